Context: an optimization exercise on an open-source flow, tuned for small area, a short achievable clock period and few clock cycles. The choices shown serve that exercise and are no tape-out recipe. Where RTL was checked, it was by simulation tests only, not by an equivalence proof against the original. Order is by start time. A run may have started before the one above it ended, and the first run may already hold edits. The series may have gaps, and a smaller design here may also do less where the tests do not look. Only the layout flow was run in runs 4 to 9, 14 to 19, 22, 27, 29, 31, 40 and 41; the RTL was not checked for function there. Power is estimated from default activity; no workload was simulated.

## flow/design.v

```verilog
    localparam [19:0] POS_CAP  = 20'hFFFFF;
    localparam [15:0] LINE_CAP = 16'hFFFF;
    localparam TOK_W = 86;
    localparam BUN_W = 4 * TOK_W + 3;
    localparam [5:0] K_LPAREN  = 6'd0;
    localparam [5:0] K_RPAREN  = 6'd1;
    localparam [5:0] K_LBRACE  = 6'd2;
    localparam [5:0] K_RBRACE  = 6'd3;
    localparam [5:0] K_COMMA   = 6'd4;
    localparam [5:0] K_DOT     = 6'd5;
    localparam [5:0] K_MINUS   = 6'd6;
    localparam [5:0] K_PLUS    = 6'd7;
    localparam [5:0] K_SEMI    = 6'd8;
    localparam [5:0] K_SLASH   = 6'd9;
    localparam [5:0] K_STAR    = 6'd10;
    localparam [5:0] K_BANG    = 6'd11;
    localparam [5:0] K_EQUAL   = 6'd13;
    localparam [5:0] K_GREATER = 6'd15;
    localparam [5:0] K_LESS    = 6'd17;
    localparam [5:0] K_IDENT   = 6'd19;
    localparam [5:0] K_STRING  = 6'd20;
    localparam [5:0] K_NUMBER  = 6'd21;
    localparam [5:0] K_KW_BASE = 6'd22;
    localparam [5:0] K_END     = 6'd38;
    localparam [5:0] K_ERROR   = 6'd39;
    localparam [3:0] S_IDLE    = 4'd0;
    localparam [3:0] S_OP      = 4'd1;
    localparam [3:0] S_SLASH   = 4'd2;
    localparam [3:0] S_COMMENT = 4'd3;
    localparam [3:0] S_STR     = 4'd4;
    localparam [3:0] S_IDENT   = 4'd5;
    localparam [3:0] S_INT     = 4'd6;
    localparam [3:0] S_INTDOT  = 4'd7;
    localparam [3:0] S_FRAC    = 4'd8;
    function automatic is_digit(input [7:0] c);
        is_digit = (c >= 8'h30) && (c <= 8'h39);
    endfunction
    function automatic is_alpha(input [7:0] c);
        is_alpha = ((c >= 8'h61) && (c <= 8'h7A)) || ((c >= 8'h41) && (c <= 8'h5A)) ||
                   (c == 8'h5F);
    endfunction
    function automatic [5:0] op_kind(input [7:0] c, input paired);
        reg [5:0] k;
        begin
            k = K_BANG;
            if (c == "=") k = K_EQUAL;
            else if (c == ">") k = K_GREATER;
            else if (c == "<") k = K_LESS;
            op_kind = paired ? k + 6'd1 : k;
        end
    endfunction
    function automatic [5:0] word_kind(input [47:0] ww, input too_long);
        reg [5:0] k;
        begin
            k = K_IDENT;
            if (!too_long) begin
                if      (ww == "and")    k = K_KW_BASE + 6'd0;
                else if (ww == "class")  k = K_KW_BASE + 6'd1;
                else if (ww == "else")   k = K_KW_BASE + 6'd2;
                else if (ww == "false")  k = K_KW_BASE + 6'd3;
                else if (ww == "fun")    k = K_KW_BASE + 6'd4;
                else if (ww == "for")    k = K_KW_BASE + 6'd5;
                else if (ww == "if")     k = K_KW_BASE + 6'd6;
                else if (ww == "nil")    k = K_KW_BASE + 6'd7;
                else if (ww == "or")     k = K_KW_BASE + 6'd8;
                else if (ww == "print")  k = K_KW_BASE + 6'd9;
                else if (ww == "return") k = K_KW_BASE + 6'd10;
                else if (ww == "super")  k = K_KW_BASE + 6'd11;
                else if (ww == "this")   k = K_KW_BASE + 6'd12;
                else if (ww == "true")   k = K_KW_BASE + 6'd13;
                else if (ww == "var")    k = K_KW_BASE + 6'd14;
                else if (ww == "while")  k = K_KW_BASE + 6'd15;
            end
            word_kind = k;
        end
    endfunction
    function automatic [19:0] pos_inc(input [19:0] p);
        pos_inc = (p < POS_CAP) ? p + 20'd1 : p;
    endfunction
    function automatic [15:0] col_inc(input [15:0] c);
        col_inc = (c != 16'hFFFF) ? c + 16'd1 : c;
    endfunction
    function automatic [15:0] line_inc(input [15:0] l);
        line_inc = (l < LINE_CAP) ? l + 16'd1 : l;
    endfunction
    function automatic [BUN_W-1:0] push_tok(input [BUN_W-1:0] b, input [5:0] kind,
                                            input [19:0] start, input [19:0] len,
                                            input [15:0] line, input [15:0] col,
                                            input [7:0] bad);
        reg [BUN_W-1:0] r;
        reg [TOK_W-1:0] t;
        begin
            r = b;
            t = {kind, start, len, line, col, bad};
            case (b[2:0])
                3'd0: begin r[3 + 0*TOK_W +: TOK_W] = t; r[2:0] = 3'd1; end
                3'd1: begin r[3 + 1*TOK_W +: TOK_W] = t; r[2:0] = 3'd2; end
                3'd2: begin r[3 + 2*TOK_W +: TOK_W] = t; r[2:0] = 3'd3; end
                3'd3: begin r[3 + 3*TOK_W +: TOK_W] = t; r[2:0] = 3'd4; end
                default: ;
            endcase
            push_tok = r;
        end
    endfunction
`timescale 1ns / 1ps
module slx_front (
    input  logic              i_clk,
    input  logic              i_rst_n,
    input  logic              i_accept,
    input  logic [7:0]        i_ch,
    input  logic              i_final_byte,
    output logic [346:0]      o_bundle
);
    localparam [19:0] POS_CAP  = 20'hFFFFF;
    localparam [15:0] LINE_CAP = 16'hFFFF;
    localparam TOK_W = 86;
    localparam BUN_W = 4 * TOK_W + 3;
    localparam [5:0] K_LPAREN  = 6'd0;
    localparam [5:0] K_RPAREN  = 6'd1;
    localparam [5:0] K_LBRACE  = 6'd2;
    localparam [5:0] K_RBRACE  = 6'd3;
    localparam [5:0] K_COMMA   = 6'd4;
    localparam [5:0] K_DOT     = 6'd5;
    localparam [5:0] K_MINUS   = 6'd6;
    localparam [5:0] K_PLUS    = 6'd7;
    localparam [5:0] K_SEMI    = 6'd8;
    localparam [5:0] K_SLASH   = 6'd9;
    localparam [5:0] K_STAR    = 6'd10;
    localparam [5:0] K_BANG    = 6'd11;
    localparam [5:0] K_EQUAL   = 6'd13;
    localparam [5:0] K_GREATER = 6'd15;
    localparam [5:0] K_LESS    = 6'd17;
    localparam [5:0] K_IDENT   = 6'd19;
    localparam [5:0] K_STRING  = 6'd20;
    localparam [5:0] K_NUMBER  = 6'd21;
    localparam [5:0] K_KW_BASE = 6'd22;
    localparam [5:0] K_END     = 6'd38;
    localparam [5:0] K_ERROR   = 6'd39;
    localparam [3:0] S_IDLE    = 4'd0;
    localparam [3:0] S_OP      = 4'd1;
    localparam [3:0] S_SLASH   = 4'd2;
    localparam [3:0] S_COMMENT = 4'd3;
    localparam [3:0] S_STR     = 4'd4;
    localparam [3:0] S_IDENT   = 4'd5;
    localparam [3:0] S_INT     = 4'd6;
    localparam [3:0] S_INTDOT  = 4'd7;
    localparam [3:0] S_FRAC    = 4'd8;
    function automatic is_digit(input [7:0] c);
        is_digit = (c >= 8'h30) && (c <= 8'h39);
    endfunction
    function automatic is_alpha(input [7:0] c);
        is_alpha = ((c >= 8'h61) && (c <= 8'h7A)) || ((c >= 8'h41) && (c <= 8'h5A)) ||
                   (c == 8'h5F);
    endfunction
    function automatic [5:0] op_kind(input [7:0] c, input paired);
        reg [5:0] k;
        begin
            k = K_BANG;
            if (c == "=") k = K_EQUAL;
            else if (c == ">") k = K_GREATER;
            else if (c == "<") k = K_LESS;
            op_kind = paired ? k + 6'd1 : k;
        end
    endfunction
    function automatic [5:0] word_kind(input [47:0] ww, input too_long);
        reg [5:0] k;
        begin
            k = K_IDENT;
            if (!too_long) begin
                if      (ww == "and")    k = K_KW_BASE + 6'd0;
                else if (ww == "class")  k = K_KW_BASE + 6'd1;
                else if (ww == "else")   k = K_KW_BASE + 6'd2;
                else if (ww == "false")  k = K_KW_BASE + 6'd3;
                else if (ww == "fun")    k = K_KW_BASE + 6'd4;
                else if (ww == "for")    k = K_KW_BASE + 6'd5;
                else if (ww == "if")     k = K_KW_BASE + 6'd6;
                else if (ww == "nil")    k = K_KW_BASE + 6'd7;
                else if (ww == "or")     k = K_KW_BASE + 6'd8;
                else if (ww == "print")  k = K_KW_BASE + 6'd9;
                else if (ww == "return") k = K_KW_BASE + 6'd10;
                else if (ww == "super")  k = K_KW_BASE + 6'd11;
                else if (ww == "this")   k = K_KW_BASE + 6'd12;
                else if (ww == "true")   k = K_KW_BASE + 6'd13;
                else if (ww == "var")    k = K_KW_BASE + 6'd14;
                else if (ww == "while")  k = K_KW_BASE + 6'd15;
            end
            word_kind = k;
        end
    endfunction
    function automatic [19:0] pos_inc(input [19:0] p);
        pos_inc = (p < POS_CAP) ? p + 20'd1 : p;
    endfunction
    function automatic [15:0] col_inc(input [15:0] c);
        col_inc = (c != 16'hFFFF) ? c + 16'd1 : c;
    endfunction
    function automatic [15:0] line_inc(input [15:0] l);
        line_inc = (l < LINE_CAP) ? l + 16'd1 : l;
    endfunction
    function automatic [BUN_W-1:0] push_tok(input [BUN_W-1:0] b, input [5:0] kind,
                                            input [19:0] start, input [19:0] len,
                                            input [15:0] line, input [15:0] col,
                                            input [7:0] bad);
        reg [BUN_W-1:0] r;
        reg [TOK_W-1:0] t;
        begin
            r = b;
            t = {kind, start, len, line, col, bad};
            case (b[2:0])
                3'd0: begin r[3 + 0*TOK_W +: TOK_W] = t; r[2:0] = 3'd1; end
                3'd1: begin r[3 + 1*TOK_W +: TOK_W] = t; r[2:0] = 3'd2; end
                3'd2: begin r[3 + 2*TOK_W +: TOK_W] = t; r[2:0] = 3'd3; end
                3'd3: begin r[3 + 3*TOK_W +: TOK_W] = t; r[2:0] = 3'd4; end
                default: ;
            endcase
            push_tok = r;
        end
    endfunction
    logic [3:0]  r_mode, n_mode;
    logic [7:0]  r_pend, n_pend;
    logic [19:0] r_tb, n_tb;
    logic [19:0] r_pos, n_pos;
    logic [15:0] r_line, n_line;
    logic [15:0] r_col, n_col;
    logic [47:0] r_ww, n_ww;
    logic        r_wtl, n_wtl;
    logic [BUN_W-1:0] n_b;
    logic        n_do_idle;
    logic [19:0] n_dot_at;
    always_comb begin
        n_mode = r_mode; n_pend = r_pend; n_tb = r_tb; n_pos = r_pos;
        n_line = r_line; n_col = r_col; n_ww = r_ww; n_wtl = r_wtl;
        n_b = '0; n_do_idle = 1'b1; n_dot_at = '0;
        case (r_mode)
            S_OP: begin
                n_mode = S_IDLE;
                if (i_ch == "=") begin
                    n_pos = pos_inc(n_pos); n_col = col_inc(n_col);
                    n_b = push_tok(n_b, op_kind(r_pend, 1'b1), n_tb, n_pos - n_tb,
                                   n_line, n_col, 8'd0);
                    n_do_idle = 1'b0;
                end else begin
                    n_b = push_tok(n_b, op_kind(r_pend, 1'b0), n_tb, n_pos - n_tb,
                                   n_line, n_col, 8'd0);
                end
            end
            S_SLASH: begin
                if (i_ch == "/") begin
                    n_pos = pos_inc(n_pos); n_col = col_inc(n_col);
                    n_mode = S_COMMENT; n_do_idle = 1'b0;
                end else begin
                    n_mode = S_IDLE;
                    n_b = push_tok(n_b, K_SLASH, n_tb, n_pos - n_tb, n_line, n_col, 8'd0);
                end
            end
            S_COMMENT: begin
                if (i_ch != 8'h0A) begin
                    n_pos = pos_inc(n_pos); n_col = col_inc(n_col); n_do_idle = 1'b0;
                end else begin
                    n_mode = S_IDLE;
                end
            end
            S_STR: begin
                if (i_ch == 8'h0A) n_line = line_inc(n_line);
                n_pos = pos_inc(n_pos); n_col = col_inc(n_col);
                if (i_ch == "\"") begin
                    n_b = push_tok(n_b, K_STRING, n_tb, n_pos - n_tb, n_line, n_col, 8'd0);
                    n_mode = S_IDLE;
                end
                n_do_idle = 1'b0;
            end
            S_IDENT: begin
                if (is_alpha(i_ch) || is_digit(i_ch)) begin
                    if (n_ww[47:40] != 8'd0) n_wtl = 1'b1;
                    else n_ww = {n_ww[39:0], i_ch};
                    n_pos = pos_inc(n_pos); n_col = col_inc(n_col); n_do_idle = 1'b0;
                end else begin
                    n_mode = S_IDLE;
                    n_b = push_tok(n_b, word_kind(n_ww, n_wtl), n_tb, n_pos - n_tb,
                                   n_line, n_col, 8'd0);
                end
            end
            S_INT, S_FRAC: begin
                if (is_digit(i_ch)) begin
                    n_pos = pos_inc(n_pos); n_col = col_inc(n_col); n_do_idle = 1'b0;
                end else if (i_ch == "." && r_mode == S_INT) begin
                    n_mode = S_INTDOT; n_do_idle = 1'b0;
                end else begin
                    n_mode = S_IDLE;
                    n_b = push_tok(n_b, K_NUMBER, n_tb, n_pos - n_tb, n_line, n_col, 8'd0);
                end
            end
            S_INTDOT: begin
                if (is_digit(i_ch)) begin
                    n_pos = pos_inc(pos_inc(n_pos)); n_col = col_inc(col_inc(n_col));
                    n_mode = S_FRAC; n_do_idle = 1'b0;
                end else begin
                    n_mode = S_IDLE;
                    n_dot_at = n_pos;
                    n_b = push_tok(n_b, K_NUMBER, n_tb, n_pos - n_tb, n_line, n_col, 8'd0);
                    n_pos = pos_inc(n_pos); n_col = col_inc(n_col);
                    n_b = push_tok(n_b, K_DOT, n_dot_at, 20'd1, n_line, n_col, 8'd0);
                end
            end
            default: n_mode = S_IDLE;
        endcase
        if (n_do_idle) begin
            n_tb = n_pos;
            n_pos = pos_inc(n_pos); n_col = col_inc(n_col);
            case (i_ch)
                "(": n_b = push_tok(n_b, K_LPAREN, n_tb, n_pos - n_tb, n_line, n_col, 8'd0);
                ")": n_b = push_tok(n_b, K_RPAREN, n_tb, n_pos - n_tb, n_line, n_col, 8'd0);
                "{": n_b = push_tok(n_b, K_LBRACE, n_tb, n_pos - n_tb, n_line, n_col, 8'd0);
                "}": n_b = push_tok(n_b, K_RBRACE, n_tb, n_pos - n_tb, n_line, n_col, 8'd0);
                ",": n_b = push_tok(n_b, K_COMMA, n_tb, n_pos - n_tb, n_line, n_col, 8'd0);
                ".": n_b = push_tok(n_b, K_DOT, n_tb, n_pos - n_tb, n_line, n_col, 8'd0);
                "-": n_b = push_tok(n_b, K_MINUS, n_tb, n_pos - n_tb, n_line, n_col, 8'd0);
                "+": n_b = push_tok(n_b, K_PLUS, n_tb, n_pos - n_tb, n_line, n_col, 8'd0);
                ";": n_b = push_tok(n_b, K_SEMI, n_tb, n_pos - n_tb, n_line, n_col, 8'd0);
                "*": n_b = push_tok(n_b, K_STAR, n_tb, n_pos - n_tb, n_line, n_col, 8'd0);
                "!", "=", "<", ">": begin
                    n_pend = i_ch; n_mode = S_OP;
                end
                "/": n_mode = S_SLASH;
                "\"": n_mode = S_STR;
                " ", 8'h0D, 8'h09: ;
                8'h0A: begin
                    n_col = 16'd1; n_line = line_inc(n_line);
                end
                default: begin
                    if (is_digit(i_ch)) begin
                        n_mode = S_INT;
                    end else if (is_alpha(i_ch)) begin
                        n_ww = {40'd0, i_ch}; n_wtl = 1'b0; n_mode = S_IDENT;
                    end else begin
                        n_b = push_tok(n_b, K_ERROR, n_tb, 20'd1, n_line, n_col, i_ch);
                    end
                end
            endcase
        end
        if (i_final_byte) begin
            case (n_mode)
                S_OP: n_b = push_tok(n_b, op_kind(n_pend, 1'b0), n_tb, n_pos - n_tb,
                                     n_line, n_col, 8'd0);
                S_SLASH: n_b = push_tok(n_b, K_SLASH, n_tb, n_pos - n_tb, n_line, n_col, 8'd0);
                S_IDENT: n_b = push_tok(n_b, word_kind(n_ww, n_wtl), n_tb, n_pos - n_tb,
                                        n_line, n_col, 8'd0);
                S_INT, S_FRAC: n_b = push_tok(n_b, K_NUMBER, n_tb, n_pos - n_tb,
                                              n_line, n_col, 8'd0);
                S_INTDOT: begin
                    n_dot_at = n_pos;
                    n_b = push_tok(n_b, K_NUMBER, n_tb, n_pos - n_tb, n_line, n_col, 8'd0);
                    n_pos = pos_inc(n_pos); n_col = col_inc(n_col);
                    n_b = push_tok(n_b, K_DOT, n_dot_at, 20'd1, n_line, n_col, 8'd0);
                end
                default: ;
            endcase
            n_b = push_tok(n_b, K_END, n_pos, 20'd0, n_line, n_col, 8'd0);
            n_mode = S_IDLE; n_pend = '0; n_tb = '0; n_pos = '0;
            n_line = 16'd1; n_col = '0; n_ww = '0; n_wtl = 1'b0;
        end
    end
    assign o_bundle = n_b;
    always_ff @(posedge i_clk) begin
        if (!i_rst_n) begin
            r_mode <= S_IDLE; r_pend <= '0; r_tb <= '0; r_pos <= '0;
            r_line <= 16'd1; r_col <= '0; r_ww <= '0; r_wtl <= 1'b0;
        end else if (i_accept) begin
            r_mode <= n_mode; r_pend <= n_pend; r_tb <= n_tb; r_pos <= n_pos;
            r_line <= n_line; r_col <= n_col; r_ww <= n_ww; r_wtl <= n_wtl;
        end
    end
endmodule
`timescale 1ns / 1ps
module slx_queue (
    input  logic              i_clk,
    input  logic              i_rst_n,
    input  logic              i_push,
    input  logic [346:0]      i_bundle,
    input  logic              i_pop,
    output logic              o_full,
    output logic              o_head_valid,
    output logic [346:0]      o_head
);
    localparam [19:0] POS_CAP  = 20'hFFFFF;
    localparam [15:0] LINE_CAP = 16'hFFFF;
    localparam TOK_W = 86;
    localparam BUN_W = 4 * TOK_W + 3;
    localparam [5:0] K_LPAREN  = 6'd0;
    localparam [5:0] K_RPAREN  = 6'd1;
    localparam [5:0] K_LBRACE  = 6'd2;
    localparam [5:0] K_RBRACE  = 6'd3;
    localparam [5:0] K_COMMA   = 6'd4;
    localparam [5:0] K_DOT     = 6'd5;
    localparam [5:0] K_MINUS   = 6'd6;
    localparam [5:0] K_PLUS    = 6'd7;
    localparam [5:0] K_SEMI    = 6'd8;
    localparam [5:0] K_SLASH   = 6'd9;
    localparam [5:0] K_STAR    = 6'd10;
    localparam [5:0] K_BANG    = 6'd11;
    localparam [5:0] K_EQUAL   = 6'd13;
    localparam [5:0] K_GREATER = 6'd15;
    localparam [5:0] K_LESS    = 6'd17;
    localparam [5:0] K_IDENT   = 6'd19;
    localparam [5:0] K_STRING  = 6'd20;
    localparam [5:0] K_NUMBER  = 6'd21;
    localparam [5:0] K_KW_BASE = 6'd22;
    localparam [5:0] K_END     = 6'd38;
    localparam [5:0] K_ERROR   = 6'd39;
    localparam [3:0] S_IDLE    = 4'd0;
    localparam [3:0] S_OP      = 4'd1;
    localparam [3:0] S_SLASH   = 4'd2;
    localparam [3:0] S_COMMENT = 4'd3;
    localparam [3:0] S_STR     = 4'd4;
    localparam [3:0] S_IDENT   = 4'd5;
    localparam [3:0] S_INT     = 4'd6;
    localparam [3:0] S_INTDOT  = 4'd7;
    localparam [3:0] S_FRAC    = 4'd8;
    function automatic is_digit(input [7:0] c);
        is_digit = (c >= 8'h30) && (c <= 8'h39);
    endfunction
    function automatic is_alpha(input [7:0] c);
        is_alpha = ((c >= 8'h61) && (c <= 8'h7A)) || ((c >= 8'h41) && (c <= 8'h5A)) ||
                   (c == 8'h5F);
    endfunction
    function automatic [5:0] op_kind(input [7:0] c, input paired);
        reg [5:0] k;
        begin
            k = K_BANG;
            if (c == "=") k = K_EQUAL;
            else if (c == ">") k = K_GREATER;
            else if (c == "<") k = K_LESS;
            op_kind = paired ? k + 6'd1 : k;
        end
    endfunction
    function automatic [5:0] word_kind(input [47:0] ww, input too_long);
        reg [5:0] k;
        begin
            k = K_IDENT;
            if (!too_long) begin
                if      (ww == "and")    k = K_KW_BASE + 6'd0;
                else if (ww == "class")  k = K_KW_BASE + 6'd1;
                else if (ww == "else")   k = K_KW_BASE + 6'd2;
                else if (ww == "false")  k = K_KW_BASE + 6'd3;
                else if (ww == "fun")    k = K_KW_BASE + 6'd4;
                else if (ww == "for")    k = K_KW_BASE + 6'd5;
                else if (ww == "if")     k = K_KW_BASE + 6'd6;
                else if (ww == "nil")    k = K_KW_BASE + 6'd7;
                else if (ww == "or")     k = K_KW_BASE + 6'd8;
                else if (ww == "print")  k = K_KW_BASE + 6'd9;
                else if (ww == "return") k = K_KW_BASE + 6'd10;
                else if (ww == "super")  k = K_KW_BASE + 6'd11;
                else if (ww == "this")   k = K_KW_BASE + 6'd12;
                else if (ww == "true")   k = K_KW_BASE + 6'd13;
                else if (ww == "var")    k = K_KW_BASE + 6'd14;
                else if (ww == "while")  k = K_KW_BASE + 6'd15;
            end
            word_kind = k;
        end
    endfunction
    function automatic [19:0] pos_inc(input [19:0] p);
        pos_inc = (p < POS_CAP) ? p + 20'd1 : p;
    endfunction
    function automatic [15:0] col_inc(input [15:0] c);
        col_inc = (c != 16'hFFFF) ? c + 16'd1 : c;
    endfunction
    function automatic [15:0] line_inc(input [15:0] l);
        line_inc = (l < LINE_CAP) ? l + 16'd1 : l;
    endfunction
    function automatic [BUN_W-1:0] push_tok(input [BUN_W-1:0] b, input [5:0] kind,
                                            input [19:0] start, input [19:0] len,
                                            input [15:0] line, input [15:0] col,
                                            input [7:0] bad);
        reg [BUN_W-1:0] r;
        reg [TOK_W-1:0] t;
        begin
            r = b;
            t = {kind, start, len, line, col, bad};
            case (b[2:0])
                3'd0: begin r[3 + 0*TOK_W +: TOK_W] = t; r[2:0] = 3'd1; end
                3'd1: begin r[3 + 1*TOK_W +: TOK_W] = t; r[2:0] = 3'd2; end
                3'd2: begin r[3 + 2*TOK_W +: TOK_W] = t; r[2:0] = 3'd3; end
                3'd3: begin r[3 + 3*TOK_W +: TOK_W] = t; r[2:0] = 3'd4; end
                default: ;
            endcase
            push_tok = r;
        end
    endfunction
    logic [BUN_W-1:0] r_mem0, r_mem1;
    logic       r_wr, r_rd;
    logic [1:0] r_count;
    assign o_full       = (r_count == 2'd2);
    assign o_head_valid = (r_count != 2'd0);
    assign o_head       = r_rd ? r_mem1 : r_mem0;
    always_ff @(posedge i_clk) begin
        if (i_push && !r_wr) r_mem0 <= i_bundle;
        if (i_push && r_wr) r_mem1 <= i_bundle;
    end
    always_ff @(posedge i_clk) begin
        if (!i_rst_n) begin
            r_wr <= 1'b0; r_rd <= 1'b0; r_count <= '0;
        end else begin
            if (i_push) r_wr <= ~r_wr;
            if (i_pop) r_rd <= ~r_rd;
            r_count <= r_count + 2'(i_push) - 2'(i_pop);
        end
    end
endmodule
`timescale 1ns / 1ps
module slx_back (
    input  logic              i_clk,
    input  logic              i_rst_n,
    input  logic              i_head_valid,
    input  logic [346:0]      i_head,
    output logic              o_pop,
    input  logic              i_tok_ready,
    output logic              o_tok_valid,
    output logic [5:0]        o_tok_kind,
    output logic [19:0]       o_tok_start,
    output logic [19:0]       o_tok_len,
    output logic [15:0]       o_tok_line,
    output logic [15:0]       o_tok_col,
    output logic [7:0]        o_tok_bad,
    output logic              o_tok_last
);
    localparam [19:0] POS_CAP  = 20'hFFFFF;
    localparam [15:0] LINE_CAP = 16'hFFFF;
    localparam TOK_W = 86;
    localparam BUN_W = 4 * TOK_W + 3;
    localparam [5:0] K_LPAREN  = 6'd0;
    localparam [5:0] K_RPAREN  = 6'd1;
    localparam [5:0] K_LBRACE  = 6'd2;
    localparam [5:0] K_RBRACE  = 6'd3;
    localparam [5:0] K_COMMA   = 6'd4;
    localparam [5:0] K_DOT     = 6'd5;
    localparam [5:0] K_MINUS   = 6'd6;
    localparam [5:0] K_PLUS    = 6'd7;
    localparam [5:0] K_SEMI    = 6'd8;
    localparam [5:0] K_SLASH   = 6'd9;
    localparam [5:0] K_STAR    = 6'd10;
    localparam [5:0] K_BANG    = 6'd11;
    localparam [5:0] K_EQUAL   = 6'd13;
    localparam [5:0] K_GREATER = 6'd15;
    localparam [5:0] K_LESS    = 6'd17;
    localparam [5:0] K_IDENT   = 6'd19;
    localparam [5:0] K_STRING  = 6'd20;
    localparam [5:0] K_NUMBER  = 6'd21;
    localparam [5:0] K_KW_BASE = 6'd22;
    localparam [5:0] K_END     = 6'd38;
    localparam [5:0] K_ERROR   = 6'd39;
    localparam [3:0] S_IDLE    = 4'd0;
    localparam [3:0] S_OP      = 4'd1;
    localparam [3:0] S_SLASH   = 4'd2;
    localparam [3:0] S_COMMENT = 4'd3;
    localparam [3:0] S_STR     = 4'd4;
    localparam [3:0] S_IDENT   = 4'd5;
    localparam [3:0] S_INT     = 4'd6;
    localparam [3:0] S_INTDOT  = 4'd7;
    localparam [3:0] S_FRAC    = 4'd8;
    function automatic is_digit(input [7:0] c);
        is_digit = (c >= 8'h30) && (c <= 8'h39);
    endfunction
    function automatic is_alpha(input [7:0] c);
        is_alpha = ((c >= 8'h61) && (c <= 8'h7A)) || ((c >= 8'h41) && (c <= 8'h5A)) ||
                   (c == 8'h5F);
    endfunction
    function automatic [5:0] op_kind(input [7:0] c, input paired);
        reg [5:0] k;
        begin
            k = K_BANG;
            if (c == "=") k = K_EQUAL;
            else if (c == ">") k = K_GREATER;
            else if (c == "<") k = K_LESS;
            op_kind = paired ? k + 6'd1 : k;
        end
    endfunction
    function automatic [5:0] word_kind(input [47:0] ww, input too_long);
        reg [5:0] k;
        begin
            k = K_IDENT;
            if (!too_long) begin
                if      (ww == "and")    k = K_KW_BASE + 6'd0;
                else if (ww == "class")  k = K_KW_BASE + 6'd1;
                else if (ww == "else")   k = K_KW_BASE + 6'd2;
                else if (ww == "false")  k = K_KW_BASE + 6'd3;
                else if (ww == "fun")    k = K_KW_BASE + 6'd4;
                else if (ww == "for")    k = K_KW_BASE + 6'd5;
                else if (ww == "if")     k = K_KW_BASE + 6'd6;
                else if (ww == "nil")    k = K_KW_BASE + 6'd7;
                else if (ww == "or")     k = K_KW_BASE + 6'd8;
                else if (ww == "print")  k = K_KW_BASE + 6'd9;
                else if (ww == "return") k = K_KW_BASE + 6'd10;
                else if (ww == "super")  k = K_KW_BASE + 6'd11;
                else if (ww == "this")   k = K_KW_BASE + 6'd12;
                else if (ww == "true")   k = K_KW_BASE + 6'd13;
                else if (ww == "var")    k = K_KW_BASE + 6'd14;
                else if (ww == "while")  k = K_KW_BASE + 6'd15;
            end
            word_kind = k;
        end
    endfunction
    function automatic [19:0] pos_inc(input [19:0] p);
        pos_inc = (p < POS_CAP) ? p + 20'd1 : p;
    endfunction
    function automatic [15:0] col_inc(input [15:0] c);
        col_inc = (c != 16'hFFFF) ? c + 16'd1 : c;
    endfunction
    function automatic [15:0] line_inc(input [15:0] l);
        line_inc = (l < LINE_CAP) ? l + 16'd1 : l;
    endfunction
    function automatic [BUN_W-1:0] push_tok(input [BUN_W-1:0] b, input [5:0] kind,
                                            input [19:0] start, input [19:0] len,
                                            input [15:0] line, input [15:0] col,
                                            input [7:0] bad);
        reg [BUN_W-1:0] r;
        reg [TOK_W-1:0] t;
        begin
            r = b;
            t = {kind, start, len, line, col, bad};
            case (b[2:0])
                3'd0: begin r[3 + 0*TOK_W +: TOK_W] = t; r[2:0] = 3'd1; end
                3'd1: begin r[3 + 1*TOK_W +: TOK_W] = t; r[2:0] = 3'd2; end
                3'd2: begin r[3 + 2*TOK_W +: TOK_W] = t; r[2:0] = 3'd3; end
                3'd3: begin r[3 + 3*TOK_W +: TOK_W] = t; r[2:0] = 3'd4; end
                default: ;
            endcase
            push_tok = r;
        end
    endfunction
    logic [1:0]       r_idx;
    logic             r_valid;
    logic [TOK_W-1:0] r_tok;
    logic             r_last;
    logic             n_load;
    logic             n_is_last;
    logic [TOK_W-1:0] n_tok;
    assign n_load    = i_head_valid && (!r_valid || i_tok_ready);
    assign n_is_last = ({1'b0, r_idx} == i_head[2:0] - 3'd1);
    assign o_pop     = n_load && n_is_last;
    always_comb begin
        case (r_idx)
            2'd0:    n_tok = i_head[3 + 0*TOK_W +: TOK_W];
            2'd1:    n_tok = i_head[3 + 1*TOK_W +: TOK_W];
            2'd2:    n_tok = i_head[3 + 2*TOK_W +: TOK_W];
            default: n_tok = i_head[3 + 3*TOK_W +: TOK_W];
        endcase
    end
    always_ff @(posedge i_clk) begin
        if (!i_rst_n) begin
            r_valid <= 1'b0; r_idx <= '0;
        end else begin
            if (n_load) begin
                r_valid <= 1'b1;
                r_idx   <= n_is_last ? 2'd0 : r_idx + 2'd1;
            end else if (i_tok_ready) begin
                r_valid <= 1'b0;
            end
        end
    end
    always_ff @(posedge i_clk) begin
        if (n_load) begin
            r_tok  <= n_tok;
            r_last <= n_is_last;
        end
    end
    assign o_tok_valid = r_valid;
    assign o_tok_kind  = r_tok[85:80];
    assign o_tok_start = r_tok[79:60];
    assign o_tok_len   = r_tok[59:40];
    assign o_tok_line  = r_tok[39:24];
    assign o_tok_col   = r_tok[23:8];
    assign o_tok_bad   = r_tok[7:0];
    assign o_tok_last  = r_last;
endmodule
`timescale 1ns / 1ps
module script_lexer_tokenizer_unit (
    input  logic        i_clk,
    input  logic        i_rst_n,
    input  logic        i_byte_valid,
    output logic        o_byte_ready,
    input  logic [7:0]  i_byte_ch,
    input  logic        i_byte_final,
    output logic        o_tok_valid,
    input  logic        i_tok_ready,
    output logic [5:0]  o_tok_kind,
    output logic [19:0] o_tok_start,
    output logic [19:0] o_tok_len,
    output logic [15:0] o_tok_line,
    output logic [15:0] o_tok_col,
    output logic [7:0]  o_tok_bad,
    output logic        o_tok_last
);
    localparam [19:0] POS_CAP  = 20'hFFFFF;
    localparam [15:0] LINE_CAP = 16'hFFFF;
    localparam TOK_W = 86;
    localparam BUN_W = 4 * TOK_W + 3;
    localparam [5:0] K_LPAREN  = 6'd0;
    localparam [5:0] K_RPAREN  = 6'd1;
    localparam [5:0] K_LBRACE  = 6'd2;
    localparam [5:0] K_RBRACE  = 6'd3;
    localparam [5:0] K_COMMA   = 6'd4;
    localparam [5:0] K_DOT     = 6'd5;
    localparam [5:0] K_MINUS   = 6'd6;
    localparam [5:0] K_PLUS    = 6'd7;
    localparam [5:0] K_SEMI    = 6'd8;
    localparam [5:0] K_SLASH   = 6'd9;
    localparam [5:0] K_STAR    = 6'd10;
    localparam [5:0] K_BANG    = 6'd11;
    localparam [5:0] K_EQUAL   = 6'd13;
    localparam [5:0] K_GREATER = 6'd15;
    localparam [5:0] K_LESS    = 6'd17;
    localparam [5:0] K_IDENT   = 6'd19;
    localparam [5:0] K_STRING  = 6'd20;
    localparam [5:0] K_NUMBER  = 6'd21;
    localparam [5:0] K_KW_BASE = 6'd22;
    localparam [5:0] K_END     = 6'd38;
    localparam [5:0] K_ERROR   = 6'd39;
    localparam [3:0] S_IDLE    = 4'd0;
    localparam [3:0] S_OP      = 4'd1;
    localparam [3:0] S_SLASH   = 4'd2;
    localparam [3:0] S_COMMENT = 4'd3;
    localparam [3:0] S_STR     = 4'd4;
    localparam [3:0] S_IDENT   = 4'd5;
    localparam [3:0] S_INT     = 4'd6;
    localparam [3:0] S_INTDOT  = 4'd7;
    localparam [3:0] S_FRAC    = 4'd8;
    function automatic is_digit(input [7:0] c);
        is_digit = (c >= 8'h30) && (c <= 8'h39);
    endfunction
    function automatic is_alpha(input [7:0] c);
        is_alpha = ((c >= 8'h61) && (c <= 8'h7A)) || ((c >= 8'h41) && (c <= 8'h5A)) ||
                   (c == 8'h5F);
    endfunction
    function automatic [5:0] op_kind(input [7:0] c, input paired);
        reg [5:0] k;
        begin
            k = K_BANG;
            if (c == "=") k = K_EQUAL;
            else if (c == ">") k = K_GREATER;
            else if (c == "<") k = K_LESS;
            op_kind = paired ? k + 6'd1 : k;
        end
    endfunction
    function automatic [5:0] word_kind(input [47:0] ww, input too_long);
        reg [5:0] k;
        begin
            k = K_IDENT;
            if (!too_long) begin
                if      (ww == "and")    k = K_KW_BASE + 6'd0;
                else if (ww == "class")  k = K_KW_BASE + 6'd1;
                else if (ww == "else")   k = K_KW_BASE + 6'd2;
                else if (ww == "false")  k = K_KW_BASE + 6'd3;
                else if (ww == "fun")    k = K_KW_BASE + 6'd4;
                else if (ww == "for")    k = K_KW_BASE + 6'd5;
                else if (ww == "if")     k = K_KW_BASE + 6'd6;
                else if (ww == "nil")    k = K_KW_BASE + 6'd7;
                else if (ww == "or")     k = K_KW_BASE + 6'd8;
                else if (ww == "print")  k = K_KW_BASE + 6'd9;
                else if (ww == "return") k = K_KW_BASE + 6'd10;
                else if (ww == "super")  k = K_KW_BASE + 6'd11;
                else if (ww == "this")   k = K_KW_BASE + 6'd12;
                else if (ww == "true")   k = K_KW_BASE + 6'd13;
                else if (ww == "var")    k = K_KW_BASE + 6'd14;
                else if (ww == "while")  k = K_KW_BASE + 6'd15;
            end
            word_kind = k;
        end
    endfunction
    function automatic [19:0] pos_inc(input [19:0] p);
        pos_inc = (p < POS_CAP) ? p + 20'd1 : p;
    endfunction
    function automatic [15:0] col_inc(input [15:0] c);
        col_inc = (c != 16'hFFFF) ? c + 16'd1 : c;
    endfunction
    function automatic [15:0] line_inc(input [15:0] l);
        line_inc = (l < LINE_CAP) ? l + 16'd1 : l;
    endfunction
    function automatic [BUN_W-1:0] push_tok(input [BUN_W-1:0] b, input [5:0] kind,
                                            input [19:0] start, input [19:0] len,
                                            input [15:0] line, input [15:0] col,
                                            input [7:0] bad);
        reg [BUN_W-1:0] r;
        reg [TOK_W-1:0] t;
        begin
            r = b;
            t = {kind, start, len, line, col, bad};
            case (b[2:0])
                3'd0: begin r[3 + 0*TOK_W +: TOK_W] = t; r[2:0] = 3'd1; end
                3'd1: begin r[3 + 1*TOK_W +: TOK_W] = t; r[2:0] = 3'd2; end
                3'd2: begin r[3 + 2*TOK_W +: TOK_W] = t; r[2:0] = 3'd3; end
                3'd3: begin r[3 + 3*TOK_W +: TOK_W] = t; r[2:0] = 3'd4; end
                default: ;
            endcase
            push_tok = r;
        end
    endfunction
    logic [BUN_W-1:0] w_bundle;
    logic [BUN_W-1:0] w_head;
    logic    w_full;
    logic    w_head_valid;
    logic    w_pop;
    logic    w_accept;
    assign o_byte_ready = !w_full;
    assign w_accept     = i_byte_valid && !w_full;
    slx_front u_front (
        .i_clk        (i_clk),
        .i_rst_n      (i_rst_n),
        .i_accept     (w_accept),
        .i_ch         (i_byte_ch),
        .i_final_byte (i_byte_final),
        .o_bundle     (w_bundle)
    );
    slx_queue u_queue (
        .i_clk        (i_clk),
        .i_rst_n      (i_rst_n),
        .i_push       (w_accept && (w_bundle[2:0] != 3'd0)),
        .i_bundle     (w_bundle),
        .i_pop        (w_pop),
        .o_full       (w_full),
        .o_head_valid (w_head_valid),
        .o_head       (w_head)
    );
    slx_back u_back (
        .i_clk        (i_clk),
        .i_rst_n      (i_rst_n),
        .i_head_valid (w_head_valid),
        .i_head       (w_head),
        .o_pop        (w_pop),
        .i_tok_ready  (i_tok_ready),
        .o_tok_valid  (o_tok_valid),
        .o_tok_kind   (o_tok_kind),
        .o_tok_start  (o_tok_start),
        .o_tok_len    (o_tok_len),
        .o_tok_line   (o_tok_line),
        .o_tok_col    (o_tok_col),
        .o_tok_bad    (o_tok_bad),
        .o_tok_last   (o_tok_last)
    );
endmodule
```

## flow/config.mk

```make
export PLATFORM = sky130hd
export DESIGN_NAME = script_lexer_tokenizer_unit
export DESIGN_NICKNAME = script_lexer_tokenizer_unit
export VERILOG_FILES = /design/flow/design.v
export SDC_FILE = /design/flow/constraint.sdc
export NUM_CORES = 4
export LEC_CHECK = 0
export CAP_MARGIN = 20
export CORE_MARGIN = 2
export CORE_UTILIZATION = 40
export SLEW_MARGIN = 20
```

## flow/run.sh

```bash
#!/bin/bash
# synth_recipe.tcl (not shown) runs the flow's synth.tcl, then flattens the netlist and writes it again
# the make line also repeats each setting of config.mk as NAME=value (left out here)
make -C /OpenROAD-flow-scripts/flow DESIGN_CONFIG=/design/flow/config.mk WORK_HOME=/design/flow/orfs CLKGATE_MAP_FILE= SYNTH_SCRIPT=/design/flow/synth_recipe.tcl finish
```

## flow/constraint.sdc

```tcl
create_clock -name core_clock -period 11.0 [get_ports {i_clk}]
set_input_delay 2.2000 -clock core_clock [delete_from_list [all_inputs] [get_ports {i_clk}]]
set_output_delay 2.2000 -clock core_clock [all_outputs]
set_load 0.01 [all_outputs]
```

==> results of run 1 <==
-- worst paths after layout --
| check | startpoint | to | slack (ps) | cells after the start |
|---|---|---|---|---|
| worst max-delay path | i_byte_ch[0] | u_queue.r_mem1[145] | 820 | 40 |
| worst min-delay path | u_front.r_pend[4] | u_front.r_pend[4] | 470 | 2 |
| worst max register to register | u_front.r_pos[1] | u_queue.r_mem1[145] | 970 | 42 |
| worst min register to register | u_front.r_pend[4] | u_front.r_pend[4] | 470 | 2 |
-- state kept, by name, indices dropped and copies added (netlist names), 8 cells and up --
signal and cells:
u_front.r_col 16, u_front.r_pos 20, u_front.r_ww 48, u_front.r_tb 20
u_back.r_tok 86, u_front.r_line 16, u_queue.r_mem1 347, u_queue.r_mem0 347
u_front.r_pend 8
-- metrics by stage --
stage	setup WS [ps]	area [sq um]	cells	hold WS, ps
4_1_cts	979	63700	7773	472
3_5_place_dp	252	60400	7588	464
3_3_place_gp	330	60400	7587	454
6_report	817	63700	7780	466
2_1_floorplan	4.28	56200	5761	439
5_1_grt	156	63700	7774	496
-- logic make-up (layout without fill, tap and decap cells) --
family | after synthesis | in the layout | synth area share, %
other cells | 1 | 8 | 0.00667
flops | 921 | 921 | 46.7
fa+ha+maj | 101 | 101 | 2.30
compound gates | 1840 | 1840 | 22.3
mux | 149 | 149 | 4.61
buf+inv | 768 | 905 | 5.27
simple gates | 1817 | 1817 | 16.3
xor+xnor | 163 | 163 | 2.54
-- worst max-delay path: cells and delay by family --
kind            cells  cell delay [ps]
simple gates        9             1720
buf+inv             7             1400
xor+xnor            1              400
fa+ha+maj           4             1280
compound gates     18             3620
mux                 1               70
-- power by group through the flow --
stage	Combinational, W	Clock, W	Sequential [W]
floorplan	0.00203	0	0.00501
global placement	0.00368	0	0.00491
detailed placement	0.00370	0	0.00492
CTS	0.00371	0.00346	0.00486
global route	0.00399	0.00359	0.00491
finish	0.00379	0.00341	0.00485
-- cells in the final DEF (no fill, tap or decap), drive strengths merged, types with 41 or more instances in the layout --
cell / n
and3: 63
mux4: 86
mux2i: 44
o22ai: 129
a222oi: 180
o221ai: 48
clkinv: 46
nor3: 142
dfxtp: 140
inv: 323
a211oi: 57
nand2b: 41
o21ai: 421
o211ai: 43
buf: 298
a21oi: 409
clkdlybuf4s50: 99
nand3: 171
and2: 105
nor2b: 113
edfxtp: 781
ha: 97
or3: 42
nor4: 66
clkbuf: 123
a22oi: 130
a221oi: 43
xnor2: 125
nand4: 71
nor2: 412
nand2: 455
-- metal layers --
| layer | vias up | part of all wire (%) | GRT usage [%] |
|---|---|---|---|
| met3 | 767 | 13 | 11.4 |
| met5 | - | 0.11 | 0.892 |
| li1 | 22400 | - | - |
| met2 | 3809 | 40 | 49.7 |
| met1 | 26300 | 41 | 50.1 |
| met4 | 26 | 5.3 | 16.3 |
-- cell type report --
class                      instances  share of cell area (%)
multi-input combinational       4072                    42.7
inverter                         323                    1.91
sequential                       921                    41.2
clock inverter                    62                    1.07
clock buffer                     123                    4.10
tap                             1876                    3.68
antenna                            6                  0.0236
timing repair buffer             397                    5.27
==> impl_results.md, run 1 <==
* Clock Sinks at 921
* Die ar. at 0.144 sq mm
* NetSw at 0.00418 W
* Crit path time final at 10,180 ps
* First-pass GRT wire length at 368 mm
* Die Width at 379 microns
* Max Clock Freq at 0.0982 GHz
* Starting Density at 40.3%
* Endpoints failing hold at 0
* Vias at 53,300
* Relative slew slack at 17.7%
* Drt pass-1 iters at 9
* Share of cells above drive strength 1 at 11.2%
* Final Slew Violations at 0
* Post-DP HPWL at 191 mm
* CP max-delay cell: clkdlybuf4s50_1
* CP Capture Type: register
* CP Launch Type: input pin
* Clk buf depth at 3
* Resize count post-CTS at 0
* Critical path peak fanout at 28
* CTS tree: done
* Hold WC Path Type: register to register
* Critical Path Max Stage Delay at 500 ps
* Library cells used by synthesis at 114
* Post-synth top area cell: edfxtp_1
* Most common library cells after synthesis: edfxtp_1 (781), nand2_1 (455), nor2_1 (412)
* Asr flop ratio synth at 0%
* FILL cells at 13,400
* Critical Path RT at 11,510 ps
* FF+latch count, synth at 921
* Count leader, synth: edfxtp_1
* Clock power frac at 28.3%
* Drt first-iter violations at 9,204
* Area of the multi-input gates at 0.0272 sq mm
* Period utilization at 92.6%
* Hold_buf cts at 0
* Initial antenna violation count at 19
* RSZ-0062 raised after global routing: false
* CP dominant cell by count: o21ai_0
* P_int at 0.00787 W
* Final ANT Viol Nets at 0
* Area grow syn2layout at 13.4%
* Synth Cell Area at 0.0562 sq mm
* DRC at 0
* Die height at 379 microns
* Mapped Cells at 5,760
* Main synth FF type: edfxtp_1
* Gp weighted congestion at 1.11
* Final WL at 262 mm
* Sw Share at 34.7%
* CP arrival at 10,690 ps
* Fin util at 45.7%
* Storage cell area at 0.0263 sq mm
* Global Route Usage Sum at 35.7%
* Status: complete, no violations
* Syn avg cell area at 9.76 sq um
* Combinational share of power at 31.4%
* Clock root cell: clkbuf_16
* Largest net degree at the start of global routing at 133
* Overall power at 0.0120 W
* Vias in the first global route at 49,500
* WS Path Type: input pin to register
* Max IR drop VDD at 0.144 mV
* Wirelength per Cell at 33.7 microns
* # IOs at 102
* Synth top area share at 41.7%
* Clock latency (worst-skew pair) at 760 ps
* Slew at the pin closest to its max-slew limit at 1230 ps
* Global route total overflow at 0
* CTS Buf Count at 98
* Layout Skew at 46.7 ps
* Cell Rows at 137
* Synth top area cells: edfxtp_1 (42%), dfxtp_1 (5.0%), a21oi_1 (3.6%), o21ai_0 (3.6%), mux4_2 (3.4%)
* Leakage power at 21.5 nW
* Final setup TNS at 0 ps
* Post-synth EDFFs at 781
* Max cap viols at 0
* Post-synthesis sequential area ratio at 46.7%
* PwrDens at 189 mW/mm^2
* Setup violations, final at 0
* Core area at 0.140 sq mm
* Port bufs at 101
* Total Nets Final at 5,927
* Clock-pin slew on the worst setup and hold paths at 60 ps
* Vias per Instance at 6.85
* Flop pwr share at 40.3%
* H-tree depth at 3
* Ys Warns at 3
* Post-CTS Setup Bufs at 0
Testbench counts, summed over its fixed seeds: cycles 22,796.
==> inputs of run 2 (changes only) <==
==> flow/design.v (replaced) <==
    localparam [19:0] POS_CAP  = 20'hFFFFF;
    localparam [15:0] LINE_CAP = 16'hFFFF;
    localparam [5:0] K_LPAREN  = 6'd0;
    localparam [5:0] K_RPAREN  = 6'd1;
    localparam [5:0] K_LBRACE  = 6'd2;
    localparam [5:0] K_RBRACE  = 6'd3;
    localparam [5:0] K_COMMA   = 6'd4;
    localparam [5:0] K_DOT     = 6'd5;
    localparam [5:0] K_MINUS   = 6'd6;
    localparam [5:0] K_PLUS    = 6'd7;
    localparam [5:0] K_SEMI    = 6'd8;
    localparam [5:0] K_SLASH   = 6'd9;
    localparam [5:0] K_STAR    = 6'd10;
    localparam [5:0] K_BANG    = 6'd11;
    localparam [5:0] K_EQUAL   = 6'd13;
    localparam [5:0] K_GREATER = 6'd15;
    localparam [5:0] K_LESS    = 6'd17;
    localparam [5:0] K_IDENT   = 6'd19;
    localparam [5:0] K_STRING  = 6'd20;
    localparam [5:0] K_NUMBER  = 6'd21;
    localparam [5:0] K_KW_BASE = 6'd22;
    localparam [5:0] K_END     = 6'd38;
    localparam [5:0] K_ERROR   = 6'd39;
    localparam [3:0] S_IDLE    = 4'd0;
    localparam [3:0] S_OP      = 4'd1;
    localparam [3:0] S_SLASH   = 4'd2;
    localparam [3:0] S_COMMENT = 4'd3;
    localparam [3:0] S_STR     = 4'd4;
    localparam [3:0] S_IDENT   = 4'd5;
    localparam [3:0] S_INT     = 4'd6;
    localparam [3:0] S_INTDOT  = 4'd7;
    localparam [3:0] S_FRAC    = 4'd8;
    function automatic is_digit(input [7:0] c);
        is_digit = (c >= 8'h30) && (c <= 8'h39);
    endfunction
    function automatic is_alpha(input [7:0] c);
        is_alpha = ((c >= 8'h61) && (c <= 8'h7A)) || ((c >= 8'h41) && (c <= 8'h5A)) ||
                   (c == 8'h5F);
    endfunction
    function automatic [5:0] single_kind(input [7:0] c);
        case (c)
            "(": single_kind = K_LPAREN;
            ")": single_kind = K_RPAREN;
            "{": single_kind = K_LBRACE;
            "}": single_kind = K_RBRACE;
            ",": single_kind = K_COMMA;
            ".": single_kind = K_DOT;
            "-": single_kind = K_MINUS;
            "+": single_kind = K_PLUS;
            ";": single_kind = K_SEMI;
            default: single_kind = K_STAR;
        endcase
    endfunction
    function automatic is_single(input [7:0] c);
        case (c)
            "(", ")", "{", "}", ",", ".", "-", "+", ";", "*": is_single = 1'b1;
            default: is_single = 1'b0;
        endcase
    endfunction
    function automatic [5:0] op_kind(input [7:0] c);
        case (c)
            "=":     op_kind = K_EQUAL;
            ">":     op_kind = K_GREATER;
            "<":     op_kind = K_LESS;
            default: op_kind = K_BANG;
        endcase
    endfunction
    localparam [5:0] KW_ROOT = 6'd1;
    function automatic [5:0] kw_step(input [5:0] s, input [7:0] c);
        begin
            kw_step = 6'd0;
            case (s)
                6'd1: case (c)
                    "a": kw_step = 6'd2;
                    "c": kw_step = 6'd5;
                    "e": kw_step = 6'd10;
                    "f": kw_step = 6'd14;
                    "i": kw_step = 6'd23;
                    "n": kw_step = 6'd25;
                    "o": kw_step = 6'd28;
                    "p": kw_step = 6'd30;
                    "r": kw_step = 6'd35;
                    "s": kw_step = 6'd41;
                    "t": kw_step = 6'd46;
                    "v": kw_step = 6'd53;
                    "w": kw_step = 6'd56;
                    default: ;
                endcase
                6'd2: case (c)
                    "n": kw_step = 6'd3;
                    default: ;
                endcase
                6'd3: case (c)
                    "d": kw_step = 6'd4;
                    default: ;
                endcase
                6'd5: case (c)
                    "l": kw_step = 6'd6;
                    default: ;
                endcase
                6'd6: case (c)
                    "a": kw_step = 6'd7;
                    default: ;
                endcase
                6'd7: case (c)
                    "s": kw_step = 6'd8;
                    default: ;
                endcase
                6'd8: case (c)
                    "s": kw_step = 6'd9;
                    default: ;
                endcase
                6'd10: case (c)
                    "l": kw_step = 6'd11;
                    default: ;
                endcase
                6'd11: case (c)
                    "s": kw_step = 6'd12;
                    default: ;
                endcase
                6'd12: case (c)
                    "e": kw_step = 6'd13;
                    default: ;
                endcase
                6'd14: case (c)
                    "a": kw_step = 6'd15;
                    "o": kw_step = 6'd21;
                    "u": kw_step = 6'd19;
                    default: ;
                endcase
                6'd15: case (c)
                    "l": kw_step = 6'd16;
                    default: ;
                endcase
                6'd16: case (c)
                    "s": kw_step = 6'd17;
                    default: ;
                endcase
                6'd17: case (c)
                    "e": kw_step = 6'd18;
                    default: ;
                endcase
                6'd19: case (c)
                    "n": kw_step = 6'd20;
                    default: ;
                endcase
                6'd21: case (c)
                    "r": kw_step = 6'd22;
                    default: ;
                endcase
                6'd23: case (c)
                    "f": kw_step = 6'd24;
                    default: ;
                endcase
                6'd25: case (c)
                    "i": kw_step = 6'd26;
                    default: ;
                endcase
                6'd26: case (c)
                    "l": kw_step = 6'd27;
                    default: ;
                endcase
                6'd28: case (c)
                    "r": kw_step = 6'd29;
                    default: ;
                endcase
                6'd30: case (c)
                    "r": kw_step = 6'd31;
                    default: ;
                endcase
                6'd31: case (c)
                    "i": kw_step = 6'd32;
                    default: ;
                endcase
                6'd32: case (c)
                    "n": kw_step = 6'd33;
                    default: ;
                endcase
                6'd33: case (c)
                    "t": kw_step = 6'd34;
                    default: ;
                endcase
                6'd35: case (c)
                    "e": kw_step = 6'd36;
                    default: ;
                endcase
                6'd36: case (c)
                    "t": kw_step = 6'd37;
                    default: ;
                endcase
                6'd37: case (c)
                    "u": kw_step = 6'd38;
                    default: ;
                endcase
                6'd38: case (c)
                    "r": kw_step = 6'd39;
                    default: ;
                endcase
                6'd39: case (c)
                    "n": kw_step = 6'd40;
                    default: ;
                endcase
                6'd41: case (c)
                    "u": kw_step = 6'd42;
                    default: ;
                endcase
                6'd42: case (c)
                    "p": kw_step = 6'd43;
                    default: ;
                endcase
                6'd43: case (c)
                    "e": kw_step = 6'd44;
                    default: ;
                endcase
                6'd44: case (c)
                    "r": kw_step = 6'd45;
                    default: ;
                endcase
                6'd46: case (c)
                    "h": kw_step = 6'd47;
                    "r": kw_step = 6'd50;
                    default: ;
                endcase
                6'd47: case (c)
                    "i": kw_step = 6'd48;
                    default: ;
                endcase
                6'd48: case (c)
                    "s": kw_step = 6'd49;
                    default: ;
                endcase
                6'd50: case (c)
                    "u": kw_step = 6'd51;
                    default: ;
                endcase
                6'd51: case (c)
                    "e": kw_step = 6'd52;
                    default: ;
                endcase
                6'd53: case (c)
                    "a": kw_step = 6'd54;
                    default: ;
                endcase
                6'd54: case (c)
                    "r": kw_step = 6'd55;
                    default: ;
                endcase
                6'd56: case (c)
                    "h": kw_step = 6'd57;
                    default: ;
                endcase
                6'd57: case (c)
                    "i": kw_step = 6'd58;
                    default: ;
                endcase
                6'd58: case (c)
                    "l": kw_step = 6'd59;
                    default: ;
                endcase
                6'd59: case (c)
                    "e": kw_step = 6'd60;
                    default: ;
                endcase
                default: ;
            endcase
        end
    endfunction
    function automatic [5:0] kw_kind(input [5:0] s);
        begin
            case (s)
                6'd4: kw_kind = 6'd22;
                6'd9: kw_kind = 6'd23;
                6'd13: kw_kind = 6'd24;
                6'd18: kw_kind = 6'd25;
                6'd20: kw_kind = 6'd26;
                6'd22: kw_kind = 6'd27;
                6'd24: kw_kind = 6'd28;
                6'd27: kw_kind = 6'd29;
                6'd29: kw_kind = 6'd30;
                6'd34: kw_kind = 6'd31;
                6'd40: kw_kind = 6'd32;
                6'd45: kw_kind = 6'd33;
                6'd49: kw_kind = 6'd34;
                6'd52: kw_kind = 6'd35;
                6'd55: kw_kind = 6'd36;
                6'd60: kw_kind = 6'd37;
                default: kw_kind = 6'd19;
            endcase
        end
    endfunction
`timescale 1ns / 1ps
module script_lexer_tokenizer_unit (
    input  logic        i_clk,
    input  logic        i_rst_n,
    input  logic        i_byte_valid,
    output logic        o_byte_ready,
    input  logic [7:0]  i_byte_ch,
    input  logic        i_byte_final,
    output logic        o_tok_valid,
    input  logic        i_tok_ready,
    output logic [5:0]  o_tok_kind,
    output logic [19:0] o_tok_start,
    output logic [19:0] o_tok_len,
    output logic [15:0] o_tok_line,
    output logic [15:0] o_tok_col,
    output logic [7:0]  o_tok_bad,
    output logic        o_tok_last
);
    localparam [19:0] POS_CAP  = 20'hFFFFF;
    localparam [15:0] LINE_CAP = 16'hFFFF;
    localparam [5:0] K_LPAREN  = 6'd0;
    localparam [5:0] K_RPAREN  = 6'd1;
    localparam [5:0] K_LBRACE  = 6'd2;
    localparam [5:0] K_RBRACE  = 6'd3;
    localparam [5:0] K_COMMA   = 6'd4;
    localparam [5:0] K_DOT     = 6'd5;
    localparam [5:0] K_MINUS   = 6'd6;
    localparam [5:0] K_PLUS    = 6'd7;
    localparam [5:0] K_SEMI    = 6'd8;
    localparam [5:0] K_SLASH   = 6'd9;
    localparam [5:0] K_STAR    = 6'd10;
    localparam [5:0] K_BANG    = 6'd11;
    localparam [5:0] K_EQUAL   = 6'd13;
    localparam [5:0] K_GREATER = 6'd15;
    localparam [5:0] K_LESS    = 6'd17;
    localparam [5:0] K_IDENT   = 6'd19;
    localparam [5:0] K_STRING  = 6'd20;
    localparam [5:0] K_NUMBER  = 6'd21;
    localparam [5:0] K_KW_BASE = 6'd22;
    localparam [5:0] K_END     = 6'd38;
    localparam [5:0] K_ERROR   = 6'd39;
    localparam [3:0] S_IDLE    = 4'd0;
    localparam [3:0] S_OP      = 4'd1;
    localparam [3:0] S_SLASH   = 4'd2;
    localparam [3:0] S_COMMENT = 4'd3;
    localparam [3:0] S_STR     = 4'd4;
    localparam [3:0] S_IDENT   = 4'd5;
    localparam [3:0] S_INT     = 4'd6;
    localparam [3:0] S_INTDOT  = 4'd7;
    localparam [3:0] S_FRAC    = 4'd8;
    function automatic is_digit(input [7:0] c);
        is_digit = (c >= 8'h30) && (c <= 8'h39);
    endfunction
    function automatic is_alpha(input [7:0] c);
        is_alpha = ((c >= 8'h61) && (c <= 8'h7A)) || ((c >= 8'h41) && (c <= 8'h5A)) ||
                   (c == 8'h5F);
    endfunction
    function automatic [5:0] single_kind(input [7:0] c);
        case (c)
            "(": single_kind = K_LPAREN;
            ")": single_kind = K_RPAREN;
            "{": single_kind = K_LBRACE;
            "}": single_kind = K_RBRACE;
            ",": single_kind = K_COMMA;
            ".": single_kind = K_DOT;
            "-": single_kind = K_MINUS;
            "+": single_kind = K_PLUS;
            ";": single_kind = K_SEMI;
            default: single_kind = K_STAR;
        endcase
    endfunction
    function automatic is_single(input [7:0] c);
        case (c)
            "(", ")", "{", "}", ",", ".", "-", "+", ";", "*": is_single = 1'b1;
            default: is_single = 1'b0;
        endcase
    endfunction
    function automatic [5:0] op_kind(input [7:0] c);
        case (c)
            "=":     op_kind = K_EQUAL;
            ">":     op_kind = K_GREATER;
            "<":     op_kind = K_LESS;
            default: op_kind = K_BANG;
        endcase
    endfunction
    localparam [5:0] KW_ROOT = 6'd1;
    function automatic [5:0] kw_step(input [5:0] s, input [7:0] c);
        begin
            kw_step = 6'd0;
            case (s)
                6'd1: case (c)
                    "a": kw_step = 6'd2;
                    "c": kw_step = 6'd5;
                    "e": kw_step = 6'd10;
                    "f": kw_step = 6'd14;
                    "i": kw_step = 6'd23;
                    "n": kw_step = 6'd25;
                    "o": kw_step = 6'd28;
                    "p": kw_step = 6'd30;
                    "r": kw_step = 6'd35;
                    "s": kw_step = 6'd41;
                    "t": kw_step = 6'd46;
                    "v": kw_step = 6'd53;
                    "w": kw_step = 6'd56;
                    default: ;
                endcase
                6'd2: case (c)
                    "n": kw_step = 6'd3;
                    default: ;
                endcase
                6'd3: case (c)
                    "d": kw_step = 6'd4;
                    default: ;
                endcase
                6'd5: case (c)
                    "l": kw_step = 6'd6;
                    default: ;
                endcase
                6'd6: case (c)
                    "a": kw_step = 6'd7;
                    default: ;
                endcase
                6'd7: case (c)
                    "s": kw_step = 6'd8;
                    default: ;
                endcase
                6'd8: case (c)
                    "s": kw_step = 6'd9;
                    default: ;
                endcase
                6'd10: case (c)
                    "l": kw_step = 6'd11;
                    default: ;
                endcase
                6'd11: case (c)
                    "s": kw_step = 6'd12;
                    default: ;
                endcase
                6'd12: case (c)
                    "e": kw_step = 6'd13;
                    default: ;
                endcase
                6'd14: case (c)
                    "a": kw_step = 6'd15;
                    "o": kw_step = 6'd21;
                    "u": kw_step = 6'd19;
                    default: ;
                endcase
                6'd15: case (c)
                    "l": kw_step = 6'd16;
                    default: ;
                endcase
                6'd16: case (c)
                    "s": kw_step = 6'd17;
                    default: ;
                endcase
                6'd17: case (c)
                    "e": kw_step = 6'd18;
                    default: ;
                endcase
                6'd19: case (c)
                    "n": kw_step = 6'd20;
                    default: ;
                endcase
                6'd21: case (c)
                    "r": kw_step = 6'd22;
                    default: ;
                endcase
                6'd23: case (c)
                    "f": kw_step = 6'd24;
                    default: ;
                endcase
                6'd25: case (c)
                    "i": kw_step = 6'd26;
                    default: ;
                endcase
                6'd26: case (c)
                    "l": kw_step = 6'd27;
                    default: ;
                endcase
                6'd28: case (c)
                    "r": kw_step = 6'd29;
                    default: ;
                endcase
                6'd30: case (c)
                    "r": kw_step = 6'd31;
                    default: ;
                endcase
                6'd31: case (c)
                    "i": kw_step = 6'd32;
                    default: ;
                endcase
                6'd32: case (c)
                    "n": kw_step = 6'd33;
                    default: ;
                endcase
                6'd33: case (c)
                    "t": kw_step = 6'd34;
                    default: ;
                endcase
                6'd35: case (c)
                    "e": kw_step = 6'd36;
                    default: ;
                endcase
                6'd36: case (c)
                    "t": kw_step = 6'd37;
                    default: ;
                endcase
                6'd37: case (c)
                    "u": kw_step = 6'd38;
                    default: ;
                endcase
                6'd38: case (c)
                    "r": kw_step = 6'd39;
                    default: ;
                endcase
                6'd39: case (c)
                    "n": kw_step = 6'd40;
                    default: ;
                endcase
                6'd41: case (c)
                    "u": kw_step = 6'd42;
                    default: ;
                endcase
                6'd42: case (c)
                    "p": kw_step = 6'd43;
                    default: ;
                endcase
                6'd43: case (c)
                    "e": kw_step = 6'd44;
                    default: ;
                endcase
                6'd44: case (c)
                    "r": kw_step = 6'd45;
                    default: ;
                endcase
                6'd46: case (c)
                    "h": kw_step = 6'd47;
                    "r": kw_step = 6'd50;
                    default: ;
                endcase
                6'd47: case (c)
                    "i": kw_step = 6'd48;
                    default: ;
                endcase
                6'd48: case (c)
                    "s": kw_step = 6'd49;
                    default: ;
                endcase
                6'd50: case (c)
                    "u": kw_step = 6'd51;
                    default: ;
                endcase
                6'd51: case (c)
                    "e": kw_step = 6'd52;
                    default: ;
                endcase
                6'd53: case (c)
                    "a": kw_step = 6'd54;
                    default: ;
                endcase
                6'd54: case (c)
                    "r": kw_step = 6'd55;
                    default: ;
                endcase
                6'd56: case (c)
                    "h": kw_step = 6'd57;
                    default: ;
                endcase
                6'd57: case (c)
                    "i": kw_step = 6'd58;
                    default: ;
                endcase
                6'd58: case (c)
                    "l": kw_step = 6'd59;
                    default: ;
                endcase
                6'd59: case (c)
                    "e": kw_step = 6'd60;
                    default: ;
                endcase
                default: ;
            endcase
        end
    endfunction
    function automatic [5:0] kw_kind(input [5:0] s);
        begin
            case (s)
                6'd4: kw_kind = 6'd22;
                6'd9: kw_kind = 6'd23;
                6'd13: kw_kind = 6'd24;
                6'd18: kw_kind = 6'd25;
                6'd20: kw_kind = 6'd26;
                6'd22: kw_kind = 6'd27;
                6'd24: kw_kind = 6'd28;
                6'd27: kw_kind = 6'd29;
                6'd29: kw_kind = 6'd30;
                6'd34: kw_kind = 6'd31;
                6'd40: kw_kind = 6'd32;
                6'd45: kw_kind = 6'd33;
                6'd49: kw_kind = 6'd34;
                6'd52: kw_kind = 6'd35;
                6'd55: kw_kind = 6'd36;
                6'd60: kw_kind = 6'd37;
                default: kw_kind = 6'd19;
            endcase
        end
    endfunction
    logic        r_bv, r_fin;
    logic [7:0]  r_ch;
    logic        r_bvb, r_finb;
    logic [7:0]  r_chb;
    logic        r_vout, r_lout;
    logic [3:0]  r_mode, n_mode;
    logic        r_pend, n_pend;     
    logic        r_plast, n_plast;   
    logic        r_post, n_post;     
    logic        r_endp, n_endp;     
    logic [5:0]  r_kind, n_kind;
    logic [5:0]  r_trie, n_trie;
    logic [19:0] r_tb, n_tb;
    logic [19:0] r_len, n_len;
    logic [19:0] r_pos, n_pos;
    logic [15:0] r_line, n_line;
    logic [15:0] r_col, n_col;
    logic [7:0]  r_bad, n_bad;
    logic        consume;
    wire [7:0] c        = r_ch;
    wire       c_dig    = is_digit(c);
    wire       c_alp    = is_alpha(c);
    wire       c_aln    = c_dig || c_alp;
    wire       c_single = is_single(c);
    wire       c_op     = (c == "!") || (c == "=") || (c == "<") || (c == ">");
    wire       c_slash  = (c == "/");
    wire       c_quote  = (c == "\"");
    wire       c_nl     = (c == 8'h0A);
    wire       c_ws     = (c == " ") || (c == 8'h0D) || (c == 8'h09);
    wire       c_eq     = (c == "=");
    wire       c_dot    = (c == ".");
    wire       c_err    = !(c_single || c_op || c_slash || c_quote || c_nl || c_ws || c_aln);
    wire        pos_sat = &r_pos;
    wire [19:0] pos_i   = pos_sat ? r_pos : r_pos + 20'd1;
    wire [19:0] len_i   = pos_sat ? r_len : r_len + 20'd1;
    wire [15:0] col_i   = (&r_col) ? r_col : r_col + 16'd1;
    wire [15:0] line_i  = (&r_line) ? r_line : r_line + 16'd1;
    logic terminates, closable;
    always_comb begin
        terminates = 1'b0;
        closable   = 1'b1;
        case (r_mode)
            S_OP:     terminates = !c_eq;
            S_SLASH:  terminates = !c_slash;
            S_IDENT:  terminates = !c_aln;
            S_INT:    terminates = !c_dig && !c_dot;
            S_INTDOT: terminates = !c_dig;
            S_FRAC:   terminates = !c_dig;
            default:  closable = 1'b0;
        endcase
    end
    assign o_tok_valid = r_vout;
    assign o_tok_last  = r_lout;
    assign o_tok_kind  = r_kind;
    assign o_tok_start = r_tb;
    assign o_tok_len   = r_len;
    assign o_tok_line  = r_line;
    assign o_tok_col   = r_col;
    assign o_tok_bad   = r_bad;
    wire stall = r_vout && !i_tok_ready;
    always_comb begin
        logic do_idle, hold;
        n_mode = r_mode; n_pend = r_pend; n_plast = r_plast; n_post = r_post;
        n_endp = r_endp; n_kind = r_kind; n_trie = r_trie; n_tb = r_tb; n_len = r_len;
        n_pos = r_pos; n_line = r_line; n_col = r_col; n_bad = r_bad;
        consume = 1'b0; do_idle = 1'b0; hold = 1'b0;
        if (!stall) begin
            n_pend = 1'b0; n_plast = 1'b1;
            if (r_endp) begin
                n_endp = 1'b0; n_post = 1'b0; n_mode = S_IDLE;
                n_pos = '0; n_line = 16'd1; n_col = '0;
                consume = 1'b1;
            end else if (r_post) begin
                if (r_mode == S_INTDOT) begin
                    n_tb = r_pos; n_len = {19'd0, !pos_sat}; n_pos = pos_i; n_col = col_i;
                    n_kind = K_DOT; n_bad = '0; n_pend = 1'b1; n_plast = 1'b0;
                    n_mode = S_IDLE;
                end else begin
                    n_tb = r_pos; n_len = '0; n_kind = K_END; n_bad = '0;
                    n_pend = 1'b1; n_plast = 1'b1; n_endp = 1'b1; n_mode = S_IDLE;
                end
            end else if (r_bv) begin
                case (r_mode)
                    S_OP: begin
                        if (c_eq) begin
                            n_pos = pos_i; n_col = col_i; n_len = len_i;
                            n_kind = r_kind + 6'd1; n_pend = 1'b1; n_mode = S_IDLE;
                        end else do_idle = 1'b1;
                    end
                    S_SLASH: begin
                        if (c_slash) begin
                            n_pos = pos_i; n_col = col_i; n_len = len_i; n_mode = S_COMMENT;
                        end else do_idle = 1'b1;
                    end
                    S_COMMENT: begin
                        if (!c_nl) begin
                            n_pos = pos_i; n_col = col_i;
                        end else do_idle = 1'b1;
                    end
                    S_STR: begin
                        if (c_nl) n_line = line_i;
                        n_pos = pos_i; n_col = col_i; n_len = len_i;
                        if (c_quote) begin
                            n_kind = K_STRING; n_pend = 1'b1; n_mode = S_IDLE;
                        end
                    end
                    S_IDENT: begin
                        if (c_aln) begin
                            n_trie = kw_step(r_trie, c); n_kind = kw_kind(n_trie);
                            n_pos = pos_i; n_col = col_i; n_len = len_i;
                        end else do_idle = 1'b1;
                    end
                    S_INT: begin
                        if (c_dig) begin
                            n_pos = pos_i; n_col = col_i; n_len = len_i;
                        end else if (c_dot) n_mode = S_INTDOT;
                        else do_idle = 1'b1;
                    end
                    S_FRAC: begin
                        if (c_dig) begin
                            n_pos = pos_i; n_col = col_i; n_len = len_i;
                        end else do_idle = 1'b1;
                    end
                    S_INTDOT: begin
                        hold = 1'b1;
                        if (c_dig) begin
                            n_pos = pos_i; n_col = col_i; n_len = len_i; n_mode = S_FRAC;
                        end else begin
                            n_tb = r_pos; n_len = {19'd0, !pos_sat}; n_pos = pos_i;
                            n_col = col_i; n_kind = K_DOT; n_bad = '0; n_pend = 1'b1;
                            n_plast = !r_fin && !c_single && !c_err; n_mode = S_IDLE;
                        end
                    end
                    default: do_idle = 1'b1;
                endcase
                if (do_idle) begin
                    n_tb = r_pos; n_pos = pos_i; n_col = col_i; n_len = {19'd0, !pos_sat};
                    n_bad = '0; n_mode = S_IDLE;
                    if (c_single) begin
                        n_kind = single_kind(c); n_pend = 1'b1;
                    end else if (c_op) begin
                        n_kind = op_kind(c); n_mode = S_OP;
                    end else if (c_slash) begin
                        n_kind = K_SLASH; n_mode = S_SLASH;
                    end else if (c_quote) begin
                        n_kind = K_STRING; n_mode = S_STR;
                    end else if (c_nl) begin
                        n_col = 16'd1; n_line = line_i;
                    end else if (c_dig) begin
                        n_kind = K_NUMBER; n_mode = S_INT;
                    end else if (c_alp) begin
                        n_trie = kw_step(KW_ROOT, c); n_kind = K_IDENT; n_mode = S_IDENT;
                    end else if (c_err) begin
                        n_kind = K_ERROR; n_len = 20'd1; n_bad = c; n_pend = 1'b1;
                    end
                end
                if (!hold) begin
                    if (r_fin) begin
                        n_post = 1'b1; n_plast = 1'b0;
                    end else consume = 1'b1;
                end
            end
        end
    end
    wire       accept = i_byte_valid && !r_bvb;
    wire       a_free = !r_bv || consume;
    logic       x_bv, x_fin;
    logic [7:0] x_ch;
    always_comb begin
        if (!a_free) begin
            x_bv = 1'b1; x_ch = r_ch; x_fin = r_fin;
        end else if (r_bvb) begin
            x_bv = 1'b1; x_ch = r_chb; x_fin = r_finb;
        end else begin
            x_bv = accept; x_ch = i_byte_ch; x_fin = i_byte_final;
        end
    end
    logic x_term, x_closable;
    always_comb begin
        x_term = 1'b0;
        x_closable = 1'b1;
        case (n_mode)
            S_OP:     x_term = (x_ch != "=");
            S_SLASH:  x_term = (x_ch != "/");
            S_IDENT:  x_term = !(is_digit(x_ch) || is_alpha(x_ch));
            S_INT:    x_term = !is_digit(x_ch) && (x_ch != ".");
            S_INTDOT: x_term = !is_digit(x_ch);
            S_FRAC:   x_term = !is_digit(x_ch);
            default:  x_closable = 1'b0;
        endcase
    end
    wire x_tokbyte = is_single(x_ch) ||
                     !(is_digit(x_ch) || is_alpha(x_ch) || (x_ch == "!") || (x_ch == "=") ||
                       (x_ch == "<") || (x_ch == ">") || (x_ch == "/") || (x_ch == "\"") ||
                       (x_ch == 8'h0A) || (x_ch == " ") || (x_ch == 8'h0D) || (x_ch == 8'h09));
    wire x_close = x_bv && !n_post && x_term;
    assign o_byte_ready = !r_bvb;
    always_ff @(posedge i_clk) begin
        if (!i_rst_n) begin
            r_bv <= 1'b0; r_bvb <= 1'b0; r_vout <= 1'b0;
        end else begin
            r_bv  <= x_bv;
            r_bvb <= !a_free && (r_bvb || accept);
            r_vout <= n_pend || x_close || (n_post && x_closable);
        end
    end
    always_ff @(posedge i_clk) begin
        r_ch  <= x_ch;
        r_fin <= x_fin;
        if (accept) begin
            r_chb  <= i_byte_ch;
            r_finb <= i_byte_final;
        end
        r_lout <= n_pend ? n_plast :
                  x_close && !x_fin && (n_mode != S_INTDOT) && !x_tokbyte;
    end
    always_ff @(posedge i_clk) begin
        if (!i_rst_n) begin
            r_mode <= S_IDLE; r_pend <= 1'b0; r_post <= 1'b0; r_endp <= 1'b0;
            r_pos <= '0; r_line <= 16'd1; r_col <= '0;
        end else begin
            r_mode <= n_mode; r_pend <= n_pend; r_post <= n_post; r_endp <= n_endp;
            r_pos <= n_pos; r_line <= n_line; r_col <= n_col;
        end
    end
    always_ff @(posedge i_clk) begin
        r_plast <= n_plast; r_kind <= n_kind; r_trie <= n_trie; r_tb <= n_tb;
        r_len <= n_len; r_bad <= n_bad;
    end
endmodule
==> run 2 against run 1 <==
Against the previous run: sequential power fell by 85%; via count fell by 80%; core utilization rose by 1.7 points; highest routed layer is now met4; still clean on timing, DRC and antenna; critical path type unchanged; sequential share of layout area decreased by 13 points; combinational power down 86%; routed wire length is 87% lower; largest power group unchanged; final cell count is 78% lower; worst hold slack worse by 24 ps; critical path depth shrank 30; synthesized cell count shrank 78%; clock power decreased by 84%; final area down 81%.
==> impl_results.md, run 2 <==
* Die Width at 167 microns (-56%)
* Count leader, synth: nor2_1
* Area grow syn2layout at 16.5%
* CP Capture Type: register
* CP Launch Type: input pin
* Adder-cell share of the synthesized area at 1.06% (-1.2 points)
* Post-CTS Setup Bufs at 0 (unchanged)
* Endpoints failing hold at 0 (unchanged)
* Core area at 0.0260 sq mm (-81%)
* Commonest non-fill, non-tap cell in the layout: nor2_1
* Drt pass-1 iters at 8 (-1)
* Mapped Cells at 1,280 (-78%)
* Die ar. at 0.0278 sq mm (-81%)
* Global Route Usage Sum at 24.5% (-11 points)
* CTS Buf Count at 17 (-83%)
* Critical Path RT at 11,330 ps (-180 ps)
* Simple-gate portion of the synthesized area at 31.8% (+16 points)
* RSZ-0062 raised after global routing: false
* Post-synth top area cell: edfxtp_1
* Final setup TNS at 0 ps (unchanged)
* Die height at 167 microns (-56%)
* Gp weighted congestion at 0.958 (-13%)
* Share of cells above drive strength 1 at 8.09% (-3.1 points)
* Hold_buf cts at 0 (unchanged)
* Status: complete, no violations
* Synth top area cells: edfxtp_1 (20%), dfxtp_1 (14%), nor2_1 (4.4%), nand2_1 (3.7%), a21oi_1 (3.2%)
* Post-DP HPWL at 24.7 mm (-87%)
* Biggest regs: r_len x20, r_pos x20, r_tb x20
* First-pass GRT wire length at 55.6 mm (-85%)
* Clock root cell: clkbuf_16
* Main combinational cell family by area after synthesis: simple AND/OR/NAND/NOR gates
* Max cap viols at 0 (unchanged)
* Library cells used by synthesis at 97 (-15%)
* PwrDens at 144 mW/mm^2 (-24%)
* Final ANT Viol Nets at 0 (unchanged)
* Initial antenna violation count at 0 (-19)
* CTS tree: done
* Post-synthesis mux area share at 3.10% (-1.5 points)
* Main synth FF type: dfxtp_1
* Fin util at 47.4% (+1.7 points)
* Post-synthesis sequential area ratio at 33.4% (-13 points)
* Wirelength per Cell at 20.8 microns (-38%)
* Hold WC Path Type: register to register
* Vias in the first global route at 10,100 (-80%)
* Synth top area share at 19.6% (-22 points)
* Largest net degree at the start of global routing at 42 (-68%)
* Synth Cell Area at 0.0106 sq mm (-81%)
* Slew at the pin closest to its max-slew limit at 1100 ps (-126 ps)
* Diode count at 0 (-6)
* Final Slew Violations at 0 (unchanged)
* Port bufs at 101 (unchanged)
* XOR/XNOR Fraction of Synth Area at 3.81% (+1.3 points)
* Syn avg cell area at 8.26 sq um (-15%)
* Pre-CTS setup slack at 4810 ps (+4560 ps)
* Setup WS post-layout at 5220 ps (+4400 ps)
* Relative slew slack at 25.6% (+7.9 points)
* CP arrival at 6100 ps (-4590 ps)
* WS Path Type: input pin to register
* Resize count post-CTS at 0 (unchanged)
* Setup violations, final at 0 (unchanged)
* Most common library cells after synthesis: nor2_1 (124), nand2_1 (104), dfxtp_1 (73)
* Clock latency (worst-skew pair) at 430 ps (-330 ps)
* Finished Layout Cells at 1,683 (-78%)
* Vias per Instance at 6.34 (-7.4%)
* FF+latch count, synth at 142 (-85%)
* H-tree depth at 4 (+1)
* Period utilization at 52.5% (-40 points)
* Max Clock Freq at 0.173 GHz (+76%)
* Final WL at 35.0 mm (-87%)
* Clock-pin slew on the worst setup and hold paths at 60 ps (about the same)
* Ys Warns at 1 (-2)
* Asr flop ratio synth at 0% (unchanged)
* Max IR drop VDD at 0.0821 mV (-43%)
* Clk buf depth at 2 (-1)
* Starting Density at 40.7% (+0.42 points)
* Post-placement cell count at 1,651 (-78%)
* FILL cells at 2,569 (-81%)
* Drt first-iter violations at 1,044 (-89%)
* Cell Rows at 59 (-57%)
* Total Nets Final at 1,357 (-77%)
* Compound-Gate Fraction of Synth Area at 22.3% (+0.049 points)
* Post-synth EDFFs at 69 (-91%)
* DRC at 0 (unchanged)
* Layout Skew at 16.0 ps (-30.7 ps)
* Global route total overflow at 0 (unchanged)
* Critical path peak fanout at 21 (-25%)
* Most frequent cells in the layout: nor2_1 (123), nand2_1 (104), clkdlybuf4s50_1 (101)
* # IOs at 102 (unchanged)
* Leakage power at 4.25 nW (-80%)
* Crit path time final at 5780 ps (-4400 ps)
* Vias at 10,700 (-80%)
* Clock Sinks at 142 (-85%)
## run 2: cell count changes in the layout (fill, tap and decap cells not counted), sizes merged, moves of 127 or more
| cell | change |
|---|---|
| edfxtp | -712 |
| o21ai | -351 |
| nand2 | -350 |
| a21oi | -340 |
| inv | -298 |
| nor2 | -288 |
| buf | -277 |
| a222oi | -180 |
| a22oi | -127 |
## run 2: worst max-delay path: stages
cell             delay, ps
clkdlybuf4s50_1        490
nand2b_1               460
nand3_1                640
inv_1                  840
a221o_1                280
a31oi_2                 90
or4b_1                 560
nand3_1                100
a31oi_1                130
o41ai_2                320
## run 2: routing by layer
layer  wire [microns]  GRT usage [%]
met5                0              0
met4             1190           10.0
met3             2670           4.16
met1            15900           34.4
met2            15300           37.5
## run 2: worst paths after layout
check,start,endpoint,slack (ps),cells past startpoint
worst max-delay path,i_tok_ready,r_lout,5220,10
worst min-delay path,r_pos[10],r_tb[10],440,0
worst max register to register,r_ch[3],r_kind[1],6730,10
worst min register to register,r_pos[10],r_tb[10],440,0
## run 2: cell families (layout without fill, tap and decap cells)
group                      count (synthesis)  after routing
DFF                                      142            142
and+or+nand+nor                          607            607
muxes                                     31             31
xor gates and xnor gates                  46             46
buffers and inverters                    109            177
AOI/OAI and AO/OA                        336            336
adders and majority gates                  9              9
## run 2: layout make-up
cell class	count	area, sq um	share of cell area [%]
multi-input cells	1029	6580	53.4
flip-flops and latches	142	3530	28.7
repair buffers	122	1180	9.55
clock buffers	20	437	3.54
well taps	335	419	3.40
clock inverters	12	90.1	0.731
inverters	23	86.3	0.701
## run 2: report_power, final
part | leakage, nW | internal (W) | total, W | switching, W
sequential | 1.26 | 0.000628 | 0.000708 | 0.0000799
clock | 0.256 | 0.000291 | 0.000536 | 0.000246
combinational | 2.73 | 0.000209 | 0.000530 | 0.000321
## run 2: metrics by stage
step / instance area, sq um / hold slack [ps] / power [W]
global route: 12300 / 461 / 0.00186
finish: 12300 / 442 / 0.00177
global placement: 11800 / 420 / 0.00124
detailed placement: 11800 / 428 / 0.00124
CTS: 12300 / 445 / 0.00178
floorplan: 10600 / 408 / 0.00103
Testbench counts for the RTL of run 2, summed over its fixed seeds: cycles 22,580.
==> inputs of run 3 (changes only) <==
--- a/flow/config.mk
+++ b/flow/config.mk
@@ -5,6 +5,7 @@
 export SDC_FILE = /design/flow/constraint.sdc
 export NUM_CORES = 4
 export LEC_CHECK = 0
+export ABC_CLOCK_PERIOD_IN_PS = 3000
 export CAP_MARGIN = 20
 export CORE_MARGIN = 2
 export CORE_UTILIZATION = 40
==> run 3 against run 2 <==
Against the previous run: setup slack stayed put; clock-buffer cell count stayed put; fmax stayed put; final area stayed put; clock skew did not move; combinational power hardly changed; sequential power about the same; first-iteration DRC count is the same; critical path type unchanged; largest cell class unchanged; synthesized cell count is the same.
==> impl_results.md, run 3 <==
* Global route total overflow at 0 (unchanged)
* Slew at the pin closest to its max-slew limit at 1100 ps (unchanged)
* Overall power at 0.00177 W (unchanged)
* Die ar. at 0.0278 sq mm (unchanged)
* H-tree depth at 4 (unchanged)
* RSZ-0062 raised after global routing: false
* CTS Buf Count at 17 (unchanged)
* Clock-pin slew on the worst setup and hold paths at 60 ps (about the same)
* Largest net degree at the start of global routing at 42 (unchanged)
* Count leader, synth: nor2_1
* Clock latency (worst-skew pair) at 430 ps (about the same)
* WS Path Type: input pin to register
* Wirelength per Cell at 20.8 microns (unchanged)
* Endpoints failing hold at 0 (unchanged)
* CP arrival at 6100 ps (about the same)
* Fin area at 0.0123 sq mm (unchanged)
* Drt pass-1 iters at 8 (unchanged)
* Final setup TNS at 0 ps (unchanged)
* Global Route Usage Sum at 24.5% (unchanged)
* Setup crit start: i_tok_ready
* Gp weighted congestion at 0.958 (unchanged)
* CP dominant cell by count: nand3_1
* Post-synthesis sequential area ratio at 33.4% (unchanged)
* Period utilization at 52.5% (unchanged)
* Area grow syn2layout at 16.5% (unchanged)
* Critical Path RT at 11,330 ps (about the same)
* Syn avg cell area at 8.26 sq um (unchanged)
* Setup violations, final at 0 (unchanged)
* Vias at 10,700 (unchanged)
* Finished Layout Cells at 1,683 (unchanged)
* Clock root cell: clkbuf_16
* Drt first-iter violations at 1,044 (unchanged)
* FF+latch count, synth at 142 (unchanged)
* Core area at 0.0260 sq mm (unchanged)
* Setup WS post-layout at 5220 ps (unchanged)
* Cell area after placement at 0.0118 sq mm (unchanged)
* Synth top area cells: edfxtp_1 (20%), dfxtp_1 (14%), nor2_1 (4.4%), nand2_1 (3.7%), a21oi_1 (3.2%)
* Post-DP HPWL at 24.7 mm (unchanged)
* First-pass GRT wire length at 55.6 mm (unchanged)
* Clk buf depth at 2 (unchanged)
* Final WL at 35.0 mm (unchanged)
* Max IR drop VDD at 0.0821 mV (unchanged)
* Final Slew Violations at 0 (unchanged)
* # IOs at 102 (unchanged)
* Crit path time final at 5780 ps (unchanged)
* Vias per Instance at 6.34 (unchanged)
* DRC at 0 (unchanged)
* Most common library cells after synthesis: nor2_1 (124), nand2_1 (104), dfxtp_1 (73)
* Max cap viols at 0 (unchanged)
* Status: complete, no violations
* Leakage power at 4.25 nW (unchanged)
* Layout Skew at 16.0 ps (unchanged)
* Library cells used by synthesis at 97 (unchanged)
* Main synth FF type: dfxtp_1
* Pre-CTS setup slack at 4810 ps (unchanged)
* Hold_buf cts at 0 (unchanged)
* Hold_sp: r_pos[10]
* CP Launch Type: input pin
* Final ANT Viol Nets at 0 (unchanged)
* Port bufs at 101 (unchanged)
* Biggest regs: r_len x20, r_pos x20, r_tb x20
* Ys Warns at 1 (unchanged)
* CP bufs+invs at 2 (unchanged)
* CP Capture Type: register
* Post-placement cell count at 1,651 (unchanged)
* Vias in the first global route at 10,100 (unchanged)
* Die height at 167 microns (unchanged)
* Critical path peak fanout at 21 (unchanged)
* Post-synth top area cell: edfxtp_1
* Post-CTS Setup Bufs at 0 (unchanged)
* Hold WC Path Type: register to register
* Relative slew slack at 25.6% (unchanged)
* Die Width at 167 microns (unchanged)
* Total Nets Final at 1,357 (unchanged)
* Diode count at 0 (unchanged)
* CP max-delay cell: inv_1
* Max Clock Freq at 0.173 GHz (unchanged)
* Starting Density at 40.7% (unchanged)
* PwrDens at 144 mW/mm^2 (unchanged)
* Cell Rows at 59 (unchanged)
* Post-synth EDFFs at 69 (unchanged)
* Delay-heaviest family, CP: simple AND/OR/NAND/NOR gates
* Initial antenna violation count at 0 (unchanged)
* Mapped Cells at 1,280 (unchanged)
* Clock Sinks at 142 (unchanged)
* Critical-path cell list: clkdlybuf4s50_1 -> nand2b_1 -> nand3_1 -> inv_1 -> a221o_1 -> a31oi_2 -> or4b_1 -> nand3_1 -> a31oi_1 -> o41ai_2
* Commonest non-fill, non-tap cell in the layout: nor2_1
* Asr flop ratio synth at 0% (unchanged)
* Worst r2r src: r_ch[3]
* Most frequent cells in the layout: nor2_1 (123), nand2_1 (104), clkdlybuf4s50_1 (101)
* CTS tree: done
* Synth Cell Area at 0.0106 sq mm (unchanged)
* Share of cells above drive strength 1 at 8.09% (unchanged)
* Synth top area share at 19.6% (unchanged)
* Resize count post-CTS at 0 (unchanged)
* Critical Path Max Stage Delay at 840 ps (about the same)
run 3: cell counts after synthesis:
Identical to the previous run, type by type.
run 3: final cells by class:
type,count,area (sq um)
well taps,335,419
fillers,2569,13700
clock inverters,12,90.1
flip-flops and latches,142,3530
multi-input cells,1029,6580
inverters,23,86.3
clock buffers,20,437
repair buffers,122,1180
run 3: worst paths after layout:
path / slack [ps] / endpoint / cells past startpoint
setup / recovery: 5220 / r_lout / 10
hold reg to reg: 440 / r_tb[10] / 0
setup reg to reg: 6730 / r_kind[1] / 10
hold / removal: 440 / r_tb[10] / 0
run 3: worst reg2reg max path, delay by kind of cell (launching register included):
family	cells	cell delay [ps]
simple gates	5	1610
flops	1	790
compound gates	4	1260
buf+inv	1	380
run 3: where the power goes:
group / switching, W / leakage [nW] / internal [W]
combinational: 0.000321 / 2.73 / 0.000209
clock: 0.000246 / 0.256 / 0.000291
sequential: 0.0000799 / 1.26 / 0.000628
total: 0.000647 / 4.25 / 0.00113
run 3: layer usage:
metal,track usage [%],routed length (microns)
met2,37.5,15300
met5,0,0
met4,10.0,1190
met3,4.16,2670
met1,34.4,15900
run 3: cell families after synthesis:
family          after synthesis  share of synthesized area (%)
mux                          31                           3.10
simple gates                607                           31.8
compound gates              336                           22.3
flops                       142                           33.4
fa+ha+maj                     9                           1.06
buf+inv                     109                           4.50
xor+xnor                     46                           3.81
run 3: metrics by stage:
| stage | utilization [%] | hold slack [ps] |
|---|---|---|
| floorplan | - | 408 |
| global placement | 45.3 | 420 |
| detailed placement | 45.4 | 428 |
| CTS | 47.4 | 445 |
| global route | 47.4 | 461 |
| finish | 47.4 | 442 |
==> inputs of run 4 (changes only) <==
--- a/flow/design.v
+++ b/flow/design.v
@@ -662,7 +662,7 @@
         n_endp = r_endp; n_kind = r_kind; n_trie = r_trie; n_tb = r_tb; n_len = r_len;
         n_pos = r_pos; n_line = r_line; n_col = r_col; n_bad = r_bad;
         consume = 1'b0; do_idle = 1'b0; hold = 1'b0;
-        if (!stall) begin
+        begin
             n_pend = 1'b0; n_plast = 1'b1;
             if (r_endp) begin
                 n_endp = 1'b0; n_post = 1'b0; n_mode = S_IDLE;
@@ -761,7 +761,7 @@
         end
     end
     wire       accept = i_byte_valid && !r_bvb;
-    wire       a_free = !r_bv || consume;
+    wire       a_free = !r_bv || consume;    
     logic       x_bv, x_fin;
     logic [7:0] x_ch;
     always_comb begin
@@ -797,32 +797,44 @@
         if (!i_rst_n) begin
             r_bv <= 1'b0; r_bvb <= 1'b0; r_vout <= 1'b0;
         end else begin
-            r_bv  <= x_bv;
-            r_bvb <= !a_free && (r_bvb || accept);
-            r_vout <= n_pend || x_close || (n_post && x_closable);
+            if (!stall) begin
+                r_bv   <= x_bv;
+                r_bvb  <= !a_free && (r_bvb || accept);
+                r_vout <= n_pend || x_close || (n_post && x_closable);
+            end else begin
+                if (!r_bv) r_bv <= accept;
+                r_bvb <= r_bv && (r_bvb || accept);
+            end
         end
     end
     always_ff @(posedge i_clk) begin
-        r_ch  <= x_ch;
-        r_fin <= x_fin;
+        if (!stall) begin
+            r_ch  <= x_ch;
+            r_fin <= x_fin;
+            r_lout <= n_pend ? n_plast :
+                      x_close && !x_fin && (n_mode != S_INTDOT) && !x_tokbyte;
+        end else if (!r_bv) begin
+            r_ch  <= i_byte_ch;
+            r_fin <= i_byte_final;
+        end
         if (accept) begin
             r_chb  <= i_byte_ch;
             r_finb <= i_byte_final;
         end
-        r_lout <= n_pend ? n_plast :
-                  x_close && !x_fin && (n_mode != S_INTDOT) && !x_tokbyte;
     end
     always_ff @(posedge i_clk) begin
         if (!i_rst_n) begin
             r_mode <= S_IDLE; r_pend <= 1'b0; r_post <= 1'b0; r_endp <= 1'b0;
             r_pos <= '0; r_line <= 16'd1; r_col <= '0;
-        end else begin
+        end else if (!stall) begin
             r_mode <= n_mode; r_pend <= n_pend; r_post <= n_post; r_endp <= n_endp;
             r_pos <= n_pos; r_line <= n_line; r_col <= n_col;
         end
     end
     always_ff @(posedge i_clk) begin
-        r_plast <= n_plast; r_kind <= n_kind; r_trie <= n_trie; r_tb <= n_tb;
-        r_len <= n_len; r_bad <= n_bad;
+        if (!stall) begin
+            r_plast <= n_plast; r_kind <= n_kind; r_trie <= n_trie; r_tb <= n_tb;
+            r_len <= n_len; r_bad <= n_bad;
+        end
     end
 endmodule
--- a/flow/config.mk
+++ b/flow/config.mk
@@ -5,7 +5,6 @@
 export SDC_FILE = /design/flow/constraint.sdc
 export NUM_CORES = 4
 export LEC_CHECK = 0
-export ABC_CLOCK_PERIOD_IN_PS = 3000
 export CAP_MARGIN = 20
 export CORE_MARGIN = 2
 export CORE_UTILIZATION = 40
==> run 4 against run 3 <==
Against the previous run: largest power group is now combinational logic; sequential share of layout area is 0.060 points higher; critical endpoint is now r_line[9]; setup slack better by 700 ps; still clean on timing, DRC and antenna; clock power grew 6.7%; routed wire length fell by 0.49%; fmax rose by 14%; non-clock buffer count down 6; core utilization decreased by 0.51 points; first-iteration DRC count rose by 20%; highest routed layer unchanged.
==> impl_results.md, run 4 <==
* H-tree depth at 4 (unchanged)
* Endpoints failing hold at 0 (unchanged)
* Core area at 0.0267 sq mm (+2.6%)
* Vias per Instance at 6.32 (-0.27%)
* Synth top area share at 22.0% (+2.4 points)
* Final setup TNS at 0 ps (unchanged)
* CTS tree: done
* Pre-CTS setup slack at 5420 ps (+610 ps)
* Critical Path RT at 11,330 ps (about the same)
* CP Launch Type: input pin
* Clock latency (worst-skew pair) at 440 ps (about the same)
* Clock-pin slew on the worst setup and hold paths at 70 ps (about the same)
* Main synth FF type: edfxtp_1
* Most frequent cells in the layout: nor2_1 (127), nand2_1 (108), clkdlybuf4s50_1 (101)
* Count leader, synth: nor2_1
* Largest net degree at the start of global routing at 50 (+19%)
* Sw Share at 44.7% (+8.2 points)
* Clock Sinks at 140 (-1.4%)
* CP bufs+invs at 6 (+4)
* P_int at 0.00152 W (+35%)
* CP max-delay cell: clkinv_1
* Mapped Cells at 1,280 (unchanged)
* Max IR drop VDD at 0.179 mV (+120%)
* Critical Path Max Stage Delay at 800 ps (-40 ps)
* Share of cells above drive strength 1 at 8.56% (+0.47 points)
* Initial antenna violation count at 0 (unchanged)
* Post-synth EDFFs at 79 (+14%)
* Post-synthesis sequential area ratio at 33.4% (about the same)
* Final Slew Violations at 0 (unchanged)
* NetSw at 0.00123 W (+90%)
* First-pass GRT wire length at 55.2 mm (-0.72%)
* Vias at 10,700 (-0.15%)
* Fin util at 46.9% (-0.51 points)
* Commonest non-fill, non-tap cell in the layout: nor2_1
* Post-DP HPWL at 24.9 mm (+1.1%)
* CP arrival at 5410 ps (-690 ps)
* Post-placement cell count at 1,653 (+0.12%)
* Layout Skew at 32.1 ps (+16.1 ps)
* Cell Rows at 60 (+1.7%)
* Hold_sp: r_pos[18]
* WS Path Type: input pin to register
* Hold WC Path Type: register to register
* Global route total overflow at 0 (unchanged)
* Resize count post-CTS at 0 (unchanged)
* Status: complete, no violations
* Critical path peak fanout at 28 (+33%)
* Most common library cells after synthesis: nor2_1 (127), nand2_1 (108), edfxtp_1 (79)
* Global Route Usage Sum at 24.4% (-0.19 points)
* DRC at 0 (unchanged)
* Reg2reg setup slack at 6250 ps (-480 ps)
* Relative slew slack at 24.3% (-1.3 points)
* Setup WS post-layout at 5920 ps (+699 ps)
* Period utilization at 46.2% (-6.4 points)
* Vias in the first global route at 9,868 (-1.8%)
* Finished Layout Cells at 1,685 (+0.12%)
* Port bufs at 101 (unchanged)
* Worst r2r src: r_ch[5]
* Flop pwr share at 32.7% (-7.2 points)
* Clock power frac at 20.8% (-9.4 points)
* Final ANT Viol Nets at 0 (unchanged)
* Drt first-iter violations at 1,253 (+20%)
* PwrDens at 220 mW/mm^2 (+53%)
* Library cells used by synthesis at 113 (+16%)
* Asr flop ratio synth at 0% (unchanged)
* Synth top area cells: edfxtp_1 (22%), dfxtp_1 (11%), nor2_1 (4.4%), nand2_1 (3.8%), a21oi_1 (3.4%)
* Biggest regs: r_len x20, r_pos x20, r_tb x20
* Critical-path cell list: clkdlybuf4s50_1 -> nor2b_2 -> buf_4 -> inv_1 -> nand3_1 -> clkinv_1 -> o21ai_1 -> buf_4 -> inv_1 -> o211ai_1 -> o21ai_1
* Starting Density at 40.4% (-0.31 points)
* Crit path time final at 5080 ps (-699 ps)
* Die ar. at 0.0282 sq mm (+1.7%)
* Gp weighted congestion at 0.975 (+1.8%)
* Die Width at 168 microns (+0.86%)
* Max Clock Freq at 0.197 GHz (+14%)
* Leakage power at 4.17 nW (-1.9%)
* Wirelength per Cell at 20.7 microns (-0.60%)
* Ys Warns at 1 (unchanged)
* Max cap viols at 0 (unchanged)
* Die height at 168 microns (+0.86%)
* Total Nets Final at 1,355 (-0.15%)
* CP Capture Type: register
* Area grow syn2layout at 16.1%
* Setup crit start: i_tok_ready
* Delay-heaviest family, CP: buffers and inverters
* Synth Cell Area at 0.0108 sq mm (+1.8%)
* Clock root cell: clkbuf_16
* Hold_buf cts at 0 (unchanged)
* Syn avg cell area at 8.41 sq um (+1.8%)
* Setup violations, final at 0 (unchanged)
* FF+latch count, synth at 140 (-1.4%)
* Diode count at 0 (unchanged)
* Combinational share of power at 46.5% (+17 points)
* Final WL at 34.9 mm (-0.49%)
* Drt pass-1 iters at 8 (unchanged)
* Post-synth top area cell: edfxtp_1
* # IOs at 102 (unchanged)
* Clk buf depth at 2 (unchanged)
* Slew at the pin closest to its max-slew limit at 1120 ps (+20.0 ps)
* Post-CTS Setup Bufs at 0 (unchanged)
* RSZ-0062 raised after global routing: false
* CTS Buf Count at 17 (unchanged)
run 4: cell count changes in the layout (fill, tap and decap cells not counted), moves of 7 or more:
cell / change
nor3_1: -13
nor3_2: +7
o31ai_1: -7
nor4_1: -7
edfxtp_1: +10
dfxtp_1: -11
a21boi_0: -8
and3_1: -11
nand2b_1: -10
inv_1: +8
run 4: logic make-up after synthesis:
family                     count (synthesis)  synth area share [%]
AOI/OAI and AO/OA                        321                  20.9
xor gates and xnor gates                  50                  4.07
adders and majority gates                 12                  1.37
buffers and inverters                    117                  4.85
DFF                                      140                  33.4
muxes                                     24                  2.34
and+or+nand+nor                          616                  33.1
run 4: through the flow:
stage | power, W | hold WS, ps | area [sq um]
final | 0.00275 | 486 | 12500
after global routing | 0.00290 | 502 | 12500
after CTS | 0.00273 | 483 | 12500
after detailed placement | 0.00215 | 454 | 11900
after global placement | 0.00215 | 461 | 11900
after floorplan | 0.00169 | 432 | 10800
run 4: power by group through the flow:
stage | clock network [W] | logic (W) | registers [W]
2_1_floorplan | 0 | 0.000828 | 0.000859
3_3_place_gp | 0 | 0.00125 | 0.000902
3_5_place_dp | 0 | 0.00125 | 0.000905
4_1_cts | 0.000587 | 0.00125 | 0.000894
5_1_grt | 0.000607 | 0.00138 | 0.000914
6_report | 0.000572 | 0.00128 | 0.000898
run 4: layout make-up:
| cell class | count | area (sq um) |
|---|---|---|
| clock inverters | 15 | 149 |
| clock buffers | 17 | 425 |
| well taps | 341 | 427 |
| inverters | 33 | 124 |
| repair buffers | 116 | 1120 |
| flip-flops and latches | 140 | 3590 |
| fillers | 2566 | 14200 |
| multi-input cells | 1023 | 6660 |
run 4: layer usage:
layer / routed length [microns] / global-route usage, % / vias to the layer above / part of all wire [%]
met1: 15500 / 35.0 / 4998 / 45
met2: 15300 / 36.6 / 586 / 44
met5: 0 / 0 / - / 0
li1: - / - / 5029 / -
met3: 3410 / 5.45 / 43 / 9.8
met4: 634 / 7.22 / 0 / 1.8
run 4: path summary, 6_finish.rpt:
check	end	cells past startpoint
max reg2reg	r_kind[5]	14
min reg2reg	r_tb[18]	0
max	r_line[9]	11
min	r_tb[18]	0
==> inputs of run 5 (changes only) <==
==> flow/flow/run.sh (new file) <==
#!/bin/bash
# Standard layout, with ORFS's timing repair asked to leave more setup slack
# than the clock needs (the clock, constraints and steps are unchanged).
set -euo pipefail
export SETUP_SLACK_MARGIN=6.5
bash standard.sh > standard_flow.log 2>&1
==> flow/standard.sh (new file) <==
#!/bin/bash
# synth_recipe.tcl (not shown) runs the flow's synth.tcl, then flattens the netlist and writes it again
# the make line also repeats each setting of config.mk as NAME=value (left out here)
make -C /OpenROAD-flow-scripts/flow DESIGN_CONFIG=/design/flow/config.mk WORK_HOME=/design/flow/orfs CLKGATE_MAP_FILE= SYNTH_SCRIPT=/design/flow/synth_recipe.tcl "${@:-finish}"
removed: flow/run.sh
==> run 5 against run 4 <==
Against the previous run: sequential cell count did not move; sequential share of layout area fell by 0.49 points; die area did not move; register-to-register slack improved by 460 ps; synthesized cell count did not move; first-iteration DRC count did not move; clock power rose by 3%.
==> impl_results.md, run 5 <==
* Die ar. at 0.0282 sq mm (unchanged)
* Ys Warns at 1 (unchanged)
* FF+latch count, synth at 140 (unchanged)
* Max IR drop VDD at 0.232 mV (+29%)
* Max Clock Freq at 0.231 GHz (+17%)
* Total Nets Final at 1,366 (+0.81%)
* Post-synthesis sequential area ratio at 33.4% (unchanged)
* Clock-pin slew on the worst setup and hold paths at 70 ps (about the same)
* Count leader, synth: nor2_1
* Drt pass-1 iters at 6 (-2)
* Clock latency (worst-skew pair) at 440 ps (about the same)
* Overall power at 0.00281 W (+2.4%)
* Library cells used by synthesis at 113 (unchanged)
* Slew at the pin closest to its max-slew limit at 933 ps (-187 ps)
* Drt first-iter violations at 1,253 (unchanged)
* FILL cells at 2,519 (-1.8%)
* Die Width at 168 microns (unchanged)
* Largest net degree at the start of global routing at 50 (unchanged)
* Port bufs at 101 (unchanged)
* Post-synth top area cell: edfxtp_1
* Layout Skew at 28.5 ps (-3.53 ps)
* DRC at 0 (unchanged)
* Synth top area share at 22.0% (unchanged)
* Most common library cells after synthesis: nor2_1 (127), nand2_1 (108), edfxtp_1 (79)
* Hold WC Path Type: register to register
* FF-to-FF path depth at 11 (-3)
* Crit path time final at 4330 ps (-752 ps)
* Starting Density at 40.4% (unchanged)
* Core area at 0.0267 sq mm (unchanged)
* Global route total overflow at 0 (unchanged)
* CP max-delay cell: or4b_1
* Final setup TNS at 0 ps (unchanged)
* CTS tree: done
* Wirelength per Cell at 20.5 microns (-0.91%)
* Vias in the first global route at 9,695 (-1.8%)
* Synth Cell Area at 0.0108 sq mm (unchanged)
* Final WL at 34.8 mm (-0.26%)
* Die height at 168 microns (unchanged)
* Final ANT Viol Nets at 0 (unchanged)
* Hold path depth at 0 (unchanged)
* Syn avg cell area at 8.41 sq um (unchanged)
* RSZ-0062 raised after global routing: false
* Initial antenna violation count at 0 (unchanged)
* Mapped Cells at 1,280 (unchanged)
* Area grow syn2layout at 18.1%
* H-tree depth at 4 (unchanged)
* Critical path peak fanout at 14 (-50%)
* WS Path Type: input pin to register
* Clock Sinks at 140 (unchanged)
* Share of cells above drive strength 1 at 10.3% (+1.8 points)
* Critical Path Max Stage Delay at 550 ps (-250 ps)
* Vias at 10,600 (-0.18%)
* CP Launch Type: input pin
* Relative slew slack at 37.7% (+13 points)
* Synth top area cells: edfxtp_1 (22%), dfxtp_1 (11%), nor2_1 (4.4%), nand2_1 (3.8%), a21oi_1 (3.4%)
* CP Capture Type: register
* CP arrival at 4640 ps (-770 ps)
* Post-synth EDFFs at 79 (unchanged)
* Diode count at 0 (unchanged)
* Setup violations, final at 0 (unchanged)
* Clock root cell: clkbuf_16
* Clk buf depth at 2 (unchanged)
* Biggest regs: r_len x20, r_pos x20, r_tb x20
* Gp weighted congestion at 0.983 (+0.89%)
* Leakage power at 4.25 nW (+1.8%)
* Status: complete, no violations
* Critical Path RT at 11,310 ps (-20 ps)
* Final Slew Violations at 0 (unchanged)
* CTS Buf Count at 17 (unchanged)
* First-pass GRT wire length at 54.6 mm (-1.1%)
* Commonest non-fill, non-tap cell in the layout: nor2_1
* Most frequent cells in the layout: nor2_1 (127), nand2_1 (108), clkdlybuf4s50_1 (100)
* Endpoints failing hold at 0 (unchanged)
* Post-DP HPWL at 25.1 mm (+0.53%)
* Cell Rows at 60 (unchanged)
* Main synth FF type: edfxtp_1
* Vias per Instance at 6.27 (-0.83%)
* Max cap viols at 0 (unchanged)
* Period utilization at 39.3% (-6.8 points)
* # IOs at 102 (unchanged)
* Critical-path cell list: clkdlybuf4s50_1 -> mux2_2 -> mux2i_4 -> inv_2 -> or4b_1 -> a311oi_1 -> o211ai_1 -> o211ai_2 -> a41o_1
* Asr flop ratio synth at 0% (unchanged)
* Global Route Usage Sum at 24.2% (-0.20 points)
* PwrDens at 221 mW/mm^2 (+0.61%)
* Hold_buf cts at 0 (unchanged)
run 5: cell families (layout without fill, tap and decap cells):
group	count (synthesis)	after routing	synth area share [%]
AO/OA/AOI/OAI	321	321	20.9
XOR/XNOR	50	50	4.07
adder cells (fa/ha/maj)	12	12	1.37
buffers and inverters	117	192	4.85
flip-flops	140	140	33.4
multiplexers	24	24	2.34
AND/OR/NAND/NOR	616	616	33.1
run 5: cell type report:
cell class                 instances  area (sq um)  area share (%)
sequential                       140          3590            28.3
clock buffer                      17           425            3.35
clock inverter                    15           194            1.53
multi-input combinational       1023          6730            52.9
tap                              341           427            3.36
inverter                          33           129            1.01
timing repair buffer             127          1220            9.57
run 5: metal layers:
layer	vias to the layer above	global-route usage (%)	wire length, microns
met1	5100	34.8	16000
met2	450	37.1	15500
li1	5037	-	-
met5	-	0	0
met4	0	5.78	569
met3	50	4.96	2610
run 5: worst paths after layout:
check	start	end	slack [ps]
worst min-delay path	r_pos[6]	r_tb[6]	470
worst min register to register	r_pos[6]	r_tb[6]	470
worst max-delay path	i_byte_ch[4]	r_lout	6670
worst max register to register	r_trie[5]	r_kind[5]	6710
run 5: critical path: cells and delay by family:
kind	cells	cell delay [ps]
buffers and inverters	2	500
AO/OA/AOI/OAI	4	700
AND/OR/NAND/NOR	1	550
multiplexers	2	680
run 5: report_power, final:
| part | leakage [nW] | internal [W] | switching, W |
|---|---|---|---|
| clock network | 0.299 | 0.000310 | 0.000281 |
| logic | 2.68 | 0.000509 | 0.000868 |
| registers | 1.27 | 0.000726 | 0.000118 |
| total | 4.25 | 0.00154 | 0.00127 |
run 5: metrics by stage:
| stage | cells | hold slack, ps | util [%] | instance area (sq um) | setup slack (ps) |
|---|---|---|---|---|---|
| 5_1_grt | 1696 | 502 | 47.7 | 12700 | 6500 |
| 6_report | 1696 | 471 | 47.7 | 12700 | 6670 |
| 3_3_place_gp | 1655 | 453 | 44.8 | 11900 | 5440 |
| 2_1_floorplan | 1280 | 432 | - | 10800 | 6780 |
| 4_1_cts | 1688 | 479 | 47.3 | 12600 | 6450 |
| 3_5_place_dp | 1655 | 463 | 44.8 | 11900 | 5300 |
run 5: repair_timing:
| action | in CTS | in global routing |
|---|---|---|
| pin swaps | 0 | 0 |
| gates resized for setup | 6 | 13 |
| setup buffers | 1 | 8 |
| endpoints found under the hold margin | 0 | 0 |
| endpoints found under the setup margin | 46 | 47 |
==> inputs of run 6 (changes only) <==
--- a/flow/design.v
+++ b/flow/design.v
@@ -773,24 +773,30 @@
             x_bv = accept; x_ch = i_byte_ch; x_fin = i_byte_final;
         end
     end
-    logic x_term, x_closable;
-    always_comb begin
-        x_term = 1'b0;
-        x_closable = 1'b1;
-        case (n_mode)
-            S_OP:     x_term = (x_ch != "=");
-            S_SLASH:  x_term = (x_ch != "/");
-            S_IDENT:  x_term = !(is_digit(x_ch) || is_alpha(x_ch));
-            S_INT:    x_term = !is_digit(x_ch) && (x_ch != ".");
-            S_INTDOT: x_term = !is_digit(x_ch);
-            S_FRAC:   x_term = !is_digit(x_ch);
-            default:  x_closable = 1'b0;
+    function automatic term_of(input [3:0] m, input [7:0] ch);
+        case (m)
+            S_OP:     term_of = (ch != "=");
+            S_SLASH:  term_of = (ch != "/");
+            S_IDENT:  term_of = !(is_digit(ch) || is_alpha(ch));
+            S_INT:    term_of = !is_digit(ch) && (ch != ".");
+            S_INTDOT: term_of = !is_digit(ch);
+            S_FRAC:   term_of = !is_digit(ch);
+            default:  term_of = 1'b0;
         endcase
-    end
-    wire x_tokbyte = is_single(x_ch) ||
-                     !(is_digit(x_ch) || is_alpha(x_ch) || (x_ch == "!") || (x_ch == "=") ||
-                       (x_ch == "<") || (x_ch == ">") || (x_ch == "/") || (x_ch == "\"") ||
-                       (x_ch == 8'h0A) || (x_ch == " ") || (x_ch == 8'h0D) || (x_ch == 8'h09));
+    endfunction
+    function automatic tokbyte_of(input [7:0] ch);
+        tokbyte_of = is_single(ch) ||
+                     !(is_digit(ch) || is_alpha(ch) || (ch == "!") || (ch == "=") ||
+                       (ch == "<") || (ch == ">") || (ch == "/") || (ch == "\"") ||
+                       (ch == 8'h0A) || (ch == " ") || (ch == 8'h0D) || (ch == 8'h09));
+    endfunction
+    wire x_closable = (n_mode == S_OP) || (n_mode == S_SLASH) || (n_mode == S_IDENT) ||
+                      (n_mode == S_INT) || (n_mode == S_INTDOT) || (n_mode == S_FRAC);
+    wire t_a = term_of(n_mode, r_ch),      k_a = tokbyte_of(r_ch);
+    wire t_b = term_of(n_mode, r_chb),     k_b = tokbyte_of(r_chb);
+    wire t_i = term_of(n_mode, i_byte_ch), k_i = tokbyte_of(i_byte_ch);
+    wire x_term    = !a_free ? t_a : r_bvb ? t_b : t_i;
+    wire x_tokbyte = !a_free ? k_a : r_bvb ? k_b : k_i;
     wire x_close = x_bv && !n_post && x_term;
     assign o_byte_ready = !r_bvb;
     always_ff @(posedge i_clk) begin
==> run 6 against run 5 <==
Against the previous run: die area fell by 3.3%; critical path type is now register to register; sequential share of layout area rose by 1.1 points; largest cell class unchanged; non-clock buffer count is 9 lower; largest power group unchanged; sequential cell count is the same.
==> impl_results.md, run 6 <==
* PwrDens at 199 mW/mm^2 (-10%)
* Finished Layout Cells at 1,660 (-2.1%)
* Cell area after placement at 0.0116 sq mm (-3.0%)
* Adder-cell share of the synthesized area at 1.42% (+0.048 points)
* Endpoints failing hold at 0 (unchanged)
* CP Capture Type: register
* Initial antenna violation count at 0 (unchanged)
* Final WL at 34.0 mm (-2.2%)
* Diode count at 0 (unchanged)
* Post-DP HPWL at 24.5 mm (-2.1%)
* Hold WC Path Type: register to register
* Status: complete, no violations
* Gp weighted congestion at 0.966 (-1.8%)
* CTS Buf Count at 17 (unchanged)
* Wirelength per Cell at 20.5 microns (about the same)
* Relative slew slack at 32.7% (-4.9 points)
* Largest net degree at the start of global routing at 43 (-14%)
* Biggest regs: r_len x20, r_pos x20, r_tb x20
* Combinational share of power at 41.0% (-8.0 points)
* FF-to-FF path depth at 9 (-2)
* Clock power frac at 23.6% (+2.6 points)
* NetSw at 0.00102 W (-20%)
* Sw Share at 41.9% (-3.2 points)
* Vias at 10,400 (-2.4%)
* Most common library cells after synthesis: nor2_1 (136), nand2_1 (110), edfxtp_1 (79)
* Area grow syn2layout at 17.7%
* Starting Density at 40.4% (about the same)
* Post-synthesis sequential area ratio at 34.5% (+1.2 points)
* Max cap viols at 0 (unchanged)
* Simple-gate portion of the synthesized area at 32.0% (-1.1 points)
* Clock Sinks at 140 (unchanged)
* Synth Cell Area at 0.0104 sq mm (-3.4%)
* Asr flop ratio synth at 0% (unchanged)
* XOR/XNOR Fraction of Synth Area at 4.21% (+0.14 points)
* Global route total overflow at 0 (unchanged)
* Post-synth EDFFs at 79 (unchanged)
* Clk buf depth at 2 (unchanged)
* Main combinational cell family by area after synthesis: simple AND/OR/NAND/NOR gates
* Vias per Instance at 6.25 (-0.30%)
* Setup crit start: r_ch[6]
* Drt pass-1 iters at 6 (unchanged)
* Port bufs at 101 (unchanged)
* Global Route Usage Sum at 24.9% (+0.70 points)
* Storage cell area at 0.00359 sq mm (unchanged)
* # IOs at 102 (unchanged)
* Share of cells above drive strength 1 at 7.85% (-2.5 points)
* Synth top area share at 22.8% (+0.77 points)
* Commonest non-fill, non-tap cell in the layout: nor2_1
* Setup violations, final at 0 (unchanged)
* Flop pwr share at 35.4% (+5.4 points)
* Hold_buf cts at 0 (unchanged)
* Library cells used by synthesis at 91 (-19%)
* Total Nets Final at 1,336 (-2.2%)
* CTS tree: done
* Final hold slack at 486 ps (+14.6 ps)
* Slew at the pin closest to its max-slew limit at 1010 ps (+72.4 ps)
* Crit path to: r_lout
* Vias in the first global route at 9,569 (-1.3%)
* Period utilization at 39.4% (+0.11 points)
* Ys Warns at 1 (unchanged)
* Setup WS post-layout at 6660 ps (-11.7 ps)
* Final setup TNS at 0 ps (unchanged)
* Reg2reg setup slack at 6660 ps (-50 ps)
* FF+latch count, synth at 140 (unchanged)
* Count leader, synth: nor2_1
* Max IR drop VDD at 0.113 mV (-51%)
* Clock latency (worst-skew pair) at 430 ps (about the same)
* First-pass GRT wire length at 53.6 mm (-1.7%)
* Die height at 165 microns (-1.7%)
* Syn avg cell area at 8.20 sq um (-2.5%)
* Worst r2r src: r_ch[6]
* Fin area at 0.0122 sq mm (-3.7%)
* Critical path peak fanout at 13 (-1)
* Post-placement cell count at 1,623 (-1.9%)
* Most frequent cells in the layout: nor2_1 (136), nand2_1 (110), clkdlybuf4s50_1 (101)
* RSZ-0062 raised after global routing: true
* Drt first-iter violations at 1,030 (-18%)
* Post-synthesis mux area share at 2.56% (+0.23 points)
* CP Launch Type: register
* Pre-CTS setup slack at 5900 ps (+593 ps)
* Crit path time final at 4340 ps (+11.7 ps)
* Leakage power at 4.01 nW (-5.5%)
* FILL cells at 2,497 (-0.87%)
* Die ar. at 0.0273 sq mm (-3.3%)
* Final ANT Viol Nets at 0 (unchanged)
* Cell Rows at 59 (-1.7%)
* Synth top area cells: edfxtp_1 (23%), dfxtp_1 (12%), nor2_1 (4.9%), nand2_1 (4.0%), nand3_1 (3.2%)
* Post-synth top area cell: edfxtp_1
* Mapped Cells at 1,269 (-0.86%)
* Compound-Gate Fraction of Synth Area at 20.5% (-0.44 points)
* Die Width at 165 microns (-1.7%)
* CP arrival at 4630 ps (about the same)
* Core area at 0.0258 sq mm (-3.3%)
* Clock-pin slew on the worst setup and hold paths at 70 ps (about the same)
* Final Slew Violations at 0 (unchanged)
* DRC at 0 (unchanged)
* Clock root cell: clkbuf_16
* Layout Skew at 15.8 ps (-12.7 ps)
* H-tree depth at 4 (unchanged)
* Main synth FF type: edfxtp_1
* P_int at 0.00142 W (-8.3%)
* Max Clock Freq at 0.231 GHz (-0.27%)
* Worst r2r dst: r_lout
* WS Path Type: register to register
* Area of the multi-input gates at 0.00638 sq mm (-5.2%)
* Critical Path RT at 11,290 ps (-20 ps)
[run 6: power by group through the flow]
stage	clock (W)	sequential, W	combinational, W
2_1_floorplan	0	0.000821	0.000641
3_3_place_gp	0	0.000875	0.000974
3_5_place_dp	0	0.000876	0.000976
4_1_cts	0.000585	0.000864	0.000985
5_1_grt	0.000607	0.000881	0.00109
6_report	0.000575	0.000864	0.000998
[run 6: worst min path at each step]
| stage | cells past startpoint | startpoint | end | slack (ps) |
|---|---|---|---|---|
| global route | 0 | r_pos[9] | r_tb[9] | 500 |
| CTS | 0 | r_pos[9] | r_tb[9] | 490 |
| floorplan | 0 | r_pos[12] | r_tb[12] | 430 |
| finish | 0 | r_pos[9] | r_tb[9] | 490 |
| detailed placement | 0 | r_pos[9] | r_tb[9] | 470 |
| global placement | 0 | r_pos[12] | r_tb[12] | 470 |
[run 6: layout make-up]
class | count | area share (%)
Sequential cell | 140 | 29.4
Timing Repair Buffer | 118 | 9.30
Multi-Input combinational cell | 1005 | 52.1
Clock inverter | 15 | 1.40
Inverter | 30 | 0.951
Clock buffer | 17 | 3.48
Tap cell | 335 | 3.42
[run 6: critical path, cell delays in order, from the launching register on]
cell,delay (ps)
edfxtp_1,640
nand4bb_1,400
nor2_1,830
o32a_2,330
nand3_1,440
a221oi_1,690
nor3_1,90
a221oi_1,380
o311a_1,240
a31o_1,160
[run 6: stage by stage]
step,util (%),power [W]
2_1_floorplan,-,0.00146
3_3_place_gp,44.9,0.00185
3_5_place_dp,45.0,0.00185
4_1_cts,47.4,0.00243
5_1_grt,47.5,0.00258
6_report,47.5,0.00244
[run 6: kinds of logic (layout without fill, tap and decap cells)]
logic type	count (synthesis)	in the layout
AO/OA/AOI/OAI	307	307
XOR/XNOR	50	50
adder cells (fa/ha/maj)	12	12
buffers and inverters	124	180
flip-flops	140	140
multiplexers	25	25
AND/OR/NAND/NOR	611	611
[run 6: metal layers]
| layer | share of wire, % | vias up | global-route usage, % |
|---|---|---|---|
| met3 | 6.1 | 57 | 3.92 |
| met5 | 0 | - | 0 |
| li1 | - | 4924 | - |
| met4 | 2.6 | 0 | 7.55 |
| met1 | 46 | 5002 | 35.7 |
| met2 | 45 | 397 | 38.4 |
[run 6: timing repair]
item | 4_1_cts | 5_1_grt
setup buffers | 3 | 2
endpoints found under the setup margin | 6 | 12
resized for setup | 1 | 4
gates cloned | 0 | 0
==> inputs of run 7 (changes only) <==
--- a/flow/design.v
+++ b/flow/design.v
@@ -598,8 +598,8 @@
     endfunction
     logic        r_bv, r_fin;
     logic [7:0]  r_ch;
-    logic        r_bvb, r_finb;
-    logic [7:0]  r_chb;
+    logic        r_bv1, r_fin1, r_bv2, r_fin2;
+    logic [7:0]  r_ch1, r_ch2;
     logic        r_vout, r_lout;
     logic [3:0]  r_mode, n_mode;
     logic        r_pend, n_pend;     
@@ -760,73 +760,68 @@
             end
         end
     end
-    wire       accept = i_byte_valid && !r_bvb;
+    wire       accept = i_byte_valid && !r_bv2;
     wire       a_free = !r_bv || consume;    
-    logic       x_bv, x_fin;
-    logic [7:0] x_ch;
+    wire       x_bv   = a_free ? r_bv1 : 1'b1;
+    wire [7:0] x_ch   = a_free ? r_ch1 : r_ch;
+    wire       x_fin  = a_free ? r_fin1 : r_fin;
+    logic x_term, x_closable;
     always_comb begin
-        if (!a_free) begin
-            x_bv = 1'b1; x_ch = r_ch; x_fin = r_fin;
-        end else if (r_bvb) begin
-            x_bv = 1'b1; x_ch = r_chb; x_fin = r_finb;
-        end else begin
-            x_bv = accept; x_ch = i_byte_ch; x_fin = i_byte_final;
-        end
-    end
-    function automatic term_of(input [3:0] m, input [7:0] ch);
-        case (m)
-            S_OP:     term_of = (ch != "=");
-            S_SLASH:  term_of = (ch != "/");
-            S_IDENT:  term_of = !(is_digit(ch) || is_alpha(ch));
-            S_INT:    term_of = !is_digit(ch) && (ch != ".");
-            S_INTDOT: term_of = !is_digit(ch);
-            S_FRAC:   term_of = !is_digit(ch);
-            default:  term_of = 1'b0;
+        x_term = 1'b0;
+        x_closable = 1'b1;
+        case (n_mode)
+            S_OP:     x_term = (x_ch != "=");
+            S_SLASH:  x_term = (x_ch != "/");
+            S_IDENT:  x_term = !(is_digit(x_ch) || is_alpha(x_ch));
+            S_INT:    x_term = !is_digit(x_ch) && (x_ch != ".");
+            S_INTDOT: x_term = !is_digit(x_ch);
+            S_FRAC:   x_term = !is_digit(x_ch);
+            default:  x_closable = 1'b0;
         endcase
-    endfunction
-    function automatic tokbyte_of(input [7:0] ch);
-        tokbyte_of = is_single(ch) ||
-                     !(is_digit(ch) || is_alpha(ch) || (ch == "!") || (ch == "=") ||
-                       (ch == "<") || (ch == ">") || (ch == "/") || (ch == "\"") ||
-                       (ch == 8'h0A) || (ch == " ") || (ch == 8'h0D) || (ch == 8'h09));
-    endfunction
-    wire x_closable = (n_mode == S_OP) || (n_mode == S_SLASH) || (n_mode == S_IDENT) ||
-                      (n_mode == S_INT) || (n_mode == S_INTDOT) || (n_mode == S_FRAC);
-    wire t_a = term_of(n_mode, r_ch),      k_a = tokbyte_of(r_ch);
-    wire t_b = term_of(n_mode, r_chb),     k_b = tokbyte_of(r_chb);
-    wire t_i = term_of(n_mode, i_byte_ch), k_i = tokbyte_of(i_byte_ch);
-    wire x_term    = !a_free ? t_a : r_bvb ? t_b : t_i;
-    wire x_tokbyte = !a_free ? k_a : r_bvb ? k_b : k_i;
+    end
+    wire x_tokbyte = is_single(x_ch) ||
+                     !(is_digit(x_ch) || is_alpha(x_ch) || (x_ch == "!") || (x_ch == "=") ||
+                       (x_ch == "<") || (x_ch == ">") || (x_ch == "/") || (x_ch == "\"") ||
+                       (x_ch == 8'h0A) || (x_ch == " ") || (x_ch == 8'h0D) || (x_ch == 8'h09));
     wire x_close = x_bv && !n_post && x_term;
-    assign o_byte_ready = !r_bvb;
+    assign o_byte_ready = !r_bv2;
+    wire q_move  = stall ? !r_bv : a_free;
+    wire q1_move = q_move && r_bv1;
     always_ff @(posedge i_clk) begin
         if (!i_rst_n) begin
-            r_bv <= 1'b0; r_bvb <= 1'b0; r_vout <= 1'b0;
+            r_bv <= 1'b0; r_bv1 <= 1'b0; r_bv2 <= 1'b0; r_vout <= 1'b0;
         end else begin
-            if (!stall) begin
-                r_bv   <= x_bv;
-                r_bvb  <= !a_free && (r_bvb || accept);
-                r_vout <= n_pend || x_close || (n_post && x_closable);
+            if (q_move) r_bv <= r_bv1;
+            if (q1_move) begin
+                r_bv1 <= r_bv2 || accept;
+                r_bv2 <= 1'b0;
+            end else if (r_bv1) begin
+                if (accept) r_bv2 <= 1'b1;
             end else begin
-                if (!r_bv) r_bv <= accept;
-                r_bvb <= r_bv && (r_bvb || accept);
+                r_bv1 <= accept;
             end
+            if (!stall) r_vout <= n_pend || x_close || (n_post && x_closable);
         end
     end
     always_ff @(posedge i_clk) begin
-        if (!stall) begin
-            r_ch  <= x_ch;
-            r_fin <= x_fin;
-            r_lout <= n_pend ? n_plast :
-                      x_close && !x_fin && (n_mode != S_INTDOT) && !x_tokbyte;
-        end else if (!r_bv) begin
-            r_ch  <= i_byte_ch;
-            r_fin <= i_byte_final;
+        if (q_move) begin
+            r_ch  <= r_ch1;
+            r_fin <= r_fin1;
+        end
+        if (q1_move ? !r_bv2 : !r_bv1) begin
+            r_ch1  <= i_byte_ch;
+            r_fin1 <= i_byte_final;
+        end else if (q1_move) begin
+            r_ch1  <= r_ch2;
+            r_fin1 <= r_fin2;
         end
         if (accept) begin
-            r_chb  <= i_byte_ch;
-            r_finb <= i_byte_final;
+            r_ch2  <= i_byte_ch;
+            r_fin2 <= i_byte_final;
         end
+        if (!stall)
+            r_lout <= n_pend ? n_plast :
+                      x_close && !x_fin && (n_mode != S_INTDOT) && !x_tokbyte;
     end
     always_ff @(posedge i_clk) begin
         if (!i_rst_n) begin
==> run 7 against run 6 <==
Against the previous run: register-to-register slack better by 70 ps; core utilization is 0.75 points higher; final area is 0.44% lower; sequential power is 14% lower; clock skew is 2.3 ps higher; still clean on timing, DRC and antenna; first-iteration DRC count is 26% higher; clock-buffer cell count is 1 higher; combinational power is 53% lower; largest cell class unchanged.
==> impl_results.md, run 7 <==
* Status: complete, no violations
* WS Path Type: register to register
* Diode count at 0 (unchanged)
* Setup violations, final at 0 (unchanged)
* Gp weighted congestion at 0.912 (-5.6%)
* Critical Path RT at 11,170 ps (-120 ps)
* Asr flop ratio synth at 0% (unchanged)
* Mapped Cells at 1,200 (-5.4%)
* Largest net degree at the start of global routing at 44 (+2.3%)
* Die ar. at 0.0271 sq mm (-0.77%)
* Count leader, synth: nor2_1
* Share of cells above drive strength 1 at 9.30% (+1.5 points)
* Fin util at 48.3% (+0.75 points)
* Vias at 9,915 (-4.5%)
* Critical-path cell list: buf_4 -> nor2b_1 -> buf_4 -> nand2_1 -> nor3_1 -> o21ai_0 -> o2111ai_1 -> or4_1 -> a211oi_1 -> buf_4 -> ha_1 -> inv_1 -> mux2_2 -> a221oi_2 -> nor4b_1 -> a221o_1
* Ys Warns at 1 (unchanged)
* Core area at 0.0253 sq mm (-2.0%)
* Clk buf depth at 2 (unchanged)
* Syn avg cell area at 8.60 sq um (+4.9%)
* Max Clock Freq at 0.234 GHz (+1.6%)
* Post-placement cell count at 1,571 (-3.2%)
* Final setup TNS at 0 ps (unchanged)
* Starting Density at 40.9% (+0.49 points)
* Met1 Track Usage GR at 32.9% (-2.8 points)
* Max cap viols at 0 (unchanged)
* Slew at the pin closest to its max-slew limit at 1010 ps (+0.882 ps)
* Synth top area share at 25.6% (+2.8 points)
* GR peak layer: met2
* Total Nets Final at 1,290 (-3.4%)
* NetSw at 0.000611 W (-40%)
* Combinational share of power at 26.4% (-15 points)
* Final WL at 30.8 mm (-9.5%)
* Clock latency (worst-skew pair) at 430 ps (about the same)
* First-pass GRT wire length at 48.3 mm (-9.9%)
* Vias per Instance at 6.16 (-1.5%)
* Clock Sinks at 150 (+7.1%)
* Hold WC Path Type: register to register
* Die Width at 165 microns (-0.38%)
* Vias in the first global route at 8,907 (-6.9%)
* Post-synth EDFFs at 88 (+11%)
* CP Capture Type: register
* Synth Cell Area at 0.0103 sq mm (-0.78%)
* Most common library cells after synthesis: nor2_1 (123), nand2_1 (108), edfxtp_1 (88)
* Drt first-iter violations at 1,294 (+26%)
* Commonest non-fill, non-tap cell in the layout: nor2_1
* Drt pass-1 iters at 6 (unchanged)
* Endpoints failing hold at 0 (unchanged)
* Relative slew slack at 31.2% (-1.5 points)
* Layout Skew at 18.1 ps (+2.31 ps)
* Clock power frac at 32.0% (+8.4 points)
* P_int at 0.00116 W (-18%)
* Initial antenna violation count at 0 (unchanged)
* Sw Share at 34.4% (-7.4 points)
* Cell Rows at 58 (-1.7%)
* Global Route Usage Sum at 22.4% (-2.4 points)
* Global route total overflow at 0 (unchanged)
* Post-synthesis sequential area ratio at 37.6% (+3.1 points)
* CP Launch Type: register
* CP dominant cell by count: buf_4
* DRC at 0 (unchanged)
* Critical Path Max Stage Delay at 560 ps (-270 ps)
* Port bufs at 101 (unchanged)
* Final Slew Violations at 0 (unchanged)
* Final ANT Viol Nets at 0 (unchanged)
* PwrDens at 146 mW/mm^2 (-27%)
* CTS Buf Count at 17 (unchanged)
* Clock-pin slew on the worst setup and hold paths at 70 ps (about the same)
* Main synth FF type: edfxtp_1
* Wirelength per Cell at 19.1 microns (-6.7%)
* Flop pwr share at 41.6% (+6.2 points)
* Crit path time final at 4270 ps (-66.9 ps)
* CP arrival at 4440 ps (-190 ps)
* Area grow syn2layout at 18.1%
* Leakage power at 3.96 nW (-1.2%)
* CTS tree: done
* Period utilization at 38.8% (-0.61 points)
* RSZ-0062 raised after global routing: false
* FILL cells at 2,455 (-1.7%)
* Synth top area cells: edfxtp_1 (26%), dfxtp_1 (12%), nor2_1 (4.5%), nand2_1 (3.9%), o21ai_0 (3.4%)
* CP max-delay cell: or4_1
* Biggest regs: r_len x20, r_pos x20, r_tb x20
* FF+latch count, synth at 150 (+7.1%)
* Clock root cell: clkbuf_16
* Die height at 165 microns (-0.38%)
* Finished Layout Cells at 1,609 (-3.1%)
* H-tree depth at 4 (unchanged)
* Max IR drop VDD at 0.105 mV (-6.4%)
* Met3 Use GR at 4.50% (+0.57 points)
* Overall power at 0.00178 W (-27%)
* Met2 usage at 33.1% (-5.3 points)
* # IOs at 102 (unchanged)
* Library cells used by synthesis at 101 (+11%)
* Post-synth top area cell: edfxtp_1
* Post-DP HPWL at 22.0 mm (-10%)
* Critical path peak fanout at 34 (+21)
* Most frequent cells in the layout: nor2_1 (123), nand2_1 (107), clkdlybuf4s50_1 (101)
run 7: logic make-up (layout without fill, tap and decap cells):
kind of cell,count (synthesis),count (layout),synth area share (%)
DFF,150,150,37.6
AOI/OAI and AO/OA,317,317,21.0
adders and majority gates,11,11,1.33
xor gates and xnor gates,44,44,3.73
muxes,30,30,3.10
and+or+nand+nor,544,544,28.7
buffers and inverters,104,183,4.49
run 7: routing by layer:
layer,wire [microns],vias up
met4,676,0
met2,13400,426
met3,2300,52
li1,-,4750
met1,14400,4687
met5,0,-
run 7: timing repair:
item                                    4_1_cts  5_1_grt
setup buffers                                 0        6
endpoints found under the setup margin       24       12
hold buffers                                  0        0
gates resized for setup                       3        5
run 7: metrics by stage:
stage / setup slack (ps) / instance area (sq um) / hold slack, ps
detailed placement: 5400 / 11500 / 438
floorplan: 6720 / 10300 / 427
global route: 6500 / 12200 / 495
CTS: 6580 / 12100 / 473
global placement: 5550 / 11500 / 449
finish: 6730 / 12200 / 472
run 7: power by group through the flow:
| stage | Clock, W | Sequential, W | Combinational (W) |
|---|---|---|---|
| finish | 0.000568 | 0.000739 | 0.000469 |
| detailed placement | 0 | 0.000753 | 0.000451 |
| global placement | 0 | 0.000751 | 0.000448 |
| global route | 0.000600 | 0.000748 | 0.000509 |
| floorplan | 0 | 0.000737 | 0.000288 |
| CTS | 0.000580 | 0.000741 | 0.000454 |
run 7: final cells by class:
| type | count | area (sq um) | area share [%] |
|---|---|---|---|
| clock buffer | 18 | 439 | 3.60 |
| multi-input combinational | 946 | 6040 | 49.6 |
| inverter | 29 | 110 | 0.903 |
| timing repair buffer | 122 | 1170 | 9.59 |
| sequential | 150 | 3880 | 31.9 |
| clock inverter | 14 | 130 | 1.07 |
| tap | 330 | 413 | 3.39 |
run 7: worst max-delay path: cells and delay by family (launching register included):
| kind | cells | cell delay [ps] |
|---|---|---|
| compound gates | 5 | 1290 |
| buf+inv | 4 | 750 |
| fa+ha+maj | 1 | 160 |
| flops | 1 | 520 |
| simple gates | 5 | 990 |
| mux | 1 | 270 |
run 7: final timing paths:
| kind | start | end | slack [ps] | cells past startpoint |
|---|---|---|---|---|
| max | r_ch[0] | r_kind[5] | 6730 | 16 |
| min | r_fin1 | r_fin | 470 | 0 |
| max reg2reg | r_ch[0] | r_kind[5] | 6730 | 16 |
| min reg2reg | r_fin1 | r_fin | 470 | 0 |
==> inputs of run 8 (changes only) <==
==> flow/flow/run.sh (replaced) <==
#!/bin/bash
# Standard layout, with ORFS's timing repair asked to leave more setup slack
# than the clock needs (the clock, constraints and steps are unchanged).
set -euo pipefail
export SETUP_SLACK_MARGIN=7.5
bash standard.sh > standard_flow.log 2>&1
==> run 8 against run 7 <==
Against the previous run: still clean; clock power grew 5.8%; via count grew 9.3%; setup slack better by 630 ps; first-iteration DRC count is 3.7% lower; final cell count up 8.3%; die area did not move; synthesized cell count is the same; power up 9.5%; global-route usage increased by 1.7 points; non-clock buffer count grew 127; combinational power increased by 34%; sequential share of layout area is 4.0 points lower; critical path type unchanged; critical endpoint unchanged; largest cell class unchanged.
==> impl_results.md, run 8 <==
* Max IR drop VDD at 0.109 mV (+3.1%)
* Total Nets Final at 1,423 (+10%)
* Endpoints failing hold at 0 (unchanged)
* Period utilization at 33.1% (-5.7 points)
* Wirelength per Cell at 19.5 microns (+1.8%)
* DRC at 0 (unchanged)
* Worst r2r dst: r_kind[5]
* Most frequent cells in the layout: buf_4 (130), nor2_1 (114), nand2_1 (102)
* Clk buf depth at 2 (unchanged)
* Critical Path RT at 11,170 ps (about the same)
* Storage cell area at 0.00390 sq mm (+0.52%)
* NetSw at 0.000667 W (+9.2%)
* Layout Skew at 14.6 ps (-3.53 ps)
* Synth top area share at 25.6% (unchanged)
* Max cap viols at 0 (unchanged)
* Gp weighted congestion at 0.965 (+5.9%)
* Worst r2r src: r_ch[0]
* Post-DP HPWL at 21.2 mm (-3.6%)
* Slew at the pin closest to its max-slew limit at 996 ps (-9.94 ps)
* CP max-delay cell: edfxtp_1
* Port bufs at 101 (unchanged)
* Starting Density at 40.9% (unchanged)
* Global Route Usage Sum at 24.1% (+1.7 points)
* Count leader, synth: nor2_1
* Ys Warns at 1 (unchanged)
* Cell Rows at 58 (unchanged)
* CP bufs+invs at 3 (-1)
* Most common library cells after synthesis: nor2_1 (123), nand2_1 (108), edfxtp_1 (88)
* Final ANT Viol Nets at 0 (unchanged)
* Hold worst-path end: r_fin
* Final WL at 33.9 mm (+10%)
* Hold WC Path Type: register to register
* Clock latency (worst-skew pair) at 420 ps (about the same)
* Cell area after placement at 0.0115 sq mm (about the same)
* Vias per Instance at 6.22 (+0.99%)
* RSZ-0062 raised after global routing: true
* Vias in the first global route at 9,762 (+9.6%)
* Delay-heaviest family, CP: compound AO/OA/AOI/OAI gates
* CP Launch Type: register
* Relative slew slack at 33.1% (+1.9 points)
* CTS Buf Count at 17 (unchanged)
* Die ar. at 0.0271 sq mm (unchanged)
* Combinational share of power at 32.3% (+5.9 points)
* Reg2reg setup slack at 7360 ps (+630 ps)
* Area grow syn2layout at 35.6%
* H-tree depth at 4 (unchanged)
* Post-synthesis sequential area ratio at 37.6% (unchanged)
* PwrDens at 139 mW/mm^2 (-4.7%)
* Post-synth EDFFs at 88 (unchanged)
* Initial antenna violation count at 0 (unchanged)
* Synth top area cells: edfxtp_1 (26%), dfxtp_1 (12%), nor2_1 (4.5%), nand2_1 (3.9%), o21ai_0 (3.4%)
* Max Clock Freq at 0.275 GHz (+17%)
* Syn avg cell area at 8.60 sq um (unchanged)
* Critical-path cell list: buf_12 -> buf_16 -> or3b_4 -> a2111o_1 -> a21oi_2 -> or4_4 -> a211oi_4 -> ha_4 -> inv_2 -> mux2_4 -> a221oi_4 -> nor4b_2 -> a221o_1
* Hold_buf cts at 0 (unchanged)
* Critical Path Max Stage Delay at 530 ps (-30 ps)
* CTS tree: done
* Die height at 165 microns (unchanged)
* FF+latch count, synth at 150 (unchanged)
* Die Width at 165 microns (unchanged)
* Hold path depth at 0 (unchanged)
* Drt pass-1 iters at 7 (+1)
* Critical path peak fanout at 5 (-85%)
* Core area at 0.0253 sq mm (unchanged)
* Crit path time final at 3640 ps (-629 ps)
* Setup violations, final at 0 (unchanged)
* WS Path Type: register to register
* Final Slew Violations at 0 (unchanged)
* First-pass GRT wire length at 52.4 mm (+8.4%)
* Drt first-iter violations at 1,246 (-3.7%)
* Clock-pin slew on the worst setup and hold paths at 70 ps (about the same)
* # IOs at 102 (unchanged)
* Largest net degree at the start of global routing at 44 (unchanged)
* P_int at 0.00128 W (+9.6%)
* Clock Sinks at 150 (unchanged)
* Flop pwr share at 36.8% (-4.8 points)
* Post-synth top area cell: edfxtp_1
* Vias at 10,800 (+9.3%)
* Mapped Cells at 1,200 (unchanged)
* Diode count at 0 (unchanged)
* Sw Share at 34.3% (-0.078 points)
* Area of the multi-input gates at 0.00671 sq mm (+11%)
* Status: complete, no violations
* Library cells used by synthesis at 101 (unchanged)
* Leakage power at 5.19 nW (+31%)
* Final setup TNS at 0 ps (unchanged)
* FILL cells at 2,282 (-7.0%)
* Fin area at 0.0140 sq mm (+15%)
* Commonest non-fill, non-tap cell in the layout: buf_4
* Global route total overflow at 0 (unchanged)
* Synth Cell Area at 0.0103 sq mm (unchanged)
* FF-to-FF path depth at 13 (-3)
* Share of cells above drive strength 1 at 24.3% (+15 points)
* Clock root cell: clkbuf_16
* Asr flop ratio synth at 0% (unchanged)
* Clock power frac at 30.9% (-1.1 points)
* CP Capture Type: register
* Main synth FF type: edfxtp_1
* Biggest regs: r_len x20, r_pos x20, r_tb x20
* Hold_sp: r_fin1
* CP arrival at 3810 ps (-630 ps)
-- run 8: how the worst max path moves through the flow --
stage                     start  slack, ps        end  depth (start not counted)
floorplan           i_tok_ready       7350   r_bad[0]                          4
detailed placement  i_tok_ready       5920  r_line[9]                          9
global route            r_ch[0]       7250  r_kind[2]                         15
CTS                     r_ch[0]       7340  r_kind[2]                         15
global placement    i_tok_ready       6050  r_line[3]                          9
finish                  r_ch[0]       7360  r_kind[5]                         13
-- run 8: metrics by stage --
step / util [%] / worst slack [ps] / hold WS, ps / std cells / power, W
after floorplan: - / 7350 / 427 / 1200 / 0.00103
after CTS: 52.7 / 7340 / 469 / 1695 / 0.00190
final: 55.4 / 7360 / 468 / 1742 / 0.00194
after detailed placement: 45.6 / 5920 / 457 / 1565 / 0.00120
after global routing: 55.4 / 7250 / 483 / 1742 / 0.00203
after global placement: 45.6 / 6050 / 451 / 1565 / 0.00120
-- run 8: final cells by class --
cell class,instances,area share (%)
Multi-Input combinational cell,950,48.0
Sequential cell,150,27.9
Timing Repair Buffer,249,15.9
Clock buffer,17,3.04
Tap cell,330,2.95
Clock inverter,15,1.27
Inverter,29,0.876
Timing Repair inverter,2,0.0894
-- run 8: power groups by stage --
stage | clock network (W) | logic, W | registers [W]
global route | 0.000640 | 0.000670 | 0.000722
CTS | 0.000615 | 0.000573 | 0.000714
floorplan | 0 | 0.000294 | 0.000737
finish | 0.000601 | 0.000627 | 0.000715
global placement | 0 | 0.000454 | 0.000747
detailed placement | 0 | 0.000456 | 0.000748
-- run 8: logic make-up after synthesis --
family	after synthesis	share of synthesized area [%]
flip-flops	150	37.6
multiplexers	30	3.10
AO/OA/AOI/OAI	317	21.0
adder cells (fa/ha/maj)	11	1.33
XOR/XNOR	44	3.73
AND/OR/NAND/NOR	544	28.7
buffers and inverters	104	4.49
-- run 8: per-layer routing --
layer,vias up,share of wire (%),GRT usage (%)
li1,5021,-,-
met1,5107,43,34.0
met2,592,44,37.6
met3,121,9.4,4.90
met4,0,3.2,6.96
met5,-,0,0
-- run 8: repair_timing --
item / in CTS / in global routing
gates resized for setup: 184 / 75
gates cloned: 9 / 1
setup endpoints to repair: 220 / 80
pin swaps: 17 / 40
setup buffers: 89 / 46
==> inputs of run 9 (changes only) <==
==> flow/flow/run.sh (replaced) <==
#!/bin/bash
# Standard layout, with ORFS's timing repair asked to leave more setup slack
# than the clock needs (the clock, constraints and steps are unchanged).
set -euo pipefail
export SETUP_SLACK_MARGIN=9
bash standard.sh > standard_flow.log 2>&1
==> run 9 against run 8 <==
Against the previous run: clock power rose by 1%; power rose by 18%; synthesized cell count did not move; sequential cell count did not move.
==> impl_results.md, run 9 <==
* Status: complete, no violations
* Post-synthesis mux area share at 3.10% (unchanged)
* Area grow syn2layout at 64.5%
* Final WL at 42.6 mm (+26%)
* Library cells used by synthesis at 101 (unchanged)
* Critical-path cell list: buf_4 -> nand4b_1 -> buf_4 -> buf_4 -> buf_4 -> buf_4 -> o21ai_0 -> a31oi_1 -> nor2_2 -> nor3_4 -> ha_4 -> inv_2 -> mux2_4 -> a221oi_4 -> nor4b_2 -> a221o_1
* Simple-gate portion of the synthesized area at 28.7% (unchanged)
* Final hold slack at 463 ps (-4.72 ps)
* XOR/XNOR Fraction of Synth Area at 3.73% (unchanged)
* CP dominant cell by count: buf_4
* Setup crit start: r_ch[7]
* Die Width at 165 microns (unchanged)
* Post-DP HPWL at 23.1 mm (+9.3%)
* Slew at the pin closest to its max-slew limit at 945 ps (-51.3 ps)
* Core area at 0.0253 sq mm (unchanged)
* CP bufs+invs at 6 (+3)
* Vias per Instance at 6.35 (+2.1%)
* Global Route Usage Sum at 30.0% (+5.9 points)
* Levels on crit path at 16 (+3)
* Count leader, synth: nor2_1
* CTS tree: done
* Cell Rows at 58 (unchanged)
* FF+latch count, synth at 150 (unchanged)
* Largest net degree at the start of global routing at 25 (-43%)
* Biggest regs: r_len x20, r_pos x20, r_tb x20
* Mapped Cells at 1,200 (unchanged)
* Main combinational cell family by area after synthesis: simple AND/OR/NAND/NOR gates
* Post-synth EDFFs at 88 (unchanged)
* Ys Warns at 1 (unchanged)
* Syn avg cell area at 8.60 sq um (unchanged)
* Gp weighted congestion at 0.928 (-3.9%)
* Post-synth top area cell: edfxtp_1
* Clock latency (worst-skew pair) at 430 ps (about the same)
* Leakage power at 6.33 nW (+22%)
* Most common library cells after synthesis: nor2_1 (123), nand2_1 (108), edfxtp_1 (88)
* Most frequent cells in the layout: buf_4 (213), buf_6 (111), nand2_1 (95)
* H-tree depth at 4 (unchanged)
* FF-to-FF path depth at 16 (+3)
* Critical Path RT at 11,170 ps (about the same)
* Post-synthesis sequential area ratio at 37.6% (unchanged)
* Setup violations, final at 0 (unchanged)
* Drt first-iter violations at 1,554 (+25%)
* Synth top area share at 25.6% (unchanged)
* Setup WS post-layout at 7370 ps (+12.8 ps)
* Hold_buf cts at 0 (unchanged)
* Synth top area cells: edfxtp_1 (26%), dfxtp_1 (12%), nor2_1 (4.5%), nand2_1 (3.9%), o21ai_0 (3.4%)
* Max cap viols at 0 (unchanged)
* Compound-Gate Fraction of Synth Area at 21.0% (unchanged)
* Global route total overflow at 0 (unchanged)
* Vias in the first global route at 11,700 (+19%)
* Diode count at 0 (unchanged)
* # IOs at 102 (unchanged)
* Clock Sinks at 150 (unchanged)
* Delay-heaviest family, CP: compound AO/OA/AOI/OAI gates
* Adder-cell share of the synthesized area at 1.33% (unchanged)
* Crit path to: r_kind[5]
* Share of cells above drive strength 1 at 48.4% (+24 points)
* Relative slew slack at 36.8% (+3.7 points)
* Reg2reg setup slack at 7370 ps (about the same)
* Clk buf depth at 2 (unchanged)
* Drt pass-1 iters at 6 (-1)
* Commonest non-fill, non-tap cell in the layout: buf_4
* CTS Buf Count at 17 (unchanged)
* Vias at 12,200 (+13%)
* Starting Density at 40.9% (unchanged)
* WS Path Type: register to register
* Synth Cell Area at 0.0103 sq mm (unchanged)
* Period utilization at 33.0% (-0.12 points)
* PwrDens at 136 mW/mm^2 (-2.4%)
* DRC at 0 (unchanged)
* Worst r2r src: r_ch[7]
* Main synth FF type: edfxtp_1
* RSZ-0062 raised after global routing: true
* Die ar. at 0.0271 sq mm (unchanged)
* Layout Skew at 16.0 ps (+1.40 ps)
* Clock-pin slew on the worst setup and hold paths at 60 ps (about the same)
* First-pass GRT wire length at 63.7 mm (+22%)
* Worst r2r dst: r_kind[5]
* Critical Path Max Stage Delay at 450 ps (-80 ps)
* Port bufs at 101 (unchanged)
* CP Launch Type: register
* Final Slew Violations at 0 (unchanged)
* Pre-CTS setup slack at 6010 ps (+84.2 ps)
* Max IR drop VDD at 0.103 mV (-5.5%)
* Wirelength per Cell at 22.2 microns (+14%)
* Endpoints failing hold at 0 (unchanged)
* Total Nets Final at 1,601 (+13%)
* Die height at 165 microns (unchanged)
* FILL cells at 1,931 (-15%)
* Hold WC Path Type: register to register
* CP max-delay cell: edfxtp_1
* Crit path time final at 3630 ps (-12.8 ps)
* CP Capture Type: register
* Clock root cell: clkbuf_16
* Max Clock Freq at 0.276 GHz (+0.35%)
* Final ANT Viol Nets at 0 (unchanged)
* Initial antenna violation count at 0 (unchanged)
* CP arrival at 3800 ps (about the same)
* Critical path peak fanout at 4 (-1)
* Asr flop ratio synth at 0% (unchanged)
* Final setup TNS at 0 ps (unchanged)
[run 9: cell count changes in the layout (fill, tap and decap cells not counted), moves of 12 or more]
cell / previous run / this run
dlymetal6s2s_1: 14 / 0
nor3_1: 33 / 19
nor2_1: 114 / 92
nor3_4: 5 / 17
buf_2: 0 / 54
buf_6: 9 / 111
buf_4: 130 / 213
buf_12: 5 / 19
dlygate4sd2_1: 77 / 0
o21ai_1: 5 / 17
dfxtp_1: 46 / 25
o21ai_0: 65 / 46
nor2_4: 6 / 24
dfxtp_4: 0 / 20
[run 9: area by class of cell]
| type | count | area (sq um) | area share [%] |
|---|---|---|---|
| clock inverter | 13 | 168 | 0.988 |
| inverter | 29 | 170 | 1.00 |
| timing repair inverter | 4 | 48.8 | 0.287 |
| clock buffer | 19 | 433 | 2.55 |
| sequential | 150 | 3980 | 23.4 |
| tap | 330 | 413 | 2.43 |
| multi-input combinational | 960 | 7880 | 46.4 |
| timing repair buffer | 415 | 3880 | 22.9 |
[run 9: timing repair]
| item | in CTS | in global routing |
|---|---|---|
| pin swaps | 91 | 95 |
| hold endpoints to repair | 0 | 0 |
| endpoints found under the setup margin | 298 | 298 |
| gates resized for setup | 714 | 142 |
| setup buffers | 227 | 67 |
| gates cloned | 26 | 0 |
[run 9: report_power, final]
part	switching [W]	internal [W]	total (W)	leakage, nW
logic	0.000519	0.000463	0.000982	4.66
clock network	0.000250	0.000360	0.000610	0.289
registers	0.0000422	0.000667	0.000709	1.38
[run 9: worst min path at each step]
stage | startpoint | to | slack, ps | depth (start not counted)
final | r_fin1 | r_fin | 460 | 0
after global placement | r_line[11] | r_line[11] | 450 | 1
after global routing | r_fin1 | r_fin | 480 | 0
after floorplan | r_fin1 | r_fin | 430 | 0
after CTS | r_fin1 | r_fin | 470 | 0
after detailed placement | r_line[11] | r_line[11] | 460 | 1
[run 9: logic make-up (layout without fill, tap and decap cells)]
group | count (synthesis) | count (layout)
AO/OA/AOI/OAI | 317 | 322
XOR/XNOR | 44 | 44
adder cells (fa/ha/maj) | 11 | 11
buffers and inverters | 104 | 480
flip-flops | 150 | 150
multiplexers | 30 | 30
AND/OR/NAND/NOR | 544 | 553
[run 9: through the flow]
stage	std cells	cell area [sq um]	total power (W)	utilization, %
after floorplan	1200	11000	0.00107	-
after global placement	1568	12000	0.00124	47.5
after detailed placement	1568	12000	0.00124	47.5
after CTS	1853	15800	0.00214	62.5
after global routing	1920	17000	0.00238	67.2
final	1920	17000	0.00230	67.2
[run 9: routing by layer]
metal	global-route usage [%]	wire [microns]
met1	39.3	16700
met2	49.4	20000
met3	7.08	4390
met4	8.97	1520
met5	0	0
==> inputs of run 10 (changes only) <==
--- a/flow/design.v
+++ b/flow/design.v
@@ -37,6 +37,14 @@
         is_alpha = ((c >= 8'h61) && (c <= 8'h7A)) || ((c >= 8'h41) && (c <= 8'h5A)) ||
                    (c == 8'h5F);
     endfunction
+    function automatic [5:0] paired_kind(input [5:0] k);
+        case (k[2:0])
+            3'd3:    paired_kind = 6'd12;
+            3'd5:    paired_kind = 6'd14;
+            3'd7:    paired_kind = 6'd16;
+            default: paired_kind = 6'd18;
+        endcase
+    endfunction
     function automatic [5:0] single_kind(input [7:0] c);
         case (c)
             "(": single_kind = K_LPAREN;
@@ -345,6 +353,14 @@
         is_alpha = ((c >= 8'h61) && (c <= 8'h7A)) || ((c >= 8'h41) && (c <= 8'h5A)) ||
                    (c == 8'h5F);
     endfunction
+    function automatic [5:0] paired_kind(input [5:0] k);
+        case (k[2:0])
+            3'd3:    paired_kind = 6'd12;
+            3'd5:    paired_kind = 6'd14;
+            3'd7:    paired_kind = 6'd16;
+            default: paired_kind = 6'd18;
+        endcase
+    endfunction
     function automatic [5:0] single_kind(input [7:0] c);
         case (c)
             "(": single_kind = K_LPAREN;
@@ -613,7 +629,7 @@
     logic [19:0] r_pos, n_pos;
     logic [15:0] r_line, n_line;
     logic [15:0] r_col, n_col;
-    logic [7:0]  r_bad, n_bad;
+    logic        r_errh, n_errh;     
     logic        consume;
     wire [7:0] c        = r_ch;
     wire       c_dig    = is_digit(c);
@@ -654,13 +670,13 @@
     assign o_tok_len   = r_len;
     assign o_tok_line  = r_line;
     assign o_tok_col   = r_col;
-    assign o_tok_bad   = r_bad;
+    assign o_tok_bad   = r_errh ? r_ch : 8'd0;
     wire stall = r_vout && !i_tok_ready;
     always_comb begin
         logic do_idle, hold;
         n_mode = r_mode; n_pend = r_pend; n_plast = r_plast; n_post = r_post;
         n_endp = r_endp; n_kind = r_kind; n_trie = r_trie; n_tb = r_tb; n_len = r_len;
-        n_pos = r_pos; n_line = r_line; n_col = r_col; n_bad = r_bad;
+        n_pos = r_pos; n_line = r_line; n_col = r_col; n_errh = 1'b0;
         consume = 1'b0; do_idle = 1'b0; hold = 1'b0;
         begin
             n_pend = 1'b0; n_plast = 1'b1;
@@ -668,13 +684,16 @@
                 n_endp = 1'b0; n_post = 1'b0; n_mode = S_IDLE;
                 n_pos = '0; n_line = 16'd1; n_col = '0;
                 consume = 1'b1;
+            end else if (r_errh) begin
+                if (r_fin) n_post = 1'b1;
+                else consume = 1'b1;
             end else if (r_post) begin
                 if (r_mode == S_INTDOT) begin
                     n_tb = r_pos; n_len = {19'd0, !pos_sat}; n_pos = pos_i; n_col = col_i;
-                    n_kind = K_DOT; n_bad = '0; n_pend = 1'b1; n_plast = 1'b0;
+                    n_kind = K_DOT; n_pend = 1'b1; n_plast = 1'b0;
                     n_mode = S_IDLE;
                 end else begin
-                    n_tb = r_pos; n_len = '0; n_kind = K_END; n_bad = '0;
+                    n_tb = r_pos; n_len = '0; n_kind = K_END;
                     n_pend = 1'b1; n_plast = 1'b1; n_endp = 1'b1; n_mode = S_IDLE;
                 end
             end else if (r_bv) begin
@@ -682,7 +701,7 @@
                     S_OP: begin
                         if (c_eq) begin
                             n_pos = pos_i; n_col = col_i; n_len = len_i;
-                            n_kind = r_kind + 6'd1; n_pend = 1'b1; n_mode = S_IDLE;
+                            n_kind = paired_kind(r_kind); n_pend = 1'b1; n_mode = S_IDLE;
                         end else do_idle = 1'b1;
                     end
                     S_SLASH: begin
@@ -725,7 +744,7 @@
                             n_pos = pos_i; n_col = col_i; n_len = len_i; n_mode = S_FRAC;
                         end else begin
                             n_tb = r_pos; n_len = {19'd0, !pos_sat}; n_pos = pos_i;
-                            n_col = col_i; n_kind = K_DOT; n_bad = '0; n_pend = 1'b1;
+                            n_col = col_i; n_kind = K_DOT; n_pend = 1'b1;
                             n_plast = !r_fin && !c_single && !c_err; n_mode = S_IDLE;
                         end
                     end
@@ -733,7 +752,7 @@
                 endcase
                 if (do_idle) begin
                     n_tb = r_pos; n_pos = pos_i; n_col = col_i; n_len = {19'd0, !pos_sat};
-                    n_bad = '0; n_mode = S_IDLE;
+                    n_mode = S_IDLE;
                     if (c_single) begin
                         n_kind = single_kind(c); n_pend = 1'b1;
                     end else if (c_op) begin
@@ -749,7 +768,8 @@
                     end else if (c_alp) begin
                         n_trie = kw_step(KW_ROOT, c); n_kind = K_IDENT; n_mode = S_IDENT;
                     end else if (c_err) begin
-                        n_kind = K_ERROR; n_len = 20'd1; n_bad = c; n_pend = 1'b1;
+                        n_kind = K_ERROR; n_len = 20'd1; n_pend = 1'b1; n_errh = 1'b1;
+                        n_plast = !r_fin; hold = 1'b1;
                     end
                 end
                 if (!hold) begin
@@ -825,17 +845,17 @@
     end
     always_ff @(posedge i_clk) begin
         if (!i_rst_n) begin
-            r_mode <= S_IDLE; r_pend <= 1'b0; r_post <= 1'b0; r_endp <= 1'b0;
+            r_mode <= S_IDLE; r_pend <= 1'b0; r_errh <= 1'b0; r_post <= 1'b0; r_endp <= 1'b0;
             r_pos <= '0; r_line <= 16'd1; r_col <= '0;
         end else if (!stall) begin
-            r_mode <= n_mode; r_pend <= n_pend; r_post <= n_post; r_endp <= n_endp;
+            r_mode <= n_mode; r_pend <= n_pend; r_errh <= n_errh; r_post <= n_post; r_endp <= n_endp;
             r_pos <= n_pos; r_line <= n_line; r_col <= n_col;
         end
     end
     always_ff @(posedge i_clk) begin
         if (!stall) begin
             r_plast <= n_plast; r_kind <= n_kind; r_trie <= n_trie; r_tb <= n_tb;
-            r_len <= n_len; r_bad <= n_bad;
+            r_len <= n_len;
         end
     end
 endmodule
==> flow/flow/run.sh (replaced) <==
#!/bin/bash
# Standard layout (standard.sh: ORFS synthesis to finish, same clock and
# constraints), with two changes to how the layout is made:
#  - the port buffers that ORFS inserts are plain buffers (buf_1) rather than the
#    delay cell ORFS picks by default; every port still gets its own buffer;
#  - ORFS's timing repair aims for more setup slack than the clock needs.
set -euo pipefail
export SETUP_SLACK_MARGIN=7.0
export BUFFER_PORTS_ARGS="-buffer_cell sky130_fd_sc_hd__buf_1"
bash standard.sh > standard_flow.log 2>&1
==> run 10 against run 9 <==
Against the previous run: fmax is 7.7% lower; clock power decreased by 9.2%; setup slack got worse by 300 ps; first-iteration DRC count decreased by 49%; power decreased by 17%; via count down 22%; clock-buffer cell count fell by 2; final area shrank 32%.
==> impl_results.md, run 10 <==
* Status: complete, no violations
* Core area at 0.0241 sq mm (-4.5%)
* Vias at 9,499 (-22%)
* Mapped Cells at 1,169 (-2.6%)
* Pre-CTS setup slack at 6180 ps (+169 ps)
* Hold_buf cts at 0 (unchanged)
* Hold_sp: r_pos[19]
* Drt pass-1 iters at 6 (unchanged)
* Final WL at 29.0 mm (-32%)
* Syn avg cell area at 8.35 sq um (-2.9%)
* Most frequent cells in the layout: nor2_1 (140), nand2_1 (110), buf_1 (101)
* Worst r2r dst: r_kind[3]
* Clock latency (worst-skew pair) at 420 ps (about the same)
* Final ANT Viol Nets at 0 (unchanged)
* Biggest regs: r_len x20, r_pos x20, r_tb x20
* Period utilization at 35.8% (+2.8 points)
* Post-synthesis sequential area ratio at 37.5% (-0.10 points)
* Initial antenna violation count at 0 (unchanged)
* Share of cells above drive strength 1 at 11.9% (-36 points)
* Library cells used by synthesis at 88 (-13%)
* Vias per Instance at 5.92 (-6.8%)
* Hold WC Path Type: register to register
* Clock Sinks at 143 (-4.7%)
* Vias in the first global route at 8,745 (-25%)
* Wirelength per Cell at 18.1 microns (-19%)
* Synth top area cells: edfxtp_1 (25%), dfxtp_1 (13%), nor2_1 (5.4%), nand2_1 (4.3%), xor2_1 (3.6%)
* FF+latch count, synth at 143 (-4.7%)
* Slew at the pin closest to its max-slew limit at 998 ps (+53.4 ps)
* Die ar. at 0.0257 sq mm (-5.3%)
* Hold path depth at 0 (unchanged)
* CTS tree: done
* XOR/XNOR Fraction of Synth Area at 5.02% (+1.3 points)
* Cell Rows at 57 (-1.7%)
* Main combinational cell family by area after synthesis: simple AND/OR/NAND/NOR gates
* Fin util at 47.6% (-20 points)
* # IOs at 102 (unchanged)
* Die Width at 160 microns (-2.7%)
* Global route total overflow at 0 (unchanged)
* Leakage power at 3.97 nW (-37%)
* Count leader, synth: nor2_1
* Critical Path RT at 11,260 ps (+90 ps)
* Ys Warns at 1 (unchanged)
* Main synth FF type: edfxtp_1
* Commonest non-fill, non-tap cell in the layout: nor2_1
* Synth Cell Area at 0.00976 sq mm (-5.4%)
* Port bufs at 101 (unchanged)
* Post-synth top area cell: edfxtp_1
* Critical path peak fanout at 37 (+33)
* Worst r2r src: r_ch[0]
* Starting Density at 40.5% (-0.37 points)
* Gp weighted congestion at 0.954 (+2.8%)
* Post-DP HPWL at 20.0 mm (-14%)
* Flop pwr share at 39.1% (+8.3 points)
* Global Route Usage Sum at 21.8% (-8.2 points)
* Clock root cell: clkbuf_16
* H-tree depth at 4 (unchanged)
* Combinational share of power at 32.0% (-11 points)
* NetSw at 0.000714 W (-12%)
* Post-synth EDFFs at 80 (-9.1%)
* Clk buf depth at 2 (unchanged)
* Clock power frac at 28.9% (+2.4 points)
* Hold worst-path end: r_tb[19]
* P_int at 0.00120 W (-19%)
* Asr flop ratio synth at 0% (unchanged)
* Area grow syn2layout at 17.4%
* Largest net degree at the start of global routing at 40 (+60%)
* Most common library cells after synthesis: nor2_1 (141), nand2_1 (111), edfxtp_1 (80)
* Final setup TNS at 0 ps (unchanged)
* Overall power at 0.00192 W (-17%)
* Adder-cell share of the synthesized area at 1.13% (-0.21 points)
* Clock-pin slew on the worst setup and hold paths at 70 ps (about the same)
* FF-to-FF path depth at 14 (-2)
* Crit path time final at 3930 ps (+304 ps)
* Total Nets Final at 1,288 (-20%)
* Synth top area share at 24.6% (-0.99 points)
* CP Launch Type: register
* Diode count at 0 (unchanged)
* WS Path Type: register to register
* RSZ-0062 raised after global routing: true
* Post-synthesis mux area share at 3.42% (+0.32 points)
* DRC at 0 (unchanged)
* Reg2reg setup slack at 7070 ps (-300 ps)
* Setup WS post-layout at 7070 ps (-304 ps)
* CTS Buf Count at 17 (unchanged)
* CP Capture Type: register
* Max IR drop VDD at 0.0996 mV (-2.9%)
* Simple-gate portion of the synthesized area at 30.7% (+2.0 points)
* Final Slew Violations at 0 (unchanged)
* Max Clock Freq at 0.254 GHz (-7.7%)
* Sw Share at 37.3% (+2.0 points)
* CP arrival at 4190 ps (+390 ps)
* First-pass GRT wire length at 45.6 mm (-28%)
* Max cap viols at 0 (unchanged)
* Layout Skew at 20.4 ps (+4.41 ps)
* Compound-Gate Fraction of Synth Area at 17.8% (-3.2 points)
* Setup violations, final at 0 (unchanged)
* Endpoints failing hold at 0 (unchanged)
* PwrDens at 167 mW/mm^2 (+23%)
* Relative slew slack at 33.3% (-3.5 points)
* Drt first-iter violations at 788 (-49%)
* Die height at 160 microns (-2.7%)
## run 10: changes by cell type after synthesis, sizes merged, moves of 10 or more
| cell | before | now |
|---|---|---|
| and2 | 12 | 25 |
| buf | 40 | 14 |
| nor2b | 16 | 29 |
| nor2 | 124 | 141 |
| a21oi | 67 | 57 |
| clkbuf | 35 | 68 |
## run 10: kinds of logic after synthesis
family / after synthesis
flops: 143
compound gates: 261
fa+ha+maj: 9
simple gates: 564
mux: 27
xor+xnor: 56
buf+inv: 109
## run 10: metal layers
layer	vias up	global-route usage (%)	wire (microns)
met1	4573	29.6	13200
met4	0	7.70	691
met3	59	3.45	1590
met5	-	0	0
li1	4516	-	-
met2	351	35.2	13400
## run 10: power groups by stage
stage	clock, W	combinational (W)	sequential [W]
2_1_floorplan	0	0.000383	0.000746
3_3_place_gp	0	0.000519	0.000782
3_5_place_dp	0	0.000519	0.000783
4_1_cts	0.000565	0.000567	0.000757
5_1_grt	0.000585	0.000667	0.000760
6_report	0.000554	0.000614	0.000749
## run 10: worst max path at each step
stage / slack, ps / end / cells after the start / from
2_1_floorplan: 6730 / r_len[0] / 5 / i_tok_ready
5_1_grt: 6940 / r_lout / 12 / r_ch[7]
4_1_cts: 7020 / r_lout / 11 / r_ch[5]
3_5_place_dp: 6180 / r_line[6] / 10 / i_tok_ready
3_3_place_gp: 6280 / r_line[6] / 10 / i_tok_ready
6_report: 7070 / r_kind[3] / 14 / r_ch[0]
## run 10: through the flow
step / hold slack (ps) / std cells / cell area [sq um]
2_1_floorplan: 408 / 1169 / 9760
3_3_place_gp: 431 / 1528 / 10400
3_5_place_dp: 434 / 1528 / 10400
4_1_cts: 448 / 1587 / 11200
5_1_grt: 466 / 1604 / 11500
6_report: 448 / 1604 / 11500
## run 10: critical path, stage by stage, from the launching register on
cell       delay [ps]
edfxtp_1          380
buf_6             210
nor2b_1           160
buf_4             210
a32oi_2           220
nor2_1             90
mux4_2            480
or4_1             620
inv_1             120
ha_2              300
o21a_1            190
o31a_1            260
o211ai_1          210
o2111ai_1         140
a21oi_1           150
## run 10: cell type report
class | count | area, sq um
clock buffers | 17 | 425
well taps | 324 | 405
multi-input cells | 917 | 5840
fillers | 2409 | 12600
flip-flops and latches | 143 | 3670
clock inverters | 15 | 136
inverters | 27 | 105
repair buffers | 161 | 886
## run 10: repair_timing
item                       CTS  global route
setup endpoints to repair   78            31
pin swaps                    2             3
setup buffers               27            17
resized for setup           11            28
Testbench counts for the RTL of run 10, summed over its fixed seeds: cycles 22,586.
==> inputs of run 11 (changes only) <==
--- a/flow/config.mk
+++ b/flow/config.mk
@@ -5,6 +5,7 @@
 export SDC_FILE = /design/flow/constraint.sdc
 export NUM_CORES = 4
 export LEC_CHECK = 0
+export ABC_AREA = 1
 export CAP_MARGIN = 20
 export CORE_MARGIN = 2
 export CORE_UTILIZATION = 40
==> run 11 against run 10 <==
Against the previous run: highest routed layer unchanged; clock power is 4.9% higher; final cell count is 16% higher; worst hold slack lost 13 ps; global-route usage down 0.34 points; setup slack gained 180 ps; critical endpoint is now r_col[9]; largest cell class unchanged; fmax is 4.7% higher; via count increased by 4.1%; clock-buffer cell count did not move; sequential cell count stayed put.
==> impl_results.md, run 11 <==
* Die ar. at 0.0259 sq mm (+0.78%)
* Main synth FF type: edfxtp_1
* PwrDens at 284 mW/mm^2 (+70%)
* Hold path depth at 0 (unchanged)
* XOR/XNOR Fraction of Synth Area at 2.31% (-2.7 points)
* Adder-cell share of the synthesized area at 1.02% (-0.11 points)
* Largest net degree at the start of global routing at 21 (-48%)
* Crit path time final at 3760 ps (-176 ps)
* Vias at 9,890 (+4.1%)
* Global route total overflow at 0 (unchanged)
* CTS tree: done
* Worst r2r dst: r_kind[3]
* Ys Warns at 1 (unchanged)
* Starting Density at 40.6% (+0.082 points)
* Post-DP HPWL at 21.3 mm (+6.6%)
* Commonest non-fill, non-tap cell in the layout: nand2_1
* Critical-path cell list: buf_1 -> nor2_4 -> clkinvlp_4 -> nand2_1 -> a21oi_1 -> nand2_2 -> buf_12 -> o21ai_1 -> a221oi_1
* RSZ-0062 raised after global routing: true
* CP Capture Type: register
* Post-synth top area cell: edfxtp_1
* CP Launch Type: input pin
* Final WL at 27.9 mm (-3.7%)
* Clock root cell: clkbuf_16
* Synth top area cells: edfxtp_1 (24%), dfxtp_1 (13%), nand2_1 (12%), inv_1 (7.1%), nor2_1 (6.7%)
* Main combinational cell family by area after synthesis: simple AND/OR/NAND/NOR gates
* Synth top area share at 24.4% (-0.19 points)
* Clock-pin slew on the worst setup and hold paths at 70 ps (about the same)
* # IOs at 102 (unchanged)
* Most frequent cells in the layout: nand2_1 (312), inv_1 (187), nor2_1 (171)
* Biggest regs: r_len x20, r_pos x20, r_tb x20
* Diode count at 0 (unchanged)
* Hold worst-path end: r_tb[2]
* Syn avg cell area at 7.02 sq um (-16%)
* Asr flop ratio synth at 0% (unchanged)
* Max cap viols at 0 (unchanged)
* FF+latch count, synth at 143 (unchanged)
* Global Route Usage Sum at 21.4% (-0.34 points)
* Critical path peak fanout at 14 (-62%)
* FF-to-FF path depth at 17 (+3)
* Clock Sinks at 143 (unchanged)
* Max Clock Freq at 0.266 GHz (+4.7%)
* Core area at 0.0242 sq mm (+0.59%)
* Finished Layout Cells at 1,862 (+16%)
* Total Nets Final at 1,546 (+20%)
* Die Width at 161 microns (+0.39%)
* Period utilization at 34.2% (-1.6 points)
* Cell Rows at 57 (unchanged)
* Drt first-iter violations at 833 (+5.7%)
* Clk buf depth at 2 (unchanged)
* Layout Skew at 9.60 ps (-10.8 ps)
* CP max-delay cell: o21ai_1
* Die height at 161 microns (+0.39%)
* Hold_buf cts at 0 (unchanged)
* Hold WC Path Type: register to register
* Post-synthesis sequential area ratio at 37.2% (-0.30 points)
* Critical Path RT at 11,250 ps (about the same)
* Final Slew Violations at 0 (unchanged)
* CTS Buf Count at 17 (unchanged)
* Post-synthesis mux area share at 1.48% (-1.9 points)
* Gp weighted congestion at 0.959 (+0.51%)
* Simple-gate portion of the synthesized area at 36.7% (+6.0 points)
* Max IR drop VDD at 0.129 mV (+30%)
* Clock latency (worst-skew pair) at 430 ps (about the same)
* Status: complete, no violations
* Compound-Gate Fraction of Synth Area at 12.2% (-5.7 points)
* Final ANT Viol Nets at 0 (unchanged)
* Fin util at 47.2% (-0.37 points)
* Area grow syn2layout at 16.3%
* Hold_sp: r_pos[2]
* Vias in the first global route at 9,173 (+4.9%)
* Reg2reg setup slack at 7320 ps (+250 ps)
* Synth Cell Area at 0.00984 sq mm (+0.79%)
* Vias per Instance at 5.31 (-10%)
* Most common library cells after synthesis: nand2_1 (315), inv_1 (187), nor2_1 (176)
* Drt pass-1 iters at 5 (-1)
* Post-synth EDFFs at 80 (unchanged)
* Final setup TNS at 0 ps (unchanged)
* CP arrival at 4000 ps (-190 ps)
* Critical Path Max Stage Delay at 790 ps (+170 ps)
* Mapped Cells at 1,401 (+20%)
* Post-placement cell count at 1,806 (+18%)
* Relative slew slack at 31.5% (-1.8 points)
* Setup violations, final at 0 (unchanged)
* Worst r2r src: r_ch[0]
* Wirelength per Cell at 15.0 microns (-17%)
* Count leader, synth: nand2_1
* DRC at 0 (unchanged)
* WS Path Type: input pin to register
* Port bufs at 101 (unchanged)
* Share of cells above drive strength 1 at 11.2% (-0.63 points)
* First-pass GRT wire length at 45.2 mm (-0.85%)
* Slew at the pin closest to its max-slew limit at 1020 ps (+22.1 ps)
* Endpoints failing hold at 0 (unchanged)
* Library cells used by synthesis at 60 (-32%)
* Initial antenna violation count at 0 (unchanged)
* Leakage power at 4.62 nW (+16%)
* H-tree depth at 4 (unchanged)
-- run 11: metrics by stage --
| stage | hold WS (ps) | power, W | worst slack, ps | area (sq um) |
|---|---|---|---|---|
| final | 434 | 0.00325 | 7240 | 11400 |
| after global routing | 452 | 0.00352 | 6930 | 11400 |
| after CTS | 437 | 0.00313 | 7010 | 11100 |
| after detailed placement | 419 | 0.00254 | 6560 | 10500 |
| after global placement | 417 | 0.00254 | 6640 | 10500 |
| after floorplan | 408 | 0.00213 | 7200 | 9850 |
-- run 11: layer usage --
| layer | vias to the layer above | part of all wire (%) | GRT usage, % |
|---|---|---|---|
| met4 | 0 | 2.4 | 7.10 |
| li1 | 4944 | - | - |
| met2 | 327 | 45 | 33.7 |
| met3 | 53 | 6.1 | 4.44 |
| met5 | - | 0 | 0 |
| met1 | 4566 | 46 | 29.5 |
-- run 11: final cells by class --
type	count	area, sq um
repair buffers	125	584
well taps	324	405
inverters	210	793
clock inverters	15	173
multi-input cells	1028	5400
fillers	2522	12800
clock buffers	17	425
flip-flops and latches	143	3660
-- run 11: logic make-up after synthesis --
kind of cell / Yosys count
xor+xnor: 26
mux: 10
flops: 143
simple gates: 784
buf+inv: 231
fa+ha+maj: 8
compound gates: 199
-- run 11: timing repair --
item | 4_1_cts | 5_1_grt
cloned | 0 | 1
pin swaps | 0 | 7
endpoints found under the setup margin | 10 | 65
resized for setup | 1 | 22
hold endpoints to repair | 0 | 0
setup buffers | 0 | 22
-- run 11: power breakdown --
| group | total (W) | internal, W | switching [W] |
|---|---|---|---|
| clock network | 0.000581 | 0.000306 | 0.000275 |
| registers | 0.000988 | 0.000820 | 0.000168 |
| logic | 0.00168 | 0.000518 | 0.00116 |
| total | 0.00325 | 0.00164 | 0.00161 |
-- run 11: worst max-delay path by stage --
stage / from / endpoint / slack, ps / depth (start not counted)
final: i_tok_ready / r_col[9] / 7240 / 9
after global routing: r_ch[0] / r_kind[3] / 6930 / 22
after CTS: i_tok_ready / r_line[12] / 7010 / 9
after detailed placement: i_tok_ready / r_line[12] / 6560 / 9
after global placement: i_tok_ready / r_line[12] / 6640 / 9
after floorplan: i_tok_ready / r_pos[12] / 7200 / 10
-- run 11: worst max-delay path, delay by kind of cell --
kind	cells	cell delay [ps]
AO/OA/AOI/OAI	3	1060
buffers and inverters	3	440
AND/OR/NAND/NOR	3	310
==> inputs of run 12 (changes only) <==
--- a/flow/flow/run.sh
+++ b/flow/flow/run.sh
@@ -5,6 +5,6 @@
 #    delay cell ORFS picks by default; every port still gets its own buffer;
 #  - ORFS's timing repair aims for more setup slack than the clock needs.
 set -euo pipefail
-export SETUP_SLACK_MARGIN=7.0
+export SETUP_SLACK_MARGIN=7.6
 export BUFFER_PORTS_ARGS="-buffer_cell sky130_fd_sc_hd__buf_1"
 bash standard.sh > standard_flow.log 2>&1
==> run 12 against run 11 <==
Against the previous run: die area stayed put; final cell count is 3.5% higher; power is 13% higher; clock-buffer cell count stayed put.
==> impl_results.md, run 12 <==
* Status: complete, no violations
* Clock power frac at 16.7% (-1.2 points)
* H-tree depth at 4 (unchanged)
* Setup violations, final at 0 (unchanged)
* Max IR drop VDD at 0.131 mV (+1.8%)
* # IOs at 102 (unchanged)
* CP Launch Type: register
* Finished Layout Cells at 1,928 (+3.5%)
* FF+latch count, synth at 143 (unchanged)
* Main synth FF type: edfxtp_1
* Clock root cell: clkbuf_16
* Vias in the first global route at 9,576 (+4.4%)
* Final setup TNS at 0 ps (unchanged)
* Global route total overflow at 0 (unchanged)
* Drt first-iter violations at 839 (+0.72%)
* Fin util at 51.9% (+4.7 points)
* Synth top area share at 24.4% (unchanged)
* Period utilization at 31.6% (-2.6 points)
* Worst r2r dst: r_kind[3]
* Post-synth EDFFs at 80 (unchanged)
* Ys Warns at 1 (unchanged)
* Most common library cells after synthesis: nand2_1 (315), inv_1 (187), nor2_1 (176)
* Port bufs at 101 (unchanged)
* Core area at 0.0242 sq mm (unchanged)
* Hold path depth at 0 (unchanged)
* First-pass GRT wire length at 47.8 mm (+5.8%)
* Clock Sinks at 143 (unchanged)
* Vias at 10,300 (+3.9%)
* Commonest non-fill, non-tap cell in the layout: nand2_1
* Die height at 161 microns (unchanged)
* Post-synthesis sequential area ratio at 37.2% (unchanged)
* Leakage power at 5.12 nW (+11%)
* Synth Cell Area at 0.00984 sq mm (unchanged)
* Count leader, synth: nand2_1
* Max cap viols at 0 (unchanged)
* Vias per Instance at 5.33 (+0.33%)
* RSZ-0062 raised after global routing: true
* Die ar. at 0.0259 sq mm (unchanged)
* Share of cells above drive strength 1 at 22.1% (+11 points)
* Starting Density at 40.6% (unchanged)
* Hold worst-path end: r_tb[16]
* Final WL at 30.5 mm (+9.3%)
* Overall power at 0.00368 W (+13%)
* Asr flop ratio synth at 0% (unchanged)
* Post-DP HPWL at 21.7 mm (+1.8%)
* Flop pwr share at 26.8% (-3.6 points)
* Syn avg cell area at 7.02 sq um (unchanged)
* Initial antenna violation count at 0 (unchanged)
* Total Nets Final at 1,612 (+4.3%)
* Clock-pin slew on the worst setup and hold paths at 60 ps (about the same)
* Post-synth top area cell: edfxtp_1
* Final Slew Violations at 0 (unchanged)
* Library cells used by synthesis at 60 (unchanged)
* Sw Share at 48.9% (-0.51 points)
* Reg2reg setup slack at 7530 ps (+210 ps)
* Critical Path RT at 8800 ps (-2450 ps)
* Critical path peak fanout at 4 (-10)
* FF-to-FF path depth at 19 (+2)
* P_int at 0.00188 W (+14%)
* Hold_sp: r_pos[16]
* Max Clock Freq at 0.288 GHz (+8.2%)
* CP Capture Type: output pin
* Combinational share of power at 56.4% (+4.7 points)
* Cell Rows at 57 (unchanged)
* Post-placement cell count at 1,806 (unchanged)
* Storage cell area at 0.00367 sq mm (+0.17%)
* Mapped Cells at 1,401 (unchanged)
* Clock latency (worst-skew pair) at 440 ps (about the same)
* CTS tree: done
* FILL cells at 2,424 (-3.9%)
* Area of the multi-input gates at 0.00595 sq mm (+10%)
* Largest net degree at the start of global routing at 21 (unchanged)
* Most frequent cells in the layout: nand2_1 (281), inv_1 (168), nor2_1 (149)
* CTS Buf Count at 17 (unchanged)
* Area grow syn2layout at 28.0%
* Biggest regs: r_len x20, r_pos x20, r_tb x20
* Relative slew slack at 48.2% (+17 points)
* Hold_buf cts at 0 (unchanged)
* Crit path time final at 3470 ps (-283 ps)
* Clk buf depth at 2 (unchanged)
* Wirelength per Cell at 15.8 microns (+5.6%)
* Slew at the pin closest to its max-slew limit at 774 ps (-247 ps)
* Worst r2r src: r_ch[7]
* WS Path Type: register to output pin
* DRC at 0 (unchanged)
* Gp weighted congestion at 0.995 (+3.8%)
* Synth top area cells: edfxtp_1 (24%), dfxtp_1 (13%), nand2_1 (12%), inv_1 (7.1%), nor2_1 (6.7%)
* Global Route Usage Sum at 22.7% (+1.3 points)
* Endpoints failing hold at 0 (unchanged)
* NetSw at 0.00180 W (+12%)
* Layout Skew at 15.1 ps (+5.50 ps)
* PwrDens at 292 mW/mm^2 (+2.9%)
* Hold WC Path Type: register to register
* Drt pass-1 iters at 5 (unchanged)
* Die Width at 161 microns (unchanged)
* CP arrival at 1270 ps (-2730 ps)
* Final ANT Viol Nets at 0 (unchanged)
* Diode count at 0 (unchanged)
run 12: changes by cell type in the layout (fill, tap and decap cells not counted), sizes merged:
cell,before,now
clkinv,9,10
bufinv,0,2
buf,125,185
nand3,110,111
inv,212,210
clkbuf,17,20
nor2,198,199
a21oi,72,73
clkinvlp,4,3
run 12: per-stage QoR:
stage          worst slack [ps]  cell area, sq um  hold slack [ps]
2_1_floorplan              7400              9900              408
3_3_place_gp               6810             10600              412
3_5_place_dp               6760             10600              416
4_1_cts                    7470             11800              432
5_1_grt                    7300             12600              452
6_report                   7530             12600              442
run 12: timing repair:
item | CTS | global route
pin swaps | 14 | 35
setup buffers | 36 | 50
cloned | 2 | 2
gates resized for setup | 67 | 124
setup endpoints to repair | 136 | 110
endpoints found under the hold margin | 0 | 0
run 12: logic make-up (layout without fill, tap and decap cells):
logic type                 count (synthesis)  in the layout  share of synthesized area [%]
AOI/OAI and AO/OA                        199            200                           12.2
xor gates and xnor gates                  26             26                           2.31
adders and majority gates                  8              8                           1.02
buffers and inverters                    231            430                           9.13
DFF                                      143            143                           37.2
muxes                                     10             10                           1.48
and+or+nand+nor                          784            787                           36.7
run 12: area by class of cell:
class | instances | area share, %
sequential | 143 | 29.1
inverter | 210 | 6.46
timing repair buffer | 188 | 9.01
tap | 324 | 3.22
clock buffer | 17 | 3.38
clock inverter | 15 | 1.56
multi-input combinational | 1031 | 47.2
run 12: worst max-delay path: stages, from the launching register on:
cell and delay [ps]:
edfxtp_1 470, buf_6 160, nand2_2 60, inv_1 30
buf_2 130
run 12: layer usage:
metal | GRT usage [%] | up-vias | share of wire [%]
met5 | 0 | - | 0
met4 | 8.36 | 0 | 2.6
met3 | 4.05 | 67 | 5.8
met2 | 36.7 | 379 | 47
met1 | 30.6 | 4734 | 45
li1 | - | 5094 | -
run 12: how the worst max path moves through the flow:
stage	start	end	slack, ps	depth (start not counted)
floorplan	i_tok_ready	r_pos[15]	7400	13
global placement	i_tok_ready	r_len[18]	6810	5
detailed placement	i_tok_ready	r_len[16]	6760	5
CTS	i_tok_ready	r_tb[0]	7470	5
global route	r_ch[3]	r_kind[4]	7300	26
finish	r_ch[7]	o_tok_bad[7]	7530	4
run 12: power by group through the flow:
stage,registers [W],clock network [W],logic (W)
finish,0.000989,0.000616,0.00208
global route,0.00101,0.000650,0.00228
CTS,0.000985,0.000628,0.00179
detailed placement,0.00101,0,0.00156
global placement,0.00100,0,0.00157
floorplan,0.000984,0,0.00116
==> inputs of run 13 (changes only) <==
--- a/flow/flow/run.sh
+++ b/flow/flow/run.sh
@@ -5,6 +5,6 @@
 #    delay cell ORFS picks by default; every port still gets its own buffer;
 #  - ORFS's timing repair aims for more setup slack than the clock needs.
 set -euo pipefail
-export SETUP_SLACK_MARGIN=7.6
+export SETUP_SLACK_MARGIN=7.0
 export BUFFER_PORTS_ARGS="-buffer_cell sky130_fd_sc_hd__buf_1"
 bash standard.sh > standard_flow.log 2>&1
--- a/flow/config.mk
+++ b/flow/config.mk
@@ -8,5 +8,5 @@
 export ABC_AREA = 1
 export CAP_MARGIN = 20
 export CORE_MARGIN = 2
-export CORE_UTILIZATION = 40
+export CORE_UTILIZATION = 60
 export SLEW_MARGIN = 20
==> run 13 against run 12 <==
Against the previous run: sequential share of layout area is 3.4 points higher; clock-buffer cell count did not move; routed wire length down 13%; sequential cell count stayed put; global-route usage increased by 6.8 points; clock power decreased by 5.7%; worst hold slack got worse by 2.4 ps; combinational power is about 20% lower; highest routed layer unchanged.
==> impl_results.md, run 13 <==
* Final Slew Violations at 0 (unchanged)
* Library cells used by synthesis at 60 (unchanged)
* Die height at 132 microns (-18%)
* Gp weighted congestion at 0.976 (-1.9%)
* # IOs at 102 (unchanged)
* Sw Share at 49.1% (+0.12 points)
* Critical path peak fanout at 16 (+12)
* Relative slew slack at 34.0% (-14 points)
* Synth Cell Area at 0.00984 sq mm (unchanged)
* DRC at 0 (unchanged)
* Hold WC Path Type: register to register
* Drt pass-1 iters at 8 (+3)
* Diode count at 0 (unchanged)
* Port bufs at 101 (unchanged)
* CP arrival at 4040 ps (+2770 ps)
* Core area at 0.0159 sq mm (-34%)
* PwrDens at 288 mW/mm^2 (-1.5%)
* Clock power frac at 17.9% (+1.2 points)
* Syn avg cell area at 7.02 sq um (unchanged)
* Asr flop ratio synth at 0% (unchanged)
* Final WL at 26.7 mm (-13%)
* CP Launch Type: register
* Global Route Usage Sum at 29.5% (+6.8 points)
* RSZ-0062 raised after global routing: true
* Mapped Cells at 1,401 (unchanged)
* CP Capture Type: register
* Die Width at 132 microns (-18%)
* Setup violations, final at 0 (unchanged)
* Global route total overflow at 0 (unchanged)
* Max Clock Freq at 0.260 GHz (-9.7%)
* Die ar. at 0.0174 sq mm (-33%)
* Clk buf depth at 2 (unchanged)
* Critical Path RT at 11,190 ps (+2390 ps)
* Combinational share of power at 51.5% (-4.9 points)
* CTS Buf Count at 17 (unchanged)
* Post-synth top area cell: edfxtp_1
* Status: complete, no violations
* Layout Skew at 9.44 ps (-5.66 ps)
* Vias in the first global route at 9,021 (-5.8%)
* P_int at 0.00165 W (-12%)
* Clock Sinks at 143 (unchanged)
* Area grow syn2layout at 14.4%
* Final ANT Viol Nets at 0 (unchanged)
* Drt first-iter violations at 1,005 (+20%)
* Final hold slack at 439 ps (-2.41 ps)
* Count leader, synth: nand2_1
* Most frequent cells in the layout: nand2_1 (313), inv_1 (186), nor2_1 (169)
* Share of cells above drive strength 1 at 11.4% (-11 points)
* Cell Rows at 46 (-19%)
* Endpoints failing hold at 0 (unchanged)
* Max cap viols at 0 (unchanged)
* Vias at 9,991 (-2.8%)
* Post-DP HPWL at 19.9 mm (-8.3%)
* Wirelength per Cell at 15.2 microns (-3.8%)
* Post-synth EDFFs at 80 (unchanged)
* H-tree depth at 4 (unchanged)
* Max IR drop VDD at 0.198 mV (+50%)
* Synth top area cells: edfxtp_1 (24%), dfxtp_1 (13%), nand2_1 (12%), inv_1 (7.1%), nor2_1 (6.7%)
* Pre-CTS setup slack at 6640 ps (-121 ps)
* First-pass GRT wire length at 42.6 mm (-11%)
* Largest net degree at the start of global routing at 21 (unchanged)
* Ys Warns at 1 (unchanged)
* FF+latch count, synth at 143 (unchanged)
* Total Nets Final at 1,544 (-4.2%)
* Synth top area share at 24.4% (unchanged)
* Final setup TNS at 0 ps (unchanged)
* Starting Density at 61.7% (+21 points)
* Clock-pin slew on the worst setup and hold paths at 70 ps (about the same)
* WS Path Type: register to register
* Leakage power at 4.59 nW (-10%)
* NetSw at 0.00159 W (-12%)
* Most common library cells after synthesis: nand2_1 (315), inv_1 (187), nor2_1 (176)
* Setup WS post-layout at 7150 ps (-375 ps)
* Flop pwr share at 30.6% (+3.8 points)
* CTS tree: done
* Crit path time final at 3850 ps (+375 ps)
* Post-synthesis sequential area ratio at 37.2% (unchanged)
* Clock latency (worst-skew pair) at 430 ps (about the same)
* Main synth FF type: edfxtp_1
* Vias per Instance at 5.70 (+7.0%)
* Commonest non-fill, non-tap cell in the layout: nand2_1
* Clock root cell: clkbuf_16
* Initial antenna violation count at 0 (unchanged)
* Slew at the pin closest to its max-slew limit at 984 ps (+210 ps)
* Period utilization at 35.0% (+3.4 points)
* Biggest regs: r_len x20, r_pos x20, r_tb x20
## run 13: power groups by stage
stage / Sequential (W) / Clock [W] / Combinational (W)
after floorplan: 0.000985 / 0 / 0.00114
after global placement: 0.000997 / 0 / 0.00150
after detailed placement: 0.00100 / 0 / 0.00151
after CTS: 0.000992 / 0.000584 / 0.00153
after global routing: 0.00101 / 0.000604 / 0.00185
final: 0.000992 / 0.000581 / 0.00167
## run 13: metal layers
layer	wire length (microns)	track usage, %	part of all wire, %	vias up
met5	0	0	0	-
li1	-	-	-	4946
met3	1990	6.19	7.5	75
met4	729	11.5	2.7	0
met2	12200	47.1	46	456
met1	11800	39.6	44	4514
## run 13: worst max-delay path, stage by stage (launching register included)
cell      delay [ps]
edfxtp_1         440
inv_1            150
nand2_1          170
nor2_4           200
nand2_2          110
nand2_2          160
nand3_1          110
nor2_2           220
nand3_4          200
nand3_2          210
nand3_2           90
nand2_2          210
nand2_4          190
nand2_1          130
nand2_2          100
nor2_2           170
inv_1             80
nor2_1           170
nand2_1          120
nand3_1           90
nand3_1          110
nand3_1          110
nand2_1           50
## run 13: kinds of logic (layout without fill, tap and decap cells)
logic type | Yosys count | count (layout) | share of synthesized area [%]
XOR/XNOR | 26 | 26 | 2.31
adder cells (fa/ha/maj) | 8 | 8 | 1.02
AO/OA/AOI/OAI | 199 | 199 | 12.2
multiplexers | 10 | 10 | 1.48
flip-flops | 143 | 143 | 37.2
AND/OR/NAND/NOR | 784 | 785 | 36.7
buffers and inverters | 231 | 365 | 9.13
## run 13: path summary, 6_finish.rpt
kind,to,slack [ps],depth (start not counted),start
max,r_lout,7150,22,r_ch[6]
max reg2reg,r_lout,7150,22,r_ch[6]
min reg2reg,r_tb[16],440,0,r_pos[16]
min,r_tb[16],440,0,r_pos[16]
## run 13: what timing repair did
item | 4_1_cts | 5_1_grt
resized for setup | 1 | 22
pin swaps | 0 | 4
setup buffers | 1 | 20
setup endpoints to repair | 12 | 57
hold buffers | 0 | 0
cloned | 0 | 1
## run 13: cell type report
type	count	area, sq um
clock buffers	17	425
clock inverters	15	168
fillers	1356	4680
inverters	210	797
multi-input cells	1028	5390
flip-flops and latches	143	3660
well taps	216	270
repair buffers	123	544
## run 13: per-stage QoR
stage          total power, W  instances  utilization (%)  instance area, sq um
5_1_grt               0.00347       1752             70.6                 11300
6_report              0.00324       1752             70.6                 11300
3_3_place_gp          0.00249       1698             65.2                 10400
2_1_floorplan         0.00213       1401                -                  9850
3_5_place_dp          0.00251       1698             65.2                 10400
4_1_cts               0.00310       1731             69.0                 11000
==> run 14: too many edits to list; what changed since run 13 <==
flow/design.v: 861 -> 857 lines; modules unchanged: 0
  script_lexer_tokenizer_unit: edited, 562 -> 560 lines, shown in part
  code outside the modules changed too, not shown
==> module script_lexer_tokenizer_unit as of run 14, first 47 of 560 lines <==
module script_lexer_tokenizer_unit (
    input  logic        i_clk,
    input  logic        i_rst_n,
    input  logic        i_byte_valid,
    output logic        o_byte_ready,
    input  logic [7:0]  i_byte_ch,
    input  logic        i_byte_final,
    output logic        o_tok_valid,
    input  logic        i_tok_ready,
    output logic [5:0]  o_tok_kind,
    output logic [19:0] o_tok_start,
    output logic [19:0] o_tok_len,
    output logic [15:0] o_tok_line,
    output logic [15:0] o_tok_col,
    output logic [7:0]  o_tok_bad,
    output logic        o_tok_last
);
    localparam [19:0] POS_CAP  = 20'hFFFFF;
    localparam [15:0] LINE_CAP = 16'hFFFF;
    localparam [5:0] K_LPAREN  = 6'd0;
    localparam [5:0] K_RPAREN  = 6'd1;
    localparam [5:0] K_LBRACE  = 6'd2;
    localparam [5:0] K_RBRACE  = 6'd3;
    localparam [5:0] K_COMMA   = 6'd4;
    localparam [5:0] K_DOT     = 6'd5;
    localparam [5:0] K_MINUS   = 6'd6;
    localparam [5:0] K_PLUS    = 6'd7;
    localparam [5:0] K_SEMI    = 6'd8;
    localparam [5:0] K_SLASH   = 6'd9;
    localparam [5:0] K_STAR    = 6'd10;
    localparam [5:0] K_BANG    = 6'd11;
    localparam [5:0] K_EQUAL   = 6'd13;
    localparam [5:0] K_GREATER = 6'd15;
    localparam [5:0] K_LESS    = 6'd17;
    localparam [5:0] K_IDENT   = 6'd19;
    localparam [5:0] K_STRING  = 6'd20;
    localparam [5:0] K_NUMBER  = 6'd21;
    localparam [5:0] K_KW_BASE = 6'd22;
    localparam [5:0] K_END     = 6'd38;
    localparam [5:0] K_ERROR   = 6'd39;
    localparam [3:0] S_IDLE    = 4'd0;
    localparam [3:0] S_OP      = 4'd1;
    localparam [3:0] S_SLASH   = 4'd2;
    localparam [3:0] S_COMMENT = 4'd3;
    localparam [3:0] S_STR     = 4'd4;
    localparam [3:0] S_IDENT   = 4'd5;
    localparam [3:0] S_INT     = 4'd6;
--- a/flow/config.mk
+++ b/flow/config.mk
@@ -8,5 +8,6 @@
 export ABC_AREA = 1
 export CAP_MARGIN = 20
 export CORE_MARGIN = 2
-export CORE_UTILIZATION = 60
+export CORE_UTILIZATION = 40
+export CTS_BUF_LIST = sky130_fd_sc_hd__clkbuf_8
 export SLEW_MARGIN = 20
==> run 14 against run 13 <==
Against the previous run: final area down 2.6%; die area up 43%; sequential cell count up 1; register-to-register slack better by 250 ps; area after synthesis down 3.5%; largest cell class unchanged; highest routed layer unchanged.
==> impl_results.md, run 14 <==
* CP Launch Type: input pin
* Critical path peak fanout at 6 (-10)
* Status: complete, no violations
* Most common library cells after synthesis: nand2_1 (298), nor2_1 (212), inv_1 (193)
* Setup WS post-layout at 7120 ps (-29.3 ps)
* Syn avg cell area at 6.97 sq um (-0.77%)
* FILL cells at 2,462 (+82%)
* WS Path Type: input pin to register
* Hold_buf cts at 0 (unchanged)
* Share of cells above drive strength 1 at 9.41% (-2.0 points)
* Post-DP HPWL at 21.1 mm (+6.2%)
* Endpoints failing hold at 0 (unchanged)
* Worst r2r dst: r_lout
* Wl on met1 at 12.7 mm (+8.1%)
* Clock-pin slew on the worst setup and hold paths at 90 ps (+20 ps)
* Final Slew Violations at 0 (unchanged)
* Synth top area share at 25.6% (+1.2 points)
* Critical Path Max Stage Delay at 210 ps (-230 ps)
* FF-to-FF path depth at 26 (+18%)
* Worst r2r src: r_ch[1]
* Hold path depth at 0 (unchanged)
* CP arrival at 4270 ps (+230 ps)
* Global Route Usage Sum at 22.3% (-7.2 points)
* Clock latency (worst-skew pair) at 440 ps (about the same)
* Library cells used by synthesis at 52 (-13%)
* Hold_sp: r_pos[19]
* Pre-CTS setup slack at 6180 ps (-459 ps)
* Largest net degree at the start of global routing at 25 (+19%)
* Final WL at 27.6 mm (+3.7%)
* Clock Sinks at 144 (+0.70%)
* Metal2 WL at 12.8 mm (+5.3%)
* Commonest non-fill, non-tap cell in the layout: nand2_1
* Biggest regs: r_len x20, r_pos x20, r_tb x20
* Vias at 9,584 (-4.1%)
* Area grow syn2layout at 15.5%
* Hold WC Path Type: register to register
* Starting Density at 40.6% (-21 points)
* Critical-path cell list: buf_6 -> nor2_4 -> buf_6 -> inv_8 -> nand2_8 -> a21oi_4 -> clkinv_4 -> o21ai_4 -> nand2_2 -> inv_4 -> nand2_8 -> nor3_4 -> nand2_2 -> nor2_4 -> nand4_1 -> nor2_2 -> nand2_1 -> a21oi_2 -> o21a_1
* Asr flop ratio synth at 0% (unchanged)
* Compound-Gate Fraction of Synth Area at 12.2% (+0.024 points)
* Core area at 0.0234 sq mm (+47%)
* DRC at 0 (unchanged)
* Slew at the pin closest to its max-slew limit at 887 ps (-97.1 ps)
* Post-synthesis mux area share at 1.42% (-0.051 points)
* Crit path time final at 3880 ps (+29.3 ps)
* Period utilization at 35.3% (+0.27 points)
* # IOs at 102 (unchanged)
* Initial antenna violation count at 0 (unchanged)
* Max cap viols at 0 (unchanged)
* CP max-delay cell: nor3_4
* Die Width at 158 microns (+20%)
* Setup violations, final at 0 (unchanged)
* Relative slew slack at 40.7% (+6.7 points)
* Vias in the first global route at 8,993 (-0.31%)
* XOR/XNOR Fraction of Synth Area at 2.49% (+0.18 points)
* Most frequent cells in the layout: nand2_1 (297), nor2_1 (208), inv_1 (191)
* Total Nets Final at 1,513 (-2.0%)
* Vias per Instance at 5.24 (-8.1%)
* PwrDens at 184 mW/mm^2 (-36%)
* First-pass GRT wire length at 44.7 mm (+4.9%)
* Clk buf depth at 2 (unchanged)
* Main combinational cell family by area after synthesis: simple AND/OR/NAND/NOR gates
* Drt first-iter violations at 681 (-32%)
* Post-synth top area cell: edfxtp_1
* Met3 WL post-DR at 1.45 mm (-27%)
* Max Clock Freq at 0.258 GHz (-0.76%)
* Leakage power at 4.52 nW (-1.5%)
* Die height at 158 microns (+20%)
* Critical Path RT at 11,390 ps (+200 ps)
* Drt pass-1 iters at 6 (-2)
* Wirelength per Cell at 15.1 microns (-0.60%)
* Die ar. at 0.0250 sq mm (+43%)
* Clock root cell: clkbuf_8
* Synth top area cells: edfxtp_1 (26%), dfxtp_1 (13%), nand2_1 (12%), nor2_1 (8.4%), inv_1 (7.6%)
* Synth Cell Area at 0.00949 sq mm (-3.5%)
* Post-synthesis sequential area ratio at 38.9% (+1.7 points)
* Global route total overflow at 0 (unchanged)
* Layout Skew at 13.1 ps (+3.64 ps)
* Reg2reg setup slack at 7400 ps (+250 ps)
* Ys Warns at 1 (unchanged)
* Delay-heaviest family, CP: simple AND/OR/NAND/NOR gates
* H-tree depth at 4 (unchanged)
* CP Capture Type: register
* Final setup TNS at 0 ps (unchanged)
* FF+latch count, synth at 144 (+0.70%)
* Levels on crit path at 19 (-14%)
* Area of the multi-input gates at 0.00500 sq mm (-7.3%)
* Mapped Cells at 1,362 (-2.8%)
* Max IR drop VDD at 0.108 mV (-45%)
* Adder-cell share of the synthesized area at 0.527% (-0.49 points)
* Final ANT Viol Nets at 0 (unchanged)
* CTS Buf Count at 17 (unchanged)
* Count leader, synth: nand2_1
* Main synth FF type: edfxtp_1
* Port bufs at 101 (unchanged)
* Hold worst-path end: r_tb[19]
* Post-synth EDFFs at 81 (+1.3%)
* Diode count at 0 (unchanged)
* Max layer used: met4
* CP bufs+invs at 5 (+3)
* Storage cell area at 0.00369 sq mm (+0.82%)
* Cell Rows at 56 (+22%)
* Simple-gate portion of the synthesized area at 35.0% (-1.7 points)
* CTS tree: done
* Gp weighted congestion at 0.947 (-3.0%)
* RSZ-0062 raised after global routing: true
## run 14: cell types whose count changed in the layout (fill, tap and decap cells not counted), moves of 9 or more
cell	delta
nand2_1	-16
nand2_2	-9
clkbuf_16	-17
nand3_1	-17
nor2_2	-15
buf_4	+9
nor2_1	+39
clkbuf_8	+17
## run 14: layout make-up
cell class	count	share of cell area, %
Clock buffer	17	2.13
Inverter	214	7.46
Multi-Input combinational cell	985	45.6
Sequential cell	144	33.7
Tap cell	319	3.64
Clock inverter	15	1.71
Timing Repair Buffer	134	5.80
## run 14: worst max path at each step
stage / start / end / slack [ps]
finish: i_tok_ready / r_pos[17] / 7120
global route: i_tok_ready / r_pos[19] / 6950
CTS: i_tok_ready / r_pos[17] / 7000
detailed placement: i_tok_ready / r_pos[17] / 6180
global placement: i_tok_ready / r_pos[19] / 6290
floorplan: i_tok_ready / r_len[0] / 6890
## run 14: power breakdown
part | switching (W) | leakage [nW] | internal, W
Clock | 0.000239 | 0.218 | 0.000214
Combinational | 0.000528 | 3.00 | 0.000251
Sequential | 0.0000838 | 1.30 | 0.000699
Total | 0.000851 | 4.52 | 0.00116
## run 14: timing repair
action,in CTS,in global routing
pin swaps,2,10
gates cloned,0,1
setup buffers,4,21
resized for setup,6,22
endpoints found under the setup margin,50,59
## run 14: kinds of logic after synthesis
family          Yosys count
compound gates          196
fa+ha+maj                 4
flops                   144
mux                       9
simple gates            749
xor+xnor                 27
buf+inv                 233
## run 14: layer usage
layer,vias to the layer above,global-route usage (%)
li1,4812,-
met1,4472,29.8
met2,255,36.7
met3,45,4.05
met4,0,6.86
met5,-,0
## run 14: through the flow
stage	utilization [%]	instance area, sq um	hold WS, ps	std cells	power, W
global route	46.9	11000	448	1828	0.00216
floorplan	-	9500	408	1362	0.00128
finish	46.9	11000	439	1828	0.00202
CTS	45.8	10700	444	1806	0.00197
detailed placement	43.7	10200	423	1770	0.00150
global placement	43.7	10200	424	1770	0.00150
==> inputs of run 15 (changes only) <==
--- a/flow/config.mk
+++ b/flow/config.mk
@@ -9,5 +9,4 @@
 export CAP_MARGIN = 20
 export CORE_MARGIN = 2
 export CORE_UTILIZATION = 40
-export CTS_BUF_LIST = sky130_fd_sc_hd__clkbuf_8
 export SLEW_MARGIN = 20
==> run 15 against run 14 <==
Against the previous run: final area is 2.2% higher; synthesized cell count stayed put; clock skew is 2.8 ps lower; setup slack worse by 26 ps; core utilization is 1.0 points higher; power is 8.4% higher; still clean; largest power group is now combinational logic; clock-buffer cell count stayed put; first-iteration DRC count is 8.2% higher; non-clock buffer count is 4 higher.
==> impl_results.md, run 15 <==
* WS Path Type: input pin to register
* CP arrival at 4270 ps (about the same)
* Most frequent cells in the layout: nand2_1 (297), nor2_1 (207), inv_1 (191)
* Die Width at 158 microns (unchanged)
* Core area at 0.0234 sq mm (unchanged)
* Biggest regs: r_len x20, r_pos x20, r_tb x20
* DRC at 0 (unchanged)
* Gp weighted congestion at 0.947 (unchanged)
* Library cells used by synthesis at 52 (unchanged)
* Post-synth EDFFs at 81 (unchanged)
* Main synth FF type: edfxtp_1
* Clock-pin slew on the worst setup and hold paths at 60 ps (-30 ps)
* # IOs at 102 (unchanged)
* Commonest non-fill, non-tap cell in the layout: nand2_1
* Clock Sinks at 144 (unchanged)
* H-tree depth at 4 (unchanged)
* Final setup TNS at 0 ps (unchanged)
* Crit path time final at 3900 ps (+26.0 ps)
* Syn avg cell area at 6.97 sq um (unchanged)
* Slew at the pin closest to its max-slew limit at 906 ps (+19.3 ps)
* Port bufs at 101 (unchanged)
* Relative slew slack at 39.4% (-1.3 points)
* Die ar. at 0.0250 sq mm (unchanged)
* Final WL at 28.0 mm (+1.2%)
* Asr flop ratio synth at 0% (unchanged)
* Setup violations, final at 0 (unchanged)
* Synth Cell Area at 0.00949 sq mm (unchanged)
* Wirelength per Cell at 15.3 microns (+1.0%)
* Clk buf depth at 2 (unchanged)
* Critical Path RT at 11,370 ps (-20 ps)
* Clock root cell: clkbuf_16
* FF+latch count, synth at 144 (unchanged)
* Max Clock Freq at 0.256 GHz (-0.67%)
* Overall power at 0.00218 W (+8.4%)
* Leakage power at 4.63 nW (+2.5%)
* Largest net degree at the start of global routing at 25 (unchanged)
* CTS tree: done
* Vias per Instance at 5.28 (+0.61%)
* Vias in the first global route at 9,029 (+0.40%)
* Drt first-iter violations at 737 (+8.2%)
* Post-synthesis sequential area ratio at 38.9% (unchanged)
* Hold path depth at 0 (unchanged)
* Max IR drop VDD at 0.115 mV (+6.4%)
* First-pass GRT wire length at 44.9 mm (+0.43%)
* Max cap viols at 0 (unchanged)
* CP Capture Type: register
* Hold WC Path Type: register to register
* Period utilization at 35.5% (+0.24 points)
* Endpoints failing hold at 0 (unchanged)
* Most common library cells after synthesis: nand2_1 (298), nor2_1 (212), inv_1 (193)
* Mapped Cells at 1,362 (unchanged)
* Layout Skew at 10.3 ps (-2.77 ps)
* FF-to-FF path depth at 26 (unchanged)
* Total Nets Final at 1,517 (+0.26%)
* Critical path peak fanout at 6 (unchanged)
* RSZ-0062 raised after global routing: true
* Final ANT Viol Nets at 0 (unchanged)
* Area grow syn2layout at 18.1%
* Cell Rows at 56 (unchanged)
* Post-DP HPWL at 21.1 mm (unchanged)
* PwrDens at 195 mW/mm^2 (+6.0%)
* CTS Buf Count at 17 (unchanged)
* Ys Warns at 1 (unchanged)
* Final Slew Violations at 0 (unchanged)
* Clock latency (worst-skew pair) at 420 ps (-20 ps)
* Drt pass-1 iters at 5 (-1)
* Diode count at 0 (unchanged)
* Die height at 158 microns (unchanged)
* Initial antenna violation count at 0 (unchanged)
* Synth top area cells: edfxtp_1 (26%), dfxtp_1 (13%), nand2_1 (12%), nor2_1 (8.4%), inv_1 (7.6%)
* Global route total overflow at 0 (unchanged)
* Global Route Usage Sum at 22.5% (+0.19 points)
* Synth top area share at 25.6% (unchanged)
* Vias at 9,664 (+0.83%)
* Post-synth top area cell: edfxtp_1
* Status: complete, no violations
* Starting Density at 40.6% (unchanged)
* Share of cells above drive strength 1 at 9.72% (+0.31 points)
* Count leader, synth: nand2_1
* CP Launch Type: input pin
## run 15: changes by cell type in the layout (fill, tap and decap cells not counted)
cell and change:
buf_4 +3, nor2_2 +1, a21oi_2 -1, xnor2_2 +1
a21oi_1 +1, clkbuf_16 +17, buf_12 +1, clkbuf_8 -17
xnor2_1 -1, nor2_1 -1
## run 15: final cells by class
cell class              instances  area, sq um
clock inverters                15          188
clock buffers                  17          425
repair buffers                138          678
well taps                     319          399
multi-input cells             985         5000
inverters                     214          818
flip-flops and latches        144         3690
fillers                      2431        12200
## run 15: power breakdown
group	switching, W	total, W	internal, W
combinational	0.000533	0.000791	0.000258
sequential	0.0000849	0.000785	0.000700
clock	0.000261	0.000608	0.000347
## run 15: per-layer routing
layer / up-vias / share of wire, % / track usage, % / wire, microns
met5: - / 0 / 0 / 0
met4: 0 / 2.4 / 7.76 / 669
met3: 47 / 5.7 / 3.97 / 1590
met2: 286 / 47 / 36.7 / 13000
met1: 4517 / 45 / 30.1 / 12700
li1: 4814 / - / - / -
## run 15: repair_timing
| item | 4_1_cts | 5_1_grt |
|---|---|---|
| hold buffers | 0 | 0 |
| pin swaps | 2 | 11 |
| gates cloned | 0 | 1 |
| resized for setup | 6 | 23 |
| setup endpoints to repair | 52 | 61 |
| setup buffers | 4 | 25 |
## run 15: worst paths after layout
check	slack, ps	to	startpoint
hold / removal	430	r_tb[19]	r_pos[19]
setup / recovery	7100	r_pos[17]	i_tok_ready
hold reg to reg	430	r_tb[19]	r_pos[19]
setup reg to reg	7380	r_lout	r_ch[0]
## run 15: cell families (layout without fill, tap and decap cells)
group	Yosys count	after routing	synth area share [%]
buffers and inverters	233	384	9.51
XOR/XNOR	27	27	2.49
AO/OA/AOI/OAI	196	196	12.2
multiplexers	9	9	1.42
adder cells (fa/ha/maj)	4	4	0.527
flip-flops	144	144	38.9
AND/OR/NAND/NOR	749	749	35.0
## run 15: critical path, stage by stage
cell and delay, ps:
buf_6 70, nor2_4 30, buf_6 130, inv_8 70
nand2_8 50, a21oi_4 160, clkinv_4 80, o21ai_4 70
nand2_2 110, inv_4 100, nand2_8 60, nor3_4 210
nand2_2 100, nor2_4 150, nand4_1 150, nor2_2 150
nand2_1 90, a21oi_1 140, o21a_1 140
## run 15: per-stage QoR
stage	hold slack (ps)	setup slack [ps]	cell area (sq um)	instances	util, %
floorplan	408	6890	9500	1362	-
global placement	424	6290	10200	1770	43.7
detailed placement	423	6180	10200	1770	43.7
CTS	439	6960	10900	1806	46.6
global route	441	6930	11200	1832	47.9
finish	434	7100	11200	1832	47.9
==> inputs of run 16 (changes only) <==
==> flow/flow/run.sh (replaced) <==
#!/bin/bash
# Standard layout (standard.sh: ORFS synthesis to finish, same clock and
# constraints), with these changes to how the layout is made:
#  - the port buffers that ORFS inserts are plain buffers (buf_1) rather than the
#    delay cell ORFS picks by default; every port still gets its own buffer;
#  - ORFS's timing repair aims for more setup slack than the clock needs;
#  - clock tree: clkbuf_8 buffers, larger sink clusters, no dummy loads.
set -euo pipefail
export SETUP_SLACK_MARGIN=7.0
export BUFFER_PORTS_ARGS="-buffer_cell sky130_fd_sc_hd__buf_1"
export CTS_ARGS="-sink_clustering_enable -repair_clock_nets -buf_list sky130_fd_sc_hd__clkbuf_8 -sink_clustering_size 30 -sink_clustering_max_diameter 100 -dont_use_dummy_load"
bash standard.sh > standard_flow.log 2>&1
==> run 16 against run 15 <==
Against the previous run: power decreased by 14%; first-iteration DRC count decreased by 14%; largest cell class unchanged; clock power decreased by 49%; die area unchanged; via count decreased by 0.94%; final area decreased by 3.8%; routed wire length decreased by 1.4%; worst hold slack improved by 2.2 ps; setup slack got worse by 24 ps; core utilization decreased by 1.8 points; clock skew increased by 31 ps; combinational power decreased by 1%; highest routed layer unchanged.
==> impl_results.md, run 16 <==
* RSZ-0062 raised after global routing: true
* # IOs at 102 (unchanged)
* Clk buf depth at 2 (unchanged)
* Clock-pin slew on the worst setup and hold paths at 70 ps (about the same)
* PwrDens at 174 mW/mm^2 (-11%)
* FF+latch count, synth at 144 (unchanged)
* Library cells used by synthesis at 52 (unchanged)
* Drt first-iter violations at 632 (-14%)
* Flop pwr share at 41.8% (+5.9 points)
* Most common library cells after synthesis: nand2_1 (298), nor2_1 (212), inv_1 (193)
* Status: complete, no violations
* P_int at 0.00109 W (-17%)
* Most frequent cells in the layout: nand2_1 (297), nor2_1 (207), inv_1 (191)
* Biggest regs: r_len x20, r_pos x20, r_tb x20
* Synth top area cells: edfxtp_1 (26%), dfxtp_1 (13%), nand2_1 (12%), nor2_1 (8.4%), inv_1 (7.6%)
* Period utilization at 35.7% (+0.22 points)
* Post-placement cell count at 1,770 (unchanged)
* Final setup TNS at 0 ps (unchanged)
* Final Slew Violations at 0 (unchanged)
* Max Clock Freq at 0.255 GHz (-0.61%)
* Overall power at 0.00188 W (-14%)
* Delay-heaviest family, CP: simple AND/OR/NAND/NOR gates
* Vias at 9,573 (-0.94%)
* Syn avg cell area at 6.97 sq um (unchanged)
* Post-synthesis sequential area ratio at 38.9% (unchanged)
* Global Route Usage Sum at 22.2% (-0.29 points)
* Total Nets Final at 1,513 (-0.26%)
* Crit path time final at 3930 ps (+24.1 ps)
* Vias in the first global route at 8,944 (-0.94%)
* Max IR drop VDD at 0.0793 mV (-31%)
* Critical Path Max Stage Delay at 210 ps (about the same)
* Share of cells above drive strength 1 at 8.57% (-1.1 points)
* WS Path Type: input pin to register
* NetSw at 0.000790 W (-10%)
* Area grow syn2layout at 13.6%
* Final ANT Viol Nets at 0 (unchanged)
* Met3 Use GR at 3.70% (-0.27 points)
* Count leader, synth: nand2_1
* Clock power frac at 16.7% (-11 points)
* Die ar. at 0.0250 sq mm (unchanged)
* Post-DP HPWL at 21.1 mm (unchanged)
* Die height at 158 microns (unchanged)
* Wirelength per Cell at 15.2 microns (-0.32%)
* CP Capture Type: register
* Synth Cell Area at 0.00949 sq mm (unchanged)
* Commonest non-fill, non-tap cell in the layout: nand2_1
* CTS Buf Count at 17 (unchanged)
* Met2 usage at 36.2% (-0.48 points)
* Die Width at 158 microns (unchanged)
* Asr flop ratio synth at 0% (unchanged)
* Combinational share of power at 41.6% (+5.4 points)
* First-pass GRT wire length at 44.5 mm (-0.97%)
* Setup violations, final at 0 (unchanged)
* CP Launch Type: input pin
* Post-synth top area cell: edfxtp_1
* Layout Skew at 40.9 ps (+30.6 ps)
* Pre-CTS setup slack at 6180 ps (unchanged)
* H-tree depth at 4 (unchanged)
* GR peak layer: met2
* Clock Sinks at 144 (unchanged)
* Finished Layout Cells at 1,813 (-1.0%)
* CP bufs+invs at 5 (unchanged)
* Synth top area share at 25.6% (unchanged)
* Relative slew slack at 41.2% (+1.9 points)
* Final hold slack at 436 ps (+2.18 ps)
* Critical-path cell list: buf_6 -> nor2_4 -> buf_6 -> inv_8 -> nand2_8 -> a21oi_4 -> clkinv_4 -> o21ai_4 -> nand2_2 -> inv_4 -> nand2_8 -> nor3_4 -> nand2_2 -> nor2_4 -> nand4_1 -> nor2_2 -> nand2_1 -> a21oi_2 -> o21a_1
* Gp weighted congestion at 0.947 (unchanged)
* CP arrival at 4300 ps (+30 ps)
* CTS tree: done
* Core area at 0.0234 sq mm (unchanged)
* Met1 Track Usage GR at 29.7% (-0.46 points)
* Ys Warns at 1 (unchanged)
* Cell Rows at 56 (unchanged)
* Sw Share at 42.1% (+1.9 points)
* Post-synth EDFFs at 81 (unchanged)
* Clock root cell: clkbuf_8
* Slew at the pin closest to its max-slew limit at 878 ps (-27.7 ps)
* Critical path peak fanout at 6 (unchanged)
* DRC at 0 (unchanged)
* Max cap viols at 0 (unchanged)
* Critical Path RT at 11,370 ps (about the same)
* Largest net degree at the start of global routing at 25 (unchanged)
* Leakage power at 4.42 nW (-4.5%)
* Endpoints failing hold at 0 (unchanged)
* Setup WS post-layout at 7070 ps (-24.1 ps)
* Main synth FF type: edfxtp_1
* Initial antenna violation count at 0 (unchanged)
* Final WL at 27.6 mm (-1.4%)
* Starting Density at 40.6% (unchanged)
* Port bufs at 101 (unchanged)
* Hold WC Path Type: register to register
* Diode count at 0 (unchanged)
* Vias per Instance at 5.28 (about the same)
* Clock latency (worst-skew pair) at 440 ps (+20 ps)
* Global route total overflow at 0 (unchanged)
* Drt pass-1 iters at 6 (+1)
* CP max-delay cell: nor3_4
* Mapped Cells at 1,362 (unchanged)
-- run 16: cell counts after synthesis --
Identical to the previous run, type by type.
-- run 16: cells by family after synthesis --
group           share of synthesized area (%)
compound gates                           12.2
xor+xnor                                 2.49
fa+ha+maj                               0.527
buf+inv                                  9.51
flops                                    38.9
mux                                      1.42
simple gates                             35.0
-- run 16: final cells by class --
type	instances	area, sq um
Fill cell	2488	12600
Multi-Input combinational cell	985	5000
Sequential cell	144	3690
Inverter	214	818
Timing Repair Buffer	134	636
Tap cell	319	399
Clock buffer	17	234
-- run 16: power by group through the flow --
stage                     clock (W)  combinational, W  sequential (W)
after floorplan                   0          0.000483        0.000802
after global placement            0          0.000699        0.000797
after detailed placement          0          0.000700        0.000798
after CTS                  0.000324          0.000716        0.000786
after global routing       0.000340          0.000871        0.000798
final                      0.000313          0.000780        0.000783
-- run 16: metal layers --
metal / vias up / part of all wire (%)
li1: 4799 / -
met1: 4406 / 45
met2: 307 / 46
met3: 61 / 5.9
met4: 0 / 2.7
met5: - / 0
-- run 16: path summary, 6_finish.rpt --
path | end | start | slack [ps] | cells past startpoint
hold / removal | r_tb[19] | r_pos[19] | 440 | 0
setup reg to reg | r_lout | r_ch[1] | 7380 | 26
hold reg to reg | r_tb[19] | r_pos[19] | 440 | 0
setup / recovery | r_pos[17] | i_tok_ready | 7070 | 19
-- run 16: what timing repair did --
| action | 4_1_cts | 5_1_grt |
|---|---|---|
| pin swaps | 2 | 11 |
| hold buffers | 0 | 0 |
| cloned | 0 | 1 |
| endpoints found under the setup margin | 51 | 61 |
| setup buffers | 4 | 21 |
| gates resized for setup | 6 | 23 |
-- run 16: through the flow --
step	cell area, sq um	util [%]
3_3_place_gp	10200	43.7
3_5_place_dp	10200	43.7
2_1_floorplan	9500	-
6_report	10800	46.1
5_1_grt	10800	46.1
4_1_cts	10500	45.0
==> inputs of run 17 (changes only) <==
--- a/flow/design.v
+++ b/flow/design.v
@@ -620,11 +620,8 @@
     logic        r_endp, n_endp;     
     logic [5:0]  r_kind, n_kind;
     logic [KW_W-1:0] r_trie, n_trie;
-    logic [19:0] r_tb, n_tb;
-    logic [19:0] r_len, n_len;
-    logic [19:0] r_pos, n_pos;
-    logic [15:0] r_line, n_line;
-    logic [15:0] r_col, n_col;
+    logic [19:0] r_tb, r_len, r_pos;
+    logic [15:0] r_line, r_col;
     logic        r_errh, n_errh;     
     logic        consume;
     wire [7:0] c        = r_ch;
@@ -640,11 +637,10 @@
     wire       c_eq     = (c == "=");
     wire       c_dot    = (c == ".");
     wire       c_err    = !(c_single || c_op || c_slash || c_quote || c_nl || c_ws || c_aln);
-    wire        pos_sat = &r_pos;
-    wire [19:0] pos_i   = pos_sat ? r_pos : r_pos + 20'd1;
-    wire [19:0] len_i   = pos_sat ? r_len : r_len + 20'd1;
-    wire [15:0] col_i   = (&r_col) ? r_col : r_col + 16'd1;
-    wire [15:0] line_i  = (&r_line) ? r_line : r_line + 16'd1;
+    wire        pos_sat  = &r_pos;
+    wire        col_sat  = &r_col;
+    wire        line_sat = &r_line;
+    logic adv, len_adv, line_adv, tb_ld, len_ld, len_v, col_set1, clr;
     logic terminates, closable;
     always_comb begin
         terminates = 1'b0;
@@ -671,48 +667,49 @@
     always_comb begin
         logic do_idle, hold;
         n_mode = r_mode; n_pend = r_pend; n_plast = r_plast; n_post = r_post;
-        n_endp = r_endp; n_kind = r_kind; n_trie = r_trie; n_tb = r_tb; n_len = r_len;
-        n_pos = r_pos; n_line = r_line; n_col = r_col; n_errh = 1'b0;
+        n_endp = r_endp; n_kind = r_kind; n_trie = r_trie; n_errh = 1'b0;
+        adv = 1'b0; len_adv = 1'b0; line_adv = 1'b0; tb_ld = 1'b0; len_ld = 1'b0;
+        len_v = 1'b0; col_set1 = 1'b0; clr = 1'b0;
         consume = 1'b0; do_idle = 1'b0; hold = 1'b0;
         begin
             n_pend = 1'b0; n_plast = 1'b1;
             if (r_endp) begin
                 n_endp = 1'b0; n_post = 1'b0; n_mode = S_IDLE;
-                n_pos = '0; n_line = 16'd1; n_col = '0;
+                clr = 1'b1;
                 consume = 1'b1;
             end else if (r_errh) begin
                 if (r_fin) n_post = 1'b1;
                 else consume = 1'b1;
             end else if (r_post) begin
                 if (r_mode == S_INTDOT) begin
-                    n_tb = r_pos; n_len = {19'd0, !pos_sat}; n_pos = pos_i; n_col = col_i;
+                    tb_ld = 1'b1; len_ld = 1'b1; len_v = !pos_sat; adv = 1'b1;
                     n_kind = K_DOT; n_pend = 1'b1; n_plast = 1'b0;
                     n_mode = S_IDLE;
                 end else begin
-                    n_tb = r_pos; n_len = '0; n_kind = K_END;
+                    tb_ld = 1'b1; len_ld = 1'b1; n_kind = K_END;
                     n_pend = 1'b1; n_plast = 1'b1; n_endp = 1'b1; n_mode = S_IDLE;
                 end
             end else if (r_bv) begin
                 case (r_mode)
                     S_OP: begin
                         if (c_eq) begin
-                            n_pos = pos_i; n_col = col_i; n_len = len_i;
+                            adv = 1'b1; len_adv = 1'b1;
                             n_kind = paired_kind(r_kind); n_pend = 1'b1; n_mode = S_IDLE;
                         end else do_idle = 1'b1;
                     end
                     S_SLASH: begin
                         if (c_slash) begin
-                            n_pos = pos_i; n_col = col_i; n_len = len_i; n_mode = S_COMMENT;
+                            adv = 1'b1; len_adv = 1'b1; n_mode = S_COMMENT;
                         end else do_idle = 1'b1;
                     end
                     S_COMMENT: begin
                         if (!c_nl) begin
-                            n_pos = pos_i; n_col = col_i;
+                            adv = 1'b1;
                         end else do_idle = 1'b1;
                     end
                     S_STR: begin
-                        if (c_nl) n_line = line_i;
-                        n_pos = pos_i; n_col = col_i; n_len = len_i;
+                        if (c_nl) line_adv = 1'b1;
+                        adv = 1'b1; len_adv = 1'b1;
                         if (c_quote) begin
                             n_kind = K_STRING; n_pend = 1'b1; n_mode = S_IDLE;
                         end
@@ -720,34 +717,34 @@
                     S_IDENT: begin
                         if (c_aln) begin
                             n_trie = kw_step(r_trie, c); n_kind = kw_kind(n_trie);
-                            n_pos = pos_i; n_col = col_i; n_len = len_i;
+                            adv = 1'b1; len_adv = 1'b1;
                         end else do_idle = 1'b1;
                     end
                     S_INT: begin
                         if (c_dig) begin
-                            n_pos = pos_i; n_col = col_i; n_len = len_i;
+                            adv = 1'b1; len_adv = 1'b1;
                         end else if (c_dot) n_mode = S_INTDOT;
                         else do_idle = 1'b1;
                     end
                     S_FRAC: begin
                         if (c_dig) begin
-                            n_pos = pos_i; n_col = col_i; n_len = len_i;
+                            adv = 1'b1; len_adv = 1'b1;
                         end else do_idle = 1'b1;
                     end
                     S_INTDOT: begin
                         hold = 1'b1;
                         if (c_dig) begin
-                            n_pos = pos_i; n_col = col_i; n_len = len_i; n_mode = S_FRAC;
+                            adv = 1'b1; len_adv = 1'b1; n_mode = S_FRAC;
                         end else begin
-                            n_tb = r_pos; n_len = {19'd0, !pos_sat}; n_pos = pos_i;
-                            n_col = col_i; n_kind = K_DOT; n_pend = 1'b1;
+                            tb_ld = 1'b1; len_ld = 1'b1; len_v = !pos_sat; adv = 1'b1;
+                            n_kind = K_DOT; n_pend = 1'b1;
                             n_plast = !r_fin && !c_single && !c_err; n_mode = S_IDLE;
                         end
                     end
                     default: do_idle = 1'b1;
                 endcase
                 if (do_idle) begin
-                    n_tb = r_pos; n_pos = pos_i; n_col = col_i; n_len = {19'd0, !pos_sat};
+                    tb_ld = 1'b1; len_ld = 1'b1; len_v = !pos_sat; adv = 1'b1;
                     n_mode = S_IDLE;
                     if (c_single) begin
                         n_kind = single_kind(c); n_pend = 1'b1;
@@ -758,13 +755,13 @@
                     end else if (c_quote) begin
                         n_kind = K_STRING; n_mode = S_STR;
                     end else if (c_nl) begin
-                        n_col = 16'd1; n_line = line_i;
+                        col_set1 = 1'b1; line_adv = 1'b1;
                     end else if (c_dig) begin
                         n_kind = K_NUMBER; n_mode = S_INT;
                     end else if (c_alp) begin
                         n_trie = kw_first(c); n_kind = K_IDENT; n_mode = S_IDENT;
                     end else if (c_err) begin
-                        n_kind = K_ERROR; n_len = 20'd1; n_pend = 1'b1; n_errh = 1'b1;
+                        n_kind = K_ERROR; len_v = 1'b1; n_pend = 1'b1; n_errh = 1'b1;
                         n_plast = !r_fin; hold = 1'b1;
                     end
                 end
@@ -776,6 +773,10 @@
             end
         end
     end
+    wire [19:0] n_pos  = clr ? 20'd0 : r_pos + {19'd0, adv && !pos_sat};
+    wire [15:0] n_col  = clr ? 16'd0 : col_set1 ? 16'd1 : r_col + {15'd0, adv && !col_sat};
+    wire [15:0] n_line = clr ? 16'd1 : r_line + {15'd0, line_adv && !line_sat};
+    wire [19:0] n_len  = len_ld ? {19'd0, len_v} : r_len + {19'd0, len_adv && !pos_sat};
     wire       accept = i_byte_valid && !r_bv2;
     wire       a_free = !r_bv || consume;    
     wire       x_bv   = a_free ? r_bv1 : 1'b1;
@@ -850,8 +851,8 @@
     end
     always_ff @(posedge i_clk) begin
         if (!stall) begin
-            r_plast <= n_plast; r_kind <= n_kind; r_trie <= n_trie; r_tb <= n_tb;
-            r_len <= n_len;
+            r_plast <= n_plast; r_kind <= n_kind; r_trie <= n_trie; r_len <= n_len;
+            if (tb_ld) r_tb <= r_pos;
         end
     end
 endmodule
--- a/flow/flow/run.sh
+++ b/flow/flow/run.sh
@@ -6,7 +6,7 @@
 #  - ORFS's timing repair aims for more setup slack than the clock needs;
 #  - clock tree: clkbuf_8 buffers, larger sink clusters, no dummy loads.
 set -euo pipefail
-export SETUP_SLACK_MARGIN=7.0
+export SETUP_SLACK_MARGIN=7.3
 export BUFFER_PORTS_ARGS="-buffer_cell sky130_fd_sc_hd__buf_1"
 export CTS_ARGS="-sink_clustering_enable -repair_clock_nets -buf_list sky130_fd_sc_hd__clkbuf_8 -sink_clustering_size 30 -sink_clustering_max_diameter 100 -dont_use_dummy_load"
 bash standard.sh > standard_flow.log 2>&1
==> run 17 against run 16 <==
Against the previous run: largest cell class unchanged; fmax up 5.9%; still clean on timing, DRC and antenna; synthesized cell count is 3.1% lower; sequential cell count is the same; global-route usage rose by 1.4 points; clock power about the same; critical path type is now register to output pin; sequential power grew 2.9%.
==> impl_results.md, run 17 <==
* Status: complete, no violations
* Finished Layout Cells at 1,847 (+1.9%)
* Total Nets Final at 1,557 (+2.9%)
* Die height at 157 microns (-0.82%)
* RSZ-0062 raised after global routing: true
* Initial antenna violation count at 0 (unchanged)
* Synth top area share at 26.1% (+0.44 points)
* CP bufs+invs at 5 (unchanged)
* Largest net degree at the start of global routing at 36 (+44%)
* Hold WC Path Type: register to register
* Die ar. at 0.0246 sq mm (-1.6%)
* Relative slew slack at 38.9% (-2.3 points)
* Reg2reg setup slack at 7350 ps (-30 ps)
* FF-to-FF path depth at 28 (+7.7%)
* Leakage power at 4.90 nW (+11%)
* Final ANT Viol Nets at 0 (unchanged)
* Setup violations, final at 0 (unchanged)
* Commonest non-fill, non-tap cell in the layout: nand2_1
* # IOs at 102 (unchanged)
* Met2 usage at 38.1% (+1.8 points)
* Pre-CTS setup slack at 6210 ps (+30.6 ps)
* Post-synthesis sequential area ratio at 39.6% (+0.66 points)
* Final WL at 30.2 mm (+9.4%)
* Syn avg cell area at 7.07 sq um (+1.5%)
* DRC at 0 (unchanged)
* Vias in the first global route at 9,096 (+1.7%)
* CP Launch Type: register
* CP arrival at 1510 ps (-2790 ps)
* Worst r2r src: r_ch[3]
* Clock-pin slew on the worst setup and hold paths at 100 ps (+30 ps)
* CTS Buf Count at 17 (unchanged)
* Setup crit start: r_ch[7]
* Biggest regs: r_len x20, r_pos x20, r_tb x20
* Hold_buf cts at 0 (unchanged)
* Post-DP HPWL at 21.5 mm (+1.6%)
* Drt first-iter violations at 801 (+27%)
* Slew at the pin closest to its max-slew limit at 909 ps (+31.0 ps)
* WS Path Type: register to output pin
* Vias per Instance at 5.35 (+1.3%)
* Worst r2r dst: r_len[18]
* Critical path peak fanout at 3 (-3)
* CTS tree: done
* Critical Path Max Stage Delay at 470 ps (+260 ps)
* Synth top area cells: edfxtp_1 (26%), dfxtp_1 (14%), nand2_1 (10%), inv_1 (7.9%), nor2_1 (7.2%)
* Delay-heaviest family, CP: buffers and inverters
* PwrDens at 172 mW/mm^2 (-1.2%)
* Library cells used by synthesis at 63 (+21%)
* Endpoints failing hold at 0 (unchanged)
* GR peak layer: met2
* Max cap viols at 0 (unchanged)
* Levels on crit path at 6 (-13)
* Ys Warns at 1 (unchanged)
* CP max-delay cell: edfxtp_1
* Wirelength per Cell at 16.4 microns (+7.4%)
* Post-placement cell count at 1,714 (-3.2%)
* Most common library cells after synthesis: nand2_1 (253), inv_1 (196), nor2_1 (179)
* Most frequent cells in the layout: nand2_1 (223), inv_1 (182), nor2_1 (142)
* Gp weighted congestion at 0.986 (+4.1%)
* Core area at 0.0228 sq mm (-2.7%)
* Met3 Use GR at 3.60% (-0.095 points)
* Diode count at 0 (unchanged)
* Fin util at 52.7% (+6.7 points)
* Share of cells above drive strength 1 at 22.1% (+14 points)
* Global route total overflow at 0 (unchanged)
* H-tree depth at 4 (unchanged)
* Clock latency (worst-skew pair) at 450 ps (about the same)
* Critical Path RT at 8800 ps (-2570 ps)
* Clock Sinks at 144 (unchanged)
* Clk buf depth at 2 (unchanged)
* Post-synth EDFFs at 81 (unchanged)
* Crit path time final at 3710 ps (-221 ps)
* Max Clock Freq at 0.270 GHz (+5.9%)
* Final Slew Violations at 0 (unchanged)
* Period utilization at 33.7% (-2.0 points)
* Mapped Cells at 1,320 (-3.1%)
* Vias at 9,878 (+3.2%)
* Final setup TNS at 0 ps (unchanged)
* CP dominant cell by count: buf_6
* Drt pass-1 iters at 5 (-1)
* Main synth FF type: edfxtp_1
* FILL cells at 2,187 (-12%)
* Area grow syn2layout at 28.7%
* Clock root cell: clkbuf_8
* Post-synth top area cell: edfxtp_1
* First-pass GRT wire length at 46.2 mm (+4.0%)
* Crit path to: o_tok_bad[7]
* CP Capture Type: output pin
* Die Width at 157 microns (-0.82%)
* Starting Density at 41.0% (+0.41 points)
* Port bufs at 101 (unchanged)
* Critical-path cell list: buf_6 -> buf_6 -> buf_6 -> nand2_2 -> inv_1 -> buf_2
* Cell Rows at 55 (-1.8%)
* Layout Skew at 41.3 ps (+0.353 ps)
* FF+latch count, synth at 144 (unchanged)
* Met1 Track Usage GR at 32.3% (+2.6 points)
* Global Route Usage Sum at 23.6% (+1.4 points)
* Setup WS post-layout at 7290 ps (+221 ps)
* Max IR drop VDD at 0.113 mV (+43%)
* Asr flop ratio synth at 0% (unchanged)
* Count leader, synth: nand2_1
* Synth Cell Area at 0.00933 sq mm (-1.7%)
-- run 17: changes by cell type in the layout (fill, tap and decap cells not counted), sizes merged, moves of 5 or more --
cell    previous run  this run
nand2            315       274
o311ai             0         5
inv              208       202
xnor2              8         2
buf              134       221
xor2              19         6
nor2             222       189
nand3             88       102
nand4             32        27
a211oi            13         3
a21oi             62        93
-- run 17: worst min path at each step --
stage / slack (ps) / endpoint / cells past startpoint / startpoint
after floorplan: 430 / r_ch[2] / 0 / r_ch1[2]
after global placement: 430 / r_ch[6] / 0 / r_ch1[6]
after detailed placement: 440 / r_ch[6] / 0 / r_ch1[6]
after CTS: 440 / r_tb[14] / 0 / r_pos[14]
after global routing: 460 / r_tb[14] / 0 / r_pos[14]
final: 440 / r_tb[14] / 0 / r_pos[14]
-- run 17: where the power goes --
| part | internal [W] | total [W] | switching [W] |
|---|---|---|---|
| sequential | 0.000701 | 0.000806 | 0.000105 |
| combinational | 0.000345 | 0.000945 | 0.000601 |
| clock | 0.000136 | 0.000314 | 0.000178 |
| total | 0.00118 | 0.00207 | 0.000884 |
-- run 17: cell families (layout without fill, tap and decap cells) --
group,after synthesis,in the layout,synth area share [%]
XOR/XNOR,8,8,0.751
flip-flops,144,144,39.6
adder cells (fa/ha/maj),8,8,1.07
multiplexers,9,9,1.09
buffers and inverters,232,445,9.65
AO/OA/AOI/OAI,227,227,14.4
AND/OR/NAND/NOR,692,693,33.5
-- run 17: repair_timing --
item                       CTS  global route
setup endpoints to repair   99            69
gates cloned                 1             1
resized for setup           72           151
setup buffers               63            51
pin swaps                   34            67
-- run 17: layer usage --
metal	vias to the layer above	share of wire, %
li1	4882	-
met1	4577	44
met2	368	47
met3	51	6.4
met4	0	2.3
met5	-	0
-- run 17: per-stage QoR --
stage | total power [W] | hold WS (ps) | area, sq um
after floorplan | 0.00129 | 426 | 9340
after global routing | 0.00220 | 458 | 12000
final | 0.00207 | 442 | 12000
after detailed placement | 0.00152 | 445 | 10000
after CTS | 0.00193 | 443 | 11000
after global placement | 0.00153 | 434 | 10000
-- run 17: cell type report --
type                            count  area, sq um  share of cell area, %
Multi-Input combinational cell    945         5420                   45.2
Sequential cell                   144         3700                   30.8
Timing Repair Buffer              222         1460                   12.2
Inverter                          206          797                   6.64
Tap cell                          313          392                   3.26
Clock buffer                       17          234                   1.95
==> inputs of run 18 (changes only) <==
--- a/flow/flow/run.sh
+++ b/flow/flow/run.sh
@@ -6,7 +6,7 @@
 #  - ORFS's timing repair aims for more setup slack than the clock needs;
 #  - clock tree: clkbuf_8 buffers, larger sink clusters, no dummy loads.
 set -euo pipefail
-export SETUP_SLACK_MARGIN=7.3
+export SETUP_SLACK_MARGIN=7.0
 export BUFFER_PORTS_ARGS="-buffer_cell sky130_fd_sc_hd__buf_1"
 export CTS_ARGS="-sink_clustering_enable -repair_clock_nets -buf_list sky130_fd_sc_hd__clkbuf_8 -sink_clustering_size 30 -sink_clustering_max_diameter 100 -dont_use_dummy_load"
 bash standard.sh > standard_flow.log 2>&1
==> run 18 against run 17 <==
Against the previous run: still clean; first-iteration DRC count decreased by 9.4%; register-to-register slack got worse by 350 ps; clock-buffer cell count did not move; largest cell class unchanged; largest power group unchanged.
==> impl_results.md, run 18 <==
* Library cells used by synthesis at 63 (unchanged)
* Global Route Usage Sum at 23.3% (-0.32 points)
* Starting Density at 41.0% (unchanged)
* WS Path Type: register to register
* Post-DP HPWL at 21.1 mm (-1.8%)
* CP Launch Type: register
* Final ANT Viol Nets at 0 (unchanged)
* Met2 usage at 36.5% (-1.5 points)
* Max IR drop VDD at 0.0830 mV (-27%)
* Post-synth top area cell: edfxtp_1
* Final setup TNS at 0 ps (unchanged)
* Total Nets Final at 1,513 (-2.8%)
* Clock latency (worst-skew pair) at 460 ps (about the same)
* First-pass GRT wire length at 45.6 mm (-1.3%)
* Levels on crit path at 28 (+22)
* Status: complete, no violations
* Final hold slack at 431 ps (-10.9 ps)
* Period utilization at 36.3% (+2.6 points)
* Post-synthesis sequential area ratio at 39.6% (unchanged)
* Most common library cells after synthesis: nand2_1 (253), inv_1 (196), nor2_1 (179)
* Most frequent cells in the layout: nand2_1 (240), inv_1 (188), nor2_1 (159)
* Delay-heaviest family, CP: buffers and inverters
* CP arrival at 4140 ps (+2630 ps)
* Critical Path Max Stage Delay at 440 ps (-30 ps)
* Final WL at 29.1 mm (-3.8%)
* Setup violations, final at 0 (unchanged)
* Vias per Instance at 5.38 (+0.55%)
* Clock Sinks at 144 (unchanged)
* Ys Warns at 1 (unchanged)
* Main synth FF type: edfxtp_1
* GR peak layer: met2
* Critical Path RT at 11,140 ps (+2340 ps)
* CTS tree: done
* Gp weighted congestion at 0.975 (-1.1%)
* Relative slew slack at 25.4% (-13 points)
* H-tree depth at 4 (unchanged)
* DRC at 0 (unchanged)
* Area grow syn2layout at 19.6%
* Synth top area share at 26.1% (unchanged)
* Die height at 157 microns (unchanged)
* Met1 Track Usage GR at 32.5% (+0.27 points)
* Drt pass-1 iters at 6 (+1)
* Slew at the pin closest to its max-slew limit at 1110 ps (+201 ps)
* Count leader, synth: nand2_1
* FF-to-FF path depth at 28 (unchanged)
* Hold path depth at 0 (unchanged)
* PwrDens at 175 mW/mm^2 (+2.0%)
* Global route total overflow at 0 (unchanged)
* Syn avg cell area at 7.07 sq um (unchanged)
* Cell Rows at 55 (unchanged)
* # IOs at 102 (unchanged)
* Die ar. at 0.0246 sq mm (unchanged)
* Layout Skew at 39.4 ps (-1.82 ps)
* Biggest regs: r_len x20, r_pos x20, r_tb x20
* Leakage power at 4.55 nW (-7.3%)
* Hold WC Path Type: register to register
* Final Slew Violations at 0 (unchanged)
* Clock-pin slew on the worst setup and hold paths at 80 ps (-20 ps)
* Critical path peak fanout at 4 (+1)
* Crit path time final at 4000 ps (+287 ps)
* Vias at 9,696 (-1.8%)
* CP dominant cell by count: buf_4
* Initial antenna violation count at 0 (unchanged)
* Diode count at 0 (unchanged)
* Commonest non-fill, non-tap cell in the layout: nand2_1
* Met3 Use GR at 3.96% (+0.36 points)
* Endpoints failing hold at 0 (unchanged)
* Port bufs at 101 (unchanged)
* Mapped Cells at 1,320 (unchanged)
* Asr flop ratio synth at 0% (unchanged)
* Post-synth EDFFs at 81 (unchanged)
* Largest net degree at the start of global routing at 36 (unchanged)
* Die Width at 157 microns (unchanged)
* Max cap viols at 0 (unchanged)
* CP bufs+invs at 22 (+17)
* Synth Cell Area at 0.00933 sq mm (unchanged)
* Vias in the first global route at 8,795 (-3.3%)
* CP Capture Type: register
* CTS Buf Count at 17 (unchanged)
* Clock root cell: clkbuf_8
* Max Clock Freq at 0.250 GHz (-7.2%)
* Synth top area cells: edfxtp_1 (26%), dfxtp_1 (14%), nand2_1 (10%), inv_1 (7.9%), nor2_1 (7.2%)
* Core area at 0.0228 sq mm (unchanged)
* RSZ-0062 raised after global routing: true
* Share of cells above drive strength 1 at 15.4% (-6.7 points)
* Clk buf depth at 2 (unchanged)
* Wirelength per Cell at 16.1 microns (-1.5%)
* Hold_buf cts at 0 (unchanged)
* FF+latch count, synth at 144 (unchanged)
* CP max-delay cell: edfxtp_1
* Drt first-iter violations at 726 (-9.4%)
## run 18: final cells by class
type / instances / area [sq um]
Sequential cell: 144 / 3700
Fill cell: 2265 / 11600
Tap cell: 313 / 392
Multi-Input combinational cell: 945 / 5030
Timing Repair Buffer: 178 / 1020
Inverter: 206 / 786
Clock buffer: 17 / 234
## run 18: cell families (layout without fill, tap and decap cells)
kind of cell    Yosys count  count (layout)  synth area share, %
mux                       9               9                 1.09
compound gates          227             227                 14.4
xor+xnor                  8               8                0.751
buf+inv                 232             401                 9.65
fa+ha+maj                 8               8                 1.07
simple gates            692             693                 33.5
flops                   144             144                 39.6
## run 18: metal layers
metal / wire [microns] / vias to the layer above
met5: 0 / -
met4: 843 / 0
met3: 1750 / 81
met2: 13000 / 403
met1: 13500 / 4423
li1: - / 4789
## run 18: path summary, 6_finish.rpt
kind	slack (ps)	startpoint	to
setup / recovery	7000	r_ch[1]	r_trie[4]
hold / removal	430	r_fin1	r_fin
setup reg to reg	7000	r_ch[1]	r_trie[4]
hold reg to reg	430	r_fin1	r_fin
## run 18: where the power goes
group / internal, W / total (W) / switching [W]
Sequential: 0.000701 / 0.000801 / 0.000100
Clock: 0.000136 / 0.000315 / 0.000179
Combinational: 0.000290 / 0.000841 / 0.000551
Total: 0.00113 / 0.00196 / 0.000831
## run 18: repair_timing
item	CTS	global route
cloned	0	1
gates resized for setup	24	77
pin swaps	9	32
endpoints found under the setup margin	48	37
setup buffers	45	26
## run 18: per-stage QoR
stage / instances / setup slack (ps) / util, % / power (W) / area (sq um)
finish: 1803 / 7000 / 49.0 / 0.00196 / 11200
global route: 1803 / 6830 / 49.0 / 0.00210 / 11200
CTS: 1776 / 6960 / 46.8 / 0.00190 / 10700
detailed placement: 1714 / 6130 / 44.0 / 0.00152 / 10000
global placement: 1714 / 6330 / 44.0 / 0.00152 / 10000
floorplan: 1320 / 7210 / - / 0.00129 / 9330
==> inputs of run 19 (changes only) <==
==> flow/design.v: back to that of run 14 <==
==> flow/flow/run.sh (replaced) <==
#!/bin/bash
# Standard layout (standard.sh: ORFS synthesis to finish, same clock and
# constraints), with these changes to how the layout is made:
#  - after the floorplan step's own work, the combinational logic is re-mapped
#    for area by OpenROAD's restructure (flow/restructure.tcl), using the
#    platform library without its don't-use cells (flow/filter_lib.py);
#  - the port buffers that ORFS inserts are plain buffers (buf_1) rather than the
#    delay cell ORFS picks by default; every port still gets its own buffer;
#  - ORFS's timing repair aims for more setup slack than the clock needs;
#  - clock tree: clkbuf_8 buffers, larger sink clusters, no dummy loads.
set -euo pipefail
python3 flow/filter_lib.py "$FLOW_HOME/platforms/sky130hd/lib/sky130_fd_sc_hd__tt_025C_1v80.lib" \
  "$PWD/hd_nodontuse.lib" > filter_lib.log 2>&1
mkdir -p "$PWD/restructure_work"
export RESTRUCTURE_LIB="$PWD/hd_nodontuse.lib"
export RESTRUCTURE_WORK="$PWD/restructure_work"
export POST_FLOORPLAN_TCL="$PWD/flow/restructure.tcl"
export SETUP_SLACK_MARGIN=7.0
export BUFFER_PORTS_ARGS="-buffer_cell sky130_fd_sc_hd__buf_1"
export CTS_ARGS="-sink_clustering_enable -repair_clock_nets -buf_list sky130_fd_sc_hd__clkbuf_8 -sink_clustering_size 30 -sink_clustering_max_diameter 100 -dont_use_dummy_load"
bash standard.sh > standard_flow.log 2>&1
==> flow/flow/filter_lib.py (new file) <==
#!/usr/bin/env python3
# filter_lib.py IN OUT: copy a liberty file without the platform's don't-use cells
# (probe and lpflow cells), for the area restructuring step's ABC run.
import re, sys
src = open(sys.argv[1]).read()
out = []
pos = 0
pat = re.compile(r'\n(\s*)cell\s*\(\s*"?([\w]+)"?\s*\)\s*\{')
for m in pat.finditer(src):
    if m.start() < pos:
        continue
    name = m.group(2)
    if not (re.match(r'sky130_fd_sc_hd__(probe|probec)_p_8$', name) or
            name.startswith('sky130_fd_sc_hd__lpflow_')):
        continue
    # find the matching closing brace
    depth = 0
    i = m.end() - 1
    while True:
        ch = src[i]
        if ch == '{':
            depth += 1
        elif ch == '}':
            depth -= 1
            if depth == 0:
                break
        i += 1
    out.append(src[pos:m.start()])
    pos = i + 1
out.append(src[pos:])
open(sys.argv[2], 'w').write(''.join(out))
==> flow/flow/restructure.tcl (new file) <==
# POST_FLOORPLAN hook: area-oriented re-mapping of the combinational logic with
# OpenROAD's restructure (ABC). Registers are untouched.
restructure -target area \
  -abc_logfile $::env(LOG_DIR)/2_1_restructure_abc.log \
  -liberty_file $::env(RESTRUCTURE_LIB) \
  -tielo_port sky130_fd_sc_hd__conb_1/LO -tiehi_port sky130_fd_sc_hd__conb_1/HI \
  -work_dir $::env(RESTRUCTURE_WORK)
==> run 19 against run 18 <==
Against the previous run: sequential cell count is the same; sequential share of layout area shrank 2.3 points; sequential power grew 3.4%; final area grew 7.6%; routed wire length grew 10%; largest cell class unchanged; core utilization grew 2.3 points; die area grew 1.7%; highest routed layer unchanged; critical endpoint is now r_lout; critical path type unchanged; worst hold slack gained 39 ps.
==> impl_results.md, run 19 <==
* Largest net degree at the start of global routing at 21 (-42%)
* Clock Sinks at 144 (unchanged)
* Total Nets Final at 1,328 (-12%)
* Clk buf depth at 2 (unchanged)
* Mapped Cells at 1,362 (+3.2%)
* Finished Layout Cells at 1,632 (-9.5%)
* Slew at the pin closest to its max-slew limit at 974 ps (-136 ps)
* RSZ-0062 raised after global routing: true
* Most common library cells after synthesis: nand2_1 (298), nor2_1 (212), inv_1 (193)
* Status: complete, no violations
* Synth top area share at 25.6% (-0.44 points)
* Post-placement cell count at 1,407 (-18%)
* Vias per Instance at 5.86 (+8.9%)
* Drt pass-1 iters at 6 (unchanged)
* Worst r2r src: r_ch[4]
* Drt first-iter violations at 1,157 (+59%)
* FILL cells at 2,129 (-6.0%)
* # IOs at 102 (unchanged)
* Die height at 158 microns (+0.83%)
* CP Launch Type: register
* Max Clock Freq at 0.208 GHz (-17%)
* Die ar. at 0.0250 sq mm (+1.7%)
* CP arrival at 4970 ps (+830 ps)
* Final setup TNS at 0 ps (unchanged)
* Critical path peak fanout at 6 (+2)
* Core area at 0.0234 sq mm (+2.7%)
* Clock power frac at 13.7% (-2.4 points)
* Vias at 9,558 (-1.4%)
* Count leader, synth: nand2_1
* Cell Rows at 56 (+1.8%)
* CP Capture Type: register
* Final ANT Viol Nets at 0 (unchanged)
* Synth Cell Area at 0.00949 sq mm (+1.7%)
* Most frequent cells in the layout: buf_4 (151), nor2_1 (127), buf_1 (101)
* Hold_sp: r_col[15]
* Wirelength per Cell at 19.6 microns (+22%)
* Commonest non-fill, non-tap cell in the layout: buf_4
* First-pass GRT wire length at 45.4 mm (-0.53%)
* Post-synth EDFFs at 81 (unchanged)
* Area of the multi-input gates at 0.00474 sq mm (-5.8%)
* Overall power at 0.00228 W (+16%)
* Port bufs at 101 (unchanged)
* Crit path to: r_lout
* Global route total overflow at 0 (unchanged)
* NetSw at 0.000957 W (+15%)
* Period utilization at 43.7% (+7.4 points)
* Clock root cell: clkbuf_8
* Ys Warns at 1 (unchanged)
* Final WL at 32.1 mm (+10%)
* Worst r2r dst: r_lout
* Sw Share at 42.1% (-0.36 points)
* H-tree depth at 4 (unchanged)
* Pre-CTS setup slack at 5190 ps (-941 ps)
* Synth top area cells: edfxtp_1 (26%), dfxtp_1 (13%), nand2_1 (12%), nor2_1 (8.4%), inv_1 (7.6%)
* Crit path time final at 4810 ps (+813 ps)
* Combinational share of power at 49.9% (+6.9 points)
* Syn avg cell area at 6.97 sq um (-1.4%)
* Final Slew Violations at 0 (unchanged)
* Max cap viols at 0 (unchanged)
* CTS Buf Count at 17 (unchanged)
* Main synth FF type: edfxtp_1
* Post-synth top area cell: edfxtp_1
* FF-to-FF path depth at 21 (-25%)
* Die Width at 158 microns (+0.83%)
* Setup crit start: r_ch[4]
* Critical Path RT at 11,160 ps (+20 ps)
* Setup violations, final at 0 (unchanged)
* Post-synthesis sequential area ratio at 38.9% (-0.66 points)
* Relative slew slack at 34.2% (+8.8 points)
* Initial antenna violation count at 0 (unchanged)
* DRC at 0 (unchanged)
* Hold_buf cts at 0 (unchanged)
* Leakage power at 4.56 nW (+0.38%)
* Flop pwr share at 36.4% (-4.5 points)
* Share of cells above drive strength 1 at 31.7% (+16 points)
* Fin util at 51.3% (+2.3 points)
* PwrDens at 189 mW/mm^2 (+8.0%)
* Clock latency (worst-skew pair) at 450 ps (about the same)
* Starting Density at 40.6% (-0.41 points)
* Storage cell area at 0.00371 sq mm (+0.30%)
* Vias in the first global route at 8,618 (-2.0%)
* Gp weighted congestion at 0.949 (-2.6%)
* CTS tree: done
* Biggest regs: r_len x20, r_pos x20, r_tb x20
* Setup WS post-layout at 6190 ps (-813 ps)
* Area grow syn2layout at 26.6%
* FF+latch count, synth at 144 (unchanged)
* Post-DP HPWL at 19.1 mm (-9.4%)
* Global Route Usage Sum at 23.2% (-0.099 points)
* Layout Skew at 37.4 ps (-2.03 ps)
* Library cells used by synthesis at 52 (-17%)
* Diode count at 0 (unchanged)
* Endpoints failing hold at 0 (unchanged)
* P_int at 0.00132 W (+17%)
* WS Path Type: register to register
* Clock-pin slew on the worst setup and hold paths at 80 ps (about the same)
* Asr flop ratio synth at 0% (unchanged)
* Hold WC Path Type: register to register
* Max IR drop VDD at 0.111 mV (+34%)
* Reg2reg setup slack at 6190 ps (-810 ps)
==> run 19: changes by cell type after synthesis, sizes merged, moves of 6 or more <==
| cell | previous run | this run |
|---|---|---|
| nand3 | 102 | 88 |
| xnor2 | 2 | 8 |
| xor2 | 6 | 19 |
| a211oi | 3 | 13 |
| nor2 | 189 | 222 |
| nand2 | 273 | 315 |
| a21oi | 93 | 62 |
==> run 19: through the flow <==
stage / hold slack (ps) / instance area (sq um)
global placement: 452 / 9030
CTS: 472 / 11000
detailed placement: 449 / 9030
finish: 470 / 12000
floorplan: 408 / 9500
global route: 495 / 12000
==> run 19: cells by family (layout without fill, tap and decap cells) <==
group | count (synthesis) | after routing | share of synthesized area, %
and+or+nand+nor | 749 | 436 | 35.0
buffers and inverters | 233 | 484 | 9.51
AOI/OAI and AO/OA | 196 | 249 | 12.2
DFF | 144 | 144 | 38.9
xor gates and xnor gates | 27 | 0 | 2.49
muxes | 9 | 0 | 1.42
adders and majority gates | 4 | 0 | 0.527
==> run 19: power by group through the flow <==
stage / registers, W / logic (W) / clock network (W)
6_report: 0.000828 / 0.00114 / 0.000312
5_1_grt: 0.000840 / 0.00120 / 0.000344
4_1_cts: 0.000816 / 0.000943 / 0.000320
3_5_place_dp: 0.000819 / 0.000707 / 0
3_3_place_gp: 0.000820 / 0.000714 / 0
2_1_floorplan: 0.000802 / 0.000483 / 0
==> run 19: cell type report <==
| class | instances | area share (%) |
|---|---|---|
| repair buffers | 320 | 19.0 |
| inverters | 147 | 5.38 |
| clock buffers | 17 | 1.95 |
| well taps | 319 | 3.32 |
| multi-input cells | 685 | 39.4 |
| flip-flops and latches | 144 | 30.9 |
==> run 19: worst max-delay path, cell delays in order, from the launching register on <==
cell and delay, ps:
edfxtp_1 490, buf_6 170, nor4_4 220, nand4_1 340, o22ai_2 350, nor4_4 80
buf_4 150, nor4_4 360, nor4_2 90, o32ai_2 270, nand2_2 120, buf_6 160
buf_4 130, buf_4 130, a22oi_2 340, a41oi_1 190, a21oi_1 160, nor2_1 100
a311oi_2 270, o2111ai_1 160, o211ai_1 140, o32ai_1 100
==> run 19: metal layers <==
metal | vias to the layer above | share of wire (%) | GRT usage (%)
met5 | - | 0 | 0
met4 | 0 | 5.3 | 10.8
met3 | 152 | 8.2 | 5.89
met2 | 575 | 47 | 36.9
met1 | 4505 | 40 | 29.6
li1 | 4326 | - | -
==> run 19: worst min-delay path by stage <==
stage | slack (ps) | to | cells after the start
6_report | 470 | r_col[15] | 2
2_1_floorplan | 410 | r_tb[19] | 0
3_3_place_gp | 450 | r_tb[4] | 0
4_1_cts | 470 | r_tb[4] | 0
5_1_grt | 500 | r_tb[4] | 0
3_5_place_dp | 450 | r_tb[4] | 0
==> run 19: timing repair <==
action | 4_1_cts | 5_1_grt
setup buffers | 156 | 52
pin swaps | 50 | 49
endpoints found under the setup margin | 139 | 50
gates resized for setup | 172 | 157
==> inputs of run 20 (changes only) <==
--- a/flow/design.v
+++ b/flow/design.v
@@ -620,11 +620,8 @@
     logic        r_endp, n_endp;     
     logic [5:0]  r_kind, n_kind;
     logic [KW_W-1:0] r_trie, n_trie;
-    logic [19:0] r_tb, n_tb;
-    logic [19:0] r_len, n_len;
-    logic [19:0] r_pos, n_pos;
-    logic [15:0] r_line, n_line;
-    logic [15:0] r_col, n_col;
+    logic [19:0] r_tb, r_len, r_pos;
+    logic [15:0] r_line, r_col;
     logic        r_errh, n_errh;     
     logic        consume;
     wire [7:0] c        = r_ch;
@@ -640,11 +637,10 @@
     wire       c_eq     = (c == "=");
     wire       c_dot    = (c == ".");
     wire       c_err    = !(c_single || c_op || c_slash || c_quote || c_nl || c_ws || c_aln);
-    wire        pos_sat = &r_pos;
-    wire [19:0] pos_i   = pos_sat ? r_pos : r_pos + 20'd1;
-    wire [19:0] len_i   = pos_sat ? r_len : r_len + 20'd1;
-    wire [15:0] col_i   = (&r_col) ? r_col : r_col + 16'd1;
-    wire [15:0] line_i  = (&r_line) ? r_line : r_line + 16'd1;
+    wire        pos_sat  = &r_pos;
+    wire        col_sat  = &r_col;
+    wire        line_sat = &r_line;
+    logic adv, len_adv, line_adv, tb_ld, len_ld, len_v, col_set1, clr;
     logic terminates, closable;
     always_comb begin
         terminates = 1'b0;
@@ -671,48 +667,49 @@
     always_comb begin
         logic do_idle, hold;
         n_mode = r_mode; n_pend = r_pend; n_plast = r_plast; n_post = r_post;
-        n_endp = r_endp; n_kind = r_kind; n_trie = r_trie; n_tb = r_tb; n_len = r_len;
-        n_pos = r_pos; n_line = r_line; n_col = r_col; n_errh = 1'b0;
+        n_endp = r_endp; n_kind = r_kind; n_trie = r_trie; n_errh = 1'b0;
+        adv = 1'b0; len_adv = 1'b0; line_adv = 1'b0; tb_ld = 1'b0; len_ld = 1'b0;
+        len_v = 1'b0; col_set1 = 1'b0; clr = 1'b0;
         consume = 1'b0; do_idle = 1'b0; hold = 1'b0;
         begin
             n_pend = 1'b0; n_plast = 1'b1;
             if (r_endp) begin
                 n_endp = 1'b0; n_post = 1'b0; n_mode = S_IDLE;
-                n_pos = '0; n_line = 16'd1; n_col = '0;
+                clr = 1'b1;
                 consume = 1'b1;
             end else if (r_errh) begin
                 if (r_fin) n_post = 1'b1;
                 else consume = 1'b1;
             end else if (r_post) begin
                 if (r_mode == S_INTDOT) begin
-                    n_tb = r_pos; n_len = {19'd0, !pos_sat}; n_pos = pos_i; n_col = col_i;
+                    tb_ld = 1'b1; len_ld = 1'b1; len_v = !pos_sat; adv = 1'b1;
                     n_kind = K_DOT; n_pend = 1'b1; n_plast = 1'b0;
                     n_mode = S_IDLE;
                 end else begin
-                    n_tb = r_pos; n_len = '0; n_kind = K_END;
+                    tb_ld = 1'b1; len_ld = 1'b1; n_kind = K_END;
                     n_pend = 1'b1; n_plast = 1'b1; n_endp = 1'b1; n_mode = S_IDLE;
                 end
             end else if (r_bv) begin
                 case (r_mode)
                     S_OP: begin
                         if (c_eq) begin
-                            n_pos = pos_i; n_col = col_i; n_len = len_i;
+                            adv = 1'b1; len_adv = 1'b1;
                             n_kind = paired_kind(r_kind); n_pend = 1'b1; n_mode = S_IDLE;
                         end else do_idle = 1'b1;
                     end
                     S_SLASH: begin
                         if (c_slash) begin
-                            n_pos = pos_i; n_col = col_i; n_len = len_i; n_mode = S_COMMENT;
+                            adv = 1'b1; len_adv = 1'b1; n_mode = S_COMMENT;
                         end else do_idle = 1'b1;
                     end
                     S_COMMENT: begin
                         if (!c_nl) begin
-                            n_pos = pos_i; n_col = col_i;
+                            adv = 1'b1;
                         end else do_idle = 1'b1;
                     end
                     S_STR: begin
-                        if (c_nl) n_line = line_i;
-                        n_pos = pos_i; n_col = col_i; n_len = len_i;
+                        if (c_nl) line_adv = 1'b1;
+                        adv = 1'b1; len_adv = 1'b1;
                         if (c_quote) begin
                             n_kind = K_STRING; n_pend = 1'b1; n_mode = S_IDLE;
                         end
@@ -720,34 +717,34 @@
                     S_IDENT: begin
                         if (c_aln) begin
                             n_trie = kw_step(r_trie, c); n_kind = kw_kind(n_trie);
-                            n_pos = pos_i; n_col = col_i; n_len = len_i;
+                            adv = 1'b1; len_adv = 1'b1;
                         end else do_idle = 1'b1;
                     end
                     S_INT: begin
                         if (c_dig) begin
-                            n_pos = pos_i; n_col = col_i; n_len = len_i;
+                            adv = 1'b1; len_adv = 1'b1;
                         end else if (c_dot) n_mode = S_INTDOT;
                         else do_idle = 1'b1;
                     end
                     S_FRAC: begin
                         if (c_dig) begin
-                            n_pos = pos_i; n_col = col_i; n_len = len_i;
+                            adv = 1'b1; len_adv = 1'b1;
                         end else do_idle = 1'b1;
                     end
                     S_INTDOT: begin
                         hold = 1'b1;
                         if (c_dig) begin
-                            n_pos = pos_i; n_col = col_i; n_len = len_i; n_mode = S_FRAC;
+                            adv = 1'b1; len_adv = 1'b1; n_mode = S_FRAC;
                         end else begin
-                            n_tb = r_pos; n_len = {19'd0, !pos_sat}; n_pos = pos_i;
-                            n_col = col_i; n_kind = K_DOT; n_pend = 1'b1;
+                            tb_ld = 1'b1; len_ld = 1'b1; len_v = !pos_sat; adv = 1'b1;
+                            n_kind = K_DOT; n_pend = 1'b1;
                             n_plast = !r_fin && !c_single && !c_err; n_mode = S_IDLE;
                         end
                     end
                     default: do_idle = 1'b1;
                 endcase
                 if (do_idle) begin
-                    n_tb = r_pos; n_pos = pos_i; n_col = col_i; n_len = {19'd0, !pos_sat};
+                    tb_ld = 1'b1; len_ld = 1'b1; len_v = !pos_sat; adv = 1'b1;
                     n_mode = S_IDLE;
                     if (c_single) begin
                         n_kind = single_kind(c); n_pend = 1'b1;
@@ -758,13 +755,13 @@
                     end else if (c_quote) begin
                         n_kind = K_STRING; n_mode = S_STR;
                     end else if (c_nl) begin
-                        n_col = 16'd1; n_line = line_i;
+                        col_set1 = 1'b1; line_adv = 1'b1;
                     end else if (c_dig) begin
                         n_kind = K_NUMBER; n_mode = S_INT;
                     end else if (c_alp) begin
                         n_trie = kw_first(c); n_kind = K_IDENT; n_mode = S_IDENT;
                     end else if (c_err) begin
-                        n_kind = K_ERROR; n_len = 20'd1; n_pend = 1'b1; n_errh = 1'b1;
+                        n_kind = K_ERROR; len_v = 1'b1; n_pend = 1'b1; n_errh = 1'b1;
                         n_plast = !r_fin; hold = 1'b1;
                     end
                 end
@@ -776,6 +773,14 @@
             end
         end
     end
+    wire [19:0] pos_i  = pos_sat ? r_pos : r_pos + 20'd1;
+    wire [19:0] len_i  = pos_sat ? r_len : r_len + 20'd1;
+    wire [15:0] col_i  = col_sat ? r_col : r_col + 16'd1;
+    wire [15:0] line_i = line_sat ? r_line : r_line + 16'd1;
+    wire [19:0] n_pos  = clr ? 20'd0 : adv ? pos_i : r_pos;
+    wire [15:0] n_col  = clr ? 16'd0 : col_set1 ? 16'd1 : adv ? col_i : r_col;
+    wire [15:0] n_line = clr ? 16'd1 : line_adv ? line_i : r_line;
+    wire [19:0] n_len  = len_ld ? {19'd0, len_v} : len_adv ? len_i : r_len;
     wire       accept = i_byte_valid && !r_bv2;
     wire       a_free = !r_bv || consume;    
     wire       x_bv   = a_free ? r_bv1 : 1'b1;
@@ -850,8 +855,8 @@
     end
     always_ff @(posedge i_clk) begin
         if (!stall) begin
-            r_plast <= n_plast; r_kind <= n_kind; r_trie <= n_trie; r_tb <= n_tb;
-            r_len <= n_len;
+            r_plast <= n_plast; r_kind <= n_kind; r_trie <= n_trie; r_len <= n_len;
+            if (tb_ld) r_tb <= r_pos;
         end
     end
 endmodule
==> flow/flow/run.sh (replaced) <==
#!/bin/bash
# Standard layout (standard.sh: ORFS synthesis to finish, same clock and
# constraints), with these changes to how the layout is made:
#  - the port buffers that ORFS inserts are plain buffers (buf_1) rather than the
#    delay cell ORFS picks by default; every port still gets its own buffer;
#  - ORFS's timing repair aims for more setup slack than the clock needs;
#  - clock tree: clkbuf_8 buffers, larger sink clusters, no dummy loads.
set -euo pipefail
export SETUP_SLACK_MARGIN=7.0
export BUFFER_PORTS_ARGS="-buffer_cell sky130_fd_sc_hd__buf_1"
export CTS_ARGS="-sink_clustering_enable -repair_clock_nets -buf_list sky130_fd_sc_hd__clkbuf_8 -sink_clustering_size 30 -sink_clustering_max_diameter 100 -dont_use_dummy_load"
bash standard.sh > standard_flow.log 2>&1
removed: flow/flow/filter_lib.py
removed: flow/flow/restructure.tcl
==> run 20 against run 19 <==
Against the previous run: first-iteration DRC count is 26% lower; synthesized cell count shrank 1.8%; clock skew is 5.1 ps higher; sequential power is 2% lower; largest cell class unchanged.
==> impl_results.md, run 20 <==
* CTS tree: done
* FILL cells at 2,364 (+11%)
* Synth top area cells: edfxtp_1 (26%), dfxtp_1 (13%), nand2_1 (12%), inv_1 (8.0%), nor2_1 (6.9%)
* Mapped Cells at 1,337 (-1.8%)
* Final WL at 27.7 mm (-14%)
* Syn avg cell area at 6.99 sq um (+0.33%)
* Max Clock Freq at 0.265 GHz (+27%)
* Global Route Usage Sum at 22.5% (-0.74 points)
* Hold_buf cts at 0 (unchanged)
* Share of cells above drive strength 1 at 6.60% (-25 points)
* Port bufs at 101 (unchanged)
* Cell Rows at 55 (-1.8%)
* Vias in the first global route at 8,843 (+2.6%)
* Gp weighted congestion at 0.985 (+3.8%)
* CTS Buf Count at 17 (unchanged)
* Diode count at 0 (unchanged)
* Leakage power at 4.26 nW (-6.7%)
* Largest net degree at the start of global routing at 25 (+19%)
* Most frequent cells in the layout: nand2_1 (290), inv_1 (198), nor2_1 (171)
* Clock root cell: clkbuf_8
* P_int at 0.00109 W (-17%)
* Storage cell area at 0.00369 sq mm (-0.41%)
* Critical Path Max Stage Delay at 360 ps (-130 ps)
* Delay-heaviest family, CP: simple AND/OR/NAND/NOR gates
* Period utilization at 34.3% (-9.4 points)
* Starting Density at 41.0% (+0.48 points)
* Combinational share of power at 41.8% (-8.1 points)
* Drt pass-1 iters at 9 (+3)
* Flop pwr share at 41.6% (+5.2 points)
* NetSw at 0.000863 W (-9.9%)
* Ys Warns at 1 (unchanged)
* Fin area at 0.0103 sq mm (-14%)
* Clock latency (worst-skew pair) at 460 ps (about the same)
* Critical-path cell list: buf_1 -> nor2_4 -> clkinvlp_4 -> nand2_1 -> nand2_1 -> clkinvlp_4 -> o21ai_0 -> a2bb2oi_1
* Post-synth top area cell: edfxtp_1
* Core area at 0.0228 sq mm (-2.7%)
* Clk buf depth at 2 (unchanged)
* Synth top area share at 26.0% (+0.39 points)
* Cell area after placement at 0.0100 sq mm (+11%)
* Wirelength per Cell at 15.8 microns (-19%)
* CP max-delay cell: clkinvlp_4
* Vias at 9,452 (-1.1%)
* Global route total overflow at 0 (unchanged)
* Synth Cell Area at 0.00935 sq mm (-1.5%)
* Post-DP HPWL at 21.4 mm (+12%)
* Final setup TNS at 0 ps (unchanged)
* Area grow syn2layout at 10.5%
* Post-synthesis sequential area ratio at 39.5% (+0.60 points)
* Sw Share at 44.1% (+2.0 points)
* Endpoints failing hold at 0 (unchanged)
* # IOs at 102 (unchanged)
* Most common library cells after synthesis: nand2_1 (290), inv_1 (200), nor2_1 (173)
* Final ANT Viol Nets at 0 (unchanged)
* Crit path time final at 3780 ps (-1030 ps)
* Die height at 157 microns (-0.74%)
* Asr flop ratio synth at 0% (unchanged)
* Die ar. at 0.0246 sq mm (-1.5%)
* Clock-pin slew on the worst setup and hold paths at 80 ps (about the same)
* Initial antenna violation count at 0 (unchanged)
* Clock Sinks at 144 (unchanged)
* FF+latch count, synth at 144 (unchanged)
* Status: complete, no violations
* Clock power frac at 16.6% (+2.9 points)
* Setup violations, final at 0 (unchanged)
* Commonest non-fill, non-tap cell in the layout: nand2_1
* Post-synth EDFFs at 81 (unchanged)
* Slew at the pin closest to its max-slew limit at 911 ps (-63.9 ps)
* DRC at 0 (unchanged)
* Library cells used by synthesis at 56 (+7.7%)
* Layout Skew at 42.6 ps (+5.14 ps)
* Final Slew Violations at 0 (unchanged)
* CP arrival at 4150 ps (-820 ps)
* Critical path peak fanout at 16 (+10)
* WS Path Type: input pin to register
* Die Width at 157 microns (-0.74%)
* Total Nets Final at 1,458 (+9.8%)
* Relative slew slack at 38.7% (+4.5 points)
* Critical Path RT at 11,370 ps (+210 ps)
* Main synth FF type: edfxtp_1
* Biggest regs: r_len x20, r_pos x20, r_tb x20
* CP bufs+invs at 3 (-2)
* Max IR drop VDD at 0.110 mV (-1.2%)
* RSZ-0062 raised after global routing: false
* Count leader, synth: nand2_1
* Hold WC Path Type: register to register
* CP Launch Type: input pin
* CP Capture Type: register
* Max cap viols at 0 (unchanged)
* Vias per Instance at 5.39 (-7.9%)
* H-tree depth at 4 (unchanged)
* First-pass GRT wire length at 44.3 mm (-2.3%)
* Drt first-iter violations at 851 (-26%)
* PwrDens at 189 mW/mm^2 (about the same)
* Area of the multi-input gates at 0.00481 sq mm (+1.5%)
[run 20: changes by cell type after synthesis, moves of 8 or more]
cell      change
xor2_1       -14
nor2_1       -39
a21oi_1      +27
inv_2         -9
a211oi_1     -10
nand2_1       -8
mux2_2        +9
nor3_1       +21
mux2_4        -9
[run 20: area by class of cell]
class | count | share of cell area, %
multi-input combinational | 965 | 46.5
sequential | 144 | 35.8
inverter | 208 | 7.64
timing repair buffer | 104 | 3.92
tap | 313 | 3.79
clock buffer | 17 | 2.27
timing repair inverter | 1 | 0.0727
[run 20: worst paths after layout]
path	from	to	slack [ps]	cells past startpoint
hold reg to reg	r_pos[6]	r_tb[6]	470	0
setup reg to reg	r_ch[6]	r_ch1[1]	7320	14
hold / removal	r_pos[6]	r_tb[6]	470	0
setup / recovery	i_tok_ready	r_line[8]	7220	8
[run 20: per-stage QoR]
step	hold WS [ps]	utilization [%]	power [W]	worst slack [ps]	instances
finish	465	45.3	0.00196	7220	1752
global route	475	45.3	0.00211	7000	1752
CTS	464	45.1	0.00195	7060	1749
detailed placement	443	44.0	0.00162	6130	1732
global placement	438	44.0	0.00162	6270	1732
floorplan	408	-	0.00139	7090	1337
[run 20: kinds of logic after synthesis]
kind of cell             Yosys count  synth area share (%)
adder cells (fa/ha/maj)            4                 0.535
buffers and inverters            228                  9.54
multiplexers                       9                  1.08
AO/OA/AOI/OAI                    217                  13.5
flip-flops                       144                  39.5
AND/OR/NAND/NOR                  728                  35.2
XOR/XNOR                           7                 0.656
[run 20: per-layer routing]
layer,routed length [microns],global-route usage (%),up-vias
met2,12100,34.6,367
met1,13300,31.9,4334
met3,1880,4.51,50
met5,0,0,-
met4,487,6.42,0
li1,-,-,4701
[run 20: power by group through the flow]
stage | Sequential, W | Clock, W | Combinational, W
6_report | 0.000815 | 0.000325 | 0.000818
5_1_grt | 0.000830 | 0.000354 | 0.000921
4_1_cts | 0.000816 | 0.000337 | 0.000800
3_5_place_dp | 0.000828 | 0 | 0.000794
3_3_place_gp | 0.000827 | 0 | 0.000795
2_1_floorplan | 0.000829 | 0 | 0.000562
[run 20: what timing repair did]
item / in CTS / in global routing
gates cloned: 0 / 1
resized for setup: 5 / 7
setup buffers: 0 / 1
pin swaps: 0 / 1
endpoints found under the setup margin: 63 / 55
[run 20: worst reg2reg max path, stage by stage (launching register included)]
cell      delay (ps)
edfxtp_1         440
nor2_1           220
nand3_1          220
nor2_4           250
inv_2            120
nand3_2          160
nand3_4          210
nand4_2          160
nand3_1           90
nand2_2           90
nand2_4          160
o21ai_4          390
inv_1            190
o21ai_4          330
mux2_2           390
Testbench counts for the RTL of run 20, summed over its fixed seeds: cycles 22,586.
==> inputs of run 21 (changes only) <==
==> flow/flow/run.sh (replaced) <==
#!/bin/bash
# Standard layout (standard.sh: ORFS synthesis to finish, same clock and
# constraints), with these changes to how the layout is made:
#  - after the floorplan step's own work, the combinational logic is re-mapped
#    for area by OpenROAD's restructure (flow/restructure.tcl), using the
#    platform library without its don't-use cells (flow/filter_lib.py);
#  - the port buffers that ORFS inserts are plain buffers (buf_1) rather than the
#    delay cell ORFS picks by default; every port still gets its own buffer;
#  - ORFS's timing repair aims for more setup slack than the clock needs;
#  - clock tree: clkbuf_8 buffers, larger sink clusters, no dummy loads.
set -euo pipefail
python3 flow/filter_lib.py "$FLOW_HOME/platforms/sky130hd/lib/sky130_fd_sc_hd__tt_025C_1v80.lib" \
  "$PWD/hd_nodontuse.lib" > filter_lib.log 2>&1
mkdir -p "$PWD/restructure_work"
export RESTRUCTURE_LIB="$PWD/hd_nodontuse.lib"
export RESTRUCTURE_WORK="$PWD/restructure_work"
export POST_FLOORPLAN_TCL="$PWD/flow/restructure.tcl"
export SETUP_SLACK_MARGIN=7.0
export BUFFER_PORTS_ARGS="-buffer_cell sky130_fd_sc_hd__buf_1"
export CTS_ARGS="-sink_clustering_enable -repair_clock_nets -buf_list sky130_fd_sc_hd__clkbuf_8 -sink_clustering_size 30 -sink_clustering_max_diameter 100 -dont_use_dummy_load"
bash standard.sh > standard_flow.log 2>&1
==> flow/flow/filter_lib.py (new file) <==
#!/usr/bin/env python3
# filter_lib.py IN OUT: copy a liberty file without the platform's don't-use cells
# (probe and lpflow cells), for the area restructuring step's ABC run.
import re, sys
src = open(sys.argv[1]).read()
out = []
pos = 0
pat = re.compile(r'\n(\s*)cell\s*\(\s*"?([\w]+)"?\s*\)\s*\{')
for m in pat.finditer(src):
    if m.start() < pos:
        continue
    name = m.group(2)
    if not (re.match(r'sky130_fd_sc_hd__(probe|probec)_p_8$', name) or
            name.startswith('sky130_fd_sc_hd__lpflow_')):
        continue
    # find the matching closing brace
    depth = 0
    i = m.end() - 1
    while True:
        ch = src[i]
        if ch == '{':
            depth += 1
        elif ch == '}':
            depth -= 1
            if depth == 0:
                break
        i += 1
    out.append(src[pos:m.start()])
    pos = i + 1
out.append(src[pos:])
open(sys.argv[2], 'w').write(''.join(out))
==> flow/flow/restructure.tcl (new file) <==
# POST_FLOORPLAN hook: area-oriented re-mapping of the combinational logic with
# OpenROAD's restructure (ABC). Registers are untouched.
restructure -target area \
  -abc_logfile $::env(LOG_DIR)/2_1_restructure_abc.log \
  -liberty_file $::env(RESTRUCTURE_LIB) \
  -tielo_port sky130_fd_sc_hd__conb_1/LO -tiehi_port sky130_fd_sc_hd__conb_1/HI \
  -work_dir $::env(RESTRUCTURE_WORK)
==> run 21 against run 20 <==
Against the previous run: final area up 3.5%; first-iteration DRC count fell by 4.9%; worst hold slack improved by 1.2 ps.
==> impl_results.md, run 21 <==
* Status: complete, no violations
* Most common library cells after synthesis: nand2_1 (290), inv_1 (200), nor2_1 (173)
* Biggest regs: r_len x20, r_pos x20, r_tb x20
* Critical path peak fanout at 5 (-11)
* Setup WS post-layout at 6230 ps (-996 ps)
* Hold_buf cts at 0 (unchanged)
* Relative slew slack at 16.3% (-22 points)
* Main combinational cell family by area after synthesis: simple AND/OR/NAND/NOR gates
* XOR/XNOR Fraction of Synth Area at 0.656% (unchanged)
* Hold worst-path end: r_fin
* Hold WC Path Type: register to register
* Synth top area cells: edfxtp_1 (26%), dfxtp_1 (13%), nand2_1 (12%), inv_1 (8.0%), nor2_1 (6.9%)
* Clock Sinks at 144 (unchanged)
* Leakage power at 3.76 nW (-12%)
* Simple-gate portion of the synthesized area at 35.2% (unchanged)
* CP bufs+invs at 6 (+3)
* Most frequent cells in the layout: nor2_1 (136), buf_1 (101), buf_4 (98)
* CP Capture Type: register
* Post-placement cell count at 1,368 (-21%)
* Layout Skew at 39.9 ps (-2.63 ps)
* Largest net degree at the start of global routing at 29 (+16%)
* Diode count at 0 (unchanged)
* Clock-pin slew on the worst setup and hold paths at 80 ps (about the same)
* Final ANT Viol Nets at 0 (unchanged)
* Die Width at 157 microns (unchanged)
* CTS tree: done
* FF+latch count, synth at 144 (unchanged)
* Endpoints failing hold at 0 (unchanged)
* H-tree depth at 4 (unchanged)
* Gp weighted congestion at 0.980 (-0.48%)
* Adder-cell share of the synthesized area at 0.535% (unchanged)
* Starting Density at 41.0% (unchanged)
* Count leader, synth: nand2_1
* Area grow syn2layout at 14.4%
* Post-synthesis sequential area ratio at 39.5% (unchanged)
* Drt first-iter violations at 809 (-4.9%)
* # IOs at 102 (unchanged)
* CTS Buf Count at 17 (unchanged)
* Vias at 8,570 (-9.3%)
* Clock root cell: clkbuf_8
* Slew at the pin closest to its max-slew limit at 1240 ps (+334 ps)
* Hold_sp: r_fin1
* Final WL at 26.7 mm (-3.7%)
* Final setup TNS at 0 ps (unchanged)
* Drt pass-1 iters at 5 (-4)
* Worst r2r dst: r_vout
* Post-synth EDFFs at 81 (unchanged)
* Clock latency (worst-skew pair) at 460 ps (about the same)
* Share of cells above drive strength 1 at 24.4% (+18 points)
* Post-DP HPWL at 17.7 mm (-17%)
* Cell Rows at 55 (unchanged)
* Delay-heaviest family, CP: simple AND/OR/NAND/NOR gates
* Setup violations, final at 0 (unchanged)
* Vias in the first global route at 7,926 (-10%)
* Cell area after placement at 0.00872 sq mm (-13%)
* Critical Path RT at 11,320 ps (-50 ps)
* Initial antenna violation count at 0 (unchanged)
* Fin area at 0.0107 sq mm (+3.5%)
* Finished Layout Cells at 1,491 (-15%)
* Global Route Usage Sum at 20.7% (-1.8 points)
* Area of the multi-input gates at 0.00451 sq mm (-6.1%)
* Crit path time final at 4770 ps (+996 ps)
* Port bufs at 101 (unchanged)
* PwrDens at 192 mW/mm^2 (+1.5%)
* WS Path Type: register to register
* Reg2reg setup slack at 6230 ps (-1090 ps)
* Max Clock Freq at 0.209 GHz (-21%)
* Asr flop ratio synth at 0% (unchanged)
* Post-synth top area cell: edfxtp_1
* RSZ-0062 raised after global routing: true
* Post-synthesis mux area share at 1.08% (unchanged)
* Hold path depth at 0 (unchanged)
* First-pass GRT wire length at 40.5 mm (-8.6%)
* Ys Warns at 1 (unchanged)
* Synth top area share at 26.0% (unchanged)
* Mapped Cells at 1,337 (unchanged)
* Die height at 157 microns (unchanged)
* CP max-delay cell: edfxtp_1
* Commonest non-fill, non-tap cell in the layout: nor2_1
* Compound-Gate Fraction of Synth Area at 13.5% (unchanged)
* CP dominant cell by count: nor4_2
* Total Nets Final at 1,193 (-18%)
* Final Slew Violations at 0 (unchanged)
* Core area at 0.0228 sq mm (unchanged)
* Main synth FF type: edfxtp_1
* Syn avg cell area at 6.99 sq um (unchanged)
* Storage cell area at 0.00370 sq mm (about the same)
* Vias per Instance at 5.75 (+6.5%)
* Critical Path Max Stage Delay at 480 ps (+120 ps)
* FILL cells at 2,165 (-8.4%)
* CP Launch Type: register
* Max cap viols at 0 (unchanged)
* Max IR drop VDD at 0.0935 mV (-15%)
* Wirelength per Cell at 17.9 microns (+13%)
* CP arrival at 5090 ps (+940 ps)
* Pre-CTS setup slack at 4520 ps (-1610 ps)
* Period utilization at 43.4% (+9.1 points)
* FF-to-FF path depth at 25 (+11)
* Global route total overflow at 0 (unchanged)
* Synth Cell Area at 0.00935 sq mm (unchanged)
* Library cells used by synthesis at 56 (unchanged)
* Die ar. at 0.0246 sq mm (unchanged)
* Clk buf depth at 2 (unchanged)
* DRC at 0 (unchanged)
* Worst r2r src: r_ch[6]
[run 21: changes by cell type in the layout (fill, tap and decap cells not counted), moves of 14 or more]
| cell | delta |
|---|---|
| inv_1 | -198 |
| clkinv_2 | +14 |
| nor2_1 | -35 |
| nor3_1 | -24 |
| nand2_1 | -234 |
| o21a_1 | +17 |
| o21ai_0 | -22 |
| nor2_4 | +14 |
| buf_4 | +96 |
| buf_6 | +15 |
| clkinv_1 | +89 |
| a21oi_1 | -62 |
| nand3_1 | -60 |
[run 21: worst max path at each step]
stage	from	to	slack (ps)	cells after the start
floorplan	i_tok_ready	r_ch1[0]	7090	5
global placement	r_ch[7]	r_lout	4800	23
detailed placement	r_ch[0]	r_pos[18]	4520	25
CTS	r_ch[4]	r_lout	6480	24
global route	r_ch[4]	r_vout	6030	26
finish	r_ch[6]	r_vout	6230	25
[run 21: timing repair]
action | CTS | global route
gates resized for setup | 161 | 91
pin swaps | 37 | 39
setup endpoints to repair | 163 | 66
cloned | 0 | 0
setup buffers | 75 | 31
[run 21: final cells by class]
type                    count  share of cell area [%]
multi-input cells         674                    42.2
flip-flops and latches    144                    34.6
repair buffers            215                    12.1
inverters                 128                    5.24
well taps                 313                    3.66
clock buffers              17                    2.19
[run 21: logic make-up (layout without fill, tap and decap cells)]
logic type	Yosys count	count (layout)
buf+inv	228	360
fa+ha+maj	4	0
flops	144	144
mux	9	0
simple gates	728	454
compound gates	217	220
xor+xnor	7	0
[run 21: worst register-to-register path, stage by stage (launching register included)]
cell	delay (ps)
edfxtp_1	480
buf_4	200
nor4_2	380
nor2b_1	260
clkinv_1	310
o311ai_2	280
nor3_4	100
inv_2	100
nor2_4	50
nor4_2	130
o22ai_1	140
nand2_2	170
buf_6	120
buf_6	90
o2bb2ai_2	50
nand2b_1	180
or2_4	260
nor2_4	160
inv_4	50
nor4_4	300
nor4_2	60
o21a_1	190
nor2_2	140
a221oi_2	90
nor4_1	290
nor2_1	70
[run 21: where the power goes]
part	internal, W	switching, W
Combinational	0.000365	0.000584
Sequential	0.000712	0.0000898
Clock	0.000136	0.000170
Total	0.00121	0.000844
[run 21: per-layer routing]
| layer | track usage [%] | part of all wire [%] | up-vias |
|---|---|---|---|
| met1 | 26.7 | 42 | 3992 |
| met2 | 32.5 | 46 | 489 |
| met5 | 0 | 0 | - |
| met4 | 10.1 | 4.2 | 0 |
| li1 | - | - | 3976 |
| met3 | 4.96 | 7.8 | 113 |
[run 21: through the flow]
stage                     power (W)  hold slack [ps]  util (%)
after floorplan             0.00139              408         -
after global placement      0.00147              457      38.3
after detailed placement    0.00146              456      38.3
after CTS                   0.00195              457      44.4
after global routing        0.00217              463      46.9
final                       0.00206              466      46.9
==> inputs of run 22 (changes only) <==
--- a/flow/design.v
+++ b/flow/design.v
@@ -829,12 +829,9 @@
             r_ch  <= r_ch1;
             r_fin <= r_fin1;
         end
-        if (q1_move ? !r_bv2 : !r_bv1) begin
-            r_ch1  <= i_byte_ch;
-            r_fin1 <= i_byte_final;
-        end else if (q1_move) begin
-            r_ch1  <= r_ch2;
-            r_fin1 <= r_fin2;
+        if (q1_move || !r_bv1) begin
+            r_ch1  <= r_bv2 ? r_ch2 : i_byte_ch;
+            r_fin1 <= r_bv2 ? r_fin2 : i_byte_final;
         end
         if (accept) begin
             r_ch2  <= i_byte_ch;
==> flow/flow/run.sh (replaced) <==
#!/bin/bash
# Standard layout (standard.sh: ORFS synthesis to finish, same clock and
# constraints), with these changes to how the layout is made:
#  - the port buffers that ORFS inserts are plain buffers (buf_1) rather than the
#    delay cell ORFS picks by default; every port still gets its own buffer;
#  - ORFS's timing repair aims for more setup slack than the clock needs;
#  - clock tree: clkbuf_8 buffers, larger sink clusters, no dummy loads.
set -euo pipefail
export SETUP_SLACK_MARGIN=7.0
export BUFFER_PORTS_ARGS="-buffer_cell sky130_fd_sc_hd__buf_1"
export CTS_ARGS="-sink_clustering_enable -repair_clock_nets -buf_list sky130_fd_sc_hd__clkbuf_8 -sink_clustering_size 30 -sink_clustering_max_diameter 100 -dont_use_dummy_load"
bash standard.sh > standard_flow.log 2>&1
removed: flow/flow/filter_lib.py
removed: flow/flow/restructure.tcl
==> run 22 against run 21 <==
Against the previous run: register-to-register slack improved by 1000 ps; synthesized cell count increased by 1.3%; clock skew decreased by 4.4 ps; via count increased by 11%; first-iteration DRC count increased by 10%; non-clock buffer count decreased by 108; critical path type is now register to output pin; critical endpoint is now o_byte_ready; highest routed layer unchanged.
==> impl_results.md, run 22 <==
* Clock root cell: clkbuf_8
* WS Path Type: register to output pin
* DRC at 0 (unchanged)
* Critical path peak fanout at 13 (+8)
* Ys Warns at 1 (unchanged)
* Cell area after placement at 0.0101 sq mm (+16%)
* Largest net degree at the start of global routing at 21 (-28%)
* Gp weighted congestion at 0.997 (+1.7%)
* CTS Buf Count at 17 (unchanged)
* Endpoints failing hold at 0 (unchanged)
* Relative slew slack at 39.8% (+24 points)
* PwrDens at 265 mW/mm^2 (+38%)
* Die height at 158 microns (+0.42%)
* Final ANT Viol Nets at 0 (unchanged)
* Period utilization at 34.4% (-9.0 points)
* Synth Cell Area at 0.00943 sq mm (+0.87%)
* Post-synth EDFFs at 81 (unchanged)
* Total Nets Final at 1,475 (+24%)
* Clk buf depth at 2 (unchanged)
* CTS tree: done
* Library cells used by synthesis at 52 (-7.1%)
* Die ar. at 0.0248 sq mm (+0.85%)
* Vias per Instance at 5.38 (-6.5%)
* Global route total overflow at 0 (unchanged)
* CP Launch Type: register
* Post-synth top area cell: edfxtp_1
* Clock Sinks at 144 (unchanged)
* Initial antenna violation count at 0 (unchanged)
* Wirelength per Cell at 15.9 microns (-11%)
* Area grow syn2layout at 10.3%
* Vias in the first global route at 8,968 (+13%)
* H-tree depth at 4 (unchanged)
* Final setup TNS at 0 ps (unchanged)
* First-pass GRT wire length at 44.9 mm (+11%)
* Port bufs at 101 (unchanged)
* Asr flop ratio synth at 0% (unchanged)
* CP Capture Type: output pin
* Max Clock Freq at 0.264 GHz (+26%)
* Fin area at 0.0104 sq mm (-2.7%)
* Max IR drop VDD at 0.104 mV (+11%)
* Drt first-iter violations at 890 (+10%)
* Post-DP HPWL at 21.6 mm (+23%)
* Final Slew Violations at 0 (unchanged)
* Hold WC Path Type: register to register
* Global Route Usage Sum at 22.8% (+2.1 points)
* Setup violations, final at 0 (unchanged)
* Clock-pin slew on the worst setup and hold paths at 100 ps (+20 ps)
* Max layer used: met4
* Die Width at 158 microns (+0.42%)
* Starting Density at 40.4% (-0.63 points)
* Wl on met1 at 13.0 mm (+15%)
* Count leader, synth: nand2_1
* Storage cell area at 0.00369 sq mm (about the same)
* Leakage power at 4.26 nW (+13%)
* FF+latch count, synth at 144 (unchanged)
* Area of the multi-input gates at 0.00482 sq mm (+6.9%)
* Commonest non-fill, non-tap cell in the layout: nand2_1
* Max cap viols at 0 (unchanged)
* Biggest regs: r_len x20, r_pos x20, r_tb x20
* # IOs at 102 (unchanged)
* RSZ-0062 raised after global routing: false
* Clock latency (worst-skew pair) at 470 ps (about the same)
* Metal2 WL at 12.7 mm (+4.1%)
* Drt pass-1 iters at 6 (+1)
* Share of cells above drive strength 1 at 7.01% (-17 points)
* Critical Path RT at 8800 ps (-2520 ps)
* Main synth FF type: edfxtp_1
* Slew at the pin closest to its max-slew limit at 900 ps (-345 ps)
* Cell Rows at 56 (+1.8%)
* Hold_buf cts at 0 (unchanged)
* Synth top area share at 25.8% (-0.22 points)
* Synth top area cells: edfxtp_1 (26%), dfxtp_1 (13%), nand2_1 (11%), inv_1 (7.9%), nor2_1 (6.6%)
* Diode count at 0 (unchanged)
* CP arrival at 1590 ps (-3500 ps)
* Core area at 0.0233 sq mm (+2.4%)
* Syn avg cell area at 6.96 sq um (-0.40%)
* Final WL at 28.2 mm (+5.7%)
* Mapped Cells at 1,354 (+1.3%)
* Status: complete, no violations
* Crit path time final at 3790 ps (-985 ps)
* Most common library cells after synthesis: nand2_1 (284), inv_1 (199), nor2_1 (166)
* Most frequent cells in the layout: nand2_1 (283), inv_1 (195), nor2_1 (164)
* Met3 WL post-DR at 1.62 mm (-22%)
* Post-synthesis sequential area ratio at 39.2% (-0.34 points)
* Layout Skew at 35.6 ps (-4.37 ps)
* Vias at 9,544 (+11%)
* FILL cells at 2,457 (+13%)
==> run 22: changes by cell type after synthesis, moves of 6 or more <==
cell | before | now
nor2_1 | 173 | 166
nand3_1 | 80 | 86
mux2_2 | 9 | 0
o21ai_1 | 2 | 8
o21ai_0 | 65 | 77
nand2_1 | 290 | 284
==> run 22: cell type report <==
cell class,count,area share [%]
clock buffers,17,2.25
inverters,212,7.80
multi-input cells,974,46.4
well taps,319,3.84
flip-flops and latches,144,35.5
repair buffers,107,4.08
repair inverters,2,0.144
==> run 22: final timing paths <==
| check | start | end | slack, ps | depth (start not counted) |
|---|---|---|---|---|
| max | r_bv2 | o_byte_ready | 7210 | 2 |
| min | r_pos[9] | r_tb[9] | 460 | 0 |
| max reg2reg | r_ch[1] | r_kind[1] | 7270 | 18 |
| min reg2reg | r_pos[9] | r_tb[9] | 460 | 0 |
==> run 22: cell families (layout without fill, tap and decap cells) <==
kind of cell / count (synthesis) / in the layout / synth area share [%]
xor gates and xnor gates: 5 / 5 / 0.464
adders and majority gates: 4 / 4 / 0.531
DFF: 144 / 144 / 39.2
AOI/OAI and AO/OA: 239 / 239 / 14.4
buffers and inverters: 236 / 338 / 9.90
and+or+nand+nor: 726 / 726 / 35.5
==> run 22: power breakdown <==
part / switching, W / internal [W] / leakage, nW
registers: 0.000161 / 0.000808 / 1.30
logic: 0.00105 / 0.000425 / 2.84
clock network: 0.000179 / 0.000136 / 0.122
total: 0.00139 / 0.00137 / 4.26
==> run 22: timing repair <==
action | CTS | global route
pin swaps | 0 | 1
setup endpoints to repair | 50 | 50
gates cloned | 1 | 1
gates resized for setup | 3 | 10
setup buffers | 0 | 5
endpoints found under the hold margin | 0 | 0
==> run 22: layer usage <==
layer  global-route usage, %  up-vias
met4                    9.57        0
met5                       0        -
met3                    3.91       72
met2                    36.2      361
li1                        -     4753
met1                    30.6     4358
==> run 22: worst max-delay path: stages (launching register included) <==
cell      delay, ps
dfxtp_1         570
clkinv_1        370
buf_1           220
==> run 22: stage by stage <==
stage | setup slack [ps] | power, W | hold slack [ps] | std cells | util [%]
2_1_floorplan | 7280 | 0.00201 | 408 | 1354 | -
3_3_place_gp | 6420 | 0.00240 | 440 | 1751 | 43.2
3_5_place_dp | 6320 | 0.00240 | 438 | 1751 | 43.2
4_1_cts | 7020 | 0.00272 | 461 | 1769 | 44.3
5_1_grt | 6980 | 0.00299 | 487 | 1775 | 44.6
6_report | 7210 | 0.00276 | 458 | 1775 | 44.6
==> inputs of run 23 (changes only) <==
--- a/flow/design.v
+++ b/flow/design.v
@@ -829,9 +829,12 @@
             r_ch  <= r_ch1;
             r_fin <= r_fin1;
         end
-        if (q1_move || !r_bv1) begin
-            r_ch1  <= r_bv2 ? r_ch2 : i_byte_ch;
-            r_fin1 <= r_bv2 ? r_fin2 : i_byte_final;
+        if (q1_move ? !r_bv2 : !r_bv1) begin
+            r_ch1  <= i_byte_ch;
+            r_fin1 <= i_byte_final;
+        end else if (q1_move) begin
+            r_ch1  <= r_ch2;
+            r_fin1 <= r_fin2;
         end
         if (accept) begin
             r_ch2  <= i_byte_ch;
--- a/flow/flow/run.sh
+++ b/flow/flow/run.sh
@@ -8,5 +8,5 @@
 set -euo pipefail
 export SETUP_SLACK_MARGIN=7.0
 export BUFFER_PORTS_ARGS="-buffer_cell sky130_fd_sc_hd__buf_1"
-export CTS_ARGS="-sink_clustering_enable -repair_clock_nets -buf_list sky130_fd_sc_hd__clkbuf_8 -sink_clustering_size 30 -sink_clustering_max_diameter 100 -dont_use_dummy_load"
+export CTS_ARGS="-sink_clustering_enable -repair_clock_nets -buf_list sky130_fd_sc_hd__clkbuf_16 -sink_clustering_size 40 -sink_clustering_max_diameter 300 -dont_use_dummy_load"
 bash standard.sh > standard_flow.log 2>&1
==> run 23 against run 22 <==
Against the previous run: still clean; worst hold slack better by 3.2 ps; clock-buffer cell count unchanged; area after synthesis decreased by 0.86%; fmax shrank 0.91%; routed wire length is 1.1% lower; sequential power decreased by 16%; critical endpoint is now r_line[15].
==> impl_results.md, run 23 <==
* Initial antenna violation count at 0 (unchanged)
* CP arrival at 4180 ps (+2590 ps)
* Clock Sinks at 144 (unchanged)
* H-tree depth at 4 (unchanged)
* Mapped Cells at 1,337 (-1.3%)
* PwrDens at 201 mW/mm^2 (-24%)
* Vias in the first global route at 8,889 (-0.88%)
* Max Clock Freq at 0.262 GHz (-0.91%)
* Biggest regs: r_len x20, r_pos x20, r_tb x20
* Relative slew slack at 39.1% (-0.71 points)
* Most frequent cells in the layout: nand2_1 (290), inv_1 (198), nor2_1 (170)
* Period utilization at 34.8% (+0.31 points)
* Vias per Instance at 5.40 (+0.47%)
* Final setup TNS at 0 ps (unchanged)
* Critical path peak fanout at 16 (+3)
* Final Slew Violations at 0 (unchanged)
* Asr flop ratio synth at 0% (unchanged)
* Setup WS post-layout at 7180 ps (-34.7 ps)
* Commonest non-fill, non-tap cell in the layout: nand2_1
* Syn avg cell area at 6.99 sq um (+0.40%)
* Ys Warns at 1 (unchanged)
* Hold_buf cts at 0 (unchanged)
* Slew at the pin closest to its max-slew limit at 905 ps (+5.64 ps)
* Hold WC Path Type: register to register
* Critical Path RT at 11,360 ps (+2560 ps)
* Post-synth EDFFs at 81 (unchanged)
* CTS Buf Count at 17 (unchanged)
* Drt pass-1 iters at 9 (+3)
* Pre-CTS setup slack at 6130 ps (-188 ps)
* Setup violations, final at 0 (unchanged)
* Starting Density at 41.0% (+0.63 points)
* Clock root cell: clkbuf_16
* Die ar. at 0.0246 sq mm (-0.84%)
* Clock-pin slew on the worst setup and hold paths at 60 ps (-40 ps)
* Diode count at 0 (unchanged)
* Post-synth top area cell: edfxtp_1
* Global Route Usage Sum at 22.6% (-0.18 points)
* Final ANT Viol Nets at 0 (unchanged)
* CP Capture Type: register
* Port bufs at 101 (unchanged)
* Synth top area share at 26.0% (+0.22 points)
* Post-synthesis sequential area ratio at 39.5% (+0.34 points)
* Share of cells above drive strength 1 at 6.74% (-0.27 points)
* CP Launch Type: input pin
* RSZ-0062 raised after global routing: true
* Crit path time final at 3820 ps (+34.7 ps)
* Core area at 0.0228 sq mm (-2.4%)
* Endpoints failing hold at 0 (unchanged)
* Max IR drop VDD at 0.146 mV (+40%)
* Final WL at 27.9 mm (-1.1%)
* Synth Cell Area at 0.00935 sq mm (-0.86%)
* CTS tree: done
* First-pass GRT wire length at 44.5 mm (-0.82%)
* Global route total overflow at 0 (unchanged)
* Vias at 9,470 (-0.78%)
* Total Nets Final at 1,459 (-1.1%)
* Library cells used by synthesis at 56 (+7.7%)
* Main synth FF type: edfxtp_1
* Largest net degree at the start of global routing at 25 (+19%)
* Count leader, synth: nand2_1
* Max cap viols at 0 (unchanged)
* Leakage power at 4.34 nW (+2.0%)
* Most common library cells after synthesis: nand2_1 (290), inv_1 (200), nor2_1 (173)
* Status: complete, no violations
* Gp weighted congestion at 0.985 (-1.2%)
* Clk buf depth at 2 (unchanged)
* Wirelength per Cell at 15.9 microns (+0.14%)
* # IOs at 102 (unchanged)
* Die height at 157 microns (-0.42%)
* Cell Rows at 55 (-1.8%)
* FILL cells at 2,334 (-5.0%)
* Area grow syn2layout at 12.7%
* Post-DP HPWL at 21.4 mm (-1.1%)
* Synth top area cells: edfxtp_1 (26%), dfxtp_1 (13%), nand2_1 (12%), inv_1 (8.0%), nor2_1 (6.9%)
* WS Path Type: input pin to register
* Drt first-iter violations at 820 (-7.9%)
* Layout Skew at 34.1 ps (-1.50 ps)
* Clock latency (worst-skew pair) at 440 ps (-30 ps)
* Die Width at 157 microns (-0.42%)
* FF+latch count, synth at 144 (unchanged)
* DRC at 0 (unchanged)
* Overall power at 0.00211 W (-23%)
==> run 23: cell count changes after synthesis, moves of 6 or more <==
| cell | change |
|---|---|
| o21ai_0 | -12 |
| mux2_2 | +9 |
| nor2_1 | +7 |
| nand2_1 | +6 |
| nand3_1 | -6 |
| o21ai_1 | -6 |
==> run 23: cell families after synthesis <==
kind of cell	count (synthesis)	synth area share, %
multiplexers	9	1.08
AND/OR/NAND/NOR	728	35.2
adder cells (fa/ha/maj)	4	0.535
XOR/XNOR	7	0.656
flip-flops	144	39.5
AO/OA/AOI/OAI	217	13.5
buffers and inverters	228	9.54
==> run 23: cell type report <==
type / instances / area, sq um / share of cell area [%]
multi-input combinational: 965 / 4810 / 45.7
sequential: 144 / 3690 / 35.1
inverter: 208 / 790 / 7.50
clock buffer: 17 / 425 / 4.04
timing repair buffer: 104 / 405 / 3.85
tap: 313 / 392 / 3.72
timing repair inverter: 2 / 15.0 / 0.143
==> run 23: routing by layer <==
metal	track usage (%)	wire (microns)	up-vias	part of all wire (%)
li1	-	-	4698	-
met1	31.9	13500	4386	48
met2	35.0	12200	343	44
met3	4.60	1770	43	6.3
met4	6.33	464	0	1.7
met5	0	0	-	0
==> run 23: timing repair <==
action | CTS | global route
setup buffers | 0 | 1
gates cloned | 0 | 2
resized for setup | 5 | 9
setup endpoints to repair | 63 | 58
pin swaps | 0 | 1
==> run 23: final timing paths <==
check                    from    endpoint  slack [ps]  cells after the start
setup / recovery  i_tok_ready  r_line[15]        7180                      8
hold / removal         r_fin1       r_fin         460                      0
setup reg to reg      r_ch[6]    r_ch1[1]        7310                     14
hold reg to reg        r_fin1       r_fin         460                      0
==> run 23: power breakdown <==
group	switching [W]	leakage [nW]	internal [W]
Clock	0.000208	0.209	0.000268
Sequential	0.0000961	1.29	0.000720
Combinational	0.000580	2.84	0.000240
Total	0.000885	4.34	0.00123
==> run 23: critical path: stages <==
cell	delay, ps
buf_1	100
nor2_4	300
clkinvlp_4	330
nand2_1	200
nand2_1	390
clkinvlp_4	400
o21ai_0	130
a21oi_1	120
==> run 23: stage by stage <==
step	cell area (sq um)	cells	utilization (%)	hold WS, ps
after floorplan	9350	1337	-	408
after global placement	10000	1732	44.0	438
after detailed placement	10000	1732	44.0	443
after CTS	10500	1749	45.9	459
after global routing	10500	1753	46.2	469
final	10500	1753	46.2	461
Testbench counts for the RTL of run 23, summed over its fixed seeds: cycles 22,586.
==> inputs of run 24 (changes only) <==
--- a/flow/flow/run.sh
+++ b/flow/flow/run.sh
@@ -6,7 +6,7 @@
 #  - ORFS's timing repair aims for more setup slack than the clock needs;
 #  - clock tree: clkbuf_8 buffers, larger sink clusters, no dummy loads.
 set -euo pipefail
-export SETUP_SLACK_MARGIN=7.0
+export SETUP_SLACK_MARGIN=7.5
 export BUFFER_PORTS_ARGS="-buffer_cell sky130_fd_sc_hd__buf_1"
-export CTS_ARGS="-sink_clustering_enable -repair_clock_nets -buf_list sky130_fd_sc_hd__clkbuf_16 -sink_clustering_size 40 -sink_clustering_max_diameter 300 -dont_use_dummy_load"
+export CTS_ARGS="-sink_clustering_enable -repair_clock_nets -buf_list sky130_fd_sc_hd__clkbuf_8 -sink_clustering_size 30 -sink_clustering_max_diameter 100 -dont_use_dummy_load"
 bash standard.sh > standard_flow.log 2>&1
==> run 24 against run 23 <==
Against the previous run: setup slack improved by 280 ps; core utilization increased by 3.1 points; final area up 6.7%; critical path type is now register to output pin.
==> impl_results.md, run 24 <==
* Die Width at 157 microns (unchanged)
* Count leader, synth: nand2_1
* First-pass GRT wire length at 44.3 mm (-0.46%)
* Crit path time final at 3540 ps (-280 ps)
* Library cells used by synthesis at 56 (unchanged)
* Vias per Instance at 5.46 (+0.99%)
* Critical Path RT at 8800 ps (-2560 ps)
* Synth Cell Area at 0.00935 sq mm (unchanged)
* Synth top area share at 26.0% (unchanged)
* Post-synth top area cell: edfxtp_1
* Clock latency (worst-skew pair) at 450 ps (about the same)
* Period utilization at 32.2% (-2.5 points)
* Ys Warns at 1 (unchanged)
* Hold WC Path Type: register to register
* PwrDens at 190 mW/mm^2 (-5.3%)
* Setup WS post-layout at 7460 ps (+280 ps)
* # IOs at 102 (unchanged)
* Die height at 157 microns (unchanged)
* Diode count at 0 (unchanged)
* Max IR drop VDD at 0.0943 mV (-35%)
* Leakage power at 4.61 nW (+6.2%)
* Slew at the pin closest to its max-slew limit at 750 ps (-155 ps)
* Clock root cell: clkbuf_8
* H-tree depth at 4 (unchanged)
* Reg2reg setup slack at 7640 ps (+330 ps)
* CTS Buf Count at 17 (unchanged)
* Asr flop ratio synth at 0% (unchanged)
* Port bufs at 101 (unchanged)
* NetSw at 0.000941 W (+6.4%)
* Fin util at 49.3% (+3.1 points)
* Hold_sp: r_pos[13]
* Gp weighted congestion at 0.948 (-3.8%)
* Finished Layout Cells at 1,806 (+3.0%)
* Sw Share at 44.1% (+2.2 points)
* Drt first-iter violations at 1,063 (+30%)
* Largest net degree at the start of global routing at 24 (-4.0%)
* CP Capture Type: output pin
* Vias in the first global route at 8,767 (-1.4%)
* FF-to-FF path depth at 17 (+3)
* Share of cells above drive strength 1 at 15.9% (+9.2 points)
* Endpoints failing hold at 0 (unchanged)
* Wirelength per Cell at 16.0 microns (+0.23%)
* Cell area after placement at 0.0101 sq mm (+0.47%)
* P_int at 0.00119 W (-2.8%)
* Setup violations, final at 0 (unchanged)
* Total Nets Final at 1,512 (+3.6%)
* Clock Sinks at 144 (unchanged)
* Worst r2r src: r_ch[1]
* CP arrival at 1340 ps (-2840 ps)
* Critical path peak fanout at 3 (-13)
* Final setup TNS at 0 ps (unchanged)
* Post-synth EDFFs at 81 (unchanged)
* Final ANT Viol Nets at 0 (unchanged)
* Post-placement cell count at 1,732 (unchanged)
* Hold_buf cts at 0 (unchanged)
* Area grow syn2layout at 20.2%
* CTS tree: done
* RSZ-0062 raised after global routing: true
* Most frequent cells in the layout: nand2_1 (255), inv_1 (190), nor2_1 (148)
* Syn avg cell area at 6.99 sq um (unchanged)
* Global route total overflow at 0 (unchanged)
* Combinational share of power at 47.0% (+8.2 points)
* FF+latch count, synth at 144 (unchanged)
* Max Clock Freq at 0.282 GHz (+7.9%)
* Clk buf depth at 2 (unchanged)
* Final Slew Violations at 0 (unchanged)
* Synth top area cells: edfxtp_1 (26%), dfxtp_1 (13%), nand2_1 (12%), inv_1 (8.0%), nor2_1 (6.9%)
* Post-DP HPWL at 21.0 mm (-1.8%)
* Starting Density at 41.0% (unchanged)
* Biggest regs: r_len x20, r_pos x20, r_tb x20
* Fin area at 0.0112 sq mm (+6.7%)
* Clock-pin slew on the worst setup and hold paths at 80 ps (+20 ps)
* Cell Rows at 55 (unchanged)
* CP Launch Type: register
* Main synth FF type: edfxtp_1
* Worst r2r dst: r_fin1
* WS Path Type: register to output pin
* Core area at 0.0228 sq mm (unchanged)
* Final WL at 28.8 mm (+3.3%)
* Pre-CTS setup slack at 6540 ps (+409 ps)
* FILL cells at 2,284 (-2.1%)
* Status: complete, no violations
* Vias at 9,853 (+4.0%)
* Commonest non-fill, non-tap cell in the layout: nand2_1
* Global Route Usage Sum at 22.5% (-0.085 points)
* Mapped Cells at 1,337 (unchanged)
* Most common library cells after synthesis: nand2_1 (290), inv_1 (200), nor2_1 (173)
* Max cap viols at 0 (unchanged)
* Drt pass-1 iters at 6 (-3)
* Clock power frac at 14.6% (-7.9 points)
* Hold path depth at 0 (unchanged)
* Die ar. at 0.0246 sq mm (unchanged)
* Relative slew slack at 49.8% (+11 points)
* Hold worst-path end: r_tb[13]
* Post-synthesis sequential area ratio at 39.5% (unchanged)
* Initial antenna violation count at 0 (unchanged)
* Flop pwr share at 38.4% (-0.2 points)
* Layout Skew at 37.6 ps (+3.57 ps)
* DRC at 0 (unchanged)
run 24: worst max path at each step:
stage	startpoint	end	slack, ps
after floorplan	i_tok_ready	r_ch1[0]	7480
after global placement	i_tok_ready	r_pos[8]	6580
after CTS	r_ch[0]	r_len[0]	7480
after detailed placement	i_tok_ready	r_pos[8]	6540
final	r_ch[5]	o_tok_bad[5]	7460
after global routing	r_ch[5]	o_tok_bad[5]	7390
run 24: routing by layer:
layer / up-vias / part of all wire [%] / global-route usage, %
met5: - / 0 / 0
met4: 0 / 2.4 / 6.29
met3: 56 / 6.7 / 3.66
met2: 432 / 45 / 35.2
met1: 4541 / 46 / 32.1
li1: 4824 / - / -
run 24: power groups by stage:
stage                     Sequential [W]  Combinational, W  Clock (W)
after detailed placement        0.000828          0.000796          0
final                           0.000819           0.00100   0.000311
after floorplan                 0.000829          0.000566          0
after global placement          0.000828          0.000795          0
after global routing            0.000832           0.00111   0.000340
after CTS                       0.000814          0.000839   0.000323
run 24: layout make-up:
type	count	area (sq um)	share of cell area, %
multi-input combinational	968	5290	47.1
sequential	144	3700	32.9
inverter	208	802	7.14
timing repair buffer	153	800	7.12
tap	313	392	3.49
clock buffer	17	234	2.08
timing repair inverter	3	20.0	0.178
run 24: cells by family after synthesis:
| logic type | synth area share, % |
|---|---|
| buffers and inverters | 9.54 |
| AO/OA/AOI/OAI | 13.5 |
| AND/OR/NAND/NOR | 35.2 |
| adder cells (fa/ha/maj) | 0.535 |
| multiplexers | 1.08 |
| flip-flops | 39.5 |
| XOR/XNOR | 0.656 |
run 24: timing repair:
action | CTS | global route
pin swaps | 4 | 32
gates resized for setup | 17 | 123
cloned | 3 | 3
endpoints found under the setup margin | 73 | 56
setup buffers | 17 | 33
run 24: stage by stage:
step                hold slack, ps  total power (W)
global placement               439          0.00162
finish                         465          0.00213
CTS                            466          0.00198
floorplan                      408          0.00139
detailed placement             444          0.00162
global route                   479          0.00228
run 24: critical path, cell delays in order (launching register included):
cell	delay, ps
edfxtp_1	470
buf_4	180
nand2_1	80
inv_1	50
buf_1	120
==> inputs of run 25 (changes only) <==
--- a/flow/flow/run.sh
+++ b/flow/flow/run.sh
@@ -6,7 +6,7 @@
 #  - ORFS's timing repair aims for more setup slack than the clock needs;
 #  - clock tree: clkbuf_8 buffers, larger sink clusters, no dummy loads.
 set -euo pipefail
-export SETUP_SLACK_MARGIN=7.5
+export SETUP_SLACK_MARGIN=7.4
 export BUFFER_PORTS_ARGS="-buffer_cell sky130_fd_sc_hd__buf_1"
 export CTS_ARGS="-sink_clustering_enable -repair_clock_nets -buf_list sky130_fd_sc_hd__clkbuf_8 -sink_clustering_size 30 -sink_clustering_max_diameter 100 -dont_use_dummy_load"
 bash standard.sh > standard_flow.log 2>&1
==> run 25 against run 24 <==
Against the previous run: critical endpoint is now o_tok_bad[2]; global-route usage up 0.081 points; setup slack worse by 49 ps; non-clock buffer count down 18; worst hold slack worse by 15 ps; fmax down 1.4%; power down 4.0%; via count down 2.8%; highest routed layer unchanged; routed wire length down 2.4%; critical path type unchanged; area after synthesis unchanged; register-to-register slack worse by 20 ps; still clean; combinational power down 8%; critical path depth unchanged.
==> impl_results.md, run 25 <==
* Final setup TNS at 0 ps (unchanged)
* Hold worst-path end: r_ch[6]
* Clock latency (worst-skew pair) at 470 ps (+20 ps)
* Clock Sinks at 144 (unchanged)
* Max IR drop VDD at 0.105 mV (+11%)
* XOR/XNOR Fraction of Synth Area at 0.656% (unchanged)
* Simple-gate portion of the synthesized area at 35.2% (unchanged)
* WS Path Type: register to output pin
* Cell Rows at 55 (unchanged)
* Post-DP HPWL at 21.1 mm (+0.37%)
* Commonest non-fill, non-tap cell in the layout: nand2_1
* Critical-path cell list: buf_4 -> nand2_1 -> inv_1 -> buf_1
* Diode count at 0 (unchanged)
* Most frequent cells in the layout: nand2_1 (278), inv_1 (197), nor2_1 (158)
* # IOs at 102 (unchanged)
* FF-to-FF path depth at 24 (+7)
* Global Route Usage Sum at 22.6% (+0.081 points)
* Drt first-iter violations at 830 (-22%)
* Library cells used by synthesis at 56 (unchanged)
* Critical Path RT at 8800 ps (about the same)
* Total Nets Final at 1,491 (-1.4%)
* CTS tree: done
* FF+latch count, synth at 144 (unchanged)
* Mapped Cells at 1,337 (unchanged)
* Count leader, synth: nand2_1
* Most common library cells after synthesis: nand2_1 (290), inv_1 (200), nor2_1 (173)
* CP bufs+invs at 3 (unchanged)
* Core area at 0.0228 sq mm (unchanged)
* Fin util at 47.3% (-2.0 points)
* Status: complete, no violations
* Max cap viols at 0 (unchanged)
* Post-synthesis mux area share at 1.08% (unchanged)
* Worst r2r src: r_ch[2]
* Area grow syn2layout at 15.3%
* CTS Buf Count at 17 (unchanged)
* PwrDens at 190 mW/mm^2 (about the same)
* Period utilization at 32.7% (+0.45 points)
* Share of cells above drive strength 1 at 11.1% (-4.9 points)
* Synth top area share at 26.0% (unchanged)
* Reg2reg setup slack at 7620 ps (-20 ps)
* Asr flop ratio synth at 0% (unchanged)
* Hold_buf cts at 0 (unchanged)
* Critical Path Max Stage Delay at 530 ps (+60 ps)
* Port bufs at 101 (unchanged)
* Syn avg cell area at 6.99 sq um (unchanged)
* Vias in the first global route at 8,750 (-0.19%)
* Compound-Gate Fraction of Synth Area at 13.5% (unchanged)
* Wirelength per Cell at 15.8 microns (-1.3%)
* Die ar. at 0.0246 sq mm (unchanged)
* Vias at 9,579 (-2.8%)
* Hold_sp: r_ch1[6]
* Clk buf depth at 2 (unchanged)
* Die height at 157 microns (unchanged)
* Largest net degree at the start of global routing at 24 (unchanged)
* CP max-delay cell: edfxtp_1
* Post-synthesis sequential area ratio at 39.5% (unchanged)
* Starting Density at 41.0% (unchanged)
* Vias per Instance at 5.37 (-1.6%)
* Final WL at 28.1 mm (-2.4%)
* Critical path peak fanout at 7 (+4)
* Crit path time final at 3590 ps (+49.2 ps)
* CP Launch Type: register
* Clock-pin slew on the worst setup and hold paths at 80 ps (about the same)
* Drt pass-1 iters at 6 (unchanged)
* Setup violations, final at 0 (unchanged)
* Delay-heaviest family, CP: flip-flops
* Main combinational cell family by area after synthesis: simple AND/OR/NAND/NOR gates
* CP Capture Type: output pin
* Endpoints failing hold at 0 (unchanged)
* Final hold slack at 450 ps (-14.9 ps)
* Final Slew Violations at 0 (unchanged)
* Biggest regs: r_len x20, r_pos x20, r_tb x20
* Post-synth EDFFs at 81 (unchanged)
* Worst r2r dst: r_lout
* Initial antenna violation count at 0 (unchanged)
* First-pass GRT wire length at 44.4 mm (+0.11%)
* Overall power at 0.00205 W (-4.0%)
* Die Width at 157 microns (unchanged)
* Main synth FF type: edfxtp_1
* Global route total overflow at 0 (unchanged)
* Adder-cell share of the synthesized area at 0.535% (unchanged)
* H-tree depth at 4 (unchanged)
* Hold path depth at 0 (unchanged)
* Synth top area cells: edfxtp_1 (26%), dfxtp_1 (13%), nand2_1 (12%), inv_1 (8.0%), nor2_1 (6.9%)
* Max Clock Freq at 0.278 GHz (-1.4%)
* Hold WC Path Type: register to register
* DRC at 0 (unchanged)
* Leakage power at 4.42 nW (-4.2%)
* Clock root cell: clkbuf_8
* Ys Warns at 1 (unchanged)
* Slew at the pin closest to its max-slew limit at 817 ps (+66.9 ps)
* Final ANT Viol Nets at 0 (unchanged)
* CP arrival at 1390 ps (+50 ps)
* Setup crit start: r_ch[2]
* Relative slew slack at 45.0% (-4.8 points)
* Layout Skew at 38.2 ps (+0.623 ps)
* Synth Cell Area at 0.00935 sq mm (unchanged)
* Post-synth top area cell: edfxtp_1
* Gp weighted congestion at 0.988 (+4.2%)
* RSZ-0062 raised after global routing: true
## run 25: cell counts after synthesis
Identical to the previous run, type by type.
## run 25: logic make-up (layout without fill, tap and decap cells)
group | after synthesis | in the layout
muxes | 9 | 9
xor gates and xnor gates | 7 | 7
AOI/OAI and AO/OA | 217 | 217
and+or+nand+nor | 728 | 729
DFF | 144 | 144
buffers and inverters | 228 | 362
adders and majority gates | 4 | 4
## run 25: layout make-up
type	count	area [sq um]
tap	313	392
multi-input combinational	966	4990
sequential	144	3700
inverter	208	802
fill	2341	12000
clock buffer	17	234
timing repair inverter	2	15.0
timing repair buffer	135	647
## run 25: worst max path at each step
stage          depth (start not counted)      endpoint
3_5_place_dp                           8      r_pos[8]
5_1_grt                               12    r_line[14]
6_report                               4  o_tok_bad[2]
2_1_floorplan                         11    r_line[15]
4_1_cts                                3  o_tok_bad[5]
3_3_place_gp                           8     r_pos[16]
## run 25: power by group
group | total [W] | switching, W | internal, W | leakage [nW]
Clock | 0.000316 | 0.000180 | 0.000136 | 0.122
Combinational | 0.000918 | 0.000620 | 0.000298 | 3.00
Sequential | 0.000815 | 0.0000968 | 0.000718 | 1.30
## run 25: metal layers
metal / vias to the layer above / track usage [%] / routed length, microns
met2: 370 / 35.4 / 12500
met3: 50 / 4.21 / 1930
li1: 4780 / - / -
met5: - / 0 / 0
met4: 0 / 6.33 / 556
met1: 4379 / 31.8 / 13200
## run 25: repair_timing
item,CTS,global route
pin swaps,2,10
gates resized for setup,15,46
endpoints found under the setup margin,66,63
setup buffers,13,20
cloned,2,1
## run 25: metrics by stage
step | std cells | setup slack [ps] | cell area [sq um]
floorplan | 1337 | 7430 | 9370
finish | 1785 | 7410 | 10800
detailed placement | 1732 | 6380 | 10000
global route | 1785 | 7350 | 10800
CTS | 1764 | 7410 | 10400
global placement | 1732 | 6440 | 10000
==> inputs of run 26 (changes only) <==
--- a/flow/flow/run.sh
+++ b/flow/flow/run.sh
@@ -6,7 +6,7 @@
 #  - ORFS's timing repair aims for more setup slack than the clock needs;
 #  - clock tree: clkbuf_8 buffers, larger sink clusters, no dummy loads.
 set -euo pipefail
-export SETUP_SLACK_MARGIN=7.4
+export SETUP_SLACK_MARGIN=7.25
 export BUFFER_PORTS_ARGS="-buffer_cell sky130_fd_sc_hd__buf_1"
 export CTS_ARGS="-sink_clustering_enable -repair_clock_nets -buf_list sky130_fd_sc_hd__clkbuf_8 -sink_clustering_size 30 -sink_clustering_max_diameter 100 -dont_use_dummy_load"
 bash standard.sh > standard_flow.log 2>&1
==> run 26 against run 25 <==
Against the previous run: routed wire length down 0.39%; clock skew up 2.7 ps; first-iteration DRC count down 2.9%; largest cell class unchanged; via count down 0.45%; still clean on timing, DRC and antenna.
==> impl_results.md, run 26 <==
* Final WL at 28.0 mm (-0.39%)
* Commonest non-fill, non-tap cell in the layout: nand2_1
* Clock-pin slew on the worst setup and hold paths at 100 ps (+20 ps)
* Largest net degree at the start of global routing at 24 (unchanged)
* Leakage power at 4.32 nW (-2.1%)
* FILL cells at 2,372 (+1.3%)
* Post-synth EDFFs at 81 (unchanged)
* Final ANT Viol Nets at 0 (unchanged)
* Synth top area share at 26.0% (unchanged)
* Clock root cell: clkbuf_8
* Mapped Cells at 1,337 (unchanged)
* Die ar. at 0.0246 sq mm (unchanged)
* Vias per Instance at 5.39 (+0.39%)
* Final setup TNS at 0 ps (unchanged)
* Biggest regs: r_len x20, r_pos x20, r_tb x20
* Status: complete, no violations
* Max cap viols at 0 (unchanged)
* Asr flop ratio synth at 0% (unchanged)
* Main synth FF type: edfxtp_1
* Vias in the first global route at 8,687 (-0.72%)
* H-tree depth at 4 (unchanged)
* Critical Path Max Stage Delay at 530 ps (about the same)
* Pre-CTS setup slack at 6100 ps (-286 ps)
* Synth top area cells: edfxtp_1 (26%), dfxtp_1 (13%), nand2_1 (12%), inv_1 (8.0%), nor2_1 (6.9%)
* Max Clock Freq at 0.278 GHz (-0.24%)
* Hold_buf cts at 0 (unchanged)
* Relative slew slack at 39.2% (-5.8 points)
* Global Route Usage Sum at 23.0% (+0.37 points)
* Core area at 0.0228 sq mm (unchanged)
* Setup WS post-layout at 7400 ps (-8.70 ps)
* Library cells used by synthesis at 56 (unchanged)
* Max IR drop VDD at 0.0921 mV (-12%)
* Syn avg cell area at 6.99 sq um (unchanged)
* Critical-path cell list: buf_4 -> nand2_1 -> inv_1 -> buf_1
* Drt pass-1 iters at 5 (-1)
* Die height at 157 microns (unchanged)
* Layout Skew at 41.0 ps (+2.73 ps)
* CP Launch Type: register
* Area grow syn2layout at 12.6%
* DRC at 0 (unchanged)
* Total Nets Final at 1,476 (-1.0%)
* CP Capture Type: output pin
* First-pass GRT wire length at 45.1 mm (+1.8%)
* Cell Rows at 55 (unchanged)
* Starting Density at 41.0% (unchanged)
* Period utilization at 32.7% (+0.079 points)
* Share of cells above drive strength 1 at 8.72% (-2.4 points)
* # IOs at 102 (unchanged)
* Count leader, synth: nand2_1
* Global route total overflow at 0 (unchanged)
* Synth Cell Area at 0.00935 sq mm (unchanged)
* Most common library cells after synthesis: nand2_1 (290), inv_1 (200), nor2_1 (173)
* Initial antenna violation count at 0 (unchanged)
* Clk buf depth at 2 (unchanged)
* Most frequent cells in the layout: nand2_1 (287), inv_1 (197), nor2_1 (166)
* Ys Warns at 1 (unchanged)
* Vias at 9,536 (-0.45%)
* Storage cell area at 0.00370 sq mm (about the same)
* CP max-delay cell: edfxtp_1
* PwrDens at 190 mW/mm^2 (-0.19%)
* Drt first-iter violations at 806 (-2.9%)
* Wirelength per Cell at 15.8 microns (+0.45%)
* Crit path time final at 3600 ps (+8.70 ps)
* Setup violations, final at 0 (unchanged)
* Clock latency (worst-skew pair) at 460 ps (about the same)
* Gp weighted congestion at 1.01 (+2.2%)
* Post-DP HPWL at 21.6 mm (+2.6%)
* WS Path Type: register to output pin
* CP arrival at 1400 ps (about the same)
* Hold WC Path Type: register to register
* Endpoints failing hold at 0 (unchanged)
* Area of the multi-input gates at 0.00487 sq mm (-2.6%)
* Critical path peak fanout at 7 (unchanged)
* CTS tree: done
* Post-synthesis sequential area ratio at 39.5% (unchanged)
* Port bufs at 101 (unchanged)
* CTS Buf Count at 17 (unchanged)
* FF+latch count, synth at 144 (unchanged)
* Diode count at 0 (unchanged)
* Post-synth top area cell: edfxtp_1
* Slew at the pin closest to its max-slew limit at 903 ps (+86.0 ps)
* Critical Path RT at 8800 ps (about the same)
* Clock Sinks at 144 (unchanged)
* Final Slew Violations at 0 (unchanged)
* Die Width at 157 microns (unchanged)
* RSZ-0062 raised after global routing: true
==> run 26: cell counts after synthesis <==
No cell type changed its count.
==> run 26: cells by family (layout without fill, tap and decap cells) <==
logic type	Yosys count	after routing	share of synthesized area, %
multiplexers	9	9	1.08
flip-flops	144	144	39.5
AND/OR/NAND/NOR	728	728	35.2
buffers and inverters	228	348	9.54
AO/OA/AOI/OAI	217	217	13.5
XOR/XNOR	7	7	0.656
adder cells (fa/ha/maj)	4	4	0.535
==> run 26: repair_timing <==
item,CTS,global route
resized for setup,13,18
pin swaps,0,3
cloned,3,0
hold endpoints to repair,0,0
endpoints found under the setup margin,72,76
setup buffers,0,18
==> run 26: critical path: cells and delay by family (launching register included) <==
kind	cells	cell delay, ps
buffers and inverters	3	370
and+or+nand+nor	1	50
DFF	1	530
==> run 26: cell type report <==
class | instances | area share (%)
Multi-Input combinational cell | 965 | 46.2
Sequential cell | 144 | 35.1
Inverter | 208 | 7.56
Timing Repair Buffer | 120 | 4.96
Tap cell | 313 | 3.72
Clock buffer | 17 | 2.22
Timing Repair inverter | 3 | 0.214
==> run 26: worst paths after layout <==
| path | from | endpoint | slack, ps | cells after the start |
|---|---|---|---|---|
| max | r_ch[3] | o_tok_bad[3] | 7400 | 4 |
| min | r_pos[6] | r_tb[6] | 430 | 0 |
| max reg2reg | r_ch[3] | r_lout | 7520 | 24 |
| min reg2reg | r_pos[6] | r_tb[6] | 430 | 0 |
==> run 26: stage by stage <==
stage               hold WS [ps]  instances  util, %  area, sq um  power [W]
floorplan                    408       1337        -         9350    0.00139
global placement             438       1732     44.0        10000    0.00162
detailed placement           434       1732     44.0        10000    0.00163
CTS                          434       1752     45.3        10300    0.00196
global route                 452       1770     46.2        10500    0.00215
finish                       431       1770     46.2        10500    0.00200
==> run 26: report_power, final <==
part	switching, W	internal [W]	total [W]
Sequential	0.0000987	0.000719	0.000818
Combinational	0.000602	0.000264	0.000866
Clock	0.000177	0.000136	0.000314
==> run 26: metal layers <==
metal / GRT usage (%) / vias to the layer above / share of wire (%) / wire, microns
met3: 3.93 / 49 / 7.1 / 1980
li1: - / 4724 / - / -
met2: 34.2 / 379 / 44 / 12300
met1: 33.6 / 4384 / 47 / 13100
met4: 7.51 / 0 / 2.1 / 578
met5: 0 / - / 0 / 0
==> inputs of run 27 (changes only) <==
--- a/flow/design.v
+++ b/flow/design.v
@@ -783,9 +783,8 @@
     wire [19:0] n_len  = len_ld ? {19'd0, len_v} : len_adv ? len_i : r_len;
     wire       accept = i_byte_valid && !r_bv2;
     wire       a_free = !r_bv || consume;    
-    wire       x_bv   = a_free ? r_bv1 : 1'b1;
-    wire [7:0] x_ch   = a_free ? r_ch1 : r_ch;
-    wire       x_fin  = a_free ? r_fin1 : r_fin;
+    wire [7:0] x_ch   = r_ch1;
+    wire       x_fin  = r_fin1;
     logic x_term, x_closable;
     always_comb begin
         x_term = 1'b0;
@@ -804,7 +803,7 @@
                      !(is_digit(x_ch) || is_alpha(x_ch) || (x_ch == "!") || (x_ch == "=") ||
                        (x_ch == "<") || (x_ch == ">") || (x_ch == "/") || (x_ch == "\"") ||
                        (x_ch == 8'h0A) || (x_ch == " ") || (x_ch == 8'h0D) || (x_ch == 8'h09));
-    wire x_close = x_bv && !n_post && x_term;
+    wire x_close = a_free && r_bv1 && x_term;
     assign o_byte_ready = !r_bv2;
     wire q_move  = stall ? !r_bv : a_free;
     wire q1_move = q_move && r_bv1;
==> run 27 against run 26 <==
Against the previous run: area after synthesis increased by 1.2%; non-clock buffer count shrank 13; global-route usage is 1.2 points lower; clock-buffer cell count is the same; clock skew decreased by 6.4 ps; final area is 0.87% lower; first-iteration DRC count is 1.4% lower; worst hold slack improved by 41 ps; highest routed layer unchanged.
==> impl_results.md, run 27 <==
* Status: complete, no violations
* Cell Rows at 56 (+1.8%)
* Synth Cell Area at 0.00946 sq mm (+1.2%)
* Port bufs at 101 (unchanged)
* RSZ-0062 raised after global routing: true
* Biggest regs: r_len x20, r_pos x20, r_tb x20
* Cell area after placement at 0.0102 sq mm (+1.4%)
* Overall power at 0.00216 W (+8.0%)
* Max cap viols at 0 (unchanged)
* Die ar. at 0.0249 sq mm (+1.2%)
* Storage cell area at 0.00369 sq mm (about the same)
* Die Width at 158 microns (+0.61%)
* Die height at 158 microns (+0.61%)
* Final WL at 26.9 mm (-4.1%)
* Max Clock Freq at 0.280 GHz (+0.84%)
* Final setup TNS at 0 ps (unchanged)
* Post-synthesis sequential area ratio at 39.0% (-0.49 points)
* Drt pass-1 iters at 5 (unchanged)
* Setup violations, final at 0 (unchanged)
* # IOs at 102 (unchanged)
* DRC at 0 (unchanged)
* CP Launch Type: register
* Hold WC Path Type: register to register
* Largest net degree at the start of global routing at 21 (-13%)
* Post-synth top area cell: edfxtp_1
* Area of the multi-input gates at 0.00490 sq mm (+0.75%)
* H-tree depth at 4 (unchanged)
* Main synth FF type: edfxtp_1
* Wirelength per Cell at 15.4 microns (-2.8%)
* Ys Warns at 1 (unchanged)
* Area grow syn2layout at 10.3%
* CP arrival at 3750 ps (+2350 ps)
* Slew at the pin closest to its max-slew limit at 726 ps (-178 ps)
* Synth top area share at 25.7% (-0.32 points)
* Vias per Instance at 5.31 (-1.4%)
* Hold_buf cts at 0 (unchanged)
* Post-synth EDFFs at 81 (unchanged)
* PwrDens at 207 mW/mm^2 (+9.0%)
* Clock root cell: clkbuf_8
* CTS Buf Count at 17 (unchanged)
* Post-DP HPWL at 20.6 mm (-4.9%)
* Endpoints failing hold at 0 (unchanged)
* Finished Layout Cells at 1,746 (-1.4%)
* First-pass GRT wire length at 43.3 mm (-4.0%)
* Critical path peak fanout at 8 (+1)
* Leakage power at 4.32 nW (about the same)
* Asr flop ratio synth at 0% (unchanged)
* CTS tree: done
* FF+latch count, synth at 144 (unchanged)
* Max IR drop VDD at 0.120 mV (+30%)
* Clock-pin slew on the worst setup and hold paths at 90 ps (about the same)
* Vias in the first global route at 8,444 (-2.8%)
* Most common library cells after synthesis: nand2_1 (267), inv_1 (189), nor2_1 (153)
* Layout Skew at 34.6 ps (-6.38 ps)
* Fin area at 0.0104 sq mm (-0.87%)
* Mapped Cells at 1,323 (-1.0%)
* Gp weighted congestion at 0.949 (-6.0%)
* Period utilization at 32.5% (-0.27 points)
* Clock Sinks at 144 (unchanged)
* Total Nets Final at 1,446 (-2.0%)
* Core area at 0.0233 sq mm (+2.4%)
* Diode count at 0 (unchanged)
* Library cells used by synthesis at 62 (+11%)
* WS Path Type: register to register
* Starting Density at 40.6% (-0.48 points)
* Fin util at 44.7% (-1.5 points)
* Post-placement cell count at 1,727 (-0.29%)
* Initial antenna violation count at 0 (unchanged)
* Most frequent cells in the layout: nand2_1 (266), inv_1 (188), nor2_1 (151)
* Global Route Usage Sum at 21.8% (-1.2 points)
* Vias at 9,271 (-2.8%)
* Relative slew slack at 51.4% (+12 points)
* Critical Path RT at 11,180 ps (+2380 ps)
* Final ANT Viol Nets at 0 (unchanged)
* Syn avg cell area at 7.15 sq um (+2.3%)
* Global route total overflow at 0 (unchanged)
* Crit path time final at 3570 ps (-30.1 ps)
* FILL cells at 2,428 (+2.4%)
* Commonest non-fill, non-tap cell in the layout: nand2_1
* Clock latency (worst-skew pair) at 460 ps (about the same)
* CP Capture Type: register
* Count leader, synth: nand2_1
* Clk buf depth at 2 (unchanged)
* Share of cells above drive strength 1 at 8.48% (-0.24 points)
* Drt first-iter violations at 795 (-1.4%)
* Synth top area cells: edfxtp_1 (26%), dfxtp_1 (13%), nand2_1 (11%), inv_1 (7.5%), nor2_1 (6.1%)
* Final Slew Violations at 0 (unchanged)
[run 27: where the power goes]
group          total, W  internal, W  switching (W)  leakage (nW)
clock network  0.000316     0.000136       0.000180         0.122
registers      0.000875     0.000746       0.000129          1.30
logic          0.000966     0.000298       0.000668          2.90
total           0.00216      0.00118       0.000977          4.32
[run 27: final cells by class]
cell class / count / area share, %
flip-flops and latches: 144 / 35.4
inverters: 206 / 7.49
multi-input cells: 953 / 47.0
clock buffers: 17 / 2.24
repair buffers: 107 / 4.06
well taps: 319 / 3.82
[run 27: cells by family after synthesis]
logic type                 count (synthesis)  share of synthesized area [%]
AOI/OAI and AO/OA                        229                           14.3
adders and majority gates                  4                          0.529
buffers and inverters                    226                           9.39
DFF                                      144                           39.0
and+or+nand+nor                          706                           35.5
xor gates and xnor gates                  14                           1.30
[run 27: metrics by stage]
step           worst slack, ps  hold WS [ps]
6_report                  7430           471
5_1_grt                   7170           495
4_1_cts                   7330           477
3_5_place_dp              6460           451
3_3_place_gp              6540           455
2_1_floorplan             7340           427
[run 27: path summary, 6_finish.rpt]
check | endpoint | cells past startpoint | start | slack, ps
setup / recovery | r_kind[1] | 20 | r_ch[7] | 7430
setup reg to reg | r_kind[1] | 20 | r_ch[7] | 7430
hold reg to reg | r_fin | 0 | r_fin1 | 470
hold / removal | r_fin | 0 | r_fin1 | 470
[run 27: what timing repair did]
item,CTS,global route
endpoints found under the setup margin,28,34
gates resized for setup,2,4
hold endpoints to repair,0,0
setup buffers,2,0
[run 27: critical path, stage by stage, from the launching register on]
cell	delay, ps
edfxtp_1	420
inv_1	90
nand2_1	100
nor2_1	340
nand2_1	280
inv_2	240
nand4_1	240
o21ai_1	320
inv_1	120
nand2_1	120
nor2_1	40
nand2_1	80
nand4_1	100
o211ai_1	100
nand4_1	230
nor2_1	160
nor2_1	50
nand2_1	60
nand2_1	40
nand2_1	80
nand2_1	70
[run 27: routing by layer]
metal	wire length, microns	vias up	track usage [%]
li1	-	4671	-
met1	12700	4245	31.3
met2	12000	320	33.2
met3	1740	35	3.91
met4	418	0	6.45
met5	0	-	0
==> inputs of run 28 (changes only) <==
--- a/flow/design.v
+++ b/flow/design.v
@@ -610,8 +610,8 @@
     endfunction
     logic        r_bv, r_fin;
     logic [7:0]  r_ch;
-    logic        r_bv1, r_fin1, r_bv2, r_fin2;
-    logic [7:0]  r_ch1, r_ch2;
+    logic        r_bvb, r_finb;
+    logic [7:0]  r_chb;
     logic        r_vout, r_lout;
     logic [3:0]  r_mode, n_mode;
     logic        r_pend, n_pend;     
@@ -781,67 +781,54 @@
     wire [15:0] n_col  = clr ? 16'd0 : col_set1 ? 16'd1 : adv ? col_i : r_col;
     wire [15:0] n_line = clr ? 16'd1 : line_adv ? line_i : r_line;
     wire [19:0] n_len  = len_ld ? {19'd0, len_v} : len_adv ? len_i : r_len;
-    wire       accept = i_byte_valid && !r_bv2;
-    wire       a_free = !r_bv || consume;    
-    wire [7:0] x_ch   = r_ch1;
-    wire       x_fin  = r_fin1;
-    logic x_term, x_closable;
-    always_comb begin
-        x_term = 1'b0;
-        x_closable = 1'b1;
-        case (n_mode)
-            S_OP:     x_term = (x_ch != "=");
-            S_SLASH:  x_term = (x_ch != "/");
-            S_IDENT:  x_term = !(is_digit(x_ch) || is_alpha(x_ch));
-            S_INT:    x_term = !is_digit(x_ch) && (x_ch != ".");
-            S_INTDOT: x_term = !is_digit(x_ch);
-            S_FRAC:   x_term = !is_digit(x_ch);
-            default:  x_closable = 1'b0;
+    wire accept = i_byte_valid && !r_bvb;
+    wire a_free = !r_bv || consume;             
+    wire q_free = stall ? !r_bv : a_free;
+    function automatic term_of(input [3:0] m, input [7:0] ch);
+        case (m)
+            S_OP:     term_of = (ch != "=");
+            S_SLASH:  term_of = (ch != "/");
+            S_IDENT:  term_of = !(is_digit(ch) || is_alpha(ch));
+            S_INT:    term_of = !is_digit(ch) && (ch != ".");
+            S_INTDOT: term_of = !is_digit(ch);
+            S_FRAC:   term_of = !is_digit(ch);
+            default:  term_of = 1'b0;
         endcase
-    end
-    wire x_tokbyte = is_single(x_ch) ||
-                     !(is_digit(x_ch) || is_alpha(x_ch) || (x_ch == "!") || (x_ch == "=") ||
-                       (x_ch == "<") || (x_ch == ">") || (x_ch == "/") || (x_ch == "\"") ||
-                       (x_ch == 8'h0A) || (x_ch == " ") || (x_ch == 8'h0D) || (x_ch == 8'h09));
-    wire x_close = a_free && r_bv1 && x_term;
-    assign o_byte_ready = !r_bv2;
-    wire q_move  = stall ? !r_bv : a_free;
-    wire q1_move = q_move && r_bv1;
+    endfunction
+    function automatic tokbyte_of(input [7:0] ch);
+        tokbyte_of = is_single(ch) ||
+                     !(is_digit(ch) || is_alpha(ch) || (ch == "!") || (ch == "=") ||
+                       (ch == "<") || (ch == ">") || (ch == "/") || (ch == "\"") ||
+                       (ch == 8'h0A) || (ch == " ") || (ch == 8'h0D) || (ch == 8'h09));
+    endfunction
+    wire x_closable = (n_mode == S_OP) || (n_mode == S_SLASH) || (n_mode == S_IDENT) ||
+                      (n_mode == S_INT) || (n_mode == S_INTDOT) || (n_mode == S_FRAC);
+    wire x_close_b  = r_bvb && term_of(n_mode, r_chb);
+    wire x_close_i  = accept && term_of(n_mode, i_byte_ch);
+    wire x_close    = a_free && (r_bvb ? x_close_b : x_close_i);
+    wire x_last_b   = !r_finb && !tokbyte_of(r_chb);
+    wire x_last_i   = !i_byte_final && !tokbyte_of(i_byte_ch);
+    wire x_last     = x_close && (n_mode != S_INTDOT) && (r_bvb ? x_last_b : x_last_i);
+    assign o_byte_ready = !r_bvb;
     always_ff @(posedge i_clk) begin
         if (!i_rst_n) begin
-            r_bv <= 1'b0; r_bv1 <= 1'b0; r_bv2 <= 1'b0; r_vout <= 1'b0;
+            r_bv <= 1'b0; r_bvb <= 1'b0; r_vout <= 1'b0;
         end else begin
-            if (q_move) r_bv <= r_bv1;
-            if (q1_move) begin
-                r_bv1 <= r_bv2 || accept;
-                r_bv2 <= 1'b0;
-            end else if (r_bv1) begin
-                if (accept) r_bv2 <= 1'b1;
-            end else begin
-                r_bv1 <= accept;
-            end
+            if (q_free) r_bv <= r_bvb || accept;
+            r_bvb <= !q_free && (r_bvb || accept);
             if (!stall) r_vout <= n_pend || x_close || (n_post && x_closable);
         end
     end
     always_ff @(posedge i_clk) begin
-        if (q_move) begin
-            r_ch  <= r_ch1;
-            r_fin <= r_fin1;
-        end
-        if (q1_move ? !r_bv2 : !r_bv1) begin
-            r_ch1  <= i_byte_ch;
-            r_fin1 <= i_byte_final;
-        end else if (q1_move) begin
-            r_ch1  <= r_ch2;
-            r_fin1 <= r_fin2;
+        if (q_free) begin
+            r_ch  <= r_bvb ? r_chb : i_byte_ch;
+            r_fin <= r_bvb ? r_finb : i_byte_final;
         end
         if (accept) begin
-            r_ch2  <= i_byte_ch;
-            r_fin2 <= i_byte_final;
+            r_chb  <= i_byte_ch;
+            r_finb <= i_byte_final;
         end
-        if (!stall)
-            r_lout <= n_pend ? n_plast :
-                      x_close && !x_fin && (n_mode != S_INTDOT) && !x_tokbyte;
+        if (!stall) r_lout <= n_pend ? n_plast : x_last;
     end
     always_ff @(posedge i_clk) begin
         if (!i_rst_n) begin
==> run 28 against run 27 <==
Against the previous run: still clean; die area shrank 2.8%; final cell count shrank 0.74%; combinational power grew 44%; sequential power grew 4.9%; power grew 21%; highest routed layer unchanged.
==> impl_results.md, run 28 <==
* WS Path Type: input pin to register
* Initial antenna violation count at 0 (unchanged)
* Cell Rows at 55 (-1.8%)
* Total Nets Final at 1,467 (+1.5%)
* Ys Warns at 1 (unchanged)
* CP arrival at 3990 ps (+240 ps)
* Diode count at 0 (unchanged)
* Combinational share of power at 53.3% (+8.5 points)
* Clk buf depth at 2 (unchanged)
* Synth Cell Area at 0.00920 sq mm (-2.8%)
* XOR/XNOR Fraction of Synth Area at 0.762% (-0.53 points)
* Post-placement cell count at 1,699 (-1.6%)
* CP Launch Type: input pin
* Global Route Usage Sum at 22.4% (+0.61 points)
* CTS tree: done
* Biggest regs: r_len x20, r_pos x20, r_tb x20
* Final WL at 27.2 mm (+1.4%)
* Wirelength per Cell at 15.7 microns (+2.1%)
* Relative slew slack at 44.3% (-7.1 points)
* Main combinational cell family by area after synthesis: simple AND/OR/NAND/NOR gates
* Vias per Instance at 5.46 (+2.9%)
* Leakage power at 4.16 nW (-3.8%)
* Vias at 9,467 (+2.1%)
* Sw Share at 49.3% (+4.0 points)
* Syn avg cell area at 6.90 sq um (-3.5%)
* Most common library cells after synthesis: nand2_1 (253), inv_1 (193), nor2_1 (178)
* Clock-pin slew on the worst setup and hold paths at 60 ps (-30 ps)
* FF+latch count, synth at 134 (-6.9%)
* CP max-delay cell: nand2_1
* Max cap viols at 0 (unchanged)
* Compound-Gate Fraction of Synth Area at 16.6% (+2.3 points)
* Vias in the first global route at 8,671 (+2.7%)
* Port bufs at 101 (unchanged)
* Crit path time final at 3640 ps (+72.4 ps)
* Count leader, synth: nand2_1
* Critical Path Max Stage Delay at 340 ps (-80 ps)
* Starting Density at 40.7% (+0.19 points)
* Post-synthesis sequential area ratio at 37.0% (-2.0 points)
* Share of cells above drive strength 1 at 9.46% (+0.98 points)
* Finished Layout Cells at 1,733 (-0.74%)
* Post-synth top area cell: edfxtp_1
* First-pass GRT wire length at 44.2 mm (+1.9%)
* Layout Skew at 36.8 ps (+2.17 ps)
* Synth top area cells: edfxtp_1 (24%), dfxtp_1 (13%), nand2_1 (10%), inv_1 (7.9%), nor2_1 (7.3%)
* Slew at the pin closest to its max-slew limit at 814 ps (+88.3 ps)
* Clock root cell: clkbuf_8
* Most frequent cells in the layout: nand2_1 (252), inv_1 (188), nor2_1 (177)
* PwrDens at 255 mW/mm^2 (+24%)
* NetSw at 0.00129 W (+32%)
* H-tree depth at 4 (unchanged)
* Clock power frac at 11.6% (-3.1 points)
* CTS Buf Count at 17 (unchanged)
* Die ar. at 0.0242 sq mm (-2.8%)
* DRC at 0 (unchanged)
* Flop pwr share at 35.1% (-5.5 points)
* # IOs at 102 (unchanged)
* Critical path peak fanout at 10 (+2)
* Commonest non-fill, non-tap cell in the layout: nand2_1
* Clock Sinks at 134 (-6.9%)
* Final setup TNS at 0 ps (unchanged)
* Synth top area share at 23.5% (-2.2 points)
* Clock latency (worst-skew pair) at 450 ps (about the same)
* Global route total overflow at 0 (unchanged)
* Die height at 156 microns (-1.4%)
* CP Capture Type: register
* Endpoints failing hold at 0 (unchanged)
* Critical Path RT at 11,350 ps (+170 ps)
* Main synth FF type: edfxtp_1
* Setup violations, final at 0 (unchanged)
* Period utilization at 33.1% (+0.66 points)
* Simple-gate portion of the synthesized area at 35.0% (-0.47 points)
* Hold WC Path Type: register to register
* Library cells used by synthesis at 63 (+1.6%)
* Largest net degree at the start of global routing at 23 (+9.5%)
* Max IR drop VDD at 0.149 mV (+25%)
* Gp weighted congestion at 0.990 (+4.3%)
* Drt pass-1 iters at 6 (+1)
* Status: complete, no violations
* Post-synth EDFFs at 72 (-11%)
* Post-DP HPWL at 20.9 mm (+1.6%)
* Asr flop ratio synth at 0% (unchanged)
* Final Slew Violations at 0 (unchanged)
* RSZ-0062 raised after global routing: true
* Final ANT Viol Nets at 0 (unchanged)
* Core area at 0.0226 sq mm (-3.3%)
* Post-synthesis mux area share at 0% (unchanged)
* Adder-cell share of the synthesized area at 0.544% (+0.015 points)
* Drt first-iter violations at 660 (-17%)
* P_int at 0.00133 W (+12%)
* Die Width at 156 microns (-1.4%)
* Mapped Cells at 1,332 (+0.68%)
* Final hold slack at 486 ps (+14.6 ps)
* Area grow syn2layout at 11.4%
* Critical-path cell list: buf_1 -> nor2_4 -> clkinvlp_4 -> nand2_1 -> nand2_1 -> clkinvlp_4 -> buf_4 -> o21ai_0 -> a21oi_1
* Max Clock Freq at 0.274 GHz (-2.0%)
==> run 28: worst max-delay path: cells and delay by family <==
kind,cells,cell delay [ps]
AND/OR/NAND/NOR,3,810
buffers and inverters,4,790
AO/OA/AOI/OAI,2,180
==> run 28: layout make-up <==
cell class	instances	area (sq um)
timing repair inverter	2	12.5
tap	285	357
sequential	134	3400
inverter	211	813
fill	2353	12300
timing repair buffer	120	522
clock buffer	17	234
multi-input combinational	964	4900
==> run 28: worst paths after layout <==
path	slack, ps	to	depth (start not counted)	start
min reg2reg	490	r_tb[0]	0	r_pos[0]
max reg2reg	7530	r_len[0]	16	r_ch[0]
min	490	r_tb[0]	0	r_pos[0]
max	7360	r_pos[0]	9	i_tok_ready
==> run 28: routing by layer <==
metal	track usage, %	up-vias	part of all wire (%)
li1	-	4752	-
met1	29.9	4317	45
met2	37.0	334	47
met3	3.44	64	5.8
met4	7.78	0	2.7
met5	0	-	0
==> run 28: repair_timing <==
action                                  in CTS  in global routing
hold buffers                                 0                  0
cloned                                       1                  1
resized for setup                            7                  8
pin swaps                                    0                  1
setup buffers                                0                 15
endpoints found under the setup margin      54                 79
==> run 28: power groups by stage <==
| stage | Sequential (W) | Clock, W | Combinational (W) |
|---|---|---|---|
| 3_3_place_gp | 0.000927 | 0 | 0.00132 |
| 2_1_floorplan | 0.000918 | 0 | 0.000962 |
| 6_report | 0.000918 | 0.000303 | 0.00139 |
| 4_1_cts | 0.000917 | 0.000316 | 0.00134 |
| 3_5_place_dp | 0.000928 | 0 | 0.00132 |
| 5_1_grt | 0.000943 | 0.000332 | 0.00157 |
==> run 28: logic make-up (layout without fill, tap and decap cells) <==
kind of cell    count (synthesis)  in the layout
fa+ha+maj                       4              4
simple gates                  698            698
flops                         134            134
buf+inv                       234            350
compound gates                254            254
xor+xnor                        8              8
==> run 28: per-stage QoR <==
step / utilization (%) / power, W / setup slack, ps / cell area (sq um)
2_1_floorplan: - / 0.00188 / 7280 / 9200
3_3_place_gp: 43.6 / 0.00225 / 6380 / 9830
4_1_cts: 44.7 / 0.00257 / 7270 / 10100
5_1_grt: 45.4 / 0.00285 / 7190 / 10200
6_report: 45.4 / 0.00262 / 7360 / 10200
3_5_place_dp: 43.6 / 0.00225 / 6280 / 9830
Testbench counts for the RTL of run 28, summed over its fixed seeds: cycles 22,580.
==> inputs of run 29 (changes only) <==
--- a/flow/design.v
+++ b/flow/design.v
@@ -777,9 +777,10 @@
     wire [19:0] len_i  = pos_sat ? r_len : r_len + 20'd1;
     wire [15:0] col_i  = col_sat ? r_col : r_col + 16'd1;
     wire [15:0] line_i = line_sat ? r_line : r_line + 16'd1;
-    wire [19:0] n_pos  = clr ? 20'd0 : adv ? pos_i : r_pos;
-    wire [15:0] n_col  = clr ? 16'd0 : col_set1 ? 16'd1 : adv ? col_i : r_col;
-    wire [15:0] n_line = clr ? 16'd1 : line_adv ? line_i : r_line;
+    wire        clr_any = clr || !i_rst_n;
+    wire [19:0] n_pos  = clr_any ? 20'd0 : adv ? pos_i : r_pos;
+    wire [15:0] n_col  = clr_any ? 16'd0 : col_set1 ? 16'd1 : adv ? col_i : r_col;
+    wire [15:0] n_line = clr_any ? 16'd1 : line_adv ? line_i : r_line;
     wire [19:0] n_len  = len_ld ? {19'd0, len_v} : len_adv ? len_i : r_len;
     wire accept = i_byte_valid && !r_bvb;
     wire a_free = !r_bv || consume;             
@@ -831,11 +832,12 @@
         if (!stall) r_lout <= n_pend ? n_plast : x_last;
     end
     always_ff @(posedge i_clk) begin
-        if (!i_rst_n) begin
-            r_mode <= S_IDLE; r_pend <= 1'b0; r_errh <= 1'b0; r_post <= 1'b0; r_endp <= 1'b0;
-            r_pos <= '0; r_line <= 16'd1; r_col <= '0;
-        end else if (!stall) begin
-            r_mode <= n_mode; r_pend <= n_pend; r_errh <= n_errh; r_post <= n_post; r_endp <= n_endp;
+        if (!stall || !i_rst_n) begin
+            r_mode <= i_rst_n ? n_mode : S_IDLE;
+            r_pend <= i_rst_n && n_pend;
+            r_errh <= i_rst_n && n_errh;
+            r_post <= i_rst_n && n_post;
+            r_endp <= i_rst_n && n_endp;
             r_pos <= n_pos; r_line <= n_line; r_col <= n_col;
         end
     end
==> run 29 against run 28 <==
Against the previous run: sequential power rose by 24%; via count is 5.5% lower; fmax fell by 1.3%; area after synthesis rose by 1.4%; final cell count decreased by 2.6%; sequential share of layout area is 5.4 points higher; largest cell class unchanged; still clean; sequential cell count stayed put; register-to-register slack worse by 30 ps; synthesized cell count down 4.7%; combinational power up 4%; clock skew is 2.1 ps lower; critical path depth shrank 3.
==> impl_results.md, run 29 <==
* Post-synth EDFFs at 131 (+82%)
* Worst r2r src: r_ch[4]
* Synth Cell Area at 0.00932 sq mm (+1.4%)
* Total Nets Final at 1,394 (-5.0%)
* Port bufs at 101 (unchanged)
* RSZ-0062 raised after global routing: true
* Most frequent cells in the layout: nand2_1 (261), inv_1 (194), nor2_1 (192)
* Area grow syn2layout at 10.9%
* Mapped Cells at 1,270 (-4.7%)
* Clock latency (worst-skew pair) at 460 ps (about the same)
* Vias per Instance at 5.30 (-3.0%)
* Vias in the first global route at 8,464 (-2.4%)
* CTS Buf Count at 17 (unchanged)
* Endpoints failing hold at 0 (unchanged)
* Clk buf depth at 2 (unchanged)
* Critical path peak fanout at 16 (+6)
* Synth top area share at 42.2% (+19 points)
* Global Route Usage Sum at 22.5% (+0.18 points)
* Max IR drop VDD at 0.129 mV (-14%)
* Reg2reg setup slack at 7500 ps (-30 ps)
* Crit path time final at 3690 ps (+48.0 ps)
* FF+latch count, synth at 134 (unchanged)
* Slew at the pin closest to its max-slew limit at 1040 ps (+230 ps)
* Combinational share of power at 49.9% (-3.4 points)
* Die Width at 157 microns (+0.66%)
* First-pass GRT wire length at 43.5 mm (-1.4%)
* Setup violations, final at 0 (unchanged)
* Clock power frac at 10.7% (-0.9 points)
* FF-to-FF path depth at 18 (+2)
* Hold path depth at 0 (unchanged)
* Synth top area cells: edfxtp_1 (42%), nand2_1 (11%), nor2_1 (7.9%), inv_1 (7.8%), nand3_1 (4.2%)
* Global route total overflow at 0 (unchanged)
* DRC at 0 (unchanged)
* NetSw at 0.00142 W (+9.9%)
* Diode count at 0 (unchanged)
* Layout Skew at 34.6 ps (-2.12 ps)
* Worst r2r dst: r_kind[1]
* Post-synthesis sequential area ratio at 42.8% (+5.8 points)
* Hold_buf cts at 0 (unchanged)
* Hold WC Path Type: register to register
* Status: complete, no violations
* Die height at 157 microns (+0.66%)
* Most common library cells after synthesis: nand2_1 (261), nor2_1 (195), inv_1 (194)
* Post-synth top area cell: edfxtp_1
* H-tree depth at 4 (unchanged)
* CP Capture Type: register
* Critical Path RT at 11,080 ps (-270 ps)
* Relative slew slack at 29.9% (-14 points)
* Vias at 8,944 (-5.5%)
* Drt pass-1 iters at 5 (-1)
* Wirelength per Cell at 16.1 microns (+2.8%)
* Post-DP HPWL at 20.8 mm (-0.32%)
* Share of cells above drive strength 1 at 6.69% (-2.8 points)
* Core area at 0.0228 sq mm (+0.91%)
* Drt first-iter violations at 771 (+17%)
* Max cap viols at 0 (unchanged)
* Clock Sinks at 134 (unchanged)
* PwrDens at 280 mW/mm^2 (+9.7%)
* Hold worst-path end: r_tb[5]
* Hold_sp: r_pos[5]
* CP arrival at 3770 ps (-220 ps)
* Max Clock Freq at 0.271 GHz (-1.3%)
* Cell Rows at 55 (unchanged)
* Library cells used by synthesis at 53 (-16%)
* Sw Share at 49.0% (-0.33 points)
* Flop pwr share at 39.4% (+4.3 points)
* # IOs at 102 (unchanged)
* Final WL at 27.3 mm (about the same)
* Biggest regs: r_len x20, r_pos x20, r_tb x20
* Final Slew Violations at 0 (unchanged)
* Leakage power at 4.36 nW (+4.8%)
* Count leader, synth: nand2_1
* Initial antenna violation count at 0 (unchanged)
* Main synth FF type: edfxtp_1
* CTS tree: done
* Ys Warns at 1 (unchanged)
* P_int at 0.00148 W (+11%)
* Syn avg cell area at 7.34 sq um (+6.3%)
* Commonest non-fill, non-tap cell in the layout: nand2_1
* Finished Layout Cells at 1,688 (-2.6%)
* Die ar. at 0.0245 sq mm (+1.3%)
* Period utilization at 33.6% (+0.44 points)
* Gp weighted congestion at 0.975 (-1.4%)
* Post-placement cell count at 1,668 (-1.8%)
* Starting Density at 40.9% (+0.18 points)
* Final setup TNS at 0 ps (unchanged)
* Clock root cell: clkbuf_8
* Asr flop ratio synth at 0% (unchanged)
* WS Path Type: input pin to register
* CP Launch Type: input pin
* Final ANT Viol Nets at 0 (unchanged)
* Largest net degree at the start of global routing at 29 (+26%)
* Clock-pin slew on the worst setup and hold paths at 100 ps (+40 ps)
-- run 29: changes by cell type after synthesis, sizes merged, moves of 5 or more --
| cell | delta |
|---|---|
| dfxtp | -59 |
| a31oi | -5 |
| nor3b | +7 |
| o21ai | -26 |
| edfxtp | +59 |
| a211oi | -5 |
| o21bai | -5 |
| nand4 | -5 |
| buf | -5 |
| a21oi | -19 |
| nor2 | +12 |
| nor3 | -6 |
-- run 29: worst max path at each step --
stage,from,end,depth (start not counted),slack [ps]
final,i_rst_n,r_col[7],6,7310
after global routing,i_rst_n,r_col[2],6,7190
after CTS,r_errh,o_tok_bad[6],3,7290
after detailed placement,i_rst_n,r_col[4],5,6460
after global placement,i_rst_n,r_line[15],6,6460
after floorplan,i_tok_ready,r_len[0],2,7300
-- run 29: critical path: stages --
cell	delay, ps
buf_1	80
inv_1	430
nor2_1	230
inv_1	280
nand2_1	90
inv_1	440
-- run 29: cells by family after synthesis --
family	after synthesis	synth area share [%]
AO/OA/AOI/OAI	192	12.3
XOR/XNOR	13	1.22
adder cells (fa/ha/maj)	4	0.537
buffers and inverters	231	9.37
flip-flops	134	42.8
multiplexers	1	0.107
AND/OR/NAND/NOR	695	33.7
-- run 29: through the flow --
stage | hold slack [ps] | power, W | setup WS, ps | cell area, sq um | utilization, %
2_1_floorplan | 426 | 0.00211 | 7300 | 9330 | -
3_3_place_gp | 433 | 0.00257 | 6460 | 10100 | 44.2
3_5_place_dp | 433 | 0.00258 | 6460 | 10100 | 44.2
4_1_cts | 457 | 0.00290 | 7290 | 10300 | 45.2
5_1_grt | 474 | 0.00315 | 7190 | 10300 | 45.4
6_report | 454 | 0.00289 | 7310 | 10300 | 45.4
-- run 29: layout make-up --
cell class	instances	area (sq um)
fill	2390	12400
inverter	212	796
tap	313	392
multi-input combinational	906	4500
clock buffer	17	234
sequential	134	4000
timing repair buffer	106	419
-- run 29: repair_timing --
item	CTS	global route
setup endpoints to repair	61	33
pin swaps	0	2
gates cloned	0	1
setup buffers	0	2
resized for setup	1	7
-- run 29: metal layers --
metal	wire length [microns]	vias up	part of all wire [%]	global-route usage (%)
met3	1360	51	5.0	3.05
li1	-	4494	-	-
met5	0	-	0	0
met2	12900	276	47	36.8
met1	12200	4123	45	30.5
met4	818	0	3.0	8.78
-- run 29: power by group through the flow --
stage / Combinational [W] / Clock [W] / Sequential [W]
5_1_grt: 0.00163 / 0.000336 / 0.00118
2_1_floorplan: 0.000970 / 0 / 0.00114
4_1_cts: 0.00143 / 0.000320 / 0.00114
3_5_place_dp: 0.00143 / 0 / 0.00115
3_3_place_gp: 0.00142 / 0 / 0.00115
6_report: 0.00144 / 0.000310 / 0.00114
==> inputs of run 30 (changes only) <==
--- a/flow/design.v
+++ b/flow/design.v
@@ -777,10 +777,9 @@
     wire [19:0] len_i  = pos_sat ? r_len : r_len + 20'd1;
     wire [15:0] col_i  = col_sat ? r_col : r_col + 16'd1;
     wire [15:0] line_i = line_sat ? r_line : r_line + 16'd1;
-    wire        clr_any = clr || !i_rst_n;
-    wire [19:0] n_pos  = clr_any ? 20'd0 : adv ? pos_i : r_pos;
-    wire [15:0] n_col  = clr_any ? 16'd0 : col_set1 ? 16'd1 : adv ? col_i : r_col;
-    wire [15:0] n_line = clr_any ? 16'd1 : line_adv ? line_i : r_line;
+    wire [19:0] n_pos  = clr ? 20'd0 : adv ? pos_i : r_pos;
+    wire [15:0] n_col  = clr ? 16'd0 : col_set1 ? 16'd1 : adv ? col_i : r_col;
+    wire [15:0] n_line = clr ? 16'd1 : line_adv ? line_i : r_line;
     wire [19:0] n_len  = len_ld ? {19'd0, len_v} : len_adv ? len_i : r_len;
     wire accept = i_byte_valid && !r_bvb;
     wire a_free = !r_bv || consume;             
@@ -832,12 +831,11 @@
         if (!stall) r_lout <= n_pend ? n_plast : x_last;
     end
     always_ff @(posedge i_clk) begin
-        if (!stall || !i_rst_n) begin
-            r_mode <= i_rst_n ? n_mode : S_IDLE;
-            r_pend <= i_rst_n && n_pend;
-            r_errh <= i_rst_n && n_errh;
-            r_post <= i_rst_n && n_post;
-            r_endp <= i_rst_n && n_endp;
+        if (!i_rst_n) begin
+            r_mode <= S_IDLE; r_pend <= 1'b0; r_errh <= 1'b0; r_post <= 1'b0; r_endp <= 1'b0;
+            r_pos <= '0; r_line <= 16'd1; r_col <= '0;
+        end else if (!stall) begin
+            r_mode <= n_mode; r_pend <= n_pend; r_errh <= n_errh; r_post <= n_post; r_endp <= n_endp;
             r_pos <= n_pos; r_line <= n_line; r_col <= n_col;
         end
     end
--- a/flow/config.mk
+++ b/flow/config.mk
@@ -8,5 +8,6 @@
 export ABC_AREA = 1
 export CAP_MARGIN = 20
 export CORE_MARGIN = 2
-export CORE_UTILIZATION = 40
+export CORE_UTILIZATION = 55
+export PLACE_DENSITY = 0.75
 export SLEW_MARGIN = 20
==> run 30 against run 29 <==
Against the previous run: largest cell class unchanged; register-to-register slack lost 20 ps; critical endpoint is now r_pos[18]; first-iteration DRC count rose by 1.8%; clock power is 4% lower; final area decreased by 2.1%; core utilization up 16 points; global-route usage rose by 5.9 points; area after synthesis shrank 1.3%.
==> impl_results.md, run 30 <==
* FILL cells at 1,590 (-33%)
* Worst r2r src: r_ch[3]
* Commonest non-fill, non-tap cell in the layout: nand2_1
* Diode count at 0 (unchanged)
* Gp weighted congestion at 0.974 (-0.18%)
* Hold_sp: r_pos[17]
* Layout Skew at 29.5 ps (-5.17 ps)
* Endpoints failing hold at 0 (unchanged)
* Critical-path cell list: buf_1 -> nor2_4 -> nor4_2 -> o211ai_2 -> nand2_2 -> inv_2 -> nor2_1 -> inv_2 -> nor2_4 -> nand2_2 -> nor3_2 -> nand2_1 -> nand2_1 -> nor2_1
* Critical path peak fanout at 7 (-9)
* Clock Sinks at 134 (unchanged)
* Leakage power at 4.13 nW (-5.2%)
* # IOs at 102 (unchanged)
* H-tree depth at 4 (unchanged)
* Max IR drop VDD at 0.217 mV (+68%)
* Post-synthesis sequential area ratio at 37.0% (-5.8 points)
* Global route total overflow at 0 (unchanged)
* Share of cells above drive strength 1 at 9.15% (+2.5 points)
* Core area at 0.0165 sq mm (-28%)
* Critical Path Max Stage Delay at 330 ps (-110 ps)
* RSZ-0062 raised after global routing: true
* Most frequent cells in the layout: nand2_1 (251), inv_1 (189), nor2_1 (177)
* Initial antenna violation count at 0 (unchanged)
* Syn avg cell area at 6.90 sq um (-5.9%)
* Pre-CTS setup slack at 6370 ps (-88.3 ps)
* Drt pass-1 iters at 6 (+1)
* Setup crit start: i_tok_ready
* CP bufs+invs at 3 (-1)
* Slew at the pin closest to its max-slew limit at 777 ps (-267 ps)
* Max Clock Freq at 0.278 GHz (+2.6%)
* Library cells used by synthesis at 63 (+19%)
* Die ar. at 0.0178 sq mm (-28%)
* CTS tree: done
* Fin util at 61.5% (+16 points)
* Vias per Instance at 5.73 (+8.2%)
* Starting Density at 55.9% (+15 points)
* Drt first-iter violations at 785 (+1.8%)
* Critical Path RT at 11,330 ps (+250 ps)
* CP Capture Type: register
* DRC at 0 (unchanged)
* Delay-heaviest family, CP: simple AND/OR/NAND/NOR gates
* Vias in the first global route at 8,676 (+2.5%)
* Wirelength per Cell at 15.7 microns (-3.1%)
* Post-synth top area cell: edfxtp_1
* Final Slew Violations at 0 (unchanged)
* Clock latency (worst-skew pair) at 450 ps (about the same)
* Biggest regs: r_len x20, r_pos x20, r_tb x20
* Finished Layout Cells at 1,663 (-1.5%)
* PwrDens at 255 mW/mm^2 (-9.0%)
* Post-synth EDFFs at 72 (-45%)
* Period utilization at 32.7% (-0.86 points)
* FF+latch count, synth at 134 (unchanged)
* Max cap viols at 0 (unchanged)
* CP max-delay cell: nor4_2
* Global Route Usage Sum at 28.4% (+5.9 points)
* Final WL at 26.0 mm (-4.5%)
* Port bufs at 101 (unchanged)
* Vias at 9,532 (+6.6%)
* Synth Cell Area at 0.00920 sq mm (-1.3%)
* Total Nets Final at 1,462 (+4.9%)
* Die height at 133 microns (-15%)
* Synth top area share at 23.5% (-19 points)
* Clock root cell: clkbuf_8
* Most common library cells after synthesis: nand2_1 (253), inv_1 (193), nor2_1 (178)
* Count leader, synth: nand2_1
* Clk buf depth at 2 (unchanged)
* Synth top area cells: edfxtp_1 (24%), dfxtp_1 (13%), nand2_1 (10%), inv_1 (7.9%), nor2_1 (7.3%)
* Crit path time final at 3600 ps (-94.1 ps)
* Largest net degree at the start of global routing at 22 (-24%)
* Setup WS post-layout at 7400 ps (+94.1 ps)
* Mapped Cells at 1,332 (+4.9%)
* Ys Warns at 1 (unchanged)
* Hold WC Path Type: register to register
* Status: complete, no violations
* Final setup TNS at 0 ps (unchanged)
* Post-DP HPWL at 20.0 mm (-4.2%)
* Area grow syn2layout at 10.0%
* Die Width at 133 microns (-15%)
* Final ANT Viol Nets at 0 (unchanged)
* Hold_buf cts at 0 (unchanged)
* Setup violations, final at 0 (unchanged)
* CP Launch Type: input pin
* First-pass GRT wire length at 41.3 mm (-5.1%)
* Relative slew slack at 48.0% (+18 points)
* WS Path Type: input pin to register
* Main synth FF type: edfxtp_1
* CTS Buf Count at 17 (unchanged)
* Post-placement cell count at 1,634 (-2.0%)
* CP arrival at 3930 ps (+160 ps)
* Clock-pin slew on the worst setup and hold paths at 60 ps (-40 ps)
* Asr flop ratio synth at 0% (unchanged)
* Cell Rows at 47 (-15%)
[run 30: area by class of cell]
| class | instances | area [sq um] | share of cell area (%) |
|---|---|---|---|
| clock buffers | 17 | 234 | 2.31 |
| inverters | 211 | 810 | 8.00 |
| multi-input cells | 964 | 4900 | 48.4 |
| flip-flops and latches | 134 | 3400 | 33.6 |
| well taps | 220 | 275 | 2.72 |
| repair buffers | 115 | 484 | 4.78 |
| repair inverters | 2 | 12.5 | 0.124 |
[run 30: final timing paths]
kind,endpoint,slack [ps],cells past startpoint
setup / recovery,r_pos[18],7400,14
hold / removal,r_tb[17],470,0
setup reg to reg,r_len[5],7480,18
hold reg to reg,r_tb[17],470,0
[run 30: metrics by stage]
step	total power, W	cell area, sq um	hold WS (ps)
floorplan	0.00188	9200	430
global placement	0.00221	9750	455
detailed placement	0.00223	9750	455
CTS	0.00253	10000	470
global route	0.00278	10100	492
finish	0.00258	10100	472
[run 30: what timing repair did]
item | CTS | global route
gates resized for setup | 4 | 10
gates cloned | 1 | 1
setup buffers | 0 | 10
setup endpoints to repair | 38 | 82
[run 30: worst reg2reg max path, stage by stage (launching register included)]
cell and delay (ps):
edfxtp_1 490, buf_4 190, inv_2 40, nor2_2 90, nand2_1 100, nor2_2 270, inv_2 100, o21ai_2 160
nor2_4 70, nand2_2 270, inv_2 180, nand2_2 130, inv_1 110, o21ai_0 130, nand2_1 240, clkinvlp_4 140
a31oi_1 40, nor2_1 150, buf_4 310
[run 30: layer usage]
metal / share of wire, % / GRT usage, % / wire [microns]
met2: 47 / 47.7 / 12300
met4: 2.8 / 11.2 / 727
met1: 43 / 36.3 / 11200
met3: 6.7 / 5.37 / 1740
met5: 0 / 0 / 0
[run 30: power by group]
part | total, W | internal, W | leakage (nW) | switching (W)
clock | 0.000297 | 0.000136 | 0.122 | 0.000161
combinational | 0.00137 | 0.000410 | 2.81 | 0.000960
sequential | 0.000914 | 0.000763 | 1.20 | 0.000150
total | 0.00258 | 0.00131 | 4.13 | 0.00127
[run 30: kinds of logic (layout without fill, tap and decap cells)]
logic type / after synthesis / in the layout / share of synthesized area [%]
simple gates: 698 / 698 / 35.0
compound gates: 254 / 254 / 16.6
buf+inv: 234 / 345 / 10.1
flops: 134 / 134 / 37.0
xor+xnor: 8 / 8 / 0.762
fa+ha+maj: 4 / 4 / 0.544
Testbench counts for the RTL of run 30, summed over its fixed seeds: cycles 22,580.
==> inputs of run 31 (changes only) <==
--- a/flow/design.v
+++ b/flow/design.v
@@ -625,17 +625,18 @@
     logic        r_errh, n_errh;     
     logic        consume;
     wire [7:0] c        = r_ch;
-    wire       c_dig    = is_digit(c);
-    wire       c_alp    = is_alpha(c);
+    logic [9:0] r_cls;
+    wire       c_dig    = r_cls[0];
+    wire       c_alp    = r_cls[1];
     wire       c_aln    = c_dig || c_alp;
-    wire       c_single = is_single(c);
-    wire       c_op     = (c == "!") || (c == "=") || (c == "<") || (c == ">");
-    wire       c_slash  = (c == "/");
-    wire       c_quote  = (c == "\"");
-    wire       c_nl     = (c == 8'h0A);
-    wire       c_ws     = (c == " ") || (c == 8'h0D) || (c == 8'h09);
-    wire       c_eq     = (c == "=");
-    wire       c_dot    = (c == ".");
+    wire       c_single = r_cls[2];
+    wire       c_op     = r_cls[3];
+    wire       c_slash  = r_cls[4];
+    wire       c_quote  = r_cls[5];
+    wire       c_nl     = r_cls[6];
+    wire       c_ws     = r_cls[7];
+    wire       c_eq     = r_cls[8];
+    wire       c_dot    = r_cls[9];
     wire       c_err    = !(c_single || c_op || c_slash || c_quote || c_nl || c_ws || c_aln);
     wire        pos_sat  = &r_pos;
     wire        col_sat  = &r_col;
@@ -810,6 +811,7 @@
     wire x_last_i   = !i_byte_final && !tokbyte_of(i_byte_ch);
     wire x_last     = x_close && (n_mode != S_INTDOT) && (r_bvb ? x_last_b : x_last_i);
     assign o_byte_ready = !r_bvb;
+    wire [7:0] a_in = r_bvb ? r_chb : i_byte_ch;    
     always_ff @(posedge i_clk) begin
         if (!i_rst_n) begin
             r_bv <= 1'b0; r_bvb <= 1'b0; r_vout <= 1'b0;
@@ -821,8 +823,13 @@
     end
     always_ff @(posedge i_clk) begin
         if (q_free) begin
-            r_ch  <= r_bvb ? r_chb : i_byte_ch;
+            r_ch  <= a_in;
             r_fin <= r_bvb ? r_finb : i_byte_final;
+            r_cls <= {a_in == ".", a_in == "=",
+                      (a_in == " ") || (a_in == 8'h0D) || (a_in == 8'h09), a_in == 8'h0A,
+                      a_in == "\"", a_in == "/",
+                      (a_in == "!") || (a_in == "=") || (a_in == "<") || (a_in == ">"),
+                      is_single(a_in), is_alpha(a_in), is_digit(a_in)};
         end
         if (accept) begin
             r_chb  <= i_byte_ch;
==> run 31 against run 30 <==
Against the previous run: first-iteration DRC count up 37%; sequential power is 3.7% lower; setup slack lost 58 ps; register-to-register slack improved by 50 ps; clock-buffer cell count is the same; non-clock buffer count fell by 7; critical path type is now register to output pin; critical endpoint is now o_byte_ready.
==> impl_results.md, run 31 <==
* Status: complete, no violations
* Max Clock Freq at 0.274 GHz (-1.6%)
* Relative slew slack at 28.5% (-20 points)
* Biggest regs: r_len x20, r_pos x20, r_tb x20
* Vias in the first global route at 8,573 (-1.2%)
* Final ANT Viol Nets at 0 (unchanged)
* Wirelength per Cell at 15.5 microns (-1.1%)
* Final WL at 25.8 mm (-0.76%)
* Post-DP HPWL at 19.6 mm (-1.8%)
* Pre-CTS setup slack at 6280 ps (-89.0 ps)
* # IOs at 102 (unchanged)
* Final Slew Violations at 0 (unchanged)
* Most common library cells after synthesis: nand2_1 (259), inv_1 (201), nor2_1 (180)
* Synth top area cells: edfxtp_1 (26%), dfxtp_1 (13%), nand2_1 (10%), inv_1 (8.1%), nor2_1 (7.2%)
* CP Capture Type: output pin
* Gp weighted congestion at 1.01 (+3.9%)
* FF+latch count, synth at 144 (+7.5%)
* Share of cells above drive strength 1 at 5.87% (-3.3 points)
* RSZ-0062 raised after global routing: false
* Leakage power at 4.24 nW (+2.5%)
* Die Width at 134 microns (+0.74%)
* Endpoints failing hold at 0 (unchanged)
* Vias per Instance at 5.81 (+1.4%)
* Critical Path RT at 8800 ps (-2530 ps)
* Commonest non-fill, non-tap cell in the layout: nand2_1
* Slew at the pin closest to its max-slew limit at 1060 ps (+287 ps)
* Clock root cell: clkbuf_8
* PwrDens at 198 mW/mm^2 (-22%)
* Clock-pin slew on the worst setup and hold paths at 60 ps (about the same)
* Syn avg cell area at 6.97 sq um (+0.93%)
* Diode count at 0 (unchanged)
* Asr flop ratio synth at 0% (unchanged)
* CP Launch Type: register
* Global route total overflow at 0 (unchanged)
* Clock latency (worst-skew pair) at 460 ps (about the same)
* Post-synth top area cell: edfxtp_1
* Synth top area share at 26.4% (+2.9 points)
* Port bufs at 101 (unchanged)
* Largest net degree at the start of global routing at 23 (+4.5%)
* Critical path peak fanout at 22 (+15)
* Max cap viols at 0 (unchanged)
* Crit path time final at 3660 ps (+58.1 ps)
* CTS tree: done
* Most frequent cells in the layout: nand2_1 (258), inv_1 (199), nor2_1 (179)
* Count leader, synth: nand2_1
* Setup WS post-layout at 7340 ps (-58.1 ps)
* H-tree depth at 4 (unchanged)
* Starting Density at 56.3% (+0.46 points)
* Initial antenna violation count at 0 (unchanged)
* Fin util at 61.7% (+0.24 points)
* Die height at 134 microns (+0.74%)
* Mapped Cells at 1,340 (+0.60%)
* Period utilization at 33.2% (+0.53 points)
* Cell Rows at 47 (unchanged)
* Hold WC Path Type: register to register
* Setup violations, final at 0 (unchanged)
* CP arrival at 1460 ps (-2470 ps)
* WS Path Type: register to output pin
* DRC at 0 (unchanged)
* Ys Warns at 1 (unchanged)
* Max IR drop VDD at 0.102 mV (-53%)
* First-pass GRT wire length at 42.1 mm (+1.9%)
* Core area at 0.0166 sq mm (+0.71%)
* Area grow syn2layout at 9.57%
* CTS Buf Count at 17 (unchanged)
* Final setup TNS at 0 ps (unchanged)
* Drt pass-1 iters at 6 (unchanged)
* Total Nets Final at 1,467 (+0.34%)
* Post-synth EDFFs at 82 (+14%)
* Drt first-iter violations at 1,077 (+37%)
* Die ar. at 0.0180 sq mm (+1.5%)
* Layout Skew at 38.9 ps (+9.40 ps)
* Global Route Usage Sum at 28.8% (+0.43 points)
* Library cells used by synthesis at 59 (-6.3%)
* Post-synthesis sequential area ratio at 39.7% (+2.7 points)
* Vias at 9,695 (+1.7%)
* Main synth FF type: edfxtp_1
* Clk buf depth at 2 (unchanged)
* Synth Cell Area at 0.00934 sq mm (+1.5%)
* Hold_buf cts at 0 (unchanged)
* Clock Sinks at 144 (+7.5%)
[run 31: cell types whose count changed after synthesis, moves of 5 or more]
cell      previous run  this run
edfxtp_1            72        82
inv_1              193       201
nand2_1            253       259
nand2_2             26         6
nand3_1             83        97
nor2_2              12         6
o21ai_0             84        92
or2_2                6         1
[run 31: final timing paths]
kind | start | to | slack (ps) | cells after the start
worst max-delay path | r_bvb | o_byte_ready | 7340 | 2
worst min-delay path | r_pos[19] | r_tb[19] | 440 | 0
worst max register to register | r_cls[0] | r_cls[1] | 7530 | 10
worst min register to register | r_pos[19] | r_tb[19] | 440 | 0
[run 31: metrics by stage]
step | instances | hold WS (ps) | area, sq um | power [W]
after global placement | 1645 | 418 | 9930 | 0.00168
final | 1668 | 444 | 10200 | 0.00202
after CTS | 1663 | 452 | 10200 | 0.00200
after global routing | 1668 | 467 | 10200 | 0.00215
after floorplan | 1340 | 408 | 9340 | 0.00144
after detailed placement | 1645 | 437 | 9930 | 0.00169
[run 31: layout make-up]
type	count	area, sq um
Fill cell	1561	6350
Multi-Input combinational cell	957	4740
Sequential cell	144	3700
Inverter	221	840
Timing Repair Buffer	108	433
Tap cell	220	275
Clock buffer	17	234
Timing Repair inverter	1	7.51
[run 31: logic make-up (layout without fill, tap and decap cells)]
group | after synthesis | after routing | synth area share (%)
flip-flops | 144 | 144 | 39.7
AO/OA/AOI/OAI | 252 | 252 | 15.6
buffers and inverters | 239 | 347 | 9.77
XOR/XNOR | 7 | 7 | 0.657
adder cells (fa/ha/maj) | 4 | 4 | 0.536
AND/OR/NAND/NOR | 693 | 693 | 33.6
multiplexers | 1 | 1 | 0.107
[run 31: routing by layer]
| metal | wire length [microns] | vias to the layer above | track usage, % | part of all wire (%) |
|---|---|---|---|---|
| met3 | 2170 | 55 | 4.76 | 8.4 |
| li1 | - | 4766 | - | - |
| met4 | 499 | 0 | 8.60 | 1.9 |
| met5 | 0 | - | 0 | 0 |
| met2 | 11800 | 458 | 45.5 | 46 |
| met1 | 11400 | 4416 | 40.9 | 44 |
[run 31: power breakdown]
group          switching, W  internal, W
registers          0.000129     0.000751
logic              0.000583     0.000244
clock network      0.000179     0.000136
[run 31: what timing repair did]
action | CTS | global route
setup buffers | 0 | 5
setup endpoints to repair | 26 | 41
pin swaps | 0 | 1
cloned | 1 | 0
resized for setup | 4 | 5
[run 31: critical path, stage by stage (launching register included)]
cell and delay, ps:
dfxtp_1 740, inv_1 120, buf_1 160
==> inputs of run 32 (changes only) <==
--- a/flow/design.v
+++ b/flow/design.v
@@ -625,18 +625,17 @@
     logic        r_errh, n_errh;     
     logic        consume;
     wire [7:0] c        = r_ch;
-    logic [9:0] r_cls;
-    wire       c_dig    = r_cls[0];
-    wire       c_alp    = r_cls[1];
+    wire       c_dig    = is_digit(c);
+    wire       c_alp    = is_alpha(c);
     wire       c_aln    = c_dig || c_alp;
-    wire       c_single = r_cls[2];
-    wire       c_op     = r_cls[3];
-    wire       c_slash  = r_cls[4];
-    wire       c_quote  = r_cls[5];
-    wire       c_nl     = r_cls[6];
-    wire       c_ws     = r_cls[7];
-    wire       c_eq     = r_cls[8];
-    wire       c_dot    = r_cls[9];
+    wire       c_single = is_single(c);
+    wire       c_op     = (c == "!") || (c == "=") || (c == "<") || (c == ">");
+    wire       c_slash  = (c == "/");
+    wire       c_quote  = (c == "\"");
+    wire       c_nl     = (c == 8'h0A);
+    wire       c_ws     = (c == " ") || (c == 8'h0D) || (c == 8'h09);
+    wire       c_eq     = (c == "=");
+    wire       c_dot    = (c == ".");
     wire       c_err    = !(c_single || c_op || c_slash || c_quote || c_nl || c_ws || c_aln);
     wire        pos_sat  = &r_pos;
     wire        col_sat  = &r_col;
@@ -811,7 +810,6 @@
     wire x_last_i   = !i_byte_final && !tokbyte_of(i_byte_ch);
     wire x_last     = x_close && (n_mode != S_INTDOT) && (r_bvb ? x_last_b : x_last_i);
     assign o_byte_ready = !r_bvb;
-    wire [7:0] a_in = r_bvb ? r_chb : i_byte_ch;    
     always_ff @(posedge i_clk) begin
         if (!i_rst_n) begin
             r_bv <= 1'b0; r_bvb <= 1'b0; r_vout <= 1'b0;
@@ -823,13 +821,8 @@
     end
     always_ff @(posedge i_clk) begin
         if (q_free) begin
-            r_ch  <= a_in;
+            r_ch  <= r_bvb ? r_chb : i_byte_ch;
             r_fin <= r_bvb ? r_finb : i_byte_final;
-            r_cls <= {a_in == ".", a_in == "=",
-                      (a_in == " ") || (a_in == 8'h0D) || (a_in == 8'h09), a_in == 8'h0A,
-                      a_in == "\"", a_in == "/",
-                      (a_in == "!") || (a_in == "=") || (a_in == "<") || (a_in == ">"),
-                      is_single(a_in), is_alpha(a_in), is_digit(a_in)};
         end
         if (accept) begin
             r_chb  <= i_byte_ch;
--- a/flow/config.mk
+++ b/flow/config.mk
@@ -8,6 +8,6 @@
 export ABC_AREA = 1
 export CAP_MARGIN = 20
 export CORE_MARGIN = 2
-export CORE_UTILIZATION = 55
-export PLACE_DENSITY = 0.75
+export CORE_UTILIZATION = 40
+export PLACE_DENSITY = 0.9
 export SLEW_MARGIN = 20
==> run 32 against run 31 <==
Against the previous run: area after synthesis is 1.5% lower; critical path type is now input pin to register; highest routed layer unchanged; worst hold slack better by 57 ps; synthesized cell count decreased by 0.60%; core utilization is 16 points lower; final cell count up 4.1%; critical endpoint is now r_pos[18].
==> impl_results.md, run 32 <==
* Relative slew slack at 45.9% (+17 points)
* Ys Warns at 1 (unchanged)
* Most frequent cells in the layout: nand2_1 (251), inv_1 (189), nor2_1 (176)
* CP max-delay cell: nor4_2
* Vias per Instance at 5.75 (-1.0%)
* Clock root cell: clkbuf_8
* Clock Sinks at 134 (-6.9%)
* Max Clock Freq at 0.272 GHz (-0.43%)
* Clock-pin slew on the worst setup and hold paths at 80 ps (+20 ps)
* Count leader, synth: nand2_1
* Clk buf depth at 2 (unchanged)
* Mapped Cells at 1,332 (-0.60%)
* Period utilization at 33.4% (+0.14 points)
* Critical Path RT at 11,340 ps (+2540 ps)
* Critical-path cell list: buf_1 -> nor2_4 -> nor4_2 -> o211ai_2 -> nand2_2 -> inv_2 -> nor2_1 -> inv_2 -> nor2_4 -> nand2_2 -> nor3_2 -> nand2_1 -> nand2_1 -> nor2_1
* Port bufs at 101 (unchanged)
* CP Capture Type: register
* Final WL at 27.8 mm (+7.4%)
* Asr flop ratio synth at 0% (unchanged)
* Cell Rows at 55 (+17%)
* Synth Cell Area at 0.00920 sq mm (-1.5%)
* Overall power at 0.00265 W (+31%)
* Synth top area share at 23.5% (-2.9 points)
* Share of cells above drive strength 1 at 9.92% (+4.1 points)
* Global Route Usage Sum at 22.3% (-6.6 points)
* Max cap viols at 0 (unchanged)
* Setup violations, final at 0 (unchanged)
* Post-placement cell count at 1,699 (+3.3%)
* DRC at 0 (unchanged)
* Slew at the pin closest to its max-slew limit at 808 ps (-256 ps)
* Critical path peak fanout at 7 (-68%)
* Critical Path Max Stage Delay at 370 ps (-370 ps)
* Endpoints failing hold at 0 (unchanged)
* Global route total overflow at 0 (unchanged)
* Diode count at 0 (unchanged)
* Biggest regs: r_len x20, r_pos x20, r_tb x20
* Delay-heaviest family, CP: simple AND/OR/NAND/NOR gates
* Synth top area cells: edfxtp_1 (24%), dfxtp_1 (13%), nand2_1 (10%), inv_1 (7.9%), nor2_1 (7.3%)
* Most common library cells after synthesis: nand2_1 (253), inv_1 (193), nor2_1 (178)
* WS Path Type: input pin to register
* Drt pass-1 iters at 6 (unchanged)
* Post-synth top area cell: edfxtp_1
* Gp weighted congestion at 0.951 (-6.0%)
* Final ANT Viol Nets at 0 (unchanged)
* Final Slew Violations at 0 (unchanged)
* Total Nets Final at 1,470 (+0.20%)
* H-tree depth at 4 (unchanged)
* Clock latency (worst-skew pair) at 460 ps (about the same)
* Vias at 9,985 (+3.0%)
* Library cells used by synthesis at 63 (+6.8%)
* Post-synthesis sequential area ratio at 37.0% (-2.7 points)
* Final hold slack at 501 ps (+57.0 ps)
* CP bufs+invs at 3 (+1)
* CTS tree: done
* Leakage power at 4.17 nW (-1.5%)
* Post-synth EDFFs at 72 (-12%)
* Pre-CTS setup slack at 6450 ps (+166 ps)
* CP arrival at 4010 ps (+2550 ps)
* Setup WS post-layout at 7330 ps (-15.9 ps)
* Die ar. at 0.0242 sq mm (+34%)
* Core area at 0.0226 sq mm (+36%)
* Largest net degree at the start of global routing at 24 (+4.3%)
* First-pass GRT wire length at 43.8 mm (+4.0%)
* Vias in the first global route at 8,825 (+2.9%)
* Finished Layout Cells at 1,736 (+4.1%)
* Initial antenna violation count at 0 (unchanged)
* # IOs at 102 (unchanged)
* Die Width at 156 microns (+16%)
* Status: complete, no violations
* Final setup TNS at 0 ps (unchanged)
* RSZ-0062 raised after global routing: true
* Wirelength per Cell at 16.0 microns (+3.2%)
* Max IR drop VDD at 0.140 mV (+37%)
* Commonest non-fill, non-tap cell in the layout: nand2_1
* Starting Density at 40.7% (-16 points)
* Main synth FF type: edfxtp_1
* CTS Buf Count at 17 (unchanged)
* Crit path time final at 3670 ps (+15.9 ps)
* Area grow syn2layout at 11.6%
* Hold_buf cts at 0 (unchanged)
* FF+latch count, synth at 134 (-6.9%)
* CP Launch Type: input pin
* Layout Skew at 38.0 ps (-0.864 ps)
* Post-DP HPWL at 20.7 mm (+5.8%)
* Drt first-iter violations at 1,211 (+12%)
* PwrDens at 258 mW/mm^2 (+30%)
* Die height at 156 microns (+16%)
* Hold WC Path Type: register to register
* Syn avg cell area at 6.90 sq um (-0.92%)
[run 32: cell types whose count changed after synthesis, moves of 5 or more]
cell      delta
nand2_2     +20
nand3_1     -14
edfxtp_1    -10
inv_1        -8
o21ai_0      -8
nand2_1      -6
nor2_2       +6
or2_2        +5
[run 32: power breakdown]
| part | internal, W | switching (W) | leakage (nW) |
|---|---|---|---|
| registers | 0.000763 | 0.000152 | 1.20 |
| clock network | 0.000136 | 0.000169 | 0.122 |
| logic | 0.000436 | 0.000991 | 2.85 |
| total | 0.00134 | 0.00131 | 4.17 |
[run 32: path summary, 6_finish.rpt]
| check | from | to | slack, ps | cells after the start |
|---|---|---|---|---|
| worst min register to register | r_line[9] | r_line[9] | 500 | 2 |
| worst min-delay path | r_line[9] | r_line[9] | 500 | 2 |
| worst max-delay path | i_tok_ready | r_pos[18] | 7330 | 14 |
| worst max register to register | r_ch[4] | r_len[1] | 7390 | 17 |
[run 32: worst min-delay path: cells and delay by family, from the launching register on]
family,cells,cell delay (ps)
AOI/OAI and AO/OA,1,60
buffers and inverters,1,80
DFF,1,320
[run 32: kinds of logic after synthesis]
group | Yosys count | synth area share (%)
AND/OR/NAND/NOR | 698 | 35.0
XOR/XNOR | 8 | 0.762
adder cells (fa/ha/maj) | 4 | 0.544
AO/OA/AOI/OAI | 254 | 16.6
buffers and inverters | 234 | 10.1
flip-flops | 134 | 37.0
[run 32: through the flow]
step	util, %	instance area [sq um]
after floorplan	-	9200
after global placement	43.6	9830
after detailed placement	43.6	9830
after CTS	44.8	10100
after global routing	45.5	10300
final	45.5	10300
[run 32: cell type report]
type                            count  area (sq um)
Timing Repair Buffer              121           532
Clock buffer                       17           234
Fill cell                        2266         12300
Inverter                          211           810
Multi-Input combinational cell    964          4910
Sequential cell                   134          3400
Tap cell                          285           357
Timing Repair inverter              4          22.5
[run 32: layer usage]
layer,track usage (%),part of all wire (%)
met5,0,0
met4,8.52,3.6
met3,4.81,8.5
met2,36.4,46
met1,28.9,42
[run 32: what timing repair did]
| item | in CTS | in global routing |
|---|---|---|
| pin swaps | 0 | 1 |
| gates cloned | 2 | 2 |
| resized for setup | 6 | 13 |
| setup buffers | 3 | 13 |
| setup endpoints to repair | 58 | 89 |
Testbench counts for the RTL of run 32, summed over its fixed seeds: cycles 22,580.
==> inputs of run 33 (changes only) <==
--- a/flow/config.mk
+++ b/flow/config.mk
@@ -9,5 +9,5 @@
 export CAP_MARGIN = 20
 export CORE_MARGIN = 2
 export CORE_UTILIZATION = 40
-export PLACE_DENSITY = 0.9
+export PLACE_DENSITY = 0.75
 export SLEW_MARGIN = 20
==> run 33 against run 32 <==
Against the previous run: final cell count shrank 0.35%; critical path depth decreased by 10; clock skew down 2.1 ps; largest cell class unchanged; first-iteration DRC count down 36%; worst hold slack worse by 55 ps; sequential power hardly changed; final area shrank 0.35%; non-clock buffer count shrank 4; area after synthesis is the same; still clean on timing, DRC and antenna; power shrank 1.0%; register-to-register slack better by 60 ps.
==> impl_results.md, run 33 <==
* Synth top area cells: edfxtp_1 (24%), dfxtp_1 (13%), nand2_1 (10%), inv_1 (7.9%), nor2_1 (7.3%)
* Synth Cell Area at 0.00920 sq mm (unchanged)
* WS Path Type: register to output pin
* Most common library cells after synthesis: nand2_1 (253), inv_1 (193), nor2_1 (178)
* Drt first-iter violations at 781 (-36%)
* Post-DP HPWL at 20.7 mm (-0.39%)
* Global route total overflow at 0 (unchanged)
* Mapped Cells at 1,332 (unchanged)
* Area of the multi-input gates at 0.00491 sq mm (about the same)
* Hold_sp: r_pos[17]
* CP max-delay cell: edfxtp_1
* PwrDens at 256 mW/mm^2 (-0.66%)
* Clock latency (worst-skew pair) at 450 ps (about the same)
* Wirelength per Cell at 15.6 microns (-2.1%)
* Crit path time final at 3600 ps (-74.8 ps)
* Slew at the pin closest to its max-slew limit at 876 ps (+68.1 ps)
* Status: complete, no violations
* Die height at 156 microns (unchanged)
* Count leader, synth: nand2_1
* Vias in the first global route at 8,663 (-1.8%)
* Post-synthesis sequential area ratio at 37.0% (unchanged)
* Most frequent cells in the layout: nand2_1 (252), inv_1 (189), nor2_1 (176)
* Critical Path Max Stage Delay at 540 ps (+170 ps)
* Diode count at 0 (unchanged)
* Worst r2r src: r_ch[2]
* Starting Density at 40.7% (unchanged)
* Final Slew Violations at 0 (unchanged)
* Post-synth top area cell: edfxtp_1
* Hold_buf cts at 0 (unchanged)
* Setup violations, final at 0 (unchanged)
* Flop pwr share at 34.9% (+0.3 points)
* Die Width at 156 microns (unchanged)
* Final WL at 27.1 mm (-2.5%)
* Cell Rows at 55 (unchanged)
* FILL cells at 2,308 (+1.9%)
* Layout Skew at 36.0 ps (-2.05 ps)
* Vias per Instance at 5.55 (-3.5%)
* Clock power frac at 11.6% (about the same)
* Commonest non-fill, non-tap cell in the layout: nand2_1
* Max Clock Freq at 0.278 GHz (+2.1%)
* Initial antenna violation count at 0 (unchanged)
* Largest net degree at the start of global routing at 23 (-4.2%)
* Overall power at 0.00262 W (-1.0%)
* Ys Warns at 1 (unchanged)
* CP bufs+invs at 3 (unchanged)
* Syn avg cell area at 6.90 sq um (unchanged)
* Synth top area share at 23.5% (unchanged)
* Die ar. at 0.0242 sq mm (unchanged)
* Period utilization at 32.7% (-0.68 points)
* Setup crit start: r_ch[3]
* CTS tree: done
* Final setup TNS at 0 ps (unchanged)
* Sw Share at 49.5% (-0.080 points)
* Reg2reg setup slack at 7450 ps (+60 ps)
* Combinational share of power at 53.5% (-0.4 points)
* CP Capture Type: output pin
* Post-synth EDFFs at 72 (unchanged)
* CP Launch Type: register
* Leakage power at 4.15 nW (-0.51%)
* Library cells used by synthesis at 63 (unchanged)
* Total Nets Final at 1,464 (-0.41%)
* Biggest regs: r_len x20, r_pos x20, r_tb x20
* RSZ-0062 raised after global routing: true
* Area grow syn2layout at 11.3%
* Global Route Usage Sum at 21.8% (-0.47 points)
* P_int at 0.00132 W (-0.85%)
* Final hold slack at 446 ps (-54.8 ps)
* Asr flop ratio synth at 0% (unchanged)
* H-tree depth at 4 (unchanged)
* NetSw at 0.00130 W (-1.2%)
* Core area at 0.0226 sq mm (unchanged)
* Share of cells above drive strength 1 at 9.55% (-0.37 points)
* CP arrival at 1400 ps (-2610 ps)
* Main synth FF type: edfxtp_1
* FF+latch count, synth at 134 (unchanged)
* Vias at 9,598 (-3.9%)
* # IOs at 102 (unchanged)
* Endpoints failing hold at 0 (unchanged)
* CTS Buf Count at 17 (unchanged)
* Final ANT Viol Nets at 0 (unchanged)
* Clock root cell: clkbuf_8
* Max IR drop VDD at 0.117 mV (-17%)
* Hold WC Path Type: register to register
* Drt pass-1 iters at 6 (unchanged)
* Critical-path cell list: buf_4 -> nand2_1 -> inv_1 -> buf_1
* Storage cell area at 0.00340 sq mm (unchanged)
* First-pass GRT wire length at 43.0 mm (-1.8%)
* Port bufs at 101 (unchanged)
* Critical Path RT at 8800 ps (-2540 ps)
* Gp weighted congestion at 0.992 (+4.4%)
* Critical path peak fanout at 7 (unchanged)
* Delay-heaviest family, CP: flip-flops
* Clock Sinks at 134 (unchanged)
* Clock-pin slew on the worst setup and hold paths at 70 ps (about the same)
* Max cap viols at 0 (unchanged)
* Relative slew slack at 41.1% (-4.9 points)
* Clk buf depth at 2 (unchanged)
* DRC at 0 (unchanged)
## run 33: cell counts after synthesis
Identical to the previous run, type by type.
## run 33: final timing paths
kind                  end  cells after the start
max          o_tok_bad[3]                      4
min              r_tb[17]                      0
max reg2reg     r_len[19]                     16
min reg2reg      r_tb[17]                      0
## run 33: repair_timing
item,in CTS,in global routing
pin swaps,0,1
gates resized for setup,6,12
cloned,1,1
endpoints found under the setup margin,47,81
setup buffers,0,13
## run 33: cells by family (layout without fill, tap and decap cells)
| kind of cell | after synthesis | in the layout | share of synthesized area, % |
|---|---|---|---|
| AND/OR/NAND/NOR | 698 | 698 | 35.0 |
| flip-flops | 134 | 134 | 37.0 |
| adder cells (fa/ha/maj) | 4 | 4 | 0.544 |
| XOR/XNOR | 8 | 8 | 0.762 |
| buffers and inverters | 234 | 347 | 10.1 |
| AO/OA/AOI/OAI | 254 | 254 | 16.6 |
## run 33: power groups by stage
stage,logic [W],clock network (W),registers (W)
6_report,0.00140,0.000304,0.000914
5_1_grt,0.00156,0.000326,0.000936
4_1_cts,0.00133,0.000309,0.000912
3_5_place_dp,0.00132,0,0.000922
3_3_place_gp,0.00130,0,0.000918
2_1_floorplan,0.000962,0,0.000918
## run 33: area by class of cell
class	instances	area share, %
clock buffer	17	2.29
inverter	211	7.91
multi-input combinational	964	48.0
sequential	134	33.3
tap	285	3.49
timing repair buffer	117	4.90
timing repair inverter	2	0.122
## run 33: layer usage
metal	vias up	share of wire (%)	global-route usage (%)
li1	4742	-	-
met4	0	3.6	9.61
met1	4328	44	28.6
met5	-	0	0
met3	84	7.4	3.81
met2	444	45	35.4
## run 33: through the flow
stage / setup slack [ps] / area, sq um / util, % / instances
global route: 7200 / 10200 / 45.3 / 1730
detailed placement: 6350 / 9820 / 43.5 / 1698
finish: 7400 / 10200 / 45.3 / 1730
CTS: 7270 / 10100 / 44.7 / 1716
global placement: 6480 / 9820 / 43.5 / 1698
floorplan: 7280 / 9200 / - / 1332
==> inputs of run 34 (changes only) <==
--- a/flow/flow/run.sh
+++ b/flow/flow/run.sh
@@ -6,7 +6,7 @@
 #  - ORFS's timing repair aims for more setup slack than the clock needs;
 #  - clock tree: clkbuf_8 buffers, larger sink clusters, no dummy loads.
 set -euo pipefail
-export SETUP_SLACK_MARGIN=7.25
+export SETUP_SLACK_MARGIN=7.4
 export BUFFER_PORTS_ARGS="-buffer_cell sky130_fd_sc_hd__buf_1"
 export CTS_ARGS="-sink_clustering_enable -repair_clock_nets -buf_list sky130_fd_sc_hd__clkbuf_8 -sink_clustering_size 30 -sink_clustering_max_diameter 100 -dont_use_dummy_load"
 bash standard.sh > standard_flow.log 2>&1
==> run 34 against run 33 <==
Against the previous run: die area unchanged; combinational power about the same; critical path type unchanged; core utilization increased by 0.38 points; non-clock buffer count increased by 4; sequential power about the same; via count increased by 0.29%; first-iteration DRC count increased by 22%; area after synthesis unchanged; power increased by 1.2%.
==> impl_results.md, run 34 <==
* Final WL at 27.4 mm (+1.1%)
* Syn avg cell area at 6.90 sq um (unchanged)
* Max Clock Freq at 0.284 GHz (+2.0%)
* CP max-delay cell: edfxtp_1
* Largest net degree at the start of global routing at 23 (unchanged)
* Most common library cells after synthesis: nand2_1 (253), inv_1 (193), nor2_1 (178)
* Crit path time final at 3520 ps (-71.9 ps)
* Pre-CTS setup slack at 6580 ps (+230 ps)
* Layout Skew at 33.5 ps (-2.42 ps)
* Max IR drop VDD at 0.127 mV (+8.8%)
* Finished Layout Cells at 1,735 (+0.29%)
* Clock root cell: clkbuf_8
* CTS tree: done
* Die height at 156 microns (unchanged)
* Initial antenna violation count at 0 (unchanged)
* # IOs at 102 (unchanged)
* Mapped Cells at 1,332 (unchanged)
* Vias per Instance at 5.55 (about the same)
* Post-DP HPWL at 20.9 mm (+0.94%)
* Period utilization at 32.0% (-0.65 points)
* Port bufs at 101 (unchanged)
* Diode count at 0 (unchanged)
* WS Path Type: register to output pin
* Library cells used by synthesis at 63 (unchanged)
* RSZ-0062 raised after global routing: true
* Post-synth EDFFs at 72 (unchanged)
* Critical path peak fanout at 6 (-1)
* Area grow syn2layout at 12.2%
* Ys Warns at 1 (unchanged)
* Main synth FF type: edfxtp_1
* Final hold slack at 475 ps (+29.1 ps)
* FF+latch count, synth at 134 (unchanged)
* Share of cells above drive strength 1 at 10.4% (+0.86 points)
* Final ANT Viol Nets at 0 (unchanged)
* PwrDens at 257 mW/mm^2 (+0.37%)
* Post-synthesis sequential area ratio at 37.0% (unchanged)
* Total Nets Final at 1,469 (+0.34%)
* Final Slew Violations at 0 (unchanged)
* Leakage power at 4.18 nW (+0.83%)
* Hold WC Path Type: register to register
* CP bufs+invs at 3 (unchanged)
* Critical Path RT at 8800 ps (about the same)
* Drt pass-1 iters at 7 (+1)
* Asr flop ratio synth at 0% (unchanged)
* Clock latency (worst-skew pair) at 450 ps (about the same)
* Die ar. at 0.0242 sq mm (unchanged)
* Delay-heaviest family, CP: flip-flops
* CP Launch Type: register
* Global Route Usage Sum at 22.2% (+0.39 points)
* Relative slew slack at 46.8% (+5.8 points)
* Final setup TNS at 0 ps (unchanged)
* CP arrival at 1320 ps (-80 ps)
* First-pass GRT wire length at 43.4 mm (+1.0%)
* Commonest non-fill, non-tap cell in the layout: nand2_1
* Critical Path Max Stage Delay at 490 ps (-50 ps)
* Overall power at 0.00265 W (+1.2%)
* Most frequent cells in the layout: nand2_1 (251), inv_1 (189), nor2_1 (174)
* Cell Rows at 55 (unchanged)
* Count leader, synth: nand2_1
* Starting Density at 40.7% (unchanged)
* Slew at the pin closest to its max-slew limit at 794 ps (-81.6 ps)
* Endpoints failing hold at 0 (unchanged)
* Global route total overflow at 0 (unchanged)
* Clock-pin slew on the worst setup and hold paths at 80 ps (about the same)
* Post-synth top area cell: edfxtp_1
* DRC at 0 (unchanged)
* H-tree depth at 4 (unchanged)
* Wirelength per Cell at 15.8 microns (+0.78%)
* Clock Sinks at 134 (unchanged)
* Synth top area share at 23.5% (unchanged)
* Critical-path cell list: buf_4 -> nand2_1 -> inv_1 -> buf_1
* Core area at 0.0226 sq mm (unchanged)
* CP Capture Type: output pin
* Max cap viols at 0 (unchanged)
* Hold_buf cts at 0 (unchanged)
* Synth top area cells: edfxtp_1 (24%), dfxtp_1 (13%), nand2_1 (10%), inv_1 (7.9%), nor2_1 (7.3%)
* Setup violations, final at 0 (unchanged)
* Vias in the first global route at 8,685 (+0.25%)
* FILL cells at 2,275 (-1.4%)
* Synth Cell Area at 0.00920 sq mm (unchanged)
* Die Width at 156 microns (unchanged)
* Biggest regs: r_len x20, r_pos x20, r_tb x20
* Gp weighted congestion at 0.955 (-3.7%)
* Status: complete, no violations
* Setup WS post-layout at 7480 ps (+71.9 ps)
* Vias at 9,626 (+0.29%)
* Drt first-iter violations at 956 (+22%)
* Post-placement cell count at 1,699 (+0.059%)
* CTS Buf Count at 17 (unchanged)
* Clk buf depth at 2 (unchanged)
## run 34: cell counts after synthesis
Identical to the previous run, type by type.
## run 34: worst paths after layout
| check | to | start | cells past startpoint | slack, ps |
|---|---|---|---|---|
| setup / recovery | o_tok_bad[1] | r_ch[1] | 4 | 7480 |
| hold / removal | r_line[9] | r_line[9] | 2 | 470 |
| setup reg to reg | r_len[6] | r_ch[4] | 17 | 7530 |
| hold reg to reg | r_line[9] | r_line[9] | 2 | 470 |
## run 34: routing by layer
layer / up-vias / part of all wire [%] / GRT usage [%]
li1: 4737 / - / -
met3: 71 / 8.0 / 4.25
met1: 4373 / 43 / 29.3
met4: 0 / 3.3 / 8.78
met2: 445 / 46 / 35.9
met5: - / 0 / 0
## run 34: repair_timing
action	CTS	global route
setup buffers	9	7
setup endpoints to repair	66	68
resized for setup	9	21
pin swaps	0	1
cloned	3	0
## run 34: tightest hold or removal path: stages (launching register included)
cell and delay [ps]:
dfxtp_1 310, inv_1 60, a21oi_1 60
## run 34: per-stage QoR
step	cell area (sq um)	util, %
global placement	9840	43.6
detailed placement	9840	43.6
finish	10300	45.7
global route	10300	45.7
CTS	10200	45.1
floorplan	9210	-
## run 34: kinds of logic (layout without fill, tap and decap cells)
family / count (synthesis) / count (layout) / share of synthesized area [%]
XOR/XNOR: 8 / 8 / 0.762
AO/OA/AOI/OAI: 254 / 254 / 16.6
flip-flops: 134 / 134 / 37.0
adder cells (fa/ha/maj): 4 / 4 / 0.544
buffers and inverters: 234 / 352 / 10.1
AND/OR/NAND/NOR: 698 / 698 / 35.0
## run 34: area by class of cell
class | count | area (sq um) | share of cell area (%)
repair buffers | 121 | 534 | 5.18
multi-input cells | 964 | 4950 | 48.0
repair inverters | 3 | 20.0 | 0.194
flip-flops and latches | 134 | 3410 | 33.0
inverters | 211 | 811 | 7.86
clock buffers | 17 | 234 | 2.27
well taps | 285 | 357 | 3.46
## run 34: report_power, final
| group | leakage [nW] | internal [W] | switching (W) |
|---|---|---|---|
| combinational | 2.86 | 0.000440 | 0.000994 |
| sequential | 1.20 | 0.000764 | 0.000150 |
| clock | 0.122 | 0.000136 | 0.000168 |
==> inputs of run 35 (changes only) <==
--- a/flow/design.v
+++ b/flow/design.v
@@ -682,7 +682,7 @@
                 else consume = 1'b1;
             end else if (r_post) begin
                 if (r_mode == S_INTDOT) begin
-                    tb_ld = 1'b1; len_ld = 1'b1; len_v = !pos_sat; adv = 1'b1;
+                    tb_ld = 1'b1; len_ld = 1'b1; len_v = 1'b1;  adv = 1'b1;
                     n_kind = K_DOT; n_pend = 1'b1; n_plast = 1'b0;
                     n_mode = S_IDLE;
                 end else begin
@@ -736,7 +736,7 @@
                         if (c_dig) begin
                             adv = 1'b1; len_adv = 1'b1; n_mode = S_FRAC;
                         end else begin
-                            tb_ld = 1'b1; len_ld = 1'b1; len_v = !pos_sat; adv = 1'b1;
+                            tb_ld = 1'b1; len_ld = 1'b1; len_v = 1'b1;  adv = 1'b1;
                             n_kind = K_DOT; n_pend = 1'b1;
                             n_plast = !r_fin && !c_single && !c_err; n_mode = S_IDLE;
                         end
--- a/flow/flow/run.sh
+++ b/flow/flow/run.sh
@@ -6,7 +6,7 @@
 #  - ORFS's timing repair aims for more setup slack than the clock needs;
 #  - clock tree: clkbuf_8 buffers, larger sink clusters, no dummy loads.
 set -euo pipefail
-export SETUP_SLACK_MARGIN=7.4
+export SETUP_SLACK_MARGIN=7.25
 export BUFFER_PORTS_ARGS="-buffer_cell sky130_fd_sc_hd__buf_1"
 export CTS_ARGS="-sink_clustering_enable -repair_clock_nets -buf_list sky130_fd_sc_hd__clkbuf_8 -sink_clustering_size 30 -sink_clustering_max_diameter 100 -dont_use_dummy_load"
 bash standard.sh > standard_flow.log 2>&1
==> run 35 against run 34 <==
Against the previous run: global-route usage grew 0.072 points; final cell count shrank 2.7%; clock skew shrank 2.2 ps; critical path depth grew 7; power grew 2.5%; area after synthesis shrank 2.0%; non-clock buffer count shrank 18; die area shrank 2.0%; clock power shrank 2%; via count shrank 2.2%; register-to-register slack lost 140 ps; critical path type is now input pin to register; critical endpoint is now r_lout; largest cell class unchanged; largest power group unchanged.
==> impl_results.md, run 35 <==
* Status: complete, no violations
* Syn avg cell area at 6.92 sq um (+0.23%)
* WS Path Type: input pin to register
* Post-DP HPWL at 20.5 mm (-1.9%)
* Critical path peak fanout at 6 (unchanged)
* Final Slew Violations at 0 (unchanged)
* Hold WC Path Type: register to register
* Die ar. at 0.0237 sq mm (-2.0%)
* Library cells used by synthesis at 57 (-9.5%)
* First-pass GRT wire length at 43.5 mm (+0.14%)
* Synth top area share at 24.0% (+0.49 points)
* Max IR drop VDD at 0.133 mV (+5.1%)
* Critical Path Max Stage Delay at 540 ps (+50 ps)
* Commonest non-fill, non-tap cell in the layout: nand2_1
* Biggest regs: r_len x20, r_pos x20, r_tb x20
* RSZ-0062 raised after global routing: true
* Post-synth EDFFs at 72 (unchanged)
* Area grow syn2layout at 10.7%
* Final WL at 26.2 mm (-4.3%)
* Asr flop ratio synth at 0% (unchanged)
* Drt first-iter violations at 873 (-8.7%)
* Setup violations, final at 0 (unchanged)
* Starting Density at 41.0% (+0.29 points)
* Drt pass-1 iters at 5 (-2)
* Vias in the first global route at 8,714 (+0.33%)
* Period utilization at 33.1% (+1.1 points)
* Fin util at 45.4% (-0.30 points)
* DRC at 0 (unchanged)
* Worst r2r src: r_ch[0]
* # IOs at 102 (unchanged)
* Vias per Instance at 5.58 (+0.52%)
* Slew at the pin closest to its max-slew limit at 1050 ps (+255 ps)
* NetSw at 0.00138 W (+5.0%)
* CP bufs+invs at 2 (-1)
* Reg2reg setup slack at 7390 ps (-140 ps)
* CTS tree: done
* Endpoints failing hold at 0 (unchanged)
* CTS Buf Count at 17 (unchanged)
* FF+latch count, synth at 134 (unchanged)
* Count leader, synth: nand2_1
* Hold_sp: r_pos[6]
* Global route total overflow at 0 (unchanged)
* Overall power at 0.00272 W (+2.5%)
* Clock-pin slew on the worst setup and hold paths at 70 ps (about the same)
* Die Width at 154 microns (-0.99%)
* Diode count at 0 (unchanged)
* Crit path time final at 3640 ps (+120 ps)
* Clock power frac at 10.9% (-0.6 points)
* Clock root cell: clkbuf_8
* Most common library cells after synthesis: nand2_1 (272), inv_1 (188), nor2_1 (175)
* Largest net degree at the start of global routing at 28 (+22%)
* CP arrival at 3920 ps (+2600 ps)
* PwrDens at 273 mW/mm^2 (+6.1%)
* Max cap viols at 0 (unchanged)
* Core area at 0.0220 sq mm (-2.7%)
* P_int at 0.00134 W (+0.10%)
* Final setup TNS at 0 ps (unchanged)
* Vias at 9,414 (-2.2%)
* Cell Rows at 54 (-1.8%)
* Critical-path cell list: buf_1 -> inv_1 -> nor2_1 -> nand3_1 -> a2111oi_0 -> a21oi_1 -> nand4_1 -> nand2_1 -> nand2_1 -> o2111ai_1 -> o21ai_2
* Wirelength per Cell at 15.5 microns (-1.6%)
* Global Route Usage Sum at 22.3% (+0.072 points)
* Sw Share at 50.7% (+1.2 points)
* Synth Cell Area at 0.00901 sq mm (-2.0%)
* Main synth FF type: edfxtp_1
* CP Capture Type: register
* Critical Path RT at 11,280 ps (+2480 ps)
* Leakage power at 4.12 nW (-1.5%)
* Mapped Cells at 1,302 (-2.3%)
* Share of cells above drive strength 1 at 7.03% (-3.4 points)
* Gp weighted congestion at 0.967 (+1.2%)
* Post-synth top area cell: edfxtp_1
* CP max-delay cell: a2111oi_0
* Die height at 154 microns (-0.99%)
* Ys Warns at 1 (unchanged)
* H-tree depth at 4 (unchanged)
* Total Nets Final at 1,427 (-2.9%)
* CP Launch Type: input pin
* Port bufs at 101 (unchanged)
* Delay-heaviest family, CP: compound AO/OA/AOI/OAI gates
* Final ANT Viol Nets at 0 (unchanged)
* Relative slew slack at 30.0% (-17 points)
* Synth top area cells: edfxtp_1 (24%), dfxtp_1 (14%), nand2_1 (11%), inv_1 (7.8%), nor2_1 (7.3%)
* Initial antenna violation count at 0 (unchanged)
* CP dominant cell by count: nand2_1
* Most frequent cells in the layout: nand2_1 (271), inv_1 (187), nor2_1 (172)
* Clock latency (worst-skew pair) at 440 ps (about the same)
* Clock Sinks at 134 (unchanged)
* Clk buf depth at 2 (unchanged)
* FILL cells at 2,237 (-1.7%)
* Max Clock Freq at 0.274 GHz (-3.3%)
* Layout Skew at 31.3 ps (-2.19 ps)
* Post-synthesis sequential area ratio at 37.8% (+0.77 points)
* Flop pwr share at 35.1% (+0.7 points)
* Setup crit start: i_byte_ch[1]
* Combinational share of power at 53.9% (-0.2 points)
run 35: kinds of logic after synthesis:
group	after synthesis	share of synthesized area [%]
AO/OA/AOI/OAI	222	14.7
XOR/XNOR	6	0.583
adder cells (fa/ha/maj)	4	0.556
buffers and inverters	221	9.36
flip-flops	134	37.8
AND/OR/NAND/NOR	715	37.0
run 35: area by class of cell:
class / instances / area, sq um / area share, %
timing repair inverter: 2 / 15.0 / 0.151
clock buffer: 17 / 234 / 2.35
timing repair buffer: 103 / 394 / 3.95
inverter: 205 / 774 / 7.77
sequential: 134 / 3410 / 34.2
tap: 280 / 350 / 3.51
multi-input combinational: 947 / 4800 / 48.1
run 35: power groups by stage:
stage          Combinational (W)  Clock [W]  Sequential, W
4_1_cts                  0.00145   0.000309       0.000953
3_3_place_gp             0.00142          0       0.000958
6_report                 0.00147   0.000297       0.000955
5_1_grt                  0.00165   0.000324       0.000982
3_5_place_dp             0.00144          0       0.000963
2_1_floorplan            0.00104          0       0.000951
run 35: what timing repair did:
item / CTS / global route
setup endpoints to repair: 63 / 38
setup buffers: 0 / 2
gates resized for setup: 5 / 6
pin swaps: 0 / 1
gates cloned: 0 / 2
hold buffers: 0 / 0
run 35: per-stage QoR:
stage / cells / hold WS, ps / area [sq um] / setup slack, ps
5_1_grt: 1688 / 482 / 9970 / 7200
3_3_place_gp: 1667 / 438 / 9690 / 5900
3_5_place_dp: 1667 / 443 / 9690 / 5790
4_1_cts: 1684 / 474 / 9930 / 7270
2_1_floorplan: 1302 / 430 / 9030 / 7300
6_report: 1688 / 468 / 9970 / 7360
run 35: worst register-to-register path, delay by kind of cell, from the launching register on:
kind | cells | cell delay (ps)
compound gates | 2 | 1240
simple gates | 6 | 1050
flops | 1 | 510
buf+inv | 2 | 450
run 35: worst paths after layout:
| path | to | cells after the start |
|---|---|---|
| min reg2reg | r_tb[6] | 0 |
| min | r_tb[6] | 0 |
| max reg2reg | r_len[3] | 10 |
| max | r_lout | 11 |
run 35: layer usage:
metal  vias to the layer above  share of wire (%)  global-route usage [%]  wire length, microns
met2                       375                 45                    35.4                 11800
li1                       4618                  -                       -                     -
met4                         0                2.8                    8.37                   721
met1                      4362                 46                    30.4                 12000
met3                        59                6.4                    3.75                  1670
met5                         -                  0                       0                     0
Testbench counts for the RTL of run 35, summed over its fixed seeds: cycles 22,580.
==> inputs of run 36 (changes only) <==
--- a/flow/flow/run.sh
+++ b/flow/flow/run.sh
@@ -6,7 +6,7 @@
 #  - ORFS's timing repair aims for more setup slack than the clock needs;
 #  - clock tree: clkbuf_8 buffers, larger sink clusters, no dummy loads.
 set -euo pipefail
-export SETUP_SLACK_MARGIN=7.25
+export SETUP_SLACK_MARGIN=7.4
 export BUFFER_PORTS_ARGS="-buffer_cell sky130_fd_sc_hd__buf_1"
 export CTS_ARGS="-sink_clustering_enable -repair_clock_nets -buf_list sky130_fd_sc_hd__clkbuf_8 -sink_clustering_size 30 -sink_clustering_max_diameter 100 -dont_use_dummy_load"
 bash standard.sh > standard_flow.log 2>&1
==> run 36 against run 35 <==
Against the previous run: still clean on timing, DRC and antenna; routed wire length rose by 0.86%; sequential cell count did not move; first-iteration DRC count rose by 1.6%; setup slack improved by 110 ps; power rose by 0.29%; sequential power rose by 0.5%; clock power barely moved; fmax rose by 3.1%; global-route usage fell by 0.20 points; critical endpoint is now r_len[3]; largest power group unchanged.
==> impl_results.md, run 36 <==
* Die height at 154 microns (unchanged)
* Library cells used by synthesis at 57 (unchanged)
* H-tree depth at 4 (unchanged)
* Drt first-iter violations at 887 (+1.6%)
* Commonest non-fill, non-tap cell in the layout: nand2_1
* Critical path peak fanout at 20 (+14)
* Synth Cell Area at 0.00901 sq mm (unchanged)
* Global Route Usage Sum at 22.1% (-0.20 points)
* Relative slew slack at 31.8% (+1.7 points)
* Critical Path RT at 11,050 ps (-230 ps)
* Starting Density at 41.0% (unchanged)
* Syn avg cell area at 6.92 sq um (unchanged)
* CTS tree: done
* CP Capture Type: register
* Clock latency (worst-skew pair) at 450 ps (about the same)
* Asr flop ratio synth at 0% (unchanged)
* Hold WC Path Type: register to register
* Most common library cells after synthesis: nand2_1 (272), inv_1 (188), nor2_1 (175)
* FF+latch count, synth at 134 (unchanged)
* Diode count at 0 (unchanged)
* Mapped Cells at 1,302 (unchanged)
* Final Slew Violations at 0 (unchanged)
* Vias per Instance at 5.49 (-1.5%)
* Port bufs at 101 (unchanged)
* Clock Sinks at 134 (unchanged)
* Cell Rows at 54 (unchanged)
* First-pass GRT wire length at 42.6 mm (-2.0%)
* CP arrival at 3580 ps (-340 ps)
* Wirelength per Cell at 15.6 microns (+0.80%)
* Total Nets Final at 1,428 (+0.070%)
* Core area at 0.0220 sq mm (unchanged)
* Status: complete, no violations
* Fin util at 45.6% (+0.16 points)
* Slew at the pin closest to its max-slew limit at 1020 ps (-34.0 ps)
* Initial antenna violation count at 0 (unchanged)
* Endpoints failing hold at 0 (unchanged)
* Vias at 9,275 (-1.5%)
* Post-synth EDFFs at 72 (unchanged)
* CP Launch Type: input pin
* Layout Skew at 31.4 ps (+0.0447 ps)
* Synth top area share at 24.0% (unchanged)
* CP bufs+invs at 1 (-1)
* Final ANT Viol Nets at 0 (unchanged)
* Post-synth top area cell: edfxtp_1
* Clock root cell: clkbuf_8
* PwrDens at 273 mW/mm^2 (about the same)
* Main synth FF type: edfxtp_1
* Biggest regs: r_len x20, r_pos x20, r_tb x20
* Final setup TNS at 0 ps (unchanged)
* Post-synthesis sequential area ratio at 37.8% (unchanged)
* RSZ-0062 raised after global routing: true
* Share of cells above drive strength 1 at 7.45% (+0.42 points)
* Crit path time final at 3540 ps (-108 ps)
* # IOs at 102 (unchanged)
* Setup violations, final at 0 (unchanged)
* Vias in the first global route at 8,523 (-2.2%)
* Period utilization at 32.1% (-0.98 points)
* Synth top area cells: edfxtp_1 (24%), dfxtp_1 (14%), nand2_1 (11%), inv_1 (7.8%), nor2_1 (7.3%)
* Max Clock Freq at 0.283 GHz (+3.1%)
* Critical Path Max Stage Delay at 860 ps (+320 ps)
* Gp weighted congestion at 0.980 (+1.4%)
* Area grow syn2layout at 11.1%
* Die ar. at 0.0237 sq mm (unchanged)
* Global route total overflow at 0 (unchanged)
* CTS Buf Count at 17 (unchanged)
* DRC at 0 (unchanged)
* Most frequent cells in the layout: nand2_1 (270), inv_1 (187), nor2_1 (172)
* Max IR drop VDD at 0.144 mV (+8.0%)
* Drt pass-1 iters at 5 (unchanged)
* Count leader, synth: nand2_1
* Delay-heaviest family, CP: compound AO/OA/AOI/OAI gates
* Final WL at 26.4 mm (+0.86%)
* CP max-delay cell: o32ai_4
* Largest net degree at the start of global routing at 22 (-21%)
* Ys Warns at 1 (unchanged)
* Clk buf depth at 2 (unchanged)
* Critical-path cell list: buf_1 -> nor2_4 -> nor2_1 -> nand3_1 -> o32ai_4
* Hold_buf cts at 0 (unchanged)
* WS Path Type: input pin to register
* Clock-pin slew on the worst setup and hold paths at 80 ps (about the same)
* Max cap viols at 0 (unchanged)
* Die Width at 154 microns (unchanged)
* Post-DP HPWL at 20.5 mm (+0.20%)
* Leakage power at 4.13 nW (+0.19%)
## run 36: cell count changes in the layout (fill, tap and decap cells not counted), moves of 2 or more
cell,change
nor3_1,-3
a2111oi_0,-2
a2111oi_1,+2
clkinvlp_2,+2
nor3_2,+2
## run 36: where the power goes
group | switching (W) | leakage, nW | internal [W]
clock network | 0.000161 | 0.122 | 0.000136
logic | 0.00105 | 2.80 | 0.000420
registers | 0.000172 | 1.20 | 0.000789
total | 0.00138 | 4.13 | 0.00134
## run 36: cell families after synthesis
| logic type | after synthesis | synth area share (%) |
|---|---|---|
| fa+ha+maj | 4 | 0.556 |
| xor+xnor | 6 | 0.583 |
| flops | 134 | 37.8 |
| simple gates | 715 | 37.0 |
| compound gates | 222 | 14.7 |
| buf+inv | 221 | 9.36 |
## run 36: through the flow
step	setup WS, ps	std cells	hold WS [ps]	power (W)	area [sq um]
after floorplan	7460	1302	430	0.00199	9030
after global placement	6450	1667	452	0.00238	9690
after detailed placement	6320	1667	448	0.00240	9690
after CTS	7400	1685	454	0.00271	9950
after global routing	7330	1689	479	0.00296	10000
final	7460	1689	448	0.00273	10000
## run 36: final timing paths
path | depth (start not counted) | slack, ps | start | end
hold reg to reg | 0 | 450 | r_pos[19] | r_tb[19]
hold / removal | 0 | 450 | r_pos[19] | r_tb[19]
setup reg to reg | 9 | 7630 | r_ch[7] | r_len[3]
setup / recovery | 5 | 7460 | i_tok_ready | r_len[3]
## run 36: final cells by class
type / instances / area [sq um]
clock buffer: 17 / 234
fill: 2226 / 12000
inverter: 205 / 774
multi-input combinational: 947 / 4830
sequential: 134 / 3410
tap: 280 / 350
timing repair buffer: 103 / 395
timing repair inverter: 3 / 17.5
## run 36: layer usage
metal  global-route usage (%)  share of wire [%]  vias to the layer above
li1                         -                  -                     4608
met1                     30.0                 45                     4251
met2                     35.6                 46                      367
met3                     3.78                6.5                       49
met4                     7.61                2.4                        0
met5                        0                  0                        -
## run 36: worst reg2reg max path, delay by kind of cell, from the launching register on
| kind | cells | cell delay [ps] |
|---|---|---|
| buffers and inverters | 2 | 370 |
| and+or+nand+nor | 5 | 1140 |
| DFF | 1 | 440 |
| AOI/OAI and AO/OA | 2 | 1020 |
## run 36: what timing repair did
item	CTS	global route
setup buffers	0	2
endpoints found under the setup margin	75	56
pin swaps	1	1
gates cloned	1	2
gates resized for setup	7	10
==> inputs of run 37 (changes only) <==
--- a/flow/flow/run.sh
+++ b/flow/flow/run.sh
@@ -6,7 +6,7 @@
 #  - ORFS's timing repair aims for more setup slack than the clock needs;
 #  - clock tree: clkbuf_8 buffers, larger sink clusters, no dummy loads.
 set -euo pipefail
-export SETUP_SLACK_MARGIN=7.4
+export SETUP_SLACK_MARGIN=7.7
 export BUFFER_PORTS_ARGS="-buffer_cell sky130_fd_sc_hd__buf_1"
 export CTS_ARGS="-sink_clustering_enable -repair_clock_nets -buf_list sky130_fd_sc_hd__clkbuf_8 -sink_clustering_size 30 -sink_clustering_max_diameter 100 -dont_use_dummy_load"
 bash standard.sh > standard_flow.log 2>&1
==> run 37 against run 36 <==
Against the previous run: routed wire length increased by 5.2%; critical path depth down 2; global-route usage rose by 0.61 points; sequential share of layout area shrank 2.7 points; fmax is 5.6% higher; final area grew 8.9%; worst hold slack improved by 16 ps; die area did not move; critical path type is now register to output pin.
==> impl_results.md, run 37 <==
* Critical Path Max Stage Delay at 480 ps (-380 ps)
* CP bufs+invs at 2 (+1)
* # IOs at 102 (unchanged)
* Period utilization at 30.4% (-1.7 points)
* Critical path peak fanout at 6 (-70%)
* Syn avg cell area at 6.92 sq um (unchanged)
* Max Clock Freq at 0.299 GHz (+5.6%)
* Post-synth EDFFs at 72 (unchanged)
* Most common library cells after synthesis: nand2_1 (272), inv_1 (188), nor2_1 (175)
* Final setup TNS at 0 ps (unchanged)
* Post-DP HPWL at 20.6 mm (+0.62%)
* Mapped Cells at 1,302 (unchanged)
* Post-synthesis sequential area ratio at 37.8% (unchanged)
* CP max-delay cell: edfxtp_1
* Status: complete, no violations
* Largest net degree at the start of global routing at 22 (unchanged)
* FF+latch count, synth at 134 (unchanged)
* Max cap viols at 0 (unchanged)
* Gp weighted congestion at 0.973 (-0.72%)
* Drt pass-1 iters at 6 (+1)
* Setup WS post-layout at 7650 ps (+187 ps)
* Cell Rows at 54 (unchanged)
* Slew at the pin closest to its max-slew limit at 843 ps (-172 ps)
* Clock latency (worst-skew pair) at 430 ps (-20 ps)
* Vias in the first global route at 8,787 (+3.1%)
* Final hold slack at 464 ps (+15.8 ps)
* Relative slew slack at 43.6% (+12 points)
* Die height at 154 microns (unchanged)
* Vias per Instance at 5.56 (+1.2%)
* Synth top area share at 24.0% (unchanged)
* FILL cells at 2,135 (-4.1%)
* Main synth FF type: edfxtp_1
* Asr flop ratio synth at 0% (unchanged)
* Endpoints failing hold at 0 (unchanged)
* CP arrival at 1150 ps (-2430 ps)
* Final WL at 27.8 mm (+5.2%)
* CTS tree: done
* Clock Sinks at 134 (unchanged)
* Global route total overflow at 0 (unchanged)
* Area grow syn2layout at 21.0%
* Final Slew Violations at 0 (unchanged)
* Die Width at 154 microns (unchanged)
* Die ar. at 0.0237 sq mm (unchanged)
* CP Capture Type: output pin
* Clk buf depth at 2 (unchanged)
* Diode count at 0 (unchanged)
* Ys Warns at 1 (unchanged)
* Commonest non-fill, non-tap cell in the layout: nand2_1
* Max IR drop VDD at 0.155 mV (+7.3%)
* Hold_buf cts at 0 (unchanged)
* Crit path time final at 3350 ps (-187 ps)
* Synth Cell Area at 0.00901 sq mm (unchanged)
* Delay-heaviest family, CP: flip-flops
* Synth top area cells: edfxtp_1 (24%), dfxtp_1 (14%), nand2_1 (11%), inv_1 (7.8%), nor2_1 (7.3%)
* Biggest regs: r_len x20, r_pos x20, r_tb x20
* Hold WC Path Type: register to register
* Storage cell area at 0.00342 sq mm (+0.29%)
* H-tree depth at 4 (unchanged)
* RSZ-0062 raised after global routing: true
* PwrDens at 281 mW/mm^2 (+3.1%)
* Share of cells above drive strength 1 at 16.0% (+8.6 points)
* Count leader, synth: nand2_1
* Setup violations, final at 0 (unchanged)
* Total Nets Final at 1,486 (+4.1%)
* Critical-path cell list: nand2_1 -> inv_1 -> buf_2
* Initial antenna violation count at 0 (unchanged)
* Drt first-iter violations at 861 (-2.9%)
* Overall power at 0.00306 W (+12%)
* Fin area at 0.0109 sq mm (+8.9%)
* CP Launch Type: register
* Vias at 9,710 (+4.7%)
* Clock root cell: clkbuf_8
* Critical Path RT at 8800 ps (-2250 ps)
* Core area at 0.0220 sq mm (unchanged)
* Port bufs at 101 (unchanged)
* Pre-CTS setup slack at 6840 ps (+521 ps)
* Layout Skew at 20.3 ps (-11.1 ps)
* WS Path Type: register to output pin
* Clock-pin slew on the worst setup and hold paths at 70 ps (about the same)
* Global Route Usage Sum at 22.7% (+0.61 points)
* Library cells used by synthesis at 57 (unchanged)
* Area of the multi-input gates at 0.00518 sq mm (+7.3%)
* Starting Density at 41.0% (unchanged)
* Leakage power at 4.66 nW (+13%)
* DRC at 0 (unchanged)
* Final ANT Viol Nets at 0 (unchanged)
* First-pass GRT wire length at 44.1 mm (+3.4%)
* Cell area after placement at 0.00979 sq mm (+1.0%)
* Post-synth top area cell: edfxtp_1
* Wirelength per Cell at 15.9 microns (+1.7%)
* Most frequent cells in the layout: nand2_1 (259), inv_1 (180), nor2_1 (161)
* CTS Buf Count at 17 (unchanged)
[run 37: cell count changes in the layout (fill, tap and decap cells not counted), sizes merged]
cell / previous run / this run
inv: 200 / 202
clkbuf: 18 / 31
buf: 102 / 148
o32ai: 2 / 3
clkinv: 4 / 3
clkinvlp: 4 / 1
[run 37: report_power, final]
group          switching [W]  total [W]  internal, W  leakage, nW
logic                0.00119    0.00183     0.000645         3.34
clock network       0.000162   0.000298     0.000136        0.122
registers           0.000146   0.000932     0.000786         1.20
[run 37: stage by stage]
stage	cells	util, %
final	1747	49.6
after global routing	1747	49.6
after floorplan	1302	-
after CTS	1707	47.0
after global placement	1668	44.6
after detailed placement	1668	44.6
[run 37: cells by family (layout without fill, tap and decap cells)]
logic type / Yosys count / in the layout / synth area share [%]
compound gates: 222 / 223 / 14.7
flops: 134 / 134 / 37.8
xor+xnor: 6 / 6 / 0.583
fa+ha+maj: 4 / 4 / 0.556
simple gates: 715 / 715 / 37.0
buf+inv: 221 / 385 / 9.36
[run 37: final cells by class]
cell class / instances / share of cell area, %
Clock buffer: 17 / 2.15
Inverter: 205 / 7.26
Multi-Input combinational cell: 948 / 47.5
Sequential cell: 134 / 31.3
Tap cell: 280 / 3.21
Timing Repair Buffer: 162 / 8.47
Timing Repair inverter: 1 / 0.0574
[run 37: path summary, 6_finish.rpt]
kind / from / endpoint / slack [ps] / cells after the start
max: r_ch[1] / o_tok_bad[1] / 7650 / 3
min: r_pos[7] / r_tb[7] / 460 / 0
min reg2reg: r_pos[7] / r_tb[7] / 460 / 0
max reg2reg: r_ch[0] / r_len[19] / 7830 / 14
[run 37: layer usage]
layer	track usage, %	part of all wire, %
met2	36.5	47
met1	30.8	44
met5	0	0
met4	8.10	2.6
met3	3.86	6.7
[run 37: repair_timing]
action | in CTS | in global routing
endpoints found under the setup margin | 81 | 109
resized for setup | 33 | 78
gates cloned | 2 | 0
pin swaps | 13 | 24
setup buffers | 20 | 40
==> inputs of run 38 (changes only) <==
--- a/flow/flow/run.sh
+++ b/flow/flow/run.sh
@@ -6,7 +6,7 @@
 #  - ORFS's timing repair aims for more setup slack than the clock needs;
 #  - clock tree: clkbuf_8 buffers, larger sink clusters, no dummy loads.
 set -euo pipefail
-export SETUP_SLACK_MARGIN=7.7
+export SETUP_SLACK_MARGIN=7.55
 export BUFFER_PORTS_ARGS="-buffer_cell sky130_fd_sc_hd__buf_1"
 export CTS_ARGS="-sink_clustering_enable -repair_clock_nets -buf_list sky130_fd_sc_hd__clkbuf_8 -sink_clustering_size 30 -sink_clustering_max_diameter 100 -dont_use_dummy_load"
 bash standard.sh > standard_flow.log 2>&1
--- a/flow/config.mk
+++ b/flow/config.mk
@@ -9,5 +9,6 @@
 export CAP_MARGIN = 20
 export CORE_MARGIN = 2
 export CORE_UTILIZATION = 40
+export GPL_TIMING_DRIVEN = 0
 export PLACE_DENSITY = 0.75
 export SLEW_MARGIN = 20
==> run 38 against run 37 <==
Against the previous run: clock power about the same; register-to-register slack got worse by 20 ps; synthesized cell count unchanged; sequential share of layout area increased by 1.6 points; global-route usage decreased by 0.80 points; clock skew increased by 8.4 ps; first-iteration DRC count decreased by 5.5%; area after synthesis unchanged; power decreased by 7.1%; setup slack got worse by 94 ps.
==> impl_results.md, run 38 <==
* Status: complete, no violations
* Met1 Track Usage GR at 28.9% (-1.9 points)
* Drt first-iter violations at 814 (-5.5%)
* Sw Share at 50.3% (+1.5 points)
* Clock Sinks at 134 (unchanged)
* Clock power frac at 10.5% (+0.8 points)
* Setup violations, final at 0 (unchanged)
* CP Launch Type: register
* Critical path peak fanout at 5 (-1)
* Drt pass-1 iters at 6 (unchanged)
* GR peak layer: met2
* Largest net degree at the start of global routing at 21 (-4.5%)
* Count leader, synth: nand2_1
* Die height at 154 microns (unchanged)
* Clock latency (worst-skew pair) at 450 ps (+20 ps)
* FF-to-FF path depth at 17 (+3)
* Post-placement cell count at 1,683 (+0.90%)
* Max IR drop VDD at 0.136 mV (-12%)
* Post-synth top area cell: edfxtp_1
* Hold path depth at 0 (unchanged)
* CTS Buf Count at 17 (unchanged)
* Core area at 0.0220 sq mm (unchanged)
* Port bufs at 101 (unchanged)
* Final Slew Violations at 0 (unchanged)
* Global Route Usage Sum at 21.9% (-0.80 points)
* Synth top area cells: edfxtp_1 (24%), dfxtp_1 (14%), nand2_1 (11%), inv_1 (7.8%), nor2_1 (7.3%)
* Crit path time final at 3440 ps (+93.6 ps)
* P_int at 0.00141 W (-9.8%)
* Global route total overflow at 0 (unchanged)
* Final setup TNS at 0 ps (unchanged)
* RSZ-0062 raised after global routing: true
* CP Capture Type: output pin
* PwrDens at 276 mW/mm^2 (-1.9%)
* Ys Warns at 1 (unchanged)
* Most common library cells after synthesis: nand2_1 (272), inv_1 (188), nor2_1 (175)
* Biggest regs: r_len x20, r_pos x20, r_tb x20
* Slew at the pin closest to its max-slew limit at 1250 ps (+406 ps)
* Die ar. at 0.0237 sq mm (unchanged)
* Die Width at 154 microns (unchanged)
* Vias per Instance at 5.55 (-0.16%)
* Asr flop ratio synth at 0% (unchanged)
* CTS tree: done
* Relative slew slack at 16.1% (-27 points)
* Starting Density at 41.0% (unchanged)
* Synth top area share at 24.0% (unchanged)
* Max Clock Freq at 0.290 GHz (-2.7%)
* Max cap viols at 0 (unchanged)
* Mapped Cells at 1,302 (unchanged)
* Library cells used by synthesis at 57 (unchanged)
* FILL cells at 2,224 (+4.2%)
* WS Path Type: register to output pin
* Hold WC Path Type: register to register
* First-pass GRT wire length at 42.4 mm (-3.7%)
* DRC at 0 (unchanged)
* Leakage power at 4.31 nW (-7.6%)
* Flop pwr share at 32.8% (+2.4 points)
* Share of cells above drive strength 1 at 10.6% (-5.5 points)
* Final ANT Viol Nets at 0 (unchanged)
* Main synth FF type: edfxtp_1
* Final WL at 26.5 mm (-4.6%)
* CP arrival at 1240 ps (+90 ps)
* Combinational share of power at 56.7% (-3.2 points)
* Endpoints failing hold at 0 (unchanged)
* Syn avg cell area at 6.92 sq um (unchanged)
* H-tree depth at 4 (unchanged)
* Met2 usage at 35.5% (-0.94 points)
* FF+latch count, synth at 134 (unchanged)
* Cell Rows at 54 (unchanged)
* Finished Layout Cells at 1,709 (-2.2%)
* Diode count at 0 (unchanged)
* Wirelength per Cell at 15.5 microns (-2.4%)
* Area grow syn2layout at 14.6%
* Hold_buf cts at 0 (unchanged)
* Synth Cell Area at 0.00901 sq mm (unchanged)
* Critical Path RT at 8800 ps (about the same)
* Most frequent cells in the layout: nand2_1 (261), inv_1 (179), nor2_1 (171)
* Total Nets Final at 1,448 (-2.6%)
* Post-DP HPWL at 20.4 mm (-1.1%)
* Period utilization at 31.3% (+0.85 points)
* Vias at 9,484 (-2.3%)
* Post-synthesis sequential area ratio at 37.8% (unchanged)
* NetSw at 0.00143 W (-4.2%)
* Layout Skew at 28.7 ps (+8.44 ps)
* Vias in the first global route at 8,730 (-0.65%)
* Initial antenna violation count at 0 (unchanged)
* Met3 Use GR at 3.86% (unchanged)
* Clk buf depth at 2 (unchanged)
* Clock-pin slew on the worst setup and hold paths at 80 ps (about the same)
* Gp weighted congestion at 0.989 (+1.6%)
* Post-synth EDFFs at 72 (unchanged)
* Commonest non-fill, non-tap cell in the layout: nand2_1
* # IOs at 102 (unchanged)
* Clock root cell: clkbuf_8
## run 38: stage by stage
stage	cell area, sq um	power [W]	hold slack, ps	setup WS (ps)	utilization [%]
after floorplan	9040	0.00200	430	7480	-
after global placement	9770	0.00241	451	6810	44.5
after detailed placement	9770	0.00243	450	6830	44.5
after CTS	10100	0.00278	461	7470	46.2
after global routing	10300	0.00307	489	7480	47.0
final	10300	0.00285	464	7560	47.0
## run 38: kinds of logic (layout without fill, tap and decap cells)
group / Yosys count / count (layout) / share of synthesized area [%]
AND/OR/NAND/NOR: 715 / 715 / 37.0
AO/OA/AOI/OAI: 222 / 223 / 14.7
buffers and inverters: 221 / 347 / 9.36
flip-flops: 134 / 134 / 37.8
XOR/XNOR: 6 / 6 / 0.583
adder cells (fa/ha/maj): 4 / 4 / 0.556
## run 38: worst paths after layout
check	start	end	slack, ps
worst min-delay path	r_pos[6]	r_tb[6]	460
worst max-delay path	r_errh	o_tok_bad[6]	7560
worst max register to register	r_ch[0]	r_kind[0]	7810
worst min register to register	r_pos[6]	r_tb[6]	460
## run 38: layer usage
layer / share of wire [%] / up-vias
met5: 0 / -
li1: - / 4656
met4: 3.2 / 0
met1: 44 / 4348
met3: 7.2 / 66
met2: 45 / 414
## run 38: power by group through the flow
| stage | Clock (W) | Combinational [W] | Sequential [W] |
|---|---|---|---|
| floorplan | 0 | 0.00104 | 0.000951 |
| global placement | 0 | 0.00147 | 0.000935 |
| detailed placement | 0 | 0.00149 | 0.000940 |
| CTS | 0.000308 | 0.00154 | 0.000933 |
| global route | 0.000325 | 0.00179 | 0.000959 |
| finish | 0.000299 | 0.00161 | 0.000933 |
## run 38: worst max-delay path: stages (launching register included)
cell	delay, ps
dfxtp_2	320
buf_8	120
clkbuf_16	160
nand2_2	60
inv_2	40
buf_6	110
## run 38: area by class of cell
cell class | instances | area (sq um) | area share (%)
Clock buffer | 17 | 234 | 2.27
Buffer | 16 | 111 | 1.08
Inverter | 205 | 773 | 7.49
Sequential cell | 134 | 3400 | 33.0
Timing Repair Buffer | 109 | 513 | 4.97
Multi-Input combinational cell | 948 | 4940 | 47.8
Tap cell | 280 | 350 | 3.39
## run 38: timing repair
action	in CTS	in global routing
setup buffers	3	4
endpoints found under the setup margin	69	71
pin swaps	1	2
gates cloned	1	1
resized for setup	37	40
==> inputs of run 39 (changes only) <==
--- a/flow/config.mk
+++ b/flow/config.mk
@@ -9,6 +9,5 @@
 export CAP_MARGIN = 20
 export CORE_MARGIN = 2
 export CORE_UTILIZATION = 40
-export GPL_TIMING_DRIVEN = 0
 export PLACE_DENSITY = 0.75
 export SLEW_MARGIN = 20
==> run 39 against run 38 <==
Against the previous run: routed wire length rose by 1.1%; sequential power is 1% higher; sequential share of layout area is 0.069 points higher; area after synthesis is the same; critical endpoint is now r_line[8]; critical path type is now input pin to register; still clean.
==> impl_results.md, run 39 <==
* Status: complete, no violations
* CP Launch Type: input pin
* Reg2reg setup slack at 7730 ps (-80 ps)
* Global Route Usage Sum at 22.1% (+0.24 points)
* Clock latency (worst-skew pair) at 440 ps (about the same)
* H-tree depth at 4 (unchanged)
* Vias per Instance at 5.54 (-0.17%)
* Endpoints failing hold at 0 (unchanged)
* Simple-gate portion of the synthesized area at 37.0% (unchanged)
* Starting Density at 41.0% (unchanged)
* FF+latch count, synth at 134 (unchanged)
* Leakage power at 4.29 nW (-0.35%)
* Asr flop ratio synth at 0% (unchanged)
* GR peak layer: met2
* Die Width at 154 microns (unchanged)
* Final Slew Violations at 0 (unchanged)
* Main synth FF type: edfxtp_1
* FILL cells at 2,223 (-0.045%)
* CTS Buf Count at 17 (unchanged)
* Met3 Use GR at 3.97% (+0.11 points)
* Mapped Cells at 1,302 (unchanged)
* Period utilization at 30.8% (-0.45 points)
* WS Path Type: input pin to register
* Drt pass-1 iters at 6 (unchanged)
* P_int at 0.00142 W (+0.65%)
* Worst r2r src: r_ch[1]
* Area of the multi-input gates at 0.00498 sq mm (+0.99%)
* Clock-pin slew on the worst setup and hold paths at 80 ps (about the same)
* Vias in the first global route at 8,599 (-1.5%)
* Hold WC Path Type: register to register
* Synth top area share at 24.0% (unchanged)
* Clock Sinks at 134 (unchanged)
* CP arrival at 3710 ps (+2470 ps)
* Max cap viols at 0 (unchanged)
* Compound-Gate Fraction of Synth Area at 14.7% (unchanged)
* CP Capture Type: register
* Crit path to: r_line[8]
* XOR/XNOR Fraction of Synth Area at 0.583% (unchanged)
* Gp weighted congestion at 0.975 (-1.4%)
* Share of cells above drive strength 1 at 10.5% (-0.041 points)
* Met2 usage at 35.0% (-0.47 points)
* Final hold slack at 461 ps (-3.36 ps)
* Met1 Track Usage GR at 30.4% (+1.5 points)
* Relative slew slack at 33.2% (+17 points)
* Biggest regs: r_len x20, r_pos x20, r_tb x20
* Synth top area cells: edfxtp_1 (24%), dfxtp_1 (14%), nand2_1 (11%), inv_1 (7.8%), nor2_1 (7.3%)
* Clock root cell: clkbuf_8
* Die ar. at 0.0237 sq mm (unchanged)
* First-pass GRT wire length at 42.9 mm (+1.1%)
* Max IR drop VDD at 0.168 mV (+23%)
* Setup violations, final at 0 (unchanged)
* Final WL at 26.8 mm (+1.1%)
* NetSw at 0.00144 W (+0.49%)
* RSZ-0062 raised after global routing: true
* # IOs at 102 (unchanged)
* Post-synthesis sequential area ratio at 37.8% (unchanged)
* Clock power frac at 10.5% (about the same)
* FF-to-FF path depth at 12 (-5)
* Critical path peak fanout at 7 (+2)
* Adder-cell share of the synthesized area at 0.555% (unchanged)
* Post-placement cell count at 1,667 (-0.95%)
* Hold_buf cts at 0 (unchanged)
* CTS tree: done
* Sw Share at 50.3% (about the same)
* Post-synth EDFFs at 72 (unchanged)
* Clk buf depth at 2 (unchanged)
* Total Nets Final at 1,444 (-0.28%)
* Slew at the pin closest to its max-slew limit at 999 ps (-250 ps)
* Cell Rows at 54 (unchanged)
* Combinational share of power at 56.5% (-0.2 points)
* Post-synth top area cell: edfxtp_1
* Die height at 154 microns (unchanged)
* Storage cell area at 0.00341 sq mm (+0.18%)
* Setup crit start: i_tok_ready
* Diode count at 0 (unchanged)
* Max Clock Freq at 0.295 GHz (+1.5%)
* Final ANT Viol Nets at 0 (unchanged)
* Ys Warns at 1 (unchanged)
* Vias at 9,446 (-0.40%)
* Fin util at 47.0% (about the same)
* Library cells used by synthesis at 57 (unchanged)
* Layout Skew at 26.0 ps (-2.79 ps)
* Critical Path RT at 11,310 ps (+2510 ps)
* Initial antenna violation count at 0 (unchanged)
* Most frequent cells in the layout: nand2_1 (264), inv_1 (184), nor2_1 (167)
* DRC at 0 (unchanged)
* Commonest non-fill, non-tap cell in the layout: nand2_1
* Port bufs at 101 (unchanged)
* Drt first-iter violations at 916 (+13%)
* Largest net degree at the start of global routing at 22 (+4.8%)
* Overall power at 0.00286 W (+0.57%)
* Post-DP HPWL at 20.1 mm (-1.4%)
* Core area at 0.0220 sq mm (unchanged)
* Synth Cell Area at 0.00901 sq mm (unchanged)
* Flop pwr share at 33.0% (+0.2 points)
* Area grow syn2layout at 14.5% (about the same)
* Finished Layout Cells at 1,705 (-0.23%)
* Final setup TNS at 0 ps (unchanged)
* Most common library cells after synthesis: nand2_1 (272), inv_1 (188), nor2_1 (175)
* Crit path time final at 3390 ps (-49.6 ps)
* Count leader, synth: nand2_1
* Syn avg cell area at 6.92 sq um (unchanged)
* Wirelength per Cell at 15.7 microns (+1.3%)
* Worst r2r dst: r_len[19]
* Post-synthesis mux area share at 0% (unchanged)
* PwrDens at 277 mW/mm^2 (+0.59%)
* Main combinational cell family by area after synthesis: simple AND/OR/NAND/NOR gates
* Global route total overflow at 0 (unchanged)
-- run 39: changes by cell type in the layout (fill, tap and decap cells not counted), sizes merged --
cell / delta
clkbuf: -6
clkinvlp: +4
inv: -2
-- run 39: metrics by stage --
step	area [sq um]	setup slack, ps
after floorplan	9040	7480
after global placement	9700	6670
after detailed placement	9700	6570
after CTS	10100	7460
after global routing	10300	7520
final	10300	7610
-- run 39: worst max-delay path, stage by stage --
cell	delay, ps
clkbuf_2	120
nor2_4	50
buf_6	150
nor3_2	190
o2111ai_2	160
nand2_2	180
buf_4	130
nand2_2	90
o21ai_0	310
a2bb2oi_1	120
-- run 39: final cells by class --
type | count | share of cell area (%)
well taps | 280 | 3.39
flip-flops and latches | 134 | 33.1
multi-input cells | 948 | 48.3
clock buffers | 17 | 2.27
inverters | 205 | 7.54
repair inverters | 2 | 0.145
repair buffers | 119 | 5.30
-- run 39: power groups by stage --
stage          sequential, W  clock [W]  combinational [W]
2_1_floorplan       0.000951          0            0.00104
3_3_place_gp        0.000955          0            0.00142
3_5_place_dp        0.000963          0            0.00144
4_1_cts             0.000951   0.000310            0.00151
5_1_grt             0.000970   0.000327            0.00179
6_report            0.000946   0.000301            0.00162
-- run 39: worst min-delay path by stage --
stage | from | end | slack (ps) | cells past startpoint
global placement | r_pos[12] | r_tb[12] | 440 | 0
floorplan | r_pos[7] | r_tb[7] | 430 | 0
detailed placement | r_pos[12] | r_tb[12] | 440 | 0
CTS | r_pos[12] | r_tb[12] | 460 | 0
finish | r_pos[12] | r_tb[12] | 460 | 0
global route | r_pos[6] | r_tb[6] | 490 | 0
-- run 39: layer usage --
layer,wire length (microns),vias up
li1,-,4666
met2,12200,430
met5,0,-
met4,580,0
met3,2070,51
met1,12000,4299
-- run 39: what timing repair did --
action,CTS,global route
pin swaps,2,7
gates cloned,3,0
endpoints found under the hold margin,0,0
setup endpoints to repair,65,70
gates resized for setup,17,43
setup buffers,7,11
-- run 39: kinds of logic (layout without fill, tap and decap cells) --
kind of cell,after synthesis,in the layout
compound gates,222,223
buf+inv,221,343
simple gates,715,715
flops,134,134
fa+ha+maj,4,4
xor+xnor,6,6
==> inputs of run 40 (changes only) <==
--- a/flow/design.v
+++ b/flow/design.v
@@ -777,9 +777,10 @@
     wire [19:0] len_i  = pos_sat ? r_len : r_len + 20'd1;
     wire [15:0] col_i  = col_sat ? r_col : r_col + 16'd1;
     wire [15:0] line_i = line_sat ? r_line : r_line + 16'd1;
-    wire [19:0] n_pos  = clr ? 20'd0 : adv ? pos_i : r_pos;
-    wire [15:0] n_col  = clr ? 16'd0 : col_set1 ? 16'd1 : adv ? col_i : r_col;
-    wire [15:0] n_line = clr ? 16'd1 : line_adv ? line_i : r_line;
+    wire        clr_any = clr || !i_rst_n;
+    wire [19:0] n_pos  = clr_any ? 20'd0 : adv ? pos_i : r_pos;
+    wire [15:0] n_col  = clr_any ? 16'd0 : col_set1 ? 16'd1 : adv ? col_i : r_col;
+    wire [15:0] n_line = clr_any ? 16'd1 : line_adv ? line_i : r_line;
     wire [19:0] n_len  = len_ld ? {19'd0, len_v} : len_adv ? len_i : r_len;
     wire accept = i_byte_valid && !r_bvb;
     wire a_free = !r_bv || consume;             
@@ -831,11 +832,12 @@
         if (!stall) r_lout <= n_pend ? n_plast : x_last;
     end
     always_ff @(posedge i_clk) begin
-        if (!i_rst_n) begin
-            r_mode <= S_IDLE; r_pend <= 1'b0; r_errh <= 1'b0; r_post <= 1'b0; r_endp <= 1'b0;
-            r_pos <= '0; r_line <= 16'd1; r_col <= '0;
-        end else if (!stall) begin
-            r_mode <= n_mode; r_pend <= n_pend; r_errh <= n_errh; r_post <= n_post; r_endp <= n_endp;
+        if (!stall || !i_rst_n) begin
+            r_mode <= i_rst_n ? n_mode : S_IDLE;
+            r_pend <= i_rst_n && n_pend;
+            r_errh <= i_rst_n && n_errh;
+            r_post <= i_rst_n && n_post;
+            r_endp <= i_rst_n && n_endp;
             r_pos <= n_pos; r_line <= n_line; r_col <= n_col;
         end
     end
--- a/flow/flow/run.sh
+++ b/flow/flow/run.sh
@@ -6,7 +6,7 @@
 #  - ORFS's timing repair aims for more setup slack than the clock needs;
 #  - clock tree: clkbuf_8 buffers, larger sink clusters, no dummy loads.
 set -euo pipefail
-export SETUP_SLACK_MARGIN=7.55
+export SETUP_SLACK_MARGIN=7.7
 export BUFFER_PORTS_ARGS="-buffer_cell sky130_fd_sc_hd__buf_1"
 export CTS_ARGS="-sink_clustering_enable -repair_clock_nets -buf_list sky130_fd_sc_hd__clkbuf_8 -sink_clustering_size 30 -sink_clustering_max_diameter 100 -dont_use_dummy_load"
 bash standard.sh > standard_flow.log 2>&1
==> run 40 against run 39 <==
Against the previous run: highest routed layer unchanged; die area rose by 2.6%; largest cell class unchanged; non-clock buffer count rose by 45; clock skew rose by 13 ps; largest power group unchanged.
==> impl_results.md, run 40 <==
* CP arrival at 1260 ps (-2450 ps)
* Cell Rows at 55 (+1.9%)
* Library cells used by synthesis at 53 (-7.0%)
* Count leader, synth: nand2_1
* Relative slew slack at 45.4% (+12 points)
* Layout Skew at 39.3 ps (+13.3 ps)
* Synth top area cells: edfxtp_1 (43%), nand2_1 (9.6%), inv_1 (8.0%), nor2_1 (7.3%), nand3_1 (3.7%)
* Starting Density at 40.7% (-0.28 points)
* Delay-heaviest family, CP: flip-flops
* Most common library cells after synthesis: nand2_1 (237), inv_1 (198), nor2_1 (181)
* CP max-delay cell: edfxtp_1
* Flop pwr share at 34.6% (+1.6 points)
* Drt first-iter violations at 968 (+5.7%)
* Final Slew Violations at 0 (unchanged)
* CTS tree: done
* Clock root cell: clkbuf_8
* Final ANT Viol Nets at 0 (unchanged)
* Cell area after placement at 0.0100 sq mm (+3.3%)
* Clk buf depth at 2 (unchanged)
* Status: complete, no violations
* Mapped Cells at 1,229 (-5.6%)
* Area grow syn2layout at 19.6%
* Commonest non-fill, non-tap cell in the layout: nand2_1
* Vias in the first global route at 8,395 (-2.4%)
* Simple-gate portion of the synthesized area at 33.0% (-4.0 points)
* Final setup TNS at 0 ps (unchanged)
* CP Launch Type: register
* Vias per Instance at 5.46 (-1.5%)
* Compound-Gate Fraction of Synth Area at 12.7% (-2.0 points)
* Slew at the pin closest to its max-slew limit at 815 ps (-183 ps)
* Post-DP HPWL at 19.6 mm (-2.5%)
* Vias at 9,191 (-2.7%)
* Endpoints failing hold at 0 (unchanged)
* Setup violations, final at 0 (unchanged)
* Post-synthesis sequential area ratio at 43.2% (+5.4 points)
* Fin area at 0.0111 sq mm (+7.3%)
* Diode count at 0 (unchanged)
* Clock Sinks at 134 (unchanged)
* FF+latch count, synth at 134 (unchanged)
* Synth Cell Area at 0.00925 sq mm (+2.7%)
* P_int at 0.00169 W (+19%)
* Syn avg cell area at 7.53 sq um (+8.8%)
* Overall power at 0.00323 W (+13%)
* Initial antenna violation count at 0 (unchanged)
* Post-synth EDFFs at 131 (+82%)
* H-tree depth at 4 (unchanged)
* Most frequent cells in the layout: nand2_1 (227), inv_1 (188), nor2_1 (167)
* Largest net degree at the start of global routing at 21 (-4.5%)
* Gp weighted congestion at 0.950 (-2.5%)
* FILL cells at 2,203 (-0.90%)
* Total Nets Final at 1,418 (-1.8%)
* Main combinational cell family by area after synthesis: simple AND/OR/NAND/NOR gates
* Final WL at 27.1 mm (+1.1%)
* Clock power frac at 9.5% (-1.0 points)
* RSZ-0062 raised after global routing: true
* Setup WS post-layout at 7540 ps (-62.9 ps)
* Asr flop ratio synth at 0% (unchanged)
* Global route total overflow at 0 (unchanged)
* Main synth FF type: edfxtp_1
* Port bufs at 101 (unchanged)
* Sw Share at 47.6% (-2.7 points)
* PwrDens at 292 mW/mm^2 (+5.1%)
* Die height at 156 microns (+1.3%)
* Clock-pin slew on the worst setup and hold paths at 100 ps (+20 ps)
* Crit path time final at 3460 ps (+62.9 ps)
* Critical-path cell list: buf_6 -> nand2_2 -> inv_1 -> buf_2
* CP Capture Type: output pin
* Critical Path Max Stage Delay at 430 ps (+120 ps)
* Max Clock Freq at 0.289 GHz (-1.8%)
* Drt pass-1 iters at 19 (+13)
* NetSw at 0.00154 W (+6.8%)
* Hold WC Path Type: register to register
* Combinational share of power at 55.9% (-0.6 points)
* XOR/XNOR Fraction of Synth Area at 1.42% (+0.84 points)
* Max cap viols at 0 (unchanged)
* Global Route Usage Sum at 21.7% (-0.39 points)
* Period utilization at 31.4% (+0.57 points)
* Post-synthesis mux area share at 0% (unchanged)
* First-pass GRT wire length at 42.3 mm (-1.4%)
* Ys Warns at 1 (unchanged)
* Post-synth top area cell: edfxtp_1
* WS Path Type: register to output pin
* Synth top area share at 42.5% (+19 points)
* CP bufs+invs at 3 (unchanged)
* Wirelength per Cell at 16.1 microns (+2.4%)
* Share of cells above drive strength 1 at 15.1% (+4.6 points)
* # IOs at 102 (unchanged)
* Critical Path RT at 8800 ps (-2510 ps)
* Die ar. at 0.0244 sq mm (+2.6%)
* Die Width at 156 microns (+1.3%)
* DRC at 0 (unchanged)
* Max IR drop VDD at 0.129 mV (-23%)
* Critical path peak fanout at 4 (-3)
* Core area at 0.0227 sq mm (+3.4%)
* Biggest regs: r_len x20, r_pos x20, r_tb x20
* Clock latency (worst-skew pair) at 470 ps (+30 ps)
* Final hold slack at 476 ps (+15.6 ps)
* Pre-CTS setup slack at 6470 ps (-99.2 ps)
* Leakage power at 4.69 nW (+9.3%)
* CTS Buf Count at 17 (unchanged)
* Adder-cell share of the synthesized area at 0.541% (-0.015 points)
==> run 40: cell types whose count changed after synthesis, moves of 5 or more <==
cell      previous run  this run
nor2_1             175       181
dfxtp_1             62         3
a31oi_1              6        12
nand2_1            272       237
inv_2               13         7
nand3_1             88        68
edfxtp_1            72       131
nand2_4              5        10
nor3b_1              4        10
o211ai_1            14         8
a21oi_1             82        66
nor3_1              66        58
inv_1              188       198
xor2_1               4        11
==> run 40: area by class of cell <==
type	instances	area [sq um]	share of cell area [%]
multi-input cells	877	4690	42.4
flip-flops and latches	134	4000	36.1
repair buffers	164	997	9.01
inverters	207	796	7.19
well taps	285	357	3.22
clock buffers	17	234	2.11
==> run 40: cell families after synthesis <==
| kind of cell | Yosys count |
|---|---|
| compound gates | 199 |
| xor+xnor | 15 |
| fa+ha+maj | 4 |
| buf+inv | 222 |
| flops | 134 |
| simple gates | 655 |
==> run 40: timing repair <==
item                       CTS  global route
gates cloned                 2             2
pin swaps                    9             7
gates resized for setup     45            45
setup endpoints to repair  128           138
hold buffers                 0             0
setup buffers               22            40
==> run 40: final timing paths <==
check                 from            to  slack, ps  cells past startpoint
setup reg to reg   r_ch[0]        r_lout       7830                     23
setup / recovery    r_errh  o_tok_bad[0]       7540                      4
hold / removal    r_pos[4]       r_tb[4]        480                      0
hold reg to reg   r_pos[4]       r_tb[4]        480                      0
==> run 40: per-stage QoR <==
| step | utilization [%] | std cells |
|---|---|---|
| after global routing | 48.7 | 1684 |
| after floorplan | - | 1229 |
| after CTS | 46.5 | 1642 |
| after detailed placement | 44.1 | 1601 |
| after global placement | 44.1 | 1601 |
| final | 48.7 | 1684 |
==> run 40: worst register-to-register path, cell delays in order (launching register included) <==
cell	delay, ps
edfxtp_1	510
buf_4	210
nand2_2	100
nand2_1	70
nand3_1	80
nand2_1	230
nand2_4	250
nor2_4	70
nor2_4	180
nand2_1	70
nand2_1	60
nand2_1	40
nand2_1	130
nand2_1	140
nor2_2	180
nand2_1	110
nand2_1	70
nand3_1	60
nand2_1	70
nand2_1	50
nand2_1	50
nand2_1	70
nand2_2	80
o21ai_2	50
==> run 40: power by group through the flow <==
stage	sequential, W	combinational [W]	clock (W)
floorplan	0.00115	0.00104	0
global route	0.00115	0.00199	0.000335
detailed placement	0.00116	0.00146	0
global placement	0.00116	0.00144	0
finish	0.00112	0.00181	0.000305
CTS	0.00113	0.00159	0.000312
==> run 40: layer usage <==
metal | share of wire, % | track usage, %
met5 | 0 | 0
met4 | 2.0 | 7.12
met2 | 47 | 35.6
met3 | 6.6 | 4.19
met1 | 45 | 29.0
==> inputs of run 41 (changes only) <==
--- a/flow/flow/run.sh
+++ b/flow/flow/run.sh
@@ -6,7 +6,7 @@
 #  - ORFS's timing repair aims for more setup slack than the clock needs;
 #  - clock tree: clkbuf_8 buffers, larger sink clusters, no dummy loads.
 set -euo pipefail
-export SETUP_SLACK_MARGIN=7.7
+export SETUP_SLACK_MARGIN=7.55
 export BUFFER_PORTS_ARGS="-buffer_cell sky130_fd_sc_hd__buf_1"
 export CTS_ARGS="-sink_clustering_enable -repair_clock_nets -buf_list sky130_fd_sc_hd__clkbuf_8 -sink_clustering_size 30 -sink_clustering_max_diameter 100 -dont_use_dummy_load"
 bash standard.sh > standard_flow.log 2>&1
==> run 41 against run 40 <==
Against the previous run: still clean on timing, DRC and antenna; via count is 1.3% lower; routed wire length down 1.7%; register-to-register slack worse by 190 ps; final area is 3.9% lower; area after synthesis did not move; final cell count down 2.7%; synthesized cell count unchanged; clock power up 2%; non-clock buffer count down 45; combinational power fell by 9%; critical path depth fell by 1; setup slack better by 15 ps; critical path type unchanged; largest power group unchanged.
==> impl_results.md, run 41 <==
* Status: complete, no violations
* WS Path Type: register to output pin
* Syn avg cell area at 7.53 sq um (unchanged)
* Flop pwr share at 37.0% (+2.4 points)
* Layout Skew at 31.8 ps (-7.47 ps)
* Clock root cell: clkbuf_8
* H-tree depth at 4 (unchanged)
* Max cap viols at 0 (unchanged)
* Post-synth EDFFs at 131 (unchanged)
* Synth top area cells: edfxtp_1 (43%), nand2_1 (9.6%), inv_1 (8.0%), nor2_1 (7.3%), nand3_1 (3.7%)
* Drt first-iter violations at 856 (-12%)
* NetSw at 0.00152 W (-1.2%)
* First-pass GRT wire length at 41.9 mm (-0.85%)
* Clock power frac at 10.0% (+0.5 points)
* Library cells used by synthesis at 53 (unchanged)
* Relative slew slack at 43.1% (-2.3 points)
* Most common library cells after synthesis: nand2_1 (237), inv_1 (198), nor2_1 (181)
* Die ar. at 0.0244 sq mm (unchanged)
* Endpoints failing hold at 0 (unchanged)
* # IOs at 102 (unchanged)
* Slew at the pin closest to its max-slew limit at 850 ps (+34.9 ps)
* Vias per Instance at 5.54 (+1.4%)
* CTS tree: done
* Final setup TNS at 0 ps (unchanged)
* Vias at 9,069 (-1.3%)
* Biggest regs: r_len x20, r_pos x20, r_tb x20
* PwrDens at 291 mW/mm^2 (-0.23%)
* Die height at 156 microns (unchanged)
* CP Launch Type: register
* Clock Sinks at 134 (unchanged)
* Commonest non-fill, non-tap cell in the layout: nand2_1
* Final Slew Violations at 0 (unchanged)
* Setup violations, final at 0 (unchanged)
* Critical path peak fanout at 6 (+2)
* Global Route Usage Sum at 21.6% (-0.14 points)
* Final ANT Viol Nets at 0 (unchanged)
* Global route total overflow at 0 (unchanged)
* Max layer used: met4
* Synth Cell Area at 0.00925 sq mm (unchanged)
* Cell Rows at 55 (unchanged)
* CP arrival at 1240 ps (-20 ps)
* Mapped Cells at 1,229 (unchanged)
* Area grow syn2layout at 15.0%
* Most frequent cells in the layout: nand2_1 (229), inv_1 (193), nor2_1 (170)
* Combinational share of power at 53.0% (-2.9 points)
* Final WL at 26.6 mm (-1.7%)
* Port bufs at 101 (unchanged)
* Diode count at 0 (unchanged)
* RSZ-0062 raised after global routing: true
* Main synth FF type: edfxtp_1
* Sw Share at 49.1% (+1.5 points)
* Critical-path cell list: nand2_1 -> inv_1 -> buf_2
* DRC at 0 (unchanged)
* Clock latency (worst-skew pair) at 470 ps (about the same)
* Synth top area share at 42.5% (unchanged)
* Wirelength per Cell at 16.3 microns (+1.0%)
* Share of cells above drive strength 1 at 11.3% (-3.8 points)
* Critical Path Max Stage Delay at 520 ps (+90 ps)
* Asr flop ratio synth at 0% (unchanged)
* Initial antenna violation count at 0 (unchanged)
* Crit path time final at 3440 ps (-14.8 ps)
* Leakage power at 4.44 nW (-5.4%)
* Largest net degree at the start of global routing at 21 (unchanged)
* Max IR drop VDD at 0.130 mV (+0.70%)
* CP max-delay cell: edfxtp_1
* Gp weighted congestion at 1.01 (+6.5%)
* Post-DP HPWL at 19.7 mm (+0.66%)
* Core area at 0.0227 sq mm (unchanged)
* Critical Path RT at 8800 ps (about the same)
* Die Width at 156 microns (unchanged)
* Max Clock Freq at 0.291 GHz (+0.43%)
* CTS Buf Count at 17 (unchanged)
* Clock-pin slew on the worst setup and hold paths at 90 ps (about the same)
* Overall power at 0.00310 W (-4.1%)
* Starting Density at 40.7% (unchanged)
* P_int at 0.00158 W (-6.8%)
* Total Nets Final at 1,372 (-3.2%)
* Period utilization at 31.3% (-0.13 points)
* Wl on met1 at 11.6 mm (-4.3%)
* Metal2 WL at 12.3 mm (-2.9%)
* Post-synth top area cell: edfxtp_1
* Vias in the first global route at 8,384 (-0.13%)
* Hold_buf cts at 0 (unchanged)
* Drt pass-1 iters at 8 (-11)
* Hold WC Path Type: register to register
* Clk buf depth at 2 (unchanged)
* Met3 WL post-DR at 1.94 mm (+8.8%)
* Post-synthesis sequential area ratio at 43.2% (unchanged)
* FF+latch count, synth at 134 (unchanged)
* Count leader, synth: nand2_1
* CP Capture Type: output pin
* Ys Warns at 1 (unchanged)
[run 41: cell types whose count changed in the layout (fill, tap and decap cells not counted), moves of 3 or more]
cell and change:
buf_4 -39, buf_1 +8, nor2_1 +3, inv_1 +5
buf_12 -5, nand2_2 -3, buf_6 -3, buf_2 -3
clkbuf_2 -4
[run 41: what timing repair did]
item	4_1_cts	5_1_grt
resized for setup	11	73
setup buffers	9	8
cloned	1	2
endpoints found under the setup margin	94	96
pin swaps	1	7
[run 41: path summary, 6_finish.rpt]
check / start / end / slack (ps) / cells past startpoint
worst max-delay path: r_ch[2] / o_tok_bad[2] / 7560 / 3
worst min-delay path: r_pos[5] / r_tb[5] / 480 / 0
worst min register to register: r_pos[5] / r_tb[5] / 480 / 0
worst max register to register: r_mode[3] / r_tb[12] / 7640 / 12
[run 41: cell families (layout without fill, tap and decap cells)]
group	after synthesis	count (layout)	share of synthesized area, %
compound gates	199	200	12.7
xor+xnor	15	15	1.42
fa+ha+maj	4	4	0.541
buf+inv	222	343	9.15
flops	134	134	43.2
simple gates	655	657	33.0
[run 41: worst max-delay path: cells and delay by family, from the launching register on]
| family | cells | cell delay (ps) |
|---|---|---|
| simple gates | 1 | 110 |
| buf+inv | 2 | 170 |
| flops | 1 | 520 |
[run 41: power groups by stage]
stage,clock [W],combinational [W],sequential (W)
2_1_floorplan,0,0.00103,0.00115
3_3_place_gp,0,0.00145,0.00115
3_5_place_dp,0,0.00146,0.00116
4_1_cts,0.000315,0.00152,0.00114
5_1_grt,0.000334,0.00182,0.00118
6_report,0.000310,0.00164,0.00115
[run 41: layout make-up]
cell class / count / area, sq um
inverter: 207 / 783
multi-input combinational: 876 / 4690
fill: 2262 / 12100
timing repair buffer: 119 / 573
tap: 285 / 357
clock buffer: 17 / 234
sequential: 134 / 4000
[run 41: metrics by stage]
stage               hold WS (ps)  cell area [sq um]  std cells  setup slack, ps  utilization, %
floorplan                    426               9310       1229             7530               -
global placement             438               9980       1601             6400            44.0
detailed placement           439               9980       1601             6280            44.0
CTS                          476              10300       1628             7550            45.5
global route                 502              10600       1638             7410            46.8
finish                       476              10600       1638             7560            46.8
[run 41: metal layers]
metal	GRT usage, %	vias to the layer above
met1	28.5	4174
met3	4.50	82
met5	0	-
met4	8.17	0
li1	-	4420
met2	35.0	393
==> inputs of run 42 (changes only) <==
--- a/flow/design.v
+++ b/flow/design.v
@@ -777,10 +777,9 @@
     wire [19:0] len_i  = pos_sat ? r_len : r_len + 20'd1;
     wire [15:0] col_i  = col_sat ? r_col : r_col + 16'd1;
     wire [15:0] line_i = line_sat ? r_line : r_line + 16'd1;
-    wire        clr_any = clr || !i_rst_n;
-    wire [19:0] n_pos  = clr_any ? 20'd0 : adv ? pos_i : r_pos;
-    wire [15:0] n_col  = clr_any ? 16'd0 : col_set1 ? 16'd1 : adv ? col_i : r_col;
-    wire [15:0] n_line = clr_any ? 16'd1 : line_adv ? line_i : r_line;
+    wire [19:0] n_pos  = clr ? 20'd0 : adv ? pos_i : r_pos;
+    wire [15:0] n_col  = clr ? 16'd0 : col_set1 ? 16'd1 : adv ? col_i : r_col;
+    wire [15:0] n_line = clr ? 16'd1 : line_adv ? line_i : r_line;
     wire [19:0] n_len  = len_ld ? {19'd0, len_v} : len_adv ? len_i : r_len;
     wire accept = i_byte_valid && !r_bvb;
     wire a_free = !r_bv || consume;             
@@ -832,12 +831,11 @@
         if (!stall) r_lout <= n_pend ? n_plast : x_last;
     end
     always_ff @(posedge i_clk) begin
-        if (!stall || !i_rst_n) begin
-            r_mode <= i_rst_n ? n_mode : S_IDLE;
-            r_pend <= i_rst_n && n_pend;
-            r_errh <= i_rst_n && n_errh;
-            r_post <= i_rst_n && n_post;
-            r_endp <= i_rst_n && n_endp;
+        if (!i_rst_n) begin
+            r_mode <= S_IDLE; r_pend <= 1'b0; r_errh <= 1'b0; r_post <= 1'b0; r_endp <= 1'b0;
+            r_pos <= '0; r_line <= 16'd1; r_col <= '0;
+        end else if (!stall) begin
+            r_mode <= n_mode; r_pend <= n_pend; r_errh <= n_errh; r_post <= n_post; r_endp <= n_endp;
             r_pos <= n_pos; r_line <= n_line; r_col <= n_col;
         end
     end
--- a/flow/config.mk
+++ b/flow/config.mk
@@ -5,7 +5,7 @@
 export SDC_FILE = /design/flow/constraint.sdc
 export NUM_CORES = 4
 export LEC_CHECK = 0
-export ABC_AREA = 1
+export ABC_AREA = 0
 export CAP_MARGIN = 20
 export CORE_MARGIN = 2
 export CORE_UTILIZATION = 40
==> run 42 against run 41 <==
Against the previous run: still clean; combinational power down 22%; core utilization grew 4.9 points; first-iteration DRC count grew 41%; global-route usage rose by 3.0 points; final cell count shrank 1.1%; critical path depth up 7; via count rose by 12%; power decreased by 21%; die area rose by 2.7%; clock-buffer cell count did not move; routed wire length increased by 19%; clock power decreased by 2%; critical endpoint is now r_lout.
==> impl_results.md, run 42 <==
* Storage cell area at 0.00342 sq mm (-14%)
* RSZ-0062 raised after global routing: true
* Post-synthesis sequential area ratio at 35.8% (-7.4 points)
* # IOs at 102 (unchanged)
* Final ANT Viol Nets at 0 (unchanged)
* Combinational share of power at 52.5% (-0.5 points)
* Status: complete, no violations
* CTS Buf Count at 17 (unchanged)
* Post-DP HPWL at 20.0 mm (+1.3%)
* Wirelength per Cell at 19.6 microns (+21%)
* PwrDens at 201 mW/mm^2 (-31%)
* Relative slew slack at 29.1% (-14 points)
* Mapped Cells at 1,156 (-5.9%)
* Syn avg cell area at 8.23 sq um (+9.3%)
* FILL cells at 2,172 (-4.0%)
* Critical Path RT at 11,170 ps (+2370 ps)
* First-pass GRT wire length at 48.8 mm (+16%)
* Pre-CTS setup slack at 6440 ps (+159 ps)
* Clock-pin slew on the worst setup and hold paths at 70 ps (-20 ps)
* Most frequent cells in the layout: nor2_1 (130), nand2_1 (104), buf_1 (90)
* Endpoints failing hold at 0 (unchanged)
* Share of cells above drive strength 1 at 23.5% (+12 points)
* Drt first-iter violations at 1,205 (+41%)
* Main synth FF type: edfxtp_1
* Leakage power at 4.14 nW (-6.7%)
* CP bufs+invs at 1 (-1)
* Vias in the first global route at 9,077 (+8.3%)
* P_int at 0.00138 W (-13%)
* Crit path time final at 3800 ps (+359 ps)
* Die Width at 158 microns (+1.3%)
* DRC at 0 (unchanged)
* Total Nets Final at 1,320 (-3.8%)
* Setup WS post-layout at 7200 ps (-359 ps)
* Final setup TNS at 0 ps (unchanged)
* Post-placement cell count at 1,501 (-6.2%)
* Commonest non-fill, non-tap cell in the layout: nor2_1
* NetSw at 0.00106 W (-30%)
* Area of the multi-input gates at 0.00650 sq mm (+38%)
* CP Capture Type: register
* Synth Cell Area at 0.00951 sq mm (+2.8%)
* Diode count at 0 (unchanged)
* Clock latency (worst-skew pair) at 460 ps (about the same)
* Delay-heaviest family, CP: simple AND/OR/NAND/NOR gates
* Initial antenna violation count at 0 (unchanged)
* WS Path Type: input pin to register
* Port bufs at 101 (unchanged)
* Ys Warns at 1 (unchanged)
* Hold_buf cts at 0 (unchanged)
* Layout Skew at 42.7 ps (+10.9 ps)
* Asr flop ratio synth at 0% (unchanged)
* Finished Layout Cells at 1,620 (-1.1%)
* Clk buf depth at 2 (unchanged)
* Global Route Usage Sum at 24.6% (+3.0 points)
* Count leader, synth: nor2_1
* Clock root cell: clkbuf_8
* Die ar. at 0.0250 sq mm (+2.7%)
* Gp weighted congestion at 0.991 (-2.1%)
* Synth top area share at 22.7% (-20 points)
* Slew at the pin closest to its max-slew limit at 1060 ps (+211 ps)
* Sw Share at 43.5% (-5.5 points)
* Final WL at 31.8 mm (+19%)
* Clock power frac at 12.5% (+2.5 points)
* Global route total overflow at 0 (unchanged)
* Critical Path Max Stage Delay at 380 ps (-140 ps)
* Library cells used by synthesis at 89 (+68%)
* Vias at 10,100 (+12%)
* CP Launch Type: input pin
* Max IR drop VDD at 0.104 mV (-20%)
* Drt pass-1 iters at 6 (-2)
* CP arrival at 3970 ps (+2730 ps)
* Starting Density at 40.6% (-0.11 points)
* Cell Rows at 56 (+1.8%)
* FF+latch count, synth at 134 (unchanged)
* CP max-delay cell: nor4b_2
* Largest net degree at the start of global routing at 33 (+57%)
* CTS tree: done
* Synth top area cells: edfxtp_1 (23%), dfxtp_1 (13%), nor2_1 (5.6%), nand2_1 (4.5%), xor2_1 (4.2%)
* Post-synth top area cell: edfxtp_1
* Vias per Instance at 6.26 (+13%)
* Final Slew Violations at 0 (unchanged)
* Hold WC Path Type: register to register
* Max cap viols at 0 (unchanged)
* Post-synth EDFFs at 72 (-45%)
* Most common library cells after synthesis: nor2_1 (142), nand2_1 (114), clkbuf_1 (76)
* Area grow syn2layout at 27.4%
* Max Clock Freq at 0.263 GHz (-9.4%)
* Setup violations, final at 0 (unchanged)
* Biggest regs: r_len x20, r_pos x20, r_tb x20
* Flop pwr share at 35.0% (-2.0 points)
* Critical-path cell list: buf_2 -> nand3_1 -> nor2_1 -> nor3_2 -> nor4b_2 -> or3_1 -> a2111oi_2 -> a211o_1 -> o31ai_2 -> o21ai_1
* Period utilization at 34.5% (+3.3 points)
* Critical path peak fanout at 11 (+5)
* Core area at 0.0234 sq mm (+3.1%)
* H-tree depth at 4 (unchanged)
* Die height at 158 microns (+1.3%)
* Clock Sinks at 134 (unchanged)
==> run 42: cell count changes in the layout (fill, tap and decap cells not counted), moves of 16 or more <==
cell,previous run,this run
edfxtp_1,131,72
inv_1,193,18
buf_4,16,82
o21ai_0,64,44
nor2b_1,0,16
and3_1,2,22
nor3_1,51,23
dfxtp_1,2,56
xor2_1,11,43
nor2_1,170,130
a21oi_1,64,41
nand2_1,229,104
==> run 42: worst paths after layout <==
kind	start	endpoint	slack (ps)	depth (start not counted)
max	i_byte_ch[2]	r_lout	7200	10
min	r_pos[18]	r_tb[18]	460	0
max reg2reg	r_ch[4]	r_lout	7240	11
min reg2reg	r_pos[18]	r_tb[18]	460	0
==> run 42: timing repair <==
item | CTS | global route
pin swaps | 36 | 27
setup endpoints to repair | 148 | 113
cloned | 8 | 1
resized for setup | 127 | 74
setup buffers | 65 | 28
==> run 42: cell type report <==
| type | count | share of cell area [%] |
|---|---|---|
| clock buffer | 17 | 1.93 |
| multi-input combinational | 920 | 53.7 |
| inverter | 22 | 0.867 |
| tap | 319 | 3.29 |
| timing repair buffer | 208 | 12.0 |
| sequential | 134 | 28.2 |
==> run 42: stage by stage <==
| stage | hold WS [ps] | total power [W] | cell area [sq um] | util, % |
|---|---|---|---|---|
| after detailed placement | 466 | 0.00175 | 10200 | 43.4 |
| after floorplan | 442 | 0.00151 | 9760 | - |
| after CTS | 468 | 0.00230 | 11600 | 49.4 |
| after global routing | 486 | 0.00256 | 12100 | 51.8 |
| final | 464 | 0.00244 | 12100 | 51.8 |
| after global placement | 465 | 0.00174 | 10200 | 43.4 |
==> run 42: logic make-up after synthesis <==
kind of cell,count (synthesis),synth area share (%)
AND/OR/NAND/NOR,570,31.6
AO/OA/AOI/OAI,251,18.6
flip-flops,134,35.8
buffers and inverters,107,4.71
XOR/XNOR,65,5.99
multiplexers,24,2.66
adder cells (fa/ha/maj),5,0.631
==> run 42: per-layer routing <==
metal	up-vias	global-route usage (%)	routed length (microns)	share of wire (%)
li1	4598	-	-	-
met2	589	39.2	14600	46
met1	4816	32.3	13100	41
met4	0	9.48	1370	4.3
met3	140	5.89	2760	8.7
met5	-	0	0	0
==> run 42: power by group through the flow <==
stage	Sequential [W]	Clock, W	Combinational, W
2_1_floorplan	0.000829	0	0.000681
3_3_place_gp	0.000878	0	0.000861
3_5_place_dp	0.000883	0	0.000871
4_1_cts	0.000847	0.000309	0.00114
5_1_grt	0.000867	0.000328	0.00137
6_report	0.000853	0.000304	0.00128
==> run 42: worst register-to-register path, stage by stage (launching register included) <==
cell	delay (ps)
edfxtp_1	420
or4b_4	620
o311ai_4	320
a211oi_4	110
buf_6	150
or4b_4	570
o211a_4	280
or3_1	390
a2111oi_2	390
a211o_1	170
o31ai_2	80
o21ai_1	110
Testbench counts for the RTL of run 42, summed over its fixed seeds: cycles 22,580.
==> inputs of run 43 (changes only) <==
--- a/flow/flow/run.sh
+++ b/flow/flow/run.sh
@@ -6,7 +6,7 @@
 #  - ORFS's timing repair aims for more setup slack than the clock needs;
 #  - clock tree: clkbuf_8 buffers, larger sink clusters, no dummy loads.
 set -euo pipefail
-export SETUP_SLACK_MARGIN=7.55
+export SETUP_SLACK_MARGIN=7.62
 export BUFFER_PORTS_ARGS="-buffer_cell sky130_fd_sc_hd__buf_1"
 export CTS_ARGS="-sink_clustering_enable -repair_clock_nets -buf_list sky130_fd_sc_hd__clkbuf_8 -sink_clustering_size 30 -sink_clustering_max_diameter 100 -dont_use_dummy_load"
 bash standard.sh > standard_flow.log 2>&1
--- a/flow/config.mk
+++ b/flow/config.mk
@@ -5,7 +5,7 @@
 export SDC_FILE = /design/flow/constraint.sdc
 export NUM_CORES = 4
 export LEC_CHECK = 0
-export ABC_AREA = 0
+export ABC_AREA = 1
 export CAP_MARGIN = 20
 export CORE_MARGIN = 2
 export CORE_UTILIZATION = 40
==> run 43 against run 42 <==
Against the previous run: non-clock buffer count fell by 72; first-iteration DRC count fell by 27%; sequential cell count did not move; sequential share of layout area rose by 4.0 points; critical endpoint is now o_tok_bad[1]; highest routed layer unchanged.
==> impl_results.md, run 43 <==
* Status: complete, no violations
* CP Capture Type: output pin
* Critical path peak fanout at 6 (-5)
* Post-synth top area cell: edfxtp_1
* Asr flop ratio synth at 0% (unchanged)
* Largest net degree at the start of global routing at 21 (-36%)
* Ys Warns at 1 (unchanged)
* Flop pwr share at 31.8% (-3.2 points)
* Overall power at 0.00295 W (+21%)
* CP Launch Type: register
* Max cap viols at 0 (unchanged)
* Post-synthesis sequential area ratio at 37.8% (+2.0 points)
* Clock Sinks at 134 (unchanged)
* Synth Cell Area at 0.00901 sq mm (-5.3%)
* Area grow syn2layout at 17.3%
* Global Route Usage Sum at 22.9% (-1.7 points)
* Final hold slack at 454 ps (-10.2 ps)
* Syn avg cell area at 6.92 sq um (-16%)
* Clock power frac at 10.2% (-2.3 points)
* Starting Density at 41.0% (+0.39 points)
* CP arrival at 1190 ps (-2780 ps)
* Area of the multi-input gates at 0.00508 sq mm (-22%)
* Diode count at 0 (unchanged)
* P_int at 0.00148 W (+7.5%)
* RSZ-0062 raised after global routing: true
* Port bufs at 101 (unchanged)
* PwrDens at 279 mW/mm^2 (+39%)
* FF-to-FF path depth at 19 (+8)
* H-tree depth at 4 (unchanged)
* Setup violations, final at 0 (unchanged)
* Cell Rows at 54 (-3.6%)
* Max IR drop VDD at 0.151 mV (+45%)
* Slew at the pin closest to its max-slew limit at 964 ps (-97.5 ps)
* Most frequent cells in the layout: nand2_1 (260), inv_1 (182), nor2_1 (162)
* Crit path time final at 3390 ps (-414 ps)
* Layout Skew at 30.9 ps (-11.8 ps)
* Drt first-iter violations at 880 (-27%)
* Synth top area share at 24.0% (+1.3 points)
* Fin util at 48.1% (-3.6 points)
* Endpoints failing hold at 0 (unchanged)
* Most common library cells after synthesis: nand2_1 (272), inv_1 (188), nor2_1 (175)
* Synth top area cells: edfxtp_1 (24%), dfxtp_1 (14%), nand2_1 (11%), inv_1 (7.8%), nor2_1 (7.3%)
* Library cells used by synthesis at 57 (-36%)
* Share of cells above drive strength 1 at 13.0% (-11 points)
* CTS tree: done
* CTS Buf Count at 17 (unchanged)
* FILL cells at 2,175 (+0.14%)
* Die ar. at 0.0237 sq mm (-5.1%)
* Max Clock Freq at 0.295 GHz (+12%)
* Fin area at 0.0106 sq mm (-13%)
* Worst r2r src: r_ch[0]
* Count leader, synth: nand2_1
* Cell area after placement at 0.00970 sq mm (-4.4%)
* Final setup TNS at 0 ps (unchanged)
* Post-synth EDFFs at 72 (unchanged)
* Reg2reg setup slack at 7830 ps (+590 ps)
* Die Width at 154 microns (-2.6%)
* Hold path depth at 0 (unchanged)
* Clock latency (worst-skew pair) at 450 ps (about the same)
* Vias per Instance at 5.59 (-11%)
* Mapped Cells at 1,302 (+13%)
* Setup crit start: r_ch[1]
* Main synth FF type: edfxtp_1
* Drt pass-1 iters at 6 (unchanged)
* Combinational share of power at 58.0% (+5.5 points)
* Hold WC Path Type: register to register
* Clk buf depth at 2 (unchanged)
* NetSw at 0.00148 W (+39%)
* Period utilization at 30.8% (-3.8 points)
* Clock root cell: clkbuf_8
* Storage cell area at 0.00341 sq mm (-0.22%)
* Commonest non-fill, non-tap cell in the layout: nand2_1
* Hold_buf cts at 0 (unchanged)
* Die height at 154 microns (-2.6%)
* DRC at 0 (unchanged)
* Leakage power at 4.43 nW (+7.0%)
* WS Path Type: register to output pin
* Clock-pin slew on the worst setup and hold paths at 90 ps (+20 ps)
* # IOs at 102 (unchanged)
* Relative slew slack at 35.5% (+6.4 points)
* FF+latch count, synth at 134 (unchanged)
* Final Slew Violations at 0 (unchanged)
* Hold_sp: r_pos[19]
* Vias in the first global route at 8,760 (-3.5%)
* Final WL at 27.5 mm (-13%)
* Total Nets Final at 1,463 (+11%)
* Final ANT Viol Nets at 0 (unchanged)
* Core area at 0.0220 sq mm (-6.2%)
* First-pass GRT wire length at 44.5 mm (-8.8%)
* Gp weighted congestion at 0.965 (-2.6%)
* Global route total overflow at 0 (unchanged)
* Initial antenna violation count at 0 (unchanged)
* Post-DP HPWL at 20.5 mm (+2.5%)
* Biggest regs: r_len x20, r_pos x20, r_tb x20
* Critical Path RT at 8800 ps (-2370 ps)
* Sw Share at 49.9% (+6.4 points)
* Vias at 9,643 (-4.9%)
* Wirelength per Cell at 16.0 microns (-19%)
run 43: changes by cell type after synthesis, moves of 18 or more:
cell	before	now
inv_1	20	188
nand2_1	114	272
clkbuf_1	76	10
xor2_1	46	4
a21oi_1	45	82
nor3_1	30	66
nor2_1	142	175
nand3_1	64	88
nor2b_1	23	0
and2_1	18	0
and3_1	22	4
run 43: worst paths after layout:
check	end
setup / recovery	o_tok_bad[1]
hold / removal	r_tb[19]
setup reg to reg	r_fin
hold reg to reg	r_tb[19]
run 43: repair_timing:
action                                  4_1_cts  5_1_grt
pin swaps                                     5       14
cloned                                        3        2
endpoints found under the setup margin       76       83
setup buffers                                13       22
gates resized for setup                      27       62
run 43: area by class of cell:
class                           count  share of cell area (%)
Clock buffer                       17                    2.21
Inverter                          205                    7.41
Multi-Input combinational cell    948                    48.1
Sequential cell                   134                    32.3
Tap cell                          280                    3.31
Timing Repair Buffer              136                    6.46
Timing Repair inverter              4                   0.237
run 43: routing by layer:
metal | up-vias | track usage [%] | share of wire (%)
met5 | - | 0 | 0
met1 | 4478 | 31.3 | 44
met4 | 0 | 6.99 | 2.4
met2 | 408 | 37.5 | 47
li1 | 4694 | - | -
met3 | 63 | 3.44 | 6.6
run 43: cells by family (layout without fill, tap and decap cells):
group,count (synthesis),after routing,synth area share [%]
AND/OR/NAND/NOR,715,715,37.0
AO/OA/AOI/OAI,222,223,14.7
buffers and inverters,221,362,9.36
flip-flops,134,134,37.8
XOR/XNOR,6,6,0.583
adder cells (fa/ha/maj),4,4,0.556
run 43: worst max-delay path, stage by stage (launching register included):
cell      delay [ps]
edfxtp_1         490
nand2_1          100
inv_1             40
buf_2            130
run 43: per-stage QoR:
stage | std cells | worst slack, ps
2_1_floorplan | 1302 | 7480
3_3_place_gp | 1667 | 6640
3_5_place_dp | 1667 | 6530
4_1_cts | 1700 | 7550
5_1_grt | 1724 | 7550
6_report | 1724 | 7610
run 43: power groups by stage:
| stage | clock, W | sequential (W) | combinational [W] |
|---|---|---|---|
| final | 0.000302 | 0.000939 | 0.00171 |
| after global routing | 0.000325 | 0.000962 | 0.00189 |
| after CTS | 0.000308 | 0.000940 | 0.00154 |
| after detailed placement | 0 | 0.000961 | 0.00144 |
| after global placement | 0 | 0.000956 | 0.00143 |
| after floorplan | 0 | 0.000950 | 0.00105 |

afterwards: timing with drivers on the ports:
How much do the figures lean on ideal ports? The routed layouts below were timed once more, with nothing changed but the port constraints. Step 1 sets driving cells, clkbuf_16 on the clock port and buf_2 on the other inputs (assumed; they add their load-dependent delay and slew). Step 2 times the ports against the registers' clock, not the clock port: input delays grow and output delays shrink by t, the midpoint of the rising clock arrivals with the driver on. Three values: ideal ports, drivers, drivers and shift; two values: the first two.
run | t, ns | slack for setup (ns) | hold WS [ns] | cell pins on the clock port's net
run 1 | 0.828 | 0.817 / 0.880 / 0.052 | 0.466 / 0.466 / 0.466 | 1
run 2 | 0.469 | 5.222 / 5.235 / 4.766 | 0.442 / 0.442 / 0.442 | 1
run 3 | 0.469 | 5.222 / 5.235 / 4.766 | 0.442 / 0.442 / 0.442 | 1
run 4 | 0.478 | 5.921 / 5.951 / 5.473 | 0.486 / 0.486 / 0.486 | 1
run 5 | 0.476 | 6.674 / 6.700 / 6.224 | 0.471 / 0.471 / 0.471 | 1
run 6 | 0.468 | 6.662 / 6.662 / 6.254 | 0.486 / 0.486 / 0.486 | 1
run 7 | 0.470 | 6.729 / 6.729 / 6.414 | 0.472 / 0.472 / 0.472 | 1
run 8 | 0.465 | 7.358 / 7.358 / 7.129 | 0.468 / 0.468 / 0.468 | 1
run 9 | 0.468 | 7.371 / 7.371 / 7.141 | 0.463 / 0.463 / 0.463 | 1
run 10 | 0.459 | 7.067 / 7.067 / 6.783 | 0.448 / 0.448 / 0.448 | 1
run 11 | 0.470 | 7.242 / 7.245 / 6.775 | 0.434 / 0.434 / 0.434 | 1
run 12 | 0.479 | 7.526 / 7.477 / 7.208 | 0.442 / 0.442 / 0.442 | 1
run 13 | 0.474 | 7.150 / 7.150 / 6.781 | 0.439 / 0.439 / 0.439 | 1
run 14 | 0.478 | 7.121 / 7.098 / 6.620 | 0.439 / 0.439 / 0.439 | 1
run 15 | 0.464 | 7.095 / 7.076 / 6.612 | 0.434 / 0.434 / 0.434 | 1
run 16 | 0.464 | 7.071 / 7.047 / 6.584 | 0.436 / 0.436 / 0.436 | 1
run 17 | 0.475 | 7.292 / 7.250 / 7.016 | 0.442 / 0.442 / 0.442 | 1
run 18 | 0.480 | 7.004 / 7.004 / 6.813 | 0.431 / 0.431 / 0.431 | 1
run 19 | 0.473 | 6.191 / 6.191 / 6.191 | 0.470 / 0.470 / 0.470 | 1
run 20 | 0.485 | 7.223 / 7.237 / 6.761 | 0.465 / 0.465 / 0.465 | 1
run 21 | 0.476 | 6.227 / 6.227 / 6.176 | 0.466 / 0.466 / 0.466 | 1
run 22 | 0.480 | 7.212 / 7.170 / 6.764 | 0.458 / 0.458 / 0.458 | 1
run 23 | 0.466 | 7.177 / 7.206 / 6.740 | 0.461 / 0.461 / 0.461 | 1
run 24 | 0.478 | 7.457 / 7.415 / 7.168 | 0.465 / 0.465 / 0.465 | 1
run 25 | 0.489 | 7.408 / 7.366 / 7.002 | 0.450 / 0.450 / 0.450 | 1
run 26 | 0.486 | 7.399 / 7.356 / 6.942 | 0.431 / 0.431 / 0.431 | 1
run 27 | 0.480 | 7.429 / 7.419 / 6.973 | 0.471 / 0.471 / 0.471 | 1
run 28 | 0.473 | 7.357 / 7.377 / 6.904 | 0.486 / 0.486 / 0.486 | 1
run 29 | 0.478 | 7.309 / 7.326 / 6.848 | 0.454 / 0.454 / 0.454 | 1
run 30 | 0.473 | 7.403 / 7.421 / 6.949 | 0.472 / 0.472 / 0.472 | 1
run 31 | 0.486 | 7.345 / 7.304 / 7.010 | 0.444 / 0.444 / 0.444 | 1
run 32 | 0.480 | 7.329 / 7.346 / 6.866 | 0.501 / 0.501 / 0.501 | 1
run 33 | 0.471 | 7.404 / 7.367 / 6.968 | 0.446 / 0.446 / 0.446 | 1
run 34 | 0.469 | 7.476 / 7.437 / 7.096 | 0.475 / 0.475 / 0.475 | 1
run 35 | 0.461 | 7.356 / 7.370 / 6.909 | 0.468 / 0.468 / 0.468 | 1
run 36 | 0.471 | 7.464 / 7.461 / 7.006 | 0.448 / 0.448 / 0.448 | 1
run 37 | 0.458 | 7.651 / 7.613 / 7.259 | 0.464 / 0.464 / 0.464 | 1
run 38 | 0.473 | 7.557 / 7.516 / 7.111 | 0.464 / 0.464 / 0.464 | 1
run 39 | 0.464 | 7.607 / 7.592 / 7.157 | 0.461 / 0.461 / 0.461 | 1
run 40 | 0.493 | 7.544 / 7.500 / 7.189 | 0.476 / 0.476 / 0.476 | 1
run 41 | 0.488 | 7.559 / 7.517 / 7.091 | 0.476 / 0.476 / 0.476 | 1
run 42 | 0.479 | 7.200 / 7.202 / 6.723 | 0.464 / 0.464 / 0.464 | 1
run 43 | 0.469 | 7.614 / 7.576 / 7.252 | 0.454 / 0.454 / 0.454 | 1
After both steps setup and hold are still met in every run listed. The setup slack of run 1, which loses most, moves by +0.063 ns with the drivers and by -0.765 ns with both steps.
